Source: an optimization exercise on an open RTL-to-GDS flow (aim: small area). Production flows keep margins and buffers that such runs may drop.
RTL that was checked went through simulation tests only; none was proved equivalent to the original.
Runs are listed by start time; runs that overlapped did not see each other's results, and the first one shown may already differ from the original design.
Not every run is shown, and edits may drop behaviour that the tests do not exercise.
No functional check of the RTL was part of runs 2 to 7 and 20.
Power figures rest on the tool's default switching activity, not on a simulated workload.

==> flow/design.v <==
module map_loader #(
   parameter int LANES = 5,
   parameter int ROWS  = 100
) (
   input  logic        clk_i,
   input  logic        rst_n_i,
   input  logic        start_i,
   input  logic        in_valid_i,
   output logic        in_ready_o,
   input  logic [2:0]  in_cell_i,
   input  logic        in_last_i,
   output logic        busy_o,
   output logic        done_o,
   output logic        err_o,
   output logic        map_valid_o,
   output logic [10:0] len_o,
   input  logic [2:0]  rd_x_i,
   input  logic [6:0]  rd_y_i,
   output logic [2:0]  rd_state_o,
   output logic [11:0] rd_rgb_o
);
   localparam int CELLS = LANES * ROWS;
   localparam int AW    = $clog2(CELLS);
   typedef enum logic [1:0] {S_IDLE, S_CLEAR, S_LOAD, S_DONE} state_t;
   state_t          state_q;
   logic [2:0]      x_q;
   logic [6:0]      y_q;
   logic [AW-1:0]   clr_q;
   logic            in_ready_q;
   logic            busy_q;
   logic            done_q;
   logic            err_q;
   logic            map_valid_q;
   logic [10:0]     len_q;
   logic [2:0]      rd_state_q;
   logic [11:0]     rd_rgb_q;
   logic [1:0]      mem_q [CELLS];    
   logic            accept_d;
   logic            last_slot_d;
   logic            wr_en_d;
   logic [AW-1:0]   wr_addr_d;
   logic [2:0]      wr_data_d;
   logic            rd_in_range_d;
   logic [AW-1:0]   rd_addr_d;
   function automatic logic [11:0] rgb_of(input logic [2:0] code);
      case (code)
         3'd1:    rgb_of = 12'hF00;
         3'd2:    rgb_of = 12'hFF0;
         default: rgb_of = 12'h000;
      endcase
   endfunction
   assign accept_d      = in_valid_i && in_ready_q;
   assign last_slot_d   = (x_q == 3'(LANES - 1)) && (y_q == 7'(ROWS - 1));
   assign rd_in_range_d = (int'(rd_x_i) < LANES) && (int'(rd_y_i) < ROWS);
   assign rd_addr_d     = rd_in_range_d ? AW'(int'(rd_y_i) * LANES + int'(rd_x_i)) : '0;
   always_comb begin
      wr_en_d   = 1'b0;
      wr_addr_d = clr_q;
      wr_data_d = 3'd0;
      if (state_q == S_CLEAR) begin
         wr_en_d = 1'b1;
      end else if (accept_d) begin
         wr_en_d   = 1'b1;
         wr_addr_d = AW'(int'(y_q) * LANES + int'(x_q));
         wr_data_d = (in_cell_i > 3'd2) ? 3'd0 : in_cell_i;
      end else begin
         wr_en_d = 1'b0;
      end
   end
   always_ff @(posedge clk_i) begin
      if (wr_en_d) begin
         mem_q[wr_addr_d] <= wr_data_d[1:0];
      end
   end
   always_ff @(posedge clk_i) begin
      if (!rst_n_i) begin
         state_q     <= S_IDLE;
         x_q         <= 3'd0;
         y_q         <= 7'd0;
         clr_q       <= '0;
         in_ready_q  <= 1'b0;
         busy_q      <= 1'b0;
         done_q      <= 1'b0;
         err_q       <= 1'b0;
         map_valid_q <= 1'b0;
         len_q       <= 11'd0;
         rd_state_q  <= 3'd0;
         rd_rgb_q    <= 12'h000;
      end else begin
         done_q <= 1'b0;
         if (map_valid_q && rd_in_range_d) begin
            rd_state_q <= {1'b0, mem_q[rd_addr_d]};
            rd_rgb_q   <= rgb_of({1'b0, mem_q[rd_addr_d]});
         end else begin
            rd_state_q <= 3'd0;
            rd_rgb_q   <= 12'h000;
         end
         case (state_q)
            S_IDLE, S_DONE: begin
               if (start_i) begin
                  state_q     <= S_CLEAR;
                  busy_q      <= 1'b1;
                  err_q       <= 1'b0;
                  map_valid_q <= 1'b0;
                  clr_q       <= '0;
                  x_q         <= 3'd0;
                  y_q         <= 7'd0;
               end
            end
            S_CLEAR: begin
               if (clr_q == AW'(CELLS - 1)) begin
                  state_q    <= S_LOAD;
                  in_ready_q <= 1'b1;
               end else begin
                  clr_q <= clr_q + 1'b1;
               end
            end
            S_LOAD: begin
               if (accept_d) begin
                  if (in_cell_i > 3'd2) begin
                     err_q <= 1'b1;
                  end
                  if (in_last_i || last_slot_d) begin
                     if (in_last_i) begin
                        len_q <= 11'(y_q) + 11'd1;
                     end else begin
                        len_q <= 11'(ROWS);
                        err_q <= 1'b1;
                     end
                     state_q     <= S_DONE;
                     in_ready_q  <= 1'b0;
                     busy_q      <= 1'b0;
                     done_q      <= 1'b1;
                     map_valid_q <= 1'b1;
                  end else if (x_q == 3'(LANES - 1)) begin
                     x_q <= 3'd0;
                     y_q <= y_q + 7'd1;
                  end else begin
                     x_q <= x_q + 3'd1;
                  end
               end
            end
            default: begin
               state_q <= S_IDLE;
            end
         endcase
      end
   end
   assign in_ready_o  = in_ready_q;
   assign busy_o      = busy_q;
   assign done_o      = done_q;
   assign err_o       = err_q;
   assign map_valid_o = map_valid_q;
   assign len_o       = len_q;
   assign rd_state_o  = rd_state_q;
   assign rd_rgb_o    = rd_rgb_q;
endmodule
==> flow/run.sh <==
#!/bin/bash
# synth_recipe.tcl (not shown) runs the flow's synth.tcl, then flattens the netlist and writes it again
# the make line also repeats each setting of config.mk as NAME=value (left out here)
make -C /OpenROAD-flow-scripts/flow DESIGN_CONFIG=/design/flow/config.mk WORK_HOME=/design/flow/orfs CLKGATE_MAP_FILE= SYNTH_SCRIPT=/design/flow/synth_recipe.tcl finish
==> flow/config.mk <==
export PLATFORM = sky130hd
export DESIGN_NAME = map_loader
export DESIGN_NICKNAME = map_loader
export VERILOG_FILES = /design/flow/design.v
export SDC_FILE = /design/flow/constraint.sdc
export NUM_CORES = 4
export LEC_CHECK = 0
export CAP_MARGIN = 20
export CORE_MARGIN = 2
export CORE_UTILIZATION = 40
export SLEW_MARGIN = 20
==> flow/constraint.sdc <==
create_clock -name core_clock -period 10.0 [get_ports {clk_i}]
set_input_delay 2.0000 -clock core_clock [delete_from_list [all_inputs] [get_ports {clk_i}]]
set_output_delay 2.0000 -clock core_clock [all_outputs]
set_load 0.01 [all_outputs]
==> impl_metrics.ini, run 1 <==
[place]
dp_slack_ns = 2.09
gp_congestion = 0.973
dp_hpwl_um = 91600
dpl_cell_area_um2 = 47000
numPortBuffers = 40

[grt]
antenna_found_initial = 6
grt-ovfl-total = 0
grt_pass1_wl_um = 209000
track_usage_pct = 24.8
grt_max_degree = 212
grt_pass1_vias = 29500

[clock_network]
post_cts_resized = 0
numCtsBuffers = 107
cts_root_buf = clkbuf_16
cts_tree = built
clock-sinks = 1038
clk_latency_ns = 0.70
path_clk_slew_ns = 0.06
postCtsSetupRepairBufs = 0
htree_levels = 3
hold_buffers = 0
clock_path_buffers = 3

[timing]
tightestPinTransition_ns = 1.26
max_freq_mhz = 135
relSlewSlack_pct = 15.5
hold_viol_final = 0
setup_viol = 0
setup_ws_ns = 2.58
holdWs_ns = 0.476
rsz0062_at_grt = false
slew_viol_final = 0
fin_crit_ns = 7.42
min_period_over_period_pct = 74.2
finClkSkew_ns = 0.0146

[floorplan]
num_rows = 123
initial_core_util_pct = 40.3
die_x_um = 340
die_y_um = 340
dieArea_um2 = 116000
io-pin-count = 49
core-area_um2 = 112000

[min_path]
min_path_type = reg -> reg
holdCritStartpoint = len_q[0]
whs_path_depth = 2
hold_end = len_q[0]

[cells_and_area]
syn_to_final_growth_pct = 11.5
final_area_um2 = 50400
nNetsFinal = 3392
layout-drive-gt1-share_pct = 11.4

[critical_path]
cp_num_cells = 19
worst_setup_path_start_kind = input port
timing.rr.end = mem_q[361][0]
r2r_cells = 12
worstPathMaxFanout = 58
cpLargestDelayFamily = buffers and inverters
path_buf_inv = 6
regToRegSetupSlack_ns = 5.23
crit_required_ns = 10.61
arrival_ns = 8.03
r2r-start = y_q[0]
critPathMaxStageDelay_ns = 0.75
cp_slowest_cell = fa_4
startpoint = rd_y_i[2]
path_cells = clkdlybuf4s50_1 -> ha_1 -> ha_1 -> inv_1 -> fa_4 -> clkinv_2 -> buf_4 -> buf_4 -> nand3_1 -> buf_4 -> a211oi_1 -> a41oi_1 -> a311oi_1 -> a22oi_1 -> o221a_1 -> a2111o_1 -> and2_1 -> ha_1 -> nor2_1
endpoint_kind = register
worstSetupPathType = in -> reg

[power_and_ir_drop]
power_frac_clock_pct = 37.7
leakagePower_uw = 0.0172
swShare_pct = 28.0
power_frac_seq_pct = 46.2
intPower_uw = 7410
power.switching_uw = 2890
ir_worst_vdd_mv = 0.158
p_comb_share_pct = 16.1
powerDensity_nw_per_um2 = 204

[logic_synthesis]
synth-seq-cells = 1038
synthFlopType = edfxtp_1
async_flop_share_pct = 0
yosysUniqueCellTypes = 91
synth_top_area_share_pct = 66.5
avgSynthCellArea_um2 = 13.5
synth_top_area_cell = edfxtp_1
synthCells = 3339
ys_warn_count = 1
synth.yosys.seq_area_share_pct = 68.2
synth_edf_count = 1000
synth_area_leaders = edfxtp_1 66%, nor2_1 5.3%, mux4_2 3.4%
syn_area_um2 = 45200

[drt]
postRouteAntennaNets = 0
vias_per_cell = 6.16
drc = 0
vias = 30200
drt_iter0_drc = 4430
firstDrtPassIters = 9
drt-total-wl_um = 146000
wl_per_cell_um = 29.6

[flow_run]
drv_cap = 0

[outcome]
status = complete, no violations
## flip-flops by register name (all words and copies together), names as in the netlist
name and count:
y_q 7, err_q 1, clr_q 9, rd_state_q 2, mem_q 1000, done_q 1
busy_q 1, state_q 2, len_q 8, map_valid_q 1, in_ready_q 1, rd_rgb_q 2
x_q 3
## worst max-delay path by stage
stage	endpoint	slack [ns]
detailed placement	rd_rgb_q[10]	2.09
global placement	rd_rgb_q[10]	1.73
floorplan	mem_q[0][0]	-2.74
finish	rd_rgb_q[10]	2.58
CTS	rd_rgb_q[10]	2.77
global route	rd_rgb_q[10]	2.39
## worst reg2reg max path, cell delays in order, from the launching register on
cell and delay, ns:
dfxtp_1 0.51, ha_1 0.30, ha_1 0.32, ha_1 0.29
a21o_1 0.16, a21oi_1 0.21, o21bai_1 0.09, a21oi_1 0.23
o21bai_1 0.11, a21o_1 0.20, a211oi_1 0.69, nand2_4 0.77
nor2_1 0.58
## Yosys cell counts, drive strengths merged, types with 37 or more instances
library cell / number
a211oi: 37
a21oi: 117
buf: 126
clkbuf: 121
dfxtp: 38
edfxtp: 1000
ha: 48
mux2i: 91
mux4: 69
nand2: 192
nand3: 39
nor2: 641
o21ai: 189
o22ai: 60
## layout by cell type (no fill, tap or decap), drive strengths merged, types with 24 or more instances in the layout
cell,instances
edfxtp,1000
nor2,641
nand2,192
o21ai,189
clkbuf,129
a21oi,117
mux2i,91
buf,76
mux4,69
o22ai,60
ha,48
clkinv,48
clkdlybuf4s50,40
nand3,39
dfxtp,38
a211oi,37
a22oi,32
mux2,32
a221oi,31
inv,31
nor3,30
a31oi,28
o221ai,25
nor2b,24
## cell families after synthesis
logic type	count (synthesis)	synth area share (%)
AOI/OAI and AO/OA	719	10.8
xor gates and xnor gates	25	0.518
adders and majority gates	50	1.42
buffers and inverters	275	3.04
DFF	1038	68.2
muxes	192	6.25
other	1	0.00830
and+or+nand+nor	1039	9.79
## power by group through the flow
stage               Combinational, µW  Sequential (µW)  Clock, µW
CTS                              1610             4760       3910
floorplan                         939             4860          0
detailed placement               1600             4850          0
global route                     1710             4760       4070
global placement                 1600             4850          0
finish                           1660             4760       3880
## area by class of cell
cell class                      instances  area, µm²
Antenna cell                            1       2.50
Clock buffer                          129       2780
Clock inverter                         66        576
Fill cell                           10100      61800
Inverter                               28        106
Multi-Input combinational cell       2033      13200
Sequential cell                      1038      30800
Tap cell                             1500       1880
Timing Repair Buffer                  116       1040
## through the flow
stage	power, µW	TNS (ns)	std cells	util (%)
after global routing	10500	0	4910	44.9
after CTS	10300	0	4910	44.9
after global placement	6450	0	4715	41.9
after detailed placement	6450	0	4715	41.9
final	10300	0	4911	44.9
after floorplan	5790	-2740.71	3346	-
## metal layers
layer  global-route usage, %  wire [µm]
met5                       0         16
met4                    11.9       7290
met3                    6.53      17100
met2                    37.2      64700
met1                    33.7      56400
==> inputs of run 2 (changes only) <==
==> flow/design.v (replaced) <==
module map_loader #(
   parameter int LANES = 5,
   parameter int ROWS  = 100
) (
   input  logic        clk_i,
   input  logic        rst_n_i,
   input  logic        start_i,
   input  logic        in_valid_i,
   output logic        in_ready_o,
   input  logic [2:0]  in_cell_i,
   input  logic        in_last_i,
   output logic        busy_o,
   output logic        done_o,
   output logic        err_o,
   output logic        map_valid_o,
   output logic [10:0] len_o,
   input  logic [2:0]  rd_x_i,
   input  logic [6:0]  rd_y_i,
   output logic [2:0]  rd_state_o,
   output logic [11:0] rd_rgb_o
);
   localparam int NRING = 20;    
   localparam int RLEN  = 5;     
   logic        busy_q, done_q, err_q;
   logic [2:0]  x_q;              
   logic [6:0]  y_q;              
   logic [2:0]  ph_q;             
   logic [7:0]  acc_q [2];        
   logic [NRING*RLEN-1:0][7:0] ring_q;    
   logic [1:0]  rd_q;
   function automatic logic [5:0] split5(input logic [4:0] q);    
      case (q)
         5'd0: split5 = {3'd0, 3'd0};
         5'd1: split5 = {3'd0, 3'd1};
         5'd2: split5 = {3'd0, 3'd2};
         5'd3: split5 = {3'd0, 3'd3};
         5'd4: split5 = {3'd0, 3'd4};
         5'd5: split5 = {3'd1, 3'd0};
         5'd6: split5 = {3'd1, 3'd1};
         5'd7: split5 = {3'd1, 3'd2};
         5'd8: split5 = {3'd1, 3'd3};
         5'd9: split5 = {3'd1, 3'd4};
         5'd10: split5 = {3'd2, 3'd0};
         5'd11: split5 = {3'd2, 3'd1};
         5'd12: split5 = {3'd2, 3'd2};
         5'd13: split5 = {3'd2, 3'd3};
         5'd14: split5 = {3'd2, 3'd4};
         5'd15: split5 = {3'd3, 3'd0};
         5'd16: split5 = {3'd3, 3'd1};
         5'd17: split5 = {3'd3, 3'd2};
         5'd18: split5 = {3'd3, 3'd3};
         5'd19: split5 = {3'd3, 3'd4};
         5'd20: split5 = {3'd4, 3'd0};
         5'd21: split5 = {3'd4, 3'd1};
         5'd22: split5 = {3'd4, 3'd2};
         5'd23: split5 = {3'd4, 3'd3};
         5'd24: split5 = {3'd4, 3'd4};
         5'd25: split5 = {3'd5, 3'd0};
         5'd26: split5 = {3'd5, 3'd1};
         5'd27: split5 = {3'd5, 3'd2};
         5'd28: split5 = {3'd5, 3'd3};
         5'd29: split5 = {3'd5, 3'd4};
         5'd30: split5 = {3'd6, 3'd0};
         5'd31: split5 = {3'd6, 3'd1};
      endcase
   endfunction
   logic       accept, illegal, final_cell;
   logic [1:0] cval;
   logic [7:0] acc_base, acc_next;
   assign accept     = busy_q && in_valid_i;
   assign illegal    = in_cell_i > 3'd2;
   assign cval       = illegal ? 2'd0 : in_cell_i[1:0];
   assign final_cell = in_last_i || (x_q == 3'd4 && y_q == 7'd99);
   always_comb begin
      acc_base = (x_q == 3'd0) ? 8'd0 : acc_q[y_q[0]];
      case (x_q)
         3'd0:    acc_next = acc_base + 8'(cval);
         3'd1:    acc_next = acc_base + 8'(cval) * 8'd3;
         3'd2:    acc_next = acc_base + 8'(cval) * 8'd9;
         3'd3:    acc_next = acc_base + 8'(cval) * 8'd27;
         default: acc_next = acc_base + 8'(cval) * 8'd81;
      endcase
   end
   always_ff @(posedge clk_i) begin
      if (!rst_n_i) begin
         busy_q <= 1'b0;
         done_q <= 1'b0;
         err_q  <= 1'b0;
         y_q    <= 7'd127;
      end else begin
         done_q <= 1'b0;
         if (!busy_q) begin
            if (start_i) begin
               busy_q <= 1'b1;
               err_q  <= 1'b0;
               x_q    <= 3'd0;
               y_q    <= 7'd0;
            end
         end else if (in_valid_i) begin
            if (illegal) err_q <= 1'b1;
            if (final_cell) begin
               busy_q <= 1'b0;
               done_q <= 1'b1;
               if (!in_last_i) err_q <= 1'b1;
            end else if (x_q == 3'd4) begin
               x_q <= 3'd0;
               y_q <= y_q + 7'd1;
            end else begin
               x_q <= x_q + 3'd1;
            end
         end
      end
   end
   always_ff @(posedge clk_i) begin
      if (accept) acc_q[y_q[0]] <= acc_next;
   end
   logic [6:0] ins_row;
   logic [4:0] ins_ring;
   logic [2:0] ins_slot;
   assign ins_row  = y_q - 7'd1;
   logic [5:0] ins_split;
   assign ins_split = split5(ins_row[6:2]);
   assign ins_ring  = {ins_split[2:0], ins_row[1:0]};
   assign ins_slot  = ins_split[5:3];
   always_ff @(posedge clk_i) begin
      ph_q <= (ph_q == 3'd4) ? 3'd0 : ph_q + 3'd1;
   end
   always_ff @(posedge clk_i) begin
      for (int j = 0; j < NRING; j++) begin
         ring_q[j*RLEN] <= (ins_ring == 5'(j) && ins_slot == ph_q) ? acc_q[j % 2]
                                                                   : ring_q[j*RLEN+RLEN-1];
         for (int k = 1; k < RLEN; k++) ring_q[j*RLEN+k] <= ring_q[j*RLEN+k-1];
      end
   end
   logic [4:0] rd_ring;
   logic [2:0] rd_slot, rd_pos;
   logic [7:0] rd_diff;
   logic       rd_ok, rd_byp;
   logic [7:0] row, rd_ring_row;
   logic [1:0] trit;
   logic [5:0] rd_split;
   logic [NRING-1:0] rd_ring_oh;
   logic [RLEN-1:0]  rd_pos_oh;
   assign rd_split = split5(rd_y_i[6:2]);
   assign rd_ring  = {rd_split[2:0], rd_y_i[1:0]};
   assign rd_slot  = rd_split[5:3];
   always_comb begin
      case ((5'(ph_q) + 5'd9 - 5'(rd_slot)))
         5'd5, 5'd10:  rd_pos = 3'd0;
         5'd6, 5'd11:  rd_pos = 3'd1;
         5'd7, 5'd12:  rd_pos = 3'd2;
         5'd8, 5'd13:  rd_pos = 3'd3;
         default:      rd_pos = 3'd4;
      endcase
      for (int j = 0; j < NRING; j++) rd_ring_oh[j] = rd_ring == 5'(j);
      for (int k = 0; k < RLEN; k++)  rd_pos_oh[k]  = rd_pos == 3'(k);
      rd_ring_row = '0;
      for (int j = 0; j < NRING; j++)
         for (int k = 0; k < RLEN; k++)
            rd_ring_row = rd_ring_row | ({8{rd_ring_oh[j] & rd_pos_oh[k]}} & ring_q[j*RLEN+k]);
   end
   assign rd_diff = {1'b0, y_q} - {1'b0, rd_y_i};
   assign rd_ok   = map_valid_o && !rd_diff[7] && rd_x_i < 3'd5;
   assign rd_byp  = rd_diff[6:1] == 6'd0;
   assign row     = rd_byp ? acc_q[rd_y_i[0]] : rd_ring_row;
   always_comb begin
      case ({(rd_x_i > 3'd4) ? 3'd4 : rd_x_i, row})
         11'd1: trit = 2'd1;
         11'd2: trit = 2'd2;
         11'd4: trit = 2'd1;
         11'd5: trit = 2'd2;
         11'd7: trit = 2'd1;
         11'd8: trit = 2'd2;
         11'd10: trit = 2'd1;
         11'd11: trit = 2'd2;
         11'd13: trit = 2'd1;
         11'd14: trit = 2'd2;
         11'd16: trit = 2'd1;
         11'd17: trit = 2'd2;
         11'd19: trit = 2'd1;
         11'd20: trit = 2'd2;
         11'd22: trit = 2'd1;
         11'd23: trit = 2'd2;
         11'd25: trit = 2'd1;
         11'd26: trit = 2'd2;
         11'd28: trit = 2'd1;
         11'd29: trit = 2'd2;
         11'd31: trit = 2'd1;
         11'd32: trit = 2'd2;
         11'd34: trit = 2'd1;
         11'd35: trit = 2'd2;
         11'd37: trit = 2'd1;
         11'd38: trit = 2'd2;
         11'd40: trit = 2'd1;
         11'd41: trit = 2'd2;
         11'd43: trit = 2'd1;
         11'd44: trit = 2'd2;
         11'd46: trit = 2'd1;
         11'd47: trit = 2'd2;
         11'd49: trit = 2'd1;
         11'd50: trit = 2'd2;
         11'd52: trit = 2'd1;
         11'd53: trit = 2'd2;
         11'd55: trit = 2'd1;
         11'd56: trit = 2'd2;
         11'd58: trit = 2'd1;
         11'd59: trit = 2'd2;
         11'd61: trit = 2'd1;
         11'd62: trit = 2'd2;
         11'd64: trit = 2'd1;
         11'd65: trit = 2'd2;
         11'd67: trit = 2'd1;
         11'd68: trit = 2'd2;
         11'd70: trit = 2'd1;
         11'd71: trit = 2'd2;
         11'd73: trit = 2'd1;
         11'd74: trit = 2'd2;
         11'd76: trit = 2'd1;
         11'd77: trit = 2'd2;
         11'd79: trit = 2'd1;
         11'd80: trit = 2'd2;
         11'd82: trit = 2'd1;
         11'd83: trit = 2'd2;
         11'd85: trit = 2'd1;
         11'd86: trit = 2'd2;
         11'd88: trit = 2'd1;
         11'd89: trit = 2'd2;
         11'd91: trit = 2'd1;
         11'd92: trit = 2'd2;
         11'd94: trit = 2'd1;
         11'd95: trit = 2'd2;
         11'd97: trit = 2'd1;
         11'd98: trit = 2'd2;
         11'd100: trit = 2'd1;
         11'd101: trit = 2'd2;
         11'd103: trit = 2'd1;
         11'd104: trit = 2'd2;
         11'd106: trit = 2'd1;
         11'd107: trit = 2'd2;
         11'd109: trit = 2'd1;
         11'd110: trit = 2'd2;
         11'd112: trit = 2'd1;
         11'd113: trit = 2'd2;
         11'd115: trit = 2'd1;
         11'd116: trit = 2'd2;
         11'd118: trit = 2'd1;
         11'd119: trit = 2'd2;
         11'd121: trit = 2'd1;
         11'd122: trit = 2'd2;
         11'd124: trit = 2'd1;
         11'd125: trit = 2'd2;
         11'd127: trit = 2'd1;
         11'd128: trit = 2'd2;
         11'd130: trit = 2'd1;
         11'd131: trit = 2'd2;
         11'd133: trit = 2'd1;
         11'd134: trit = 2'd2;
         11'd136: trit = 2'd1;
         11'd137: trit = 2'd2;
         11'd139: trit = 2'd1;
         11'd140: trit = 2'd2;
         11'd142: trit = 2'd1;
         11'd143: trit = 2'd2;
         11'd145: trit = 2'd1;
         11'd146: trit = 2'd2;
         11'd148: trit = 2'd1;
         11'd149: trit = 2'd2;
         11'd151: trit = 2'd1;
         11'd152: trit = 2'd2;
         11'd154: trit = 2'd1;
         11'd155: trit = 2'd2;
         11'd157: trit = 2'd1;
         11'd158: trit = 2'd2;
         11'd160: trit = 2'd1;
         11'd161: trit = 2'd2;
         11'd163: trit = 2'd1;
         11'd164: trit = 2'd2;
         11'd166: trit = 2'd1;
         11'd167: trit = 2'd2;
         11'd169: trit = 2'd1;
         11'd170: trit = 2'd2;
         11'd172: trit = 2'd1;
         11'd173: trit = 2'd2;
         11'd175: trit = 2'd1;
         11'd176: trit = 2'd2;
         11'd178: trit = 2'd1;
         11'd179: trit = 2'd2;
         11'd181: trit = 2'd1;
         11'd182: trit = 2'd2;
         11'd184: trit = 2'd1;
         11'd185: trit = 2'd2;
         11'd187: trit = 2'd1;
         11'd188: trit = 2'd2;
         11'd190: trit = 2'd1;
         11'd191: trit = 2'd2;
         11'd193: trit = 2'd1;
         11'd194: trit = 2'd2;
         11'd196: trit = 2'd1;
         11'd197: trit = 2'd2;
         11'd199: trit = 2'd1;
         11'd200: trit = 2'd2;
         11'd202: trit = 2'd1;
         11'd203: trit = 2'd2;
         11'd205: trit = 2'd1;
         11'd206: trit = 2'd2;
         11'd208: trit = 2'd1;
         11'd209: trit = 2'd2;
         11'd211: trit = 2'd1;
         11'd212: trit = 2'd2;
         11'd214: trit = 2'd1;
         11'd215: trit = 2'd2;
         11'd217: trit = 2'd1;
         11'd218: trit = 2'd2;
         11'd220: trit = 2'd1;
         11'd221: trit = 2'd2;
         11'd223: trit = 2'd1;
         11'd224: trit = 2'd2;
         11'd226: trit = 2'd1;
         11'd227: trit = 2'd2;
         11'd229: trit = 2'd1;
         11'd230: trit = 2'd2;
         11'd232: trit = 2'd1;
         11'd233: trit = 2'd2;
         11'd235: trit = 2'd1;
         11'd236: trit = 2'd2;
         11'd238: trit = 2'd1;
         11'd239: trit = 2'd2;
         11'd241: trit = 2'd1;
         11'd242: trit = 2'd2;
         11'd259: trit = 2'd1;
         11'd260: trit = 2'd1;
         11'd261: trit = 2'd1;
         11'd262: trit = 2'd2;
         11'd263: trit = 2'd2;
         11'd264: trit = 2'd2;
         11'd268: trit = 2'd1;
         11'd269: trit = 2'd1;
         11'd270: trit = 2'd1;
         11'd271: trit = 2'd2;
         11'd272: trit = 2'd2;
         11'd273: trit = 2'd2;
         11'd277: trit = 2'd1;
         11'd278: trit = 2'd1;
         11'd279: trit = 2'd1;
         11'd280: trit = 2'd2;
         11'd281: trit = 2'd2;
         11'd282: trit = 2'd2;
         11'd286: trit = 2'd1;
         11'd287: trit = 2'd1;
         11'd288: trit = 2'd1;
         11'd289: trit = 2'd2;
         11'd290: trit = 2'd2;
         11'd291: trit = 2'd2;
         11'd295: trit = 2'd1;
         11'd296: trit = 2'd1;
         11'd297: trit = 2'd1;
         11'd298: trit = 2'd2;
         11'd299: trit = 2'd2;
         11'd300: trit = 2'd2;
         11'd304: trit = 2'd1;
         11'd305: trit = 2'd1;
         11'd306: trit = 2'd1;
         11'd307: trit = 2'd2;
         11'd308: trit = 2'd2;
         11'd309: trit = 2'd2;
         11'd313: trit = 2'd1;
         11'd314: trit = 2'd1;
         11'd315: trit = 2'd1;
         11'd316: trit = 2'd2;
         11'd317: trit = 2'd2;
         11'd318: trit = 2'd2;
         11'd322: trit = 2'd1;
         11'd323: trit = 2'd1;
         11'd324: trit = 2'd1;
         11'd325: trit = 2'd2;
         11'd326: trit = 2'd2;
         11'd327: trit = 2'd2;
         11'd331: trit = 2'd1;
         11'd332: trit = 2'd1;
         11'd333: trit = 2'd1;
         11'd334: trit = 2'd2;
         11'd335: trit = 2'd2;
         11'd336: trit = 2'd2;
         11'd340: trit = 2'd1;
         11'd341: trit = 2'd1;
         11'd342: trit = 2'd1;
         11'd343: trit = 2'd2;
         11'd344: trit = 2'd2;
         11'd345: trit = 2'd2;
         11'd349: trit = 2'd1;
         11'd350: trit = 2'd1;
         11'd351: trit = 2'd1;
         11'd352: trit = 2'd2;
         11'd353: trit = 2'd2;
         11'd354: trit = 2'd2;
         11'd358: trit = 2'd1;
         11'd359: trit = 2'd1;
         11'd360: trit = 2'd1;
         11'd361: trit = 2'd2;
         11'd362: trit = 2'd2;
         11'd363: trit = 2'd2;
         11'd367: trit = 2'd1;
         11'd368: trit = 2'd1;
         11'd369: trit = 2'd1;
         11'd370: trit = 2'd2;
         11'd371: trit = 2'd2;
         11'd372: trit = 2'd2;
         11'd376: trit = 2'd1;
         11'd377: trit = 2'd1;
         11'd378: trit = 2'd1;
         11'd379: trit = 2'd2;
         11'd380: trit = 2'd2;
         11'd381: trit = 2'd2;
         11'd385: trit = 2'd1;
         11'd386: trit = 2'd1;
         11'd387: trit = 2'd1;
         11'd388: trit = 2'd2;
         11'd389: trit = 2'd2;
         11'd390: trit = 2'd2;
         11'd394: trit = 2'd1;
         11'd395: trit = 2'd1;
         11'd396: trit = 2'd1;
         11'd397: trit = 2'd2;
         11'd398: trit = 2'd2;
         11'd399: trit = 2'd2;
         11'd403: trit = 2'd1;
         11'd404: trit = 2'd1;
         11'd405: trit = 2'd1;
         11'd406: trit = 2'd2;
         11'd407: trit = 2'd2;
         11'd408: trit = 2'd2;
         11'd412: trit = 2'd1;
         11'd413: trit = 2'd1;
         11'd414: trit = 2'd1;
         11'd415: trit = 2'd2;
         11'd416: trit = 2'd2;
         11'd417: trit = 2'd2;
         11'd421: trit = 2'd1;
         11'd422: trit = 2'd1;
         11'd423: trit = 2'd1;
         11'd424: trit = 2'd2;
         11'd425: trit = 2'd2;
         11'd426: trit = 2'd2;
         11'd430: trit = 2'd1;
         11'd431: trit = 2'd1;
         11'd432: trit = 2'd1;
         11'd433: trit = 2'd2;
         11'd434: trit = 2'd2;
         11'd435: trit = 2'd2;
         11'd439: trit = 2'd1;
         11'd440: trit = 2'd1;
         11'd441: trit = 2'd1;
         11'd442: trit = 2'd2;
         11'd443: trit = 2'd2;
         11'd444: trit = 2'd2;
         11'd448: trit = 2'd1;
         11'd449: trit = 2'd1;
         11'd450: trit = 2'd1;
         11'd451: trit = 2'd2;
         11'd452: trit = 2'd2;
         11'd453: trit = 2'd2;
         11'd457: trit = 2'd1;
         11'd458: trit = 2'd1;
         11'd459: trit = 2'd1;
         11'd460: trit = 2'd2;
         11'd461: trit = 2'd2;
         11'd462: trit = 2'd2;
         11'd466: trit = 2'd1;
         11'd467: trit = 2'd1;
         11'd468: trit = 2'd1;
         11'd469: trit = 2'd2;
         11'd470: trit = 2'd2;
         11'd471: trit = 2'd2;
         11'd475: trit = 2'd1;
         11'd476: trit = 2'd1;
         11'd477: trit = 2'd1;
         11'd478: trit = 2'd2;
         11'd479: trit = 2'd2;
         11'd480: trit = 2'd2;
         11'd484: trit = 2'd1;
         11'd485: trit = 2'd1;
         11'd486: trit = 2'd1;
         11'd487: trit = 2'd2;
         11'd488: trit = 2'd2;
         11'd489: trit = 2'd2;
         11'd493: trit = 2'd1;
         11'd494: trit = 2'd1;
         11'd495: trit = 2'd1;
         11'd496: trit = 2'd2;
         11'd497: trit = 2'd2;
         11'd498: trit = 2'd2;
         11'd521: trit = 2'd1;
         11'd522: trit = 2'd1;
         11'd523: trit = 2'd1;
         11'd524: trit = 2'd1;
         11'd525: trit = 2'd1;
         11'd526: trit = 2'd1;
         11'd527: trit = 2'd1;
         11'd528: trit = 2'd1;
         11'd529: trit = 2'd1;
         11'd530: trit = 2'd2;
         11'd531: trit = 2'd2;
         11'd532: trit = 2'd2;
         11'd533: trit = 2'd2;
         11'd534: trit = 2'd2;
         11'd535: trit = 2'd2;
         11'd536: trit = 2'd2;
         11'd537: trit = 2'd2;
         11'd538: trit = 2'd2;
         11'd548: trit = 2'd1;
         11'd549: trit = 2'd1;
         11'd550: trit = 2'd1;
         11'd551: trit = 2'd1;
         11'd552: trit = 2'd1;
         11'd553: trit = 2'd1;
         11'd554: trit = 2'd1;
         11'd555: trit = 2'd1;
         11'd556: trit = 2'd1;
         11'd557: trit = 2'd2;
         11'd558: trit = 2'd2;
         11'd559: trit = 2'd2;
         11'd560: trit = 2'd2;
         11'd561: trit = 2'd2;
         11'd562: trit = 2'd2;
         11'd563: trit = 2'd2;
         11'd564: trit = 2'd2;
         11'd565: trit = 2'd2;
         11'd575: trit = 2'd1;
         11'd576: trit = 2'd1;
         11'd577: trit = 2'd1;
         11'd578: trit = 2'd1;
         11'd579: trit = 2'd1;
         11'd580: trit = 2'd1;
         11'd581: trit = 2'd1;
         11'd582: trit = 2'd1;
         11'd583: trit = 2'd1;
         11'd584: trit = 2'd2;
         11'd585: trit = 2'd2;
         11'd586: trit = 2'd2;
         11'd587: trit = 2'd2;
         11'd588: trit = 2'd2;
         11'd589: trit = 2'd2;
         11'd590: trit = 2'd2;
         11'd591: trit = 2'd2;
         11'd592: trit = 2'd2;
         11'd602: trit = 2'd1;
         11'd603: trit = 2'd1;
         11'd604: trit = 2'd1;
         11'd605: trit = 2'd1;
         11'd606: trit = 2'd1;
         11'd607: trit = 2'd1;
         11'd608: trit = 2'd1;
         11'd609: trit = 2'd1;
         11'd610: trit = 2'd1;
         11'd611: trit = 2'd2;
         11'd612: trit = 2'd2;
         11'd613: trit = 2'd2;
         11'd614: trit = 2'd2;
         11'd615: trit = 2'd2;
         11'd616: trit = 2'd2;
         11'd617: trit = 2'd2;
         11'd618: trit = 2'd2;
         11'd619: trit = 2'd2;
         11'd629: trit = 2'd1;
         11'd630: trit = 2'd1;
         11'd631: trit = 2'd1;
         11'd632: trit = 2'd1;
         11'd633: trit = 2'd1;
         11'd634: trit = 2'd1;
         11'd635: trit = 2'd1;
         11'd636: trit = 2'd1;
         11'd637: trit = 2'd1;
         11'd638: trit = 2'd2;
         11'd639: trit = 2'd2;
         11'd640: trit = 2'd2;
         11'd641: trit = 2'd2;
         11'd642: trit = 2'd2;
         11'd643: trit = 2'd2;
         11'd644: trit = 2'd2;
         11'd645: trit = 2'd2;
         11'd646: trit = 2'd2;
         11'd656: trit = 2'd1;
         11'd657: trit = 2'd1;
         11'd658: trit = 2'd1;
         11'd659: trit = 2'd1;
         11'd660: trit = 2'd1;
         11'd661: trit = 2'd1;
         11'd662: trit = 2'd1;
         11'd663: trit = 2'd1;
         11'd664: trit = 2'd1;
         11'd665: trit = 2'd2;
         11'd666: trit = 2'd2;
         11'd667: trit = 2'd2;
         11'd668: trit = 2'd2;
         11'd669: trit = 2'd2;
         11'd670: trit = 2'd2;
         11'd671: trit = 2'd2;
         11'd672: trit = 2'd2;
         11'd673: trit = 2'd2;
         11'd683: trit = 2'd1;
         11'd684: trit = 2'd1;
         11'd685: trit = 2'd1;
         11'd686: trit = 2'd1;
         11'd687: trit = 2'd1;
         11'd688: trit = 2'd1;
         11'd689: trit = 2'd1;
         11'd690: trit = 2'd1;
         11'd691: trit = 2'd1;
         11'd692: trit = 2'd2;
         11'd693: trit = 2'd2;
         11'd694: trit = 2'd2;
         11'd695: trit = 2'd2;
         11'd696: trit = 2'd2;
         11'd697: trit = 2'd2;
         11'd698: trit = 2'd2;
         11'd699: trit = 2'd2;
         11'd700: trit = 2'd2;
         11'd710: trit = 2'd1;
         11'd711: trit = 2'd1;
         11'd712: trit = 2'd1;
         11'd713: trit = 2'd1;
         11'd714: trit = 2'd1;
         11'd715: trit = 2'd1;
         11'd716: trit = 2'd1;
         11'd717: trit = 2'd1;
         11'd718: trit = 2'd1;
         11'd719: trit = 2'd2;
         11'd720: trit = 2'd2;
         11'd721: trit = 2'd2;
         11'd722: trit = 2'd2;
         11'd723: trit = 2'd2;
         11'd724: trit = 2'd2;
         11'd725: trit = 2'd2;
         11'd726: trit = 2'd2;
         11'd727: trit = 2'd2;
         11'd737: trit = 2'd1;
         11'd738: trit = 2'd1;
         11'd739: trit = 2'd1;
         11'd740: trit = 2'd1;
         11'd741: trit = 2'd1;
         11'd742: trit = 2'd1;
         11'd743: trit = 2'd1;
         11'd744: trit = 2'd1;
         11'd745: trit = 2'd1;
         11'd746: trit = 2'd2;
         11'd747: trit = 2'd2;
         11'd748: trit = 2'd2;
         11'd749: trit = 2'd2;
         11'd750: trit = 2'd2;
         11'd751: trit = 2'd2;
         11'd752: trit = 2'd2;
         11'd753: trit = 2'd2;
         11'd754: trit = 2'd2;
         11'd795: trit = 2'd1;
         11'd796: trit = 2'd1;
         11'd797: trit = 2'd1;
         11'd798: trit = 2'd1;
         11'd799: trit = 2'd1;
         11'd800: trit = 2'd1;
         11'd801: trit = 2'd1;
         11'd802: trit = 2'd1;
         11'd803: trit = 2'd1;
         11'd804: trit = 2'd1;
         11'd805: trit = 2'd1;
         11'd806: trit = 2'd1;
         11'd807: trit = 2'd1;
         11'd808: trit = 2'd1;
         11'd809: trit = 2'd1;
         11'd810: trit = 2'd1;
         11'd811: trit = 2'd1;
         11'd812: trit = 2'd1;
         11'd813: trit = 2'd1;
         11'd814: trit = 2'd1;
         11'd815: trit = 2'd1;
         11'd816: trit = 2'd1;
         11'd817: trit = 2'd1;
         11'd818: trit = 2'd1;
         11'd819: trit = 2'd1;
         11'd820: trit = 2'd1;
         11'd821: trit = 2'd1;
         11'd822: trit = 2'd2;
         11'd823: trit = 2'd2;
         11'd824: trit = 2'd2;
         11'd825: trit = 2'd2;
         11'd826: trit = 2'd2;
         11'd827: trit = 2'd2;
         11'd828: trit = 2'd2;
         11'd829: trit = 2'd2;
         11'd830: trit = 2'd2;
         11'd831: trit = 2'd2;
         11'd832: trit = 2'd2;
         11'd833: trit = 2'd2;
         11'd834: trit = 2'd2;
         11'd835: trit = 2'd2;
         11'd836: trit = 2'd2;
         11'd837: trit = 2'd2;
         11'd838: trit = 2'd2;
         11'd839: trit = 2'd2;
         11'd840: trit = 2'd2;
         11'd841: trit = 2'd2;
         11'd842: trit = 2'd2;
         11'd843: trit = 2'd2;
         11'd844: trit = 2'd2;
         11'd845: trit = 2'd2;
         11'd846: trit = 2'd2;
         11'd847: trit = 2'd2;
         11'd848: trit = 2'd2;
         11'd876: trit = 2'd1;
         11'd877: trit = 2'd1;
         11'd878: trit = 2'd1;
         11'd879: trit = 2'd1;
         11'd880: trit = 2'd1;
         11'd881: trit = 2'd1;
         11'd882: trit = 2'd1;
         11'd883: trit = 2'd1;
         11'd884: trit = 2'd1;
         11'd885: trit = 2'd1;
         11'd886: trit = 2'd1;
         11'd887: trit = 2'd1;
         11'd888: trit = 2'd1;
         11'd889: trit = 2'd1;
         11'd890: trit = 2'd1;
         11'd891: trit = 2'd1;
         11'd892: trit = 2'd1;
         11'd893: trit = 2'd1;
         11'd894: trit = 2'd1;
         11'd895: trit = 2'd1;
         11'd896: trit = 2'd1;
         11'd897: trit = 2'd1;
         11'd898: trit = 2'd1;
         11'd899: trit = 2'd1;
         11'd900: trit = 2'd1;
         11'd901: trit = 2'd1;
         11'd902: trit = 2'd1;
         11'd903: trit = 2'd2;
         11'd904: trit = 2'd2;
         11'd905: trit = 2'd2;
         11'd906: trit = 2'd2;
         11'd907: trit = 2'd2;
         11'd908: trit = 2'd2;
         11'd909: trit = 2'd2;
         11'd910: trit = 2'd2;
         11'd911: trit = 2'd2;
         11'd912: trit = 2'd2;
         11'd913: trit = 2'd2;
         11'd914: trit = 2'd2;
         11'd915: trit = 2'd2;
         11'd916: trit = 2'd2;
         11'd917: trit = 2'd2;
         11'd918: trit = 2'd2;
         11'd919: trit = 2'd2;
         11'd920: trit = 2'd2;
         11'd921: trit = 2'd2;
         11'd922: trit = 2'd2;
         11'd923: trit = 2'd2;
         11'd924: trit = 2'd2;
         11'd925: trit = 2'd2;
         11'd926: trit = 2'd2;
         11'd927: trit = 2'd2;
         11'd928: trit = 2'd2;
         11'd929: trit = 2'd2;
         11'd957: trit = 2'd1;
         11'd958: trit = 2'd1;
         11'd959: trit = 2'd1;
         11'd960: trit = 2'd1;
         11'd961: trit = 2'd1;
         11'd962: trit = 2'd1;
         11'd963: trit = 2'd1;
         11'd964: trit = 2'd1;
         11'd965: trit = 2'd1;
         11'd966: trit = 2'd1;
         11'd967: trit = 2'd1;
         11'd968: trit = 2'd1;
         11'd969: trit = 2'd1;
         11'd970: trit = 2'd1;
         11'd971: trit = 2'd1;
         11'd972: trit = 2'd1;
         11'd973: trit = 2'd1;
         11'd974: trit = 2'd1;
         11'd975: trit = 2'd1;
         11'd976: trit = 2'd1;
         11'd977: trit = 2'd1;
         11'd978: trit = 2'd1;
         11'd979: trit = 2'd1;
         11'd980: trit = 2'd1;
         11'd981: trit = 2'd1;
         11'd982: trit = 2'd1;
         11'd983: trit = 2'd1;
         11'd984: trit = 2'd2;
         11'd985: trit = 2'd2;
         11'd986: trit = 2'd2;
         11'd987: trit = 2'd2;
         11'd988: trit = 2'd2;
         11'd989: trit = 2'd2;
         11'd990: trit = 2'd2;
         11'd991: trit = 2'd2;
         11'd992: trit = 2'd2;
         11'd993: trit = 2'd2;
         11'd994: trit = 2'd2;
         11'd995: trit = 2'd2;
         11'd996: trit = 2'd2;
         11'd997: trit = 2'd2;
         11'd998: trit = 2'd2;
         11'd999: trit = 2'd2;
         11'd1000: trit = 2'd2;
         11'd1001: trit = 2'd2;
         11'd1002: trit = 2'd2;
         11'd1003: trit = 2'd2;
         11'd1004: trit = 2'd2;
         11'd1005: trit = 2'd2;
         11'd1006: trit = 2'd2;
         11'd1007: trit = 2'd2;
         11'd1008: trit = 2'd2;
         11'd1009: trit = 2'd2;
         11'd1010: trit = 2'd2;
         11'd1105: trit = 2'd1;
         11'd1106: trit = 2'd1;
         11'd1107: trit = 2'd1;
         11'd1108: trit = 2'd1;
         11'd1109: trit = 2'd1;
         11'd1110: trit = 2'd1;
         11'd1111: trit = 2'd1;
         11'd1112: trit = 2'd1;
         11'd1113: trit = 2'd1;
         11'd1114: trit = 2'd1;
         11'd1115: trit = 2'd1;
         11'd1116: trit = 2'd1;
         11'd1117: trit = 2'd1;
         11'd1118: trit = 2'd1;
         11'd1119: trit = 2'd1;
         11'd1120: trit = 2'd1;
         11'd1121: trit = 2'd1;
         11'd1122: trit = 2'd1;
         11'd1123: trit = 2'd1;
         11'd1124: trit = 2'd1;
         11'd1125: trit = 2'd1;
         11'd1126: trit = 2'd1;
         11'd1127: trit = 2'd1;
         11'd1128: trit = 2'd1;
         11'd1129: trit = 2'd1;
         11'd1130: trit = 2'd1;
         11'd1131: trit = 2'd1;
         11'd1132: trit = 2'd1;
         11'd1133: trit = 2'd1;
         11'd1134: trit = 2'd1;
         11'd1135: trit = 2'd1;
         11'd1136: trit = 2'd1;
         11'd1137: trit = 2'd1;
         11'd1138: trit = 2'd1;
         11'd1139: trit = 2'd1;
         11'd1140: trit = 2'd1;
         11'd1141: trit = 2'd1;
         11'd1142: trit = 2'd1;
         11'd1143: trit = 2'd1;
         11'd1144: trit = 2'd1;
         11'd1145: trit = 2'd1;
         11'd1146: trit = 2'd1;
         11'd1147: trit = 2'd1;
         11'd1148: trit = 2'd1;
         11'd1149: trit = 2'd1;
         11'd1150: trit = 2'd1;
         11'd1151: trit = 2'd1;
         11'd1152: trit = 2'd1;
         11'd1153: trit = 2'd1;
         11'd1154: trit = 2'd1;
         11'd1155: trit = 2'd1;
         11'd1156: trit = 2'd1;
         11'd1157: trit = 2'd1;
         11'd1158: trit = 2'd1;
         11'd1159: trit = 2'd1;
         11'd1160: trit = 2'd1;
         11'd1161: trit = 2'd1;
         11'd1162: trit = 2'd1;
         11'd1163: trit = 2'd1;
         11'd1164: trit = 2'd1;
         11'd1165: trit = 2'd1;
         11'd1166: trit = 2'd1;
         11'd1167: trit = 2'd1;
         11'd1168: trit = 2'd1;
         11'd1169: trit = 2'd1;
         11'd1170: trit = 2'd1;
         11'd1171: trit = 2'd1;
         11'd1172: trit = 2'd1;
         11'd1173: trit = 2'd1;
         11'd1174: trit = 2'd1;
         11'd1175: trit = 2'd1;
         11'd1176: trit = 2'd1;
         11'd1177: trit = 2'd1;
         11'd1178: trit = 2'd1;
         11'd1179: trit = 2'd1;
         11'd1180: trit = 2'd1;
         11'd1181: trit = 2'd1;
         11'd1182: trit = 2'd1;
         11'd1183: trit = 2'd1;
         11'd1184: trit = 2'd1;
         11'd1185: trit = 2'd1;
         11'd1186: trit = 2'd2;
         11'd1187: trit = 2'd2;
         11'd1188: trit = 2'd2;
         11'd1189: trit = 2'd2;
         11'd1190: trit = 2'd2;
         11'd1191: trit = 2'd2;
         11'd1192: trit = 2'd2;
         11'd1193: trit = 2'd2;
         11'd1194: trit = 2'd2;
         11'd1195: trit = 2'd2;
         11'd1196: trit = 2'd2;
         11'd1197: trit = 2'd2;
         11'd1198: trit = 2'd2;
         11'd1199: trit = 2'd2;
         11'd1200: trit = 2'd2;
         11'd1201: trit = 2'd2;
         11'd1202: trit = 2'd2;
         11'd1203: trit = 2'd2;
         11'd1204: trit = 2'd2;
         11'd1205: trit = 2'd2;
         11'd1206: trit = 2'd2;
         11'd1207: trit = 2'd2;
         11'd1208: trit = 2'd2;
         11'd1209: trit = 2'd2;
         11'd1210: trit = 2'd2;
         11'd1211: trit = 2'd2;
         11'd1212: trit = 2'd2;
         11'd1213: trit = 2'd2;
         11'd1214: trit = 2'd2;
         11'd1215: trit = 2'd2;
         11'd1216: trit = 2'd2;
         11'd1217: trit = 2'd2;
         11'd1218: trit = 2'd2;
         11'd1219: trit = 2'd2;
         11'd1220: trit = 2'd2;
         11'd1221: trit = 2'd2;
         11'd1222: trit = 2'd2;
         11'd1223: trit = 2'd2;
         11'd1224: trit = 2'd2;
         11'd1225: trit = 2'd2;
         11'd1226: trit = 2'd2;
         11'd1227: trit = 2'd2;
         11'd1228: trit = 2'd2;
         11'd1229: trit = 2'd2;
         11'd1230: trit = 2'd2;
         11'd1231: trit = 2'd2;
         11'd1232: trit = 2'd2;
         11'd1233: trit = 2'd2;
         11'd1234: trit = 2'd2;
         11'd1235: trit = 2'd2;
         11'd1236: trit = 2'd2;
         11'd1237: trit = 2'd2;
         11'd1238: trit = 2'd2;
         11'd1239: trit = 2'd2;
         11'd1240: trit = 2'd2;
         11'd1241: trit = 2'd2;
         11'd1242: trit = 2'd2;
         11'd1243: trit = 2'd2;
         11'd1244: trit = 2'd2;
         11'd1245: trit = 2'd2;
         11'd1246: trit = 2'd2;
         11'd1247: trit = 2'd2;
         11'd1248: trit = 2'd2;
         11'd1249: trit = 2'd2;
         11'd1250: trit = 2'd2;
         11'd1251: trit = 2'd2;
         11'd1252: trit = 2'd2;
         11'd1253: trit = 2'd2;
         11'd1254: trit = 2'd2;
         11'd1255: trit = 2'd2;
         11'd1256: trit = 2'd2;
         11'd1257: trit = 2'd2;
         11'd1258: trit = 2'd2;
         11'd1259: trit = 2'd2;
         11'd1260: trit = 2'd2;
         11'd1261: trit = 2'd2;
         11'd1262: trit = 2'd2;
         11'd1263: trit = 2'd2;
         11'd1264: trit = 2'd2;
         11'd1265: trit = 2'd2;
         11'd1266: trit = 2'd2;
         default: trit = 2'd0;
      endcase
   end
   always_ff @(posedge clk_i) begin
      if (!rst_n_i) rd_q <= 2'd0;
      else          rd_q <= rd_ok ? trit : 2'd0;
   end
   assign in_ready_o  = busy_q;
   assign busy_o      = busy_q;
   assign done_o      = done_q;
   assign err_o       = err_q;
   assign map_valid_o = !busy_q && y_q != 7'd127;
   assign len_o       = {4'd0, y_q + 7'd1};
   assign rd_state_o  = {1'b0, rd_q};
   assign rd_rgb_o    = {{4{|rd_q}}, {4{rd_q[1]}}, 4'h0};
endmodule
==> impl_metrics.ini, run 2 <==
[outcome]
status = complete, no violations

[critical_path]
crit_required_ns = 10.57
worstPathMaxFanout = 12
worstSetupPathType = in -> reg
cpLargestDelayFamily = simple AND/OR/NAND/NOR gates
cp_slowest_cell = a2111oi_0
path_buf_inv = 4
cp_num_cells = 26
cpMostUsedCell = ha_1
r2r_cells = 24
endpoint_kind = register
worst_setup_path_start_kind = input port
arrival_ns = 10.07
critPathMaxStageDelay_ns = 0.73

[place]
dp_hpwl_um = 110000
dp_slack_ns = -0.0878
numPortBuffers = 39
gp_congestion = 1.05

[cells_and_area]
layout-drive-gt1-share_pct = 20.7
largest_register = ring_q
final_cell_mix = 816 x dfxtp_1, 212 x buf_4, 181 x mux2_2, 141 x nand2_1, 141 x nand3_1
largest_reg_flops = 800
final_common_cell = dfxtp_1
fillers = 7297
nNetsFinal = 3174
syn_to_final_growth_pct = 17.9
fin_util_pct = 47.5

[drt]
firstDrtPassIters = 6
vias_per_cell = 6.77
drt-total-wl_um = 157000
vias = 28500
postRouteAntennaNets = 0
wl_per_cell_um = 37.3
drc = 0
drt_iter0_drc = 4114

[timing]
rsz0062_at_grt = false
hold_viol_final = 0
tightestPinTransition_ns = 1.25
final.setup.tns_ns = 0
max_freq_mhz = 105
fin_crit_ns = 9.50
min_period_over_period_pct = 95.0
slew_viol_final = 0
relSlewSlack_pct = 16.2
setup_ws_ns = 0.495
setup_viol = 0
finClkSkew_ns = 0.0240

[grt]
grt_pass1_vias = 27300
grt-ovfl-total = 0
antenna_found_initial = 8
grt_max_degree = 36
track_usage_pct = 37.3
grt_pass1_wl_um = 215000

[logic_synthesis]
ys_warn_count = 1
synthFlopType = dfxtp_1
syn_area_um2 = 31700
synth_area_leaders = dfxtp_1 52%, mux2_2 6.4%, a22oi_1 2.6%
synth.most_common_cell = dfxtp_1
synth_top_area_share_pct = 51.5
synthCells = 2942
async_flop_share_pct = 0
synth_top_area_cell = dfxtp_1
synth_edf_count = 19
yosysUniqueCellTypes = 111
synth_common_cells = 816 x dfxtp_1, 181 x mux2_2, 144 x nand2_1, 141 x nand3_1, 114 x nor2_1
synth-seq-cells = 835
synth.yosys.seq_area_share_pct = 53.3
avgSynthCellArea_um2 = 10.8

[min_path]
min_path_type = reg -> reg
whs_path_depth = 0

[floorplan]
initial_core_util_pct = 40.3
dieArea_um2 = 81500
io-pin-count = 49
num_rows = 103
die_x_um = 286
core-area_um2 = 78700
die_y_um = 286

[power_and_ir_drop]
leakagePower_uw = 0.0142
ir_worst_vdd_mv = 0.135
powerDensity_nw_per_um2 = 209

[clock_network]
clock_path_buffers = 3
cts_root_buf = clkbuf_16
postCtsSetupRepairBufs = 0
clock-sinks = 835
numCtsBuffers = 86
hold_buffers = 0
htree_levels = 3
path_clk_slew_ns = 0.06
cts_tree = built
post_cts_resized = 0
clk_latency_ns = 0.65

[flow_run]
drv_cap = 0
## run 2: area by class of cell
type	instances	area [µm²]	area share, %
Inverter	49	184	0.492
Clock inverter	39	493	1.32
Timing Repair Buffer	258	2110	5.65
Clock buffer	115	2420	6.47
Multi-Input combinational cell	1857	14000	37.3
Antenna cell	6	15.0	0.0401
Sequential cell	835	16900	45.2
Tap cell	1050	1310	3.51
## run 2: cell families after synthesis
family                   share of synthesized area [%]
AND/OR/NAND/NOR                                   12.0
buffers and inverters                             3.72
AO/OA/AOI/OAI                                     18.2
XOR/XNOR                                          1.22
adder cells (fa/ha/maj)                           2.89
multiplexers                                      8.69
flip-flops                                        53.3
other                                           0.0118
## run 2: final timing paths
check | startpoint | end | slack (ns)
setup / recovery | rd_y_i[6] | rd_q[0] | 0.50
hold reg to reg | ring_q[452] | ring_q[460] | 0.34
hold / removal | ring_q[452] | ring_q[460] | 0.34
setup reg to reg | ph_q[1] | rd_q[0] | 2.63
## run 2: through the flow
step / instance area, µm² / hold slack [ns] / std cells / power, µW
5_1_grt: 37400 / 0.346 / 4204 / 7970
3_5_place_dp: 34500 / 0.332 / 4048 / 4500
6_report: 37400 / 0.339 / 4209 / 7820
2_1_floorplan: 31700 / 0.323 / 2950 / 4030
4_1_cts: 37400 / 0.327 / 4202 / 7770
3_3_place_gp: 34400 / 0.329 / 4047 / 4500
## run 2: worst reg2reg max path: cells and delay by family, from the launching register on
family                   cells  cell delay (ns)
flip-flops                   1             0.42
AO/OA/AOI/OAI                6             1.86
adder cells (fa/ha/maj)      4             1.53
AND/OR/NAND/NOR              8             2.32
buffers and inverters        5             0.79
XOR/XNOR                     1             0.40
## run 2: report_power, final
part | switching (µW) | total, µW | internal (µW)
sequential | 87.4 | 3530 | 3440
clock | 1400 | 3330 | 1920
combinational | 688 | 961 | 272
## run 2: metal layers
metal,part of all wire (%),GRT usage (%),vias to the layer above
met2,41,54.2,2245
met1,40,48.7,14100
met5,0.053,0,-
li1,-,-,11500
met3,12,11.1,602
met4,7.1,22.9,10
==> inputs of run 3 (changes only) <==
--- a/flow/config.mk
+++ b/flow/config.mk
@@ -6,4 +6,5 @@
 export NUM_CORES = 4
 export LEC_CHECK = 0
+export ABC_AREA = 1
 export CAP_MARGIN = 20
 export CORE_MARGIN = 2
==> impl_metrics.ini, run 3 <==
[power_and_ir_drop]
powerDensity_nw_per_um2 = 209
p_comb_share_pct = 7.8
swShare_pct = 25.4
power.total_uw = 7290
leakagePower_uw = 0.0154
ir_worst_vdd_mv = 0.127
power_frac_seq_pct = 48.5
intPower_uw = 5440
power.switching_uw = 1850
power_frac_clock_pct = 43.8

[drt]
drc = 0
vias_per_cell = 5.44
drt_iter0_drc = 3464
drt-total-wl_um = 116000
firstDrtPassIters = 6
postRouteAntennaNets = 0
wl_per_cell_um = 23.8
vias = 26400

[timing]
relSlewSlack_pct = 21.1
finClkSkew_ns = 0.0274
max_freq_mhz = 116
setup_viol = 0
min_period_over_period_pct = 86.1
rsz0062_at_grt = false
final.setup.tns_ns = 0
fin_crit_ns = 8.61
tightestPinTransition_ns = 1.18
hold_viol_final = 0
slew_viol_final = 0

[clock_network]
cts_root_buf = clkbuf_16
clk_latency_ns = 0.64
post_cts_resized = 0
hold_buffers = 0
clock_path_buffers = 3
clock-sinks = 835
cts_tree = built
path_clk_slew_ns = 0.07
numCtsBuffers = 85
htree_levels = 3
postCtsSetupRepairBufs = 0

[critical_path]
path_buf_inv = 10
worstPathMaxFanout = 22
cpMostUsedCell = nand2_1
worstSetupPathType = in -> reg
worst_setup_path_start_kind = input port
endpoint_kind = register
arrival_ns = 9.17
cpLargestDelayFamily = simple AND/OR/NAND/NOR gates
critPathMaxStageDelay_ns = 0.67
cp_slowest_cell = clkdlybuf4s50_1
crit_required_ns = 10.56

[logic_synthesis]
async_flop_share_pct = 0
synth_top_area_cell = dfxtp_1
synth_top_area_share_pct = 53.5
synthCells = 3740
ys_warn_count = 1
synth-seq-cells = 835
synthFlopType = dfxtp_1
avgSynthCellArea_um2 = 8.16
synth_common_cells = 1303 x nand2_1, 816 x dfxtp_1, 331 x nand3_1, 328 x nor2_1, 203 x o21ai_0
synth.yosys.seq_area_share_pct = 55.4
syn_area_um2 = 30500
synth.most_common_cell = nand2_1
synth_area_leaders = dfxtp_1 54%, nand2_1 16%, nand3_1 5.4%
yosysUniqueCellTypes = 57
synth_edf_count = 19

[cells_and_area]
layout-drive-gt1-share_pct = 7.90
largest_reg_flops = 800
nNetsFinal = 3905
syn_to_final_growth_pct = 14.0
largest_register = ring_q
final_cell_mix = 1303 x nand2_1, 816 x dfxtp_1, 330 x nand3_1, 326 x nor2_1, 203 x o21ai_0
final_common_cell = nand2_1
final_cells = 4864

[floorplan]
initial_core_util_pct = 40.3
io-pin-count = 49
dieArea_um2 = 78500
num_rows = 101
die_x_um = 280
core-area_um2 = 75700
die_y_um = 280

[min_path]
min_path_type = reg -> reg

[grt]
grt_max_degree = 40
grt_pass1_wl_um = 165000
grt_pass1_vias = 24200
antenna_found_initial = 4
track_usage_pct = 29.0
grt-ovfl-total = 0

[place]
placedCellCount = 4709
numPortBuffers = 39
dp_hpwl_um = 87100
gp_congestion = 1.02

[flow_run]
drv_cap = 0

[outcome]
status = complete, no violations
## run 3: kinds of logic (layout without fill, tap and decap cells)
logic type                 count (synthesis)  in the layout  synth area share, %
muxes                                      1              1               0.0369
DFF                                      835            835                 55.4
and+or+nand+nor                         2145           2145                 29.6
xor gates and xnor gates                  22             22                0.631
other                                      1             10               0.0123
adders and majority gates                 69             69                 3.00
AOI/OAI and AO/OA                        350            350                 6.82
buffers and inverters                    317            454                 4.57
## run 3: path summary, 6_finish.rpt
check	startpoint	endpoint	slack [ns]	depth (start not counted)
worst max-delay path	rd_y_i[5]	rd_q[0]	1.39	39
worst min-delay path	ring_q[63]	ring_q[71]	0.33	0
worst max register to register	ph_q[1]	rd_q[0]	3.66	34
worst min register to register	ring_q[63]	ring_q[71]	0.33	0
## run 3: per-layer routing
metal	up-vias	global-route usage, %	part of all wire, %
li1	12200	-	-
met1	12500	41.1	43
met2	1467	42.9	42
met3	255	6.20	11
met4	6	11.4	4.0
met5	-	0	0.038
## run 3: power groups by stage
stage	sequential, µW	clock (µW)	combinational [µW]
3_5_place_dp	3600	0	554
4_1_cts	3530	3210	556
2_1_floorplan	3570	0	380
3_3_place_gp	3600	0	553
6_report	3530	3190	566
5_1_grt	3540	3340	616
## run 3: cell type report
| cell class | count | area (µm²) |
|---|---|---|
| fillers | 7362 | 40900 |
| well taps | 978 | 1220 |
| clock buffers | 117 | 2440 |
| inverters | 208 | 781 |
| multi-input cells | 2596 | 12300 |
| diodes | 1 | 2.50 |
| clock inverters | 37 | 355 |
| flip-flops and latches | 835 | 16900 |
| repair buffers | 92 | 801 |
## run 3: through the flow
step / cell area, µm² / setup WS (ns) / util (%) / hold WS (ns)
floorplan: 30600 / 3.12 / - / 0.324
global placement: 32000 / 1.03 / 42.3 / 0.332
detailed placement: 32000 / 0.974 / 42.3 / 0.335
CTS: 34800 / 1.60 / 46.0 / 0.326
global route: 34800 / 0.999 / 46.0 / 0.342
finish: 34800 / 1.39 / 46.0 / 0.330
==> inputs of run 4 (changes only) <==
--- a/flow/config.mk
+++ b/flow/config.mk
@@ -10,3 +10,5 @@
 export CORE_MARGIN = 2
 export CORE_UTILIZATION = 40
+export CTS_BUF_LIST = sky130_fd_sc_hd__clkbuf_8
+export CTS_CLUSTER_SIZE = 30
 export SLEW_MARGIN = 20
==> impl_metrics.ini, run 4 <==
[outcome]
status = complete, no violations

[grt]
track_usage_pct = 29.4
grt-ovfl-total = 0
grt_max_degree = 40
antenna_found_initial = 4
grt_pass1_wl_um = 167000
grt_pass1_vias = 24600

[cells_and_area]
fin_util_pct = 45.8
largest_reg_flops = 800
final_cell_mix = 1303 x nand2_1, 816 x dfxtp_1, 330 x nand3_1, 326 x nor2_1, 238 x inv_1
nNetsFinal = 3956
layout-drive-gt1-share_pct = 9.02
final_common_cell = nand2_1
largest_register = ring_q
syn_to_final_growth_pct = 13.5

[timing]
fin_crit_ns = 8.48
final.setup.tns_ns = 0
relSlewSlack_pct = 19.6
hold_viol_final = 0
min_period_over_period_pct = 84.8
finClkSkew_ns = 0.0315
slew_viol_final = 0
tightestPinTransition_ns = 1.20
max_freq_mhz = 118
rsz0062_at_grt = false
setup_viol = 0

[critical_path]
cpMostUsedCell = nand2_1
r2r_cells = 34
worstSetupPathType = in -> reg
arrival_ns = 9.20
r2r-start = ph_q[1]
critPathMaxStageDelay_ns = 0.67
timing.rr.end = rd_q[0]
cp_slowest_cell = clkdlybuf4s50_1
regToRegSetupSlack_ns = 3.65
worst_setup_path_start_kind = input port
worstPathMaxFanout = 22
endpoint_kind = register
crit_required_ns = 10.73

[logic_synthesis]
async_flop_share_pct = 0
synth_common_cells = 1303 x nand2_1, 816 x dfxtp_1, 331 x nand3_1, 328 x nor2_1, 203 x o21ai_0
synth.yosys.seq_area_share_pct = 55.4
synth_top_area_share_pct = 53.5
synth_top_area_cell = dfxtp_1
synth.most_common_cell = nand2_1
yosysUniqueCellTypes = 57
synth_edf_count = 19
syn_area_um2 = 30500
synth_area_leaders = dfxtp_1 54%, nand2_1 16%, nand3_1 5.4%
synthFlopType = dfxtp_1
ys_warn_count = 1
synthCells = 3740
avgSynthCellArea_um2 = 8.16
synth-seq-cells = 835

[power_and_ir_drop]
powerDensity_nw_per_um2 = 202
leakagePower_uw = 0.0155
ir_worst_vdd_mv = 0.145

[clock_network]
clock-sinks = 835
post_cts_resized = 0
hold_buffers = 0
clock_path_buffers = 3
htree_levels = 4
cts_tree = built
postCtsSetupRepairBufs = 0
path_clk_slew_ns = 0.07
cts_root_buf = clkbuf_8
clk_latency_ns = 0.81
numCtsBuffers = 136

[place]
dp_hpwl_um = 87100
numPortBuffers = 39
gp_congestion = 1.02

[min_path]
hold_end = ring_q[71]
holdCritStartpoint = ring_q[63]
min_path_type = reg -> reg
whs_path_depth = 0

[floorplan]
die_x_um = 280
die_y_um = 280
core-area_um2 = 75700
num_rows = 101
io-pin-count = 49
dieArea_um2 = 78500
initial_core_util_pct = 40.3

[drt]
vias_per_cell = 5.41
firstDrtPassIters = 7
postRouteAntennaNets = 0
drc = 0
drt_iter0_drc = 3509
wl_per_cell_um = 23.6
drt-total-wl_um = 117000
vias = 26800

[flow_run]
drv_cap = 0
run 4: cell counts after synthesis:
No cell type changed its count.
run 4: worst max-delay path by stage:
stage               startpoint       to  cells after the start
floorplan            rd_y_i[4]  rd_q[0]                     42
global placement     rd_y_i[4]  rd_q[0]                     40
detailed placement   rd_y_i[5]  rd_q[0]                     40
CTS                  rd_y_i[5]  rd_q[0]                     40
global route         rd_y_i[5]  rd_q[0]                     39
finish               rd_y_i[5]  rd_q[0]                     39
run 4: where the power goes:
| group | internal (µW) | switching [µW] | leakage (µW) |
|---|---|---|---|
| Clock | 1500 | 1400 | 0.00150 |
| Combinational | 159 | 408 | 0.00728 |
| Sequential | 3460 | 75.8 | 0.00676 |
run 4: kinds of logic after synthesis:
logic type      synth area share, %
compound gates                 6.82
xor+xnor                      0.631
fa+ha+maj                      3.00
buf+inv                        4.57
flops                          55.4
mux                          0.0369
other cells                  0.0123
simple gates                   29.6
run 4: metal layers:
layer / wire length, µm / global-route usage [%]
met1: 50600 / 41.5
met2: 49600 / 43.9
met3: 12500 / 6.65
met4: 4020 / 10.9
met5: 10 / 0
run 4: metrics by stage:
stage	hold slack [ns]	cells	setup WS [ns]	total power (µW)	instance area [µm²]
final	0.330	4951	1.52	7000	34600
after global routing	0.342	4948	1.20	7230	34600
after CTS	0.335	4946	1.79	7000	34600
after detailed placement	0.335	4709	0.974	4160	32000
after global placement	0.332	4709	1.03	4150	32000
after floorplan	0.324	3748	3.12	3950	30600
run 4: critical path: cells and delay by family:
kind            cells  cell delay (ns)
simple gates       20             2.96
buf+inv            10             1.91
compound gates      5             1.10
fa+ha+maj           4             1.19
run 4: layout make-up:
cell class                 instances  area (µm²)
sequential                       835       16900
timing repair buffer              92         801
tap                              978        1220
inverter                         208         781
clock buffer                     161        2220
clock inverter                    76         413
antenna                            5        12.5
multi-input combinational       2596       12300
fill                            7464       41100
==> inputs of run 5 (changes only) <==
--- a/flow/config.mk
+++ b/flow/config.mk
@@ -7,8 +7,7 @@
 export LEC_CHECK = 0
 export ABC_AREA = 1
-export CAP_MARGIN = 20
+export CAP_MARGIN = 0
 export CORE_MARGIN = 2
 export CORE_UTILIZATION = 40
-export CTS_BUF_LIST = sky130_fd_sc_hd__clkbuf_8
-export CTS_CLUSTER_SIZE = 30
-export SLEW_MARGIN = 20
+export CTS_BUF_LIST = sky130_fd_sc_hd__clkbuf_4
+export SLEW_MARGIN = 0
==> impl_metrics.ini, run 5 <==
[logic_synthesis]
avgSynthCellArea_um2 = 8.16
async_flop_share_pct = 0
synthFlopType = dfxtp_1
synth_edf_count = 19
synth.yosys.seq_area_share_pct = 55.4
synth_top_area_share_pct = 53.5
ys_warn_count = 1
synthCells = 3740
syn_area_um2 = 30500
synth_common_cells = 1303 x nand2_1, 816 x dfxtp_1, 331 x nand3_1, 328 x nor2_1, 203 x o21ai_0
synth_top_area_cell = dfxtp_1
yosysUniqueCellTypes = 57
synth-seq-cells = 835
synth_area_leaders = dfxtp_1 54%, nand2_1 16%, nand3_1 5.4%
synth.most_common_cell = nand2_1

[critical_path]
worst_setup_path_start_kind = input port
worstSetupPathType = in -> reg
crit_required_ns = 11.02
cpLargestDelayFamily = simple AND/OR/NAND/NOR gates
cp_slowest_cell = clkdlybuf4s50_1
timing.rr.end = rd_q[0]
worstPathMaxFanout = 22
startpoint = rd_y_i[5]
regToRegSetupSlack_ns = 3.73
endpoint_kind = register
r2r-start = ph_q[1]
r2r_cells = 34
critPathMaxStageDelay_ns = 0.66
cp_num_cells = 39
arrival_ns = 9.11
path_buf_inv = 10
cpMostUsedCell = nand2_1

[timing]
setup_ws_ns = 1.91
holdWs_ns = 0.321
slew_viol_final = 0
fin_crit_ns = 8.09
relSlewSlack_pct = 16.7
finClkSkew_ns = 0.0553
rsz0062_at_grt = false
max_freq_mhz = 124
tightestPinTransition_ns = 1.25
hold_viol_final = 0
min_period_over_period_pct = 80.9
setup_viol = 0
final.setup.tns_ns = 0

[cells_and_area]
nNetsFinal = 4029
syn_to_final_growth_pct = 13.7
largest_register = ring_q
largest_reg_flops = 800
layout-drive-gt1-share_pct = 12.1
fillers = 7504
final-seq-area_um2 = 16900
final_cells = 5081
multi_input_area_um2 = 12300
final_common_cell = nand2_1
final_cell_mix = 1303 x nand2_1, 816 x dfxtp_1, 331 x nand3_1, 326 x nor2_1, 308 x clkbuf_4

[floorplan]
io-pin-count = 49
die_x_um = 280
dieArea_um2 = 78500
die_y_um = 280
num_rows = 101
core-area_um2 = 75700
initial_core_util_pct = 40.3

[drt]
drt-total-wl_um = 117000
wl_per_cell_um = 23.1
vias = 27200
firstDrtPassIters = 6
vias_per_cell = 5.36
postRouteAntennaNets = 0
drc = 0
drt_iter0_drc = 3661

[outcome]
status = complete, no violations

[place]
dp_hpwl_um = 87100
placedCellCount = 4709
gp_congestion = 1.02
dp_slack_ns = 0.917
numPortBuffers = 39

[grt]
grt_pass1_wl_um = 168000
grt_max_degree = 40
track_usage_pct = 29.5
antenna_found_initial = 8
grt-ovfl-total = 0
grt_pass1_vias = 25300

[clock_network]
htree_levels = 4
path_clk_slew_ns = 0.06
clk_latency_ns = 1.12
hold_buffers = 0
cts_tree = built
numCtsBuffers = 209
postCtsSetupRepairBufs = 0
cts_root_buf = clkbuf_4
clock-sinks = 835
post_cts_resized = 0
clock_path_buffers = 3

[flow_run]
drv_cap = 0

[min_path]
holdCritStartpoint = ring_q[411]
whs_path_depth = 0
min_path_type = reg -> reg
hold_end = ring_q[419]

[power_and_ir_drop]
powerDensity_nw_per_um2 = 203
ir_worst_vdd_mv = 0.119
leakagePower_uw = 0.0156
[run 5: cell counts after synthesis]
No cell type changed its count.
[run 5: kinds of logic after synthesis]
family | share of synthesized area [%]
mux | 0.0369
flops | 55.4
simple gates | 29.6
xor+xnor | 0.631
buf+inv | 4.57
compound gates | 6.82
fa+ha+maj | 3.00
other cells | 0.0123
[run 5: final cells by class]
class / instances / area share [%]
Antenna cell: 6 / 0.0432
Clock buffer: 308 / 6.66
Clock inverter: 58 / 1.16
Inverter: 208 / 2.25
Multi-Input combinational cell: 2596 / 35.4
Sequential cell: 835 / 48.7
Tap cell: 978 / 3.52
Timing Repair Buffer: 92 / 2.31
[run 5: routing by layer]
layer | GRT usage (%) | part of all wire, %
met5 | 0 | 0.035
met4 | 10.5 | 3.2
met3 | 7.24 | 11
met2 | 44.2 | 43
met1 | 41.3 | 43
[run 5: where the power goes]
| part | internal, µW | total (µW) | switching (µW) |
|---|---|---|---|
| sequential | 3460 | 3530 | 76.5 |
| clock | 1540 | 2960 | 1420 |
| combinational | 160 | 567 | 407 |
[run 5: how the worst max path moves through the flow]
stage,end,slack (ns)
final,rd_q[0],1.91
after global routing,rd_q[0],1.39
after CTS,rd_q[0],2.05
after detailed placement,rd_q[0],0.92
after global placement,rd_q[0],1.03
after floorplan,rd_q[0],3.12
[run 5: worst register-to-register path, delay by kind of cell, from the launching register on]
| family | cells | cell delay [ns] |
|---|---|---|
| AOI/OAI and AO/OA | 4 | 0.86 |
| and+or+nand+nor | 18 | 2.71 |
| DFF | 1 | 0.36 |
| adders and majority gates | 4 | 1.21 |
| buffers and inverters | 8 | 1.08 |
[run 5: per-stage QoR]
step	power [µW]	instance area, µm²	util, %
final	7060	34700	45.9
after detailed placement	4160	32000	42.3
after global routing	7320	34700	45.9
after global placement	4150	32000	42.3
after floorplan	3950	30600	-
after CTS	7060	34700	45.9
==> inputs of run 6 (changes only) <==
--- a/flow/design.v
+++ b/flow/design.v
@@ -20,64 +20,28 @@
    output logic [11:0] rd_rgb_o
 );
-   localparam int NRING = 20;    
-   localparam int RLEN  = 5;     
-   logic        busy_q, done_q, err_q;
-   logic [2:0]  x_q;              
-   logic [6:0]  y_q;              
-   logic [2:0]  ph_q;             
-   logic [7:0]  acc_q [2];        
-   logic [NRING*RLEN-1:0][7:0] ring_q;    
-   logic [1:0]  rd_q;
-   function automatic logic [5:0] split5(input logic [4:0] q);    
-      case (q)
-         5'd0: split5 = {3'd0, 3'd0};
-         5'd1: split5 = {3'd0, 3'd1};
-         5'd2: split5 = {3'd0, 3'd2};
-         5'd3: split5 = {3'd0, 3'd3};
-         5'd4: split5 = {3'd0, 3'd4};
-         5'd5: split5 = {3'd1, 3'd0};
-         5'd6: split5 = {3'd1, 3'd1};
-         5'd7: split5 = {3'd1, 3'd2};
-         5'd8: split5 = {3'd1, 3'd3};
-         5'd9: split5 = {3'd1, 3'd4};
-         5'd10: split5 = {3'd2, 3'd0};
-         5'd11: split5 = {3'd2, 3'd1};
-         5'd12: split5 = {3'd2, 3'd2};
-         5'd13: split5 = {3'd2, 3'd3};
-         5'd14: split5 = {3'd2, 3'd4};
-         5'd15: split5 = {3'd3, 3'd0};
-         5'd16: split5 = {3'd3, 3'd1};
-         5'd17: split5 = {3'd3, 3'd2};
-         5'd18: split5 = {3'd3, 3'd3};
-         5'd19: split5 = {3'd3, 3'd4};
-         5'd20: split5 = {3'd4, 3'd0};
-         5'd21: split5 = {3'd4, 3'd1};
-         5'd22: split5 = {3'd4, 3'd2};
-         5'd23: split5 = {3'd4, 3'd3};
-         5'd24: split5 = {3'd4, 3'd4};
-         5'd25: split5 = {3'd5, 3'd0};
-         5'd26: split5 = {3'd5, 3'd1};
-         5'd27: split5 = {3'd5, 3'd2};
-         5'd28: split5 = {3'd5, 3'd3};
-         5'd29: split5 = {3'd5, 3'd4};
-         5'd30: split5 = {3'd6, 3'd0};
-         5'd31: split5 = {3'd6, 3'd1};
-      endcase
-   endfunction
-   logic       accept, illegal, final_cell;
+   localparam int NR = 5;     
+   localparam int RL = 20;    
+   logic              busy_q, done_q, err_q;
+   logic [2:0]        x_q;               
+   logic [2:0]        j_q;               
+   logic [4:0]        s_q;               
+   logic [4:0]        ph_q;              
+   logic [NR-1:0][7:0]    acc_q;
+   logic [NR*RL-1:0][7:0] ring_q;        
+   logic [1:0]        rd_q;
+   logic       illegal, final_cell;
    logic [1:0] cval;
-   logic [7:0] acc_base, acc_next;
-   assign accept     = busy_q && in_valid_i;
+   logic [7:0] acc_cur, acc_next;
    assign illegal    = in_cell_i > 3'd2;
    assign cval       = illegal ? 2'd0 : in_cell_i[1:0];
-   assign final_cell = in_last_i || (x_q == 3'd4 && y_q == 7'd99);
+   assign final_cell = in_last_i || (x_q == 3'd4 && j_q == 3'd4 && s_q == 5'd19);
+   assign acc_cur    = acc_q[j_q];
    always_comb begin
-      acc_base = (x_q == 3'd0) ? 8'd0 : acc_q[y_q[0]];
       case (x_q)
-         3'd0:    acc_next = acc_base + 8'(cval);
-         3'd1:    acc_next = acc_base + 8'(cval) * 8'd3;
-         3'd2:    acc_next = acc_base + 8'(cval) * 8'd9;
-         3'd3:    acc_next = acc_base + 8'(cval) * 8'd27;
-         default: acc_next = acc_base + 8'(cval) * 8'd81;
+         3'd0:    acc_next = 8'(cval);
+         3'd1:    acc_next = acc_cur + 8'(cval) * 8'd3;
+         3'd2:    acc_next = acc_cur + 8'(cval) * 8'd9;
+         3'd3:    acc_next = acc_cur + 8'(cval) * 8'd27;
+         default: acc_next = acc_cur + 8'(cval) * 8'd81;
       endcase
    end
@@ -87,5 +51,6 @@
          done_q <= 1'b0;
          err_q  <= 1'b0;
-         y_q    <= 7'd127;
+         j_q    <= 3'd2;
+         s_q    <= 5'd25;
       end else begin
          done_q <= 1'b0;
@@ -95,5 +60,6 @@
                err_q  <= 1'b0;
                x_q    <= 3'd0;
-               y_q    <= 7'd0;
+               j_q    <= 3'd0;
+               s_q    <= 5'd0;
             end
          end else if (in_valid_i) begin
@@ -105,5 +71,10 @@
             end else if (x_q == 3'd4) begin
                x_q <= 3'd0;
-               y_q <= y_q + 7'd1;
+               if (j_q == 3'd4) begin
+                  j_q <= 3'd0;
+                  s_q <= s_q + 5'd1;
+               end else begin
+                  j_q <= j_q + 3'd1;
+               end
             end else begin
                x_q <= x_q + 3'd1;
@@ -113,219 +84,438 @@
    end
    always_ff @(posedge clk_i) begin
-      if (accept) acc_q[y_q[0]] <= acc_next;
+      for (int j = 0; j < NR; j++)
+         if (busy_q && in_valid_i && j_q == 3'(j)) acc_q[j] <= acc_next;
+   end
+   logic [NR-1:0][4:0] slot;
+   always_comb begin
+      for (int j = 0; j < NR; j++) slot[j] = (3'(j) <= j_q) ? s_q : s_q - 5'd1;
    end
-   logic [6:0] ins_row;
-   logic [4:0] ins_ring;
-   logic [2:0] ins_slot;
-   assign ins_row  = y_q - 7'd1;
-   logic [5:0] ins_split;
-   assign ins_split = split5(ins_row[6:2]);
-   assign ins_ring  = {ins_split[2:0], ins_row[1:0]};
-   assign ins_slot  = ins_split[5:3];
    always_ff @(posedge clk_i) begin
-      ph_q <= (ph_q == 3'd4) ? 3'd0 : ph_q + 3'd1;
+      if (!rst_n_i)              ph_q <= 5'd0;
+      else if (ph_q == 5'(RL-1)) ph_q <= 5'd0;
+      else                       ph_q <= ph_q + 5'd1;
    end
    always_ff @(posedge clk_i) begin
-      for (int j = 0; j < NRING; j++) begin
-         ring_q[j*RLEN] <= (ins_ring == 5'(j) && ins_slot == ph_q) ? acc_q[j % 2]
-                                                                   : ring_q[j*RLEN+RLEN-1];
-         for (int k = 1; k < RLEN; k++) ring_q[j*RLEN+k] <= ring_q[j*RLEN+k-1];
+      for (int j = 0; j < NR; j++) begin
+         ring_q[j*RL] <= (slot[j] == ph_q) ? acc_q[j] : ring_q[j*RL+RL-1];
+         for (int k = 1; k < RL; k++) ring_q[j*RL+k] <= ring_q[j*RL+k-1];
       end
    end
-   logic [4:0] rd_ring;
-   logic [2:0] rd_slot, rd_pos;
-   logic [7:0] rd_diff;
-   logic       rd_ok, rd_byp;
-   logic [7:0] row, rd_ring_row;
-   logic [1:0] trit;
-   logic [5:0] rd_split;
-   logic [NRING-1:0] rd_ring_oh;
-   logic [RLEN-1:0]  rd_pos_oh;
-   assign rd_split = split5(rd_y_i[6:2]);
-   assign rd_ring  = {rd_split[2:0], rd_y_i[1:0]};
-   assign rd_slot  = rd_split[5:3];
+   logic [2:0]  rj;                  
+   logic [4:0]  rs;                  
+   logic [5:0]  rd_d;
+   logic [4:0]  rd_pos;
+   logic        rd_ok, rd_byp;
+   logic [NR-1:0] rj_oh;
+   logic [RL-1:0] pos_oh;
+   logic [7:0]  row;
+   logic [1:0]  trit;
    always_comb begin
-      case ((5'(ph_q) + 5'd9 - 5'(rd_slot)))
-         5'd5, 5'd10:  rd_pos = 3'd0;
-         5'd6, 5'd11:  rd_pos = 3'd1;
-         5'd7, 5'd12:  rd_pos = 3'd2;
-         5'd8, 5'd13:  rd_pos = 3'd3;
-         default:      rd_pos = 3'd4;
+      case (rd_y_i)
+         7'd0: begin rs = 5'd0; rj = 3'd0; end
+         7'd1: begin rs = 5'd0; rj = 3'd1; end
+         7'd2: begin rs = 5'd0; rj = 3'd2; end
+         7'd3: begin rs = 5'd0; rj = 3'd3; end
+         7'd4: begin rs = 5'd0; rj = 3'd4; end
+         7'd5: begin rs = 5'd1; rj = 3'd0; end
+         7'd6: begin rs = 5'd1; rj = 3'd1; end
+         7'd7: begin rs = 5'd1; rj = 3'd2; end
+         7'd8: begin rs = 5'd1; rj = 3'd3; end
+         7'd9: begin rs = 5'd1; rj = 3'd4; end
+         7'd10: begin rs = 5'd2; rj = 3'd0; end
+         7'd11: begin rs = 5'd2; rj = 3'd1; end
+         7'd12: begin rs = 5'd2; rj = 3'd2; end
+         7'd13: begin rs = 5'd2; rj = 3'd3; end
+         7'd14: begin rs = 5'd2; rj = 3'd4; end
+         7'd15: begin rs = 5'd3; rj = 3'd0; end
+         7'd16: begin rs = 5'd3; rj = 3'd1; end
+         7'd17: begin rs = 5'd3; rj = 3'd2; end
+         7'd18: begin rs = 5'd3; rj = 3'd3; end
+         7'd19: begin rs = 5'd3; rj = 3'd4; end
+         7'd20: begin rs = 5'd4; rj = 3'd0; end
+         7'd21: begin rs = 5'd4; rj = 3'd1; end
+         7'd22: begin rs = 5'd4; rj = 3'd2; end
+         7'd23: begin rs = 5'd4; rj = 3'd3; end
+         7'd24: begin rs = 5'd4; rj = 3'd4; end
+         7'd25: begin rs = 5'd5; rj = 3'd0; end
+         7'd26: begin rs = 5'd5; rj = 3'd1; end
+         7'd27: begin rs = 5'd5; rj = 3'd2; end
+         7'd28: begin rs = 5'd5; rj = 3'd3; end
+         7'd29: begin rs = 5'd5; rj = 3'd4; end
+         7'd30: begin rs = 5'd6; rj = 3'd0; end
+         7'd31: begin rs = 5'd6; rj = 3'd1; end
+         7'd32: begin rs = 5'd6; rj = 3'd2; end
+         7'd33: begin rs = 5'd6; rj = 3'd3; end
+         7'd34: begin rs = 5'd6; rj = 3'd4; end
+         7'd35: begin rs = 5'd7; rj = 3'd0; end
+         7'd36: begin rs = 5'd7; rj = 3'd1; end
+         7'd37: begin rs = 5'd7; rj = 3'd2; end
+         7'd38: begin rs = 5'd7; rj = 3'd3; end
+         7'd39: begin rs = 5'd7; rj = 3'd4; end
+         7'd40: begin rs = 5'd8; rj = 3'd0; end
+         7'd41: begin rs = 5'd8; rj = 3'd1; end
+         7'd42: begin rs = 5'd8; rj = 3'd2; end
+         7'd43: begin rs = 5'd8; rj = 3'd3; end
+         7'd44: begin rs = 5'd8; rj = 3'd4; end
+         7'd45: begin rs = 5'd9; rj = 3'd0; end
+         7'd46: begin rs = 5'd9; rj = 3'd1; end
+         7'd47: begin rs = 5'd9; rj = 3'd2; end
+         7'd48: begin rs = 5'd9; rj = 3'd3; end
+         7'd49: begin rs = 5'd9; rj = 3'd4; end
+         7'd50: begin rs = 5'd10; rj = 3'd0; end
+         7'd51: begin rs = 5'd10; rj = 3'd1; end
+         7'd52: begin rs = 5'd10; rj = 3'd2; end
+         7'd53: begin rs = 5'd10; rj = 3'd3; end
+         7'd54: begin rs = 5'd10; rj = 3'd4; end
+         7'd55: begin rs = 5'd11; rj = 3'd0; end
+         7'd56: begin rs = 5'd11; rj = 3'd1; end
+         7'd57: begin rs = 5'd11; rj = 3'd2; end
+         7'd58: begin rs = 5'd11; rj = 3'd3; end
+         7'd59: begin rs = 5'd11; rj = 3'd4; end
+         7'd60: begin rs = 5'd12; rj = 3'd0; end
+         7'd61: begin rs = 5'd12; rj = 3'd1; end
+         7'd62: begin rs = 5'd12; rj = 3'd2; end
+         7'd63: begin rs = 5'd12; rj = 3'd3; end
+         7'd64: begin rs = 5'd12; rj = 3'd4; end
+         7'd65: begin rs = 5'd13; rj = 3'd0; end
+         7'd66: begin rs = 5'd13; rj = 3'd1; end
+         7'd67: begin rs = 5'd13; rj = 3'd2; end
+         7'd68: begin rs = 5'd13; rj = 3'd3; end
+         7'd69: begin rs = 5'd13; rj = 3'd4; end
+         7'd70: begin rs = 5'd14; rj = 3'd0; end
+         7'd71: begin rs = 5'd14; rj = 3'd1; end
+         7'd72: begin rs = 5'd14; rj = 3'd2; end
+         7'd73: begin rs = 5'd14; rj = 3'd3; end
+         7'd74: begin rs = 5'd14; rj = 3'd4; end
+         7'd75: begin rs = 5'd15; rj = 3'd0; end
+         7'd76: begin rs = 5'd15; rj = 3'd1; end
+         7'd77: begin rs = 5'd15; rj = 3'd2; end
+         7'd78: begin rs = 5'd15; rj = 3'd3; end
+         7'd79: begin rs = 5'd15; rj = 3'd4; end
+         7'd80: begin rs = 5'd16; rj = 3'd0; end
+         7'd81: begin rs = 5'd16; rj = 3'd1; end
+         7'd82: begin rs = 5'd16; rj = 3'd2; end
+         7'd83: begin rs = 5'd16; rj = 3'd3; end
+         7'd84: begin rs = 5'd16; rj = 3'd4; end
+         7'd85: begin rs = 5'd17; rj = 3'd0; end
+         7'd86: begin rs = 5'd17; rj = 3'd1; end
+         7'd87: begin rs = 5'd17; rj = 3'd2; end
+         7'd88: begin rs = 5'd17; rj = 3'd3; end
+         7'd89: begin rs = 5'd17; rj = 3'd4; end
+         7'd90: begin rs = 5'd18; rj = 3'd0; end
+         7'd91: begin rs = 5'd18; rj = 3'd1; end
+         7'd92: begin rs = 5'd18; rj = 3'd2; end
+         7'd93: begin rs = 5'd18; rj = 3'd3; end
+         7'd94: begin rs = 5'd18; rj = 3'd4; end
+         7'd95: begin rs = 5'd19; rj = 3'd0; end
+         7'd96: begin rs = 5'd19; rj = 3'd1; end
+         7'd97: begin rs = 5'd19; rj = 3'd2; end
+         7'd98: begin rs = 5'd19; rj = 3'd3; end
+         7'd99: begin rs = 5'd19; rj = 3'd4; end
+         7'd100: begin rs = 5'd20; rj = 3'd0; end
+         7'd101: begin rs = 5'd20; rj = 3'd1; end
+         7'd102: begin rs = 5'd20; rj = 3'd2; end
+         7'd103: begin rs = 5'd20; rj = 3'd3; end
+         7'd104: begin rs = 5'd20; rj = 3'd4; end
+         7'd105: begin rs = 5'd21; rj = 3'd0; end
+         7'd106: begin rs = 5'd21; rj = 3'd1; end
+         7'd107: begin rs = 5'd21; rj = 3'd2; end
+         7'd108: begin rs = 5'd21; rj = 3'd3; end
+         7'd109: begin rs = 5'd21; rj = 3'd4; end
+         7'd110: begin rs = 5'd22; rj = 3'd0; end
+         7'd111: begin rs = 5'd22; rj = 3'd1; end
+         7'd112: begin rs = 5'd22; rj = 3'd2; end
+         7'd113: begin rs = 5'd22; rj = 3'd3; end
+         7'd114: begin rs = 5'd22; rj = 3'd4; end
+         7'd115: begin rs = 5'd23; rj = 3'd0; end
+         7'd116: begin rs = 5'd23; rj = 3'd1; end
+         7'd117: begin rs = 5'd23; rj = 3'd2; end
+         7'd118: begin rs = 5'd23; rj = 3'd3; end
+         7'd119: begin rs = 5'd23; rj = 3'd4; end
+         7'd120: begin rs = 5'd24; rj = 3'd0; end
+         7'd121: begin rs = 5'd24; rj = 3'd1; end
+         7'd122: begin rs = 5'd24; rj = 3'd2; end
+         7'd123: begin rs = 5'd24; rj = 3'd3; end
+         7'd124: begin rs = 5'd24; rj = 3'd4; end
+         7'd125: begin rs = 5'd25; rj = 3'd0; end
+         7'd126: begin rs = 5'd25; rj = 3'd1; end
+         7'd127: begin rs = 5'd25; rj = 3'd2; end
       endcase
-      for (int j = 0; j < NRING; j++) rd_ring_oh[j] = rd_ring == 5'(j);
-      for (int k = 0; k < RLEN; k++)  rd_pos_oh[k]  = rd_pos == 3'(k);
-      rd_ring_row = '0;
-      for (int j = 0; j < NRING; j++)
-         for (int k = 0; k < RLEN; k++)
-            rd_ring_row = rd_ring_row | ({8{rd_ring_oh[j] & rd_pos_oh[k]}} & ring_q[j*RLEN+k]);
    end
-   assign rd_diff = {1'b0, y_q} - {1'b0, rd_y_i};
-   assign rd_ok   = map_valid_o && !rd_diff[7] && rd_x_i < 3'd5;
-   assign rd_byp  = rd_diff[6:1] == 6'd0;
-   assign row     = rd_byp ? acc_q[rd_y_i[0]] : rd_ring_row;
+   assign rd_d   = 6'(ph_q) + 6'd19 - 6'(rs);
+   assign rd_pos = (rd_d >= 6'd20) ? 5'(rd_d - 6'd20) : 5'(rd_d);
+   assign rd_ok  = map_valid_o && rd_x_i < 3'd5 && (rs < s_q || (rs == s_q && rj <= j_q));
+   assign rd_byp = rs == slot[rj];
+   always_comb begin
+      for (int j = 0; j < NR; j++) rj_oh[j]  = rj == 3'(j);
+      for (int k = 0; k < RL; k++) pos_oh[k] = rd_pos == 5'(k);
+      row = '0;
+      for (int j = 0; j < NR; j++) begin
+         row = row | ({8{rj_oh[j] & rd_byp}} & acc_q[j]);
+         for (int k = 0; k < RL; k++)
+            row = row | ({8{rj_oh[j] & !rd_byp & pos_oh[k]}} & ring_q[j*RL+k]);
+      end
+   end
    always_comb begin
-      case ({(rd_x_i > 3'd4) ? 3'd4 : rd_x_i, row})
+      case ({rd_x_i, row})
+         11'd0: trit = 2'd0;
          11'd1: trit = 2'd1;
          11'd2: trit = 2'd2;
+         11'd3: trit = 2'd0;
          11'd4: trit = 2'd1;
          11'd5: trit = 2'd2;
+         11'd6: trit = 2'd0;
          11'd7: trit = 2'd1;
          11'd8: trit = 2'd2;
+         11'd9: trit = 2'd0;
          11'd10: trit = 2'd1;
          11'd11: trit = 2'd2;
+         11'd12: trit = 2'd0;
          11'd13: trit = 2'd1;
          11'd14: trit = 2'd2;
+         11'd15: trit = 2'd0;
          11'd16: trit = 2'd1;
          11'd17: trit = 2'd2;
+         11'd18: trit = 2'd0;
          11'd19: trit = 2'd1;
          11'd20: trit = 2'd2;
+         11'd21: trit = 2'd0;
          11'd22: trit = 2'd1;
          11'd23: trit = 2'd2;
+         11'd24: trit = 2'd0;
          11'd25: trit = 2'd1;
          11'd26: trit = 2'd2;
+         11'd27: trit = 2'd0;
          11'd28: trit = 2'd1;
          11'd29: trit = 2'd2;
+         11'd30: trit = 2'd0;
          11'd31: trit = 2'd1;
          11'd32: trit = 2'd2;
+         11'd33: trit = 2'd0;
          11'd34: trit = 2'd1;
          11'd35: trit = 2'd2;
+         11'd36: trit = 2'd0;
          11'd37: trit = 2'd1;
          11'd38: trit = 2'd2;
+         11'd39: trit = 2'd0;
          11'd40: trit = 2'd1;
          11'd41: trit = 2'd2;
+         11'd42: trit = 2'd0;
          11'd43: trit = 2'd1;
          11'd44: trit = 2'd2;
+         11'd45: trit = 2'd0;
          11'd46: trit = 2'd1;
          11'd47: trit = 2'd2;
+         11'd48: trit = 2'd0;
          11'd49: trit = 2'd1;
          11'd50: trit = 2'd2;
+         11'd51: trit = 2'd0;
          11'd52: trit = 2'd1;
          11'd53: trit = 2'd2;
+         11'd54: trit = 2'd0;
          11'd55: trit = 2'd1;
          11'd56: trit = 2'd2;
+         11'd57: trit = 2'd0;
          11'd58: trit = 2'd1;
          11'd59: trit = 2'd2;
+         11'd60: trit = 2'd0;
          11'd61: trit = 2'd1;
          11'd62: trit = 2'd2;
+         11'd63: trit = 2'd0;
          11'd64: trit = 2'd1;
          11'd65: trit = 2'd2;
+         11'd66: trit = 2'd0;
          11'd67: trit = 2'd1;
          11'd68: trit = 2'd2;
+         11'd69: trit = 2'd0;
          11'd70: trit = 2'd1;
          11'd71: trit = 2'd2;
+         11'd72: trit = 2'd0;
          11'd73: trit = 2'd1;
          11'd74: trit = 2'd2;
+         11'd75: trit = 2'd0;
          11'd76: trit = 2'd1;
          11'd77: trit = 2'd2;
+         11'd78: trit = 2'd0;
          11'd79: trit = 2'd1;
          11'd80: trit = 2'd2;
+         11'd81: trit = 2'd0;
          11'd82: trit = 2'd1;
          11'd83: trit = 2'd2;
+         11'd84: trit = 2'd0;
          11'd85: trit = 2'd1;
          11'd86: trit = 2'd2;
+         11'd87: trit = 2'd0;
          11'd88: trit = 2'd1;
          11'd89: trit = 2'd2;
+         11'd90: trit = 2'd0;
          11'd91: trit = 2'd1;
          11'd92: trit = 2'd2;
+         11'd93: trit = 2'd0;
          11'd94: trit = 2'd1;
          11'd95: trit = 2'd2;
+         11'd96: trit = 2'd0;
          11'd97: trit = 2'd1;
          11'd98: trit = 2'd2;
+         11'd99: trit = 2'd0;
          11'd100: trit = 2'd1;
          11'd101: trit = 2'd2;
+         11'd102: trit = 2'd0;
          11'd103: trit = 2'd1;
          11'd104: trit = 2'd2;
+         11'd105: trit = 2'd0;
          11'd106: trit = 2'd1;
          11'd107: trit = 2'd2;
+         11'd108: trit = 2'd0;
          11'd109: trit = 2'd1;
          11'd110: trit = 2'd2;
+         11'd111: trit = 2'd0;
          11'd112: trit = 2'd1;
          11'd113: trit = 2'd2;
+         11'd114: trit = 2'd0;
          11'd115: trit = 2'd1;
          11'd116: trit = 2'd2;
+         11'd117: trit = 2'd0;
          11'd118: trit = 2'd1;
          11'd119: trit = 2'd2;
+         11'd120: trit = 2'd0;
          11'd121: trit = 2'd1;
          11'd122: trit = 2'd2;
+         11'd123: trit = 2'd0;
          11'd124: trit = 2'd1;
          11'd125: trit = 2'd2;
+         11'd126: trit = 2'd0;
          11'd127: trit = 2'd1;
          11'd128: trit = 2'd2;
+         11'd129: trit = 2'd0;
          11'd130: trit = 2'd1;
          11'd131: trit = 2'd2;
+         11'd132: trit = 2'd0;
          11'd133: trit = 2'd1;
          11'd134: trit = 2'd2;
+         11'd135: trit = 2'd0;
          11'd136: trit = 2'd1;
          11'd137: trit = 2'd2;
+         11'd138: trit = 2'd0;
          11'd139: trit = 2'd1;
          11'd140: trit = 2'd2;
+         11'd141: trit = 2'd0;
          11'd142: trit = 2'd1;
          11'd143: trit = 2'd2;
+         11'd144: trit = 2'd0;
          11'd145: trit = 2'd1;
          11'd146: trit = 2'd2;
+         11'd147: trit = 2'd0;
          11'd148: trit = 2'd1;
          11'd149: trit = 2'd2;
+         11'd150: trit = 2'd0;
          11'd151: trit = 2'd1;
          11'd152: trit = 2'd2;
+         11'd153: trit = 2'd0;
          11'd154: trit = 2'd1;
          11'd155: trit = 2'd2;
+         11'd156: trit = 2'd0;
          11'd157: trit = 2'd1;
          11'd158: trit = 2'd2;
+         11'd159: trit = 2'd0;
          11'd160: trit = 2'd1;
          11'd161: trit = 2'd2;
+         11'd162: trit = 2'd0;
          11'd163: trit = 2'd1;
          11'd164: trit = 2'd2;
+         11'd165: trit = 2'd0;
          11'd166: trit = 2'd1;
          11'd167: trit = 2'd2;
+         11'd168: trit = 2'd0;
          11'd169: trit = 2'd1;
          11'd170: trit = 2'd2;
+         11'd171: trit = 2'd0;
          11'd172: trit = 2'd1;
          11'd173: trit = 2'd2;
+         11'd174: trit = 2'd0;
          11'd175: trit = 2'd1;
          11'd176: trit = 2'd2;
+         11'd177: trit = 2'd0;
          11'd178: trit = 2'd1;
          11'd179: trit = 2'd2;
+         11'd180: trit = 2'd0;
          11'd181: trit = 2'd1;
          11'd182: trit = 2'd2;
+         11'd183: trit = 2'd0;
          11'd184: trit = 2'd1;
          11'd185: trit = 2'd2;
+         11'd186: trit = 2'd0;
          11'd187: trit = 2'd1;
          11'd188: trit = 2'd2;
+         11'd189: trit = 2'd0;
          11'd190: trit = 2'd1;
          11'd191: trit = 2'd2;
+         11'd192: trit = 2'd0;
          11'd193: trit = 2'd1;
          11'd194: trit = 2'd2;
+         11'd195: trit = 2'd0;
          11'd196: trit = 2'd1;
          11'd197: trit = 2'd2;
+         11'd198: trit = 2'd0;
          11'd199: trit = 2'd1;
          11'd200: trit = 2'd2;
+         11'd201: trit = 2'd0;
          11'd202: trit = 2'd1;
          11'd203: trit = 2'd2;
+         11'd204: trit = 2'd0;
          11'd205: trit = 2'd1;
          11'd206: trit = 2'd2;
+         11'd207: trit = 2'd0;
          11'd208: trit = 2'd1;
          11'd209: trit = 2'd2;
+         11'd210: trit = 2'd0;
          11'd211: trit = 2'd1;
          11'd212: trit = 2'd2;
+         11'd213: trit = 2'd0;
          11'd214: trit = 2'd1;
          11'd215: trit = 2'd2;
+         11'd216: trit = 2'd0;
          11'd217: trit = 2'd1;
          11'd218: trit = 2'd2;
+         11'd219: trit = 2'd0;
          11'd220: trit = 2'd1;
          11'd221: trit = 2'd2;
+         11'd222: trit = 2'd0;
          11'd223: trit = 2'd1;
          11'd224: trit = 2'd2;
+         11'd225: trit = 2'd0;
          11'd226: trit = 2'd1;
          11'd227: trit = 2'd2;
+         11'd228: trit = 2'd0;
          11'd229: trit = 2'd1;
          11'd230: trit = 2'd2;
+         11'd231: trit = 2'd0;
          11'd232: trit = 2'd1;
          11'd233: trit = 2'd2;
+         11'd234: trit = 2'd0;
          11'd235: trit = 2'd1;
          11'd236: trit = 2'd2;
+         11'd237: trit = 2'd0;
          11'd238: trit = 2'd1;
          11'd239: trit = 2'd2;
+         11'd240: trit = 2'd0;
          11'd241: trit = 2'd1;
          11'd242: trit = 2'd2;
+         11'd243: trit = 2'bxx;
+         11'd244: trit = 2'bxx;
+         11'd245: trit = 2'bxx;
+         11'd246: trit = 2'bxx;
+         11'd247: trit = 2'bxx;
+         11'd248: trit = 2'bxx;
+         11'd249: trit = 2'bxx;
+         11'd250: trit = 2'bxx;
+         11'd251: trit = 2'bxx;
+         11'd252: trit = 2'bxx;
+         11'd253: trit = 2'bxx;
+         11'd254: trit = 2'bxx;
+         11'd255: trit = 2'bxx;
+         11'd256: trit = 2'd0;
+         11'd257: trit = 2'd0;
+         11'd258: trit = 2'd0;
          11'd259: trit = 2'd1;
          11'd260: trit = 2'd1;
@@ -334,4 +524,7 @@
          11'd263: trit = 2'd2;
          11'd264: trit = 2'd2;
+         11'd265: trit = 2'd0;
+         11'd266: trit = 2'd0;
+         11'd267: trit = 2'd0;
          11'd268: trit = 2'd1;
          11'd269: trit = 2'd1;
@@ -340,4 +533,7 @@
          11'd272: trit = 2'd2;
          11'd273: trit = 2'd2;
+         11'd274: trit = 2'd0;
+         11'd275: trit = 2'd0;
+         11'd276: trit = 2'd0;
          11'd277: trit = 2'd1;
          11'd278: trit = 2'd1;
@@ -346,4 +542,7 @@
          11'd281: trit = 2'd2;
          11'd282: trit = 2'd2;
+         11'd283: trit = 2'd0;
+         11'd284: trit = 2'd0;
+         11'd285: trit = 2'd0;
          11'd286: trit = 2'd1;
          11'd287: trit = 2'd1;
@@ -352,4 +551,7 @@
          11'd290: trit = 2'd2;
          11'd291: trit = 2'd2;
+         11'd292: trit = 2'd0;
+         11'd293: trit = 2'd0;
+         11'd294: trit = 2'd0;
          11'd295: trit = 2'd1;
          11'd296: trit = 2'd1;
@@ -358,4 +560,7 @@
          11'd299: trit = 2'd2;
          11'd300: trit = 2'd2;
+         11'd301: trit = 2'd0;
+         11'd302: trit = 2'd0;
+         11'd303: trit = 2'd0;
          11'd304: trit = 2'd1;
          11'd305: trit = 2'd1;
@@ -364,4 +569,7 @@
          11'd308: trit = 2'd2;
          11'd309: trit = 2'd2;
+         11'd310: trit = 2'd0;
+         11'd311: trit = 2'd0;
+         11'd312: trit = 2'd0;
          11'd313: trit = 2'd1;
          11'd314: trit = 2'd1;
@@ -370,4 +578,7 @@
          11'd317: trit = 2'd2;
          11'd318: trit = 2'd2;
+         11'd319: trit = 2'd0;
+         11'd320: trit = 2'd0;
+         11'd321: trit = 2'd0;
          11'd322: trit = 2'd1;
          11'd323: trit = 2'd1;
@@ -376,4 +587,7 @@
          11'd326: trit = 2'd2;
          11'd327: trit = 2'd2;
+         11'd328: trit = 2'd0;
+         11'd329: trit = 2'd0;
+         11'd330: trit = 2'd0;
          11'd331: trit = 2'd1;
          11'd332: trit = 2'd1;
@@ -382,4 +596,7 @@
          11'd335: trit = 2'd2;
          11'd336: trit = 2'd2;
+         11'd337: trit = 2'd0;
+         11'd338: trit = 2'd0;
+         11'd339: trit = 2'd0;
          11'd340: trit = 2'd1;
          11'd341: trit = 2'd1;
@@ -388,4 +605,7 @@
          11'd344: trit = 2'd2;
          11'd345: trit = 2'd2;
+         11'd346: trit = 2'd0;
+         11'd347: trit = 2'd0;
+         11'd348: trit = 2'd0;
          11'd349: trit = 2'd1;
          11'd350: trit = 2'd1;
@@ -394,4 +614,7 @@
          11'd353: trit = 2'd2;
          11'd354: trit = 2'd2;
+         11'd355: trit = 2'd0;
+         11'd356: trit = 2'd0;
+         11'd357: trit = 2'd0;
          11'd358: trit = 2'd1;
          11'd359: trit = 2'd1;
@@ -400,4 +623,7 @@
          11'd362: trit = 2'd2;
          11'd363: trit = 2'd2;
+         11'd364: trit = 2'd0;
+         11'd365: trit = 2'd0;
+         11'd366: trit = 2'd0;
          11'd367: trit = 2'd1;
          11'd368: trit = 2'd1;
@@ -406,4 +632,7 @@
          11'd371: trit = 2'd2;
          11'd372: trit = 2'd2;
+         11'd373: trit = 2'd0;
+         11'd374: trit = 2'd0;
+         11'd375: trit = 2'd0;
          11'd376: trit = 2'd1;
          11'd377: trit = 2'd1;
@@ -412,4 +641,7 @@
          11'd380: trit = 2'd2;
          11'd381: trit = 2'd2;
+         11'd382: trit = 2'd0;
+         11'd383: trit = 2'd0;
+         11'd384: trit = 2'd0;
          11'd385: trit = 2'd1;
          11'd386: trit = 2'd1;
@@ -418,4 +650,7 @@
          11'd389: trit = 2'd2;
          11'd390: trit = 2'd2;
+         11'd391: trit = 2'd0;
+         11'd392: trit = 2'd0;
+         11'd393: trit = 2'd0;
          11'd394: trit = 2'd1;
          11'd395: trit = 2'd1;
@@ -424,4 +659,7 @@
          11'd398: trit = 2'd2;
          11'd399: trit = 2'd2;
+         11'd400: trit = 2'd0;
+         11'd401: trit = 2'd0;
+         11'd402: trit = 2'd0;
          11'd403: trit = 2'd1;
          11'd404: trit = 2'd1;
@@ -430,4 +668,7 @@
          11'd407: trit = 2'd2;
          11'd408: trit = 2'd2;
+         11'd409: trit = 2'd0;
+         11'd410: trit = 2'd0;
+         11'd411: trit = 2'd0;
          11'd412: trit = 2'd1;
          11'd413: trit = 2'd1;
@@ -436,4 +677,7 @@
          11'd416: trit = 2'd2;
          11'd417: trit = 2'd2;
+         11'd418: trit = 2'd0;
+         11'd419: trit = 2'd0;
+         11'd420: trit = 2'd0;
          11'd421: trit = 2'd1;
          11'd422: trit = 2'd1;
@@ -442,4 +686,7 @@
          11'd425: trit = 2'd2;
          11'd426: trit = 2'd2;
+         11'd427: trit = 2'd0;
+         11'd428: trit = 2'd0;
+         11'd429: trit = 2'd0;
          11'd430: trit = 2'd1;
          11'd431: trit = 2'd1;
@@ -448,4 +695,7 @@
          11'd434: trit = 2'd2;
          11'd435: trit = 2'd2;
+         11'd436: trit = 2'd0;
+         11'd437: trit = 2'd0;
+         11'd438: trit = 2'd0;
          11'd439: trit = 2'd1;
          11'd440: trit = 2'd1;
@@ -454,4 +704,7 @@
          11'd443: trit = 2'd2;
          11'd444: trit = 2'd2;
+         11'd445: trit = 2'd0;
+         11'd446: trit = 2'd0;
+         11'd447: trit = 2'd0;
          11'd448: trit = 2'd1;
          11'd449: trit = 2'd1;
@@ -460,4 +713,7 @@
          11'd452: trit = 2'd2;
          11'd453: trit = 2'd2;
+         11'd454: trit = 2'd0;
+         11'd455: trit = 2'd0;
+         11'd456: trit = 2'd0;
          11'd457: trit = 2'd1;
          11'd458: trit = 2'd1;
@@ -466,4 +722,7 @@
          11'd461: trit = 2'd2;
          11'd462: trit = 2'd2;
+         11'd463: trit = 2'd0;
+         11'd464: trit = 2'd0;
+         11'd465: trit = 2'd0;
          11'd466: trit = 2'd1;
          11'd467: trit = 2'd1;
@@ -472,4 +731,7 @@
          11'd470: trit = 2'd2;
          11'd471: trit = 2'd2;
+         11'd472: trit = 2'd0;
+         11'd473: trit = 2'd0;
+         11'd474: trit = 2'd0;
          11'd475: trit = 2'd1;
          11'd476: trit = 2'd1;
@@ -478,4 +740,7 @@
          11'd479: trit = 2'd2;
          11'd480: trit = 2'd2;
+         11'd481: trit = 2'd0;
+         11'd482: trit = 2'd0;
+         11'd483: trit = 2'd0;
          11'd484: trit = 2'd1;
          11'd485: trit = 2'd1;
@@ -484,4 +749,7 @@
          11'd488: trit = 2'd2;
          11'd489: trit = 2'd2;
+         11'd490: trit = 2'd0;
+         11'd491: trit = 2'd0;
+         11'd492: trit = 2'd0;
          11'd493: trit = 2'd1;
          11'd494: trit = 2'd1;
@@ -490,4 +758,26 @@
          11'd497: trit = 2'd2;
          11'd498: trit = 2'd2;
+         11'd499: trit = 2'bxx;
+         11'd500: trit = 2'bxx;
+         11'd501: trit = 2'bxx;
+         11'd502: trit = 2'bxx;
+         11'd503: trit = 2'bxx;
+         11'd504: trit = 2'bxx;
+         11'd505: trit = 2'bxx;
+         11'd506: trit = 2'bxx;
+         11'd507: trit = 2'bxx;
+         11'd508: trit = 2'bxx;
+         11'd509: trit = 2'bxx;
+         11'd510: trit = 2'bxx;
+         11'd511: trit = 2'bxx;
+         11'd512: trit = 2'd0;
+         11'd513: trit = 2'd0;
+         11'd514: trit = 2'd0;
+         11'd515: trit = 2'd0;
+         11'd516: trit = 2'd0;
+         11'd517: trit = 2'd0;
+         11'd518: trit = 2'd0;
+         11'd519: trit = 2'd0;
+         11'd520: trit = 2'd0;
          11'd521: trit = 2'd1;
          11'd522: trit = 2'd1;
@@ -508,4 +798,13 @@
          11'd537: trit = 2'd2;
          11'd538: trit = 2'd2;
+         11'd539: trit = 2'd0;
+         11'd540: trit = 2'd0;
+         11'd541: trit = 2'd0;
+         11'd542: trit = 2'd0;
+         11'd543: trit = 2'd0;
+         11'd544: trit = 2'd0;
+         11'd545: trit = 2'd0;
+         11'd546: trit = 2'd0;
+         11'd547: trit = 2'd0;
          11'd548: trit = 2'd1;
          11'd549: trit = 2'd1;
@@ -526,4 +825,13 @@
          11'd564: trit = 2'd2;
          11'd565: trit = 2'd2;
+         11'd566: trit = 2'd0;
+         11'd567: trit = 2'd0;
+         11'd568: trit = 2'd0;
+         11'd569: trit = 2'd0;
+         11'd570: trit = 2'd0;
+         11'd571: trit = 2'd0;
+         11'd572: trit = 2'd0;
+         11'd573: trit = 2'd0;
+         11'd574: trit = 2'd0;
          11'd575: trit = 2'd1;
          11'd576: trit = 2'd1;
@@ -544,4 +852,13 @@
          11'd591: trit = 2'd2;
          11'd592: trit = 2'd2;
+         11'd593: trit = 2'd0;
+         11'd594: trit = 2'd0;
+         11'd595: trit = 2'd0;
+         11'd596: trit = 2'd0;
+         11'd597: trit = 2'd0;
+         11'd598: trit = 2'd0;
+         11'd599: trit = 2'd0;
+         11'd600: trit = 2'd0;
+         11'd601: trit = 2'd0;
          11'd602: trit = 2'd1;
          11'd603: trit = 2'd1;
@@ -562,4 +879,13 @@
          11'd618: trit = 2'd2;
          11'd619: trit = 2'd2;
+         11'd620: trit = 2'd0;
+         11'd621: trit = 2'd0;
+         11'd622: trit = 2'd0;
+         11'd623: trit = 2'd0;
+         11'd624: trit = 2'd0;
+         11'd625: trit = 2'd0;
+         11'd626: trit = 2'd0;
+         11'd627: trit = 2'd0;
+         11'd628: trit = 2'd0;
          11'd629: trit = 2'd1;
          11'd630: trit = 2'd1;
@@ -580,4 +906,13 @@
          11'd645: trit = 2'd2;
          11'd646: trit = 2'd2;
+         11'd647: trit = 2'd0;
+         11'd648: trit = 2'd0;
+         11'd649: trit = 2'd0;
+         11'd650: trit = 2'd0;
+         11'd651: trit = 2'd0;
+         11'd652: trit = 2'd0;
+         11'd653: trit = 2'd0;
+         11'd654: trit = 2'd0;
+         11'd655: trit = 2'd0;
          11'd656: trit = 2'd1;
          11'd657: trit = 2'd1;
@@ -598,4 +933,13 @@
          11'd672: trit = 2'd2;
          11'd673: trit = 2'd2;
+         11'd674: trit = 2'd0;
+         11'd675: trit = 2'd0;
+         11'd676: trit = 2'd0;
+         11'd677: trit = 2'd0;
+         11'd678: trit = 2'd0;
+         11'd679: trit = 2'd0;
+         11'd680: trit = 2'd0;
+         11'd681: trit = 2'd0;
+         11'd682: trit = 2'd0;
          11'd683: trit = 2'd1;
          11'd684: trit = 2'd1;
@@ -616,4 +960,13 @@
          11'd699: trit = 2'd2;
          11'd700: trit = 2'd2;
+         11'd701: trit = 2'd0;
+         11'd702: trit = 2'd0;
+         11'd703: trit = 2'd0;
+         11'd704: trit = 2'd0;
+         11'd705: trit = 2'd0;
+         11'd706: trit = 2'd0;
+         11'd707: trit = 2'd0;
+         11'd708: trit = 2'd0;
+         11'd709: trit = 2'd0;
          11'd710: trit = 2'd1;
          11'd711: trit = 2'd1;
@@ -634,4 +987,13 @@
          11'd726: trit = 2'd2;
          11'd727: trit = 2'd2;
+         11'd728: trit = 2'd0;
+         11'd729: trit = 2'd0;
+         11'd730: trit = 2'd0;
+         11'd731: trit = 2'd0;
+         11'd732: trit = 2'd0;
+         11'd733: trit = 2'd0;
+         11'd734: trit = 2'd0;
+         11'd735: trit = 2'd0;
+         11'd736: trit = 2'd0;
          11'd737: trit = 2'd1;
          11'd738: trit = 2'd1;
@@ -652,4 +1014,44 @@
          11'd753: trit = 2'd2;
          11'd754: trit = 2'd2;
+         11'd755: trit = 2'bxx;
+         11'd756: trit = 2'bxx;
+         11'd757: trit = 2'bxx;
+         11'd758: trit = 2'bxx;
+         11'd759: trit = 2'bxx;
+         11'd760: trit = 2'bxx;
+         11'd761: trit = 2'bxx;
+         11'd762: trit = 2'bxx;
+         11'd763: trit = 2'bxx;
+         11'd764: trit = 2'bxx;
+         11'd765: trit = 2'bxx;
+         11'd766: trit = 2'bxx;
+         11'd767: trit = 2'bxx;
+         11'd768: trit = 2'd0;
+         11'd769: trit = 2'd0;
+         11'd770: trit = 2'd0;
+         11'd771: trit = 2'd0;
+         11'd772: trit = 2'd0;
+         11'd773: trit = 2'd0;
+         11'd774: trit = 2'd0;
+         11'd775: trit = 2'd0;
+         11'd776: trit = 2'd0;
+         11'd777: trit = 2'd0;
+         11'd778: trit = 2'd0;
+         11'd779: trit = 2'd0;
+         11'd780: trit = 2'd0;
+         11'd781: trit = 2'd0;
+         11'd782: trit = 2'd0;
+         11'd783: trit = 2'd0;
+         11'd784: trit = 2'd0;
+         11'd785: trit = 2'd0;
+         11'd786: trit = 2'd0;
+         11'd787: trit = 2'd0;
+         11'd788: trit = 2'd0;
+         11'd789: trit = 2'd0;
+         11'd790: trit = 2'd0;
+         11'd791: trit = 2'd0;
+         11'd792: trit = 2'd0;
+         11'd793: trit = 2'd0;
+         11'd794: trit = 2'd0;
          11'd795: trit = 2'd1;
          11'd796: trit = 2'd1;
@@ -706,4 +1108,31 @@
          11'd847: trit = 2'd2;
          11'd848: trit = 2'd2;
+         11'd849: trit = 2'd0;
+         11'd850: trit = 2'd0;
+         11'd851: trit = 2'd0;
+         11'd852: trit = 2'd0;
+         11'd853: trit = 2'd0;
+         11'd854: trit = 2'd0;
+         11'd855: trit = 2'd0;
+         11'd856: trit = 2'd0;
+         11'd857: trit = 2'd0;
+         11'd858: trit = 2'd0;
+         11'd859: trit = 2'd0;
+         11'd860: trit = 2'd0;
+         11'd861: trit = 2'd0;
+         11'd862: trit = 2'd0;
+         11'd863: trit = 2'd0;
+         11'd864: trit = 2'd0;
+         11'd865: trit = 2'd0;
+         11'd866: trit = 2'd0;
+         11'd867: trit = 2'd0;
+         11'd868: trit = 2'd0;
+         11'd869: trit = 2'd0;
+         11'd870: trit = 2'd0;
+         11'd871: trit = 2'd0;
+         11'd872: trit = 2'd0;
+         11'd873: trit = 2'd0;
+         11'd874: trit = 2'd0;
+         11'd875: trit = 2'd0;
          11'd876: trit = 2'd1;
          11'd877: trit = 2'd1;
@@ -760,4 +1189,31 @@
          11'd928: trit = 2'd2;
          11'd929: trit = 2'd2;
+         11'd930: trit = 2'd0;
+         11'd931: trit = 2'd0;
+         11'd932: trit = 2'd0;
+         11'd933: trit = 2'd0;
+         11'd934: trit = 2'd0;
+         11'd935: trit = 2'd0;
+         11'd936: trit = 2'd0;
+         11'd937: trit = 2'd0;
+         11'd938: trit = 2'd0;
+         11'd939: trit = 2'd0;
+         11'd940: trit = 2'd0;
+         11'd941: trit = 2'd0;
+         11'd942: trit = 2'd0;
+         11'd943: trit = 2'd0;
+         11'd944: trit = 2'd0;
+         11'd945: trit = 2'd0;
+         11'd946: trit = 2'd0;
+         11'd947: trit = 2'd0;
+         11'd948: trit = 2'd0;
+         11'd949: trit = 2'd0;
+         11'd950: trit = 2'd0;
+         11'd951: trit = 2'd0;
+         11'd952: trit = 2'd0;
+         11'd953: trit = 2'd0;
+         11'd954: trit = 2'd0;
+         11'd955: trit = 2'd0;
+         11'd956: trit = 2'd0;
          11'd957: trit = 2'd1;
          11'd958: trit = 2'd1;
@@ -814,4 +1270,98 @@
          11'd1009: trit = 2'd2;
          11'd1010: trit = 2'd2;
+         11'd1011: trit = 2'bxx;
+         11'd1012: trit = 2'bxx;
+         11'd1013: trit = 2'bxx;
+         11'd1014: trit = 2'bxx;
+         11'd1015: trit = 2'bxx;
+         11'd1016: trit = 2'bxx;
+         11'd1017: trit = 2'bxx;
+         11'd1018: trit = 2'bxx;
+         11'd1019: trit = 2'bxx;
+         11'd1020: trit = 2'bxx;
+         11'd1021: trit = 2'bxx;
+         11'd1022: trit = 2'bxx;
+         11'd1023: trit = 2'bxx;
+         11'd1024: trit = 2'd0;
+         11'd1025: trit = 2'd0;
+         11'd1026: trit = 2'd0;
+         11'd1027: trit = 2'd0;
+         11'd1028: trit = 2'd0;
+         11'd1029: trit = 2'd0;
+         11'd1030: trit = 2'd0;
+         11'd1031: trit = 2'd0;
+         11'd1032: trit = 2'd0;
+         11'd1033: trit = 2'd0;
+         11'd1034: trit = 2'd0;
+         11'd1035: trit = 2'd0;
+         11'd1036: trit = 2'd0;
+         11'd1037: trit = 2'd0;
+         11'd1038: trit = 2'd0;
+         11'd1039: trit = 2'd0;
+         11'd1040: trit = 2'd0;
+         11'd1041: trit = 2'd0;
+         11'd1042: trit = 2'd0;
+         11'd1043: trit = 2'd0;
+         11'd1044: trit = 2'd0;
+         11'd1045: trit = 2'd0;
+         11'd1046: trit = 2'd0;
+         11'd1047: trit = 2'd0;
+         11'd1048: trit = 2'd0;
+         11'd1049: trit = 2'd0;
+         11'd1050: trit = 2'd0;
+         11'd1051: trit = 2'd0;
+         11'd1052: trit = 2'd0;
+         11'd1053: trit = 2'd0;
+         11'd1054: trit = 2'd0;
+         11'd1055: trit = 2'd0;
+         11'd1056: trit = 2'd0;
+         11'd1057: trit = 2'd0;
+         11'd1058: trit = 2'd0;
+         11'd1059: trit = 2'd0;
+         11'd1060: trit = 2'd0;
+         11'd1061: trit = 2'd0;
+         11'd1062: trit = 2'd0;
+         11'd1063: trit = 2'd0;
+         11'd1064: trit = 2'd0;
+         11'd1065: trit = 2'd0;
+         11'd1066: trit = 2'd0;
+         11'd1067: trit = 2'd0;
+         11'd1068: trit = 2'd0;
+         11'd1069: trit = 2'd0;
+         11'd1070: trit = 2'd0;
+         11'd1071: trit = 2'd0;
+         11'd1072: trit = 2'd0;
+         11'd1073: trit = 2'd0;
+         11'd1074: trit = 2'd0;
+         11'd1075: trit = 2'd0;
+         11'd1076: trit = 2'd0;
+         11'd1077: trit = 2'd0;
+         11'd1078: trit = 2'd0;
+         11'd1079: trit = 2'd0;
+         11'd1080: trit = 2'd0;
+         11'd1081: trit = 2'd0;
+         11'd1082: trit = 2'd0;
+         11'd1083: trit = 2'd0;
+         11'd1084: trit = 2'd0;
+         11'd1085: trit = 2'd0;
+         11'd1086: trit = 2'd0;
+         11'd1087: trit = 2'd0;
+         11'd1088: trit = 2'd0;
+         11'd1089: trit = 2'd0;
+         11'd1090: trit = 2'd0;
+         11'd1091: trit = 2'd0;
+         11'd1092: trit = 2'd0;
+         11'd1093: trit = 2'd0;
+         11'd1094: trit = 2'd0;
+         11'd1095: trit = 2'd0;
+         11'd1096: trit = 2'd0;
+         11'd1097: trit = 2'd0;
+         11'd1098: trit = 2'd0;
+         11'd1099: trit = 2'd0;
+         11'd1100: trit = 2'd0;
+         11'd1101: trit = 2'd0;
+         11'd1102: trit = 2'd0;
+         11'd1103: trit = 2'd0;
+         11'd1104: trit = 2'd0;
          11'd1105: trit = 2'd1;
          11'd1106: trit = 2'd1;
@@ -976,5 +1526,785 @@
          11'd1265: trit = 2'd2;
          11'd1266: trit = 2'd2;
-         default: trit = 2'd0;
+         11'd1267: trit = 2'bxx;
+         11'd1268: trit = 2'bxx;
+         11'd1269: trit = 2'bxx;
+         11'd1270: trit = 2'bxx;
+         11'd1271: trit = 2'bxx;
+         11'd1272: trit = 2'bxx;
+         11'd1273: trit = 2'bxx;
+         11'd1274: trit = 2'bxx;
+         11'd1275: trit = 2'bxx;
+         11'd1276: trit = 2'bxx;
+         11'd1277: trit = 2'bxx;
+         11'd1278: trit = 2'bxx;
+         11'd1279: trit = 2'bxx;
+         11'd1280: trit = 2'bxx;
+         11'd1281: trit = 2'bxx;
+         11'd1282: trit = 2'bxx;
+         11'd1283: trit = 2'bxx;
+         11'd1284: trit = 2'bxx;
+         11'd1285: trit = 2'bxx;
+         11'd1286: trit = 2'bxx;
+         11'd1287: trit = 2'bxx;
+         11'd1288: trit = 2'bxx;
+         11'd1289: trit = 2'bxx;
+         11'd1290: trit = 2'bxx;
+         11'd1291: trit = 2'bxx;
+         11'd1292: trit = 2'bxx;
+         11'd1293: trit = 2'bxx;
+         11'd1294: trit = 2'bxx;
+         11'd1295: trit = 2'bxx;
+         11'd1296: trit = 2'bxx;
+         11'd1297: trit = 2'bxx;
+         11'd1298: trit = 2'bxx;
+         11'd1299: trit = 2'bxx;
+         11'd1300: trit = 2'bxx;
+         11'd1301: trit = 2'bxx;
+         11'd1302: trit = 2'bxx;
+         11'd1303: trit = 2'bxx;
+         11'd1304: trit = 2'bxx;
+         11'd1305: trit = 2'bxx;
+         11'd1306: trit = 2'bxx;
+         11'd1307: trit = 2'bxx;
+         11'd1308: trit = 2'bxx;
+         11'd1309: trit = 2'bxx;
+         11'd1310: trit = 2'bxx;
+         11'd1311: trit = 2'bxx;
+         11'd1312: trit = 2'bxx;
+         11'd1313: trit = 2'bxx;
+         11'd1314: trit = 2'bxx;
+         11'd1315: trit = 2'bxx;
+         11'd1316: trit = 2'bxx;
+         11'd1317: trit = 2'bxx;
+         11'd1318: trit = 2'bxx;
+         11'd1319: trit = 2'bxx;
+         11'd1320: trit = 2'bxx;
+         11'd1321: trit = 2'bxx;
+         11'd1322: trit = 2'bxx;
+         11'd1323: trit = 2'bxx;
+         11'd1324: trit = 2'bxx;
+         11'd1325: trit = 2'bxx;
+         11'd1326: trit = 2'bxx;
+         11'd1327: trit = 2'bxx;
+         11'd1328: trit = 2'bxx;
+         11'd1329: trit = 2'bxx;
+         11'd1330: trit = 2'bxx;
+         11'd1331: trit = 2'bxx;
+         11'd1332: trit = 2'bxx;
+         11'd1333: trit = 2'bxx;
+         11'd1334: trit = 2'bxx;
+         11'd1335: trit = 2'bxx;
+         11'd1336: trit = 2'bxx;
+         11'd1337: trit = 2'bxx;
+         11'd1338: trit = 2'bxx;
+         11'd1339: trit = 2'bxx;
+         11'd1340: trit = 2'bxx;
+         11'd1341: trit = 2'bxx;
+         11'd1342: trit = 2'bxx;
+         11'd1343: trit = 2'bxx;
+         11'd1344: trit = 2'bxx;
+         11'd1345: trit = 2'bxx;
+         11'd1346: trit = 2'bxx;
+         11'd1347: trit = 2'bxx;
+         11'd1348: trit = 2'bxx;
+         11'd1349: trit = 2'bxx;
+         11'd1350: trit = 2'bxx;
+         11'd1351: trit = 2'bxx;
+         11'd1352: trit = 2'bxx;
+         11'd1353: trit = 2'bxx;
+         11'd1354: trit = 2'bxx;
+         11'd1355: trit = 2'bxx;
+         11'd1356: trit = 2'bxx;
+         11'd1357: trit = 2'bxx;
+         11'd1358: trit = 2'bxx;
+         11'd1359: trit = 2'bxx;
+         11'd1360: trit = 2'bxx;
+         11'd1361: trit = 2'bxx;
+         11'd1362: trit = 2'bxx;
+         11'd1363: trit = 2'bxx;
+         11'd1364: trit = 2'bxx;
+         11'd1365: trit = 2'bxx;
+         11'd1366: trit = 2'bxx;
+         11'd1367: trit = 2'bxx;
+         11'd1368: trit = 2'bxx;
+         11'd1369: trit = 2'bxx;
+         11'd1370: trit = 2'bxx;
+         11'd1371: trit = 2'bxx;
+         11'd1372: trit = 2'bxx;
+         11'd1373: trit = 2'bxx;
+         11'd1374: trit = 2'bxx;
+         11'd1375: trit = 2'bxx;
+         11'd1376: trit = 2'bxx;
+         11'd1377: trit = 2'bxx;
+         11'd1378: trit = 2'bxx;
+         11'd1379: trit = 2'bxx;
+         11'd1380: trit = 2'bxx;
+         11'd1381: trit = 2'bxx;
+         11'd1382: trit = 2'bxx;
+         11'd1383: trit = 2'bxx;
+         11'd1384: trit = 2'bxx;
+         11'd1385: trit = 2'bxx;
+         11'd1386: trit = 2'bxx;
+         11'd1387: trit = 2'bxx;
+         11'd1388: trit = 2'bxx;
+         11'd1389: trit = 2'bxx;
+         11'd1390: trit = 2'bxx;
+         11'd1391: trit = 2'bxx;
+         11'd1392: trit = 2'bxx;
+         11'd1393: trit = 2'bxx;
+         11'd1394: trit = 2'bxx;
+         11'd1395: trit = 2'bxx;
+         11'd1396: trit = 2'bxx;
+         11'd1397: trit = 2'bxx;
+         11'd1398: trit = 2'bxx;
+         11'd1399: trit = 2'bxx;
+         11'd1400: trit = 2'bxx;
+         11'd1401: trit = 2'bxx;
+         11'd1402: trit = 2'bxx;
+         11'd1403: trit = 2'bxx;
+         11'd1404: trit = 2'bxx;
+         11'd1405: trit = 2'bxx;
+         11'd1406: trit = 2'bxx;
+         11'd1407: trit = 2'bxx;
+         11'd1408: trit = 2'bxx;
+         11'd1409: trit = 2'bxx;
+         11'd1410: trit = 2'bxx;
+         11'd1411: trit = 2'bxx;
+         11'd1412: trit = 2'bxx;
+         11'd1413: trit = 2'bxx;
+         11'd1414: trit = 2'bxx;
+         11'd1415: trit = 2'bxx;
+         11'd1416: trit = 2'bxx;
+         11'd1417: trit = 2'bxx;
+         11'd1418: trit = 2'bxx;
+         11'd1419: trit = 2'bxx;
+         11'd1420: trit = 2'bxx;
+         11'd1421: trit = 2'bxx;
+         11'd1422: trit = 2'bxx;
+         11'd1423: trit = 2'bxx;
+         11'd1424: trit = 2'bxx;
+         11'd1425: trit = 2'bxx;
+         11'd1426: trit = 2'bxx;
+         11'd1427: trit = 2'bxx;
+         11'd1428: trit = 2'bxx;
+         11'd1429: trit = 2'bxx;
+         11'd1430: trit = 2'bxx;
+         11'd1431: trit = 2'bxx;
+         11'd1432: trit = 2'bxx;
+         11'd1433: trit = 2'bxx;
+         11'd1434: trit = 2'bxx;
+         11'd1435: trit = 2'bxx;
+         11'd1436: trit = 2'bxx;
+         11'd1437: trit = 2'bxx;
+         11'd1438: trit = 2'bxx;
+         11'd1439: trit = 2'bxx;
+         11'd1440: trit = 2'bxx;
+         11'd1441: trit = 2'bxx;
+         11'd1442: trit = 2'bxx;
+         11'd1443: trit = 2'bxx;
+         11'd1444: trit = 2'bxx;
+         11'd1445: trit = 2'bxx;
+         11'd1446: trit = 2'bxx;
+         11'd1447: trit = 2'bxx;
+         11'd1448: trit = 2'bxx;
+         11'd1449: trit = 2'bxx;
+         11'd1450: trit = 2'bxx;
+         11'd1451: trit = 2'bxx;
+         11'd1452: trit = 2'bxx;
+         11'd1453: trit = 2'bxx;
+         11'd1454: trit = 2'bxx;
+         11'd1455: trit = 2'bxx;
+         11'd1456: trit = 2'bxx;
+         11'd1457: trit = 2'bxx;
+         11'd1458: trit = 2'bxx;
+         11'd1459: trit = 2'bxx;
+         11'd1460: trit = 2'bxx;
+         11'd1461: trit = 2'bxx;
+         11'd1462: trit = 2'bxx;
+         11'd1463: trit = 2'bxx;
+         11'd1464: trit = 2'bxx;
+         11'd1465: trit = 2'bxx;
+         11'd1466: trit = 2'bxx;
+         11'd1467: trit = 2'bxx;
+         11'd1468: trit = 2'bxx;
+         11'd1469: trit = 2'bxx;
+         11'd1470: trit = 2'bxx;
+         11'd1471: trit = 2'bxx;
+         11'd1472: trit = 2'bxx;
+         11'd1473: trit = 2'bxx;
+         11'd1474: trit = 2'bxx;
+         11'd1475: trit = 2'bxx;
+         11'd1476: trit = 2'bxx;
+         11'd1477: trit = 2'bxx;
+         11'd1478: trit = 2'bxx;
+         11'd1479: trit = 2'bxx;
+         11'd1480: trit = 2'bxx;
+         11'd1481: trit = 2'bxx;
+         11'd1482: trit = 2'bxx;
+         11'd1483: trit = 2'bxx;
+         11'd1484: trit = 2'bxx;
+         11'd1485: trit = 2'bxx;
+         11'd1486: trit = 2'bxx;
+         11'd1487: trit = 2'bxx;
+         11'd1488: trit = 2'bxx;
+         11'd1489: trit = 2'bxx;
+         11'd1490: trit = 2'bxx;
+         11'd1491: trit = 2'bxx;
+         11'd1492: trit = 2'bxx;
+         11'd1493: trit = 2'bxx;
+         11'd1494: trit = 2'bxx;
+         11'd1495: trit = 2'bxx;
+         11'd1496: trit = 2'bxx;
+         11'd1497: trit = 2'bxx;
+         11'd1498: trit = 2'bxx;
+         11'd1499: trit = 2'bxx;
+         11'd1500: trit = 2'bxx;
+         11'd1501: trit = 2'bxx;
+         11'd1502: trit = 2'bxx;
+         11'd1503: trit = 2'bxx;
+         11'd1504: trit = 2'bxx;
+         11'd1505: trit = 2'bxx;
+         11'd1506: trit = 2'bxx;
+         11'd1507: trit = 2'bxx;
+         11'd1508: trit = 2'bxx;
+         11'd1509: trit = 2'bxx;
+         11'd1510: trit = 2'bxx;
+         11'd1511: trit = 2'bxx;
+         11'd1512: trit = 2'bxx;
+         11'd1513: trit = 2'bxx;
+         11'd1514: trit = 2'bxx;
+         11'd1515: trit = 2'bxx;
+         11'd1516: trit = 2'bxx;
+         11'd1517: trit = 2'bxx;
+         11'd1518: trit = 2'bxx;
+         11'd1519: trit = 2'bxx;
+         11'd1520: trit = 2'bxx;
+         11'd1521: trit = 2'bxx;
+         11'd1522: trit = 2'bxx;
+         11'd1523: trit = 2'bxx;
+         11'd1524: trit = 2'bxx;
+         11'd1525: trit = 2'bxx;
+         11'd1526: trit = 2'bxx;
+         11'd1527: trit = 2'bxx;
+         11'd1528: trit = 2'bxx;
+         11'd1529: trit = 2'bxx;
+         11'd1530: trit = 2'bxx;
+         11'd1531: trit = 2'bxx;
+         11'd1532: trit = 2'bxx;
+         11'd1533: trit = 2'bxx;
+         11'd1534: trit = 2'bxx;
+         11'd1535: trit = 2'bxx;
+         11'd1536: trit = 2'bxx;
+         11'd1537: trit = 2'bxx;
+         11'd1538: trit = 2'bxx;
+         11'd1539: trit = 2'bxx;
+         11'd1540: trit = 2'bxx;
+         11'd1541: trit = 2'bxx;
+         11'd1542: trit = 2'bxx;
+         11'd1543: trit = 2'bxx;
+         11'd1544: trit = 2'bxx;
+         11'd1545: trit = 2'bxx;
+         11'd1546: trit = 2'bxx;
+         11'd1547: trit = 2'bxx;
+         11'd1548: trit = 2'bxx;
+         11'd1549: trit = 2'bxx;
+         11'd1550: trit = 2'bxx;
+         11'd1551: trit = 2'bxx;
+         11'd1552: trit = 2'bxx;
+         11'd1553: trit = 2'bxx;
+         11'd1554: trit = 2'bxx;
+         11'd1555: trit = 2'bxx;
+         11'd1556: trit = 2'bxx;
+         11'd1557: trit = 2'bxx;
+         11'd1558: trit = 2'bxx;
+         11'd1559: trit = 2'bxx;
+         11'd1560: trit = 2'bxx;
+         11'd1561: trit = 2'bxx;
+         11'd1562: trit = 2'bxx;
+         11'd1563: trit = 2'bxx;
+         11'd1564: trit = 2'bxx;
+         11'd1565: trit = 2'bxx;
+         11'd1566: trit = 2'bxx;
+         11'd1567: trit = 2'bxx;
+         11'd1568: trit = 2'bxx;
+         11'd1569: trit = 2'bxx;
+         11'd1570: trit = 2'bxx;
+         11'd1571: trit = 2'bxx;
+         11'd1572: trit = 2'bxx;
+         11'd1573: trit = 2'bxx;
+         11'd1574: trit = 2'bxx;
+         11'd1575: trit = 2'bxx;
+         11'd1576: trit = 2'bxx;
+         11'd1577: trit = 2'bxx;
+         11'd1578: trit = 2'bxx;
+         11'd1579: trit = 2'bxx;
+         11'd1580: trit = 2'bxx;
+         11'd1581: trit = 2'bxx;
+         11'd1582: trit = 2'bxx;
+         11'd1583: trit = 2'bxx;
+         11'd1584: trit = 2'bxx;
+         11'd1585: trit = 2'bxx;
+         11'd1586: trit = 2'bxx;
+         11'd1587: trit = 2'bxx;
+         11'd1588: trit = 2'bxx;
+         11'd1589: trit = 2'bxx;
+         11'd1590: trit = 2'bxx;
+         11'd1591: trit = 2'bxx;
+         11'd1592: trit = 2'bxx;
+         11'd1593: trit = 2'bxx;
+         11'd1594: trit = 2'bxx;
+         11'd1595: trit = 2'bxx;
+         11'd1596: trit = 2'bxx;
+         11'd1597: trit = 2'bxx;
+         11'd1598: trit = 2'bxx;
+         11'd1599: trit = 2'bxx;
+         11'd1600: trit = 2'bxx;
+         11'd1601: trit = 2'bxx;
+         11'd1602: trit = 2'bxx;
+         11'd1603: trit = 2'bxx;
+         11'd1604: trit = 2'bxx;
+         11'd1605: trit = 2'bxx;
+         11'd1606: trit = 2'bxx;
+         11'd1607: trit = 2'bxx;
+         11'd1608: trit = 2'bxx;
+         11'd1609: trit = 2'bxx;
+         11'd1610: trit = 2'bxx;
+         11'd1611: trit = 2'bxx;
+         11'd1612: trit = 2'bxx;
+         11'd1613: trit = 2'bxx;
+         11'd1614: trit = 2'bxx;
+         11'd1615: trit = 2'bxx;
+         11'd1616: trit = 2'bxx;
+         11'd1617: trit = 2'bxx;
+         11'd1618: trit = 2'bxx;
+         11'd1619: trit = 2'bxx;
+         11'd1620: trit = 2'bxx;
+         11'd1621: trit = 2'bxx;
+         11'd1622: trit = 2'bxx;
+         11'd1623: trit = 2'bxx;
+         11'd1624: trit = 2'bxx;
+         11'd1625: trit = 2'bxx;
+         11'd1626: trit = 2'bxx;
+         11'd1627: trit = 2'bxx;
+         11'd1628: trit = 2'bxx;
+         11'd1629: trit = 2'bxx;
+         11'd1630: trit = 2'bxx;
+         11'd1631: trit = 2'bxx;
+         11'd1632: trit = 2'bxx;
+         11'd1633: trit = 2'bxx;
+         11'd1634: trit = 2'bxx;
+         11'd1635: trit = 2'bxx;
+         11'd1636: trit = 2'bxx;
+         11'd1637: trit = 2'bxx;
+         11'd1638: trit = 2'bxx;
+         11'd1639: trit = 2'bxx;
+         11'd1640: trit = 2'bxx;
+         11'd1641: trit = 2'bxx;
+         11'd1642: trit = 2'bxx;
+         11'd1643: trit = 2'bxx;
+         11'd1644: trit = 2'bxx;
+         11'd1645: trit = 2'bxx;
+         11'd1646: trit = 2'bxx;
+         11'd1647: trit = 2'bxx;
+         11'd1648: trit = 2'bxx;
+         11'd1649: trit = 2'bxx;
+         11'd1650: trit = 2'bxx;
+         11'd1651: trit = 2'bxx;
+         11'd1652: trit = 2'bxx;
+         11'd1653: trit = 2'bxx;
+         11'd1654: trit = 2'bxx;
+         11'd1655: trit = 2'bxx;
+         11'd1656: trit = 2'bxx;
+         11'd1657: trit = 2'bxx;
+         11'd1658: trit = 2'bxx;
+         11'd1659: trit = 2'bxx;
+         11'd1660: trit = 2'bxx;
+         11'd1661: trit = 2'bxx;
+         11'd1662: trit = 2'bxx;
+         11'd1663: trit = 2'bxx;
+         11'd1664: trit = 2'bxx;
+         11'd1665: trit = 2'bxx;
+         11'd1666: trit = 2'bxx;
+         11'd1667: trit = 2'bxx;
+         11'd1668: trit = 2'bxx;
+         11'd1669: trit = 2'bxx;
+         11'd1670: trit = 2'bxx;
+         11'd1671: trit = 2'bxx;
+         11'd1672: trit = 2'bxx;
+         11'd1673: trit = 2'bxx;
+         11'd1674: trit = 2'bxx;
+         11'd1675: trit = 2'bxx;
+         11'd1676: trit = 2'bxx;
+         11'd1677: trit = 2'bxx;
+         11'd1678: trit = 2'bxx;
+         11'd1679: trit = 2'bxx;
+         11'd1680: trit = 2'bxx;
+         11'd1681: trit = 2'bxx;
+         11'd1682: trit = 2'bxx;
+         11'd1683: trit = 2'bxx;
+         11'd1684: trit = 2'bxx;
+         11'd1685: trit = 2'bxx;
+         11'd1686: trit = 2'bxx;
+         11'd1687: trit = 2'bxx;
+         11'd1688: trit = 2'bxx;
+         11'd1689: trit = 2'bxx;
+         11'd1690: trit = 2'bxx;
+         11'd1691: trit = 2'bxx;
+         11'd1692: trit = 2'bxx;
+         11'd1693: trit = 2'bxx;
+         11'd1694: trit = 2'bxx;
+         11'd1695: trit = 2'bxx;
+         11'd1696: trit = 2'bxx;
+         11'd1697: trit = 2'bxx;
+         11'd1698: trit = 2'bxx;
+         11'd1699: trit = 2'bxx;
+         11'd1700: trit = 2'bxx;
+         11'd1701: trit = 2'bxx;
+         11'd1702: trit = 2'bxx;
+         11'd1703: trit = 2'bxx;
+         11'd1704: trit = 2'bxx;
+         11'd1705: trit = 2'bxx;
+         11'd1706: trit = 2'bxx;
+         11'd1707: trit = 2'bxx;
+         11'd1708: trit = 2'bxx;
+         11'd1709: trit = 2'bxx;
+         11'd1710: trit = 2'bxx;
+         11'd1711: trit = 2'bxx;
+         11'd1712: trit = 2'bxx;
+         11'd1713: trit = 2'bxx;
+         11'd1714: trit = 2'bxx;
+         11'd1715: trit = 2'bxx;
+         11'd1716: trit = 2'bxx;
+         11'd1717: trit = 2'bxx;
+         11'd1718: trit = 2'bxx;
+         11'd1719: trit = 2'bxx;
+         11'd1720: trit = 2'bxx;
+         11'd1721: trit = 2'bxx;
+         11'd1722: trit = 2'bxx;
+         11'd1723: trit = 2'bxx;
+         11'd1724: trit = 2'bxx;
+         11'd1725: trit = 2'bxx;
+         11'd1726: trit = 2'bxx;
+         11'd1727: trit = 2'bxx;
+         11'd1728: trit = 2'bxx;
+         11'd1729: trit = 2'bxx;
+         11'd1730: trit = 2'bxx;
+         11'd1731: trit = 2'bxx;
+         11'd1732: trit = 2'bxx;
+         11'd1733: trit = 2'bxx;
+         11'd1734: trit = 2'bxx;
+         11'd1735: trit = 2'bxx;
+         11'd1736: trit = 2'bxx;
+         11'd1737: trit = 2'bxx;
+         11'd1738: trit = 2'bxx;
+         11'd1739: trit = 2'bxx;
+         11'd1740: trit = 2'bxx;
+         11'd1741: trit = 2'bxx;
+         11'd1742: trit = 2'bxx;
+         11'd1743: trit = 2'bxx;
+         11'd1744: trit = 2'bxx;
+         11'd1745: trit = 2'bxx;
+         11'd1746: trit = 2'bxx;
+         11'd1747: trit = 2'bxx;
+         11'd1748: trit = 2'bxx;
+         11'd1749: trit = 2'bxx;
+         11'd1750: trit = 2'bxx;
+         11'd1751: trit = 2'bxx;
+         11'd1752: trit = 2'bxx;
+         11'd1753: trit = 2'bxx;
+         11'd1754: trit = 2'bxx;
+         11'd1755: trit = 2'bxx;
+         11'd1756: trit = 2'bxx;
+         11'd1757: trit = 2'bxx;
+         11'd1758: trit = 2'bxx;
+         11'd1759: trit = 2'bxx;
+         11'd1760: trit = 2'bxx;
+         11'd1761: trit = 2'bxx;
+         11'd1762: trit = 2'bxx;
+         11'd1763: trit = 2'bxx;
+         11'd1764: trit = 2'bxx;
+         11'd1765: trit = 2'bxx;
+         11'd1766: trit = 2'bxx;
+         11'd1767: trit = 2'bxx;
+         11'd1768: trit = 2'bxx;
+         11'd1769: trit = 2'bxx;
+         11'd1770: trit = 2'bxx;
+         11'd1771: trit = 2'bxx;
+         11'd1772: trit = 2'bxx;
+         11'd1773: trit = 2'bxx;
+         11'd1774: trit = 2'bxx;
+         11'd1775: trit = 2'bxx;
+         11'd1776: trit = 2'bxx;
+         11'd1777: trit = 2'bxx;
+         11'd1778: trit = 2'bxx;
+         11'd1779: trit = 2'bxx;
+         11'd1780: trit = 2'bxx;
+         11'd1781: trit = 2'bxx;
+         11'd1782: trit = 2'bxx;
+         11'd1783: trit = 2'bxx;
+         11'd1784: trit = 2'bxx;
+         11'd1785: trit = 2'bxx;
+         11'd1786: trit = 2'bxx;
+         11'd1787: trit = 2'bxx;
+         11'd1788: trit = 2'bxx;
+         11'd1789: trit = 2'bxx;
+         11'd1790: trit = 2'bxx;
+         11'd1791: trit = 2'bxx;
+         11'd1792: trit = 2'bxx;
+         11'd1793: trit = 2'bxx;
+         11'd1794: trit = 2'bxx;
+         11'd1795: trit = 2'bxx;
+         11'd1796: trit = 2'bxx;
+         11'd1797: trit = 2'bxx;
+         11'd1798: trit = 2'bxx;
+         11'd1799: trit = 2'bxx;
+         11'd1800: trit = 2'bxx;
+         11'd1801: trit = 2'bxx;
+         11'd1802: trit = 2'bxx;
+         11'd1803: trit = 2'bxx;
+         11'd1804: trit = 2'bxx;
+         11'd1805: trit = 2'bxx;
+         11'd1806: trit = 2'bxx;
+         11'd1807: trit = 2'bxx;
+         11'd1808: trit = 2'bxx;
+         11'd1809: trit = 2'bxx;
+         11'd1810: trit = 2'bxx;
+         11'd1811: trit = 2'bxx;
+         11'd1812: trit = 2'bxx;
+         11'd1813: trit = 2'bxx;
+         11'd1814: trit = 2'bxx;
+         11'd1815: trit = 2'bxx;
+         11'd1816: trit = 2'bxx;
+         11'd1817: trit = 2'bxx;
+         11'd1818: trit = 2'bxx;
+         11'd1819: trit = 2'bxx;
+         11'd1820: trit = 2'bxx;
+         11'd1821: trit = 2'bxx;
+         11'd1822: trit = 2'bxx;
+         11'd1823: trit = 2'bxx;
+         11'd1824: trit = 2'bxx;
+         11'd1825: trit = 2'bxx;
+         11'd1826: trit = 2'bxx;
+         11'd1827: trit = 2'bxx;
+         11'd1828: trit = 2'bxx;
+         11'd1829: trit = 2'bxx;
+         11'd1830: trit = 2'bxx;
+         11'd1831: trit = 2'bxx;
+         11'd1832: trit = 2'bxx;
+         11'd1833: trit = 2'bxx;
+         11'd1834: trit = 2'bxx;
+         11'd1835: trit = 2'bxx;
+         11'd1836: trit = 2'bxx;
+         11'd1837: trit = 2'bxx;
+         11'd1838: trit = 2'bxx;
+         11'd1839: trit = 2'bxx;
+         11'd1840: trit = 2'bxx;
+         11'd1841: trit = 2'bxx;
+         11'd1842: trit = 2'bxx;
+         11'd1843: trit = 2'bxx;
+         11'd1844: trit = 2'bxx;
+         11'd1845: trit = 2'bxx;
+         11'd1846: trit = 2'bxx;
+         11'd1847: trit = 2'bxx;
+         11'd1848: trit = 2'bxx;
+         11'd1849: trit = 2'bxx;
+         11'd1850: trit = 2'bxx;
+         11'd1851: trit = 2'bxx;
+         11'd1852: trit = 2'bxx;
+         11'd1853: trit = 2'bxx;
+         11'd1854: trit = 2'bxx;
+         11'd1855: trit = 2'bxx;
+         11'd1856: trit = 2'bxx;
+         11'd1857: trit = 2'bxx;
+         11'd1858: trit = 2'bxx;
+         11'd1859: trit = 2'bxx;
+         11'd1860: trit = 2'bxx;
+         11'd1861: trit = 2'bxx;
+         11'd1862: trit = 2'bxx;
+         11'd1863: trit = 2'bxx;
+         11'd1864: trit = 2'bxx;
+         11'd1865: trit = 2'bxx;
+         11'd1866: trit = 2'bxx;
+         11'd1867: trit = 2'bxx;
+         11'd1868: trit = 2'bxx;
+         11'd1869: trit = 2'bxx;
+         11'd1870: trit = 2'bxx;
+         11'd1871: trit = 2'bxx;
+         11'd1872: trit = 2'bxx;
+         11'd1873: trit = 2'bxx;
+         11'd1874: trit = 2'bxx;
+         11'd1875: trit = 2'bxx;
+         11'd1876: trit = 2'bxx;
+         11'd1877: trit = 2'bxx;
+         11'd1878: trit = 2'bxx;
+         11'd1879: trit = 2'bxx;
+         11'd1880: trit = 2'bxx;
+         11'd1881: trit = 2'bxx;
+         11'd1882: trit = 2'bxx;
+         11'd1883: trit = 2'bxx;
+         11'd1884: trit = 2'bxx;
+         11'd1885: trit = 2'bxx;
+         11'd1886: trit = 2'bxx;
+         11'd1887: trit = 2'bxx;
+         11'd1888: trit = 2'bxx;
+         11'd1889: trit = 2'bxx;
+         11'd1890: trit = 2'bxx;
+         11'd1891: trit = 2'bxx;
+         11'd1892: trit = 2'bxx;
+         11'd1893: trit = 2'bxx;
+         11'd1894: trit = 2'bxx;
+         11'd1895: trit = 2'bxx;
+         11'd1896: trit = 2'bxx;
+         11'd1897: trit = 2'bxx;
+         11'd1898: trit = 2'bxx;
+         11'd1899: trit = 2'bxx;
+         11'd1900: trit = 2'bxx;
+         11'd1901: trit = 2'bxx;
+         11'd1902: trit = 2'bxx;
+         11'd1903: trit = 2'bxx;
+         11'd1904: trit = 2'bxx;
+         11'd1905: trit = 2'bxx;
+         11'd1906: trit = 2'bxx;
+         11'd1907: trit = 2'bxx;
+         11'd1908: trit = 2'bxx;
+         11'd1909: trit = 2'bxx;
+         11'd1910: trit = 2'bxx;
+         11'd1911: trit = 2'bxx;
+         11'd1912: trit = 2'bxx;
+         11'd1913: trit = 2'bxx;
+         11'd1914: trit = 2'bxx;
+         11'd1915: trit = 2'bxx;
+         11'd1916: trit = 2'bxx;
+         11'd1917: trit = 2'bxx;
+         11'd1918: trit = 2'bxx;
+         11'd1919: trit = 2'bxx;
+         11'd1920: trit = 2'bxx;
+         11'd1921: trit = 2'bxx;
+         11'd1922: trit = 2'bxx;
+         11'd1923: trit = 2'bxx;
+         11'd1924: trit = 2'bxx;
+         11'd1925: trit = 2'bxx;
+         11'd1926: trit = 2'bxx;
+         11'd1927: trit = 2'bxx;
+         11'd1928: trit = 2'bxx;
+         11'd1929: trit = 2'bxx;
+         11'd1930: trit = 2'bxx;
+         11'd1931: trit = 2'bxx;
+         11'd1932: trit = 2'bxx;
+         11'd1933: trit = 2'bxx;
+         11'd1934: trit = 2'bxx;
+         11'd1935: trit = 2'bxx;
+         11'd1936: trit = 2'bxx;
+         11'd1937: trit = 2'bxx;
+         11'd1938: trit = 2'bxx;
+         11'd1939: trit = 2'bxx;
+         11'd1940: trit = 2'bxx;
+         11'd1941: trit = 2'bxx;
+         11'd1942: trit = 2'bxx;
+         11'd1943: trit = 2'bxx;
+         11'd1944: trit = 2'bxx;
+         11'd1945: trit = 2'bxx;
+         11'd1946: trit = 2'bxx;
+         11'd1947: trit = 2'bxx;
+         11'd1948: trit = 2'bxx;
+         11'd1949: trit = 2'bxx;
+         11'd1950: trit = 2'bxx;
+         11'd1951: trit = 2'bxx;
+         11'd1952: trit = 2'bxx;
+         11'd1953: trit = 2'bxx;
+         11'd1954: trit = 2'bxx;
+         11'd1955: trit = 2'bxx;
+         11'd1956: trit = 2'bxx;
+         11'd1957: trit = 2'bxx;
+         11'd1958: trit = 2'bxx;
+         11'd1959: trit = 2'bxx;
+         11'd1960: trit = 2'bxx;
+         11'd1961: trit = 2'bxx;
+         11'd1962: trit = 2'bxx;
+         11'd1963: trit = 2'bxx;
+         11'd1964: trit = 2'bxx;
+         11'd1965: trit = 2'bxx;
+         11'd1966: trit = 2'bxx;
+         11'd1967: trit = 2'bxx;
+         11'd1968: trit = 2'bxx;
+         11'd1969: trit = 2'bxx;
+         11'd1970: trit = 2'bxx;
+         11'd1971: trit = 2'bxx;
+         11'd1972: trit = 2'bxx;
+         11'd1973: trit = 2'bxx;
+         11'd1974: trit = 2'bxx;
+         11'd1975: trit = 2'bxx;
+         11'd1976: trit = 2'bxx;
+         11'd1977: trit = 2'bxx;
+         11'd1978: trit = 2'bxx;
+         11'd1979: trit = 2'bxx;
+         11'd1980: trit = 2'bxx;
+         11'd1981: trit = 2'bxx;
+         11'd1982: trit = 2'bxx;
+         11'd1983: trit = 2'bxx;
+         11'd1984: trit = 2'bxx;
+         11'd1985: trit = 2'bxx;
+         11'd1986: trit = 2'bxx;
+         11'd1987: trit = 2'bxx;
+         11'd1988: trit = 2'bxx;
+         11'd1989: trit = 2'bxx;
+         11'd1990: trit = 2'bxx;
+         11'd1991: trit = 2'bxx;
+         11'd1992: trit = 2'bxx;
+         11'd1993: trit = 2'bxx;
+         11'd1994: trit = 2'bxx;
+         11'd1995: trit = 2'bxx;
+         11'd1996: trit = 2'bxx;
+         11'd1997: trit = 2'bxx;
+         11'd1998: trit = 2'bxx;
+         11'd1999: trit = 2'bxx;
+         11'd2000: trit = 2'bxx;
+         11'd2001: trit = 2'bxx;
+         11'd2002: trit = 2'bxx;
+         11'd2003: trit = 2'bxx;
+         11'd2004: trit = 2'bxx;
+         11'd2005: trit = 2'bxx;
+         11'd2006: trit = 2'bxx;
+         11'd2007: trit = 2'bxx;
+         11'd2008: trit = 2'bxx;
+         11'd2009: trit = 2'bxx;
+         11'd2010: trit = 2'bxx;
+         11'd2011: trit = 2'bxx;
+         11'd2012: trit = 2'bxx;
+         11'd2013: trit = 2'bxx;
+         11'd2014: trit = 2'bxx;
+         11'd2015: trit = 2'bxx;
+         11'd2016: trit = 2'bxx;
+         11'd2017: trit = 2'bxx;
+         11'd2018: trit = 2'bxx;
+         11'd2019: trit = 2'bxx;
+         11'd2020: trit = 2'bxx;
+         11'd2021: trit = 2'bxx;
+         11'd2022: trit = 2'bxx;
+         11'd2023: trit = 2'bxx;
+         11'd2024: trit = 2'bxx;
+         11'd2025: trit = 2'bxx;
+         11'd2026: trit = 2'bxx;
+         11'd2027: trit = 2'bxx;
+         11'd2028: trit = 2'bxx;
+         11'd2029: trit = 2'bxx;
+         11'd2030: trit = 2'bxx;
+         11'd2031: trit = 2'bxx;
+         11'd2032: trit = 2'bxx;
+         11'd2033: trit = 2'bxx;
+         11'd2034: trit = 2'bxx;
+         11'd2035: trit = 2'bxx;
+         11'd2036: trit = 2'bxx;
+         11'd2037: trit = 2'bxx;
+         11'd2038: trit = 2'bxx;
+         11'd2039: trit = 2'bxx;
+         11'd2040: trit = 2'bxx;
+         11'd2041: trit = 2'bxx;
+         11'd2042: trit = 2'bxx;
+         11'd2043: trit = 2'bxx;
+         11'd2044: trit = 2'bxx;
+         11'd2045: trit = 2'bxx;
+         11'd2046: trit = 2'bxx;
+         11'd2047: trit = 2'bxx;
       endcase
    end
@@ -987,6 +2317,6 @@
    assign done_o      = done_q;
    assign err_o       = err_q;
-   assign map_valid_o = !busy_q && y_q != 7'd127;
-   assign len_o       = {4'd0, y_q + 7'd1};
+   assign map_valid_o = !busy_q && !(s_q[4] && s_q[3]);
+   assign len_o       = {4'd0, 7'({s_q, 2'b00} + 7'(s_q) + 7'(j_q) + 7'd1)};
    assign rd_state_o  = {1'b0, rd_q};
    assign rd_rgb_o    = {{4{|rd_q}}, {4{rd_q[1]}}, 4'h0};
==> flow/flow/run.sh (new file) <==
#!/bin/bash
# Own layout flow: the standard ORFS flow, with two changes.
#  1. Synthesis is the standard flow's own script (synth_recipe.tcl) unchanged, except that the final
#     technology mapping calls ABC with Yosys's default area-oriented mapping (&nf) instead of
#     ORFS's script, which maps for a 10 ps target and upsizes. Registers are mapped by
#     dfflibmap before ABC runs, so they are exactly the standard synthesis's.
#  2. Clock tree synthesis runs without dummy loads.
# Every tool's output goes to a log file in this work folder (and ORFS's own logs under orfs/).
set -euo pipefail
W=$(pwd)
export FLOW_SYNTH_TCL="$W/synth_recipe.tcl"
export CTS_ARGS="-sink_clustering_enable -repair_clock_nets -dont_use_dummy_load"

make -C "$FLOW_HOME" DESIGN_CONFIG="$W/config.mk" WORK_HOME="$W/orfs" CLKGATE_MAP_FILE= \
   SYNTH_SCRIPT="$W/flow/synth_area.tcl" synth > "$W/synth_make.log" 2>&1
bash "$W/standard.sh" finish > "$W/standard_make.log" 2>&1
test -s "$W/out/final.def"
==> flow/flow/synth_area.tcl (new file) <==
# synth_recipe.tcl with ABC's default liberty mapping script in place of ORFS's: drop -script and
# the -D delay target, keep the library, don't-use list and constraints.
proc abc {args} {
   set keep {}
   for {set i 0} {$i < [llength $args]} {incr i} {
      set a [lindex $args $i]
      if {$a eq "-script" || $a eq "-D"} { incr i; continue }
      lappend keep $a
   }
   yosys abc {*}$keep
}
source $::env(FLOW_SYNTH_TCL)
==> flow/standard.sh (new file) <==
#!/bin/bash
# synth_recipe.tcl (not shown) runs the flow's synth.tcl, then flattens the netlist and writes it again
# the make line also repeats each setting of config.mk as NAME=value (left out here)
make -C /OpenROAD-flow-scripts/flow DESIGN_CONFIG=/design/flow/config.mk WORK_HOME=/design/flow/orfs CLKGATE_MAP_FILE= SYNTH_SCRIPT=/design/flow/synth_recipe.tcl "${@:-finish}"
--- a/flow/config.mk
+++ b/flow/config.mk
@@ -6,8 +6,6 @@
 export NUM_CORES = 4
 export LEC_CHECK = 0
-export ABC_AREA = 1
-export CAP_MARGIN = 0
+export CAP_MARGIN = 20
 export CORE_MARGIN = 2
 export CORE_UTILIZATION = 40
-export CTS_BUF_LIST = sky130_fd_sc_hd__clkbuf_4
-export SLEW_MARGIN = 0
+export SLEW_MARGIN = 20
removed: flow/run.sh
==> impl_metrics.ini, run 6 <==
[timing]
relSlewSlack_pct = 22.8
fin_crit_ns = 9.70
finClkSkew_ns = 0.0669
setup_viol = 0
final.setup.tns_ns = 0
max_freq_mhz = 103
min_period_over_period_pct = 97.0
tightestPinTransition_ns = 1.15
slew_viol_final = 0
hold_viol_final = 0

[power_and_ir_drop]
swShare_pct = 27.8
p_comb_share_pct = 16.4
intPower_uw = 5730
powerDensity_nw_per_um2 = 215
leakagePower_uw = 0.0151
power_frac_seq_pct = 48.8
power_frac_clock_pct = 34.8
power.switching_uw = 2210
ir_worst_vdd_mv = 0.130

[critical_path]
cpLargestDelayFamily = compound AO/OA/AOI/OAI gates
path_buf_inv = 10
cp_slowest_cell = or4_4
timing.rr.end = rd_q[0]
worstSetupPathType = in -> reg
r2r_cells = 29
r2r-start = j_q[1]
worstPathMaxFanout = 48
regToRegSetupSlack_ns = 1.92
startpoint = rd_y_i[1]
crit_required_ns = 10.57
arrival_ns = 10.27
endpoint = rd_q[0]
cpMostUsedCell = buf_4
cp_num_cells = 34
worst_setup_path_start_kind = input port
endpoint_kind = register
critPathMaxStageDelay_ns = 0.62

[cells_and_area]
final_common_cell = dfxtp_1
final_cells = 4077
fin_util_pct = 49.8
final_area_um2 = 37000
nNetsFinal = 3199
largest_register = ring_q
layout-drive-gt1-share_pct = 23.2
fillers = 6713
largest_reg_flops = 800
final_cell_mix = 818 x dfxtp_1, 470 x buf_4, 324 x nand4_1, 120 x a222oi_1, 114 x nand2_1
syn_to_final_growth_pct = 23.9

[drt]
wl_per_cell_um = 31.2
postRouteAntennaNets = 0
drt_iter0_drc = 3697
firstDrtPassIters = 9
vias = 25600
vias_per_cell = 6.27
drt-total-wl_um = 127000
drc = 0

[floorplan]
initial_core_util_pct = 40.2
dieArea_um2 = 76800
num_rows = 100
core-area_um2 = 74200
io-pin-count = 49
die_x_um = 277
die_y_um = 277

[clock_network]
htree_levels = 3
hold_buffers = 0
clock_path_buffers = 3
numCtsBuffers = 87
cts_root_buf = clkbuf_16
path_clk_slew_ns = 0.06
clk_latency_ns = 0.67
clock-sinks = 861
cts_tree = built

[place]
dp_hpwl_um = 99200
gp_congestion = 1.04
dpl_cell_area_um2 = 34500
placedCellCount = 3982
numPortBuffers = 39

[outcome]
status = complete, no violations

[logic_synthesis]
avgSynthCellArea_um2 = 11.1
synth_top_area_share_pct = 54.9
synthCells = 2697
synth-seq-cells = 861
synth.yosys.seq_area_share_pct = 59.2
syn_area_um2 = 29800
synth.most_common_cell = dfxtp_1
async_flop_share_pct = 0
synth_common_cells = 818 x dfxtp_1, 324 x nand4_1, 148 x clkbuf_1, 121 x nand2_1, 120 x a222oi_1
synth_area_leaders = dfxtp_1 55%, nand4_1 6.8%, edfxtp_1 4.3%
yosysUniqueCellTypes = 92
ys_warn_count = 1
synthFlopType = dfxtp_1
synth_edf_count = 43
synth_top_area_cell = dfxtp_1

[flow_run]
drv_cap = 0

[grt]
grt_pass1_wl_um = 179000
grt_pass1_vias = 24800
grt_max_degree = 100
grt-ovfl-total = 0
antenna_found_initial = 13
track_usage_pct = 32.2

[min_path]
min_path_type = reg -> reg
-- run 6: changes by cell type after synthesis, sizes merged, moves of 94 or more --
cell    change
nand3     -288
clkbuf    +110
a22oi      +94
o21ai     -134
inv       -152
nand2    -1203
nand4     +263
and3      +105
a222oi    +120
nor2      -295
-- run 6: how the worst min path moves through the flow --
stage	from	to	cells past startpoint
finish	ring_q[569]	ring_q[577]	0
global placement	ring_q[664]	ring_q[672]	0
floorplan	ring_q[132]	ring_q[140]	0
detailed placement	ring_q[398]	ring_q[406]	0
CTS	ring_q[569]	ring_q[577]	0
global route	ring_q[705]	ring_q[713]	0
-- run 6: logic make-up after synthesis --
kind of cell / count (synthesis) / share of synthesized area, %
xor gates and xnor gates: 61 / 1.79
buffers and inverters: 269 / 3.91
and+or+nand+nor: 852 / 16.1
AOI/OAI and AO/OA: 525 / 13.4
other: 1 / 0.0126
muxes: 54 / 2.33
DFF: 861 / 59.2
adders and majority gates: 74 / 3.28
-- run 6: metal layers --
layer	global-route usage, %	up-vias	share of wire (%)
met5	0	-	0.063
met2	49.6	1430	44
met1	43.7	12800	42
met3	6.94	258	10
met4	13.9	12	4.5
li1	-	11100	-
-- run 6: timing repair --
item	CTS	global route
resized for setup	3	67
pin swaps	3	26
setup buffers	1	3
setup endpoints to repair	2	2
-- run 6: per-stage QoR --
step / hold slack (ns) / worst slack, ns / power [µW]
final: 0.293 / 0.302 / 7940
after global routing: 0.292 / -0.0346 / 8170
after CTS: 0.291 / 0.00574 / 7870
after detailed placement: 0.335 / -0.810 / 5160
after global placement: 0.333 / -0.757 / 5160
after floorplan: 0.324 / 0.103 / 4460
-- run 6: layout make-up --
type	instances	area (µm²)	share of cell area [%]
flip-flops and latches	861	17700	47.8
multi-input cells	1575	11400	30.9
repair buffers	529	4300	11.6
clock buffers	87	2180	5.89
well taps	969	1210	3.28
inverters	53	204	0.552
diodes	3	7.51	0.0203
-- run 6: power by group through the flow --
stage          clock, µW  combinational [µW]  sequential (µW)
3_3_place_gp           0                1220             3930
5_1_grt             2900                1380             3890
6_report            2760                1310             3880
3_5_place_dp           0                1220             3930
2_1_floorplan          0                 618             3840
4_1_cts             2770                1230             3860
==> inputs of run 7 (changes only) <==
--- a/flow/design.v
+++ b/flow/design.v
@@ -37,12 +37,20 @@
    assign final_cell = in_last_i || (x_q == 3'd4 && j_q == 3'd4 && s_q == 5'd19);
    assign acc_cur    = acc_q[j_q];
+   logic [7:0] addend;
    always_comb begin
-      case (x_q)
-         3'd0:    acc_next = 8'(cval);
-         3'd1:    acc_next = acc_cur + 8'(cval) * 8'd3;
-         3'd2:    acc_next = acc_cur + 8'(cval) * 8'd9;
-         3'd3:    acc_next = acc_cur + 8'(cval) * 8'd27;
-         default: acc_next = acc_cur + 8'(cval) * 8'd81;
+      case ({x_q, cval})
+         5'b000_01: addend = 8'd1;
+         5'b000_10: addend = 8'd2;
+         5'b001_01: addend = 8'd3;
+         5'b001_10: addend = 8'd6;
+         5'b010_01: addend = 8'd9;
+         5'b010_10: addend = 8'd18;
+         5'b011_01: addend = 8'd27;
+         5'b011_10: addend = 8'd54;
+         5'b100_01: addend = 8'd81;
+         5'b100_10: addend = 8'd162;
+         default:   addend = 8'd0;
       endcase
+      acc_next = ((x_q == 3'd0) ? 8'd0 : acc_cur) + addend;
    end
    always_ff @(posedge clk_i) begin
--- a/flow/config.mk
+++ b/flow/config.mk
@@ -9,3 +9,4 @@
 export CORE_MARGIN = 2
 export CORE_UTILIZATION = 40
+export GPL_TIMING_DRIVEN = 0
 export SLEW_MARGIN = 20
==> impl_metrics.ini, run 7 <==
[logic_synthesis]
synthCells = 2628
ys_warn_count = 1
synth_top_area_cell = dfxtp_1
synth-simple-area-share_pct = 16.8
synth_common_cells = 818 x dfxtp_1, 299 x nand3_1, 114 x nand4_1, 113 x nand2_1, 103 x clkbuf_1
synth_comb_area_leader = simple AND/OR/NAND/NOR gates
synth_compound_area_share_pct = 12.8
async_flop_share_pct = 0
yosys-mux-area-fraction_pct = 2.31
synth_area_leaders = dfxtp_1 56%, nand3_1 5.1%, edfxtp_1 4.4%
synth-adder-area-share_pct = 2.51
synth.yosys.seq_area_share_pct = 60.6
yosysUniqueCellTypes = 95
synth_xor_area_share_pct = 1.68
synth.most_common_cell = dfxtp_1
syn_area_um2 = 29200
synth_top_area_share_pct = 56.2
avgSynthCellArea_um2 = 11.1
synth_edf_count = 43
synthFlopType = dfxtp_1
synth-seq-cells = 861

[clock_network]
clock-sinks = 861
hold_buffers = 0
cts_tree = built
clock_path_buffers = 3
path_clk_slew_ns = 0.06
numCtsBuffers = 86
cts_root_buf = clkbuf_16
clk_latency_ns = 0.66
htree_levels = 3

[floorplan]
die_x_um = 274
num_rows = 98
io-pin-count = 49
core-area_um2 = 71900
dieArea_um2 = 75100
die_y_um = 274
initial_core_util_pct = 40.6

[critical_path]
cp_slowest_cell = and2_1
endpoint_kind = register
crit_required_ns = 10.55
regToRegSetupSlack_ns = 1.03
critPathMaxStageDelay_ns = 0.66
cpMostUsedCell = ha_1
arrival_ns = 10.26
worst_setup_path_start_kind = input port
worstSetupPathType = in -> reg
worstPathMaxFanout = 10

[place]
dp_slack_ns = -2.20
placedCellCount = 3642
numPortBuffers = 38
gp_congestion = 0.984
dp_hpwl_um = 85900

[outcome]
status = complete, no violations

[cells_and_area]
final_common_cell = dfxtp_1
final_cells = 3749
fillers = 6597
largest_reg_flops = 800
final_cell_mix = 818 x dfxtp_1, 299 x nand3_1, 114 x nand4_1, 113 x nand2_1, 86 x clkbuf_16
layout-drive-gt1-share_pct = 13.8
syn_to_final_growth_pct = 16.0
largest_register = ring_q
nNetsFinal = 2870

[power_and_ir_drop]
intPower_uw = 5560
leakagePower_uw = 0.0131
powerDensity_nw_per_um2 = 230
power_frac_seq_pct = 49.4
p_comb_share_pct = 15.1
swShare_pct = 28.5
power.switching_uw = 2210
power_frac_clock_pct = 35.4
power.total_uw = 7770
ir_worst_vdd_mv = 0.127

[drt]
firstDrtPassIters = 9
wl_per_cell_um = 31.5
drc = 0
vias = 23800
vias_per_cell = 6.34
drt-total-wl_um = 118000
postRouteAntennaNets = 0
drt_iter0_drc = 3675

[grt]
grt_pass1_vias = 22800
antenna_found_initial = 9
grt-ovfl-total = 0
grt_max_degree = 16
grt_pass1_wl_um = 166000
track_usage_pct = 30.8

[timing]
setup_ws_ns = 0.292
slew_viol_final = 0
setup_viol = 0
max_freq_mhz = 103
hold_viol_final = 0
fin_crit_ns = 9.71
tightestPinTransition_ns = 1.19
relSlewSlack_pct = 20.2
finClkSkew_ns = 0.0521
min_period_over_period_pct = 97.1

[flow_run]
drv_cap = 0

[min_path]
min_path_type = reg -> reg
## run 7: path summary, 6_finish.rpt
path | from | endpoint | cells past startpoint
worst max-delay path | rd_y_i[3] | rd_q[0] | 39
worst min-delay path | ring_q[137] | ring_q[145] | 0
worst max register to register | j_q[0] | rd_q[1] | 28
worst min register to register | ring_q[137] | ring_q[145] | 0
## run 7: kinds of logic (layout without fill, tap and decap cells)
| group | Yosys count | in the layout |
|---|---|---|
| XOR/XNOR | 56 | 56 |
| AND/OR/NAND/NOR | 896 | 896 |
| AO/OA/AOI/OAI | 495 | 495 |
| other | 1 | 14 |
| multiplexers | 57 | 57 |
| adder cells (fa/ha/maj) | 56 | 56 |
| buffers and inverters | 206 | 364 |
| flip-flops | 861 | 861 |
## run 7: area by class of cell
cell class,count,area (µm²),share of cell area (%)
flip-flops and latches,861,17700,52.3
multi-input cells,1569,11000,32.6
clock buffers,86,2150,6.37
inverters,50,195,0.577
plain buffers,148,828,2.45
diodes,5,12.5,0.0370
well taps,950,1190,3.52
repair buffers,80,747,2.21
## run 7: stage by stage
stage          TNS [ns]  cell area, µm²  hold WS (ns)  util [%]
2_1_floorplan         0           29200         0.323         -
3_3_place_gp      -6.70           30700         0.325      42.8
3_5_place_dp      -4.39           31000         0.332      43.2
4_1_cts               0           33500         0.290      46.7
5_1_grt          -0.134           33800         0.304      47.0
6_report              0           33800         0.296      47.0
## run 7: timing repair
action / in CTS / in global routing
resized for setup: 109 / 60
endpoints found under the hold margin: 0 / 0
setup endpoints to repair: 2 / 2
pin swaps: 11 / 13
setup buffers: 15 / 9
## run 7: critical path: cells and delay by family
kind / cells / cell delay (ns)
and+or+nand+nor: 11 / 2.36
AOI/OAI and AO/OA: 12 / 2.18
buffers and inverters: 8 / 1.60
muxes: 1 / 0.29
adders and majority gates: 5 / 1.35
xor gates and xnor gates: 2 / 0.44
## run 7: power by group through the flow
| stage | Sequential [µW] | Combinational (µW) | Clock [µW] |
|---|---|---|---|
| after CTS | 3830 | 1100 | 2750 |
| final | 3840 | 1180 | 2750 |
| after global placement | 3900 | 1010 | 0 |
| after global routing | 3850 | 1220 | 2890 |
| after floorplan | 3840 | 606 | 0 |
| after detailed placement | 3900 | 1030 | 0 |
## run 7: layer usage
layer / GRT usage (%) / vias to the layer above / share of wire, %
li1: - / 10100 / -
met1: 41.5 / 11700 / 40
met2: 45.6 / 1604 / 42
met3: 8.32 / 346 / 12
met4: 14.9 / 10 / 5.4
met5: 1.16 / - / 0.20
==> inputs of run 8 (changes only) <==
==> flow/design.v (replaced) <==
module map_loader #(
   parameter int LANES = 5,
   parameter int ROWS  = 100
) (
   input  logic        clk_i,
   input  logic        rst_n_i,
   input  logic        start_i,
   input  logic        in_valid_i,
   output logic        in_ready_o,
   input  logic [2:0]  in_cell_i,
   input  logic        in_last_i,
   output logic        busy_o,
   output logic        done_o,
   output logic        err_o,
   output logic        map_valid_o,
   output logic [10:0] len_o,
   input  logic [2:0]  rd_x_i,
   input  logic [6:0]  rd_y_i,
   output logic [2:0]  rd_state_o,
   output logic [11:0] rd_rgb_o
);
   localparam int NR = 5;     
   localparam int RL = 20;    
   logic              busy_q, done_q, err_q;
   logic [2:0]        x_q;               
   logic [2:0]        j_q;               
   logic [4:0]        s_q;               
   logic [4:0]        ph_q;              
   logic [NR-1:0][7:0]    acc_q;
   logic [NR*RL-1:0][7:0] ring_q;        
   logic       illegal, final_cell;
   logic [1:0] cval;
   logic [7:0] acc_cur, acc_next;
   assign illegal    = in_cell_i > 3'd2;
   assign cval       = illegal ? 2'd0 : in_cell_i[1:0];
   assign final_cell = in_last_i || (x_q == 3'd4 && j_q == 3'd4 && s_q == 5'd19);
   assign acc_cur    = acc_q[j_q];
   logic [7:0] addend;
   always_comb begin
      case ({x_q, cval})
         5'b000_01: addend = 8'd1;
         5'b000_10: addend = 8'd2;
         5'b001_01: addend = 8'd3;
         5'b001_10: addend = 8'd6;
         5'b010_01: addend = 8'd9;
         5'b010_10: addend = 8'd18;
         5'b011_01: addend = 8'd27;
         5'b011_10: addend = 8'd54;
         5'b100_01: addend = 8'd81;
         5'b100_10: addend = 8'd162;
         default:   addend = 8'd0;
      endcase
      acc_next = ((x_q == 3'd0) ? 8'd0 : acc_cur) + addend;
   end
   always_ff @(posedge clk_i) begin
      if (!rst_n_i) begin
         busy_q <= 1'b0;
         done_q <= 1'b0;
         err_q  <= 1'b0;
         j_q    <= 3'd2;
         s_q    <= 5'd25;
      end else begin
         done_q <= 1'b0;
         if (!busy_q) begin
            if (start_i) begin
               busy_q <= 1'b1;
               err_q  <= 1'b0;
               x_q    <= 3'd0;
               j_q    <= 3'd0;
               s_q    <= 5'd0;
            end
         end else if (in_valid_i) begin
            if (illegal) err_q <= 1'b1;
            if (final_cell) begin
               busy_q <= 1'b0;
               done_q <= 1'b1;
               if (!in_last_i) err_q <= 1'b1;
            end else if (x_q == 3'd4) begin
               x_q <= 3'd0;
               if (j_q == 3'd4) begin
                  j_q <= 3'd0;
                  s_q <= s_q + 5'd1;
               end else begin
                  j_q <= j_q + 3'd1;
               end
            end else begin
               x_q <= x_q + 3'd1;
            end
         end
      end
   end
   always_ff @(posedge clk_i) begin
      for (int j = 0; j < NR; j++)
         if (busy_q && in_valid_i && j_q == 3'(j)) acc_q[j] <= acc_next;
   end
   logic [NR-1:0][4:0] slot;
   always_comb begin
      for (int j = 0; j < NR; j++) slot[j] = (3'(j) <= j_q) ? s_q : s_q - 5'd1;
   end
   always_ff @(posedge clk_i) begin
      if (!rst_n_i)              ph_q <= 5'd0;
      else if (ph_q == 5'(RL-1)) ph_q <= 5'd0;
      else                       ph_q <= ph_q + 5'd1;
   end
   always_ff @(posedge clk_i) begin
      for (int j = 0; j < NR; j++) begin
         ring_q[j*RL] <= (slot[j] == ph_q) ? acc_q[j] : ring_q[j*RL+RL-1];
         for (int k = 1; k < RL; k++) ring_q[j*RL+k] <= ring_q[j*RL+k-1];
      end
   end
   logic [2:0]  rj;                  
   logic [4:0]  rs;                  
   logic [5:0]  rd_d;
   logic [4:0]  rd_pos;
   logic        rd_ok, rd_byp;
   logic [RL-1:0] pos_oh;
   logic [NR-1:0][7:0] ring_row;
   logic [7:0]  row, row_q;
   logic [2:0]  lane_q;
   logic [1:0]  trit;
   always_comb begin
      case (rd_y_i)
         7'd0: begin rs = 5'd0; rj = 3'd0; end
         7'd1: begin rs = 5'd0; rj = 3'd1; end
         7'd2: begin rs = 5'd0; rj = 3'd2; end
         7'd3: begin rs = 5'd0; rj = 3'd3; end
         7'd4: begin rs = 5'd0; rj = 3'd4; end
         7'd5: begin rs = 5'd1; rj = 3'd0; end
         7'd6: begin rs = 5'd1; rj = 3'd1; end
         7'd7: begin rs = 5'd1; rj = 3'd2; end
         7'd8: begin rs = 5'd1; rj = 3'd3; end
         7'd9: begin rs = 5'd1; rj = 3'd4; end
         7'd10: begin rs = 5'd2; rj = 3'd0; end
         7'd11: begin rs = 5'd2; rj = 3'd1; end
         7'd12: begin rs = 5'd2; rj = 3'd2; end
         7'd13: begin rs = 5'd2; rj = 3'd3; end
         7'd14: begin rs = 5'd2; rj = 3'd4; end
         7'd15: begin rs = 5'd3; rj = 3'd0; end
         7'd16: begin rs = 5'd3; rj = 3'd1; end
         7'd17: begin rs = 5'd3; rj = 3'd2; end
         7'd18: begin rs = 5'd3; rj = 3'd3; end
         7'd19: begin rs = 5'd3; rj = 3'd4; end
         7'd20: begin rs = 5'd4; rj = 3'd0; end
         7'd21: begin rs = 5'd4; rj = 3'd1; end
         7'd22: begin rs = 5'd4; rj = 3'd2; end
         7'd23: begin rs = 5'd4; rj = 3'd3; end
         7'd24: begin rs = 5'd4; rj = 3'd4; end
         7'd25: begin rs = 5'd5; rj = 3'd0; end
         7'd26: begin rs = 5'd5; rj = 3'd1; end
         7'd27: begin rs = 5'd5; rj = 3'd2; end
         7'd28: begin rs = 5'd5; rj = 3'd3; end
         7'd29: begin rs = 5'd5; rj = 3'd4; end
         7'd30: begin rs = 5'd6; rj = 3'd0; end
         7'd31: begin rs = 5'd6; rj = 3'd1; end
         7'd32: begin rs = 5'd6; rj = 3'd2; end
         7'd33: begin rs = 5'd6; rj = 3'd3; end
         7'd34: begin rs = 5'd6; rj = 3'd4; end
         7'd35: begin rs = 5'd7; rj = 3'd0; end
         7'd36: begin rs = 5'd7; rj = 3'd1; end
         7'd37: begin rs = 5'd7; rj = 3'd2; end
         7'd38: begin rs = 5'd7; rj = 3'd3; end
         7'd39: begin rs = 5'd7; rj = 3'd4; end
         7'd40: begin rs = 5'd8; rj = 3'd0; end
         7'd41: begin rs = 5'd8; rj = 3'd1; end
         7'd42: begin rs = 5'd8; rj = 3'd2; end
         7'd43: begin rs = 5'd8; rj = 3'd3; end
         7'd44: begin rs = 5'd8; rj = 3'd4; end
         7'd45: begin rs = 5'd9; rj = 3'd0; end
         7'd46: begin rs = 5'd9; rj = 3'd1; end
         7'd47: begin rs = 5'd9; rj = 3'd2; end
         7'd48: begin rs = 5'd9; rj = 3'd3; end
         7'd49: begin rs = 5'd9; rj = 3'd4; end
         7'd50: begin rs = 5'd10; rj = 3'd0; end
         7'd51: begin rs = 5'd10; rj = 3'd1; end
         7'd52: begin rs = 5'd10; rj = 3'd2; end
         7'd53: begin rs = 5'd10; rj = 3'd3; end
         7'd54: begin rs = 5'd10; rj = 3'd4; end
         7'd55: begin rs = 5'd11; rj = 3'd0; end
         7'd56: begin rs = 5'd11; rj = 3'd1; end
         7'd57: begin rs = 5'd11; rj = 3'd2; end
         7'd58: begin rs = 5'd11; rj = 3'd3; end
         7'd59: begin rs = 5'd11; rj = 3'd4; end
         7'd60: begin rs = 5'd12; rj = 3'd0; end
         7'd61: begin rs = 5'd12; rj = 3'd1; end
         7'd62: begin rs = 5'd12; rj = 3'd2; end
         7'd63: begin rs = 5'd12; rj = 3'd3; end
         7'd64: begin rs = 5'd12; rj = 3'd4; end
         7'd65: begin rs = 5'd13; rj = 3'd0; end
         7'd66: begin rs = 5'd13; rj = 3'd1; end
         7'd67: begin rs = 5'd13; rj = 3'd2; end
         7'd68: begin rs = 5'd13; rj = 3'd3; end
         7'd69: begin rs = 5'd13; rj = 3'd4; end
         7'd70: begin rs = 5'd14; rj = 3'd0; end
         7'd71: begin rs = 5'd14; rj = 3'd1; end
         7'd72: begin rs = 5'd14; rj = 3'd2; end
         7'd73: begin rs = 5'd14; rj = 3'd3; end
         7'd74: begin rs = 5'd14; rj = 3'd4; end
         7'd75: begin rs = 5'd15; rj = 3'd0; end
         7'd76: begin rs = 5'd15; rj = 3'd1; end
         7'd77: begin rs = 5'd15; rj = 3'd2; end
         7'd78: begin rs = 5'd15; rj = 3'd3; end
         7'd79: begin rs = 5'd15; rj = 3'd4; end
         7'd80: begin rs = 5'd16; rj = 3'd0; end
         7'd81: begin rs = 5'd16; rj = 3'd1; end
         7'd82: begin rs = 5'd16; rj = 3'd2; end
         7'd83: begin rs = 5'd16; rj = 3'd3; end
         7'd84: begin rs = 5'd16; rj = 3'd4; end
         7'd85: begin rs = 5'd17; rj = 3'd0; end
         7'd86: begin rs = 5'd17; rj = 3'd1; end
         7'd87: begin rs = 5'd17; rj = 3'd2; end
         7'd88: begin rs = 5'd17; rj = 3'd3; end
         7'd89: begin rs = 5'd17; rj = 3'd4; end
         7'd90: begin rs = 5'd18; rj = 3'd0; end
         7'd91: begin rs = 5'd18; rj = 3'd1; end
         7'd92: begin rs = 5'd18; rj = 3'd2; end
         7'd93: begin rs = 5'd18; rj = 3'd3; end
         7'd94: begin rs = 5'd18; rj = 3'd4; end
         7'd95: begin rs = 5'd19; rj = 3'd0; end
         7'd96: begin rs = 5'd19; rj = 3'd1; end
         7'd97: begin rs = 5'd19; rj = 3'd2; end
         7'd98: begin rs = 5'd19; rj = 3'd3; end
         7'd99: begin rs = 5'd19; rj = 3'd4; end
         7'd100: begin rs = 5'd20; rj = 3'd0; end
         7'd101: begin rs = 5'd20; rj = 3'd1; end
         7'd102: begin rs = 5'd20; rj = 3'd2; end
         7'd103: begin rs = 5'd20; rj = 3'd3; end
         7'd104: begin rs = 5'd20; rj = 3'd4; end
         7'd105: begin rs = 5'd21; rj = 3'd0; end
         7'd106: begin rs = 5'd21; rj = 3'd1; end
         7'd107: begin rs = 5'd21; rj = 3'd2; end
         7'd108: begin rs = 5'd21; rj = 3'd3; end
         7'd109: begin rs = 5'd21; rj = 3'd4; end
         7'd110: begin rs = 5'd22; rj = 3'd0; end
         7'd111: begin rs = 5'd22; rj = 3'd1; end
         7'd112: begin rs = 5'd22; rj = 3'd2; end
         7'd113: begin rs = 5'd22; rj = 3'd3; end
         7'd114: begin rs = 5'd22; rj = 3'd4; end
         7'd115: begin rs = 5'd23; rj = 3'd0; end
         7'd116: begin rs = 5'd23; rj = 3'd1; end
         7'd117: begin rs = 5'd23; rj = 3'd2; end
         7'd118: begin rs = 5'd23; rj = 3'd3; end
         7'd119: begin rs = 5'd23; rj = 3'd4; end
         7'd120: begin rs = 5'd24; rj = 3'd0; end
         7'd121: begin rs = 5'd24; rj = 3'd1; end
         7'd122: begin rs = 5'd24; rj = 3'd2; end
         7'd123: begin rs = 5'd24; rj = 3'd3; end
         7'd124: begin rs = 5'd24; rj = 3'd4; end
         7'd125: begin rs = 5'd25; rj = 3'd0; end
         7'd126: begin rs = 5'd25; rj = 3'd1; end
         7'd127: begin rs = 5'd25; rj = 3'd2; end
      endcase
   end
   assign rd_d   = 6'(ph_q) + 6'd19 - 6'(rs);
   assign rd_pos = (rd_d >= 6'd20) ? 5'(rd_d - 6'd20) : 5'(rd_d);
   assign rd_ok  = map_valid_o && rd_x_i < 3'd5 && (rs < s_q || (rs == s_q && rj <= j_q));
   assign rd_byp = rs == slot[rj];
   always_comb begin
      for (int k = 0; k < RL; k++) pos_oh[k] = rd_pos == 5'(k);
      for (int j = 0; j < NR; j++) begin
         ring_row[j] = '0;
         for (int k = 0; k < RL; k++)
            ring_row[j] = ring_row[j] | ({8{pos_oh[k]}} & ring_q[j*RL+k]);
      end
      row = '0;
      for (int j = 0; j < NR; j++)
         if (rj == 3'(j)) row = rd_byp ? acc_q[j] : ring_row[j];
   end
   always_ff @(posedge clk_i) begin
      if (!rst_n_i || !rd_ok) begin
         row_q  <= 8'd0;
         lane_q <= 3'd0;
      end else begin
         row_q  <= row;
         lane_q <= rd_x_i;
      end
   end
   always_comb begin
      case ({lane_q, row_q})
         11'd1: trit = 2'd1;
         11'd2: trit = 2'd2;
         11'd4: trit = 2'd1;
         11'd5: trit = 2'd2;
         11'd7: trit = 2'd1;
         11'd8: trit = 2'd2;
         11'd10: trit = 2'd1;
         11'd11: trit = 2'd2;
         11'd13: trit = 2'd1;
         11'd14: trit = 2'd2;
         11'd16: trit = 2'd1;
         11'd17: trit = 2'd2;
         11'd19: trit = 2'd1;
         11'd20: trit = 2'd2;
         11'd22: trit = 2'd1;
         11'd23: trit = 2'd2;
         11'd25: trit = 2'd1;
         11'd26: trit = 2'd2;
         11'd28: trit = 2'd1;
         11'd29: trit = 2'd2;
         11'd31: trit = 2'd1;
         11'd32: trit = 2'd2;
         11'd34: trit = 2'd1;
         11'd35: trit = 2'd2;
         11'd37: trit = 2'd1;
         11'd38: trit = 2'd2;
         11'd40: trit = 2'd1;
         11'd41: trit = 2'd2;
         11'd43: trit = 2'd1;
         11'd44: trit = 2'd2;
         11'd46: trit = 2'd1;
         11'd47: trit = 2'd2;
         11'd49: trit = 2'd1;
         11'd50: trit = 2'd2;
         11'd52: trit = 2'd1;
         11'd53: trit = 2'd2;
         11'd55: trit = 2'd1;
         11'd56: trit = 2'd2;
         11'd58: trit = 2'd1;
         11'd59: trit = 2'd2;
         11'd61: trit = 2'd1;
         11'd62: trit = 2'd2;
         11'd64: trit = 2'd1;
         11'd65: trit = 2'd2;
         11'd67: trit = 2'd1;
         11'd68: trit = 2'd2;
         11'd70: trit = 2'd1;
         11'd71: trit = 2'd2;
         11'd73: trit = 2'd1;
         11'd74: trit = 2'd2;
         11'd76: trit = 2'd1;
         11'd77: trit = 2'd2;
         11'd79: trit = 2'd1;
         11'd80: trit = 2'd2;
         11'd82: trit = 2'd1;
         11'd83: trit = 2'd2;
         11'd85: trit = 2'd1;
         11'd86: trit = 2'd2;
         11'd88: trit = 2'd1;
         11'd89: trit = 2'd2;
         11'd91: trit = 2'd1;
         11'd92: trit = 2'd2;
         11'd94: trit = 2'd1;
         11'd95: trit = 2'd2;
         11'd97: trit = 2'd1;
         11'd98: trit = 2'd2;
         11'd100: trit = 2'd1;
         11'd101: trit = 2'd2;
         11'd103: trit = 2'd1;
         11'd104: trit = 2'd2;
         11'd106: trit = 2'd1;
         11'd107: trit = 2'd2;
         11'd109: trit = 2'd1;
         11'd110: trit = 2'd2;
         11'd112: trit = 2'd1;
         11'd113: trit = 2'd2;
         11'd115: trit = 2'd1;
         11'd116: trit = 2'd2;
         11'd118: trit = 2'd1;
         11'd119: trit = 2'd2;
         11'd121: trit = 2'd1;
         11'd122: trit = 2'd2;
         11'd124: trit = 2'd1;
         11'd125: trit = 2'd2;
         11'd127: trit = 2'd1;
         11'd128: trit = 2'd2;
         11'd130: trit = 2'd1;
         11'd131: trit = 2'd2;
         11'd133: trit = 2'd1;
         11'd134: trit = 2'd2;
         11'd136: trit = 2'd1;
         11'd137: trit = 2'd2;
         11'd139: trit = 2'd1;
         11'd140: trit = 2'd2;
         11'd142: trit = 2'd1;
         11'd143: trit = 2'd2;
         11'd145: trit = 2'd1;
         11'd146: trit = 2'd2;
         11'd148: trit = 2'd1;
         11'd149: trit = 2'd2;
         11'd151: trit = 2'd1;
         11'd152: trit = 2'd2;
         11'd154: trit = 2'd1;
         11'd155: trit = 2'd2;
         11'd157: trit = 2'd1;
         11'd158: trit = 2'd2;
         11'd160: trit = 2'd1;
         11'd161: trit = 2'd2;
         11'd163: trit = 2'd1;
         11'd164: trit = 2'd2;
         11'd166: trit = 2'd1;
         11'd167: trit = 2'd2;
         11'd169: trit = 2'd1;
         11'd170: trit = 2'd2;
         11'd172: trit = 2'd1;
         11'd173: trit = 2'd2;
         11'd175: trit = 2'd1;
         11'd176: trit = 2'd2;
         11'd178: trit = 2'd1;
         11'd179: trit = 2'd2;
         11'd181: trit = 2'd1;
         11'd182: trit = 2'd2;
         11'd184: trit = 2'd1;
         11'd185: trit = 2'd2;
         11'd187: trit = 2'd1;
         11'd188: trit = 2'd2;
         11'd190: trit = 2'd1;
         11'd191: trit = 2'd2;
         11'd193: trit = 2'd1;
         11'd194: trit = 2'd2;
         11'd196: trit = 2'd1;
         11'd197: trit = 2'd2;
         11'd199: trit = 2'd1;
         11'd200: trit = 2'd2;
         11'd202: trit = 2'd1;
         11'd203: trit = 2'd2;
         11'd205: trit = 2'd1;
         11'd206: trit = 2'd2;
         11'd208: trit = 2'd1;
         11'd209: trit = 2'd2;
         11'd211: trit = 2'd1;
         11'd212: trit = 2'd2;
         11'd214: trit = 2'd1;
         11'd215: trit = 2'd2;
         11'd217: trit = 2'd1;
         11'd218: trit = 2'd2;
         11'd220: trit = 2'd1;
         11'd221: trit = 2'd2;
         11'd223: trit = 2'd1;
         11'd224: trit = 2'd2;
         11'd226: trit = 2'd1;
         11'd227: trit = 2'd2;
         11'd229: trit = 2'd1;
         11'd230: trit = 2'd2;
         11'd232: trit = 2'd1;
         11'd233: trit = 2'd2;
         11'd235: trit = 2'd1;
         11'd236: trit = 2'd2;
         11'd238: trit = 2'd1;
         11'd239: trit = 2'd2;
         11'd241: trit = 2'd1;
         11'd242: trit = 2'd2;
         11'd244: trit = 2'd1;
         11'd245: trit = 2'd2;
         11'd247: trit = 2'd1;
         11'd248: trit = 2'd2;
         11'd250: trit = 2'd1;
         11'd251: trit = 2'd2;
         11'd253: trit = 2'd1;
         11'd254: trit = 2'd2;
         11'd259: trit = 2'd1;
         11'd260: trit = 2'd1;
         11'd261: trit = 2'd1;
         11'd262: trit = 2'd2;
         11'd263: trit = 2'd2;
         11'd264: trit = 2'd2;
         11'd268: trit = 2'd1;
         11'd269: trit = 2'd1;
         11'd270: trit = 2'd1;
         11'd271: trit = 2'd2;
         11'd272: trit = 2'd2;
         11'd273: trit = 2'd2;
         11'd277: trit = 2'd1;
         11'd278: trit = 2'd1;
         11'd279: trit = 2'd1;
         11'd280: trit = 2'd2;
         11'd281: trit = 2'd2;
         11'd282: trit = 2'd2;
         11'd286: trit = 2'd1;
         11'd287: trit = 2'd1;
         11'd288: trit = 2'd1;
         11'd289: trit = 2'd2;
         11'd290: trit = 2'd2;
         11'd291: trit = 2'd2;
         11'd295: trit = 2'd1;
         11'd296: trit = 2'd1;
         11'd297: trit = 2'd1;
         11'd298: trit = 2'd2;
         11'd299: trit = 2'd2;
         11'd300: trit = 2'd2;
         11'd304: trit = 2'd1;
         11'd305: trit = 2'd1;
         11'd306: trit = 2'd1;
         11'd307: trit = 2'd2;
         11'd308: trit = 2'd2;
         11'd309: trit = 2'd2;
         11'd313: trit = 2'd1;
         11'd314: trit = 2'd1;
         11'd315: trit = 2'd1;
         11'd316: trit = 2'd2;
         11'd317: trit = 2'd2;
         11'd318: trit = 2'd2;
         11'd322: trit = 2'd1;
         11'd323: trit = 2'd1;
         11'd324: trit = 2'd1;
         11'd325: trit = 2'd2;
         11'd326: trit = 2'd2;
         11'd327: trit = 2'd2;
         11'd331: trit = 2'd1;
         11'd332: trit = 2'd1;
         11'd333: trit = 2'd1;
         11'd334: trit = 2'd2;
         11'd335: trit = 2'd2;
         11'd336: trit = 2'd2;
         11'd340: trit = 2'd1;
         11'd341: trit = 2'd1;
         11'd342: trit = 2'd1;
         11'd343: trit = 2'd2;
         11'd344: trit = 2'd2;
         11'd345: trit = 2'd2;
         11'd349: trit = 2'd1;
         11'd350: trit = 2'd1;
         11'd351: trit = 2'd1;
         11'd352: trit = 2'd2;
         11'd353: trit = 2'd2;
         11'd354: trit = 2'd2;
         11'd358: trit = 2'd1;
         11'd359: trit = 2'd1;
         11'd360: trit = 2'd1;
         11'd361: trit = 2'd2;
         11'd362: trit = 2'd2;
         11'd363: trit = 2'd2;
         11'd367: trit = 2'd1;
         11'd368: trit = 2'd1;
         11'd369: trit = 2'd1;
         11'd370: trit = 2'd2;
         11'd371: trit = 2'd2;
         11'd372: trit = 2'd2;
         11'd376: trit = 2'd1;
         11'd377: trit = 2'd1;
         11'd378: trit = 2'd1;
         11'd379: trit = 2'd2;
         11'd380: trit = 2'd2;
         11'd381: trit = 2'd2;
         11'd385: trit = 2'd1;
         11'd386: trit = 2'd1;
         11'd387: trit = 2'd1;
         11'd388: trit = 2'd2;
         11'd389: trit = 2'd2;
         11'd390: trit = 2'd2;
         11'd394: trit = 2'd1;
         11'd395: trit = 2'd1;
         11'd396: trit = 2'd1;
         11'd397: trit = 2'd2;
         11'd398: trit = 2'd2;
         11'd399: trit = 2'd2;
         11'd403: trit = 2'd1;
         11'd404: trit = 2'd1;
         11'd405: trit = 2'd1;
         11'd406: trit = 2'd2;
         11'd407: trit = 2'd2;
         11'd408: trit = 2'd2;
         11'd412: trit = 2'd1;
         11'd413: trit = 2'd1;
         11'd414: trit = 2'd1;
         11'd415: trit = 2'd2;
         11'd416: trit = 2'd2;
         11'd417: trit = 2'd2;
         11'd421: trit = 2'd1;
         11'd422: trit = 2'd1;
         11'd423: trit = 2'd1;
         11'd424: trit = 2'd2;
         11'd425: trit = 2'd2;
         11'd426: trit = 2'd2;
         11'd430: trit = 2'd1;
         11'd431: trit = 2'd1;
         11'd432: trit = 2'd1;
         11'd433: trit = 2'd2;
         11'd434: trit = 2'd2;
         11'd435: trit = 2'd2;
         11'd439: trit = 2'd1;
         11'd440: trit = 2'd1;
         11'd441: trit = 2'd1;
         11'd442: trit = 2'd2;
         11'd443: trit = 2'd2;
         11'd444: trit = 2'd2;
         11'd448: trit = 2'd1;
         11'd449: trit = 2'd1;
         11'd450: trit = 2'd1;
         11'd451: trit = 2'd2;
         11'd452: trit = 2'd2;
         11'd453: trit = 2'd2;
         11'd457: trit = 2'd1;
         11'd458: trit = 2'd1;
         11'd459: trit = 2'd1;
         11'd460: trit = 2'd2;
         11'd461: trit = 2'd2;
         11'd462: trit = 2'd2;
         11'd466: trit = 2'd1;
         11'd467: trit = 2'd1;
         11'd468: trit = 2'd1;
         11'd469: trit = 2'd2;
         11'd470: trit = 2'd2;
         11'd471: trit = 2'd2;
         11'd475: trit = 2'd1;
         11'd476: trit = 2'd1;
         11'd477: trit = 2'd1;
         11'd478: trit = 2'd2;
         11'd479: trit = 2'd2;
         11'd480: trit = 2'd2;
         11'd484: trit = 2'd1;
         11'd485: trit = 2'd1;
         11'd486: trit = 2'd1;
         11'd487: trit = 2'd2;
         11'd488: trit = 2'd2;
         11'd489: trit = 2'd2;
         11'd493: trit = 2'd1;
         11'd494: trit = 2'd1;
         11'd495: trit = 2'd1;
         11'd496: trit = 2'd2;
         11'd497: trit = 2'd2;
         11'd498: trit = 2'd2;
         11'd502: trit = 2'd1;
         11'd503: trit = 2'd1;
         11'd504: trit = 2'd1;
         11'd505: trit = 2'd2;
         11'd506: trit = 2'd2;
         11'd507: trit = 2'd2;
         11'd511: trit = 2'd1;
         11'd521: trit = 2'd1;
         11'd522: trit = 2'd1;
         11'd523: trit = 2'd1;
         11'd524: trit = 2'd1;
         11'd525: trit = 2'd1;
         11'd526: trit = 2'd1;
         11'd527: trit = 2'd1;
         11'd528: trit = 2'd1;
         11'd529: trit = 2'd1;
         11'd530: trit = 2'd2;
         11'd531: trit = 2'd2;
         11'd532: trit = 2'd2;
         11'd533: trit = 2'd2;
         11'd534: trit = 2'd2;
         11'd535: trit = 2'd2;
         11'd536: trit = 2'd2;
         11'd537: trit = 2'd2;
         11'd538: trit = 2'd2;
         11'd548: trit = 2'd1;
         11'd549: trit = 2'd1;
         11'd550: trit = 2'd1;
         11'd551: trit = 2'd1;
         11'd552: trit = 2'd1;
         11'd553: trit = 2'd1;
         11'd554: trit = 2'd1;
         11'd555: trit = 2'd1;
         11'd556: trit = 2'd1;
         11'd557: trit = 2'd2;
         11'd558: trit = 2'd2;
         11'd559: trit = 2'd2;
         11'd560: trit = 2'd2;
         11'd561: trit = 2'd2;
         11'd562: trit = 2'd2;
         11'd563: trit = 2'd2;
         11'd564: trit = 2'd2;
         11'd565: trit = 2'd2;
         11'd575: trit = 2'd1;
         11'd576: trit = 2'd1;
         11'd577: trit = 2'd1;
         11'd578: trit = 2'd1;
         11'd579: trit = 2'd1;
         11'd580: trit = 2'd1;
         11'd581: trit = 2'd1;
         11'd582: trit = 2'd1;
         11'd583: trit = 2'd1;
         11'd584: trit = 2'd2;
         11'd585: trit = 2'd2;
         11'd586: trit = 2'd2;
         11'd587: trit = 2'd2;
         11'd588: trit = 2'd2;
         11'd589: trit = 2'd2;
         11'd590: trit = 2'd2;
         11'd591: trit = 2'd2;
         11'd592: trit = 2'd2;
         11'd602: trit = 2'd1;
         11'd603: trit = 2'd1;
         11'd604: trit = 2'd1;
         11'd605: trit = 2'd1;
         11'd606: trit = 2'd1;
         11'd607: trit = 2'd1;
         11'd608: trit = 2'd1;
         11'd609: trit = 2'd1;
         11'd610: trit = 2'd1;
         11'd611: trit = 2'd2;
         11'd612: trit = 2'd2;
         11'd613: trit = 2'd2;
         11'd614: trit = 2'd2;
         11'd615: trit = 2'd2;
         11'd616: trit = 2'd2;
         11'd617: trit = 2'd2;
         11'd618: trit = 2'd2;
         11'd619: trit = 2'd2;
         11'd629: trit = 2'd1;
         11'd630: trit = 2'd1;
         11'd631: trit = 2'd1;
         11'd632: trit = 2'd1;
         11'd633: trit = 2'd1;
         11'd634: trit = 2'd1;
         11'd635: trit = 2'd1;
         11'd636: trit = 2'd1;
         11'd637: trit = 2'd1;
         11'd638: trit = 2'd2;
         11'd639: trit = 2'd2;
         11'd640: trit = 2'd2;
         11'd641: trit = 2'd2;
         11'd642: trit = 2'd2;
         11'd643: trit = 2'd2;
         11'd644: trit = 2'd2;
         11'd645: trit = 2'd2;
         11'd646: trit = 2'd2;
         11'd656: trit = 2'd1;
         11'd657: trit = 2'd1;
         11'd658: trit = 2'd1;
         11'd659: trit = 2'd1;
         11'd660: trit = 2'd1;
         11'd661: trit = 2'd1;
         11'd662: trit = 2'd1;
         11'd663: trit = 2'd1;
         11'd664: trit = 2'd1;
         11'd665: trit = 2'd2;
         11'd666: trit = 2'd2;
         11'd667: trit = 2'd2;
         11'd668: trit = 2'd2;
         11'd669: trit = 2'd2;
         11'd670: trit = 2'd2;
         11'd671: trit = 2'd2;
         11'd672: trit = 2'd2;
         11'd673: trit = 2'd2;
         11'd683: trit = 2'd1;
         11'd684: trit = 2'd1;
         11'd685: trit = 2'd1;
         11'd686: trit = 2'd1;
         11'd687: trit = 2'd1;
         11'd688: trit = 2'd1;
         11'd689: trit = 2'd1;
         11'd690: trit = 2'd1;
         11'd691: trit = 2'd1;
         11'd692: trit = 2'd2;
         11'd693: trit = 2'd2;
         11'd694: trit = 2'd2;
         11'd695: trit = 2'd2;
         11'd696: trit = 2'd2;
         11'd697: trit = 2'd2;
         11'd698: trit = 2'd2;
         11'd699: trit = 2'd2;
         11'd700: trit = 2'd2;
         11'd710: trit = 2'd1;
         11'd711: trit = 2'd1;
         11'd712: trit = 2'd1;
         11'd713: trit = 2'd1;
         11'd714: trit = 2'd1;
         11'd715: trit = 2'd1;
         11'd716: trit = 2'd1;
         11'd717: trit = 2'd1;
         11'd718: trit = 2'd1;
         11'd719: trit = 2'd2;
         11'd720: trit = 2'd2;
         11'd721: trit = 2'd2;
         11'd722: trit = 2'd2;
         11'd723: trit = 2'd2;
         11'd724: trit = 2'd2;
         11'd725: trit = 2'd2;
         11'd726: trit = 2'd2;
         11'd727: trit = 2'd2;
         11'd737: trit = 2'd1;
         11'd738: trit = 2'd1;
         11'd739: trit = 2'd1;
         11'd740: trit = 2'd1;
         11'd741: trit = 2'd1;
         11'd742: trit = 2'd1;
         11'd743: trit = 2'd1;
         11'd744: trit = 2'd1;
         11'd745: trit = 2'd1;
         11'd746: trit = 2'd2;
         11'd747: trit = 2'd2;
         11'd748: trit = 2'd2;
         11'd749: trit = 2'd2;
         11'd750: trit = 2'd2;
         11'd751: trit = 2'd2;
         11'd752: trit = 2'd2;
         11'd753: trit = 2'd2;
         11'd754: trit = 2'd2;
         11'd764: trit = 2'd1;
         11'd765: trit = 2'd1;
         11'd766: trit = 2'd1;
         11'd767: trit = 2'd1;
         11'd795: trit = 2'd1;
         11'd796: trit = 2'd1;
         11'd797: trit = 2'd1;
         11'd798: trit = 2'd1;
         11'd799: trit = 2'd1;
         11'd800: trit = 2'd1;
         11'd801: trit = 2'd1;
         11'd802: trit = 2'd1;
         11'd803: trit = 2'd1;
         11'd804: trit = 2'd1;
         11'd805: trit = 2'd1;
         11'd806: trit = 2'd1;
         11'd807: trit = 2'd1;
         11'd808: trit = 2'd1;
         11'd809: trit = 2'd1;
         11'd810: trit = 2'd1;
         11'd811: trit = 2'd1;
         11'd812: trit = 2'd1;
         11'd813: trit = 2'd1;
         11'd814: trit = 2'd1;
         11'd815: trit = 2'd1;
         11'd816: trit = 2'd1;
         11'd817: trit = 2'd1;
         11'd818: trit = 2'd1;
         11'd819: trit = 2'd1;
         11'd820: trit = 2'd1;
         11'd821: trit = 2'd1;
         11'd822: trit = 2'd2;
         11'd823: trit = 2'd2;
         11'd824: trit = 2'd2;
         11'd825: trit = 2'd2;
         11'd826: trit = 2'd2;
         11'd827: trit = 2'd2;
         11'd828: trit = 2'd2;
         11'd829: trit = 2'd2;
         11'd830: trit = 2'd2;
         11'd831: trit = 2'd2;
         11'd832: trit = 2'd2;
         11'd833: trit = 2'd2;
         11'd834: trit = 2'd2;
         11'd835: trit = 2'd2;
         11'd836: trit = 2'd2;
         11'd837: trit = 2'd2;
         11'd838: trit = 2'd2;
         11'd839: trit = 2'd2;
         11'd840: trit = 2'd2;
         11'd841: trit = 2'd2;
         11'd842: trit = 2'd2;
         11'd843: trit = 2'd2;
         11'd844: trit = 2'd2;
         11'd845: trit = 2'd2;
         11'd846: trit = 2'd2;
         11'd847: trit = 2'd2;
         11'd848: trit = 2'd2;
         11'd876: trit = 2'd1;
         11'd877: trit = 2'd1;
         11'd878: trit = 2'd1;
         11'd879: trit = 2'd1;
         11'd880: trit = 2'd1;
         11'd881: trit = 2'd1;
         11'd882: trit = 2'd1;
         11'd883: trit = 2'd1;
         11'd884: trit = 2'd1;
         11'd885: trit = 2'd1;
         11'd886: trit = 2'd1;
         11'd887: trit = 2'd1;
         11'd888: trit = 2'd1;
         11'd889: trit = 2'd1;
         11'd890: trit = 2'd1;
         11'd891: trit = 2'd1;
         11'd892: trit = 2'd1;
         11'd893: trit = 2'd1;
         11'd894: trit = 2'd1;
         11'd895: trit = 2'd1;
         11'd896: trit = 2'd1;
         11'd897: trit = 2'd1;
         11'd898: trit = 2'd1;
         11'd899: trit = 2'd1;
         11'd900: trit = 2'd1;
         11'd901: trit = 2'd1;
         11'd902: trit = 2'd1;
         11'd903: trit = 2'd2;
         11'd904: trit = 2'd2;
         11'd905: trit = 2'd2;
         11'd906: trit = 2'd2;
         11'd907: trit = 2'd2;
         11'd908: trit = 2'd2;
         11'd909: trit = 2'd2;
         11'd910: trit = 2'd2;
         11'd911: trit = 2'd2;
         11'd912: trit = 2'd2;
         11'd913: trit = 2'd2;
         11'd914: trit = 2'd2;
         11'd915: trit = 2'd2;
         11'd916: trit = 2'd2;
         11'd917: trit = 2'd2;
         11'd918: trit = 2'd2;
         11'd919: trit = 2'd2;
         11'd920: trit = 2'd2;
         11'd921: trit = 2'd2;
         11'd922: trit = 2'd2;
         11'd923: trit = 2'd2;
         11'd924: trit = 2'd2;
         11'd925: trit = 2'd2;
         11'd926: trit = 2'd2;
         11'd927: trit = 2'd2;
         11'd928: trit = 2'd2;
         11'd929: trit = 2'd2;
         11'd957: trit = 2'd1;
         11'd958: trit = 2'd1;
         11'd959: trit = 2'd1;
         11'd960: trit = 2'd1;
         11'd961: trit = 2'd1;
         11'd962: trit = 2'd1;
         11'd963: trit = 2'd1;
         11'd964: trit = 2'd1;
         11'd965: trit = 2'd1;
         11'd966: trit = 2'd1;
         11'd967: trit = 2'd1;
         11'd968: trit = 2'd1;
         11'd969: trit = 2'd1;
         11'd970: trit = 2'd1;
         11'd971: trit = 2'd1;
         11'd972: trit = 2'd1;
         11'd973: trit = 2'd1;
         11'd974: trit = 2'd1;
         11'd975: trit = 2'd1;
         11'd976: trit = 2'd1;
         11'd977: trit = 2'd1;
         11'd978: trit = 2'd1;
         11'd979: trit = 2'd1;
         11'd980: trit = 2'd1;
         11'd981: trit = 2'd1;
         11'd982: trit = 2'd1;
         11'd983: trit = 2'd1;
         11'd984: trit = 2'd2;
         11'd985: trit = 2'd2;
         11'd986: trit = 2'd2;
         11'd987: trit = 2'd2;
         11'd988: trit = 2'd2;
         11'd989: trit = 2'd2;
         11'd990: trit = 2'd2;
         11'd991: trit = 2'd2;
         11'd992: trit = 2'd2;
         11'd993: trit = 2'd2;
         11'd994: trit = 2'd2;
         11'd995: trit = 2'd2;
         11'd996: trit = 2'd2;
         11'd997: trit = 2'd2;
         11'd998: trit = 2'd2;
         11'd999: trit = 2'd2;
         11'd1000: trit = 2'd2;
         11'd1001: trit = 2'd2;
         11'd1002: trit = 2'd2;
         11'd1003: trit = 2'd2;
         11'd1004: trit = 2'd2;
         11'd1005: trit = 2'd2;
         11'd1006: trit = 2'd2;
         11'd1007: trit = 2'd2;
         11'd1008: trit = 2'd2;
         11'd1009: trit = 2'd2;
         11'd1010: trit = 2'd2;
         11'd1105: trit = 2'd1;
         11'd1106: trit = 2'd1;
         11'd1107: trit = 2'd1;
         11'd1108: trit = 2'd1;
         11'd1109: trit = 2'd1;
         11'd1110: trit = 2'd1;
         11'd1111: trit = 2'd1;
         11'd1112: trit = 2'd1;
         11'd1113: trit = 2'd1;
         11'd1114: trit = 2'd1;
         11'd1115: trit = 2'd1;
         11'd1116: trit = 2'd1;
         11'd1117: trit = 2'd1;
         11'd1118: trit = 2'd1;
         11'd1119: trit = 2'd1;
         11'd1120: trit = 2'd1;
         11'd1121: trit = 2'd1;
         11'd1122: trit = 2'd1;
         11'd1123: trit = 2'd1;
         11'd1124: trit = 2'd1;
         11'd1125: trit = 2'd1;
         11'd1126: trit = 2'd1;
         11'd1127: trit = 2'd1;
         11'd1128: trit = 2'd1;
         11'd1129: trit = 2'd1;
         11'd1130: trit = 2'd1;
         11'd1131: trit = 2'd1;
         11'd1132: trit = 2'd1;
         11'd1133: trit = 2'd1;
         11'd1134: trit = 2'd1;
         11'd1135: trit = 2'd1;
         11'd1136: trit = 2'd1;
         11'd1137: trit = 2'd1;
         11'd1138: trit = 2'd1;
         11'd1139: trit = 2'd1;
         11'd1140: trit = 2'd1;
         11'd1141: trit = 2'd1;
         11'd1142: trit = 2'd1;
         11'd1143: trit = 2'd1;
         11'd1144: trit = 2'd1;
         11'd1145: trit = 2'd1;
         11'd1146: trit = 2'd1;
         11'd1147: trit = 2'd1;
         11'd1148: trit = 2'd1;
         11'd1149: trit = 2'd1;
         11'd1150: trit = 2'd1;
         11'd1151: trit = 2'd1;
         11'd1152: trit = 2'd1;
         11'd1153: trit = 2'd1;
         11'd1154: trit = 2'd1;
         11'd1155: trit = 2'd1;
         11'd1156: trit = 2'd1;
         11'd1157: trit = 2'd1;
         11'd1158: trit = 2'd1;
         11'd1159: trit = 2'd1;
         11'd1160: trit = 2'd1;
         11'd1161: trit = 2'd1;
         11'd1162: trit = 2'd1;
         11'd1163: trit = 2'd1;
         11'd1164: trit = 2'd1;
         11'd1165: trit = 2'd1;
         11'd1166: trit = 2'd1;
         11'd1167: trit = 2'd1;
         11'd1168: trit = 2'd1;
         11'd1169: trit = 2'd1;
         11'd1170: trit = 2'd1;
         11'd1171: trit = 2'd1;
         11'd1172: trit = 2'd1;
         11'd1173: trit = 2'd1;
         11'd1174: trit = 2'd1;
         11'd1175: trit = 2'd1;
         11'd1176: trit = 2'd1;
         11'd1177: trit = 2'd1;
         11'd1178: trit = 2'd1;
         11'd1179: trit = 2'd1;
         11'd1180: trit = 2'd1;
         11'd1181: trit = 2'd1;
         11'd1182: trit = 2'd1;
         11'd1183: trit = 2'd1;
         11'd1184: trit = 2'd1;
         11'd1185: trit = 2'd1;
         11'd1186: trit = 2'd2;
         11'd1187: trit = 2'd2;
         11'd1188: trit = 2'd2;
         11'd1189: trit = 2'd2;
         11'd1190: trit = 2'd2;
         11'd1191: trit = 2'd2;
         11'd1192: trit = 2'd2;
         11'd1193: trit = 2'd2;
         11'd1194: trit = 2'd2;
         11'd1195: trit = 2'd2;
         11'd1196: trit = 2'd2;
         11'd1197: trit = 2'd2;
         11'd1198: trit = 2'd2;
         11'd1199: trit = 2'd2;
         11'd1200: trit = 2'd2;
         11'd1201: trit = 2'd2;
         11'd1202: trit = 2'd2;
         11'd1203: trit = 2'd2;
         11'd1204: trit = 2'd2;
         11'd1205: trit = 2'd2;
         11'd1206: trit = 2'd2;
         11'd1207: trit = 2'd2;
         11'd1208: trit = 2'd2;
         11'd1209: trit = 2'd2;
         11'd1210: trit = 2'd2;
         11'd1211: trit = 2'd2;
         11'd1212: trit = 2'd2;
         11'd1213: trit = 2'd2;
         11'd1214: trit = 2'd2;
         11'd1215: trit = 2'd2;
         11'd1216: trit = 2'd2;
         11'd1217: trit = 2'd2;
         11'd1218: trit = 2'd2;
         11'd1219: trit = 2'd2;
         11'd1220: trit = 2'd2;
         11'd1221: trit = 2'd2;
         11'd1222: trit = 2'd2;
         11'd1223: trit = 2'd2;
         11'd1224: trit = 2'd2;
         11'd1225: trit = 2'd2;
         11'd1226: trit = 2'd2;
         11'd1227: trit = 2'd2;
         11'd1228: trit = 2'd2;
         11'd1229: trit = 2'd2;
         11'd1230: trit = 2'd2;
         11'd1231: trit = 2'd2;
         11'd1232: trit = 2'd2;
         11'd1233: trit = 2'd2;
         11'd1234: trit = 2'd2;
         11'd1235: trit = 2'd2;
         11'd1236: trit = 2'd2;
         11'd1237: trit = 2'd2;
         11'd1238: trit = 2'd2;
         11'd1239: trit = 2'd2;
         11'd1240: trit = 2'd2;
         11'd1241: trit = 2'd2;
         11'd1242: trit = 2'd2;
         11'd1243: trit = 2'd2;
         11'd1244: trit = 2'd2;
         11'd1245: trit = 2'd2;
         11'd1246: trit = 2'd2;
         11'd1247: trit = 2'd2;
         11'd1248: trit = 2'd2;
         11'd1249: trit = 2'd2;
         11'd1250: trit = 2'd2;
         11'd1251: trit = 2'd2;
         11'd1252: trit = 2'd2;
         11'd1253: trit = 2'd2;
         11'd1254: trit = 2'd2;
         11'd1255: trit = 2'd2;
         11'd1256: trit = 2'd2;
         11'd1257: trit = 2'd2;
         11'd1258: trit = 2'd2;
         11'd1259: trit = 2'd2;
         11'd1260: trit = 2'd2;
         11'd1261: trit = 2'd2;
         11'd1262: trit = 2'd2;
         11'd1263: trit = 2'd2;
         11'd1264: trit = 2'd2;
         11'd1265: trit = 2'd2;
         11'd1266: trit = 2'd2;
         11'd1361: trit = 2'd1;
         11'd1362: trit = 2'd1;
         11'd1363: trit = 2'd1;
         11'd1364: trit = 2'd1;
         11'd1365: trit = 2'd1;
         11'd1366: trit = 2'd1;
         11'd1367: trit = 2'd1;
         11'd1368: trit = 2'd1;
         11'd1369: trit = 2'd1;
         11'd1370: trit = 2'd1;
         11'd1371: trit = 2'd1;
         11'd1372: trit = 2'd1;
         11'd1373: trit = 2'd1;
         11'd1374: trit = 2'd1;
         11'd1375: trit = 2'd1;
         11'd1376: trit = 2'd1;
         11'd1377: trit = 2'd1;
         11'd1378: trit = 2'd1;
         11'd1379: trit = 2'd1;
         11'd1380: trit = 2'd1;
         11'd1381: trit = 2'd1;
         11'd1382: trit = 2'd1;
         11'd1383: trit = 2'd1;
         11'd1384: trit = 2'd1;
         11'd1385: trit = 2'd1;
         11'd1386: trit = 2'd1;
         11'd1387: trit = 2'd1;
         11'd1388: trit = 2'd1;
         11'd1389: trit = 2'd1;
         11'd1390: trit = 2'd1;
         11'd1391: trit = 2'd1;
         11'd1392: trit = 2'd1;
         11'd1393: trit = 2'd1;
         11'd1394: trit = 2'd1;
         11'd1395: trit = 2'd1;
         11'd1396: trit = 2'd1;
         11'd1397: trit = 2'd1;
         11'd1398: trit = 2'd1;
         11'd1399: trit = 2'd1;
         11'd1400: trit = 2'd1;
         11'd1401: trit = 2'd1;
         11'd1402: trit = 2'd1;
         11'd1403: trit = 2'd1;
         11'd1404: trit = 2'd1;
         11'd1405: trit = 2'd1;
         11'd1406: trit = 2'd1;
         11'd1407: trit = 2'd1;
         11'd1408: trit = 2'd1;
         11'd1409: trit = 2'd1;
         11'd1410: trit = 2'd1;
         11'd1411: trit = 2'd1;
         11'd1412: trit = 2'd1;
         11'd1413: trit = 2'd1;
         11'd1414: trit = 2'd1;
         11'd1415: trit = 2'd1;
         11'd1416: trit = 2'd1;
         11'd1417: trit = 2'd1;
         11'd1418: trit = 2'd1;
         11'd1419: trit = 2'd1;
         11'd1420: trit = 2'd1;
         11'd1421: trit = 2'd1;
         11'd1422: trit = 2'd1;
         11'd1423: trit = 2'd1;
         11'd1424: trit = 2'd1;
         11'd1425: trit = 2'd1;
         11'd1426: trit = 2'd1;
         11'd1427: trit = 2'd1;
         11'd1428: trit = 2'd1;
         11'd1429: trit = 2'd1;
         11'd1430: trit = 2'd1;
         11'd1431: trit = 2'd1;
         11'd1432: trit = 2'd1;
         11'd1433: trit = 2'd1;
         11'd1434: trit = 2'd1;
         11'd1435: trit = 2'd1;
         11'd1436: trit = 2'd1;
         11'd1437: trit = 2'd1;
         11'd1438: trit = 2'd1;
         11'd1439: trit = 2'd1;
         11'd1440: trit = 2'd1;
         11'd1441: trit = 2'd1;
         11'd1442: trit = 2'd2;
         11'd1443: trit = 2'd2;
         11'd1444: trit = 2'd2;
         11'd1445: trit = 2'd2;
         11'd1446: trit = 2'd2;
         11'd1447: trit = 2'd2;
         11'd1448: trit = 2'd2;
         11'd1449: trit = 2'd2;
         11'd1450: trit = 2'd2;
         11'd1451: trit = 2'd2;
         11'd1452: trit = 2'd2;
         11'd1453: trit = 2'd2;
         11'd1454: trit = 2'd2;
         11'd1455: trit = 2'd2;
         11'd1456: trit = 2'd2;
         11'd1457: trit = 2'd2;
         11'd1458: trit = 2'd2;
         11'd1459: trit = 2'd2;
         11'd1460: trit = 2'd2;
         11'd1461: trit = 2'd2;
         11'd1462: trit = 2'd2;
         11'd1463: trit = 2'd2;
         11'd1464: trit = 2'd2;
         11'd1465: trit = 2'd2;
         11'd1466: trit = 2'd2;
         11'd1467: trit = 2'd2;
         11'd1468: trit = 2'd2;
         11'd1469: trit = 2'd2;
         11'd1470: trit = 2'd2;
         11'd1471: trit = 2'd2;
         11'd1472: trit = 2'd2;
         11'd1473: trit = 2'd2;
         11'd1474: trit = 2'd2;
         11'd1475: trit = 2'd2;
         11'd1476: trit = 2'd2;
         11'd1477: trit = 2'd2;
         11'd1478: trit = 2'd2;
         11'd1479: trit = 2'd2;
         11'd1480: trit = 2'd2;
         11'd1481: trit = 2'd2;
         11'd1482: trit = 2'd2;
         11'd1483: trit = 2'd2;
         11'd1484: trit = 2'd2;
         11'd1485: trit = 2'd2;
         11'd1486: trit = 2'd2;
         11'd1487: trit = 2'd2;
         11'd1488: trit = 2'd2;
         11'd1489: trit = 2'd2;
         11'd1490: trit = 2'd2;
         11'd1491: trit = 2'd2;
         11'd1492: trit = 2'd2;
         11'd1493: trit = 2'd2;
         11'd1494: trit = 2'd2;
         11'd1495: trit = 2'd2;
         11'd1496: trit = 2'd2;
         11'd1497: trit = 2'd2;
         11'd1498: trit = 2'd2;
         11'd1499: trit = 2'd2;
         11'd1500: trit = 2'd2;
         11'd1501: trit = 2'd2;
         11'd1502: trit = 2'd2;
         11'd1503: trit = 2'd2;
         11'd1504: trit = 2'd2;
         11'd1505: trit = 2'd2;
         11'd1506: trit = 2'd2;
         11'd1507: trit = 2'd2;
         11'd1508: trit = 2'd2;
         11'd1509: trit = 2'd2;
         11'd1510: trit = 2'd2;
         11'd1511: trit = 2'd2;
         11'd1512: trit = 2'd2;
         11'd1513: trit = 2'd2;
         11'd1514: trit = 2'd2;
         11'd1515: trit = 2'd2;
         11'd1516: trit = 2'd2;
         11'd1517: trit = 2'd2;
         11'd1518: trit = 2'd2;
         11'd1519: trit = 2'd2;
         11'd1520: trit = 2'd2;
         11'd1521: trit = 2'd2;
         11'd1522: trit = 2'd2;
         11'd1617: trit = 2'd1;
         11'd1618: trit = 2'd1;
         11'd1619: trit = 2'd1;
         11'd1620: trit = 2'd1;
         11'd1621: trit = 2'd1;
         11'd1622: trit = 2'd1;
         11'd1623: trit = 2'd1;
         11'd1624: trit = 2'd1;
         11'd1625: trit = 2'd1;
         11'd1626: trit = 2'd1;
         11'd1627: trit = 2'd1;
         11'd1628: trit = 2'd1;
         11'd1629: trit = 2'd1;
         11'd1630: trit = 2'd1;
         11'd1631: trit = 2'd1;
         11'd1632: trit = 2'd1;
         11'd1633: trit = 2'd1;
         11'd1634: trit = 2'd1;
         11'd1635: trit = 2'd1;
         11'd1636: trit = 2'd1;
         11'd1637: trit = 2'd1;
         11'd1638: trit = 2'd1;
         11'd1639: trit = 2'd1;
         11'd1640: trit = 2'd1;
         11'd1641: trit = 2'd1;
         11'd1642: trit = 2'd1;
         11'd1643: trit = 2'd1;
         11'd1644: trit = 2'd1;
         11'd1645: trit = 2'd1;
         11'd1646: trit = 2'd1;
         11'd1647: trit = 2'd1;
         11'd1648: trit = 2'd1;
         11'd1649: trit = 2'd1;
         11'd1650: trit = 2'd1;
         11'd1651: trit = 2'd1;
         11'd1652: trit = 2'd1;
         11'd1653: trit = 2'd1;
         11'd1654: trit = 2'd1;
         11'd1655: trit = 2'd1;
         11'd1656: trit = 2'd1;
         11'd1657: trit = 2'd1;
         11'd1658: trit = 2'd1;
         11'd1659: trit = 2'd1;
         11'd1660: trit = 2'd1;
         11'd1661: trit = 2'd1;
         11'd1662: trit = 2'd1;
         11'd1663: trit = 2'd1;
         11'd1664: trit = 2'd1;
         11'd1665: trit = 2'd1;
         11'd1666: trit = 2'd1;
         11'd1667: trit = 2'd1;
         11'd1668: trit = 2'd1;
         11'd1669: trit = 2'd1;
         11'd1670: trit = 2'd1;
         11'd1671: trit = 2'd1;
         11'd1672: trit = 2'd1;
         11'd1673: trit = 2'd1;
         11'd1674: trit = 2'd1;
         11'd1675: trit = 2'd1;
         11'd1676: trit = 2'd1;
         11'd1677: trit = 2'd1;
         11'd1678: trit = 2'd1;
         11'd1679: trit = 2'd1;
         11'd1680: trit = 2'd1;
         11'd1681: trit = 2'd1;
         11'd1682: trit = 2'd1;
         11'd1683: trit = 2'd1;
         11'd1684: trit = 2'd1;
         11'd1685: trit = 2'd1;
         11'd1686: trit = 2'd1;
         11'd1687: trit = 2'd1;
         11'd1688: trit = 2'd1;
         11'd1689: trit = 2'd1;
         11'd1690: trit = 2'd1;
         11'd1691: trit = 2'd1;
         11'd1692: trit = 2'd1;
         11'd1693: trit = 2'd1;
         11'd1694: trit = 2'd1;
         11'd1695: trit = 2'd1;
         11'd1696: trit = 2'd1;
         11'd1697: trit = 2'd1;
         11'd1698: trit = 2'd2;
         11'd1699: trit = 2'd2;
         11'd1700: trit = 2'd2;
         11'd1701: trit = 2'd2;
         11'd1702: trit = 2'd2;
         11'd1703: trit = 2'd2;
         11'd1704: trit = 2'd2;
         11'd1705: trit = 2'd2;
         11'd1706: trit = 2'd2;
         11'd1707: trit = 2'd2;
         11'd1708: trit = 2'd2;
         11'd1709: trit = 2'd2;
         11'd1710: trit = 2'd2;
         11'd1711: trit = 2'd2;
         11'd1712: trit = 2'd2;
         11'd1713: trit = 2'd2;
         11'd1714: trit = 2'd2;
         11'd1715: trit = 2'd2;
         11'd1716: trit = 2'd2;
         11'd1717: trit = 2'd2;
         11'd1718: trit = 2'd2;
         11'd1719: trit = 2'd2;
         11'd1720: trit = 2'd2;
         11'd1721: trit = 2'd2;
         11'd1722: trit = 2'd2;
         11'd1723: trit = 2'd2;
         11'd1724: trit = 2'd2;
         11'd1725: trit = 2'd2;
         11'd1726: trit = 2'd2;
         11'd1727: trit = 2'd2;
         11'd1728: trit = 2'd2;
         11'd1729: trit = 2'd2;
         11'd1730: trit = 2'd2;
         11'd1731: trit = 2'd2;
         11'd1732: trit = 2'd2;
         11'd1733: trit = 2'd2;
         11'd1734: trit = 2'd2;
         11'd1735: trit = 2'd2;
         11'd1736: trit = 2'd2;
         11'd1737: trit = 2'd2;
         11'd1738: trit = 2'd2;
         11'd1739: trit = 2'd2;
         11'd1740: trit = 2'd2;
         11'd1741: trit = 2'd2;
         11'd1742: trit = 2'd2;
         11'd1743: trit = 2'd2;
         11'd1744: trit = 2'd2;
         11'd1745: trit = 2'd2;
         11'd1746: trit = 2'd2;
         11'd1747: trit = 2'd2;
         11'd1748: trit = 2'd2;
         11'd1749: trit = 2'd2;
         11'd1750: trit = 2'd2;
         11'd1751: trit = 2'd2;
         11'd1752: trit = 2'd2;
         11'd1753: trit = 2'd2;
         11'd1754: trit = 2'd2;
         11'd1755: trit = 2'd2;
         11'd1756: trit = 2'd2;
         11'd1757: trit = 2'd2;
         11'd1758: trit = 2'd2;
         11'd1759: trit = 2'd2;
         11'd1760: trit = 2'd2;
         11'd1761: trit = 2'd2;
         11'd1762: trit = 2'd2;
         11'd1763: trit = 2'd2;
         11'd1764: trit = 2'd2;
         11'd1765: trit = 2'd2;
         11'd1766: trit = 2'd2;
         11'd1767: trit = 2'd2;
         11'd1768: trit = 2'd2;
         11'd1769: trit = 2'd2;
         11'd1770: trit = 2'd2;
         11'd1771: trit = 2'd2;
         11'd1772: trit = 2'd2;
         11'd1773: trit = 2'd2;
         11'd1774: trit = 2'd2;
         11'd1775: trit = 2'd2;
         11'd1776: trit = 2'd2;
         11'd1777: trit = 2'd2;
         11'd1778: trit = 2'd2;
         11'd1873: trit = 2'd1;
         11'd1874: trit = 2'd1;
         11'd1875: trit = 2'd1;
         11'd1876: trit = 2'd1;
         11'd1877: trit = 2'd1;
         11'd1878: trit = 2'd1;
         11'd1879: trit = 2'd1;
         11'd1880: trit = 2'd1;
         11'd1881: trit = 2'd1;
         11'd1882: trit = 2'd1;
         11'd1883: trit = 2'd1;
         11'd1884: trit = 2'd1;
         11'd1885: trit = 2'd1;
         11'd1886: trit = 2'd1;
         11'd1887: trit = 2'd1;
         11'd1888: trit = 2'd1;
         11'd1889: trit = 2'd1;
         11'd1890: trit = 2'd1;
         11'd1891: trit = 2'd1;
         11'd1892: trit = 2'd1;
         11'd1893: trit = 2'd1;
         11'd1894: trit = 2'd1;
         11'd1895: trit = 2'd1;
         11'd1896: trit = 2'd1;
         11'd1897: trit = 2'd1;
         11'd1898: trit = 2'd1;
         11'd1899: trit = 2'd1;
         11'd1900: trit = 2'd1;
         11'd1901: trit = 2'd1;
         11'd1902: trit = 2'd1;
         11'd1903: trit = 2'd1;
         11'd1904: trit = 2'd1;
         11'd1905: trit = 2'd1;
         11'd1906: trit = 2'd1;
         11'd1907: trit = 2'd1;
         11'd1908: trit = 2'd1;
         11'd1909: trit = 2'd1;
         11'd1910: trit = 2'd1;
         11'd1911: trit = 2'd1;
         11'd1912: trit = 2'd1;
         11'd1913: trit = 2'd1;
         11'd1914: trit = 2'd1;
         11'd1915: trit = 2'd1;
         11'd1916: trit = 2'd1;
         11'd1917: trit = 2'd1;
         11'd1918: trit = 2'd1;
         11'd1919: trit = 2'd1;
         11'd1920: trit = 2'd1;
         11'd1921: trit = 2'd1;
         11'd1922: trit = 2'd1;
         11'd1923: trit = 2'd1;
         11'd1924: trit = 2'd1;
         11'd1925: trit = 2'd1;
         11'd1926: trit = 2'd1;
         11'd1927: trit = 2'd1;
         11'd1928: trit = 2'd1;
         11'd1929: trit = 2'd1;
         11'd1930: trit = 2'd1;
         11'd1931: trit = 2'd1;
         11'd1932: trit = 2'd1;
         11'd1933: trit = 2'd1;
         11'd1934: trit = 2'd1;
         11'd1935: trit = 2'd1;
         11'd1936: trit = 2'd1;
         11'd1937: trit = 2'd1;
         11'd1938: trit = 2'd1;
         11'd1939: trit = 2'd1;
         11'd1940: trit = 2'd1;
         11'd1941: trit = 2'd1;
         11'd1942: trit = 2'd1;
         11'd1943: trit = 2'd1;
         11'd1944: trit = 2'd1;
         11'd1945: trit = 2'd1;
         11'd1946: trit = 2'd1;
         11'd1947: trit = 2'd1;
         11'd1948: trit = 2'd1;
         11'd1949: trit = 2'd1;
         11'd1950: trit = 2'd1;
         11'd1951: trit = 2'd1;
         11'd1952: trit = 2'd1;
         11'd1953: trit = 2'd1;
         11'd1954: trit = 2'd2;
         11'd1955: trit = 2'd2;
         11'd1956: trit = 2'd2;
         11'd1957: trit = 2'd2;
         11'd1958: trit = 2'd2;
         11'd1959: trit = 2'd2;
         11'd1960: trit = 2'd2;
         11'd1961: trit = 2'd2;
         11'd1962: trit = 2'd2;
         11'd1963: trit = 2'd2;
         11'd1964: trit = 2'd2;
         11'd1965: trit = 2'd2;
         11'd1966: trit = 2'd2;
         11'd1967: trit = 2'd2;
         11'd1968: trit = 2'd2;
         11'd1969: trit = 2'd2;
         11'd1970: trit = 2'd2;
         11'd1971: trit = 2'd2;
         11'd1972: trit = 2'd2;
         11'd1973: trit = 2'd2;
         11'd1974: trit = 2'd2;
         11'd1975: trit = 2'd2;
         11'd1976: trit = 2'd2;
         11'd1977: trit = 2'd2;
         11'd1978: trit = 2'd2;
         11'd1979: trit = 2'd2;
         11'd1980: trit = 2'd2;
         11'd1981: trit = 2'd2;
         11'd1982: trit = 2'd2;
         11'd1983: trit = 2'd2;
         11'd1984: trit = 2'd2;
         11'd1985: trit = 2'd2;
         11'd1986: trit = 2'd2;
         11'd1987: trit = 2'd2;
         11'd1988: trit = 2'd2;
         11'd1989: trit = 2'd2;
         11'd1990: trit = 2'd2;
         11'd1991: trit = 2'd2;
         11'd1992: trit = 2'd2;
         11'd1993: trit = 2'd2;
         11'd1994: trit = 2'd2;
         11'd1995: trit = 2'd2;
         11'd1996: trit = 2'd2;
         11'd1997: trit = 2'd2;
         11'd1998: trit = 2'd2;
         11'd1999: trit = 2'd2;
         11'd2000: trit = 2'd2;
         11'd2001: trit = 2'd2;
         11'd2002: trit = 2'd2;
         11'd2003: trit = 2'd2;
         11'd2004: trit = 2'd2;
         11'd2005: trit = 2'd2;
         11'd2006: trit = 2'd2;
         11'd2007: trit = 2'd2;
         11'd2008: trit = 2'd2;
         11'd2009: trit = 2'd2;
         11'd2010: trit = 2'd2;
         11'd2011: trit = 2'd2;
         11'd2012: trit = 2'd2;
         11'd2013: trit = 2'd2;
         11'd2014: trit = 2'd2;
         11'd2015: trit = 2'd2;
         11'd2016: trit = 2'd2;
         11'd2017: trit = 2'd2;
         11'd2018: trit = 2'd2;
         11'd2019: trit = 2'd2;
         11'd2020: trit = 2'd2;
         11'd2021: trit = 2'd2;
         11'd2022: trit = 2'd2;
         11'd2023: trit = 2'd2;
         11'd2024: trit = 2'd2;
         11'd2025: trit = 2'd2;
         11'd2026: trit = 2'd2;
         11'd2027: trit = 2'd2;
         11'd2028: trit = 2'd2;
         11'd2029: trit = 2'd2;
         11'd2030: trit = 2'd2;
         11'd2031: trit = 2'd2;
         11'd2032: trit = 2'd2;
         11'd2033: trit = 2'd2;
         11'd2034: trit = 2'd2;
         default: trit = 2'd0;
      endcase
   end
   assign in_ready_o  = busy_q;
   assign busy_o      = busy_q;
   assign done_o      = done_q;
   assign err_o       = err_q;
   assign map_valid_o = !busy_q && !(s_q[4] && s_q[3]);
   assign len_o       = {4'd0, 7'({s_q, 2'b00} + 7'(s_q) + 7'(j_q) + 7'd1)};
   assign rd_state_o  = {1'b0, trit};
   assign rd_rgb_o    = {{4{|trit}}, {4{trit[1]}}, 4'h0};
endmodule
==> flow/flow/run.sh (replaced) <==
#!/bin/bash
# Own layout flow: the standard ORFS flow, with two changes.
#  1. Synthesis is the standard flow's own script (synth_recipe.tcl) with its combinational mapping
#     changed (see synth_area.tcl): ABC maps for area, and adders are not pre-extracted.
#     Registers are mapped by dfflibmap before this, so they are the standard synthesis's.
#  2. Clock tree synthesis runs without dummy loads.
# Every tool's output goes to a log file in this work folder (and ORFS's own logs under orfs/).
set -euo pipefail
W=$(pwd)
export FLOW_SYNTH_TCL="$W/synth_recipe.tcl"
export CTS_ARGS="-sink_clustering_enable -repair_clock_nets -dont_use_dummy_load"

make -C "$FLOW_HOME" DESIGN_CONFIG="$W/config.mk" WORK_HOME="$W/orfs" CLKGATE_MAP_FILE= \
   SYNTH_SCRIPT="$W/flow/synth_area.tcl" synth > "$W/synth_make.log" 2>&1
bash "$W/standard.sh" finish > "$W/standard_make.log" 2>&1
test -s "$W/out/final.def"
==> flow/flow/synth_area.tcl (replaced) <==
# synth_recipe.tcl with two changes to the combinational mapping (registers are mapped by
# dfflibmap before either step, so they are exactly the standard synthesis's):
#  - ABC runs Yosys's default liberty script (area-oriented &nf): drop ORFS's -script, its -D
#    delay target and the -constr file that makes ABC buffer and upsize.
#  - extract_fa is skipped, so adders are left to ABC as plain logic.
proc abc {args} {
   set keep {}
   for {set i 0} {$i < [llength $args]} {incr i} {
      set a [lindex $args $i]
      if {$a eq "-script" || $a eq "-D" || $a eq "-constr"} { incr i; continue }
      lappend keep $a
   }
   yosys abc {*}$keep
}
proc extract_fa {args} { puts "extract_fa skipped" }
source $::env(FLOW_SYNTH_TCL)
==> impl_metrics.ini, run 8 <==
[min_path]
min_path_type = reg -> reg
hold_end = ring_q[530]
holdCritStartpoint = ring_q[522]
whs_path_depth = 0

[logic_synthesis]
yosysUniqueCellTypes = 67
ys_warn_count = 1
avgSynthCellArea_um2 = 12.2
synth.yosys.seq_area_share_pct = 66.3
synth_area_leaders = dfxtp_1 61%, a222oi_1 6.2%, edfxtp_1 4.8%
synth.most_common_cell = dfxtp_1
async_flop_share_pct = 0
synth_edf_count = 43
syn_area_um2 = 26600
synth_common_cells = 818 x dfxtp_1, 166 x a222oi_1, 140 x nand2_1, 101 x a22oi_1, 97 x nor2_1
synth-seq-cells = 861
synthCells = 2184
synthFlopType = dfxtp_1
synth_top_area_cell = dfxtp_1
synth_top_area_share_pct = 61.5

[floorplan]
initial_core_util_pct = 40.4
num_rows = 94
io-pin-count = 49
die_y_um = 262
die_x_um = 262
dieArea_um2 = 68700
core-area_um2 = 65900

[critical_path]
worstPathMaxFanout = 20
timing.rr.end = trit[0]
endpoint_kind = register
arrival_ns = 10.19
worst_setup_path_start_kind = input port
r2r-start = ph_q[1]
r2r_cells = 24
regToRegSetupSlack_ns = 2.60
worstSetupPathType = in -> reg
crit_required_ns = 10.50

[grt]
antenna_found_initial = 4
grt_pass1_wl_um = 123000
grt_max_degree = 40
grt-ovfl-total = 0
track_usage_pct = 23.8
grt_pass1_vias = 19700

[timing]
setup_viol = 0
relSlewSlack_pct = 25.5
setup_ws_ns = 0.310
fin_crit_ns = 9.69
max_freq_mhz = 103
slew_viol_final = 0
min_period_over_period_pct = 96.9
hold_viol_final = 0
finClkSkew_ns = 0.0668
tightestPinTransition_ns = 1.11

[clock_network]
clock_path_buffers = 3
clk_latency_ns = 0.63
numCtsBuffers = 81
cts_tree = built
clock-sinks = 861
cts_root_buf = clkbuf_16
path_clk_slew_ns = 0.06
hold_buffers = 0
htree_levels = 3

[cells_and_area]
final_common_cell = dfxtp_1
final_cell_mix = 818 x dfxtp_1, 166 x a222oi_1, 139 x nand2_1, 101 x a22oi_1, 95 x nor2_1
num_antenna_cells = 0
syn_to_final_growth_pct = 18.0
largest_register = ring_q
layout-drive-gt1-share_pct = 10.0
fillers = 5877
final-seq-area_um2 = 17700
multi_input_area_um2 = 9200
fin_util_pct = 47.7
largest_reg_flops = 800
nNetsFinal = 2402

[drt]
postRouteAntennaNets = 0
firstDrtPassIters = 9
drc = 0
drt-total-wl_um = 84700
drt_iter0_drc = 2615
wl_per_cell_um = 26.1
vias = 20000
vias_per_cell = 6.17

[flow_run]
drv_cap = 0

[place]
gp_congestion = 0.903
dp_slack_ns = -1.76
numPortBuffers = 39
dp_hpwl_um = 51900

[power_and_ir_drop]
leakagePower_uw = 0.0116
powerDensity_nw_per_um2 = 230
ir_worst_vdd_mv = 0.118

[outcome]
status = complete, no violations
[run 8: changes by cell type in the layout (fill, tap and decap cells not counted), moves of 32 or more]
cell      before  now
clkbuf_1      55    0
mux2_1         0   39
nand4_1      114   62
and3_1        55   18
mux2_2        43    0
ha_1          50    0
a32oi_1       33    1
and2_1        51    0
a222oi_1      67  166
inv_1         44    0
nand3_1      299   57
o21ai_0       51   89
[run 8: how the worst max path moves through the flow]
stage / from / end / depth (start not counted)
5_1_grt: rd_y_i[3] / trit[1] / 27
4_1_cts: rd_y_i[4] / trit[0] / 29
6_report: rd_y_i[5] / trit[0] / 28
2_1_floorplan: rd_y_i[0] / trit[0] / 25
3_3_place_gp: rd_y_i[3] / trit[0] / 21
3_5_place_dp: rd_y_i[3] / trit[0] / 25
[run 8: metrics by stage]
step	hold slack, ns	TNS (ns)	std cells	cell area (µm²)	total power (µW)
2_1_floorplan	0.324	0	2192	26700	4180
3_3_place_gp	0.331	-17.67	3095	28100	4530
3_5_place_dp	0.332	-3.29	3150	29000	4610
4_1_cts	0.284	0	3231	31100	7180
5_1_grt	0.290	-0.0936	3246	31400	7460
6_report	0.290	0	3246	31400	7240
[run 8: cell type report]
class	count	share of cell area (%)
Sequential cell	861	56.2
Multi-Input combinational cell	1289	29.3
Tap cell	864	3.44
Clock buffer	81	6.45
Buffer	17	0.406
Inverter	27	0.326
Timing Repair Buffer	107	3.91
[run 8: cell families (layout without fill, tap and decap cells)]
| group | count (synthesis) | after routing | share of synthesized area, % |
|---|---|---|---|
| flip-flops | 861 | 861 | 66.3 |
| adder cells (fa/ha/maj) | 5 | 5 | 0.188 |
| XOR/XNOR | 62 | 62 | 2.04 |
| buffers and inverters | 44 | 232 | 0.860 |
| other | 1 | 9 | 0.0141 |
| AND/OR/NAND/NOR | 509 | 511 | 9.39 |
| AO/OA/AOI/OAI | 651 | 651 | 18.9 |
| multiplexers | 51 | 51 | 2.24 |
[run 8: per-layer routing]
metal  share of wire, %  track usage, %
met2                 46            38.2
met1                 42            32.0
met4                3.4            9.07
met3                8.0            4.23
met5              0.047               0
[run 8: what timing repair did]
action | CTS | global route
resized for setup | 20 | 49
gates cloned | 0 | 2
endpoints found under the setup margin | 2 | 2
setup buffers | 0 | 13
pin swaps | 0 | 9
[run 8: power by group]
| part | switching, µW | total (µW) | internal (µW) |
|---|---|---|---|
| Sequential | 104 | 3730 | 3630 |
| Combinational | 603 | 914 | 311 |
| Clock | 1170 | 2590 | 1420 |
| Total | 1880 | 7240 | 5360 |
[run 8: worst max-delay path, stage by stage]
cell and delay [ns]:
dlygate4sd2_1 0.65, nand2b_1 0.32, or3_1 0.14, a31oi_1 0.12
o21ai_0 0.56, o2111ai_1 0.39, a21oi_1 0.37, nand2b_1 0.29
a211oi_2 0.15, o31a_2 0.49, or3_4 0.44, nor3_4 0.32
buf_4 0.27, buf_6 0.17, buf_4 0.21, a222oi_1 0.13
nand4_1 0.11, nor2_1 0.08, o211ai_1 0.43, a31o_1 0.29
nand3b_1 0.61, a211oi_1 0.53, o21ai_0 0.16, o211ai_1 0.13
o211a_1 0.19, nor3_1 0.05, a311o_1 0.30, a32o_1 0.27
==> inputs of run 9 (changes only) <==
==> flow/design.v (replaced) <==
module map_loader #(
   parameter int LANES = 5,
   parameter int ROWS  = 100
) (
   input  logic        clk_i,
   input  logic        rst_n_i,
   input  logic        start_i,
   input  logic        in_valid_i,
   output logic        in_ready_o,
   input  logic [2:0]  in_cell_i,
   input  logic        in_last_i,
   output logic        busy_o,
   output logic        done_o,
   output logic        err_o,
   output logic        map_valid_o,
   output logic [10:0] len_o,
   input  logic [2:0]  rd_x_i,
   input  logic [6:0]  rd_y_i,
   output logic [2:0]  rd_state_o,
   output logic [11:0] rd_rgb_o
);
   localparam int NR = 5;     
   localparam int RL = 20;    
   logic              busy_q, done_q, err_q;
   logic [2:0]        x_q;               
   logic [2:0]        j_q;               
   logic [4:0]        s_q;               
   logic [4:0]        ph_q;              
   logic [NR-1:0][7:0]    acc_q;
   logic [NR*RL-1:0][7:0] ring_q;        
   logic       illegal, final_cell;
   logic [1:0] cval;
   logic [7:0] acc_cur, acc_next;
   assign illegal    = in_cell_i > 3'd2;
   assign cval       = illegal ? 2'd0 : in_cell_i[1:0];
   assign final_cell = in_last_i || (x_q == 3'd4 && j_q == 3'd4 && s_q == 5'd19);
   assign acc_cur    = acc_q[j_q];
   logic [4:0] badd;
   logic [3:0] a_hi;
   always_comb begin
      case ({x_q[1:0], cval})
         4'b00_01: badd = 5'd1;
         4'b00_10: badd = 5'd2;
         4'b01_01: badd = 5'd3;
         4'b01_10: badd = 5'd6;
         4'b10_01: badd = 5'd9;
         4'b10_10: badd = 5'd18;
         default:  badd = 5'd0;
      endcase
      a_hi = {1'b0, acc_cur[7:5]} + ((cval == 2'd2) ? 4'd6 : (cval == 2'd1) ? 4'd3 : 4'd0);
      case (x_q)
         3'd0:    acc_next = {3'd0, badd};
         3'd1,
         3'd2:    acc_next = {3'd0, acc_cur[4:0] + badd};
         3'd3:    acc_next = {1'b0, cval, acc_cur[4:0]};
         default: acc_next = (a_hi == 4'd8) ? {acc_cur[4:2], 3'b111, acc_cur[1:0]}
                                             : {a_hi[2:0], acc_cur[4:0]};
      endcase
   end
   always_ff @(posedge clk_i) begin
      if (!rst_n_i) begin
         busy_q <= 1'b0;
         done_q <= 1'b0;
         err_q  <= 1'b0;
         j_q    <= 3'd2;
         s_q    <= 5'd25;
      end else begin
         done_q <= 1'b0;
         if (!busy_q) begin
            if (start_i) begin
               busy_q <= 1'b1;
               err_q  <= 1'b0;
               x_q    <= 3'd0;
               j_q    <= 3'd0;
               s_q    <= 5'd0;
            end
         end else if (in_valid_i) begin
            if (illegal) err_q <= 1'b1;
            if (final_cell) begin
               busy_q <= 1'b0;
               done_q <= 1'b1;
               if (!in_last_i) err_q <= 1'b1;
            end else if (x_q == 3'd4) begin
               x_q <= 3'd0;
               if (j_q == 3'd4) begin
                  j_q <= 3'd0;
                  s_q <= s_q + 5'd1;
               end else begin
                  j_q <= j_q + 3'd1;
               end
            end else begin
               x_q <= x_q + 3'd1;
            end
         end
      end
   end
   always_ff @(posedge clk_i) begin
      for (int j = 0; j < NR; j++)
         if (busy_q && in_valid_i && j_q == 3'(j)) acc_q[j] <= acc_next;
   end
   logic [NR-1:0][4:0] slot;
   always_comb begin
      for (int j = 0; j < NR; j++) slot[j] = (3'(j) <= j_q) ? s_q : s_q - 5'd1;
   end
   always_ff @(posedge clk_i) begin
      if (!rst_n_i)              ph_q <= 5'd0;
      else if (ph_q == 5'(RL-1)) ph_q <= 5'd0;
      else                       ph_q <= ph_q + 5'd1;
   end
   always_ff @(posedge clk_i) begin
      for (int j = 0; j < NR; j++) begin
         ring_q[j*RL] <= (slot[j] == ph_q) ? acc_q[j] : ring_q[j*RL+RL-1];
         for (int k = 1; k < RL; k++) ring_q[j*RL+k] <= ring_q[j*RL+k-1];
      end
   end
   logic [2:0]  rj;                  
   logic [4:0]  rs;                  
   logic [5:0]  rd_d;
   logic [4:0]  rd_pos;
   logic        rd_ok, rd_byp;
   logic [RL-1:0] pos_oh;
   logic [NR-1:0][7:0] ring_row;
   logic [7:0]  row, row_q;
   logic [2:0]  lane_q;
   logic [1:0]  trit;
   always_comb begin
      case (rd_y_i)
         7'd0: begin rs = 5'd0; rj = 3'd0; end
         7'd1: begin rs = 5'd0; rj = 3'd1; end
         7'd2: begin rs = 5'd0; rj = 3'd2; end
         7'd3: begin rs = 5'd0; rj = 3'd3; end
         7'd4: begin rs = 5'd0; rj = 3'd4; end
         7'd5: begin rs = 5'd1; rj = 3'd0; end
         7'd6: begin rs = 5'd1; rj = 3'd1; end
         7'd7: begin rs = 5'd1; rj = 3'd2; end
         7'd8: begin rs = 5'd1; rj = 3'd3; end
         7'd9: begin rs = 5'd1; rj = 3'd4; end
         7'd10: begin rs = 5'd2; rj = 3'd0; end
         7'd11: begin rs = 5'd2; rj = 3'd1; end
         7'd12: begin rs = 5'd2; rj = 3'd2; end
         7'd13: begin rs = 5'd2; rj = 3'd3; end
         7'd14: begin rs = 5'd2; rj = 3'd4; end
         7'd15: begin rs = 5'd3; rj = 3'd0; end
         7'd16: begin rs = 5'd3; rj = 3'd1; end
         7'd17: begin rs = 5'd3; rj = 3'd2; end
         7'd18: begin rs = 5'd3; rj = 3'd3; end
         7'd19: begin rs = 5'd3; rj = 3'd4; end
         7'd20: begin rs = 5'd4; rj = 3'd0; end
         7'd21: begin rs = 5'd4; rj = 3'd1; end
         7'd22: begin rs = 5'd4; rj = 3'd2; end
         7'd23: begin rs = 5'd4; rj = 3'd3; end
         7'd24: begin rs = 5'd4; rj = 3'd4; end
         7'd25: begin rs = 5'd5; rj = 3'd0; end
         7'd26: begin rs = 5'd5; rj = 3'd1; end
         7'd27: begin rs = 5'd5; rj = 3'd2; end
         7'd28: begin rs = 5'd5; rj = 3'd3; end
         7'd29: begin rs = 5'd5; rj = 3'd4; end
         7'd30: begin rs = 5'd6; rj = 3'd0; end
         7'd31: begin rs = 5'd6; rj = 3'd1; end
         7'd32: begin rs = 5'd6; rj = 3'd2; end
         7'd33: begin rs = 5'd6; rj = 3'd3; end
         7'd34: begin rs = 5'd6; rj = 3'd4; end
         7'd35: begin rs = 5'd7; rj = 3'd0; end
         7'd36: begin rs = 5'd7; rj = 3'd1; end
         7'd37: begin rs = 5'd7; rj = 3'd2; end
         7'd38: begin rs = 5'd7; rj = 3'd3; end
         7'd39: begin rs = 5'd7; rj = 3'd4; end
         7'd40: begin rs = 5'd8; rj = 3'd0; end
         7'd41: begin rs = 5'd8; rj = 3'd1; end
         7'd42: begin rs = 5'd8; rj = 3'd2; end
         7'd43: begin rs = 5'd8; rj = 3'd3; end
         7'd44: begin rs = 5'd8; rj = 3'd4; end
         7'd45: begin rs = 5'd9; rj = 3'd0; end
         7'd46: begin rs = 5'd9; rj = 3'd1; end
         7'd47: begin rs = 5'd9; rj = 3'd2; end
         7'd48: begin rs = 5'd9; rj = 3'd3; end
         7'd49: begin rs = 5'd9; rj = 3'd4; end
         7'd50: begin rs = 5'd10; rj = 3'd0; end
         7'd51: begin rs = 5'd10; rj = 3'd1; end
         7'd52: begin rs = 5'd10; rj = 3'd2; end
         7'd53: begin rs = 5'd10; rj = 3'd3; end
         7'd54: begin rs = 5'd10; rj = 3'd4; end
         7'd55: begin rs = 5'd11; rj = 3'd0; end
         7'd56: begin rs = 5'd11; rj = 3'd1; end
         7'd57: begin rs = 5'd11; rj = 3'd2; end
         7'd58: begin rs = 5'd11; rj = 3'd3; end
         7'd59: begin rs = 5'd11; rj = 3'd4; end
         7'd60: begin rs = 5'd12; rj = 3'd0; end
         7'd61: begin rs = 5'd12; rj = 3'd1; end
         7'd62: begin rs = 5'd12; rj = 3'd2; end
         7'd63: begin rs = 5'd12; rj = 3'd3; end
         7'd64: begin rs = 5'd12; rj = 3'd4; end
         7'd65: begin rs = 5'd13; rj = 3'd0; end
         7'd66: begin rs = 5'd13; rj = 3'd1; end
         7'd67: begin rs = 5'd13; rj = 3'd2; end
         7'd68: begin rs = 5'd13; rj = 3'd3; end
         7'd69: begin rs = 5'd13; rj = 3'd4; end
         7'd70: begin rs = 5'd14; rj = 3'd0; end
         7'd71: begin rs = 5'd14; rj = 3'd1; end
         7'd72: begin rs = 5'd14; rj = 3'd2; end
         7'd73: begin rs = 5'd14; rj = 3'd3; end
         7'd74: begin rs = 5'd14; rj = 3'd4; end
         7'd75: begin rs = 5'd15; rj = 3'd0; end
         7'd76: begin rs = 5'd15; rj = 3'd1; end
         7'd77: begin rs = 5'd15; rj = 3'd2; end
         7'd78: begin rs = 5'd15; rj = 3'd3; end
         7'd79: begin rs = 5'd15; rj = 3'd4; end
         7'd80: begin rs = 5'd16; rj = 3'd0; end
         7'd81: begin rs = 5'd16; rj = 3'd1; end
         7'd82: begin rs = 5'd16; rj = 3'd2; end
         7'd83: begin rs = 5'd16; rj = 3'd3; end
         7'd84: begin rs = 5'd16; rj = 3'd4; end
         7'd85: begin rs = 5'd17; rj = 3'd0; end
         7'd86: begin rs = 5'd17; rj = 3'd1; end
         7'd87: begin rs = 5'd17; rj = 3'd2; end
         7'd88: begin rs = 5'd17; rj = 3'd3; end
         7'd89: begin rs = 5'd17; rj = 3'd4; end
         7'd90: begin rs = 5'd18; rj = 3'd0; end
         7'd91: begin rs = 5'd18; rj = 3'd1; end
         7'd92: begin rs = 5'd18; rj = 3'd2; end
         7'd93: begin rs = 5'd18; rj = 3'd3; end
         7'd94: begin rs = 5'd18; rj = 3'd4; end
         7'd95: begin rs = 5'd19; rj = 3'd0; end
         7'd96: begin rs = 5'd19; rj = 3'd1; end
         7'd97: begin rs = 5'd19; rj = 3'd2; end
         7'd98: begin rs = 5'd19; rj = 3'd3; end
         7'd99: begin rs = 5'd19; rj = 3'd4; end
         7'd100: begin rs = 5'd20; rj = 3'd0; end
         7'd101: begin rs = 5'd20; rj = 3'd1; end
         7'd102: begin rs = 5'd20; rj = 3'd2; end
         7'd103: begin rs = 5'd20; rj = 3'd3; end
         7'd104: begin rs = 5'd20; rj = 3'd4; end
         7'd105: begin rs = 5'd21; rj = 3'd0; end
         7'd106: begin rs = 5'd21; rj = 3'd1; end
         7'd107: begin rs = 5'd21; rj = 3'd2; end
         7'd108: begin rs = 5'd21; rj = 3'd3; end
         7'd109: begin rs = 5'd21; rj = 3'd4; end
         7'd110: begin rs = 5'd22; rj = 3'd0; end
         7'd111: begin rs = 5'd22; rj = 3'd1; end
         7'd112: begin rs = 5'd22; rj = 3'd2; end
         7'd113: begin rs = 5'd22; rj = 3'd3; end
         7'd114: begin rs = 5'd22; rj = 3'd4; end
         7'd115: begin rs = 5'd23; rj = 3'd0; end
         7'd116: begin rs = 5'd23; rj = 3'd1; end
         7'd117: begin rs = 5'd23; rj = 3'd2; end
         7'd118: begin rs = 5'd23; rj = 3'd3; end
         7'd119: begin rs = 5'd23; rj = 3'd4; end
         7'd120: begin rs = 5'd24; rj = 3'd0; end
         7'd121: begin rs = 5'd24; rj = 3'd1; end
         7'd122: begin rs = 5'd24; rj = 3'd2; end
         7'd123: begin rs = 5'd24; rj = 3'd3; end
         7'd124: begin rs = 5'd24; rj = 3'd4; end
         7'd125: begin rs = 5'd25; rj = 3'd0; end
         7'd126: begin rs = 5'd25; rj = 3'd1; end
         7'd127: begin rs = 5'd25; rj = 3'd2; end
      endcase
   end
   assign rd_d   = 6'(ph_q) + 6'd19 - 6'(rs);
   assign rd_pos = (rd_d >= 6'd20) ? 5'(rd_d - 6'd20) : 5'(rd_d);
   assign rd_ok  = map_valid_o && rd_x_i < 3'd5 && (rs < s_q || (rs == s_q && rj <= j_q));
   assign rd_byp = rs == slot[rj];
   always_comb begin
      for (int k = 0; k < RL; k++) pos_oh[k] = rd_pos == 5'(k);
      for (int j = 0; j < NR; j++) begin
         ring_row[j] = '0;
         for (int k = 0; k < RL; k++)
            ring_row[j] = ring_row[j] | ({8{pos_oh[k]}} & ring_q[j*RL+k]);
      end
      row = '0;
      for (int j = 0; j < NR; j++)
         if (rj == 3'(j)) row = rd_byp ? acc_q[j] : ring_row[j];
   end
   always_ff @(posedge clk_i) begin
      if (!rst_n_i || !rd_ok) begin
         row_q  <= 8'd0;
         lane_q <= 3'd0;
      end else begin
         row_q  <= row;
         lane_q <= rd_x_i;
      end
   end
   logic       esc;
   logic [4:0] dec_b;
   logic [2:0] dec_a;
   logic [1:0] dig_b, dig_a;
   assign esc   = row_q[4:2] == 3'b111;
   assign dec_b = esc ? {row_q[7:5], row_q[1:0]} : row_q[4:0];
   assign dec_a = row_q[7:5];
   always_comb begin
      case ({lane_q[1:0], dec_b})
         7'd1: dig_b = 2'd1;
         7'd2: dig_b = 2'd2;
         7'd4: dig_b = 2'd1;
         7'd5: dig_b = 2'd2;
         7'd7: dig_b = 2'd1;
         7'd8: dig_b = 2'd2;
         7'd10: dig_b = 2'd1;
         7'd11: dig_b = 2'd2;
         7'd13: dig_b = 2'd1;
         7'd14: dig_b = 2'd2;
         7'd16: dig_b = 2'd1;
         7'd17: dig_b = 2'd2;
         7'd19: dig_b = 2'd1;
         7'd20: dig_b = 2'd2;
         7'd22: dig_b = 2'd1;
         7'd23: dig_b = 2'd2;
         7'd25: dig_b = 2'd1;
         7'd26: dig_b = 2'd2;
         7'd28: dig_b = 2'd1;
         7'd29: dig_b = 2'd2;
         7'd31: dig_b = 2'd1;
         7'd35: dig_b = 2'd1;
         7'd36: dig_b = 2'd1;
         7'd37: dig_b = 2'd1;
         7'd38: dig_b = 2'd2;
         7'd39: dig_b = 2'd2;
         7'd40: dig_b = 2'd2;
         7'd44: dig_b = 2'd1;
         7'd45: dig_b = 2'd1;
         7'd46: dig_b = 2'd1;
         7'd47: dig_b = 2'd2;
         7'd48: dig_b = 2'd2;
         7'd49: dig_b = 2'd2;
         7'd53: dig_b = 2'd1;
         7'd54: dig_b = 2'd1;
         7'd55: dig_b = 2'd1;
         7'd56: dig_b = 2'd2;
         7'd57: dig_b = 2'd2;
         7'd58: dig_b = 2'd2;
         7'd62: dig_b = 2'd1;
         7'd63: dig_b = 2'd1;
         7'd73: dig_b = 2'd1;
         7'd74: dig_b = 2'd1;
         7'd75: dig_b = 2'd1;
         7'd76: dig_b = 2'd1;
         7'd77: dig_b = 2'd1;
         7'd78: dig_b = 2'd1;
         7'd79: dig_b = 2'd1;
         7'd80: dig_b = 2'd1;
         7'd81: dig_b = 2'd1;
         7'd82: dig_b = 2'd2;
         7'd83: dig_b = 2'd2;
         7'd84: dig_b = 2'd2;
         7'd85: dig_b = 2'd2;
         7'd86: dig_b = 2'd2;
         7'd87: dig_b = 2'd2;
         7'd88: dig_b = 2'd2;
         7'd89: dig_b = 2'd2;
         7'd90: dig_b = 2'd2;
         7'd105: dig_b = 2'd1;
         7'd106: dig_b = 2'd1;
         7'd107: dig_b = 2'd1;
         7'd108: dig_b = 2'd1;
         7'd109: dig_b = 2'd1;
         7'd110: dig_b = 2'd1;
         7'd111: dig_b = 2'd1;
         7'd112: dig_b = 2'd1;
         7'd113: dig_b = 2'd1;
         7'd114: dig_b = 2'd2;
         7'd115: dig_b = 2'd2;
         7'd116: dig_b = 2'd2;
         7'd117: dig_b = 2'd2;
         7'd118: dig_b = 2'd2;
         7'd119: dig_b = 2'd2;
         7'd120: dig_b = 2'd2;
         7'd121: dig_b = 2'd2;
         7'd122: dig_b = 2'd2;
         default: dig_b = 2'd0;
      endcase
      case ({lane_q[0], esc, dec_a})
         5'd3: dig_a = 2'd1;
         5'd4: dig_a = 2'd1;
         5'd5: dig_a = 2'd1;
         5'd6: dig_a = 2'd2;
         5'd7: dig_a = 2'd2;
         5'd8: dig_a = 2'd2;
         5'd9: dig_a = 2'd2;
         5'd10: dig_a = 2'd2;
         5'd11: dig_a = 2'd2;
         5'd12: dig_a = 2'd2;
         5'd13: dig_a = 2'd2;
         5'd14: dig_a = 2'd2;
         5'd15: dig_a = 2'd2;
         5'd17: dig_a = 2'd1;
         5'd18: dig_a = 2'd2;
         5'd20: dig_a = 2'd1;
         5'd21: dig_a = 2'd2;
         5'd23: dig_a = 2'd1;
         5'd24: dig_a = 2'd2;
         5'd25: dig_a = 2'd2;
         5'd26: dig_a = 2'd2;
         5'd27: dig_a = 2'd2;
         5'd28: dig_a = 2'd2;
         5'd29: dig_a = 2'd2;
         5'd30: dig_a = 2'd2;
         5'd31: dig_a = 2'd2;
         default: dig_a = 2'd0;
      endcase
      trit = lane_q[2] | (lane_q[1] & lane_q[0]) ? dig_a : dig_b;
   end
   assign in_ready_o  = busy_q;
   assign busy_o      = busy_q;
   assign done_o      = done_q;
   assign err_o       = err_q;
   assign map_valid_o = !busy_q && !(s_q[4] && s_q[3]);
   assign len_o       = {4'd0, 7'({s_q, 2'b00} + 7'(s_q) + 7'(j_q) + 7'd1)};
   assign rd_state_o  = {1'b0, trit};
   assign rd_rgb_o    = {{4{|trit}}, {4{trit[1]}}, 4'h0};
endmodule
--- a/flow/flow/run.sh
+++ b/flow/flow/run.sh
@@ -4,10 +4,11 @@
 #     changed (see synth_area.tcl): ABC maps for area, and adders are not pre-extracted.
 #     Registers are mapped by dfflibmap before this, so they are the standard synthesis's.
-#  2. Clock tree synthesis runs without dummy loads.
+#  2. Clock tree synthesis runs without dummy loads, with larger sink clusters (25 sinks,
+#     80 um) driven by clkbuf_16 leaf buffers.
 # Every tool's output goes to a log file in this work folder (and ORFS's own logs under orfs/).
 set -euo pipefail
 W=$(pwd)
 export FLOW_SYNTH_TCL="$W/synth_recipe.tcl"
-export CTS_ARGS="-sink_clustering_enable -repair_clock_nets -dont_use_dummy_load"
+export CTS_ARGS="-sink_clustering_enable -repair_clock_nets -dont_use_dummy_load -buf_list sky130_fd_sc_hd__clkbuf_16 -sink_clustering_size 25 -sink_clustering_max_diameter 80"
 
 make -C "$FLOW_HOME" DESIGN_CONFIG="$W/config.mk" WORK_HOME="$W/orfs" CLKGATE_MAP_FILE= \
--- a/flow/config.mk
+++ b/flow/config.mk
@@ -6,7 +6,7 @@
 export NUM_CORES = 4
 export LEC_CHECK = 0
-export CAP_MARGIN = 20
+export CAP_MARGIN = 10
 export CORE_MARGIN = 2
-export CORE_UTILIZATION = 40
+export CORE_UTILIZATION = 50
 export GPL_TIMING_DRIVEN = 0
-export SLEW_MARGIN = 20
+export SLEW_MARGIN = 10
==> impl_metrics.ini, run 9 <==
[timing]
min_period_over_period_pct = 90.6
hold_viol_final = 0
finClkSkew_ns = 0.0756
fin_crit_ns = 9.06
slew_viol_final = 0
rsz0062_at_grt = false
tightestPinTransition_ns = 1.27
relSlewSlack_pct = 15.3
max_freq_mhz = 110
setup_viol = 0

[cells_and_area]
layout-drive-gt1-share_pct = 9.03
final_common_cell = dfxtp_1
nNetsFinal = 2312
num_antenna_cells = 0
largest_register = ring_q
final_cell_mix = 827 x dfxtp_1, 175 x a222oi_1, 146 x nand2_1, 92 x a22oi_1, 86 x buf_4
largest_reg_flops = 800
final_area_um2 = 29700
fillers = 4238
syn_to_final_growth_pct = 13.9

[critical_path]
worst_setup_path_start_kind = input port
endpoint_kind = register
critPathMaxStageDelay_ns = 1.26
crit_required_ns = 10.41
cp_slowest_cell = clkdlybuf4s50_1
worstPathMaxFanout = 39
worstSetupPathType = in -> reg
path_cells = clkdlybuf4s50_1 -> clkinv_1 -> a2bb2oi_1 -> o311a_1 -> a32o_1 -> a31oi_1 -> xnor2_1 -> o21ai_0 -> a22oi_1 -> xnor2_2 -> nor4_2 -> buf_4 -> buf_6 -> buf_4 -> buf_4 -> a222oi_1 -> nand4_1 -> o22ai_1 -> or2_0 -> a41oi_1
arrival_ns = 9.47
cpMostUsedCell = buf_4

[floorplan]
core-area_um2 = 51500
initial_core_util_pct = 50.7
io-pin-count = 49
num_rows = 83
die_x_um = 232
dieArea_um2 = 54100
die_y_um = 232

[grt]
track_usage_pct = 29.1
grt_max_degree = 41
grt-ovfl-total = 0
antenna_found_initial = 0
grt_pass1_vias = 18700
grt_pass1_wl_um = 118000

[logic_synthesis]
avgSynthCellArea_um2 = 12.5
synth-seq-cells = 870
async_flop_share_pct = 0
synth_common_cells = 827 x dfxtp_1, 175 x a222oi_1, 146 x nand2_1, 92 x a22oi_1, 86 x nor2_1
synth.most_common_cell = dfxtp_1
synthFlopType = dfxtp_1
ys_warn_count = 1
yosysUniqueCellTypes = 64
synth_edf_count = 43
synth_area_leaders = dfxtp_1 63%, a222oi_1 6.7%, edfxtp_1 4.9%
synth.yosys.seq_area_share_pct = 68.4
synth_top_area_cell = dfxtp_1
syn_area_um2 = 26100
synth_top_area_share_pct = 63.4
synthCells = 2085

[clock_network]
cts_root_buf = clkbuf_16
cts_tree = built
htree_levels = 2
hold_buffers = 0
clk_latency_ns = 0.60
clock_path_buffers = 3
postCtsSetupRepairBufs = 0
path_clk_slew_ns = 0.10
clock-sinks = 870
numCtsBuffers = 41
post_cts_resized = 0

[drt]
firstDrtPassIters = 7
vias = 19100
drt-met1-wl_um = 34800
wl_per_cell_um = 26.6
dr_wl_met2_um = 36100
vias_per_cell = 6.41
drt_iter0_drc = 2382
postRouteAntennaNets = 0
drt-total-wl_um = 79100
drc = 0
top_layer_used = met4
met3_wirelength_um = 5770

[place]
dpl_cell_area_um2 = 28700
dp_hpwl_um = 55200
gp_congestion = 0.893
numPortBuffers = 39

[power_and_ir_drop]
leakagePower_uw = 0.0110
powerDensity_nw_per_um2 = 213
ir_worst_vdd_mv = 0.175
power.total_uw = 6340

[outcome]
status = complete, no violations

[min_path]
min_path_type = reg -> reg

[flow_run]
drv_cap = 0
[run 9: cell types whose count changed after synthesis, sizes merged, moves of 11 or more]
cell / change
a21oi: -14
and2: -12
and3: -11
clkinv: -11
nor2: -11
o21ai: -15
[run 9: through the flow]
| step | util, % | TNS, ns | hold slack, ns | setup WS [ns] | instances |
|---|---|---|---|---|---|
| 2_1_floorplan | - | 0 | 0.326 | 0.961 | 2093 |
| 3_3_place_gp | 53.1 | -66.19 | 0.333 | -8.51 | 2812 |
| 3_5_place_dp | 55.7 | 0 | 0.335 | 0.103 | 2931 |
| 4_1_cts | 57.7 | 0 | 0.304 | 0.752 | 2972 |
| 5_1_grt | 57.7 | 0 | 0.301 | 0.556 | 2972 |
| 6_report | 57.7 | 0 | 0.300 | 0.936 | 2972 |
[run 9: layout make-up]
class / count / area [µm²] / share of cell area (%)
Inverter: 16 / 60.1 / 0.202
Sequential cell: 870 / 17800 / 60.0
Buffer: 17 / 128 / 0.429
Timing Repair Buffer: 158 / 1530 / 5.16
Multi-Input combinational cell: 1190 / 8290 / 27.9
Tap cell: 680 / 851 / 2.86
Clock buffer: 41 / 1030 / 3.45
[run 9: cells by family (layout without fill, tap and decap cells)]
logic type,Yosys count,in the layout,share of synthesized area [%]
adders and majority gates,1,1,0.0383
and+or+nand+nor,476,476,8.84
muxes,42,42,1.80
AOI/OAI and AO/OA,600,600,18.1
DFF,870,870,68.4
xor gates and xnor gates,62,62,2.08
buffers and inverters,33,232,0.719
other,1,9,0.0144
[run 9: worst paths after layout]
check	slack (ns)	to	depth (start not counted)	start
worst min register to register	0.30	ring_q[799]	0	ring_q[791]
worst max-delay path	0.94	row_q[6]	20	rd_y_i[3]
worst min-delay path	0.30	ring_q[799]	0	ring_q[791]
worst max register to register	4.19	row_q[6]	17	ph_q[1]
[run 9: report_power, final]
part	internal, µW	switching (µW)	total [µW]
logic	292	581	873
clock network	737	1030	1770
registers	3620	86.4	3700
[run 9: critical path: cells and delay by family]
family	cells	cell delay [ns]
buf+inv	6	2.66
simple gates	3	1.23
xor+xnor	2	0.62
compound gates	9	2.93
[run 9: layer usage]
layer  vias to the layer above  GRT usage (%)
met5                         -              0
met4                         0           9.87
met3                       144           3.69
met2                       853           46.2
met1                      9506           41.0
li1                       8558              -
==> inputs of run 10 (changes only) <==
--- a/flow/flow/run.sh
+++ b/flow/flow/run.sh
@@ -4,4 +4,5 @@
 #     changed (see synth_area.tcl): ABC maps for area, and adders are not pre-extracted.
 #     Registers are mapped by dfflibmap before this, so they are the standard synthesis's.
+#  3. Ports are buffered with buf_1 cells.
 #  2. Clock tree synthesis runs without dummy loads, with larger sink clusters (25 sinks,
 #     80 um) driven by clkbuf_16 leaf buffers.
@@ -10,4 +11,5 @@
 W=$(pwd)
 export FLOW_SYNTH_TCL="$W/synth_recipe.tcl"
+export BUFFER_PORTS_ARGS="-buffer_cell sky130_fd_sc_hd__buf_1"
 export CTS_ARGS="-sink_clustering_enable -repair_clock_nets -dont_use_dummy_load -buf_list sky130_fd_sc_hd__clkbuf_16 -sink_clustering_size 25 -sink_clustering_max_diameter 80"
 
--- a/flow/config.mk
+++ b/flow/config.mk
@@ -8,5 +8,5 @@
 export CAP_MARGIN = 10
 export CORE_MARGIN = 2
-export CORE_UTILIZATION = 50
+export CORE_UTILIZATION = 55
 export GPL_TIMING_DRIVEN = 0
 export SLEW_MARGIN = 10
==> impl_metrics.ini, run 10 <==
[cells_and_area]
final_cells = 2906
nNetsFinal = 2319
fillers = 3684
largest_reg_flops = 800
largest_register = ring_q
num_antenna_cells = 0
layout-drive-gt1-share_pct = 9.26
multi_input_area_um2 = 8290
syn_to_final_growth_pct = 12.8
final_cell_mix = 827 x dfxtp_1, 175 x a222oi_1, 146 x nand2_1, 92 x a22oi_1, 88 x buf_4
final-seq-area_um2 = 17800
final_common_cell = dfxtp_1

[floorplan]
io-pin-count = 49
dieArea_um2 = 49200
initial_core_util_pct = 56.0
num_rows = 79
die_x_um = 222
die_y_um = 222
core-area_um2 = 46700

[critical_path]
endpoint_kind = register
r2r_cells = 18
regToRegSetupSlack_ns = 4.24
arrival_ns = 8.98
cpMostUsedCell = buf_4
cpLargestDelayFamily = compound AO/OA/AOI/OAI gates
critPathMaxStageDelay_ns = 0.86
cp_num_cells = 21
cp_slowest_cell = o21ai_1
worstPathMaxFanout = 28
endpoint = row_q[6]
path_buf_inv = 6
r2r-start = ph_q[1]
crit_required_ns = 10.41
worstSetupPathType = in -> reg
worst_setup_path_start_kind = input port
path_cells = buf_1 -> o21ai_1 -> a31oi_1 -> a211oi_1 -> nor2b_1 -> xnor2_1 -> o32a_1 -> a211o_1 -> a22oi_1 -> xnor2_2 -> nor4_2 -> buf_4 -> buf_4 -> buf_4 -> buf_4 -> buf_2 -> a22oi_1 -> nand4_1 -> nor3_1 -> o22a_1 -> a41oi_1
timing.rr.end = row_q[6]
startpoint = rd_y_i[4]

[logic_synthesis]
yosysUniqueCellTypes = 64
synth_top_area_share_pct = 63.4
ys_warn_count = 1
synth.most_common_cell = dfxtp_1
synth_area_leaders = dfxtp_1 63%, a222oi_1 6.7%, edfxtp_1 4.9%
synth_common_cells = 827 x dfxtp_1, 175 x a222oi_1, 146 x nand2_1, 92 x a22oi_1, 86 x nor2_1
async_flop_share_pct = 0
synth_edf_count = 43
synthCells = 2085
synth.yosys.seq_area_share_pct = 68.4
syn_area_um2 = 26100
synthFlopType = dfxtp_1
synth-seq-cells = 870
avgSynthCellArea_um2 = 12.5
synth_top_area_cell = dfxtp_1

[timing]
finClkSkew_ns = 0.0605
final.setup.tns_ns = 0
holdWs_ns = 0.306
fin_crit_ns = 8.56
slew_viol_final = 0
max_freq_mhz = 117
rsz0062_at_grt = false
hold_viol_final = 0
setup_viol = 0
tightestPinTransition_ns = 1.29
min_period_over_period_pct = 85.6
setup_ws_ns = 1.44
relSlewSlack_pct = 13.7

[power_and_ir_drop]
powerDensity_nw_per_um2 = 214
ir_worst_vdd_mv = 0.211
leakagePower_uw = 0.0110
power.total_uw = 6300

[drt]
postRouteAntennaNets = 0
wl_per_cell_um = 27.0
drt-total-wl_um = 78300
vias_per_cell = 6.59
vias = 19100
drc = 0
drt_iter0_drc = 2646
firstDrtPassIters = 7

[min_path]
min_path_type = reg -> reg
whs_path_depth = 0
holdCritStartpoint = ring_q[748]

[grt]
grt_pass1_wl_um = 118000
grt_max_degree = 41
grt-ovfl-total = 0
track_usage_pct = 31.4
antenna_found_initial = 0
grt_pass1_vias = 18500

[clock_network]
cts_root_buf = clkbuf_16
path_clk_slew_ns = 0.09
clock_path_buffers = 3
postCtsSetupRepairBufs = 0
hold_buffers = 0
post_cts_resized = 0
clock-sinks = 870
numCtsBuffers = 41
cts_tree = built
clk_latency_ns = 0.60
htree_levels = 2

[flow_run]
drv_cap = 0

[outcome]
status = complete, no violations

[place]
gp_congestion = 0.901
placedCellCount = 2865
dp_slack_ns = 0.411
numPortBuffers = 39
dp_hpwl_um = 55300
-- run 10: final cells by class --
type | instances | share of cell area, %
Multi-Input combinational cell | 1190 | 28.1
Clock buffer | 41 | 3.48
Buffer | 17 | 0.433
Timing Repair Buffer | 165 | 4.57
Tap cell | 607 | 2.58
Sequential cell | 870 | 60.6
Inverter | 16 | 0.204
-- run 10: layer usage --
metal  global-route usage (%)  wire length (µm)
met5                        0                 0
met4                     9.59              2280
met3                     4.84              6570
met2                     50.7             36100
met1                     43.8             33400
-- run 10: per-stage QoR --
step	area, µm²	utilization (%)
final	29500	63.1
after floorplan	26100	-
after global placement	27000	58.0
after CTS	29400	63.1
after detailed placement	28400	60.9
after global routing	29500	63.1
-- run 10: power by group --
group | switching (µW) | internal (µW) | leakage (µW)
registers | 86.7 | 3620 | 0.00707
clock network | 1010 | 736 | 0.000505
logic | 579 | 269 | 0.00339
total | 1680 | 4620 | 0.0110
-- run 10: logic make-up (layout without fill, tap and decap cells) --
family / Yosys count / after routing / share of synthesized area (%)
buffers and inverters: 33 / 239 / 0.719
other: 1 / 9 / 0.0144
XOR/XNOR: 62 / 62 / 2.08
adder cells (fa/ha/maj): 1 / 1 / 0.0383
multiplexers: 42 / 42 / 1.80
flip-flops: 870 / 870 / 68.4
AND/OR/NAND/NOR: 476 / 476 / 8.84
AO/OA/AOI/OAI: 600 / 600 / 18.1
-- run 10: worst min path at each step --
stage	slack (ns)	to
after floorplan	0.33	ring_q[498]
after global placement	0.33	ring_q[498]
after detailed placement	0.33	ring_q[661]
after CTS	0.31	ring_q[756]
after global routing	0.32	ring_q[756]
final	0.31	ring_q[756]
==> inputs of run 11 (changes only) <==
--- a/flow/flow/run.sh
+++ b/flow/flow/run.sh
@@ -16,4 +16,4 @@
 make -C "$FLOW_HOME" DESIGN_CONFIG="$W/config.mk" WORK_HOME="$W/orfs" CLKGATE_MAP_FILE= \
    SYNTH_SCRIPT="$W/flow/synth_area.tcl" synth > "$W/synth_make.log" 2>&1
-bash "$W/standard.sh" finish > "$W/standard_make.log" 2>&1
+bash "$W/standard.sh" MATCH_CELL_FOOTPRINT=0 finish > "$W/standard_make.log" 2>&1
 test -s "$W/out/final.def"
==> impl_metrics.ini, run 11 <==
[place]
dp_hpwl_um = 55400
placedCellCount = 2865
gp_congestion = 0.901
numPortBuffers = 39
dpl_cell_area_um2 = 28400

[critical_path]
cp_slowest_cell = o21ai_1
timing.rr.end = row_q[6]
endpoint_kind = register
worstPathMaxFanout = 28
worstSetupPathType = in -> reg
regToRegSetupSlack_ns = 4.07
r2r_cells = 18
arrival_ns = 9.15
critPathMaxStageDelay_ns = 0.83
path_cells = buf_1 -> o21ai_1 -> a31oi_1 -> a211oi_1 -> nor2b_1 -> xnor2_1 -> o32a_1 -> a211o_1 -> a22oi_1 -> xnor2_2 -> nor4_2 -> clkbuf_4 -> buf_4 -> clkbuf_4 -> buf_4 -> buf_2 -> a22oi_1 -> nand4_1 -> nor3_1 -> o22a_1 -> a41oi_1
worst_setup_path_start_kind = input port
r2r-start = ph_q[1]
crit_required_ns = 10.41

[clock_network]
clock-sinks = 870
clk_latency_ns = 0.60
post_cts_resized = 0
numCtsBuffers = 41
clock_path_buffers = 3
cts_root_buf = clkbuf_16
postCtsSetupRepairBufs = 0
path_clk_slew_ns = 0.09
htree_levels = 2
hold_buffers = 0
cts_tree = built

[logic_synthesis]
synth.yosys.seq_area_share_pct = 68.4
ys_warn_count = 1
yosysUniqueCellTypes = 64
avgSynthCellArea_um2 = 12.5
synth_common_cells = 827 x dfxtp_1, 175 x a222oi_1, 146 x nand2_1, 92 x a22oi_1, 86 x nor2_1
synth_top_area_cell = dfxtp_1
synthCells = 2085
async_flop_share_pct = 0
yosys-mux-area-fraction_pct = 1.80
synth_xor_area_share_pct = 2.08
synth_compound_area_share_pct = 18.1
synth_top_area_share_pct = 63.4
synth.most_common_cell = dfxtp_1
synth-adder-area-share_pct = 0.0383
synthFlopType = dfxtp_1
synth_edf_count = 43
synth_comb_area_leader = compound AO/OA/AOI/OAI gates
synth-seq-cells = 870
synth_area_leaders = dfxtp_1 63%, a222oi_1 6.7%, edfxtp_1 4.9%
synth-simple-area-share_pct = 8.84
syn_area_um2 = 26100

[grt]
antenna_found_initial = 0
track_usage_pct = 31.5
grt-ovfl-total = 0
grt_pass1_wl_um = 118000
grt_max_degree = 41
grt_pass1_vias = 18700

[cells_and_area]
nNetsFinal = 2319
largest_reg_flops = 800
largest_register = ring_q
num_antenna_cells = 0
final_common_cell = dfxtp_1
layout-drive-gt1-share_pct = 9.26
final_area_um2 = 29500
fillers = 3737
final_cell_mix = 827 x dfxtp_1, 175 x a222oi_1, 146 x nand2_1, 92 x a22oi_1, 85 x nor2_1
syn_to_final_growth_pct = 12.9
final_cells = 2906

[floorplan]
die_x_um = 222
die_y_um = 222
dieArea_um2 = 49200
initial_core_util_pct = 56.0
core-area_um2 = 46700
io-pin-count = 49
num_rows = 79

[timing]
fin_crit_ns = 8.74
setup_viol = 0
hold_viol_final = 0
rsz0062_at_grt = false
relSlewSlack_pct = 11.9
tightestPinTransition_ns = 1.32
min_period_over_period_pct = 87.4
max_freq_mhz = 114
slew_viol_final = 0
finClkSkew_ns = 0.0675

[drt]
vias_per_cell = 6.59
drc = 0
postRouteAntennaNets = 0
drt-total-wl_um = 78400
vias = 19100
firstDrtPassIters = 6
drt_iter0_drc = 2450
wl_per_cell_um = 27.0

[outcome]
status = complete, no violations

[power_and_ir_drop]
ir_worst_vdd_mv = 0.151
powerDensity_nw_per_um2 = 214
leakagePower_uw = 0.0109

[min_path]
holdCritStartpoint = ring_q[772]
whs_path_depth = 0
min_path_type = reg -> reg
hold_end = ring_q[780]

[flow_run]
drv_cap = 0
==> run 11: changes by cell type in the layout (fill, tap and decap cells not counted), moves of 2 or more <==
cell | before | now
clkbuf_4 | 0 | 38
buf_4 | 88 | 54
buf_2 | 13 | 4
clkbuf_2 | 0 | 4
clkbuf_8 | 0 | 2
==> run 11: layout make-up <==
type / instances / area (µm²) / share of cell area, %
well taps: 607 / 759 / 2.58
multi-input cells: 1190 / 8290 / 28.1
plain buffers: 17 / 128 / 0.433
inverters: 16 / 60.1 / 0.204
flip-flops and latches: 870 / 17800 / 60.6
clock buffers: 41 / 1030 / 3.48
repair buffers: 165 / 1370 / 4.63
==> run 11: metal layers <==
layer  vias to the layer above  track usage, %  part of all wire [%]
met2                       847            50.9                    46
li1                       8576               -                     -
met5                         -               0                     0
met4                         0            10.5                   3.2
met3                       153            4.29                   7.5
met1                      9570            43.9                    43
==> run 11: cell families (layout without fill, tap and decap cells) <==
family | after synthesis | in the layout
flip-flops | 870 | 870
AO/OA/AOI/OAI | 600 | 600
AND/OR/NAND/NOR | 476 | 476
XOR/XNOR | 62 | 62
multiplexers | 42 | 42
buffers and inverters | 33 | 239
adder cells (fa/ha/maj) | 1 | 1
other | 1 | 9
==> run 11: through the flow <==
step | hold slack [ns] | power, µW | TNS (ns) | setup slack [ns] | util, %
6_report | 0.316 | 6300 | 0 | 1.26 | 63.2
5_1_grt | 0.326 | 6500 | 0 | 0.976 | 63.2
4_1_cts | 0.318 | 6300 | 0 | 0.919 | 63.1
3_5_place_dp | 0.335 | 4600 | 0 | 0.325 | 60.9
3_3_place_gp | 0.332 | 4450 | -63.75 | -8.34 | 58.0
2_1_floorplan | 0.326 | 4140 | 0 | 0.961 | -
==> run 11: power breakdown <==
part / switching (µW) / leakage, µW / internal, µW / total, µW
clock: 1010 / 0.000505 / 737 / 1750
combinational: 582 / 0.00337 / 268 / 850
sequential: 86.0 / 0.00707 / 3620 / 3700
==> run 11: worst max-delay path by stage <==
stage | start | slack [ns] | cells after the start | end
2_1_floorplan | rd_y_i[5] | 0.96 | 15 | row_q[2]
3_3_place_gp | rd_y_i[3] | -8.34 | 16 | row_q[5]
3_5_place_dp | rd_y_i[4] | 0.33 | 21 | row_q[6]
4_1_cts | rd_y_i[4] | 0.92 | 21 | row_q[6]
5_1_grt | rd_y_i[4] | 0.98 | 21 | row_q[6]
6_report | rd_y_i[4] | 1.26 | 21 | row_q[6]
==> run 11: worst max-delay path: cells and delay by family <==
kind                      cells  cell delay [ns]
and+or+nand+nor               4             1.23
buffers and inverters         6             1.61
xor gates and xnor gates      2             0.51
AOI/OAI and AO/OA             9             3.76
==> inputs of run 12 (changes only) <==
--- a/flow/flow/run.sh
+++ b/flow/flow/run.sh
@@ -16,4 +16,4 @@
 make -C "$FLOW_HOME" DESIGN_CONFIG="$W/config.mk" WORK_HOME="$W/orfs" CLKGATE_MAP_FILE= \
    SYNTH_SCRIPT="$W/flow/synth_area.tcl" synth > "$W/synth_make.log" 2>&1
-bash "$W/standard.sh" MATCH_CELL_FOOTPRINT=0 finish > "$W/standard_make.log" 2>&1
+bash "$W/standard.sh" finish > "$W/standard_make.log" 2>&1
 test -s "$W/out/final.def"
--- a/flow/config.mk
+++ b/flow/config.mk
@@ -6,7 +6,7 @@
 export NUM_CORES = 4
 export LEC_CHECK = 0
-export CAP_MARGIN = 10
+export CAP_MARGIN = 0
 export CORE_MARGIN = 2
 export CORE_UTILIZATION = 55
 export GPL_TIMING_DRIVEN = 0
-export SLEW_MARGIN = 10
+export SLEW_MARGIN = 0
==> impl_metrics.ini, run 12 <==
[min_path]
min_path_type = reg -> reg
whs_path_depth = 0
holdCritStartpoint = ring_q[748]

[timing]
hold_viol_final = 0
min_period_over_period_pct = 89.9
fin_crit_ns = 8.99
holdWs_ns = 0.309
finClkSkew_ns = 0.0613
max_freq_mhz = 111
slew_viol_final = 11
relSlewSlack_pct = -1.10
setup_viol = 0
rsz0062_at_grt = false
tightestPinTransition_ns = 1.51
setup_ws_ns = 1.01

[cells_and_area]
largest_reg_flops = 800
final-seq-area_um2 = 17800
fin_util_pct = 63.1
syn_to_final_growth_pct = 12.7
fillers = 3683
final_cell_mix = 827 x dfxtp_1, 175 x a222oi_1, 146 x nand2_1, 92 x a22oi_1, 85 x nor2_1
layout-drive-gt1-share_pct = 8.58
nNetsFinal = 2304
largest_register = ring_q
num_antenna_cells = 0
final_common_cell = dfxtp_1
multi_input_area_um2 = 8260

[place]
numPortBuffers = 39
dp_slack_ns = 0.468
dp_hpwl_um = 54400
gp_congestion = 0.901

[critical_path]
cpLargestDelayFamily = compound AO/OA/AOI/OAI gates
cpMostUsedCell = buf_4
crit_required_ns = 10.37
worst_setup_path_start_kind = input port
startpoint = rd_y_i[4]
cp_num_cells = 20
worstSetupPathType = in -> reg
worstPathMaxFanout = 28
path_buf_inv = 5
r2r_cells = 17
path_cells = buf_1 -> o21ai_0 -> a31oi_1 -> a211oi_1 -> nor2b_1 -> xnor2_1 -> o32a_1 -> o221ai_1 -> a22oi_1 -> xnor2_1 -> nor4_2 -> buf_4 -> buf_6 -> buf_4 -> buf_4 -> a22oi_1 -> nand4_1 -> nor3_1 -> o22a_1 -> a41oi_1
r2r-start = ph_q[1]
arrival_ns = 9.36
cp_slowest_cell = o21ai_0
endpoint_kind = register
critPathMaxStageDelay_ns = 1.17

[logic_synthesis]
synth_common_cells = 827 x dfxtp_1, 175 x a222oi_1, 146 x nand2_1, 92 x a22oi_1, 86 x nor2_1
synthCells = 2085
synth_edf_count = 43
syn_area_um2 = 26100
synth_top_area_share_pct = 63.4
avgSynthCellArea_um2 = 12.5
synth_top_area_cell = dfxtp_1
yosysUniqueCellTypes = 64
synth.yosys.seq_area_share_pct = 68.4
synth_area_leaders = dfxtp_1 63%, a222oi_1 6.7%, edfxtp_1 4.9%
async_flop_share_pct = 0
synth-seq-cells = 870
synth.most_common_cell = dfxtp_1
ys_warn_count = 1
synthFlopType = dfxtp_1

[floorplan]
core-area_um2 = 46700
die_y_um = 222
num_rows = 79
io-pin-count = 49
die_x_um = 222
initial_core_util_pct = 56.0
dieArea_um2 = 49200

[clock_network]
clock-sinks = 870
cts_root_buf = clkbuf_16
clock_path_buffers = 3
clk_latency_ns = 0.59
postCtsSetupRepairBufs = 0
cts_tree = built
numCtsBuffers = 41
hold_buffers = 0
post_cts_resized = 0
path_clk_slew_ns = 0.09
htree_levels = 2

[drt]
vias = 19100
drt_iter0_drc = 2569
drc = 0
firstDrtPassIters = 8
wl_per_cell_um = 27.1
vias_per_cell = 6.61
postRouteAntennaNets = 0
drt-total-wl_um = 78200

[power_and_ir_drop]
ir_worst_vdd_mv = 0.153
power.total_uw = 6300
leakagePower_uw = 0.0109
powerDensity_nw_per_um2 = 214

[outcome]
check-failures = capacitance limit
status = failed layout checks

[grt]
top_usage_layer = met2
met1_usage_pct = 43.2
met2_usage_pct = 50.5
grt_use_met3_pct = 4.92
track_usage_pct = 31.4
grt-ovfl-total = 0
grt_pass1_wl_um = 117000
grt_max_degree = 41
grt_pass1_vias = 18500
antenna_found_initial = 1

[flow_run]
drv_cap = 1
-- run 12: cells by family (layout without fill, tap and decap cells) --
family / after synthesis / in the layout / share of synthesized area, %
AOI/OAI and AO/OA: 600 / 600 / 18.1
adders and majority gates: 1 / 1 / 0.0383
buffers and inverters: 33 / 224 / 0.719
muxes: 42 / 42 / 1.80
DFF: 870 / 870 / 68.4
xor gates and xnor gates: 62 / 62 / 2.08
other: 1 / 9 / 0.0144
and+or+nand+nor: 476 / 476 / 8.84
-- run 12: metrics by stage --
step	setup TNS, ns	cell area, µm²	cells
after detailed placement	0	28400	2849
final	0	29400	2891
after floorplan	0	26100	2093
after CTS	0	29400	2890
after global routing	0	29400	2891
after global placement	-63.75	27000	2739
-- run 12: layer usage --
layer  share of wire [%]  up-vias
li1                    -     8533
met1                  43     9482
met2                  46      935
met3                 8.2      159
met4                 3.3        2
met5               0.017        -
-- run 12: worst reg2reg max path: stages, from the launching register on --
cell and delay [ns]:
dfxtp_1 0.58, clkinv_1 0.25, a21oi_1 0.22, a31oi_1 0.15, o32a_1 0.50, o221ai_1 0.32, a22oi_1 0.22, xnor2_1 1.07
nor4_2 0.29, buf_4 0.29, buf_6 0.16, buf_4 0.19, buf_4 0.19, a22oi_1 0.19, nand4_1 0.10, nor3_1 0.46
o22a_1 0.30, a41oi_1 0.25
-- run 12: report_power, final --
group          internal, µW  switching, µW
combinational           266            579
clock                   737           1020
sequential             3620           86.5
total                  4620           1680
-- run 12: worst paths after layout --
kind / to / slack (ns)
worst max-delay path: row_q[6] / 1.01
worst min-delay path: ring_q[756] / 0.31
worst max register to register: row_q[6] / 4.10
worst min register to register: ring_q[756] / 0.31
-- run 12: area by class of cell --
cell class | count | share of cell area [%]
repair buffers | 150 | 4.57
well taps | 607 | 2.58
plain buffers | 17 | 0.434
multi-input cells | 1190 | 28.1
flip-flops and latches | 870 | 60.6
clock buffers | 41 | 3.49
inverters | 16 | 0.204
==> inputs of run 13 (changes only) <==
--- a/flow/design.v
+++ b/flow/design.v
@@ -121,6 +121,6 @@
    logic [RL-1:0] pos_oh;
    logic [NR-1:0][7:0] ring_row;
-   logic [7:0]  row, row_q;
-   logic [2:0]  lane_q;
+   logic [7:0]  row;
+   logic [1:0]  rd_q;
    logic [1:0]  trit;
    always_comb begin
@@ -272,11 +272,6 @@
    end
    always_ff @(posedge clk_i) begin
-      if (!rst_n_i || !rd_ok) begin
-         row_q  <= 8'd0;
-         lane_q <= 3'd0;
-      end else begin
-         row_q  <= row;
-         lane_q <= rd_x_i;
-      end
+      if (!rst_n_i || !rd_ok) rd_q <= 2'd0;
+      else                    rd_q <= trit;
    end
    logic       esc;
@@ -284,9 +279,9 @@
    logic [2:0] dec_a;
    logic [1:0] dig_b, dig_a;
-   assign esc   = row_q[4:2] == 3'b111;
-   assign dec_b = esc ? {row_q[7:5], row_q[1:0]} : row_q[4:0];
-   assign dec_a = row_q[7:5];
+   assign esc   = row[4:2] == 3'b111;
+   assign dec_b = esc ? {row[7:5], row[1:0]} : row[4:0];
+   assign dec_a = row[7:5];
    always_comb begin
-      case ({lane_q[1:0], dec_b})
+      case ({rd_x_i[1:0], dec_b})
          7'd1: dig_b = 2'd1;
          7'd2: dig_b = 2'd2;
@@ -368,5 +363,5 @@
          default: dig_b = 2'd0;
       endcase
-      case ({lane_q[0], esc, dec_a})
+      case ({rd_x_i[0], esc, dec_a})
          5'd3: dig_a = 2'd1;
          5'd4: dig_a = 2'd1;
@@ -397,5 +392,5 @@
          default: dig_a = 2'd0;
       endcase
-      trit = lane_q[2] | (lane_q[1] & lane_q[0]) ? dig_a : dig_b;
+      trit = rd_x_i[2] | (rd_x_i[1] & rd_x_i[0]) ? dig_a : dig_b;
    end
    assign in_ready_o  = busy_q;
@@ -405,5 +400,5 @@
    assign map_valid_o = !busy_q && !(s_q[4] && s_q[3]);
    assign len_o       = {4'd0, 7'({s_q, 2'b00} + 7'(s_q) + 7'(j_q) + 7'd1)};
-   assign rd_state_o  = {1'b0, trit};
-   assign rd_rgb_o    = {{4{|trit}}, {4{trit[1]}}, 4'h0};
+   assign rd_state_o  = {1'b0, rd_q};
+   assign rd_rgb_o    = {{4{|rd_q}}, {4{rd_q[1]}}, 4'h0};
 endmodule
--- a/flow/config.mk
+++ b/flow/config.mk
@@ -6,7 +6,7 @@
 export NUM_CORES = 4
 export LEC_CHECK = 0
-export CAP_MARGIN = 0
+export CAP_MARGIN = 10
 export CORE_MARGIN = 2
 export CORE_UTILIZATION = 55
 export GPL_TIMING_DRIVEN = 0
-export SLEW_MARGIN = 0
+export SLEW_MARGIN = 10
==> impl_metrics.ini, run 13 <==
[outcome]
status = complete, no violations

[drt]
wl_per_cell_um = 28.2
postRouteAntennaNets = 0
drt-total-wl_um = 80100
drc = 0
drt_iter0_drc = 2821
vias = 18900
firstDrtPassIters = 9
vias_per_cell = 6.67

[timing]
relSlewSlack_pct = 30.4
setup_viol = 0
rsz0062_at_grt = false
slew_viol_final = 0
tightestPinTransition_ns = 1.04
min_period_over_period_pct = 97.9
holdWs_ns = 0.319
fin_crit_ns = 9.79
max_freq_mhz = 102
hold_viol_final = 0
finClkSkew_ns = 0.0916
setup_ws_ns = 0.214

[cells_and_area]
nNetsFinal = 2247
syn_to_final_growth_pct = 12.3
fin_util_pct = 62.6
final_common_cell = dfxtp_1
num_antenna_cells = 0
largest_reg_flops = 800
final_cell_mix = 818 x dfxtp_1, 171 x a222oi_1, 154 x nand2_1, 77 x nor2_1, 77 x a22oi_1
largest_register = ring_q
layout-drive-gt1-share_pct = 7.81
fillers = 3707
final_area_um2 = 29100

[grt]
grt_pass1_wl_um = 117000
grt_max_degree = 41
grt_pass1_vias = 18400
track_usage_pct = 31.3
grt-ovfl-total = 0
antenna_found_initial = 2

[clock_network]
cts_tree = built
clk_latency_ns = 0.60
path_clk_slew_ns = 0.09
numCtsBuffers = 42
clock-sinks = 861
clock_path_buffers = 3
htree_levels = 2
cts_root_buf = clkbuf_16
hold_buffers = 0

[logic_synthesis]
syn_area_um2 = 26000
synth_area_leaders = dfxtp_1 63%, a222oi_1 6.6%, edfxtp_1 5.0%
ys_warn_count = 1
synthCells = 2068
yosysUniqueCellTypes = 70
async_flop_share_pct = 0
avgSynthCellArea_um2 = 12.6
synth-seq-cells = 861
synth_top_area_cell = dfxtp_1
synth_common_cells = 818 x dfxtp_1, 171 x a222oi_1, 154 x nand2_1, 81 x nor2_1, 79 x a22oi_1
synth_edf_count = 43
synth.most_common_cell = dfxtp_1
synthFlopType = dfxtp_1
synth.yosys.seq_area_share_pct = 68.1
synth_top_area_share_pct = 63.1

[place]
dp_hpwl_um = 50900
dpl_cell_area_um2 = 27900
dp_slack_ns = -1.30
numPortBuffers = 39
gp_congestion = 0.904

[floorplan]
die_x_um = 221
dieArea_um2 = 49000
core-area_um2 = 46600
io-pin-count = 49
die_y_um = 221
num_rows = 79
initial_core_util_pct = 55.8

[critical_path]
path_buf_inv = 6
worstPathMaxFanout = 25
worstSetupPathType = in -> reg
crit_required_ns = 10.48
arrival_ns = 10.26
critPathMaxStageDelay_ns = 0.51
worst_setup_path_start_kind = input port
cp_slowest_cell = clkdlybuf4s15_2
cpLargestDelayFamily = compound AO/OA/AOI/OAI gates
endpoint_kind = register

[min_path]
min_path_type = reg -> reg

[power_and_ir_drop]
power.total_uw = 6380
powerDensity_nw_per_um2 = 219
leakagePower_uw = 0.0108
ir_worst_vdd_mv = 0.229

[flow_run]
drv_cap = 0
run 13: cell types whose count changed after synthesis, sizes merged, moves of 9 or more:
cell    previous run  this run
a22oi             92        79
nand3             54        42
a211oi            18         7
a221oi            40        51
o21ai             77        67
dfxtp            827       818
run 13: logic make-up after synthesis:
group / count (synthesis) / share of synthesized area [%]
other cells: 1 / 0.0144
fa+ha+maj: 1 / 0.0386
mux: 47 / 2.07
compound gates: 592 / 18.1
simple gates: 463 / 8.68
flops: 861 / 68.1
buf+inv: 35 / 0.752
xor+xnor: 68 / 2.29
run 13: timing repair:
action,in CTS,in global routing
endpoints found under the setup margin,2,2
setup buffers,5,4
gates cloned,0,3
pin swaps,1,6
gates resized for setup,11,20
run 13: cell type report:
type                            instances  area, µm²  area share [%]
Sequential cell                       861      17700            60.6
Inverter                               18       72.6           0.249
Tap cell                              607        759            2.61
Multi-Input combinational cell       1183       8450            29.0
Buffer                                 17        128           0.438
Clock buffer                           42       1050            3.61
Timing Repair Buffer                  106       1010            3.46
run 13: layer usage:
metal | wire length, µm | vias to the layer above | track usage (%)
met5 | 21 | - | 0
met4 | 2740 | 4 | 10.3
met3 | 7220 | 177 | 6.08
met2 | 36500 | 863 | 50.1
met1 | 33600 | 9438 | 42.9
li1 | - | 8429 | -
run 13: final timing paths:
kind | to | slack [ns] | cells past startpoint | start
worst max register to register | rd_q[0] | 2.56 | 25 | s_q[1]
worst min register to register | ring_q[568] | 0.32 | 0 | ring_q[560]
worst min-delay path | ring_q[568] | 0.32 | 0 | ring_q[560]
worst max-delay path | rd_q[0] | 0.21 | 27 | rd_y_i[3]
run 13: power by group:
group	switching [µW]	internal, µW
sequential	85.1	3580
clock	1020	753
combinational	662	283
total	1770	4610
run 13: metrics by stage:
stage,std cells,setup TNS [ns]
after floorplan,2076,0
after global placement,2722,-14.70
after detailed placement,2780,-2.49
after CTS,2827,0
after global routing,2834,0
final,2834,0
==> inputs of run 14 (changes only) <==
--- a/flow/flow/run.sh
+++ b/flow/flow/run.sh
@@ -1,10 +1,10 @@
 #!/bin/bash
-# Own layout flow: the standard ORFS flow, with two changes.
+# Own layout flow: the standard ORFS flow, with three changes.
 #  1. Synthesis is the standard flow's own script (synth_recipe.tcl) with its combinational mapping
 #     changed (see synth_area.tcl): ABC maps for area, and adders are not pre-extracted.
 #     Registers are mapped by dfflibmap before this, so they are the standard synthesis's.
-#  3. Ports are buffered with buf_1 cells.
 #  2. Clock tree synthesis runs without dummy loads, with larger sink clusters (25 sinks,
 #     80 um) driven by clkbuf_16 leaf buffers.
+#  3. Ports are buffered with buf_1 cells (every input and output still gets its buffer).
 # Every tool's output goes to a log file in this work folder (and ORFS's own logs under orfs/).
 set -euo pipefail
==> impl_metrics.ini, run 14 <==
[timing]
relSlewSlack_pct = 30.4
hold_viol_final = 0
max_freq_mhz = 102
fin_crit_ns = 9.79
rsz0062_at_grt = false
min_period_over_period_pct = 97.9
finClkSkew_ns = 0.0916
tightestPinTransition_ns = 1.04
setup_viol = 0
holdWs_ns = 0.319
slew_viol_final = 0

[drt]
postRouteAntennaNets = 0
drt-total-wl_um = 80100
vias = 18900
drt_iter0_drc = 2821
vias_per_cell = 6.67
wl_per_cell_um = 28.2
firstDrtPassIters = 9
drc = 0

[grt]
met1_usage_pct = 42.9
grt_use_met3_pct = 6.08
grt-ovfl-total = 0
track_usage_pct = 31.3
grt_pass1_wl_um = 117000
met2_usage_pct = 50.1
antenna_found_initial = 2
top_usage_layer = met2
grt_pass1_vias = 18400
grt_max_degree = 41

[clock_network]
htree_levels = 2
clock-sinks = 861
numCtsBuffers = 42
cts_tree = built
clock_path_buffers = 3
hold_buffers = 0
cts_root_buf = clkbuf_16
path_clk_slew_ns = 0.09
clk_latency_ns = 0.60

[critical_path]
worstPathMaxFanout = 25
timing.rr.end = rd_q[0]
r2r-start = s_q[1]
regToRegSetupSlack_ns = 2.56
r2r_cells = 25
worstSetupPathType = in -> reg
worst_setup_path_start_kind = input port
arrival_ns = 10.26
endpoint_kind = register
crit_required_ns = 10.48

[min_path]
whs_path_depth = 0
holdCritStartpoint = ring_q[560]
hold_end = ring_q[568]
min_path_type = reg -> reg

[logic_synthesis]
synth.most_common_cell = dfxtp_1
synth.yosys.seq_area_share_pct = 68.1
synth_top_area_cell = dfxtp_1
yosysUniqueCellTypes = 70
syn_area_um2 = 26000
synthFlopType = dfxtp_1
ys_warn_count = 1
synth_edf_count = 43
async_flop_share_pct = 0
synth_common_cells = 818 x dfxtp_1, 171 x a222oi_1, 154 x nand2_1, 81 x nor2_1, 79 x a22oi_1
synthCells = 2068
synth_top_area_share_pct = 63.1
synth-seq-cells = 861
avgSynthCellArea_um2 = 12.6
synth_area_leaders = dfxtp_1 63%, a222oi_1 6.6%, edfxtp_1 5.0%

[cells_and_area]
largest_register = ring_q
final_common_cell = dfxtp_1
nNetsFinal = 2247
syn_to_final_growth_pct = 12.3
num_antenna_cells = 0
final_cell_mix = 818 x dfxtp_1, 171 x a222oi_1, 154 x nand2_1, 77 x nor2_1, 77 x a22oi_1
layout-drive-gt1-share_pct = 7.81
fin_util_pct = 62.6
largest_reg_flops = 800

[floorplan]
die_x_um = 221
die_y_um = 221
core-area_um2 = 46600
io-pin-count = 49
dieArea_um2 = 49000
num_rows = 79
initial_core_util_pct = 55.8

[power_and_ir_drop]
ir_worst_vdd_mv = 0.229
swShare_pct = 27.7
power_frac_seq_pct = 57.4
power_frac_clock_pct = 27.8
power.switching_uw = 1770
p_comb_share_pct = 14.8
powerDensity_nw_per_um2 = 219
intPower_uw = 4610
leakagePower_uw = 0.0108

[place]
gp_congestion = 0.904
dp_hpwl_um = 50900
numPortBuffers = 39

[outcome]
status = complete, no violations

[flow_run]
drv_cap = 0
[run 14: cell counts after synthesis]
No cell type changed its count.
[run 14: critical path, cell delays in order]
cell             delay (ns)
clkdlybuf4s15_2        0.51
clkinvlp_4             0.39
maj3_1                 0.44
a31oi_1                0.19
a21boi_0               0.40
o32a_4                 0.44
nor2_2                 0.20
a22o_1                 0.29
o31ai_1                0.40
xor2_1                 0.12
nand4b_1               0.46
buf_6                  0.23
buf_6                  0.18
buf_8                  0.17
clkinv_2               0.45
a221oi_1               0.41
nand2_1                0.09
or3_1                  0.41
o211ai_1               0.14
a32oi_1                0.27
a32oi_1                0.35
o31a_1                 0.45
nor2b_1                0.13
mux2_1                 0.34
o211a_1                0.22
o311a_1                0.30
o221a_1                0.27
[run 14: per-stage QoR]
step           setup slack (ns)  cells  power [µW]  instance area [µm²]  setup TNS, ns
3_3_place_gp              -7.40   2722        4500                26900         -14.70
2_1_floorplan           0.00777   2076        4160                26000              0
5_1_grt                 0.00470   2834        6580                29100              0
6_report                  0.214   2834        6380                29100              0
4_1_cts                   0.103   2827        6350                29000              0
3_5_place_dp              -1.30   2780        4610                27900          -2.49
[run 14: how the worst max path moves through the flow]
stage | from | endpoint | slack [ns] | cells past startpoint
global placement | rd_y_i[3] | rd_q[0] | -7.40 | 24
global route | rd_y_i[3] | rd_q[0] | 0.005 | 28
detailed placement | rd_y_i[3] | rd_q[0] | -1.30 | 27
CTS | rd_y_i[4] | rd_q[0] | 0.10 | 25
floorplan | rd_y_i[3] | rd_q[0] | 0.008 | 23
finish | rd_y_i[3] | rd_q[0] | 0.21 | 27
[run 14: per-layer routing]
layer  wire length [µm]  share of wire (%)  up-vias
met5                 21              0.026        -
met4               2740                3.4        4
met3               7220                9.0      177
met2              36500                 46      863
met1              33600                 42     9438
li1                   -                  -     8429
[run 14: cell families after synthesis]
group,synth area share [%]
AO/OA/AOI/OAI,18.1
XOR/XNOR,2.29
adder cells (fa/ha/maj),0.0386
buffers and inverters,0.752
flip-flops,68.1
multiplexers,2.07
other,0.0144
AND/OR/NAND/NOR,8.68
[run 14: repair_timing]
action                     in CTS  in global routing
setup endpoints to repair       2                  2
pin swaps                       1                  6
setup buffers                   5                  4
gates resized for setup        11                 20
gates cloned                    0                  3
[run 14: area by class of cell]
| class | count | area, µm² |
|---|---|---|
| plain buffers | 17 | 128 |
| clock buffers | 42 | 1050 |
| fillers | 3707 | 17400 |
| inverters | 18 | 72.6 |
| multi-input cells | 1183 | 8450 |
| flip-flops and latches | 861 | 17700 |
| well taps | 607 | 759 |
| repair buffers | 106 | 1010 |
[run 14: power by group through the flow]
stage | logic (µW) | registers (µW) | clock network (µW)
finish | 944 | 3660 | 1770
floorplan | 455 | 3710 | 0
global route | 989 | 3680 | 1910
detailed placement | 875 | 3740 | 0
CTS | 893 | 3660 | 1800
global placement | 763 | 3740 | 0
==> inputs of run 15 (changes only) <==
--- a/flow/config.mk
+++ b/flow/config.mk
@@ -8,5 +8,5 @@
 export CAP_MARGIN = 10
 export CORE_MARGIN = 2
-export CORE_UTILIZATION = 55
+export CORE_UTILIZATION = 62
 export GPL_TIMING_DRIVEN = 0
 export SLEW_MARGIN = 10
==> impl_metrics.ini, run 15 <==
[critical_path]
timing.rr.end = rd_q[0]
r2r-start = ph_q[1]
endpoint_kind = register
worstSetupPathType = in -> reg
r2r_cells = 20
arrival_ns = 10.15
regToRegSetupSlack_ns = 2.72
startpoint = rd_y_i[5]
crit_required_ns = 10.50
worstPathMaxFanout = 18
worst_setup_path_start_kind = input port
endpoint = rd_q[0]

[floorplan]
initial_core_util_pct = 63.1
dieArea_um2 = 43500
die_x_um = 209
num_rows = 74
die_y_um = 209
core-area_um2 = 41100
io-pin-count = 49

[drt]
drt_iter0_drc = 3349
drt-total-wl_um = 80300
postRouteAntennaNets = 0
vias = 19400
wl_per_cell_um = 29.1
vias_per_cell = 7.02
firstDrtPassIters = 9
drc = 0

[place]
gp_congestion = 0.910
numPortBuffers = 39
dp_hpwl_um = 47600

[timing]
rsz0062_at_grt = false
finClkSkew_ns = 0.111
max_freq_mhz = 104
hold_viol_final = 0
relSlewSlack_pct = 20.1
tightestPinTransition_ns = 1.19
fin_crit_ns = 9.65
setup_viol = 0
min_period_over_period_pct = 96.5
slew_viol_final = 0
holdWs_ns = 0.295

[logic_synthesis]
synth.yosys.seq_area_share_pct = 68.1
synth-seq-cells = 861
ys_warn_count = 1
synth_xor_area_share_pct = 2.29
synth_top_area_share_pct = 63.1
synth.most_common_cell = dfxtp_1
synth_comb_area_leader = compound AO/OA/AOI/OAI gates
synth_common_cells = 818 x dfxtp_1, 171 x a222oi_1, 154 x nand2_1, 81 x nor2_1, 79 x a22oi_1
syn_area_um2 = 26000
synth_edf_count = 43
synthFlopType = dfxtp_1
synth-simple-area-share_pct = 8.68
yosysUniqueCellTypes = 70
synth_area_leaders = dfxtp_1 63%, a222oi_1 6.6%, edfxtp_1 5.0%
async_flop_share_pct = 0
synthCells = 2068
avgSynthCellArea_um2 = 12.6
synth_compound_area_share_pct = 18.1
yosys-mux-area-fraction_pct = 2.07
synth_top_area_cell = dfxtp_1
synth-adder-area-share_pct = 0.0386

[outcome]
status = complete, no violations

[cells_and_area]
nNetsFinal = 2246
largest_reg_flops = 800
final_cell_mix = 818 x dfxtp_1, 171 x a222oi_1, 154 x nand2_1, 77 x a22oi_1, 76 x nor2_1
final_common_cell = dfxtp_1
layout-drive-gt1-share_pct = 7.86
fin_util_pct = 70.4
syn_to_final_growth_pct = 11.5
largest_register = ring_q

[clock_network]
hold_buffers = 0
numCtsBuffers = 41
clk_latency_ns = 0.63
htree_levels = 2
cts_root_buf = clkbuf_16
path_clk_slew_ns = 0.11
cts_tree = built
clock-sinks = 861
clock_path_buffers = 3

[power_and_ir_drop]
leakagePower_uw = 0.0107
powerDensity_nw_per_um2 = 220
ir_worst_vdd_mv = 0.176

[min_path]
min_path_type = reg -> reg

[grt]
grt_max_degree = 41
track_usage_pct = 36.4
grt-ovfl-total = 0
grt_pass1_vias = 18600
grt_pass1_wl_um = 119000
antenna_found_initial = 2

[flow_run]
drv_cap = 0
run 15: changes by cell type in the layout (fill, tap and decap cells not counted), sizes merged:
cell	before	now
buf	119	114
diode	0	1
clkinvlp	1	0
clkbuf	45	44
and3	23	25
clkinv	17	18
and4	7	10
run 15: what timing repair did:
action                                  4_1_cts  5_1_grt
endpoints found under the setup margin        2        2
setup buffers                                 5        6
gates cloned                                  8        0
pin swaps                                    11        3
gates resized for setup                      15       13
run 15: cell type report:
class                   instances  area (µm²)
plain buffers                  17         128
repair buffers                101         917
fillers                      2974       12200
multi-input cells            1188        8470
inverters                      18        68.8
well taps                     532         666
diodes                          1        2.50
clock buffers                  41        1030
flip-flops and latches        861       17700
run 15: metal layers:
| layer | GRT usage [%] | wire (µm) | share of wire (%) |
|---|---|---|---|
| met3 | 7.36 | 9070 | 11 |
| met2 | 57.8 | 36400 | 45 |
| met5 | 0 | 0 | 0 |
| met4 | 13.3 | 2860 | 3.6 |
| met1 | 49.7 | 31900 | 40 |
run 15: worst min-delay path by stage:
stage                      startpoint  cells after the start  slack, ns     endpoint
final                     ring_q[292]                      0       0.30  ring_q[300]
after global routing      ring_q[308]                      0       0.31  ring_q[316]
after CTS                 ring_q[292]                      0       0.30  ring_q[300]
after detailed placement  ring_q[767]                      0       0.33  ring_q[775]
after global placement    ring_q[777]                      0       0.33  ring_q[785]
after floorplan           ring_q[649]                      0       0.33  ring_q[657]
run 15: power by group:
part	leakage, µW	internal [µW]	switching, µW
Sequential	0.00699	3580	86.3
Combinational	0.00322	276	678
Clock	0.000505	735	1020
run 15: metrics by stage:
step,setup slack (ns),std cells,instance area [µm²],total power (µW),TNS [ns]
4_1_cts,0.0154,2752,28900,6330,0
3_5_place_dp,-1.25,2698,27700,4580,-2.41
5_1_grt,0.0417,2758,28900,6540,0
2_1_floorplan,0.00777,2076,26000,4160,0
3_3_place_gp,-7.00,2647,26800,4470,-13.90
6_report,0.350,2759,28900,6380,0
run 15: critical path: stages:
cell      delay (ns)
buf_1           0.58
nand2b_1        0.30
nor2_1          0.09
a221oi_1        0.37
o22ai_2         0.23
xnor2_1         0.23
o31ai_2         0.48
and3_1          0.29
or2_0           0.64
nand4_1         0.77
a211oi_4        0.64
buf_8           0.24
buf_8           0.17
a222oi_1        0.11
nand2_1         0.10
or3_1           0.14
o211ai_1        0.09
a32o_1          0.33
o22ai_1         0.58
o31a_1          0.49
nor2b_1         0.13
mux2_1          0.34
o211a_1         0.22
o311a_1         0.30
o221a_1         0.26
run 15: logic make-up after synthesis:
family                     after synthesis
buffers and inverters                   35
muxes                                   47
other                                    1
adders and majority gates                1
AOI/OAI and AO/OA                      592
xor gates and xnor gates                68
and+or+nand+nor                        463
DFF                                    861
==> inputs of run 16 (changes only) <==
--- a/flow/config.mk
+++ b/flow/config.mk
@@ -8,5 +8,6 @@
 export CAP_MARGIN = 10
 export CORE_MARGIN = 2
-export CORE_UTILIZATION = 62
+export CORE_UTILIZATION = 55
+export GPL_ROUTABILITY_DRIVEN = 0
 export GPL_TIMING_DRIVEN = 0
 export SLEW_MARGIN = 10
==> impl_metrics.ini, run 16 <==
[outcome]
status = complete, no violations

[drt]
vias = 19000
drc = 0
drt-total-wl_um = 80300
drt_iter0_drc = 3119
vias_per_cell = 6.72
firstDrtPassIters = 7
wl_per_cell_um = 28.4
postRouteAntennaNets = 0

[critical_path]
critPathMaxStageDelay_ns = 0.56
crit_required_ns = 10.48
arrival_ns = 10.19
cpLargestDelayFamily = compound AO/OA/AOI/OAI gates
path_buf_inv = 7
cpMostUsedCell = a32oi_1
cp_slowest_cell = o32a_2
endpoint_kind = register
worst_setup_path_start_kind = input port
worstSetupPathType = in -> reg
worstPathMaxFanout = 30

[timing]
holdWs_ns = 0.318
fin_crit_ns = 9.71
hold_viol_final = 0
relSlewSlack_pct = 22.0
final.setup.tns_ns = 0
slew_viol_final = 0
tightestPinTransition_ns = 1.17
setup_viol = 0
min_period_over_period_pct = 97.1
finClkSkew_ns = 0.109
max_freq_mhz = 103

[clock_network]
cts_root_buf = clkbuf_16
clk_latency_ns = 0.63
cts_tree = built
clock-sinks = 861
path_clk_slew_ns = 0.09
numCtsBuffers = 41
clock_path_buffers = 3
htree_levels = 2
hold_buffers = 0

[logic_synthesis]
synth_top_area_share_pct = 63.1
synthFlopType = dfxtp_1
syn_area_um2 = 26000
synthCells = 2068
synth_common_cells = 818 x dfxtp_1, 171 x a222oi_1, 154 x nand2_1, 81 x nor2_1, 79 x a22oi_1
async_flop_share_pct = 0
synth.most_common_cell = dfxtp_1
synth_area_leaders = dfxtp_1 63%, a222oi_1 6.6%, edfxtp_1 5.0%
synth_edf_count = 43
yosysUniqueCellTypes = 70
synth_top_area_cell = dfxtp_1
ys_warn_count = 1
synth.yosys.seq_area_share_pct = 68.1
avgSynthCellArea_um2 = 12.6
synth-seq-cells = 861

[floorplan]
core-area_um2 = 46600
num_rows = 79
io-pin-count = 49
dieArea_um2 = 49000
die_y_um = 221
initial_core_util_pct = 55.8
die_x_um = 221

[flow_run]
drv_cap = 0

[cells_and_area]
fin_util_pct = 62.4
final_common_cell = dfxtp_1
layout-drive-gt1-share_pct = 7.52
largest_reg_flops = 800
syn_to_final_growth_pct = 11.9
largest_register = ring_q
num_antenna_cells = 0
nNetsFinal = 2241
final_cell_mix = 818 x dfxtp_1, 171 x a222oi_1, 154 x nand2_1, 77 x nor2_1, 77 x a22oi_1

[grt]
track_usage_pct = 31.3
grt_pass1_wl_um = 117000
grt_max_degree = 41
grt_pass1_vias = 18200
antenna_found_initial = 2
grt-ovfl-total = 0

[power_and_ir_drop]
ir_worst_vdd_mv = 0.204
power.total_uw = 6360
powerDensity_nw_per_um2 = 219
leakagePower_uw = 0.0107

[place]
dp_hpwl_um = 49900
numPortBuffers = 39

[min_path]
min_path_type = reg -> reg
run 16: path summary, 6_finish.rpt:
kind                            slack, ns  depth (start not counted)           to   startpoint
worst max-delay path                 0.29                         28      rd_q[0]    rd_y_i[3]
worst min-delay path                 0.32                          0  ring_q[212]  ring_q[204]
worst max register to register       3.02                         19      rd_q[0]      ph_q[1]
worst min register to register       0.32                          0  ring_q[212]  ring_q[204]
run 16: what timing repair did:
item	CTS	global route
setup endpoints to repair	2	2
resized for setup	10	16
setup buffers	2	5
cloned	0	3
pin swaps	3	4
run 16: stage by stage:
stage / area, µm² / setup slack [ns] / instances
after floorplan: 26000 / 0.00777 / 2076
after global placement: 26900 / -7.65 / 2722
after detailed placement: 27800 / -1.26 / 2777
after CTS: 28900 / 0.00405 / 2820
after global routing: 29000 / -0.0518 / 2828
final: 29000 / 0.295 / 2828
run 16: kinds of logic after synthesis:
family / after synthesis / share of synthesized area, %
other: 1 / 0.0144
DFF: 861 / 68.1
xor gates and xnor gates: 68 / 2.29
AOI/OAI and AO/OA: 592 / 18.1
buffers and inverters: 35 / 0.752
adders and majority gates: 1 / 0.0386
and+or+nand+nor: 463 / 8.68
muxes: 47 / 2.07
run 16: layout make-up:
type	instances	area (µm²)
fill	3699	17500
buffer	17	128
sequential	861	17700
timing repair buffer	101	948
multi-input combinational	1183	8440
clock buffer	41	1030
tap	607	759
inverter	18	68.8
run 16: report_power, final:
group          internal [µW]  switching (µW)  total, µW
Clock                    735            1020       1750
Combinational            280             664        943
Sequential              3580            85.6       3660
Total                   4590            1770       6360
run 16: layer usage:
layer / global-route usage, % / wire [µm] / up-vias
met5: 0 / 16 / -
met4: 8.29 / 2230 / 2
met3: 4.32 / 7220 / 176
met2: 50.6 / 37200 / 992
met1: 44.3 / 33700 / 9415
li1: - / - / 8417
==> inputs of run 17 (changes only) <==
--- a/flow/flow/run.sh
+++ b/flow/flow/run.sh
@@ -11,4 +11,5 @@
 W=$(pwd)
 export FLOW_SYNTH_TCL="$W/synth_recipe.tcl"
+export FLOW_ABC_SCRIPT="$W/flow/area.abc"
 export BUFFER_PORTS_ARGS="-buffer_cell sky130_fd_sc_hd__buf_1"
 export CTS_ARGS="-sink_clustering_enable -repair_clock_nets -dont_use_dummy_load -buf_list sky130_fd_sc_hd__clkbuf_16 -sink_clustering_size 25 -sink_clustering_max_diameter 80"
==> flow/flow/area.abc (new file) <==
strash; &get -n; &fraig -x; &put; scorr; dc2; strash; &get -n; &dch -f; &nf -R 1000; &put; strash; &get -n; &dch -f; &nf -R 1000; &put; strash; &get -n; &dch -f; &nf -R 1000; &put; strash; &get -n; &dch -f; &nf -R 1000; &put;
==> flow/flow/synth_area.tcl (replaced) <==
# synth_recipe.tcl with two changes to the combinational mapping (registers are mapped by
# dfflibmap before either step, so they are exactly the standard synthesis's):
#  - ABC runs flow/area.abc (Yosys's default liberty script with four rounds of area-oriented
#    &dch/&nf mapping) in place of ORFS's script; ORFS's -D delay target and the -constr file
#    that makes ABC buffer and upsize are dropped.
#  - extract_fa is skipped, so adders are left to ABC as plain logic.
proc abc {args} {
   set keep {}
   for {set i 0} {$i < [llength $args]} {incr i} {
      set a [lindex $args $i]
      if {$a eq "-script" || $a eq "-D" || $a eq "-constr"} { incr i; continue }
      lappend keep $a
   }
   yosys abc -script $::env(FLOW_ABC_SCRIPT) {*}$keep
}
proc extract_fa {args} { puts "extract_fa skipped" }
source $::env(FLOW_SYNTH_TCL)
--- a/flow/config.mk
+++ b/flow/config.mk
@@ -8,6 +8,5 @@
 export CAP_MARGIN = 10
 export CORE_MARGIN = 2
-export CORE_UTILIZATION = 55
-export GPL_ROUTABILITY_DRIVEN = 0
+export CORE_UTILIZATION = 58
 export GPL_TIMING_DRIVEN = 0
 export SLEW_MARGIN = 10
==> impl_metrics.ini, run 17 <==
[cells_and_area]
final_area_um2 = 28800
fillers = 3230
largest_reg_flops = 800
layout-drive-gt1-share_pct = 7.16
final-seq-area_um2 = 17700
final_common_cell = dfxtp_1
fin_util_pct = 66.6
final_cells = 2749
syn_to_final_growth_pct = 12.8
multi_input_area_um2 = 7960
largest_register = ring_q
nNetsFinal = 2184
num_antenna_cells = 0
final_cell_mix = 818 x dfxtp_1, 188 x a222oi_1, 118 x nand2_1, 83 x a22oi_1, 81 x o21ai_0

[floorplan]
initial_core_util_pct = 59.1
die_x_um = 214
dieArea_um2 = 45700
num_rows = 76
io-pin-count = 49
core-area_um2 = 43300
die_y_um = 214

[timing]
max_freq_mhz = 103
slew_viol_final = 0
finClkSkew_ns = 0.0684
hold_viol_final = 0
min_period_over_period_pct = 97.0
relSlewSlack_pct = 23.5
fin_crit_ns = 9.70
holdWs_ns = 0.312
tightestPinTransition_ns = 1.14
setup_viol = 0

[place]
placedCellCount = 2698
dpl_cell_area_um2 = 27700
dp_hpwl_um = 49700
gp_congestion = 0.905
numPortBuffers = 39

[clock_network]
hold_buffers = 0
htree_levels = 2
clk_latency_ns = 0.60
clock-sinks = 861
cts_root_buf = clkbuf_16
numCtsBuffers = 41
path_clk_slew_ns = 0.09
cts_tree = built
clock_path_buffers = 3

[drt]
vias_per_cell = 6.74
postRouteAntennaNets = 0
drt-total-wl_um = 76300
vias = 18500
drc = 0
wl_per_cell_um = 27.8
firstDrtPassIters = 8
drt_iter0_drc = 3034

[power_and_ir_drop]
ir_worst_vdd_mv = 0.186
powerDensity_nw_per_um2 = 223
leakagePower_uw = 0.0105

[critical_path]
worst_setup_path_start_kind = input port
r2r_cells = 30
worstSetupPathType = in -> reg
r2r-start = ph_q[0]
cp_slowest_cell = and2_1
crit_required_ns = 10.46
arrival_ns = 10.17
critPathMaxStageDelay_ns = 0.81
cpMostUsedCell = o21ai_0
worstPathMaxFanout = 41
endpoint_kind = register
startpoint = rd_y_i[1]

[min_path]
min_path_type = reg -> reg
whs_path_depth = 0
holdCritStartpoint = ring_q[780]

[logic_synthesis]
synth-simple-area-share_pct = 7.91
synth_xor_area_share_pct = 2.43
synth_area_leaders = dfxtp_1 64%, a222oi_1 7.4%, edfxtp_1 5.1%
avgSynthCellArea_um2 = 12.6
synth_top_area_share_pct = 64.1
synth_compound_area_share_pct = 17.6
synth_top_area_cell = dfxtp_1
ys_warn_count = 1
synth-seq-cells = 861
synth_edf_count = 43
yosysUniqueCellTypes = 53
synth_comb_area_leader = compound AO/OA/AOI/OAI gates
syn_area_um2 = 25500
async_flop_share_pct = 0
synthCells = 2020
synth.most_common_cell = dfxtp_1
synth_common_cells = 818 x dfxtp_1, 188 x a222oi_1, 120 x nand2_1, 101 x nor2_1, 87 x o21ai_0
yosys-mux-area-fraction_pct = 1.92
synth.yosys.seq_area_share_pct = 69.1
synthFlopType = dfxtp_1
synth-adder-area-share_pct = 0.157

[grt]
grt-ovfl-total = 0
grt_pass1_wl_um = 112000
grt_max_degree = 42
track_usage_pct = 33.2
grt_pass1_vias = 18000
antenna_found_initial = 0

[flow_run]
drv_cap = 0

[outcome]
status = complete, no violations
[run 17: cell types whose count changed after synthesis, sizes merged, moves of 11 or more]
cell    change
a21oi      +13
a221oi     -11
a222oi     +17
a22o       -12
nand2      -34
nor2       +20
nor3       -23
o21ai      +20
[run 17: worst paths after layout]
kind | end | slack [ns]
max | rd_q[0] | 0.30
min | ring_q[788] | 0.31
max reg2reg | rd_q[0] | 2.62
min reg2reg | ring_q[788] | 0.31
[run 17: worst max-delay path: cells and delay by family]
family | cells | cell delay, ns
simple gates | 9 | 3.33
compound gates | 17 | 3.97
buf+inv | 2 | 0.63
xor+xnor | 1 | 0.16
[run 17: per-stage QoR]
step,total power [µW],worst slack (ns),setup TNS [ns]
CTS,6380,0.0185,0
global route,6600,-0.0134,-0.0134
floorplan,4160,0.452,0
finish,6420,0.298,0
detailed placement,4690,-1.61,-2.89
global placement,4510,-5.19,-10.10
[run 17: final cells by class]
type                    count  area share (%)
plain buffers              17           0.443
flip-flops and latches    861            61.3
inverters                  18           0.234
repair buffers             93            4.27
multi-input cells        1134            27.6
well taps                 585            2.54
clock buffers              41            3.56
[run 17: kinds of logic after synthesis]
kind of cell    after synthesis
xor+xnor                     71
simple gates                422
buf+inv                      35
fa+ha+maj                     4
mux                          44
flops                       861
compound gates              582
other cells                   1
[run 17: metal layers]
metal | GRT usage [%] | share of wire (%) | wire (µm)
met1 | 47.8 | 42 | 32300
met2 | 51.2 | 44 | 33900
met3 | 5.01 | 9.7 | 7360
met4 | 12.0 | 3.5 | 2700
met5 | 0 | 0 | 0
[run 17: repair_timing]
action	in CTS	in global routing
gates resized for setup	10	19
cloned	1	1
endpoints found under the hold margin	0	0
endpoints found under the setup margin	2	2
pin swaps	4	3
setup buffers	5	3
[run 17: report_power, final]
group	internal (µW)	leakage, µW	switching, µW
Combinational	308	0.00302	683
Clock	737	0.000505	1020
Sequential	3580	0.00700	88.6
==> inputs of run 18 (changes only) <==
==> flow/flow/run.sh (replaced) <==
#!/bin/bash
# Own layout flow: the standard ORFS flow, with three changes.
#  1. Synthesis is the standard flow's own script (synth_recipe.tcl) with its combinational mapping
#     changed (see synth_area.tcl): ABC maps for area, and adders are not pre-extracted.
#     Registers are mapped by dfflibmap before this, so they are the standard synthesis's.
#  2. Clock tree synthesis runs without dummy loads, with larger sink clusters (15 sinks,
#     60 um) driven by clkbuf_8 buffers.
#  3. Ports are buffered with buf_1 cells (every input and output still gets its buffer).
# Every tool's output goes to a log file in this work folder (and ORFS's own logs under orfs/).
set -euo pipefail
W=$(pwd)
export FLOW_SYNTH_TCL="$W/synth_recipe.tcl"
export FLOW_ABC_SCRIPT="$W/flow/area.abc"
export BUFFER_PORTS_ARGS="-buffer_cell sky130_fd_sc_hd__buf_1"
export CTS_ARGS="-sink_clustering_enable -repair_clock_nets -dont_use_dummy_load -buf_list sky130_fd_sc_hd__clkbuf_8 -sink_clustering_size 15 -sink_clustering_max_diameter 60"

make -C "$FLOW_HOME" DESIGN_CONFIG="$W/config.mk" WORK_HOME="$W/orfs" CLKGATE_MAP_FILE= \
   SYNTH_SCRIPT="$W/flow/synth_area.tcl" synth > "$W/synth_make.log" 2>&1
bash "$W/standard.sh" finish > "$W/standard_make.log" 2>&1
test -s "$W/out/final.def"
==> impl_metrics.ini, run 18 <==
[power_and_ir_drop]
p_comb_share_pct = 15.7
leakagePower_uw = 0.0105
power_frac_clock_pct = 26.1
swShare_pct = 28.6
intPower_uw = 4500
powerDensity_nw_per_um2 = 220
ir_worst_vdd_mv = 0.141
power_frac_seq_pct = 58.2
power.switching_uw = 1810

[place]
gp_congestion = 0.905
dp_hpwl_um = 49700
numPortBuffers = 39
dp_slack_ns = -1.61
dpl_cell_area_um2 = 27700
placedCellCount = 2698

[outcome]
status = complete, no violations

[critical_path]
endpoint_kind = register
crit_required_ns = 10.55
worstSetupPathType = in -> reg
cpMostUsedCell = o21ai_0
cp_slowest_cell = and2_1
critPathMaxStageDelay_ns = 0.80
worstPathMaxFanout = 41
arrival_ns = 10.15
worst_setup_path_start_kind = input port

[cells_and_area]
final_area_um2 = 28700
final_cells = 2779
layout-drive-gt1-share_pct = 8.44
final_common_cell = dfxtp_1
syn_to_final_growth_pct = 12.5
largest_reg_flops = 800
largest_register = ring_q
fin_util_pct = 66.4
nNetsFinal = 2213
final_cell_mix = 818 x dfxtp_1, 188 x a222oi_1, 118 x nand2_1, 83 x a22oi_1, 81 x o21ai_0

[drt]
wl_per_cell_um = 27.6
drt-total-wl_um = 76700
drt_iter0_drc = 2949
postRouteAntennaNets = 0
firstDrtPassIters = 10
vias_per_cell = 6.72
drc = 0
vias = 18700

[clock_network]
numCtsBuffers = 68
clock_path_buffers = 3
hold_buffers = 0
path_clk_slew_ns = 0.10
clock-sinks = 861
clk_latency_ns = 0.67
cts_root_buf = clkbuf_8
htree_levels = 3
cts_tree = built

[logic_synthesis]
yosysUniqueCellTypes = 53
synth-seq-cells = 861
synth_top_area_cell = dfxtp_1
synth_top_area_share_pct = 64.1
synth_area_leaders = dfxtp_1 64%, a222oi_1 7.4%, edfxtp_1 5.1%
avgSynthCellArea_um2 = 12.6
synth.yosys.seq_area_share_pct = 69.1
syn_area_um2 = 25500
synth.most_common_cell = dfxtp_1
synth_edf_count = 43
synth_common_cells = 818 x dfxtp_1, 188 x a222oi_1, 120 x nand2_1, 101 x nor2_1, 87 x o21ai_0
synthFlopType = dfxtp_1
ys_warn_count = 1
synthCells = 2020
async_flop_share_pct = 0

[timing]
tightestPinTransition_ns = 1.15
fin_crit_ns = 9.60
setup_ws_ns = 0.403
slew_viol_final = 0
hold_viol_final = 0
finClkSkew_ns = 0.0595
relSlewSlack_pct = 23.1
setup_viol = 0
max_freq_mhz = 104
min_period_over_period_pct = 96.0
holdWs_ns = 0.319

[grt]
grt-ovfl-total = 0
antenna_found_initial = 1
grt_pass1_vias = 18200
track_usage_pct = 33.5
grt_max_degree = 42
grt_pass1_wl_um = 113000

[floorplan]
io-pin-count = 49
dieArea_um2 = 45700
num_rows = 76
die_y_um = 214
die_x_um = 214
core-area_um2 = 43300
initial_core_util_pct = 59.1

[min_path]
min_path_type = reg -> reg

[flow_run]
drv_cap = 0
[run 18: cell counts after synthesis]
No cell type changed its count.
[run 18: power by group through the flow]
stage	sequential [µW]	combinational [µW]	clock [µW]
after floorplan	3710	448	0
after global placement	3740	765	0
after detailed placement	3750	942	0
after CTS	3670	951	1660
after global routing	3680	1030	1790
final	3670	991	1650
[run 18: through the flow]
stage          setup TNS [ns]  power [µW]
5_1_grt               -0.0417        6500
6_report                    0        6310
3_5_place_dp            -2.89        4690
4_1_cts                     0        6280
2_1_floorplan               0        4160
3_3_place_gp           -10.10        4510
[run 18: logic make-up (layout without fill, tap and decap cells)]
kind of cell	Yosys count	in the layout	synth area share (%)
AO/OA/AOI/OAI	582	582	17.6
XOR/XNOR	71	71	2.43
adder cells (fa/ha/maj)	4	4	0.157
buffers and inverters	35	198	0.764
flip-flops	861	861	69.1
multiplexers	44	44	1.92
other	1	10	0.0147
AND/OR/NAND/NOR	422	424	7.91
[run 18: final timing paths]
kind	slack (ns)	startpoint	depth (start not counted)	to
min	0.32	ring_q[652]	0	ring_q[660]
min reg2reg	0.32	ring_q[652]	0	ring_q[660]
max reg2reg	2.67	ph_q[0]	33	rd_q[0]
max	0.40	rd_y_i[1]	29	rd_q[0]
[run 18: worst max-delay path: cells and delay by family]
family | cells | cell delay (ns)
AO/OA/AOI/OAI | 17 | 3.95
buffers and inverters | 2 | 0.64
XOR/XNOR | 1 | 0.17
AND/OR/NAND/NOR | 9 | 3.32
[run 18: cell type report]
cell class,count,area (µm²)
sequential,861,17700
fill,3257,14500
multi-input combinational,1134,7970
timing repair buffer,95,1240
clock buffer,68,936
tap,585,732
buffer,17,128
inverter,18,67.6
antenna,1,2.50
[run 18: metal layers]
layer  global-route usage, %  wire, µm
met5                       0         0
met4                    12.6      2760
met3                    5.71      7130
met2                    51.2     34000
met1                    47.8     32800
[run 18: timing repair]
action | CTS | global route
cloned | 1 | 1
endpoints found under the setup margin | 2 | 2
gates resized for setup | 10 | 17
setup buffers | 1 | 9
pin swaps | 1 | 5
==> inputs of run 19 (changes only) <==
--- a/flow/config.mk
+++ b/flow/config.mk
@@ -8,5 +8,5 @@
 export CAP_MARGIN = 10
 export CORE_MARGIN = 2
-export CORE_UTILIZATION = 58
+export CORE_UTILIZATION = 66
 export GPL_TIMING_DRIVEN = 0
 export SLEW_MARGIN = 10
==> impl_metrics.ini, run 19 <==
[outcome]
status = complete, no violations

[floorplan]
initial_core_util_pct = 66.4
die_x_um = 201
io-pin-count = 49
core-area_um2 = 38500
dieArea_um2 = 40300
die_y_um = 201
num_rows = 72

[clock_network]
cts_root_buf = clkbuf_8
cts_tree = built
path_clk_slew_ns = 0.09
hold_buffers = 0
clock-sinks = 861
clk_latency_ns = 0.66
htree_levels = 3
clock_path_buffers = 3
numCtsBuffers = 68

[cells_and_area]
largest_reg_flops = 800
syn_to_final_growth_pct = 12.2
multi_input_area_um2 = 7940
fin_util_pct = 74.5
num_antenna_cells = 0
nNetsFinal = 2207
final_common_cell = dfxtp_1
largest_register = ring_q
final_area_um2 = 28700
final-seq-area_um2 = 17700
layout-drive-gt1-share_pct = 8.00
fillers = 2609
final_cell_mix = 818 x dfxtp_1, 188 x a222oi_1, 119 x nand2_1, 83 x a22oi_1, 82 x o21ai_0

[logic_synthesis]
yosysUniqueCellTypes = 53
synth_area_leaders = dfxtp_1 64%, a222oi_1 7.4%, edfxtp_1 5.1%
synth-seq-cells = 861
synthFlopType = dfxtp_1
synthCells = 2020
syn_area_um2 = 25500
ys_warn_count = 1
avgSynthCellArea_um2 = 12.6
synth.yosys.seq_area_share_pct = 69.1
async_flop_share_pct = 0
synth_edf_count = 43
synth_top_area_share_pct = 64.1
synth.most_common_cell = dfxtp_1
synth_top_area_cell = dfxtp_1
synth_common_cells = 818 x dfxtp_1, 188 x a222oi_1, 120 x nand2_1, 101 x nor2_1, 87 x o21ai_0

[timing]
finClkSkew_ns = 0.0604
setup_viol = 0
final.setup.tns_ns = 0
rsz0062_at_grt = false
relSlewSlack_pct = 10.7
slew_viol_final = 0
tightestPinTransition_ns = 1.34
hold_viol_final = 0
holdWs_ns = 0.301
fin_crit_ns = 9.47
max_freq_mhz = 106
min_period_over_period_pct = 94.7
setup_ws_ns = 0.533

[grt]
grt_max_degree = 45
grt_pass1_vias = 18700
track_usage_pct = 36.7
antenna_found_initial = 1
grt-ovfl-total = 0
grt_pass1_wl_um = 113000

[place]
gp_congestion = 0.977
dpl_cell_area_um2 = 27700
numPortBuffers = 39
dp_slack_ns = -1.28
dp_hpwl_um = 48900

[min_path]
min_path_type = reg -> reg

[critical_path]
worstPathMaxFanout = 44
critPathMaxStageDelay_ns = 0.92
cpMostUsedCell = o21ai_0
worst_setup_path_start_kind = input port
arrival_ns = 10.02
crit_required_ns = 10.55
cp_slowest_cell = and2_0
endpoint_kind = register
worstSetupPathType = in -> reg

[drt]
vias_per_cell = 6.93
drt-total-wl_um = 74300
vias = 18700
wl_per_cell_um = 27.5
drt_iter0_drc = 2988
postRouteAntennaNets = 0
firstDrtPassIters = 8
drc = 0

[power_and_ir_drop]
ir_worst_vdd_mv = 0.145
leakagePower_uw = 0.0105
powerDensity_nw_per_um2 = 219

[flow_run]
drv_cap = 0
[run 19: cell counts after synthesis]
Identical to the previous run, type by type.
[run 19: final timing paths]
check	endpoint	slack [ns]	startpoint	cells after the start
worst min register to register	ring_q[262]	0.30	ring_q[254]	0
worst min-delay path	ring_q[262]	0.30	ring_q[254]	0
worst max-delay path	rd_q[0]	0.53	rd_y_i[1]	29
worst max register to register	rd_q[0]	2.71	ph_q[0]	29
[run 19: kinds of logic after synthesis]
| group | synth area share (%) |
|---|---|
| DFF | 69.1 |
| AOI/OAI and AO/OA | 17.6 |
| and+or+nand+nor | 7.91 |
| xor gates and xnor gates | 2.43 |
| muxes | 1.92 |
| buffers and inverters | 0.764 |
| adders and majority gates | 0.157 |
| other | 0.0147 |
[run 19: layout make-up]
cell class	instances	share of cell area, %
flip-flops and latches	861	61.6
multi-input cells	1132	27.7
repair buffers	91	4.45
clock buffers	68	3.27
well taps	518	2.26
plain buffers	17	0.445
inverters	18	0.236
[run 19: through the flow]
stage,total power [µW],std cells
floorplan,4160,2028
global placement,4490,2585
CTS,6250,2702
global route,6470,2705
finish,6290,2705
detailed placement,4680,2632
[run 19: critical path: cells and delay by family]
| kind | cells | cell delay, ns |
|---|---|---|
| and+or+nand+nor | 9 | 3.32 |
| buffers and inverters | 2 | 0.64 |
| AOI/OAI and AO/OA | 17 | 3.77 |
| xor gates and xnor gates | 1 | 0.20 |
[run 19: what timing repair did]
action,in CTS,in global routing
setup buffers,2,2
pin swaps,1,0
resized for setup,4,17
endpoints found under the setup margin,2,2
[run 19: metal layers]
metal	global-route usage [%]	wire length, µm	share of wire, %	up-vias
met5	0	11	0.015	-
met4	16.6	3330	4.5	2
met3	7.08	7740	10	229
met2	56.4	33500	45	1161
met1	50.8	29700	40	9156
li1	-	-	-	8189
[run 19: where the power goes]
| part | internal, µW | leakage, µW | switching, µW | total [µW] |
|---|---|---|---|---|
| Combinational | 312 | 0.00303 | 674 | 985 |
| Clock | 612 | 0.000489 | 1020 | 1630 |
| Sequential | 3580 | 0.00700 | 89.2 | 3670 |
| Total | 4510 | 0.0105 | 1780 | 6290 |
==> inputs of run 20 (changes only) <==
--- a/flow/design.v
+++ b/flow/design.v
@@ -114,13 +114,13 @@
       end
    end
-   logic [2:0]  rj;                  
-   logic [4:0]  rs;                  
+   logic [2:0]  rj, rj_q;            
+   logic [4:0]  rs, rs_q;            
+   logic [2:0]  rx_q;
+   logic        rd_ok, rd_byp, ok_q, byp_q;
    logic [5:0]  rd_d;
    logic [4:0]  rd_pos;
-   logic        rd_ok, rd_byp;
    logic [RL-1:0] pos_oh;
    logic [NR-1:0][7:0] ring_row;
    logic [7:0]  row;
-   logic [1:0]  rd_q;
    logic [1:0]  trit;
    always_comb begin
@@ -256,8 +256,16 @@
       endcase
    end
-   assign rd_d   = 6'(ph_q) + 6'd19 - 6'(rs);
-   assign rd_pos = (rd_d >= 6'd20) ? 5'(rd_d - 6'd20) : 5'(rd_d);
    assign rd_ok  = map_valid_o && rd_x_i < 3'd5 && (rs < s_q || (rs == s_q && rj <= j_q));
    assign rd_byp = rs == slot[rj];
+   always_ff @(posedge clk_i) begin
+      if (!rst_n_i) ok_q <= 1'b0;
+      else          ok_q <= rd_ok;
+      rs_q  <= rs;
+      rj_q  <= rj;
+      rx_q  <= rd_x_i;
+      byp_q <= rd_byp;
+   end
+   assign rd_d   = 6'(ph_q) + 6'd19 - 6'(rs_q);
+   assign rd_pos = (rd_d >= 6'd20) ? 5'(rd_d - 6'd20) : 5'(rd_d);
    always_comb begin
       for (int k = 0; k < RL; k++) pos_oh[k] = rd_pos == 5'(k);
@@ -269,9 +277,5 @@
       row = '0;
       for (int j = 0; j < NR; j++)
-         if (rj == 3'(j)) row = rd_byp ? acc_q[j] : ring_row[j];
-   end
-   always_ff @(posedge clk_i) begin
-      if (!rst_n_i || !rd_ok) rd_q <= 2'd0;
-      else                    rd_q <= trit;
+         if (rj_q == 3'(j)) row = byp_q ? acc_q[j] : ring_row[j];
    end
    logic       esc;
@@ -283,5 +287,5 @@
    assign dec_a = row[7:5];
    always_comb begin
-      case ({rd_x_i[1:0], dec_b})
+      case ({rx_q[1:0], dec_b})
          7'd1: dig_b = 2'd1;
          7'd2: dig_b = 2'd2;
@@ -363,5 +367,5 @@
          default: dig_b = 2'd0;
       endcase
-      case ({rd_x_i[0], esc, dec_a})
+      case ({rx_q[0], esc, dec_a})
          5'd3: dig_a = 2'd1;
          5'd4: dig_a = 2'd1;
@@ -392,5 +396,5 @@
          default: dig_a = 2'd0;
       endcase
-      trit = rd_x_i[2] | (rd_x_i[1] & rd_x_i[0]) ? dig_a : dig_b;
+      trit = rx_q[2] | (rx_q[1] & rx_q[0]) ? dig_a : dig_b;
    end
    assign in_ready_o  = busy_q;
@@ -400,5 +404,5 @@
    assign map_valid_o = !busy_q && !(s_q[4] && s_q[3]);
    assign len_o       = {4'd0, 7'({s_q, 2'b00} + 7'(s_q) + 7'(j_q) + 7'd1)};
-   assign rd_state_o  = {1'b0, rd_q};
-   assign rd_rgb_o    = {{4{|rd_q}}, {4{rd_q[1]}}, 4'h0};
+   assign rd_state_o  = {1'b0, ok_q ? trit : 2'd0};
+   assign rd_rgb_o    = {{4{|rd_state_o}}, {4{rd_state_o[1]}}, 4'h0};
 endmodule
==> impl_metrics.ini, run 20 <==
[cells_and_area]
fillers = 2550
nNetsFinal = 2233
largest_register = ring_q
final_cell_mix = 824 x dfxtp_1, 201 x a222oi_1, 121 x nand2_1, 98 x nor2_1, 75 x nand4_1
num_antenna_cells = 0
layout-drive-gt1-share_pct = 9.17
final_common_cell = dfxtp_1
syn_to_final_growth_pct = 12.4
largest_reg_flops = 800

[critical_path]
r2r-start = j_q[2]
timing.rr.end = acc_q[13]
crit_required_ns = 8.00
worst_setup_path_start_kind = register
worstSetupPathType = reg -> out
regToRegSetupSlack_ns = 5.67
endpoint_kind = output port
arrival_ns = 7.62
cpMostUsedCell = a21oi_1
r2r_cells = 12
worstPathMaxFanout = 14
critPathMaxStageDelay_ns = 0.66
startpoint = ph_q[0]
cp_slowest_cell = or4_1

[drt]
firstDrtPassIters = 10
drt_iter0_drc = 2973
postRouteAntennaNets = 0
wl_per_cell_um = 27.5
drc = 0
vias_per_cell = 6.85
drt-total-wl_um = 75100
vias = 18700

[clock_network]
cts_root_buf = clkbuf_8
htree_levels = 3
path_clk_slew_ns = 0.10
clock-sinks = 872
clock_path_buffers = 3
clk_latency_ns = 0.66
numCtsBuffers = 68
cts_tree = built

[min_path]
hold_end = ring_q[186]
holdCritStartpoint = ring_q[178]
min_path_type = reg -> reg
whs_path_depth = 0

[grt]
grt-ovfl-total = 0
antenna_found_initial = 0
grt_max_degree = 44
grt_pass1_wl_um = 113000
grt_pass1_vias = 18400
track_usage_pct = 36.8

[logic_synthesis]
synth.most_common_cell = dfxtp_1
syn_area_um2 = 25700
synth_xor_area_share_pct = 2.22
synth_top_area_cell = dfxtp_1
synth-seq-cells = 872
yosysUniqueCellTypes = 52
synth.yosys.seq_area_share_pct = 69.7
synthCells = 2024
synthFlopType = dfxtp_1
synth_compound_area_share_pct = 16.9
synth-simple-area-share_pct = 8.05
avgSynthCellArea_um2 = 12.7
synth_comb_area_leader = compound AO/OA/AOI/OAI gates
async_flop_share_pct = 0
synth_edf_count = 43
synth_top_area_share_pct = 64.7
synth-adder-area-share_pct = 0.273
ys_warn_count = 1
yosys-mux-area-fraction_pct = 1.95
synth_area_leaders = dfxtp_1 65%, a222oi_1 7.8%, edfxtp_1 5.0%
synth_common_cells = 829 x dfxtp_1, 201 x a222oi_1, 124 x nand2_1, 115 x nor2_1, 80 x o21ai_0

[timing]
fin_crit_ns = 9.62
finClkSkew_ns = 0.0562
hold_viol_final = 0
slew_viol_final = 0
tightestPinTransition_ns = 1.26
final.setup.tns_ns = 0
relSlewSlack_pct = 15.7
max_freq_mhz = 104
holdWs_ns = 0.322
setup_viol = 0
setup_ws_ns = 0.377
min_period_over_period_pct = 96.2

[floorplan]
dieArea_um2 = 40500
initial_core_util_pct = 66.7
die_y_um = 201
io-pin-count = 49
num_rows = 72
die_x_um = 201
core-area_um2 = 38500

[outcome]
status = complete, no violations

[place]
dp_slack_ns = -0.302
gp_congestion = 0.919
numPortBuffers = 39
dp_hpwl_um = 47500

[power_and_ir_drop]
powerDensity_nw_per_um2 = 219
ir_worst_vdd_mv = 0.151
leakagePower_uw = 0.0105

[flow_run]
drv_cap = 0
==> run 20: worst max-delay path, delay by kind of cell, from the launching register on <==
family | cells | cell delay [ns]
fa+ha+maj | 1 | 0.35
simple gates | 10 | 2.32
buf+inv | 4 | 0.64
compound gates | 13 | 2.65
mux | 1 | 0.31
flops | 1 | 0.46
xor+xnor | 1 | 0.23
==> run 20: cells by family (layout without fill, tap and decap cells) <==
logic type / Yosys count / in the layout
fa+ha+maj: 7 / 7
xor+xnor: 65 / 65
mux: 45 / 45
flops: 872 / 872
buf+inv: 46 / 225
compound gates: 554 / 555
simple gates: 434 / 435
other cells: 1 / 9
==> run 20: how the worst max path moves through the flow <==
| stage | cells past startpoint | to | slack [ns] |
|---|---|---|---|
| finish | 30 | rd_rgb_o[11] | 0.38 |
| floorplan | 29 | rd_rgb_o[10] | 0.05 |
| detailed placement | 32 | rd_rgb_o[11] | -0.30 |
| CTS | 31 | rd_rgb_o[11] | 0.05 |
| global route | 32 | rd_rgb_o[9] | -0.05 |
| global placement | 30 | rd_rgb_o[10] | -5.41 |
==> run 20: layout make-up <==
| type | instances | area, µm² | share of cell area [%] |
|---|---|---|---|
| plain buffers | 17 | 128 | 0.442 |
| flip-flops and latches | 872 | 17900 | 62.1 |
| clock buffers | 68 | 936 | 3.24 |
| repair buffers | 111 | 1300 | 4.50 |
| multi-input cells | 1116 | 7830 | 27.1 |
| inverters | 29 | 110 | 0.382 |
| well taps | 518 | 648 | 2.25 |
==> run 20: what timing repair did <==
action | in CTS | in global routing
pin swaps | 9 | 5
gates resized for setup | 17 | 16
gates cloned | 1 | 1
setup buffers | 16 | 9
hold buffers | 0 | 0
endpoints found under the setup margin | 10 | 10
==> run 20: routing by layer <==
layer,vias up,part of all wire (%),GRT usage [%]
li1,8253,-,-
met1,9132,40,51.5
met2,1125,45,56.6
met3,201,11,6.74
met4,0,4.3,15.6
met5,-,0,0
==> run 20: stage by stage <==
stage               total power (µW)  instance area, µm²  instances  utilization (%)
global placement                4530               26500       2589             68.9
finish                          6320               28800       2731             75.0
floorplan                       4230               25700       2032                -
CTS                             6280               28700       2721             74.7
detailed placement              4670               27600       2636             71.8
global route                    6520               28800       2731             75.0
==> run 20: where the power goes <==
part,internal [µW],leakage [µW],total (µW),switching [µW]
Sequential,3680,0.00710,3800,126
Combinational,285,0.00295,871,585
Clock,612,0.000489,1650,1040
Total,4580,0.0105,6320,1750
==> inputs of run 21 (changes only) <==
--- a/flow/design.v
+++ b/flow/design.v
@@ -114,13 +114,13 @@
       end
    end
-   logic [2:0]  rj, rj_q;            
-   logic [4:0]  rs, rs_q;            
-   logic [2:0]  rx_q;
-   logic        rd_ok, rd_byp, ok_q, byp_q;
+   logic [2:0]  rj;                  
+   logic [4:0]  rs;                  
    logic [5:0]  rd_d;
    logic [4:0]  rd_pos;
+   logic        rd_ok, rd_byp;
    logic [RL-1:0] pos_oh;
    logic [NR-1:0][7:0] ring_row;
    logic [7:0]  row;
+   logic [1:0]  rd_q;
    logic [1:0]  trit;
    always_comb begin
@@ -256,16 +256,10 @@
       endcase
    end
-   assign rd_ok  = map_valid_o && rd_x_i < 3'd5 && (rs < s_q || (rs == s_q && rj <= j_q));
-   assign rd_byp = rs == slot[rj];
-   always_ff @(posedge clk_i) begin
-      if (!rst_n_i) ok_q <= 1'b0;
-      else          ok_q <= rd_ok;
-      rs_q  <= rs;
-      rj_q  <= rj;
-      rx_q  <= rd_x_i;
-      byp_q <= rd_byp;
-   end
-   assign rd_d   = 6'(ph_q) + 6'd19 - 6'(rs_q);
+   assign rd_d   = 6'(ph_q) + 6'd19 - 6'(rs);
    assign rd_pos = (rd_d >= 6'd20) ? 5'(rd_d - 6'd20) : 5'(rd_d);
+   logic [7:0] rd_dist;
+   assign rd_dist = {1'b0, len_o[6:0]} - 8'd1 - {1'b0, rd_y_i};
+   assign rd_ok   = map_valid_o && rd_x_i < 3'd5 && !rd_dist[7];
+   assign rd_byp  = rd_dist[6:0] <= 7'd4;
    always_comb begin
       for (int k = 0; k < RL; k++) pos_oh[k] = rd_pos == 5'(k);
@@ -277,5 +271,9 @@
       row = '0;
       for (int j = 0; j < NR; j++)
-         if (rj_q == 3'(j)) row = byp_q ? acc_q[j] : ring_row[j];
+         if (rj == 3'(j)) row = rd_byp ? acc_q[j] : ring_row[j];
+   end
+   always_ff @(posedge clk_i) begin
+      if (!rst_n_i || !rd_ok) rd_q <= 2'd0;
+      else                    rd_q <= trit;
    end
    logic       esc;
@@ -287,5 +285,5 @@
    assign dec_a = row[7:5];
    always_comb begin
-      case ({rx_q[1:0], dec_b})
+      case ({rd_x_i[1:0], dec_b})
          7'd1: dig_b = 2'd1;
          7'd2: dig_b = 2'd2;
@@ -367,5 +365,5 @@
          default: dig_b = 2'd0;
       endcase
-      case ({rx_q[0], esc, dec_a})
+      case ({rd_x_i[0], esc, dec_a})
          5'd3: dig_a = 2'd1;
          5'd4: dig_a = 2'd1;
@@ -396,5 +394,5 @@
          default: dig_a = 2'd0;
       endcase
-      trit = rx_q[2] | (rx_q[1] & rx_q[0]) ? dig_a : dig_b;
+      trit = rd_x_i[2] | (rd_x_i[1] & rd_x_i[0]) ? dig_a : dig_b;
    end
    assign in_ready_o  = busy_q;
@@ -404,5 +402,5 @@
    assign map_valid_o = !busy_q && !(s_q[4] && s_q[3]);
    assign len_o       = {4'd0, 7'({s_q, 2'b00} + 7'(s_q) + 7'(j_q) + 7'd1)};
-   assign rd_state_o  = {1'b0, ok_q ? trit : 2'd0};
-   assign rd_rgb_o    = {{4{|rd_state_o}}, {4{rd_state_o[1]}}, 4'h0};
+   assign rd_state_o  = {1'b0, rd_q};
+   assign rd_rgb_o    = {{4{|rd_q}}, {4{rd_q[1]}}, 4'h0};
 endmodule
==> impl_metrics.ini, run 21 <==
[critical_path]
crit_required_ns = 10.51
path_buf_inv = 6
worstPathMaxFanout = 11
critPathMaxStageDelay_ns = 0.40
cpMostUsedCell = o21ai_0
cp_slowest_cell = o21ai_0
arrival_ns = 9.83
worstSetupPathType = in -> reg
worst_setup_path_start_kind = input port
cpLargestDelayFamily = compound AO/OA/AOI/OAI gates
endpoint_kind = register

[floorplan]
core-area_um2 = 37700
io-pin-count = 49
die_y_um = 200
dieArea_um2 = 39800
initial_core_util_pct = 67.0
num_rows = 71
die_x_um = 200

[cells_and_area]
final_cell_mix = 818 x dfxtp_1, 191 x a222oi_1, 131 x nand2_1, 89 x nor2_1, 71 x o21ai_0
fillers = 2471
largest_reg_flops = 800
final_common_cell = dfxtp_1
largest_register = ring_q
final_area_um2 = 28400
syn_to_final_growth_pct = 12.4
layout-drive-gt1-share_pct = 9.27
nNetsFinal = 2199

[logic_synthesis]
synth_edf_count = 43
synth.yosys.seq_area_share_pct = 70.0
synth_area_leaders = dfxtp_1 65%, a222oi_1 7.6%, edfxtp_1 5.1%
synth.most_common_cell = dfxtp_1
synth-seq-cells = 861
synth_top_area_cell = dfxtp_1
synthFlopType = dfxtp_1
synth_common_cells = 818 x dfxtp_1, 191 x a222oi_1, 134 x nand2_1, 109 x nor2_1, 78 x o21ai_0
avgSynthCellArea_um2 = 12.7
syn_area_um2 = 25200
synthCells = 1985
ys_warn_count = 1
yosysUniqueCellTypes = 57
async_flop_share_pct = 0
synth_top_area_share_pct = 64.9

[grt]
antenna_found_initial = 2
grt_pass1_vias = 18000
grt_use_met3_pct = 6.31
met2_usage_pct = 57.0
grt-ovfl-total = 0
track_usage_pct = 37.0
top_usage_layer = met2
grt_max_degree = 37
met1_usage_pct = 49.6
grt_pass1_wl_um = 109000

[place]
dpl_cell_area_um2 = 27100
numPortBuffers = 39
dp_hpwl_um = 46100
gp_congestion = 0.902

[drt]
firstDrtPassIters = 9
vias_per_cell = 6.91
wl_per_cell_um = 27.6
vias = 18600
drt_iter0_drc = 2720
postRouteAntennaNets = 0
drc = 0
drt-total-wl_um = 74300

[timing]
tightestPinTransition_ns = 1.33
max_freq_mhz = 107
setup_viol = 0
finClkSkew_ns = 0.0536
min_period_over_period_pct = 93.2
slew_viol_final = 0
hold_viol_final = 0
fin_crit_ns = 9.32
rsz0062_at_grt = false
relSlewSlack_pct = 11.5

[power_and_ir_drop]
powerDensity_nw_per_um2 = 225
ir_worst_vdd_mv = 0.166
leakagePower_uw = 0.0105
power.total_uw = 6390

[clock_network]
hold_buffers = 0
clk_latency_ns = 0.66
clock_path_buffers = 3
numCtsBuffers = 67
htree_levels = 3
path_clk_slew_ns = 0.09
cts_tree = built
cts_root_buf = clkbuf_8
clock-sinks = 861

[min_path]
min_path_type = reg -> reg

[outcome]
status = complete, no violations

[flow_run]
drv_cap = 0
==> run 21: cell types whose count changed in the layout (fill, tap and decap cells not counted), sizes merged, moves of 11 or more <==
cell / before / now
xnor2: 43 / 24
a22oi: 55 / 66
nand3: 30 / 47
o22ai: 44 / 24
dfxtp: 829 / 818
nand4: 75 / 51
==> run 21: layout make-up <==
cell class / instances / area [µm²] / share of cell area [%]
Inverter: 19 / 71.3 / 0.251
Tap cell: 511 / 639 / 2.25
Buffer: 17 / 128 / 0.450
Antenna cell: 1 / 2.50 / 0.00882
Clock buffer: 67 / 922 / 3.25
Timing Repair Buffer: 114 / 1290 / 4.54
Multi-Input combinational cell: 1101 / 7650 / 27.0
Sequential cell: 861 / 17700 / 62.3
==> run 21: what timing repair did <==
action	4_1_cts	5_1_grt
setup endpoints to repair	2	2
resized for setup	12	19
gates cloned	4	1
pin swaps	9	14
setup buffers	8	24
==> run 21: worst paths after layout <==
| kind | start | to | slack, ns | cells past startpoint |
|---|---|---|---|---|
| hold / removal | ring_q[263] | ring_q[271] | 0.31 | 0 |
| hold reg to reg | ring_q[263] | ring_q[271] | 0.31 | 0 |
| setup reg to reg | ph_q[1] | rd_q[1] | 2.95 | 30 |
| setup / recovery | rd_y_i[0] | rd_q[1] | 0.68 | 41 |
==> run 21: cell families after synthesis <==
family	share of synthesized area (%)
adder cells (fa/ha/maj)	0.119
AND/OR/NAND/NOR	8.46
XOR/XNOR	1.63
flip-flops	70.0
AO/OA/AOI/OAI	17.1
multiplexers	1.86
other	0.0149
buffers and inverters	0.788
==> run 21: worst register-to-register path, delay by kind of cell, from the launching register on <==
family / cells / cell delay (ns)
AOI/OAI and AO/OA: 12 / 2.77
and+or+nand+nor: 10 / 1.73
xor gates and xnor gates: 4 / 1.40
buffers and inverters: 3 / 0.47
DFF: 1 / 0.40
muxes: 1 / 0.17
==> run 21: power breakdown <==
group / switching, µW / internal [µW] / total [µW]
Combinational: 741 / 359 / 1100
Sequential: 84.8 / 3590 / 3670
Clock: 1020 / 604 / 1620
==> run 21: routing by layer <==
metal  wire length, µm  vias up
met5                13        -
met4              4400        2
met3              7840      256
met2             32900     1224
met1             29200     9009
li1                  -     8098
==> run 21: stage by stage <==
stage / setup slack, ns / hold slack [ns] / instances / TNS [ns] / utilization, %
6_report: 0.681 / 0.314 / 2691 / 0 / 75.3
5_1_grt: 0.000815 / 0.302 / 2690 / 0 / 75.3
3_5_place_dp: -1.66 / 0.335 / 2586 / -3.30 / 72.0
4_1_cts: 0.00422 / 0.297 / 2665 / 0 / 74.7
2_1_floorplan: 0.517 / 0.326 / 1993 / 0 / -
3_3_place_gp: -4.84 / 0.332 / 2543 / -9.64 / 69.2
==> inputs of run 22 (changes only) <==
--- a/flow/config.mk
+++ b/flow/config.mk
@@ -8,5 +8,5 @@
 export CAP_MARGIN = 10
 export CORE_MARGIN = 2
-export CORE_UTILIZATION = 66
+export CORE_UTILIZATION = 72
 export GPL_TIMING_DRIVEN = 0
 export SLEW_MARGIN = 10
==> impl_metrics.ini, run 22 <==
[clock_network]
numCtsBuffers = 67
clock_path_buffers = 3
clk_latency_ns = 0.66
htree_levels = 3
hold_buffers = 0
clock-sinks = 861
path_clk_slew_ns = 0.09
cts_tree = built
cts_root_buf = clkbuf_8

[critical_path]
cpMostUsedCell = o21ai_0
worstSetupPathType = in -> reg
r2r_cells = 30
cp_slowest_cell = a222oi_1
r2r-start = ph_q[1]
regToRegSetupSlack_ns = 2.85
worst_setup_path_start_kind = input port
crit_required_ns = 10.51
endpoint_kind = register
arrival_ns = 9.93
critPathMaxStageDelay_ns = 0.67
worstPathMaxFanout = 36
timing.rr.end = rd_q[0]

[power_and_ir_drop]
power.switching_uw = 1850
p_comb_share_pct = 16.8
power_frac_seq_pct = 57.6
ir_worst_vdd_mv = 0.193
powerDensity_nw_per_um2 = 227
swShare_pct = 28.9
power_frac_clock_pct = 25.6
leakagePower_uw = 0.0104
intPower_uw = 4530

[cells_and_area]
layout-drive-gt1-share_pct = 8.38
final_common_cell = dfxtp_1
final_cell_mix = 818 x dfxtp_1, 191 x a222oi_1, 132 x nand2_1, 89 x nor2_1, 71 x o21ai_0
largest_reg_flops = 800
num_antenna_cells = 0
multi_input_area_um2 = 7600
final-seq-area_um2 = 17700
largest_register = ring_q
nNetsFinal = 2181
fillers = 1997
syn_to_final_growth_pct = 11.5

[logic_synthesis]
synth_edf_count = 43
yosysUniqueCellTypes = 57
synth_common_cells = 818 x dfxtp_1, 191 x a222oi_1, 134 x nand2_1, 109 x nor2_1, 78 x o21ai_0
ys_warn_count = 1
synth_top_area_share_pct = 64.9
avgSynthCellArea_um2 = 12.7
synth.yosys.seq_area_share_pct = 70.0
synth-seq-cells = 861
synth.most_common_cell = dfxtp_1
async_flop_share_pct = 0
synth_top_area_cell = dfxtp_1
synthCells = 1985
syn_area_um2 = 25200
synth_area_leaders = dfxtp_1 65%, a222oi_1 7.6%, edfxtp_1 5.1%
synthFlopType = dfxtp_1

[grt]
grt_pass1_wl_um = 111000
grt_pass1_vias = 18800
grt_max_degree = 37
track_usage_pct = 40.5
grt-ovfl-total = 0
antenna_found_initial = 0

[floorplan]
io-pin-count = 49
core-area_um2 = 34500
initial_core_util_pct = 73.1
die_x_um = 191
dieArea_um2 = 36600
num_rows = 68
die_y_um = 191

[drt]
drc = 0
wl_per_cell_um = 28.7
vias_per_cell = 7.23
vias = 18900
drt-total-wl_um = 75000
firstDrtPassIters = 7
postRouteAntennaNets = 0
drt_iter0_drc = 3247

[outcome]
status = complete, no violations

[min_path]
min_path_type = reg -> reg
hold_end = ring_q[760]
whs_path_depth = 0
holdCritStartpoint = ring_q[752]

[place]
numPortBuffers = 39
dp_hpwl_um = 46900
gp_congestion = 0.942

[timing]
slew_viol_final = 0
finClkSkew_ns = 0.0358
tightestPinTransition_ns = 1.30
setup_viol = 0
relSlewSlack_pct = 13.5
min_period_over_period_pct = 94.2
final.setup.tns_ns = 0
holdWs_ns = 0.321
max_freq_mhz = 106
hold_viol_final = 0
fin_crit_ns = 9.42

[flow_run]
drv_cap = 0
[run 22: layout make-up]
| class | instances | share of cell area, % |
|---|---|---|
| multi-input combinational | 1097 | 27.0 |
| inverter | 19 | 0.253 |
| sequential | 861 | 62.8 |
| timing repair buffer | 100 | 4.17 |
| buffer | 17 | 0.454 |
| clock buffer | 67 | 3.28 |
| tap | 455 | 2.02 |
[run 22: cells by family after synthesis]
logic type                 Yosys count  synth area share (%)
buffers and inverters               36                 0.788
and+or+nand+nor                    448                  8.46
xor gates and xnor gates            47                  1.63
DFF                                861                  70.0
AOI/OAI and AO/OA                  547                  17.1
other                                1                0.0149
adders and majority gates            3                 0.119
muxes                               42                  1.86
[run 22: worst max-delay path, delay by kind of cell]
family	cells	cell delay [ns]
AOI/OAI and AO/OA	16	3.42
and+or+nand+nor	15	2.88
muxes	2	0.27
xor gates and xnor gates	2	0.43
buffers and inverters	4	0.90
[run 22: how the worst max path moves through the flow]
stage	startpoint	endpoint	slack, ns
finish	rd_y_i[3]	rd_q[0]	0.58
global route	rd_y_i[0]	rd_q[1]	-0.04
CTS	rd_y_i[1]	rd_q[0]	0.02
detailed placement	rd_y_i[3]	rd_q[0]	-1.61
global placement	rd_y_i[3]	rd_q[1]	-4.58
floorplan	rd_y_i[0]	rd_q[1]	0.52
[run 22: routing by layer]
metal | global-route usage (%) | up-vias | wire length, µm
li1 | - | 8069 | -
met1 | 52.4 | 9126 | 28100
met2 | 63.9 | 1417 | 34200
met3 | 9.09 | 290 | 9010
met4 | 21.3 | 0 | 3730
met5 | 0 | - | 0
[run 22: repair_timing]
| action | in CTS | in global routing |
|---|---|---|
| resized for setup | 9 | 18 |
| gates cloned | 1 | 0 |
| pin swaps | 7 | 13 |
| setup endpoints to repair | 2 | 2 |
| setup buffers | 6 | 15 |
[run 22: per-stage QoR]
| step | instances | power (µW) | setup slack [ns] | instance area, µm² | utilization [%] |
|---|---|---|---|---|---|
| global placement | 2487 | 4570 | -4.58 | 26000 | 75.2 |
| floorplan | 1993 | 4230 | 0.517 | 25300 | - |
| global route | 2616 | 6550 | -0.0388 | 28100 | 81.4 |
| detailed placement | 2527 | 4730 | -1.61 | 27000 | 78.2 |
| finish | 2616 | 6380 | 0.577 | 28100 | 81.4 |
| CTS | 2601 | 6300 | 0.0209 | 28000 | 81.1 |
[run 22: power groups by stage]
stage	logic (µW)	registers (µW)	clock network, µW
after floorplan	516	3720	0
after global placement	828	3740	0
after detailed placement	985	3750	0
final	1070	3670	1630
after global routing	1110	3680	1750
after CTS	1010	3670	1630
==> inputs of run 23 (changes only) <==
--- a/flow/design.v
+++ b/flow/design.v
@@ -32,8 +32,9 @@
    logic [1:0] cval;
    logic [7:0] acc_cur, acc_next;
+   logic [7:0] row;                
    assign illegal    = in_cell_i > 3'd2;
    assign cval       = illegal ? 2'd0 : in_cell_i[1:0];
    assign final_cell = in_last_i || (x_q == 3'd4 && j_q == 3'd4 && s_q == 5'd19);
-   assign acc_cur    = acc_q[j_q];
+   assign acc_cur    = row;    
    logic [4:0] badd;
    logic [3:0] a_hi;
@@ -121,5 +122,4 @@
    logic [RL-1:0] pos_oh;
    logic [NR-1:0][7:0] ring_row;
-   logic [7:0]  row;
    logic [1:0]  rd_q;
    logic [1:0]  trit;
@@ -262,4 +262,6 @@
    assign rd_ok   = map_valid_o && rd_x_i < 3'd5 && !rd_dist[7];
    assign rd_byp  = rd_dist[6:0] <= 7'd4;
+   logic [2:0] rd_j;
+   assign rd_j    = busy_q ? j_q : rj;
    always_comb begin
       for (int k = 0; k < RL; k++) pos_oh[k] = rd_pos == 5'(k);
@@ -271,5 +273,5 @@
       row = '0;
       for (int j = 0; j < NR; j++)
-         if (rj == 3'(j)) row = rd_byp ? acc_q[j] : ring_row[j];
+         if (rd_j == 3'(j)) row = (busy_q || rd_byp) ? acc_q[j] : ring_row[j];
    end
    always_ff @(posedge clk_i) begin
==> impl_metrics.ini, run 23 <==
[power_and_ir_drop]
leakagePower_uw = 0.0103
powerDensity_nw_per_um2 = 222
power.total_uw = 6220
ir_worst_vdd_mv = 0.177

[clock_network]
htree_levels = 3
cts_tree = built
cts_root_buf = clkbuf_8
clock_path_buffers = 3
clock-sinks = 861
clk_latency_ns = 0.65
numCtsBuffers = 67
path_clk_slew_ns = 0.09

[cells_and_area]
final_common_cell = dfxtp_1
syn_to_final_growth_pct = 11.9
final_cells = 2598
largest_register = ring_q
final_cell_mix = 818 x dfxtp_1, 194 x a222oi_1, 126 x nand2_1, 94 x nor2_1, 75 x a21oi_1
final-seq-area_um2 = 17700
multi_input_area_um2 = 7480
layout-drive-gt1-share_pct = 8.82
fillers = 1950
largest_reg_flops = 800
num_antenna_cells = 0
nNetsFinal = 2163

[timing]
tightestPinTransition_ns = 1.20
min_period_over_period_pct = 94.7
setup_ws_ns = 0.533
max_freq_mhz = 106
hold_viol_final = 0
relSlewSlack_pct = 20.1
fin_crit_ns = 9.47
setup_viol = 0
holdWs_ns = 0.322
final.setup.tns_ns = 0
slew_viol_final = 0
finClkSkew_ns = 0.0591

[logic_synthesis]
synth_area_leaders = dfxtp_1 65%, a222oi_1 7.7%, edfxtp_1 5.2%
synthFlopType = dfxtp_1
avgSynthCellArea_um2 = 12.7
synth.most_common_cell = dfxtp_1
synth-seq-cells = 861
ys_warn_count = 1
synthCells = 1971
synth.yosys.seq_area_share_pct = 70.5
yosysUniqueCellTypes = 57
async_flop_share_pct = 0
synth_top_area_cell = dfxtp_1
synth_common_cells = 818 x dfxtp_1, 194 x a222oi_1, 127 x nand2_1, 117 x nor2_1, 77 x a21oi_1
synth_edf_count = 43
synth_top_area_share_pct = 65.3
syn_area_um2 = 25100

[grt]
grt_pass1_vias = 18100
grt-ovfl-total = 0
grt_max_degree = 38
grt_pass1_wl_um = 105000
track_usage_pct = 38.7
antenna_found_initial = 1

[critical_path]
arrival_ns = 9.67
critPathMaxStageDelay_ns = 0.57
worstPathMaxFanout = 32
crit_required_ns = 10.21
r2r_cells = 29
worst_setup_path_start_kind = input port
cp_slowest_cell = nor3_4
cpMostUsedCell = nand2_1
worstSetupPathType = in -> reg
endpoint_kind = register

[floorplan]
die_x_um = 191
core-area_um2 = 34400
die_y_um = 191
io-pin-count = 49
dieArea_um2 = 36300
num_rows = 68
initial_core_util_pct = 72.9

[outcome]
status = complete, no violations

[drt]
vias = 18300
drc = 0
wl_per_cell_um = 27.4
vias_per_cell = 7.04
firstDrtPassIters = 9
drt_iter0_drc = 3187
drt-total-wl_um = 71100
postRouteAntennaNets = 0

[place]
placedCellCount = 2520
dp_hpwl_um = 44400
numPortBuffers = 39
dp_slack_ns = -1.48
gp_congestion = 0.894

[min_path]
min_path_type = reg -> reg
whs_path_depth = 0

[flow_run]
drv_cap = 0
[run 23: path summary, 6_finish.rpt]
check,startpoint,to,slack [ns]
max,rd_y_i[4],acc_q[36],0.53
min,ring_q[42],ring_q[50],0.32
max reg2reg,ph_q[0],acc_q[36],2.51
min reg2reg,ring_q[42],ring_q[50],0.32
[run 23: power by group]
| part | switching [µW] | internal, µW | total (µW) |
|---|---|---|---|
| Clock | 1020 | 604 | 1620 |
| Sequential | 86.6 | 3600 | 3690 |
| Combinational | 614 | 297 | 911 |
[run 23: area by class of cell]
type,instances,share of cell area (%)
Tap cell,455,2.03
Clock buffer,67,3.29
Multi-Input combinational cell,1083,26.7
Timing Repair Buffer,96,4.31
Inverter,19,0.268
Sequential cell,861,63.0
Buffer,17,0.455
[run 23: cell families (layout without fill, tap and decap cells)]
group	after synthesis	count (layout)	share of synthesized area, %
mux	42	42	1.88
xor+xnor	50	50	1.75
compound gates	507	507	16.0
buf+inv	36	199	0.794
fa+ha+maj	5	5	0.200
other cells	1	9	0.0150
flops	861	861	70.5
simple gates	469	470	8.92
[run 23: worst max-delay path, delay by kind of cell]
family                     cells  cell delay (ns)
and+or+nand+nor               18             3.92
AOI/OAI and AO/OA              9             1.57
buffers and inverters          4             1.04
adders and majority gates      2             0.80
xor gates and xnor gates       2             0.29
[run 23: repair_timing]
item / 4_1_cts / 5_1_grt
pin swaps: 0 / 6
hold buffers: 0 / 0
setup endpoints to repair: 32 / 27
gates cloned: 0 / 1
resized for setup: 10 / 28
endpoints found under the hold margin: 0 / 0
setup buffers: 0 / 10
[run 23: metal layers]
layer / track usage [%] / up-vias / share of wire [%] / wire [µm]
li1: - / 7940 / - / -
met1: 50.8 / 8781 / 38 / 26800
met2: 60.7 / 1303 / 45 / 32200
met3: 8.67 / 255 / 12 / 8840
met4: 19.8 / 0 / 4.6 / 3290
met5: 0 / - / 0 / 0
[run 23: stage by stage]
step	cell area, µm²	utilization (%)
2_1_floorplan	25100	-
3_3_place_gp	25800	75.1
3_5_place_dp	27000	78.4
4_1_cts	27900	81.2
5_1_grt	28100	81.6
6_report	28100	81.6
==> inputs of run 24 (changes only) <==
--- a/flow/config.mk
+++ b/flow/config.mk
@@ -8,5 +8,5 @@
 export CAP_MARGIN = 10
 export CORE_MARGIN = 2
-export CORE_UTILIZATION = 72
+export CORE_UTILIZATION = 78
 export GPL_TIMING_DRIVEN = 0
 export SLEW_MARGIN = 10
==> impl_metrics.ini, run 24 <==
[outcome]
status = complete, no violations

[floorplan]
die_y_um = 183
initial_core_util_pct = 79.2
die_x_um = 183
io-pin-count = 49
dieArea_um2 = 33600
num_rows = 65
core-area_um2 = 31600

[timing]
holdWs_ns = 0.296
slew_viol_final = 0
hold_viol_final = 0
min_period_over_period_pct = 97.7
relSlewSlack_pct = 14.9
finClkSkew_ns = 0.0755
setup_viol = 0
max_freq_mhz = 102
setup_ws_ns = 0.231
tightestPinTransition_ns = 1.27
fin_crit_ns = 9.77

[place]
dp_slack_ns = -1.95
numPortBuffers = 39
gp_congestion = 0.883
dp_hpwl_um = 45100

[logic_synthesis]
avgSynthCellArea_um2 = 12.7
synth_common_cells = 818 x dfxtp_1, 194 x a222oi_1, 127 x nand2_1, 117 x nor2_1, 77 x a21oi_1
yosysUniqueCellTypes = 57
ys_warn_count = 1
synth.yosys.seq_area_share_pct = 70.5
synth.most_common_cell = dfxtp_1
synthCells = 1971
synth_top_area_cell = dfxtp_1
synthFlopType = dfxtp_1
synth_edf_count = 43
synth-seq-cells = 861
synth_area_leaders = dfxtp_1 65%, a222oi_1 7.7%, edfxtp_1 5.2%
syn_area_um2 = 25100
async_flop_share_pct = 0
synth_top_area_share_pct = 65.3

[critical_path]
arrival_ns = 10.00
worst_setup_path_start_kind = input port
worstSetupPathType = in -> reg
r2r_cells = 30
endpoint_kind = register
cpMostUsedCell = nor2_1
cp_slowest_cell = a21oi_1
startpoint = rd_y_i[1]
critPathMaxStageDelay_ns = 0.89
r2r-start = s_q[0]
worstPathMaxFanout = 21
crit_required_ns = 10.23

[grt]
antenna_found_initial = 0
track_usage_pct = 43.7
grt_pass1_wl_um = 111000
grt_max_degree = 38
grt-ovfl-total = 0
grt_pass1_vias = 19000

[flow_run]
drv_cap = 0

[clock_network]
clock_path_buffers = 3
hold_buffers = 0
cts_root_buf = clkbuf_8
cts_tree = built
clock-sinks = 861
path_clk_slew_ns = 0.10
clk_latency_ns = 0.64
htree_levels = 3
numCtsBuffers = 67

[drt]
met3_wirelength_um = 11000
postRouteAntennaNets = 0
vias_per_cell = 7.59
dr_wl_met2_um = 34600
wl_per_cell_um = 30.5
top_layer_used = met4
vias = 19300
drc = 0
drt_iter0_drc = 4120
firstDrtPassIters = 14
drt-met1-wl_um = 26700
drt-total-wl_um = 77700

[cells_and_area]
final_common_cell = dfxtp_1
layout-drive-gt1-share_pct = 9.05
nNetsFinal = 2164
syn_to_final_growth_pct = 11.2
largest_register = ring_q
largest_reg_flops = 800
final_cell_mix = 818 x dfxtp_1, 194 x a222oi_1, 126 x nand2_1, 94 x nor2_1, 75 x a21oi_1

[min_path]
min_path_type = reg -> reg
whs_path_depth = 0
holdCritStartpoint = ring_q[618]

[power_and_ir_drop]
leakagePower_uw = 0.0103
powerDensity_nw_per_um2 = 226
ir_worst_vdd_mv = 0.147
-- run 24: cell types whose count changed in the layout (fill, tap and decap cells not counted), sizes merged --
| cell | before | now |
|---|---|---|
| buf | 107 | 106 |
| diode | 0 | 1 |
| nor2 | 118 | 121 |
| clkbuf | 73 | 72 |
-- run 24: metal layers --
layer | track usage, % | vias to the layer above
li1 | - | 7945
met1 | 55.1 | 9132
met2 | 68.0 | 1794
met3 | 12.3 | 451
met4 | 25.2 | 0
met5 | 0 | -
-- run 24: path summary, 6_finish.rpt --
kind	to	slack, ns
max	acc_q[7]	0.23
min	ring_q[626]	0.30
max reg2reg	acc_q[36]	2.21
min reg2reg	ring_q[626]	0.30
-- run 24: worst max-delay path, delay by kind of cell --
| kind | cells | cell delay [ns] |
|---|---|---|
| buffers and inverters | 1 | 0.22 |
| XOR/XNOR | 2 | 0.48 |
| AO/OA/AOI/OAI | 12 | 3.25 |
| AND/OR/NAND/NOR | 16 | 3.53 |
| adder cells (fa/ha/maj) | 2 | 0.48 |
-- run 24: what timing repair did --
action | 4_1_cts | 5_1_grt
pin swaps | 2 | 10
setup buffers | 2 | 14
setup endpoints to repair | 42 | 32
gates resized for setup | 19 | 31
cloned | 0 | 4
-- run 24: layout make-up --
class	count	area, µm²
Sequential cell	861	17700
Fill cell	1390	3760
Tap cell	402	503
Buffer	17	128
Antenna cell	1	2.50
Timing Repair Buffer	94	1040
Clock buffer	67	922
Multi-Input combinational cell	1086	7530
Inverter	19	75.1
-- run 24: cells by family (layout without fill, tap and decap cells) --
family                   after synthesis  in the layout  synth area share, %
AND/OR/NAND/NOR                      469            473                 8.92
other                                  1             10               0.0150
multiplexers                          42             42                 1.88
flip-flops                           861            861                 70.5
buffers and inverters                 36            197                0.794
adder cells (fa/ha/maj)                5              5                0.200
XOR/XNOR                              50             50                 1.75
AO/OA/AOI/OAI                        507            507                 16.0
-- run 24: power by group --
group          internal (µW)  switching [µW]  total, µW
Clock                    604            1040       1640
Combinational            285             664        949
Sequential              3600            95.0       3690
-- run 24: per-stage QoR --
stage	instances	setup TNS (ns)	cell area (µm²)	utilization (%)	total power [µW]
floorplan	1979	0	25100	-	4170
global placement	2420	-227.83	25700	81.4	4440
finish	2547	0	27900	88.1	6290
CTS	2528	-0.0365	27700	87.4	6150
global route	2546	-0.260	27900	88.1	6420
detailed placement	2459	-46.17	26700	84.3	4580

[what the ideal ports hide]
How much do the figures lean on ideal ports? The routed layouts below were timed once more, with nothing changed but the port constraints. Step 1, drivers: a clkbuf_16 drives clk_i and a buf_2 each remaining input, both assumed. Step 2, shift: input delay + t, output delay - t, t = (earliest + latest rising clock arrival at the registers) / 2. This alone moves slack from input paths to output paths. a / b / c = no drivers / after step 1 / after step 2; a / b = the first two.
run	t (ns)	setup WS [ns]	clock arrival spread, ns	worst data-port slew with drivers (ns)
run 1	0.760	2.578 / 2.628 / 1.868	0.021 / 0.021	0.05
run 2	0.708	0.495 / 0.546 / -0.162	0.024 / 0.024	0.09
run 3	0.692	1.391 / 1.432 / 0.740	0.030 / 0.030	0.04
run 4	0.853	1.523 / 1.561 / 0.708	0.035 / 0.034	0.04
run 5	1.153	1.911 / 1.954 / 0.801	0.055 / 0.055	0.03
run 6	0.696	0.302 / 0.343 / -0.353	0.069 / 0.069	0.04
run 7	0.695	0.292 / 0.341 / -0.354	0.070 / 0.070	0.04
run 8	0.658	0.310 / 0.352 / -0.306	0.070 / 0.070	0.05
run 9	0.618	0.936 / 0.967 / 0.349	0.076 / 0.076	0.04
run 10	0.632	1.439 / 1.474 / 0.842	0.061 / 0.060	0.07
run 11	0.626	1.264 / 1.303 / 0.677	0.068 / 0.068	0.06
run 12	0.623	1.009 / 1.044 / 0.421	0.061 / 0.061	0.06
run 13	0.614	0.214 / 0.246 / -0.368	0.091 / 0.092	0.06
run 14	0.614	0.214 / 0.246 / -0.368	0.091 / 0.092	0.06
run 15	0.634	0.350 / 0.383 / -0.251	0.112 / 0.113	0.09
run 16	0.628	0.295 / 0.320 / -0.308	0.112 / 0.112	0.08
run 17	0.628	0.298 / 0.339 / -0.289	0.071 / 0.070	0.07
run 18	0.701	0.403 / 0.443 / -0.258	0.060 / 0.060	0.08
run 19	0.679	0.533 / 0.574 / -0.105	0.083 / 0.084	0.06
run 20	0.686	0.377 / 0.322 / 1.009	0.066 / 0.067	0.04
run 21	0.691	0.681 / 0.718 / 0.028	0.053 / 0.053	0.03
run 22	0.690	0.577 / 0.610 / -0.080	0.050 / 0.050	0.05
run 23	0.673	0.533 / 0.562 / -0.111	0.060 / 0.060	0.03
run 24	0.660	0.231 / 0.260 / -0.401	0.075 / 0.075	0.03
Met with ideal ports but missed after step 2: setup timing in 14 of these runs. The setup slack of run 5, which loses most, moves by +0.043 ns with the drivers and by -1.110 ns with both steps.
